This design comes from an exercise in tuning for small area and a short achievable clock period on the open sky130 flow, not from production work. Where RTL was checked, it was by simulation tests only, not by an equivalence proof against the original. Order is by start time. A run may have started before the one above it ended, and the first run may already hold edits. Not every run is shown, and edits may drop behaviour that the tests do not exercise. For runs 5, 6, 8, 17 to 20 and 22 to 24, only the layout was checked, not whether the RTL still works.

==> design.v <==
package fp_format_pkg;
  typedef logic [31:0] fp_word_t;
  typedef logic [7:0] exp_t;
  typedef logic [22:0] frac_t;
  typedef logic [23:0] sig_t;
  typedef logic [47:0] prod_t;
  typedef logic [26:0] norm_sig_t;
  typedef struct packed {
    logic  sign;
    exp_t  exp;
    frac_t frac;
  } fp_fields_t;
  localparam int exp_bias  = 127;
  localparam int sig_width = 24;  
endpackage
package fpm_ctrl_pkg;
  typedef enum logic [2:0] {
    rne = 3'd0,  
    rtz = 3'd1,  
    rdn = 3'd2,
    rup = 3'd3,
    rmm = 3'd4   
  } round_mode_e;
  typedef struct packed {
    logic nan;
    logic inf;
    logic zer;
  } exc_flags_t;
  typedef struct packed {
    logic ovrf;
    logic udrf;
  } range_flags_t;
endpackage
module booth_multiple_gen #(
  parameter int sig_width = 24
) (
  input  logic [sig_width-1:0] sig_y,
  output logic [sig_width+2:0] mult_1y,
  output logic [sig_width+2:0] mult_2y,
  output logic [sig_width+2:0] mult_3y,
  output logic [sig_width+2:0] mult_4y
);
  logic [sig_width+2:0] y_ext;
  assign y_ext = {3'b000, sig_y};
  assign mult_1y = y_ext;
  assign mult_2y = y_ext << 1;
  assign mult_4y = y_ext << 2;
  assign mult_3y = mult_2y + y_ext;
endmodule
module booth_digit #(
  parameter int sig_width = 24
) (
  input  logic [3:0]           group,  
  input  logic [sig_width+2:0] mult_1y,
  input  logic [sig_width+2:0] mult_2y,
  input  logic [sig_width+2:0] mult_3y,
  input  logic [sig_width+2:0] mult_4y,
  output logic [sig_width+2:0] pp,
  output logic                 neg
);
  logic [2:0]           digit_mag;  
  logic [sig_width+2:0] mag_sel;
  always_comb begin
    case (group)
      4'b0001, 4'b0010, 4'b1101, 4'b1110: digit_mag = 3'd1;
      4'b0011, 4'b0100, 4'b1011, 4'b1100: digit_mag = 3'd2;
      4'b0101, 4'b0110, 4'b1001, 4'b1010: digit_mag = 3'd3;
      4'b0111, 4'b1000:                   digit_mag = 3'd4;
      default:                            digit_mag = 3'd0;
    endcase
  end
  always_comb begin
    case (digit_mag)
      3'd1:    mag_sel = mult_1y;
      3'd2:    mag_sel = mult_2y;
      3'd3:    mag_sel = mult_3y;
      3'd4:    mag_sel = mult_4y;
      default: mag_sel = '0;
    endcase
  end
  assign neg = group[3] & ~(&group[2:0]);
  assign pp = neg ? ~mag_sel : mag_sel;
endmodule
module pp_accumulate
#(
  parameter int  sig_width = 24,
  localparam int digits    = sig_width / 3 + 1
) (
  input  logic [digits-1:0][sig_width+2:0] pp_bus,
  input  logic [digits-1:0]    neg_bus,
  output fp_format_pkg::prod_t                product
);
  localparam int pp_w   = sig_width + 3;
  localparam int prod_w = $bits(product);
  fp_format_pkg::prod_t pp_ext;
  fp_format_pkg::prod_t neg_ext;
  always_comb begin
    product = '0;
    pp_ext  = '0;
    neg_ext = '0;
    for (int i = 0; i < digits; i++) begin
      pp_ext  = {{(prod_w - pp_w){pp_bus[i][pp_w-1]}}, pp_bus[i]};
      neg_ext = prod_w'(neg_bus[i]);  
      product = product + (pp_ext << (3 * i)) + (neg_ext << (3 * i));
    end
  end
endmodule
module sig_multiplier
#(
  parameter int sig_width = 24
) (
  input  logic [sig_width-1:0] sig_x,
  input  logic [sig_width-1:0] sig_y,
  output fp_format_pkg::prod_t                product
);
  localparam int digits = sig_width / 3 + 1;  
  localparam int pp_w   = sig_width + 3;
  logic [3*digits:0]   x_ext;  
  logic [pp_w-1:0]     mult_1y, mult_2y, mult_3y, mult_4y;
  logic [digits-1:0][pp_w-1:0] pp_bus;
  logic [digits-1:0]   neg_bus;
  assign x_ext = {{(3 * digits - sig_width){1'b0}}, sig_x, 1'b0};
  booth_multiple_gen #(.sig_width(sig_width)) booth_multiple_gen_inst (
    .sig_y   (sig_y),
    .mult_1y (mult_1y),
    .mult_2y (mult_2y),
    .mult_3y (mult_3y),
    .mult_4y (mult_4y)
  );
  for (genvar i = 0; i < digits; i++) begin : g_digit
    booth_digit #(.sig_width(sig_width)) booth_digit_inst (
      .group   (x_ext[3*i+3 -: 4]),  
      .mult_1y (mult_1y),
      .mult_2y (mult_2y),
      .mult_3y (mult_3y),
      .mult_4y (mult_4y),
      .pp      (pp_bus[i]),
      .neg     (neg_bus[i])
    );
  end
  pp_accumulate #(.sig_width(sig_width)) pp_accumulate_inst (
    .pp_bus  (pp_bus),
    .neg_bus (neg_bus),
    .product (product)
  );
endmodule
module norm_round
(
  input  fp_format_pkg::prod_t       product,
  input  logic        sign_z,
  input  logic [2:0]  r_mode,  
  output fp_format_pkg::frac_t       frac_z,
  output logic        renorm
);
  fp_format_pkg::prod_t       shifted;
  fp_format_pkg::norm_sig_t   norm_sig;
  fp_format_pkg::sig_t        trunc_sig;
  logic        guard;
  logic        round_bit;
  logic        sticky;
  logic [24:0] sig_keep;
  logic [24:0] sig_plus;
  logic [24:0] rounded;
  assign shifted = product[47] ? product : product << 1;
  assign norm_sig = {shifted[47:22], |shifted[21:0]};
  assign trunc_sig = norm_sig[26:3];
  assign guard     = norm_sig[2];
  assign round_bit = norm_sig[1];
  assign sticky    = norm_sig[0];
  assign sig_keep = {1'b0, trunc_sig};
  assign sig_plus = trunc_sig + 1'b1;  
  always_comb begin
    case (r_mode)
      fpm_ctrl_pkg::rne: begin
        if (guard && (round_bit || sticky || trunc_sig[0])) begin
          rounded = sig_plus;
        end else begin
          rounded = sig_keep;
        end
      end
      fpm_ctrl_pkg::rtz: rounded = sig_keep;
      fpm_ctrl_pkg::rdn: rounded = (sign_z && (guard || round_bit || sticky)) ? sig_plus : sig_keep;
      fpm_ctrl_pkg::rup: rounded = (!sign_z && (guard || round_bit || sticky)) ? sig_plus : sig_keep;
      default: begin
        rounded = guard ? sig_plus : sig_keep;
      end
    endcase
  end
  assign frac_z = rounded[22:0];
  assign renorm = product[47] | rounded[24];
endmodule
module exp_exc_pack
(
  input  logic         clk,
  input  logic         reset,
  input  fp_format_pkg::fp_fields_t   op_x,
  input  fp_format_pkg::fp_fields_t   op_y,
  input  fp_format_pkg::frac_t        frac_z,
  input  logic         renorm,
  output fp_format_pkg::fp_word_t     fp_z,
  output fpm_ctrl_pkg::range_flags_t range
);
  localparam fp_format_pkg::fp_word_t qnan_word = 32'h7FC0_0000;  
  logic [8:0]   exp_sum;
  logic [8:0]   bias;
  fp_format_pkg::exp_t         exp_z;
  logic         sign_z;
  logic         x_nan, y_nan, x_inf, y_inf, x_zer, y_zer;
  logic         x_max, y_max;
  fpm_ctrl_pkg::range_flags_t range_next;
  fpm_ctrl_pkg::exc_flags_t   exc;
  fp_format_pkg::fp_fields_t   result;
  assign exp_sum = op_x.exp + op_y.exp;
  assign bias    = renorm ? 9'(fp_format_pkg::exp_bias - 1) : 9'(fp_format_pkg::exp_bias);
  assign range_next.ovrf = exp_sum >= (9'd255 + bias);
  assign range_next.udrf = exp_sum <= bias;
  assign exp_z  = 8'(exp_sum - bias);
  assign sign_z = op_x.sign ^ op_y.sign;
  assign x_max = &op_x.exp;
  assign y_max = &op_y.exp;
  assign x_zer = ~|op_x.exp;  
  assign y_zer = ~|op_y.exp;
  assign x_nan = x_max & (|op_x.frac);
  assign y_nan = y_max & (|op_y.frac);
  assign x_inf = x_max & ~(|op_x.frac);
  assign y_inf = y_max & ~(|op_y.frac);
  assign exc.nan = x_nan | y_nan | (x_max & y_zer) | (y_max & x_zer);
  assign exc.inf = x_inf | y_inf | range_next.ovrf;
  assign exc.zer = x_zer | y_zer | range_next.udrf;
  always_comb begin
    result.sign = sign_z;
    result.exp  = exp_z;
    result.frac = frac_z;
    if (exc.nan) begin
      result = qnan_word;
    end else if (exc.inf) begin
      result.exp  = '1;
      result.frac = '0;
    end else if (exc.zer) begin
      result.exp  = '0;
      result.frac = '0;
    end
  end
  always_ff @(posedge clk) begin
    if (reset) begin
      fp_z  <= '0;
      range <= '0;
    end else begin
      fp_z  <= 32'(result);
      range <= range_next;
    end
  end
endmodule
module fp_mul_top
(
  input  logic        clk,
  input  logic        reset,
  input  logic [2:0]  r_mode,  
  input  logic [31:0] fp_x,
  input  logic [31:0] fp_y,
  output logic [31:0] fp_z,
  output logic        ovrf,
  output logic        udrf
);
  fp_format_pkg::fp_fields_t   op_x, op_y;
  fp_format_pkg::sig_t         sig_x, sig_y;
  fp_format_pkg::prod_t        product;
  fp_format_pkg::frac_t        frac_z;
  logic         renorm;
  logic         sign_z;
  fpm_ctrl_pkg::range_flags_t range;
  assign op_x = fp_x;
  assign op_y = fp_y;
  assign sig_x  = {1'b1, op_x.frac};  
  assign sig_y  = {1'b1, op_y.frac};
  assign sign_z = op_x.sign ^ op_y.sign;
  sig_multiplier #(.sig_width(fp_format_pkg::sig_width)) sig_multiplier_inst (
    .sig_x   (sig_x),
    .sig_y   (sig_y),
    .product (product)
  );
  norm_round norm_round_inst (
    .product (product),
    .sign_z  (sign_z),
    .r_mode  (r_mode),
    .frac_z  (frac_z),
    .renorm  (renorm)
  );
  exp_exc_pack exp_exc_pack_inst (
    .clk    (clk),
    .reset  (reset),
    .op_x   (op_x),
    .op_y   (op_y),
    .frac_z (frac_z),
    .renorm (renorm),
    .fp_z   (fp_z),
    .range  (range)
  );
  assign ovrf = range.ovrf;
  assign udrf = range.udrf;
endmodule
==> run.sh <==
#!/bin/bash
# synth_recipe.tcl (not shown) runs the flow's synth.tcl, then flattens the netlist and writes it again
# the make line also repeats each setting of config.mk as NAME=value (left out here)
make -C /OpenROAD-flow-scripts/flow DESIGN_CONFIG=/design/flow/config.mk WORK_HOME=/design/flow/orfs CLKGATE_MAP_FILE= SYNTH_SCRIPT=/design/flow/synth_recipe.tcl finish
==> config.mk <==
export PLATFORM = sky130hd
export DESIGN_NAME = fp_mul_top
export DESIGN_NICKNAME = fp_mul_top
export VERILOG_FILES = /design/flow/design.v
export SDC_FILE = /design/flow/constraint.sdc
export NUM_CORES = 4
export LEC_CHECK = 0
export CAP_MARGIN = 20
export CORE_MARGIN = 2
export CORE_UTILIZATION = 40
export SLEW_MARGIN = 20
==> constraint.sdc <==
create_clock -name core_clock -period 14.5 [get_ports {clk}]
set_input_delay 2.9000 -clock core_clock [delete_from_list [all_inputs] [get_ports {clk}]]
set_output_delay 2.9000 -clock core_clock [all_outputs]
set_load 0.01 [all_outputs]
==> impl_metrics.json, run 1 <==
{
  "synthSimpleGateAreaFrac_pct": 14.9,
  "ys.flop_type": "dfxtp_1",
  "n_fill_cell": 4423,
  "grt_usage_pct": 31.1,
  "ys_ff_latch": 34,
  "ys.warnings.count": 4,
  "nets": 3462,
  "multiInputGateArea_mm2": 0.0182,
  "seqCellArea_um2": 681,
  "core-area_mm2": 0.0477,
  "boundaryPins": 103,
  "cts_buffers": 5,
  "slew_headroom_pct": 36.9,
  "crit_family": "compound AO/OA/AOI/OAI gates",
  "final.period_utilization_pct": 97.7,
  "synth-adder-area-share_pct": 28.7,
  "fp-row-count": 80,
  "end_kind": "register",
  "drive_above_1_share_pct": 28.3,
  "avgSynthCellArea_um2": 7.76,
  "min_to": "exp_exc_pack_inst.fp_z[31]$_SDFF_PP0_",
  "dieHeight_um": 224,
  "synth.distinct_cells": 94,
  "floorplan.initialDensity_pct": 40.5,
  "overflow": 0,
  "die_w_um": 224,
  "wl_per_cell_um": 21.9,
  "setup-violations-final": 0,
  "via_count": 21904,
  "fp.dieArea_mm2": 0.0501,
  "clk_pin_slew_ps": 50,
  "ant_nets": 0,
  "arrival_ps": 14340,
  "cts_buffer_depth": 2,
  "max_cap_violations": 0,
  "drcViolationCount": 0,
  "synth_edf_count": 0,
  "htree_levels": 2,
  "timing.fmax_mhz": 70.6,
  "totalWireLength_mm": 80.5,
  "fin_hold_ws_ps": 3350,
  "antenna_cells": 0,
  "crit_required_ps": 14670,
  "initialDrtViolationCount": 2463,
  "cp_max_fo": 4,
  "areaGrowthSynthToFinish_pct": 37.6,
  "drtPass1Iterations": 9,
  "outcome": "timing/DRC/antenna clean",
  "syn_inst": 2489,
  "period_minus_slack_ps": 14170,
  "grt_max_degree": 34,
  "finalCoreUtilization_pct": 55.7,
  "clkSinkCount": 34,
  "yosysSeqAreaShare_pct": 3.52,
  "antenna_found_initial": 2,
  "crit_path_start_kind": "primary input",
  "ys_async_sr_fraction_pct": 0,
  "portBuffers": 102,
  "hold_depth": 3,
  "cts_tree": "built",
  "path_common_cell": "buf_4",
  "cts_root_buf": "clkbuf_16",
  "drv_slew": 0,
  "min_path_type": "primary input to register",
  "place_congestion": 1.02,
  "synth_comb_area_leader": "adder cells",
  "critPathKind": "primary input to register",
  "tightest_slew_ps": 945,
  "netlist_area_mm2": 0.0193,
  "hold_violations": 0,
  "critPathSlowestCell": "fa_1",
  "slowest_delay_ps": 580,
  "grt_setup_unrepaired": "true",
  "cts_hold_buf": 0,
  "synth-compound-area-share_pct": 27.6,
  "grt_pass1_wl_mm": 123,
  "path_buf_inv": 9,
  "grt_pass1_vias": 22047,
  "routed_via_density": 5.97,
  "worstHoldStart": "fp_x[31]",
  "crit_start": "fp_y[2]",
  "synth.area.mux_share_pct": 3.04,
  "synth_xor_area_share_pct": 14.5,
  "dp.final_hpwl_mm": 65.8
}
how the worst max path moves through the flow:
stage | endpoint | slack, ps | cells after the start
4_1_cts | exp_exc_pack_inst.fp_z[4]$_SDFF_PP0_ | 0.7 | 59
5_1_grt | exp_exc_pack_inst.fp_z[12]$_SDFF_PP0_ | -230 | 58
3_5_place_dp | exp_exc_pack_inst.fp_z[4]$_SDFF_PP0_ | -1310 | 55
2_1_floorplan | exp_exc_pack_inst.fp_z[12]$_SDFF_PP0_ | 20 | 58
6_report | exp_exc_pack_inst.fp_z[12]$_SDFF_PP0_ | 330 | 54
3_3_place_gp | exp_exc_pack_inst.fp_z[7]$_SDFF_PP0_ | -1120 | 55
final cells by class:
| type | instances | share of cell area (%) |
|---|---|---|
| clock buffers | 8 | 0.626 |
| inverters | 211 | 3.01 |
| multi-input cells | 2056 | 68.4 |
| flip-flops and latches | 34 | 2.56 |
| well taps | 615 | 2.89 |
| repair buffers | 744 | 22.5 |
registers in the layout, summed over array words and instances (netlist names):
signal	flops
exp_exc_pack_inst.fp_z	32
exp_exc_pack_inst.range	2
metal layers:
metal  routed length, um  GRT usage, %  part of all wire [%]  up-vias
li1                    -             -                     -    10097
met1               31400          38.0                    39    10510
met2               37900          54.6                    47     1062
met3                6420          3.48                   8.0      233
met4                4730          14.8                   5.9        2
met5                  13             0                 0.016        -
cells in the mapped netlist (all sizes together), types with 37 or more instances:
| master | count | area (um^2) |
|---|---|---|
| nor2 | 199 | 747 |
| inv | 209 | 785 |
| a22o | 44 | 385 |
| o22ai | 64 | 400 |
| fa | 170 | 3400 |
| nor3 | 37 | 195 |
| a222oi | 62 | 621 |
| nand2 | 167 | 627 |
| a22oi | 105 | 788 |
| xor2 | 62 | 543 |
| ha | 171 | 2140 |
| clkbuf | 176 | 661 |
| a21oi | 139 | 699 |
| xnor2 | 255 | 2230 |
| mux2i | 47 | 474 |
| a221oi | 46 | 409 |
| o21ai | 86 | 430 |
| nand3 | 44 | 220 |
cells in the final DEF (no fill, tap or decap), types with 12 or more instances in the layout:
master,n
buf_4,630
xnor2_1,243
inv_1,196
nor2_1,188
fa_1,168
nand2_1,164
ha_1,154
a21oi_1,112
a22oi_1,105
clkdlybuf4s50_1,87
o21ai_0,64
a222oi_1,62
xor2_1,61
o22ai_1,60
mux2i_1,45
a22o_1,44
nand3_1,42
a221oi_1,41
dfxtp_1,34
nor3_1,32
a21o_1,28
a31oi_1,26
nand4_1,24
a21oi_2,19
o21a_1,14
inv_2,13
nand2b_1,13
ha_4,13
o211ai_1,12
and3_1,12
o21bai_1,12
xnor2_2,12
cells by family (layout without fill, tap and decap cells):
logic type / count (synthesis) / in the layout
DFF: 34 / 34
AOI/OAI and AO/OA: 741 / 741
xor gates and xnor gates: 318 / 318
muxes: 55 / 55
and+or+nand+nor: 601 / 601
adders and majority gates: 341 / 341
buffers and inverters: 399 / 963
through the flow:
stage	setup TNS, ps	setup WS, ps	std cells	cell area [um^2]
global route	-3220	-230	3668	26600
global placement	-31000	-1120	3621	25200
finish	0	328	3668	26600
detailed placement	-36570	-1310	3621	25200
floorplan	0	16.2	2489	19500
CTS	0	0.711	3637	25600
repair_timing:
action | in CTS | in global routing
setup buffers | 8 | 30
resized for setup | 57 | 169
endpoints found under the setup margin | 33 | 33
cloned | 0 | 1
pin swaps | 19 | 95
worst min-delay path, delay by kind of cell:
kind,cells,cell delay [ps]
buffers and inverters,1,470
and+or+nand+nor,1,130
xor gates and xnor gates,1,90
Power of run 1 is left out: the tool's default activity adds up to more than one toggle a clock period on the data nets, which glitch-free logic cannot reach.
==> run 2: too many edits to list; what changed since run 1 <==
design.v: 301 -> 1713 lines; modules unchanged: 0
  sig_multiplier: edited, 39 -> 1537 lines, shown in part
  norm_round: edited, 45 -> 32 lines
  exp_exc_pack: edited, 62 -> 69 lines
  fp_mul_top: edited, 48 -> 42 lines
  removed: booth_multiple_gen, booth_digit, pp_accumulate
==> module sig_multiplier, changes in run 2, first 65 of 1575 lines <==
@@ -1,39 +1,1537 @@
-module sig_multiplier
-#(
-  parameter int sig_width = 24
-) (
-  input  logic [sig_width-1:0] sig_x,
-  input  logic [sig_width-1:0] sig_y,
-  output fp_format_pkg::prod_t                product
+module sig_multiplier (
+  input  logic [23:0] sig_x,
+  input  logic [23:0] sig_y,
+  output logic [47:0] sum_a,
+  output logic [47:0] sum_b
 );
-  localparam int digits = sig_width / 3 + 1;  
-  localparam int pp_w   = sig_width + 3;
-  logic [3*digits:0]   x_ext;  
-  logic [pp_w-1:0]     mult_1y, mult_2y, mult_3y, mult_4y;
-  logic [digits-1:0][pp_w-1:0] pp_bus;
-  logic [digits-1:0]   neg_bus;
-  assign x_ext = {{(3 * digits - sig_width){1'b0}}, sig_x, 1'b0};
-  booth_multiple_gen #(.sig_width(sig_width)) booth_multiple_gen_inst (
-    .sig_y   (sig_y),
-    .mult_1y (mult_1y),
-    .mult_2y (mult_2y),
-    .mult_3y (mult_3y),
-    .mult_4y (mult_4y)
-  );
-  for (genvar i = 0; i < digits; i++) begin : g_digit
-    booth_digit #(.sig_width(sig_width)) booth_digit_inst (
-      .group   (x_ext[3*i+3 -: 4]),  
-      .mult_1y (mult_1y),
-      .mult_2y (mult_2y),
-      .mult_3y (mult_3y),
-      .mult_4y (mult_4y),
-      .pp      (pp_bus[i]),
-      .neg     (neg_bus[i])
-    );
-  end
-  pp_accumulate #(.sig_width(sig_width)) pp_accumulate_inst (
-    .pp_bus  (pp_bus),
-    .neg_bus (neg_bus),
-    .product (product)
-  );
+  logic [23:0] x, y;
+  assign x = sig_x;
+  assign y = sig_y;
+  logic [24:0] pp_0;
+  logic [24:0] pp_1;
+  logic [24:0] pp_2;
+  logic [24:0] pp_3;
+  logic [24:0] pp_4;
+  logic [24:0] pp_5;
+  logic [24:0] pp_6;
+  logic [24:0] pp_7;
+  logic [24:0] pp_8;
+  logic [24:0] pp_9;
+  logic [24:0] pp_10;
+  logic [24:0] pp_11;
+  logic [11:0] b_neg, b_one, b_two;
+  logic s1;
+  logic c2;
+  logic s3;
+  logic c4;
+  logic s5;
==> module norm_round as of run 2 <==
module norm_round
(
  input  logic [47:0] sum_a,
  input  logic [47:0] sum_b,
  input  logic        sign_z,
  input  logic [2:0]  r_mode,  
  output logic [22:0] frac_z,
  output logic        renorm
);
  logic [47:0] product, shifted;
  logic [23:0] trunc_sig;
  logic        guard, round_bit, sticky, inc;
  logic [24:0] rounded;
  assign product = sum_a + sum_b;
  assign shifted = product[47] ? product : product << 1;
  assign trunc_sig = shifted[47:24];
  assign guard     = shifted[23];
  assign round_bit = shifted[22];
  assign sticky    = |shifted[21:0];
  always_comb begin
    case (r_mode)
      3'd0:    inc = guard & (round_bit | sticky | trunc_sig[0]);
      3'd1:    inc = 1'b0;
      3'd2:    inc = sign_z & (guard | round_bit | sticky);
      3'd3:    inc = ~sign_z & (guard | round_bit | sticky);
      default: inc = guard;
    endcase
  end
  assign rounded = trunc_sig + inc;
  assign frac_z = rounded[22:0];
  assign renorm = product[47] | rounded[24];
endmodule
==> module exp_exc_pack as of run 2 <==
module exp_exc_pack
(
  input  logic        clk,
  input  logic        reset,
  input  logic [31:0] fp_x,
  input  logic [31:0] fp_y,
  input  logic [22:0] frac_z,
  input  logic        renorm,
  output logic [31:0] fp_z,
  output logic        ovrf,
  output logic        udrf
);
  logic [7:0] ex, ey;
  logic [8:0] esum;
  logic       sign_z;
  logic       x_max, y_max, x_zer, y_zer, x_fnz, y_fnz;
  logic       is_nan, inf_op, zer_op;
  logic       ovrf0, ovrf1, udrf0, udrf1;
  logic [7:0] exp0, exp1;
  logic       ovrf_n, udrf_n, inf_n, zer_n;
  logic [7:0] exp_n;
  logic [31:0] result;
  assign ex     = fp_x[30:23];
  assign ey     = fp_y[30:23];
  assign esum   = ex + ey;
  assign sign_z = fp_x[31] ^ fp_y[31];
  assign x_max = &ex;
  assign y_max = &ey;
  assign x_zer = ~|ex;  
  assign y_zer = ~|ey;
  assign x_fnz = |fp_x[22:0];
  assign y_fnz = |fp_y[22:0];
  assign is_nan = (x_max & x_fnz) | (y_max & y_fnz) | (x_max & y_zer) | (y_max & x_zer);
  assign inf_op = x_max | y_max;
  assign zer_op = x_zer | y_zer;
  assign ovrf0 = esum >= 9'd382;
  assign ovrf1 = esum >= 9'd381;
  assign udrf0 = esum <= 9'd127;
  assign udrf1 = esum <= 9'd126;
  assign exp0  = 8'(esum - 9'd127);
  assign exp1  = 8'(esum - 9'd126);
  assign ovrf_n = renorm ? ovrf1 : ovrf0;
  assign udrf_n = renorm ? udrf1 : udrf0;
  assign exp_n  = renorm ? exp1 : exp0;
  assign inf_n  = inf_op | ovrf_n;
  assign zer_n  = zer_op | udrf_n;
  always_comb begin
    if (is_nan) begin
      result = 32'h7FC0_0000;
    end else if (inf_n) begin
      result = {sign_z, 8'hFF, 23'h0};
    end else if (zer_n) begin
      result = {sign_z, 31'h0};
    end else begin
      result = {sign_z, exp_n, frac_z};
    end
  end
  always_ff @(posedge clk) begin
    if (reset) begin
      fp_z <= '0;
      ovrf <= 1'b0;
      udrf <= 1'b0;
    end else begin
      fp_z <= result;
      ovrf <= ovrf_n;
      udrf <= udrf_n;
    end
  end
endmodule
==> module fp_mul_top as of run 2 <==
module fp_mul_top
(
  input  logic        clk,
  input  logic        reset,
  input  logic [2:0]  r_mode,  
  input  logic [31:0] fp_x,
  input  logic [31:0] fp_y,
  output logic [31:0] fp_z,
  output logic        ovrf,
  output logic        udrf
);
  logic [47:0] sum_a, sum_b;
  logic [22:0] frac_z;
  logic        renorm;
  logic        sign_z;
  assign sign_z = fp_x[31] ^ fp_y[31];
  sig_multiplier sig_multiplier_inst (
    .sig_x ({1'b1, fp_x[22:0]}),  
    .sig_y ({1'b1, fp_y[22:0]}),
    .sum_a (sum_a),
    .sum_b (sum_b)
  );
  norm_round norm_round_inst (
    .sum_a  (sum_a),
    .sum_b  (sum_b),
    .sign_z (sign_z),
    .r_mode (r_mode),
    .frac_z (frac_z),
    .renorm (renorm)
  );
  exp_exc_pack exp_exc_pack_inst (
    .clk    (clk),
    .reset  (reset),
    .fp_x   (fp_x),
    .fp_y   (fp_y),
    .frac_z (frac_z),
    .renorm (renorm),
    .fp_z   (fp_z),
    .ovrf   (ovrf),
    .udrf   (udrf)
  );
endmodule
==> run 2 against run 1 <==
Compared with the run above: via count rose by 8.6%; critical path type unchanged; critical path depth shrank 18; routed wire length grew 9.5%; maximum frequency increased by 5.5%; non-clock buffer count shrank 559; final cell count up 0.35%; still clean.
==> impl_metrics.json, run 2 <==
{
  "outcome": "timing/DRC/antenna clean",
  "cts_buffers": 5,
  "final_cell_mix": "nor2_1 (317), nand2_1 (301), a21oi_1 (300), inv_1 (290), fa_1 (255)",
  "yosysMostFrequentCell": "nor2_1",
  "fp.dieArea_mm2": 0.0567,
  "drv_slew": 0,
  "crit_required_ps": 14680,
  "busiest_layer": "met2",
  "cp_max_fo": 49,
  "setup_tns_ps": 0,
  "place_congestion": 0.953,
  "ys.flop_type": "dfxtp_1",
  "critPathSlowestCell": "buf_2",
  "grt_pass1_vias": 22302,
  "post-synth-top-area-cell": "fa_1",
  "core-area_mm2": 0.0540,
  "wl_per_cell_um": 23.9,
  "cts_buffer_depth": 2,
  "max_cap_violations": 0,
  "yosysSeqAreaShare_pct": 3.11,
  "synth.area.top_cells": "fa_1 (23%), a21oi_1 (6.9%), ha_1 (5.9%)",
  "postCtsSetupRepairBufs": 0,
  "synth.distinct_cells": 90,
  "cts_tree": "built",
  "cts_hold_buf": 0,
  "path_common_cell": "fa_1",
  "slew_headroom_pct": 24.7,
  "final.period_utilization_pct": 92.7,
  "ant_nets": 0,
  "critPathKind": "primary input to register",
  "totalWireLength_mm": 88.1,
  "ys.warnings.count": 2,
  "synth_edf_count": 0,
  "cts_resized": 0,
  "setup-violations-final": 0,
  "floorplan.initialDensity_pct": 40.5,
  "netlist_area_mm2": 0.0219,
  "areaGrowthSynthToFinish_pct": 5.54,
  "use_met2_pct": 49.1,
  "regMostFlops": "exp_exc_pack_inst.fp_z",
  "end_kind": "register",
  "portBuffers": 102,
  "antenna_found_initial": 0,
  "ys_ff_latch": 34,
  "initialDrtViolationCount": 2588,
  "post-place-ws_ps": 866,
  "cts_root_buf": "clkbuf_16",
  "dp_cells": 3672,
  "grt_setup_unrepaired": "false",
  "yosys-top-cells-count": "nor2_1 (323), nand2_1 (301), a21oi_1 (300)",
  "dp.final_hpwl_mm": 66.7,
  "avgSynthCellArea_um2": 6.99,
  "drtPass1Iterations": 6,
  "grt_pass1_wl_mm": 135,
  "dieHeight_um": 238,
  "mostFrequentLayoutCell": "nor2_1",
  "grtUsageMet3_pct": 3.92,
  "hold_violations": 0,
  "use_met1_pct": 42.0,
  "timing.fmax_mhz": 74.4,
  "n_fill_cell": 5627,
  "boundaryPins": 103,
  "grt_usage_pct": 30.4,
  "synth_top_area_share_pct": 23.3,
  "arrival_ps": 13610,
  "largest_register_ffs": 32,
  "overflow": 0,
  "via_count": 23793,
  "clk_pin_slew_ps": 50,
  "fin_cells": 3681,
  "period_minus_slack_ps": 13440,
  "grt_max_degree": 79,
  "reg.largest.list": "exp_exc_pack_inst.fp_z x32, exp_exc_pack_inst.ovrf x1, exp_exc_pack_inst.udrf x1",
  "routed_via_density": 6.46,
  "drcViolationCount": 0,
  "fp-row-count": 85,
  "clkSinkCount": 34,
  "tightest_slew_ps": 1130,
  "drive_above_1_share_pct": 5.93,
  "fin_ws_ps": 1060,
  "htree_levels": 2,
  "syn_inst": 3132,
  "nets": 3410,
  "crit_path_start_kind": "primary input",
  "min_path_type": "primary input to register",
  "ys_async_sr_fraction_pct": 0,
  "slowest_delay_ps": 740,
  "die_w_um": 238
}
-- run 2: changes by cell type in the layout (fill, tap and decap cells not counted), moves of 39 or more --
| cell | delta |
|---|---|
| o21ai_0 | +152 |
| buf_4 | -546 |
| a222oi_1 | -62 |
| a221oi_1 | +46 |
| nand2_1 | +137 |
| xnor2_1 | -190 |
| fa_1 | +87 |
| o22ai_1 | +58 |
| nor2_1 | +129 |
| ha_1 | -51 |
| a21oi_1 | +188 |
| maj3_1 | +39 |
| inv_1 | +94 |
-- run 2: path summary, 6_finish.rpt --
kind	start	endpoint	slack, ps	cells past startpoint
worst max-delay path	fp_x[11]	exp_exc_pack_inst.fp_z[22]$_SDFF_PP0_	1060	36
worst min-delay path	reset	exp_exc_pack_inst.ovrf$_SDFF_PP0_	3310	2
-- run 2: layer usage --
metal  share of wire (%)  routed length [um]  up-vias
li1                    -                   -    10699
met1                  41               35900    11443
met2                  45               39800     1447
met3                  10                9060      204
met4                 3.8                3370        0
met5                   0                   0        -
-- run 2: logic make-up (layout without fill, tap and decap cells) --
logic type                 after synthesis  count (layout)  synth area share [%]
adders and majority gates              397             397                  31.0
xor gates and xnor gates                93              93                  3.72
DFF                                     34              34                  3.11
buffers and inverters                  639             491                  11.2
AOI/OAI and AO/OA                     1093            1093                  32.7
muxes                                   24              24                  1.15
other                                    0               1                     0
and+or+nand+nor                        852             852                  17.2
-- run 2: layout make-up --
cell class                 instances  area [um^2]  area share, %
multi-input combinational       2459        18800           81.3
sequential                        34          681           2.94
timing repair buffer             185         1480           6.41
clock buffer                       8          166          0.720
tap                              696          871           3.77
inverter                         298         1120           4.84
antenna                            1         2.50         0.0108
-- run 2: critical path, delay by kind of cell --
family | cells | cell delay (ps)
AO/OA/AOI/OAI | 16 | 3910
adder cells (fa/ha/maj) | 8 | 3160
buffers and inverters | 5 | 1720
AND/OR/NAND/NOR | 7 | 1910
-- run 2: stage by stage --
stage	util, %	hold WS (ps)	area [um^2]
after global routing	42.8	3330	23100
after CTS	42.8	3300	23100
after detailed placement	42.5	3590	23000
final	42.8	3310	23100
after floorplan	-	2970	21900
after global placement	42.5	3610	23000
Power of run 2 is left out for the same reason.
==> run 3, diff against run 2 <==
--- a/config.mk
+++ b/config.mk
@@ -5,7 +5,9 @@
 export SDC_FILE = /design/flow/constraint.sdc
 export NUM_CORES = 4
 export LEC_CHECK = 0
+export ABC_AREA = 1
 export CAP_MARGIN = 20
 export CORE_MARGIN = 2
 export CORE_UTILIZATION = 40
+export SETUP_SLACK_MARGIN = 3
 export SLEW_MARGIN = 20
==> run 3 against run 2 <==
Compared with the run above: first-iteration DRC count is 33% lower; final cell count down 10%; non-clock buffer count down 45; clock-buffer cell count down 2; die area down 15%; routed wire length is 20% lower; design area fell by 11%; via count down 22%; utilization grew 1.8 points; global-route usage fell by 1.2 points.
==> impl_metrics.json, run 3 <==
{
  "multiInputGateArea_mm2": 0.0155,
  "clk_pin_slew_ps": 50,
  "nets": 3133,
  "wl_per_cell_um": 21.4,
  "grt_usage_pct": 29.2,
  "cts_buffer_depth": 2,
  "drtPass1Iterations": 6,
  "fp.dieArea_mm2": 0.0484,
  "grt_pass1_vias": 18328,
  "setup_tns_ps": 0,
  "path_buf_inv": 7,
  "dp.final_hpwl_mm": 55.4,
  "via_count": 18473,
  "cts_tree": "built",
  "path_common_cell": "nand2_1",
  "tightest_slew_ps": 1200,
  "floorplan.initialDensity_pct": 40.3,
  "portBuffers": 102,
  "dp_cells": 3283,
  "critPathSlowestCell": "fa_1",
  "fin_ws_ps": 3530,
  "min_path_type": "primary input to register",
  "ys.flop_type": "dfxtp_1",
  "yosys-top-cells-count": "nand2_1 (555), inv_1 (537), xor2_1 (276)",
  "finalCoreUtilization_pct": 44.6,
  "yosysSeqAreaShare_pct": 3.65,
  "post-synth-top-area-cell": "fa_1",
  "post-place-ws_ps": 1830,
  "slowest_delay_ps": 530,
  "cts_buffers": 5,
  "slew_headroom_pct": 19.9,
  "yosysMostFrequentCell": "nand2_1",
  "synth_top_area_share_pct": 27.4,
  "hold_violations": 0,
  "mostFrequentLayoutCell": "nand2_1",
  "avgSynthCellArea_um2": 6.96,
  "cp_max_fo": 23,
  "antenna_cells": 0,
  "die_w_um": 220,
  "largest_register_ffs": 32,
  "critPathKind": "primary input to register",
  "final.period_utilization_pct": 75.7,
  "htree_levels": 2,
  "cts_hold_buf": 0,
  "dieHeight_um": 220,
  "syn_inst": 2683,
  "timing.fmax_mhz": 91.2,
  "ys.warnings.count": 2,
  "place_congestion": 1.03,
  "overflow": 0,
  "core-area_mm2": 0.0463,
  "areaGrowthSynthToFinish_pct": 10.5,
  "final_cell_mix": "nand2_1 (539), inv_1 (528), xor2_1 (276), o22ai_1 (265), fa_1 (255)",
  "synth.distinct_cells": 49,
  "regMostFlops": "exp_exc_pack_inst.fp_z",
  "boundaryPins": 103,
  "cts_root_buf": "clkbuf_16",
  "ant_nets": 0,
  "netlist_area_mm2": 0.0187,
  "crit_path_start_kind": "primary input",
  "routed_via_density": 5.58,
  "end_kind": "register",
  "grt_setup_unrepaired": "false",
  "antenna_found_initial": 0,
  "synth.area.top_cells": "fa_1 (27%), xor2_1 (13%), nand2_1 (11%)",
  "initialDrtViolationCount": 1738,
  "period_minus_slack_ps": 10970,
  "clkSinkCount": 34,
  "drv_slew": 0,
  "crit_family": "adder cells",
  "fin_cells": 3312,
  "max_cap_violations": 0,
  "grt_max_degree": 28,
  "ys_async_sr_fraction_pct": 0,
  "reg.largest.list": "exp_exc_pack_inst.fp_z x32, exp_exc_pack_inst.ovrf x1, exp_exc_pack_inst.udrf x1",
  "drcViolationCount": 0,
  "totalWireLength_mm": 70.8,
  "ys_ff_latch": 34,
  "setup-violations-final": 0,
  "synth_edf_count": 0,
  "fp-row-count": 79,
  "grt_pass1_wl_mm": 108,
  "n_fill_cell": 4855,
  "arrival_ps": 11130,
  "drive_above_1_share_pct": 5.91,
  "seqCellArea_um2": 681,
  "crit_required_ps": 14660,
  "outcome": "timing/DRC/antenna clean"
}
==> run 3: cell types whose count changed after synthesis, sizes merged, moves of 39 or more <==
cell | before | now
a211oi | 48 | 1
a21oi | 302 | 85
a221oi | 87 | 0
a22oi | 131 | 0
clkbuf | 257 | 72
inv | 292 | 550
maj3 | 39 | 0
nand2 | 301 | 575
nand3 | 36 | 84
nor2 | 323 | 165
o21ai | 222 | 45
o22ai | 118 | 265
xor2 | 40 | 276
==> run 3: kinds of logic (layout without fill, tap and decap cells) <==
logic type	count (synthesis)	count (layout)	synth area share (%)
and+or+nand+nor	896	897	20.5
DFF	34	34	3.65
adders and majority gates	358	358	34.3
xor gates and xnor gates	297	297	13.9
buffers and inverters	681	702	14.0
AOI/OAI and AO/OA	417	417	13.6
==> run 3: repair_timing <==
item | CTS | global route
endpoints found under the setup margin | 33 | 32
pin swaps | 0 | 1
cloned | 1 | 5
gates resized for setup | 30 | 54
setup buffers | 9 | 8
endpoints found under the hold margin | 0 | 0
==> run 3: final cells by class <==
| type | instances | share of cell area (%) |
|---|---|---|
| Clock buffer | 6 | 0.674 |
| Inverter | 551 | 10.3 |
| Timing Repair Buffer | 140 | 6.49 |
| Tap cell | 607 | 3.68 |
| Timing Repair inverter | 5 | 0.134 |
| Multi-Input combinational cell | 1969 | 75.4 |
| Sequential cell | 34 | 3.30 |
==> run 3: layer usage <==
metal	GRT usage [%]	wire length [um]	share of wire, %
met1	37.8	28500	40
met2	48.6	33200	47
met3	4.76	6010	8.5
met4	11.3	3080	4.3
met5	0	0	0
==> run 3: metrics by stage <==
| stage | hold WS, ps | cell area, um^2 |
|---|---|---|
| after global placement | 3620 | 20100 |
| after CTS | 3340 | 20300 |
| after global routing | 3360 | 20600 |
| after detailed placement | 3630 | 20100 |
| final | 3350 | 20600 |
| after floorplan | 2970 | 18700 |
==> run 3: worst paths after layout <==
path | slack, ps | from | to | depth (start not counted)
worst max-delay path | 3530 | fp_x[21] | exp_exc_pack_inst.fp_z[3]$_SDFF_PP0_ | 40
worst min-delay path | 3350 | reset | exp_exc_pack_inst.fp_z[22]$_SDFF_PP0_ | 2
Power of run 3 is left out for the same reason.
==> run 4, diff against run 3 <==
--- a/config.mk
+++ b/config.mk
@@ -9,5 +9,5 @@
 export CAP_MARGIN = 20
 export CORE_MARGIN = 2
 export CORE_UTILIZATION = 40
-export SETUP_SLACK_MARGIN = 3
+export SETUP_SLACK_MARGIN = 5
 export SLEW_MARGIN = 20
==> run 4 against run 3 <==
Compared with the run above: still clean; final cell count rose by 7.2%; via count rose by 9.9%; first-iteration DRC count rose by 24%; sequential share of layout area fell by 0.56 points; global-route usage rose by 5.2 points; design area rose by 20%; synthesized area did not move; utilization rose by 9.1 points; die area did not move; routed wire length rose by 18%; highest routed layer unchanged.
==> impl_metrics.json, run 4 <==
{
  "outcome": "timing/DRC/antenna clean",
  "cts_buffer_depth": 2,
  "antenna_found_initial": 0,
  "place_congestion": 0.970,
  "critPathKind": "primary input to register",
  "timing.fmax_mhz": 104,
  "regMostFlops": "exp_exc_pack_inst.fp_z",
  "grt_setup_unrepaired": "true",
  "ys.flop_type": "dfxtp_1",
  "ant_nets": 0,
  "avgSynthCellArea_um2": 6.96,
  "tightest_slew_ps": 1160,
  "synth.area.top_cells": "fa_1 (27%), xor2_1 (13%), nand2_1 (11%)",
  "yosysSeqAreaShare_pct": 3.65,
  "via_count": 20299,
  "mostFrequentLayoutCell": "inv_1",
  "fp-row-count": 79,
  "setup-violations-final": 0,
  "totalWireLength_mm": 83.9,
  "ys_ff_latch": 34,
  "hold_violations": 0,
  "final_cell_mix": "inv_1 (496), nand2_1 (493), xor2_1 (269), fa_1 (224), o22ai_1 (221)",
  "drv_slew": 0,
  "cp_max_fo": 5,
  "n_fill_cell": 4361,
  "core-area_mm2": 0.0463,
  "cts_buffers": 5,
  "netlist_area_mm2": 0.0187,
  "dieHeight_um": 220,
  "floorplan.initialDensity_pct": 40.3,
  "ys.warnings.count": 2,
  "overflow": 0,
  "ys_async_sr_fraction_pct": 0,
  "portBuffers": 102,
  "crit_path_start_kind": "primary input",
  "end_kind": "register",
  "grt_pass1_wl_mm": 125,
  "areaGrowthSynthToFinish_pct": 33.0,
  "reg.largest.list": "exp_exc_pack_inst.fp_z x32, exp_exc_pack_inst.ovrf x1, exp_exc_pack_inst.udrf x1",
  "yosys-top-cells-count": "nand2_1 (555), inv_1 (537), xor2_1 (276)",
  "drcViolationCount": 0,
  "boundaryPins": 103,
  "crit_required_ps": 14720,
  "nets": 3368,
  "min_path_type": "primary input to register",
  "crit_family": "adder cells",
  "largest_register_ffs": 32,
  "htree_levels": 2,
  "arrival_ps": 9840,
  "synth_top_area_share_pct": 27.4,
  "slew_headroom_pct": 21.9,
  "antenna_cells": 0,
  "drive_above_1_share_pct": 22.4,
  "dp.final_hpwl_mm": 55.6,
  "final.period_utilization_pct": 66.3,
  "path_common_cell": "nand2_1",
  "clkSinkCount": 34,
  "post-synth-top-area-cell": "fa_1",
  "setup_tns_ps": 0,
  "slowest_delay_ps": 560,
  "yosysMostFrequentCell": "nand2_1",
  "cts_tree": "built",
  "initialDrtViolationCount": 2160,
  "cts_root_buf": "clkbuf_16",
  "grt_pass1_vias": 20623,
  "grt_max_degree": 26,
  "clk_pin_slew_ps": 50,
  "cts_hold_buf": 0,
  "path_buf_inv": 9,
  "synth_edf_count": 0,
  "drtPass1Iterations": 7,
  "critPathSlowestCell": "fa_1",
  "syn_inst": 2683,
  "wl_per_cell_um": 23.6,
  "fp.dieArea_mm2": 0.0484,
  "die_w_um": 220,
  "routed_via_density": 5.72,
  "synth.distinct_cells": 49,
  "max_cap_violations": 0,
  "period_minus_slack_ps": 9620,
  "grt_usage_pct": 34.4
}
## run 4: cell counts after synthesis
No cell type changed its count.
## run 4: stage by stage
stage | worst slack (ps) | instances | cell area [um^2] | utilization (%) | hold slack (ps)
6_report | 4880 | 3549 | 24800 | 53.7 | 3360
5_1_grt | 4590 | 3549 | 24800 | 53.7 | 3360
4_1_cts | 4990 | 3535 | 24400 | 52.8 | 3330
3_5_place_dp | 1550 | 3285 | 20200 | 43.6 | 3620
3_3_place_gp | 1650 | 3285 | 20200 | 43.6 | 3630
2_1_floorplan | 5010 | 2683 | 18900 | - | 2970
## run 4: worst paths after layout
check | from | end | slack [ps] | depth (start not counted)
worst min-delay path | fp_x[22] | exp_exc_pack_inst.fp_z[31]$_SDFF_PP0_ | 3360 | 6
worst max-delay path | fp_x[5] | exp_exc_pack_inst.fp_z[26]$_SDFF_PP0_ | 4880 | 36
## run 4: cell families (layout without fill, tap and decap cells)
kind of cell,after synthesis,after routing,share of synthesized area [%]
simple gates,896,913,20.5
compound gates,417,417,13.6
fa+ha+maj,358,358,34.3
xor+xnor,297,297,13.9
buf+inv,681,923,14.0
flops,34,34,3.65
## run 4: routing by layer
| metal | vias up | wire length, um | global-route usage (%) |
|---|---|---|---|
| li1 | 8988 | - | - |
| met1 | 9530 | 31700 | 42.5 |
| met2 | 1339 | 36900 | 54.5 |
| met3 | 442 | 8540 | 7.11 |
| met4 | 0 | 6780 | 21.7 |
| met5 | - | 0 | 0 |
## run 4: repair_timing
item,in CTS,in global routing
setup buffers,195,14
endpoints found under the setup margin,33,33
resized for setup,575,64
pin swaps,113,44
cloned,47,0
## run 4: tightest hold or removal path, delay by kind of cell
| kind | cells | cell delay (ps) |
|---|---|---|
| compound gates | 1 | 150 |
| buf+inv | 1 | 270 |
| simple gates | 4 | 280 |
## run 4: final cells by class
cell class              instances  area [um^2]  share of cell area, %
repair inverters               20          151                  0.610
clock buffers                   8          166                  0.670
multi-input cells            1985        17200                   69.5
inverters                     551         2320                   9.33
flip-flops and latches         34          681                   2.74
repair buffers                344         3510                   14.1
well taps                     607          759                   3.06
Power of run 4 is left out for the same reason.
==> run 5, diff against run 4 <==
--- a/design.v
+++ b/design.v
@@ -1577,28 +1577,80 @@
   output logic [22:0] frac_z,
   output logic        renorm
 );
-  logic [47:0] product, shifted;
-  logic [23:0] trunc_sig;
-  logic        guard, round_bit, sticky, inc;
-  logic [24:0] rounded;
-  assign product = sum_a + sum_b;
-  assign shifted = product[47] ? product : product << 1;
-  assign trunc_sig = shifted[47:24];
-  assign guard     = shifted[23];
-  assign round_bit = shifted[22];
-  assign sticky    = |shifted[21:0];
-  always_comb begin
-    case (r_mode)
-      3'd0:    inc = guard & (round_bit | sticky | trunc_sig[0]);
-      3'd1:    inc = 1'b0;
-      3'd2:    inc = sign_z & (guard | round_bit | sticky);
-      3'd3:    inc = ~sign_z & (guard | round_bit | sticky);
-      default: inc = guard;
+  logic [47:0] g [0:6];
+  logic [47:0] p [0:6];
+  logic [47:0] carry;    
+  logic [47:0] product;
+  assign g[0] = sum_a & sum_b;
+  assign p[0] = sum_a ^ sum_b;
+  for (genvar l = 0; l < 6; l++) begin : g_lvl
+    for (genvar i = 0; i < 48; i++) begin : g_bit
+      if (i >= (1 << l)) begin : g_op
+        assign g[l+1][i] = g[l][i] | (p[l][i] & g[l][i-(1<<l)]);
+        assign p[l+1][i] = p[l][i] & p[l][i-(1<<l)];
+      end else begin : g_pass
+        assign g[l+1][i] = g[l][i];
+        assign p[l+1][i] = p[l][i];
+      end
+    end
+  end
+  assign carry   = {g[6][46:0], 1'b0};
+  assign product = p[0] ^ carry;
+  logic [21:0] zt;
+  logic        st0, st1;  
+  assign zt[0] = ~(sum_a[0] ^ sum_b[0]);
+  for (genvar i = 1; i < 22; i++) begin : g_zt
+    assign zt[i] = ~((sum_a[i] ^ sum_b[i]) ^ (sum_a[i-1] | sum_b[i-1]));
+  end
+  assign st0 = ~&zt[20:0];
+  assign st1 = ~&zt[21:0];
+  logic inc0, inc1;
+  function automatic logic round_inc(input logic [2:0] mode, input logic s,
+                                     input logic lsb, input logic grd,
+                                     input logic rnd, input logic stk);
+    case (mode)
+      3'd0:    round_inc = grd & (rnd | stk | lsb);
+      3'd1:    round_inc = 1'b0;
+      3'd2:    round_inc = s & (grd | rnd | stk);
+      3'd3:    round_inc = ~s & (grd | rnd | stk);
+      default: round_inc = grd;
     endcase
+  endfunction
+  assign inc0 = round_inc(r_mode, sign_z, product[23], product[22], product[21], st0);
+  assign inc1 = round_inc(r_mode, sign_z, product[24], product[23], product[22], st1);
+  logic [23:0] k0, k1;      
+  logic [23:0] ones0, ones1;  
+  logic        all0;
+  assign k0 = product[46:23];
+  assign k1 = product[47:24];
+  prefix_and #(.N(24)) u_pa0 (.a(k0), .y(ones0));
+  prefix_and #(.N(24)) u_pa1 (.a(k1), .y(ones1));
+  assign all0 = ones0[23] & k0[23];
+  logic [22:0] r0, r1;
+  assign r0 = k0[22:0] ^ ({23{inc0}} & ones0[22:0]);
+  assign r1 = k1[22:0] ^ ({23{inc1}} & ones1[22:0]);
+  assign frac_z = product[47] ? r1 : r0;
+  assign renorm = product[47] | (inc0 & all0);
+endmodule
+module prefix_and #(
+  parameter int N = 24
+) (
+  input  logic [N-1:0] a,
+  output logic [N-1:0] y
+);
+  localparam int L = $clog2(N);
+  logic [N-1:0] t [0:L];
+  assign t[0] = {a[N-2:0], 1'b1};
+  for (genvar l = 0; l < L; l++) begin : g_lvl
+    for (genvar i = 0; i < N; i++) begin : g_bit
+      if (i >= (1 << l)) begin : g_op
+        assign t[l+1][i] = t[l][i] & t[l][i-(1<<l)];
+      end else begin : g_pass
+        assign t[l+1][i] = t[l][i];
+      end
+    end
   end
-  assign rounded = trunc_sig + inc;
-  assign frac_z = rounded[22:0];
-  assign renorm = product[47] | rounded[24];
+  assign y = t[L];
 endmodule
 module exp_exc_pack
 (
--- a/config.mk
+++ b/config.mk
@@ -9,5 +9,5 @@
 export CAP_MARGIN = 20
 export CORE_MARGIN = 2
 export CORE_UTILIZATION = 40
-export SETUP_SLACK_MARGIN = 5
+export SETUP_SLACK_MARGIN = 3
 export SLEW_MARGIN = 20
==> run 5 against run 4 <==
Compared with the run above: clock-buffer cell count down 3; routed wire length down 16%; hold slack better by 74 ps; critical path depth down 4; utilization down 9.8 points; maximum frequency down 12%; die area up 5.4%; first-iteration DRC count down 24%; critical path type unchanged; critical endpoint is now exp_exc_pack_inst.fp_z[21]$_SDFF_PP0_.
==> impl_metrics.json, run 5 <==
{
  "yosysMostFrequentCell": "nand2_1",
  "drv_slew": 0,
  "critPathKind": "primary input to register",
  "cts_hold_buf": 0,
  "ys_ff_latch": 34,
  "period_minus_slack_ps": 10970,
  "ys_async_sr_fraction_pct": 0,
  "dieHeight_um": 226,
  "end_kind": "register",
  "largest_register_ffs": 32,
  "min_path_type": "primary input to register",
  "place_congestion": 0.962,
  "floorplan.initialDensity_pct": 40.4,
  "ys.flop_type": "dfxtp_1",
  "mostFrequentLayoutCell": "nand2_1",
  "setup_tns_ps": 0,
  "synth_top_area_share_pct": 25.8,
  "avgSynthCellArea_um2": 6.79,
  "path_common_cell": "nand2_1",
  "drcViolationCount": 0,
  "arrival_ps": 11180,
  "grt_pass1_wl_mm": 111,
  "regMostFlops": "exp_exc_pack_inst.fp_z",
  "outcome": "timing/DRC/antenna clean",
  "tightest_slew_ps": 1120,
  "yosysSeqAreaShare_pct": 3.46,
  "reg.largest.list": "exp_exc_pack_inst.fp_z x32, exp_exc_pack_inst.ovrf x1, exp_exc_pack_inst.udrf x1",
  "hold_violations": 0,
  "grt_pass1_vias": 19369,
  "syn_inst": 2901,
  "netlist_area_mm2": 0.0197,
  "boundaryPins": 103,
  "synth.distinct_cells": 44,
  "crit_path_start_kind": "primary input",
  "htree_levels": 2,
  "totalWireLength_mm": 70.7,
  "fp.dieArea_mm2": 0.0510,
  "crit_required_ps": 14700,
  "slowest_delay_ps": 550,
  "drtPass1Iterations": 5,
  "cts_tree": "built",
  "fp-row-count": 81,
  "timing.fmax_mhz": 91.2,
  "cts_buffer_depth": 2,
  "grt_max_degree": 30,
  "drive_above_1_share_pct": 5.03,
  "grt_usage_pct": 28.0,
  "via_count": 19348,
  "antenna_found_initial": 0,
  "critPathSlowestCell": "fa_1",
  "ant_nets": 0,
  "clkSinkCount": 34,
  "synth_edf_count": 0,
  "cp_max_fo": 22,
  "grt_setup_unrepaired": "false",
  "post-synth-top-area-cell": "fa_1",
  "die_w_um": 226,
  "antenna_cells": 0,
  "max_cap_violations": 0,
  "cts_buffers": 5,
  "setup-violations-final": 0,
  "overflow": 0,
  "synth.area.top_cells": "fa_1 (26%), xor2_1 (13%), nand2_1 (12%)",
  "n_fill_cell": 5187,
  "slew_headroom_pct": 25.0,
  "ys.warnings.count": 6,
  "portBuffers": 102,
  "cts_root_buf": "clkbuf_16",
  "yosys-top-cells-count": "nand2_1 (617), inv_1 (603), xor2_1 (283)",
  "wl_per_cell_um": 19.8,
  "fin_hold_ws_ps": 3430,
  "initialDrtViolationCount": 1636,
  "areaGrowthSynthToFinish_pct": 8.65,
  "final.period_utilization_pct": 75.7,
  "dp.final_hpwl_mm": 56.8,
  "nets": 3351,
  "clk_pin_slew_ps": 50,
  "core-area_mm2": 0.0487,
  "routed_via_density": 5.42,
  "final_cell_mix": "nand2_1 (612), inv_1 (602), xor2_1 (283), o22ai_1 (263), fa_1 (254)"
}
==> run 5: changes by cell type after synthesis, moves of 7 or more <==
cell,previous run,this run
xor2_1,276,283
nor2_1,150,170
ha_1,103,124
xnor2_1,21,10
clkbuf_1,72,93
inv_1,537,603
buf_1,49,35
nand3_1,76,89
inv_2,12,27
nand2_1,555,617
nand4_1,28,51
==> run 5: final timing paths <==
path,start,end,slack [ps],depth (start not counted)
min,reset,exp_exc_pack_inst.fp_z[25]$_SDFF_PP0_,3430,2
max,fp_x[7],exp_exc_pack_inst.fp_z[21]$_SDFF_PP0_,3530,32
==> run 5: what timing repair did <==
item                                    CTS  global route
gates resized for setup                   0            10
setup buffers                             0             8
endpoints found under the setup margin    0            31
==> run 5: final cells by class <==
class                   count  area, um^2  share of cell area (%)
inverters                 636        2390                    11.2
multi-input cells        2097       16100                    75.3
repair buffers            130        1230                    5.74
clock inverters             3        21.3                  0.0994
flip-flops and latches     34         681                    3.18
well taps                 664         831                    3.88
clock buffers               5         125                   0.585
==> run 5: metal layers <==
layer	GRT usage (%)	wire length, um
met1	36.7	29600
met4	10.3	2920
met3	3.50	5410
met5	0	0
met2	47.3	32700
==> run 5: logic make-up (layout without fill, tap and decap cells) <==
family                     count (synthesis)  in the layout  share of synthesized area (%)
xor gates and xnor gates                 293            293                           13.0
DFF                                       34             34                           3.46
buffers and inverters                    770            774                           14.8
AOI/OAI and AO/OA                        400            400                           12.3
and+or+nand+nor                         1026           1026                           22.8
adders and majority gates                378            378                           33.7
==> run 5: critical path: cells and delay by family <==
family | cells | cell delay [ps]
xor+xnor | 2 | 360
buf+inv | 7 | 1930
fa+ha+maj | 6 | 2770
compound gates | 2 | 460
simple gates | 15 | 2700
==> run 5: stage by stage <==
| step | cell area [um^2] | setup slack [ps] | utilization (%) | instances |
|---|---|---|---|---|
| CTS | 21300 | 3120 | 43.7 | 3561 |
| global route | 21400 | 2980 | 43.9 | 3569 |
| detailed placement | 21200 | 2840 | 43.4 | 3553 |
| finish | 21400 | 3530 | 43.9 | 3569 |
| global placement | 21200 | 3030 | 43.4 | 3553 |
| floorplan | 19700 | 5410 | - | 2901 |
Power of run 5 is left out for the same reason.
==> run 6, diff against run 5 <==
--- a/config.mk
+++ b/config.mk
@@ -9,5 +9,5 @@
 export CAP_MARGIN = 20
 export CORE_MARGIN = 2
 export CORE_UTILIZATION = 40
-export SETUP_SLACK_MARGIN = 3
+export SETUP_SLACK_MARGIN = 4
 export SLEW_MARGIN = 20
==> run 6 against run 5 <==
Compared with the run above: synthesized cell count did not move; setup slack better by 860 ps; die area is the same; global-route usage is 0.17 points higher; clock-buffer cell count stayed put; non-clock buffer count increased by 2; first-iteration DRC count is 1.9% higher; design area rose by 1.7%; routed wire length up 2.4%.
==> impl_metrics.json, run 6 <==
{
  "slew_headroom_pct": 28.5,
  "avgSynthCellArea_um2": 6.79,
  "drive_above_1_share_pct": 6.69,
  "synth.area.top_cells": "fa_1 (26%), xor2_1 (13%), nand2_1 (12%)",
  "cts_buffers": 5,
  "n_fill_cell": 5156,
  "dieHeight_um": 226,
  "antenna_found_initial": 1,
  "syn_inst": 2901,
  "nets": 3362,
  "hold_violations": 0,
  "portBuffers": 102,
  "critPathKind": "primary input to register",
  "drtPass1Iterations": 7,
  "yosys-top-cells-count": "nand2_1 (617), inv_1 (603), xor2_1 (283)",
  "ys.flop_type": "dfxtp_1",
  "fp.dieArea_mm2": 0.0510,
  "final_cell_mix": "nand2_1 (599), inv_1 (595), xor2_1 (282), o22ai_1 (263), fa_1 (254)",
  "ys.warnings.count": 6,
  "grt_max_degree": 30,
  "mostFrequentLayoutCell": "nand2_1",
  "max_cap_violations": 0,
  "core-area_mm2": 0.0487,
  "final.period_utilization_pct": 69.8,
  "via_count": 19490,
  "yosysSeqAreaShare_pct": 3.46,
  "synth_top_area_share_pct": 25.8,
  "path_buf_inv": 9,
  "die_w_um": 226,
  "largest_register_ffs": 32,
  "critPathSlowestCell": "fa_1",
  "multiInputGateArea_mm2": 0.0163,
  "period_minus_slack_ps": 10110,
  "use_met2_pct": 47.5,
  "reg.largest.list": "exp_exc_pack_inst.fp_z x32, exp_exc_pack_inst.ovrf x1, exp_exc_pack_inst.udrf x1",
  "cp_max_fo": 21,
  "floorplan.initialDensity_pct": 40.4,
  "grtUsageMet3_pct": 3.62,
  "cts_buffer_depth": 2,
  "wl_per_cell_um": 20.2,
  "place_congestion": 0.962,
  "outcome": "timing/DRC/antenna clean",
  "routed_via_density": 5.44,
  "arrival_ps": 10320,
  "boundaryPins": 103,
  "drv_slew": 0,
  "yosysMostFrequentCell": "nand2_1",
  "path_common_cell": "nand2_1",
  "grt_setup_unrepaired": "false",
  "tightest_slew_ps": 1070,
  "cts_tree": "built",
  "fp-row-count": 81,
  "crit_path_start_kind": "primary input",
  "regMostFlops": "exp_exc_pack_inst.fp_z",
  "post-synth-top-area-cell": "fa_1",
  "antenna_cells": 0,
  "end_kind": "register",
  "busiest_layer": "met2",
  "clkSinkCount": 34,
  "ant_nets": 0,
  "dp.final_hpwl_mm": 56.8,
  "grt_pass1_wl_mm": 111,
  "crit_start": "fp_x[5]",
  "seqCellArea_um2": 681,
  "setup_tns_ps": 0,
  "synth_edf_count": 0,
  "grt_pass1_vias": 19434,
  "drcViolationCount": 0,
  "netlist_area_mm2": 0.0197,
  "grt_usage_pct": 28.2,
  "synth.distinct_cells": 44,
  "setup-violations-final": 0,
  "ys_ff_latch": 34,
  "totalWireLength_mm": 72.4,
  "clk_pin_slew_ps": 50,
  "use_met1_pct": 36.8,
  "cts_root_buf": "clkbuf_16",
  "overflow": 0,
  "worstHoldStart": "reset",
  "ys_async_sr_fraction_pct": 0,
  "crit_required_ps": 14710,
  "initialDrtViolationCount": 1667,
  "min_path_type": "primary input to register",
  "areaGrowthSynthToFinish_pct": 10.5,
  "htree_levels": 2,
  "cts_hold_buf": 0,
  "crit_family": "adder cells",
  "timing.fmax_mhz": 98.9,
  "slowest_delay_ps": 580
}
[run 6: cell counts after synthesis]
No cell type changed its count.
[run 6: layer usage]
layer / wire, um / part of all wire [%]
met1: 30300 / 42
met4: 3020 / 4.2
met5: 17 / 0.023
met2: 33500 / 46
met3: 5530 / 7.6
[run 6: stage by stage]
step                      instance area [um^2]  utilization, %  hold slack (ps)  setup slack [ps]  instances
after floorplan                          19700               -             2970              5410       2901
final                                    21800            44.7             3440              4390       3580
after CTS                                21500            44.0             3430              4040       3568
after detailed placement                 21200            43.4             3640              2840       3553
after global placement                   21200            43.4             3640              3030       3553
after global routing                     21800            44.7             3470              3980       3580
[run 6: kinds of logic after synthesis]
family	count (synthesis)	synth area share (%)
AND/OR/NAND/NOR	1026	22.8
AO/OA/AOI/OAI	400	12.3
XOR/XNOR	293	13.0
buffers and inverters	770	14.8
flip-flops	34	3.46
adder cells (fa/ha/maj)	378	33.7
[run 6: cell type report]
| cell class | count | share of cell area, % |
|---|---|---|
| tap | 664 | 3.82 |
| sequential | 34 | 3.13 |
| inverter | 636 | 11.2 |
| timing repair buffer | 132 | 6.03 |
| clock buffer | 5 | 0.575 |
| multi-input combinational | 2101 | 75.0 |
| timing repair inverter | 5 | 0.126 |
| clock inverter | 3 | 0.0977 |
[run 6: final timing paths]
kind | slack (ps) | endpoint | cells after the start
min | 3440 | exp_exc_pack_inst.fp_z[25]$_SDFF_PP0_ | 2
max | 4390 | exp_exc_pack_inst.fp_z[30]$_SDFF_PP0_ | 37
[run 6: repair_timing]
action,CTS,global route
endpoints found under the hold margin,0,0
endpoints found under the setup margin,32,32
gates resized for setup,37,54
pin swaps,1,6
cloned,2,8
setup buffers,5,4
Power of run 6 is left out for the same reason.
==> run 7, diff against run 6 <==
==> design.v: back to that of run 2 <==
==> run 7 against run 6 <==
Compared with the run above: final cell count fell by 4.1%; critical path depth rose by 6; hold slack got worse by 90 ps; die area fell by 5.2%; sequential share of layout area fell by 0.10 points; largest cell class unchanged; synthesized area fell by 5.2%; non-clock buffer count rose by 107; global-route usage rose by 3.3 points.
==> impl_metrics.json, run 7 <==
{
  "drive_above_1_share_pct": 13.5,
  "synth.area.mux_share_pct": 0,
  "fp.dieArea_mm2": 0.0484,
  "routed_via_density": 5.69,
  "floorplan.initialDensity_pct": 40.3,
  "netlist_area_mm2": 0.0187,
  "die_w_um": 220,
  "cts_hold_buf": 0,
  "post-place-ws_ps": 1830,
  "arrival_ps": 10460,
  "synth.area.top_cells": "fa_1 (27%), xor2_1 (13%), nand2_1 (11%)",
  "initialDrtViolationCount": 1963,
  "final_cell_mix": "nand2_1 (516), inv_1 (512), xor2_1 (274), o22ai_1 (254), fa_1 (250)",
  "cts_buffer_depth": 2,
  "avgSynthCellArea_um2": 6.96,
  "via_count": 19526,
  "synth-compound-area-share_pct": 13.6,
  "finalCoreUtilization_pct": 48.7,
  "syn_inst": 2683,
  "hold_violations": 0,
  "clkSinkCount": 34,
  "ys_async_sr_fraction_pct": 0,
  "cts_buffers": 5,
  "grt_pass1_wl_mm": 115,
  "place_congestion": 1.03,
  "reg.largest.list": "exp_exc_pack_inst.fp_z x32, exp_exc_pack_inst.ovrf x1, exp_exc_pack_inst.udrf x1",
  "overflow": 0,
  "cts_root_buf": "clkbuf_16",
  "dieHeight_um": 220,
  "grt_setup_unrepaired": "false",
  "htree_levels": 2,
  "setup-violations-final": 0,
  "cp_max_fo": 18,
  "ys_ff_latch": 34,
  "cts_tree": "built",
  "totalWireLength_mm": 77.2,
  "regMostFlops": "exp_exc_pack_inst.fp_z",
  "clk_pin_slew_ps": 50,
  "crit_path_start_kind": "primary input",
  "antenna_found_initial": 2,
  "synth_comb_area_leader": "adder cells",
  "synth_xor_area_share_pct": 13.9,
  "dp.final_hpwl_mm": 55.4,
  "path_common_cell": "inv_1",
  "synth.distinct_cells": 49,
  "slew_headroom_pct": 30.8,
  "grt_usage_pct": 31.5,
  "post-synth-top-area-cell": "fa_1",
  "boundaryPins": 103,
  "nets": 3254,
  "drv_slew": 0,
  "fin_ws_ps": 4250,
  "ys.flop_type": "dfxtp_1",
  "drtPass1Iterations": 6,
  "period_minus_slack_ps": 10250,
  "max_cap_violations": 0,
  "grt_max_degree": 26,
  "core-area_mm2": 0.0463,
  "portBuffers": 102,
  "final.period_utilization_pct": 70.7,
  "drcViolationCount": 0,
  "timing.fmax_mhz": 97.6,
  "outcome": "timing/DRC/antenna clean",
  "wl_per_cell_um": 22.5,
  "grt_pass1_vias": 19359,
  "largest_register_ffs": 32,
  "mostFrequentLayoutCell": "nand2_1",
  "yosys-top-cells-count": "nand2_1 (555), inv_1 (537), xor2_1 (276)",
  "setup_tns_ps": 0,
  "crit_required_ps": 14710,
  "slowest_delay_ps": 560,
  "synth_edf_count": 0,
  "synth_top_area_share_pct": 27.4,
  "synthSimpleGateAreaFrac_pct": 20.5,
  "min_path_type": "primary input to register",
  "tightest_slew_ps": 1030,
  "synth-adder-area-share_pct": 34.3,
  "ant_nets": 0,
  "ys.warnings.count": 2,
  "areaGrowthSynthToFinish_pct": 20.7,
  "end_kind": "register",
  "critPathKind": "primary input to register",
  "antenna_cells": 0,
  "critPathSlowestCell": "fa_1",
  "yosysSeqAreaShare_pct": 3.65,
  "fp-row-count": 79,
  "yosysMostFrequentCell": "nand2_1"
}
## run 7: kinds of logic (layout without fill, tap and decap cells)
family	count (synthesis)	in the layout
simple gates	896	907
compound gates	417	417
buf+inv	681	813
flops	34	34
fa+ha+maj	358	358
xor+xnor	297	297
## run 7: cell type report
cell class / instances / area (um^2)
Multi-Input combinational cell: 1979 / 16300
Sequential cell: 34 / 681
Clock buffer: 6 / 139
Inverter: 551 / 2210
Timing Repair inverter: 17 / 125
Tap cell: 607 / 759
Fill cell: 4685 / 23700
Timing Repair Buffer: 239 / 2320
## run 7: metal layers
metal	up-vias	wire, um	GRT usage (%)
li1	8742	-	-
met1	9219	29100	39.4
met2	1227	35100	51.0
met3	334	7730	5.85
met4	4	5280	17.4
met5	-	23	0
## run 7: metrics by stage
stage / cells / hold WS, ps / area [um^2]
4_1_cts: 3387 / 3350 / 21500
5_1_grt: 3433 / 3360 / 22500
2_1_floorplan: 2683 / 2970 / 18700
3_5_place_dp: 3283 / 3630 / 20100
3_3_place_gp: 3283 / 3620 / 20100
6_report: 3433 / 3350 / 22500
## run 7: final timing paths
kind                      from                               endpoint  slack (ps)  depth (start not counted)
worst max-delay path  fp_y[18]  exp_exc_pack_inst.fp_z[21]$_SDFF_PP0_        4250                         43
worst min-delay path     reset  exp_exc_pack_inst.fp_z[22]$_SDFF_PP0_        3350                          2
## run 7: critical path, delay by kind of cell
| family | cells | cell delay [ps] |
|---|---|---|
| fa+ha+maj | 8 | 3100 |
| simple gates | 21 | 2170 |
| buf+inv | 10 | 1690 |
| compound gates | 3 | 360 |
| xor+xnor | 1 | 180 |
## run 7: repair_timing
| action | CTS | global route |
|---|---|---|
| endpoints found under the setup margin | 33 | 33 |
| setup buffers | 71 | 41 |
| gates resized for setup | 173 | 144 |
| cloned | 27 | 5 |
| pin swaps | 17 | 43 |
Power of run 7 is left out for the same reason.
==> run 8, diff against run 7 <==
==> design.v: back to that of run 5 <==
--- a/config.mk
+++ b/config.mk
@@ -9,5 +9,5 @@
 export CAP_MARGIN = 20
 export CORE_MARGIN = 2
 export CORE_UTILIZATION = 40
-export SETUP_SLACK_MARGIN = 4
+export SETUP_SLACK_MARGIN = 5
 export SLEW_MARGIN = 20
==> run 8 against run 7 <==
Compared with the run above: die area increased by 5.4%; utilization increased by 2.0 points; non-clock buffer count increased by 3.
==> impl_metrics.json, run 8 <==
{
  "floorplan.initialDensity_pct": 40.4,
  "htree_levels": 2,
  "die_w_um": 226,
  "crit_required_ps": 14720,
  "clkSinkCount": 34,
  "drcViolationCount": 0,
  "yosysSeqAreaShare_pct": 3.46,
  "drive_above_1_share_pct": 18.6,
  "clk_pin_slew_ps": 50,
  "initialDrtViolationCount": 2141,
  "dp.final_hpwl_mm": 56.8,
  "drtPass1Iterations": 6,
  "post-synth-top-area-cell": "fa_1",
  "min_path_type": "primary input to register",
  "grt_max_degree": 27,
  "ys_async_sr_fraction_pct": 0,
  "setup_tns_ps": 0,
  "ant_nets": 0,
  "largest_register_ffs": 32,
  "drv_slew": 0,
  "end_kind": "register",
  "core-area_mm2": 0.0487,
  "grt_usage_pct": 29.9,
  "cts_buffers": 5,
  "ys.warnings.count": 6,
  "min_to": "exp_exc_pack_inst.fp_z[31]$_SDFF_PP0_",
  "cts_root_buf": "clkbuf_16",
  "overflow": 0,
  "cts_hold_buf": 0,
  "antenna_found_initial": 0,
  "setup-violations-final": 0,
  "period_minus_slack_ps": 9290,
  "cts_tree": "built",
  "yosys-top-cells-count": "nand2_1 (617), inv_1 (603), xor2_1 (283)",
  "outcome": "timing/DRC/antenna clean",
  "dieHeight_um": 226,
  "avgSynthCellArea_um2": 6.79,
  "netlist_area_mm2": 0.0197,
  "slowest_delay_ps": 650,
  "hold_violations": 0,
  "grt_setup_unrepaired": "false",
  "routed_via_density": 5.57,
  "critPathSlowestCell": "fa_2",
  "regMostFlops": "exp_exc_pack_inst.fp_z",
  "totalWireLength_mm": 78.4,
  "max_cap_violations": 0,
  "cts_buffer_depth": 2,
  "synth_top_area_share_pct": 25.8,
  "fp-row-count": 81,
  "final.period_utilization_pct": 64.1,
  "antenna_cells": 0,
  "nets": 3489,
  "tightest_slew_ps": 965,
  "fp.dieArea_mm2": 0.0510,
  "synth.area.top_cells": "fa_1 (26%), xor2_1 (13%), nand2_1 (12%)",
  "portBuffers": 102,
  "ys.flop_type": "dfxtp_1",
  "boundaryPins": 103,
  "path_common_cell": "nand2_1",
  "final_cell_mix": "inv_1 (579), nand2_1 (524), xor2_1 (272), fa_1 (233), o22ai_1 (231)",
  "via_count": 20652,
  "syn_inst": 2901,
  "place_congestion": 0.962,
  "crit_path_start_kind": "primary input",
  "cp_max_fo": 25,
  "hold_depth": 6,
  "wl_per_cell_um": 21.1,
  "areaGrowthSynthToFinish_pct": 25.5,
  "synth.distinct_cells": 44,
  "yosysMostFrequentCell": "nand2_1",
  "timing.fmax_mhz": 108,
  "reg.largest.list": "exp_exc_pack_inst.fp_z x32, exp_exc_pack_inst.ovrf x1, exp_exc_pack_inst.udrf x1",
  "ys_ff_latch": 34,
  "synth_edf_count": 0,
  "mostFrequentLayoutCell": "inv_1",
  "slew_headroom_pct": 35.0,
  "worstHoldStart": "fp_y[22]",
  "critPathKind": "primary input to register",
  "grt_pass1_vias": 20349,
  "grt_pass1_wl_mm": 117,
  "arrival_ps": 9500
}
run 8: stage by stage:
step	cells	utilization (%)	worst slack, ps	hold slack, ps	instance area [um^2]
3_3_place_gp	3553	43.4	3030	3640	21200
6_report	3707	50.7	5210	3360	24700
5_1_grt	3707	50.7	4930	3400	24700
3_5_place_dp	3553	43.4	2840	3640	21200
4_1_cts	3638	47.0	5000	3430	22900
2_1_floorplan	2901	-	5410	2970	19700
run 8: repair_timing:
item,CTS,global route
gates resized for setup,260,302
setup buffers,51,60
pin swaps,32,102
gates cloned,26,9
setup endpoints to repair,33,32
run 8: worst max path at each step:
stage                     startpoint                                     to  cells past startpoint
after global routing        fp_x[19]  exp_exc_pack_inst.fp_z[14]$_SDFF_PP0_                     37
final                        fp_y[7]  exp_exc_pack_inst.fp_z[14]$_SDFF_PP0_                     31
after detailed placement     fp_x[9]  exp_exc_pack_inst.fp_z[21]$_SDFF_PP0_                     30
after floorplan              fp_x[5]  exp_exc_pack_inst.fp_z[15]$_SDFF_PP0_                     30
after global placement       fp_x[9]  exp_exc_pack_inst.fp_z[18]$_SDFF_PP0_                     33
after CTS                   fp_x[13]  exp_exc_pack_inst.fp_z[14]$_SDFF_PP0_                     35
run 8: per-layer routing:
metal	track usage (%)	vias up	wire, um	part of all wire [%]
li1	-	9346	-	-
met1	37.5	9833	30600	39
met2	50.5	1189	36200	46
met3	5.39	284	7520	9.6
met4	12.6	0	4110	5.2
met5	0	-	0	0
run 8: final cells by class:
class	count	area [um^2]
Inverter	636	2540
Sequential cell	34	681
Timing Repair Buffer	242	2470
Multi-Input combinational cell	2115	18000
Clock buffer	5	125
Timing Repair inverter	8	53.8
Clock inverter	3	21.3
Fill cell	4813	24000
Tap cell	664	831
run 8: kinds of logic after synthesis:
| kind of cell | count (synthesis) | share of synthesized area (%) |
|---|---|---|
| XOR/XNOR | 293 | 13.0 |
| flip-flops | 34 | 3.46 |
| AO/OA/AOI/OAI | 400 | 12.3 |
| buffers and inverters | 770 | 14.8 |
| adder cells (fa/ha/maj) | 378 | 33.7 |
| AND/OR/NAND/NOR | 1026 | 22.8 |
run 8: critical path, delay by kind of cell:
| kind | cells | cell delay [ps] |
|---|---|---|
| AND/OR/NAND/NOR | 15 | 1870 |
| adder cells (fa/ha/maj) | 6 | 2710 |
| buffers and inverters | 6 | 1270 |
| XOR/XNOR | 1 | 200 |
| AO/OA/AOI/OAI | 3 | 500 |
Power of run 8 is left out for the same reason.
==> run 9, diff against run 8 <==
--- a/design.v
+++ b/design.v
@@ -1638,7 +1638,7 @@
   input  logic [N-1:0] a,
   output logic [N-1:0] y
 );
-  localparam int L = $clog2(N);
+  localparam int L = (N > 16) ? 5 : (N > 8) ? 4 : (N > 4) ? 3 : (N > 2) ? 2 : 1;
   logic [N-1:0] t [0:L];
   assign t[0] = {a[N-2:0], 1'b1};
   for (genvar l = 0; l < L; l++) begin : g_lvl
--- a/config.mk
+++ b/config.mk
@@ -9,5 +9,5 @@
 export CAP_MARGIN = 20
 export CORE_MARGIN = 2
 export CORE_UTILIZATION = 40
-export SETUP_SLACK_MARGIN = 5
+export SETUP_SLACK_MARGIN = 4
 export SLEW_MARGIN = 20
==> run 9 against run 8 <==
Compared with the run above: maximum frequency shrank 8.2%; non-clock buffer count fell by 110; final cell count down 3.4%; largest cell class unchanged; highest routed layer is now met5.
==> impl_metrics.json, run 9 <==
{
  "outcome": "timing/DRC/antenna clean",
  "timing.fmax_mhz": 98.9,
  "htree_levels": 2,
  "ys_async_sr_fraction_pct": 0,
  "grt_pass1_wl_mm": 111,
  "drcViolationCount": 0,
  "crit_path_start_kind": "primary input",
  "yosysMostFrequentCell": "nand2_1",
  "min_path_type": "primary input to register",
  "arrival_ps": 10320,
  "die_w_um": 226,
  "hold_violations": 0,
  "critPathKind": "primary input to register",
  "boundaryPins": 103,
  "synth_top_area_share_pct": 25.8,
  "slew_headroom_pct": 28.5,
  "setup_tns_ps": 0,
  "mostFrequentLayoutCell": "nand2_1",
  "antenna_found_initial": 1,
  "regMostFlops": "exp_exc_pack_inst.fp_z",
  "portBuffers": 102,
  "dp.final_hpwl_mm": 56.8,
  "syn_inst": 2901,
  "min_to": "exp_exc_pack_inst.fp_z[25]$_SDFF_PP0_",
  "cp_max_fo": 21,
  "avgSynthCellArea_um2": 6.79,
  "cts_tree": "built",
  "wl_per_cell_um": 20.2,
  "synth.area.top_cells": "fa_1 (26%), xor2_1 (13%), nand2_1 (12%)",
  "netlist_area_mm2": 0.0197,
  "largest_register_ffs": 32,
  "seqCellArea_um2": 681,
  "route.met2.wl_mm": 33.5,
  "hold_depth": 2,
  "tightest_slew_ps": 1070,
  "initialDrtViolationCount": 1667,
  "max_cap_violations": 0,
  "place_congestion": 0.962,
  "ys.flop_type": "dfxtp_1",
  "clk_pin_slew_ps": 50,
  "grt_usage_pct": 28.2,
  "drv_slew": 0,
  "grt_max_degree": 30,
  "fp.dieArea_mm2": 0.0510,
  "period_minus_slack_ps": 10110,
  "yosys-top-cells-count": "nand2_1 (617), inv_1 (603), xor2_1 (283)",
  "ys_ff_latch": 34,
  "synth_edf_count": 0,
  "dieHeight_um": 226,
  "synth.distinct_cells": 44,
  "dr.max_layer_used": "met5",
  "drtPass1Iterations": 7,
  "n_fill_cell": 5156,
  "totalWireLength_mm": 72.4,
  "setup-violations-final": 0,
  "clkSinkCount": 34,
  "grt_pass1_vias": 19434,
  "ant_nets": 0,
  "worstHoldStart": "reset",
  "slowest_delay_ps": 580,
  "areaGrowthSynthToFinish_pct": 10.5,
  "met1Wirelength_mm": 30.3,
  "floorplan.initialDensity_pct": 40.4,
  "antenna_cells": 0,
  "nets": 3362,
  "reg.largest.list": "exp_exc_pack_inst.fp_z x32, exp_exc_pack_inst.ovrf x1, exp_exc_pack_inst.udrf x1",
  "fp-row-count": 81,
  "overflow": 0,
  "yosysSeqAreaShare_pct": 3.46,
  "crit_required_ps": 14710,
  "critPathSlowestCell": "fa_1",
  "ys.warnings.count": 6,
  "multiInputGateArea_mm2": 0.0163,
  "cts_buffer_depth": 2,
  "cts_buffers": 5,
  "post-synth-top-area-cell": "fa_1",
  "cts_root_buf": "clkbuf_16",
  "via_count": 19490,
  "wl_met3_mm": 5.53,
  "routed_via_density": 5.44,
  "core-area_mm2": 0.0487,
  "end_kind": "register",
  "path_common_cell": "nand2_1",
  "final_cell_mix": "nand2_1 (599), inv_1 (595), xor2_1 (282), o22ai_1 (263), fa_1 (254)",
  "final.period_utilization_pct": 69.8,
  "grt_setup_unrepaired": "false",
  "drive_above_1_share_pct": 6.69
}
run 9: how the worst max path moves through the flow:
| stage | cells after the start | from | end |
|---|---|---|---|
| floorplan | 30 | fp_x[5] | exp_exc_pack_inst.fp_z[15]$_SDFF_PP0_ |
| global placement | 33 | fp_x[9] | exp_exc_pack_inst.fp_z[18]$_SDFF_PP0_ |
| detailed placement | 30 | fp_x[9] | exp_exc_pack_inst.fp_z[21]$_SDFF_PP0_ |
| CTS | 35 | fp_x[5] | exp_exc_pack_inst.fp_z[21]$_SDFF_PP0_ |
| global route | 37 | fp_x[5] | exp_exc_pack_inst.fp_z[30]$_SDFF_PP0_ |
| finish | 37 | fp_x[5] | exp_exc_pack_inst.fp_z[30]$_SDFF_PP0_ |
run 9: per-layer routing:
layer / GRT usage [%] / vias to the layer above
li1: - / 9067
met1: 36.8 / 9360
met2: 47.5 / 892
met3: 3.62 / 169
met4: 10.8 / 2
met5: 0 / -
run 9: what timing repair did:
| action | CTS | global route |
|---|---|---|
| pin swaps | 1 | 6 |
| hold buffers | 0 | 0 |
| gates resized for setup | 37 | 54 |
| endpoints found under the hold margin | 0 | 0 |
| setup buffers | 5 | 4 |
| gates cloned | 2 | 8 |
| endpoints found under the setup margin | 32 | 32 |
run 9: area by class of cell:
cell class | count | share of cell area (%)
multi-input combinational | 2101 | 75.0
inverter | 636 | 11.2
timing repair buffer | 132 | 6.03
tap | 664 | 3.82
sequential | 34 | 3.13
clock buffer | 5 | 0.575
timing repair inverter | 5 | 0.126
clock inverter | 3 | 0.0977
run 9: logic make-up after synthesis:
family / synth area share [%]
xor+xnor: 13.0
compound gates: 12.3
flops: 3.46
buf+inv: 14.8
fa+ha+maj: 33.7
simple gates: 22.8
run 9: worst max-delay path: cells and delay by family:
| kind | cells | cell delay [ps] |
|---|---|---|
| buffers and inverters | 9 | 1700 |
| XOR/XNOR | 1 | 190 |
| AO/OA/AOI/OAI | 2 | 250 |
| AND/OR/NAND/NOR | 19 | 2470 |
| adder cells (fa/ha/maj) | 6 | 2800 |
run 9: per-stage QoR:
stage	setup slack, ps	hold WS (ps)	instances	instance area [um^2]	utilization (%)
finish	4390	3440	3580	21800	44.7
global route	3980	3470	3580	21800	44.7
CTS	4040	3430	3568	21500	44.0
detailed placement	2840	3640	3553	21200	43.4
global placement	3030	3640	3553	21200	43.4
floorplan	5410	2970	2901	19700	-
Power of run 9 is left out for the same reason.
--- run 10: outline of the changes from run 9 ---
design.v: 1765 -> 1487 lines; modules unchanged: 4
  sig_multiplier: edited, 1537 -> 1251 lines, shown in part
  fa_cell: new, 4 lines
  ha_cell: new, 4 lines
==> module sig_multiplier as of run 10, first 123 of 1251 lines <==
module sig_multiplier (
  input  logic [23:0] sig_x,
  input  logic [23:0] sig_y,
  output logic [47:0] sum_a,
  output logic [47:0] sum_b
);
  logic [23:0] x, y;
  assign x = sig_x;
  assign y = sig_y;
  logic [24:0] pp_0;
  logic [24:0] pp_1;
  logic [24:0] pp_2;
  logic [24:0] pp_3;
  logic [24:0] pp_4;
  logic [24:0] pp_5;
  logic [24:0] pp_6;
  logic [24:0] pp_7;
  logic [24:0] pp_8;
  logic [24:0] pp_9;
  logic [24:0] pp_10;
  logic [24:0] pp_11;
  logic [11:0] b_neg, b_one, b_two;
  logic s1;
  logic c2;
  logic s3;
  logic c4;
  logic s5;
  logic c6;
  logic s7;
  logic c8;
  logic s9;
  logic c10;
  logic s11;
  logic c12;
  logic s13;
  logic c14;
  logic s15;
  logic c16;
  logic s17;
  logic c18;
  logic s19;
  logic c20;
  logic s21;
  logic c22;
  logic s23;
  logic c24;
  logic s25;
  logic c26;
  logic s27;
  logic c28;
  logic s29;
  logic c30;
  logic s31;
  logic c32;
  logic s33;
  logic c34;
  logic s35;
  logic c36;
  logic s37;
  logic c38;
  logic s39;
  logic c40;
  logic s41;
  logic c42;
  logic s43;
  logic c44;
  logic s45;
  logic c46;
  logic s47;
  logic c48;
  logic s49;
  logic c50;
  logic s51;
  logic c52;
  logic s53;
  logic c54;
  logic s55;
  logic c56;
  logic s57;
  logic c58;
  logic s59;
  logic c60;
  logic s61;
  logic c62;
  logic s63;
  logic c64;
  logic s65;
  logic c66;
  logic s67;
  logic c68;
  logic s69;
  logic c70;
  logic s71;
  logic c72;
  logic s73;
  logic c74;
  logic s75;
  logic c76;
  logic s77;
  logic c78;
  logic s79;
  logic c80;
  logic s81;
  logic c82;
  logic s83;
  logic c84;
  logic s85;
  logic c86;
  logic s87;
  logic c88;
  logic s89;
  logic c90;
  logic s91;
  logic c92;
  logic s93;
  logic c94;
  logic s95;
  logic c96;
  logic s97;
  logic c98;
  logic s99;
  logic c100;
  logic s101;
==> module fa_cell as of run 10 <==
module fa_cell (input logic a, input logic b, input logic ci, output logic s, output logic co);
  assign s  = a ^ b ^ ci;
  assign co = (a & b) | (a & ci) | (b & ci);
endmodule
==> module ha_cell as of run 10 <==
module ha_cell (input logic a, input logic b, output logic s, output logic co);
  assign s  = a ^ b;
  assign co = a & b;
endmodule
removed: run.sh
==> flow/run.sh (new file) <==
#!/bin/bash
# Layout flow: the standard flow (standard.sh) with two changes:
#  - synthesis maps the design's fa_cell/ha_cell modules straight to the
#    library's full/half adder cells before flattening (ORFS's synth.tcl with
#    one techmap added after its hierarchy check; everything else unchanged);
#  - the port buffers are buf_2 cells instead of the default delay buffers.
set -euo pipefail
here=$(pwd)

sed 's#^hierarchy -check -top \$::env(DESIGN_NAME)$#&\ntechmap -map '"$here"'/flow/adder_cells.v#' \
  "$FLOW_HOME/scripts/synth.tcl" > "$here/synth_adders.tcl"
grep -q adder_cells.v "$here/synth_adders.tcl"
sed 's#source \$::env(SCRIPTS_DIR)/synth.tcl#source '"$here"'/synth_adders.tcl#' \
  "$here/synth_recipe.tcl" > "$here/synth_recipe_adders.tcl"
grep -q synth_adders.tcl "$here/synth_recipe_adders.tcl"
sed 's#SYNTH_SCRIPT=[^ ]*#SYNTH_SCRIPT='"$here"'/synth_recipe_adders.tcl#' \
  "$here/standard.sh" > "$here/standard_adders.sh"
grep -q synth_recipe_adders.tcl "$here/standard_adders.sh"

export BUFFER_PORTS_ARGS="-buffer_cell sky130_fd_sc_hd__buf_2"
bash "$here/standard_adders.sh" > "$here/flow.log" 2>&1
==> flow/adder_cells.v (new file) <==
// maps the design's fa_cell and ha_cell modules to the library adder cells
module fa_cell (input a, input b, input ci, output s, output co);
  sky130_fd_sc_hd__fa_1 _TECHMAP_REPLACE_ (.A(a), .B(b), .CIN(ci), .SUM(s), .COUT(co));
endmodule

module ha_cell (input a, input b, output s, output co);
  sky130_fd_sc_hd__ha_1 _TECHMAP_REPLACE_ (.A(a), .B(b), .SUM(s), .COUT(co));
endmodule
==> standard.sh (new file) <==
#!/bin/bash
# synth_recipe.tcl (not shown) runs the flow's synth.tcl, then flattens the netlist and writes it again
# the make line also repeats each setting of config.mk as NAME=value (left out here)
make -C /OpenROAD-flow-scripts/flow DESIGN_CONFIG=/design/flow/config.mk WORK_HOME=/design/flow/orfs CLKGATE_MAP_FILE= SYNTH_SCRIPT=/design/flow/synth_recipe.tcl "${@:-finish}"
==> run 10 against run 9 <==
Compared with the run above: non-clock buffer count decreased by 9; critical path type unchanged; maximum frequency increased by 0.25%; critical endpoint is now exp_exc_pack_inst.fp_z[10]$_SDFF_PP0_; synthesized area decreased by 5.3%; hold slack got worse by 600 ps; highest routed layer unchanged; design area decreased by 8.9%; utilization decreased by 1.8 points; die area decreased by 5.3%.
==> impl_metrics.json, run 10 <==
{
  "nets": 3083,
  "routed_via_density": 5.59,
  "synthSimpleGateAreaFrac_pct": 23.0,
  "cp_max_fo": 29,
  "n_fill_cell": 4871,
  "drtPass1Iterations": 5,
  "synth_edf_count": 0,
  "arrival_ps": 10250,
  "min_path_type": "primary input to register",
  "synth_xor_area_share_pct": 13.6,
  "critPathSlowestCell": "fa_1",
  "via_count": 18126,
  "ant_nets": 0,
  "syn_inst": 2639,
  "setup-violations-final": 0,
  "synth.area.top_cells": "fa_1 (28%), xor2_1 (13%), nand2_1 (12%)",
  "regMostFlops": "exp_exc_pack_inst.fp_z",
  "fin_hold_ws_ps": 2840,
  "crit_path_start_kind": "primary input",
  "yosysMostFrequentCell": "nand2_1",
  "mostFrequentLayoutCell": "nand2_1",
  "areaGrowthSynthToFinish_pct": 6.31,
  "setup_tns_ps": 0,
  "period_minus_slack_ps": 10090,
  "cts_root_buf": "clkbuf_16",
  "totalWireLength_mm": 67.5,
  "core-area_mm2": 0.0463,
  "dp.final_hpwl_mm": 52.1,
  "netlist_area_mm2": 0.0186,
  "drv_slew": 0,
  "cts_buffer_depth": 2,
  "die_w_um": 220,
  "hold_violations": 0,
  "dp_cells": 3235,
  "antenna_cells": 0,
  "path_common_cell": "nand2_1",
  "grt_pass1_vias": 18046,
  "grt_usage_pct": 27.8,
  "portBuffers": 102,
  "largest_register_ffs": 32,
  "drcViolationCount": 0,
  "initialDrtViolationCount": 1544,
  "crit_required_ps": 14670,
  "synth-adder-area-share_pct": 35.7,
  "synth_top_area_share_pct": 27.6,
  "grt_setup_unrepaired": "false",
  "final_cell_mix": "nand2_1 (573), inv_1 (377), xor2_1 (275), o22ai_1 (263), fa_1 (257)",
  "boundaryPins": 103,
  "fin_area_mm2": 0.0198,
  "place_area_mm2": 0.0196,
  "critPathKind": "primary input to register",
  "post-synth-top-area-cell": "fa_1",
  "yosysSeqAreaShare_pct": 3.65,
  "antenna_found_initial": 1,
  "wl_per_cell_um": 20.8,
  "ys.flop_type": "dfxtp_1",
  "avgSynthCellArea_um2": 7.06,
  "synth.distinct_cells": 48,
  "slowest_delay_ps": 530,
  "htree_levels": 2,
  "tightest_slew_ps": 1060,
  "synth_comb_area_leader": "adder cells",
  "reg.largest.list": "exp_exc_pack_inst.fp_z x32, exp_exc_pack_inst.ovrf x1, exp_exc_pack_inst.udrf x1",
  "ys_async_sr_fraction_pct": 0,
  "place_congestion": 0.949,
  "cts_buffers": 5,
  "fin_cells": 3244,
  "timing.fmax_mhz": 99.1,
  "ys_ff_latch": 34,
  "cts_hold_buf": 0,
  "yosys-top-cells-count": "nand2_1 (589), inv_1 (378), xor2_1 (275)",
  "drive_above_1_share_pct": 9.44,
  "synth.area.mux_share_pct": 0.0537,
  "clk_pin_slew_ps": 50,
  "synth-compound-area-share_pct": 13.0,
  "fp-row-count": 79,
  "overflow": 0,
  "grt_pass1_wl_mm": 104,
  "grt_max_degree": 33,
  "dieHeight_um": 220,
  "end_kind": "register",
  "cts_tree": "built",
  "final.period_utilization_pct": 69.6,
  "ys.warnings.count": 6,
  "max_cap_violations": 0,
  "slew_headroom_pct": 29.1,
  "floorplan.initialDensity_pct": 40.3,
  "outcome": "timing/DRC/antenna clean",
  "postCtsSetupRepairBufs": 0,
  "clkSinkCount": 34,
  "fp.dieArea_mm2": 0.0484
}
## run 10: changes by cell type after synthesis, sizes merged, moves of 4 or more
cell	change
inv	-231
nand2	-29
o21ai	+20
a21oi	-13
xor2	-6
a31oi	-5
clkinv	-5
nand3	+5
o21bai	+4
or2	+4
## run 10: worst paths after layout
kind,startpoint,to,slack [ps],cells after the start
worst min-delay path,reset,exp_exc_pack_inst.udrf$_SDFF_PP0_,2840,2
worst max-delay path,fp_x[13],exp_exc_pack_inst.fp_z[10]$_SDFF_PP0_,4410,32
## run 10: critical path, delay by kind of cell
family / cells / cell delay (ps)
adders and majority gates: 6 / 2900
and+or+nand+nor: 20 / 3160
AOI/OAI and AO/OA: 1 / 340
buffers and inverters: 4 / 640
xor gates and xnor gates: 1 / 200
## run 10: layer usage
metal	share of wire, %	global-route usage [%]
met1	42	36.8
met5	0.018	0
met3	8.4	4.20
met2	46	46.7
met4	2.7	8.26
## run 10: per-stage QoR
stage | utilization [%] | setup WS (ps)
after floorplan | - | 5620
after global placement | 42.3 | 3400
after detailed placement | 42.3 | 3380
after CTS | 42.7 | 4030
after global routing | 42.8 | 4000
final | 42.8 | 4410
## run 10: logic make-up after synthesis
logic type,after synthesis
other cells,2
simple gates,995
buf+inv,535
flops,34
xor+xnor,286
fa+ha+maj,378
compound gates,408
mux,1
## run 10: timing repair
action / CTS / global route
resized for setup: 12 / 21
gates cloned: 0 / 1
endpoints found under the setup margin: 31 / 32
## run 10: final cells by class
class,count,area [um^2],share of cell area [%]
clock buffer,7,143,0.720
multi-input combinational,2071,16000,80.9
clock inverter,1,5.00,0.0252
inverter,400,1510,7.60
timing repair inverter,1,5.00,0.0252
sequential,34,681,3.43
tap,607,759,3.83
timing repair buffer,123,692,3.49
Power of run 10 is left out for the same reason.
==> run 11, diff against run 10 <==
--- a/flow/run.sh
+++ b/flow/run.sh
@@ -2,14 +2,17 @@
 # Layout flow: the standard flow (standard.sh) with two changes:
 #  - synthesis maps the design's fa_cell/ha_cell modules straight to the
 #    library's full/half adder cells before flattening (ORFS's synth.tcl with
-#    one techmap added after its hierarchy check; everything else unchanged);
+#    one techmap added after its hierarchy check), and skips Yosys's
+#    extract_fa, so the rest of the adders are left to abc;
 #  - the port buffers are buf_2 cells instead of the default delay buffers.
 set -euo pipefail
 here=$(pwd)
 
-sed 's#^hierarchy -check -top \$::env(DESIGN_NAME)$#&\ntechmap -map '"$here"'/flow/adder_cells.v#' \
+sed -e 's#^hierarchy -check -top \$::env(DESIGN_NAME)$#&\ntechmap -map '"$here"'/flow/adder_cells.v#' \
+    -e 's#^  extract_fa {\*}\[dont_use_extract_fa_args\]$#  \# extract_fa skipped#' \
   "$FLOW_HOME/scripts/synth.tcl" > "$here/synth_adders.tcl"
 grep -q adder_cells.v "$here/synth_adders.tcl"
+grep -q "extract_fa skipped" "$here/synth_adders.tcl"
 sed 's#source \$::env(SCRIPTS_DIR)/synth.tcl#source '"$here"'/synth_adders.tcl#' \
   "$here/synth_recipe.tcl" > "$here/synth_recipe_adders.tcl"
 grep -q synth_adders.tcl "$here/synth_recipe_adders.tcl"
--- a/config.mk
+++ b/config.mk
@@ -9,5 +9,5 @@
 export CAP_MARGIN = 20
 export CORE_MARGIN = 2
 export CORE_UTILIZATION = 40
-export SETUP_SLACK_MARGIN = 4
+export SETUP_SLACK_MARGIN = 5
 export SLEW_MARGIN = 20
==> run 11 against run 10 <==
Compared with the run above: design area increased by 7.7%; largest cell class unchanged; sequential cell count unchanged; critical path depth shrank 1; critical path type unchanged; final cell count increased by 1.9%; setup slack better by 770 ps; die area down 3.7%; sequential share of layout area is 0.24 points lower; maximum frequency increased by 8.3%.
==> impl_metrics.json, run 11 <==
{
  "end_kind": "register",
  "cp_max_fo": 15,
  "tightest_slew_ps": 1060,
  "drive_above_1_share_pct": 20.3,
  "portBuffers": 102,
  "die_w_um": 216,
  "mostFrequentLayoutCell": "nand2_1",
  "drcViolationCount": 0,
  "via_count": 19499,
  "areaGrowthSynthToFinish_pct": 18.9,
  "cp.depth": 31,
  "final.period_utilization_pct": 64.3,
  "routed_via_density": 5.90,
  "route.met2.wl_mm": 35.6,
  "hold_depth": 2,
  "fp-row-count": 77,
  "crit_required_ps": 14670,
  "totalWireLength_mm": 77.9,
  "grt_max_degree": 31,
  "synth.area.top_cells": "fa_1 (29%), xor2_1 (13%), nand2_1 (12%)",
  "ant_nets": 0,
  "synth.distinct_cells": 51,
  "slew_headroom_pct": 28.6,
  "cts_tree": "built",
  "critPathSlowestCell": "fa_1",
  "dieHeight_um": 216,
  "ys.warnings.count": 6,
  "netlist_area_mm2": 0.0179,
  "wl_met3_mm": 7.88,
  "synth_top_area_share_pct": 28.6,
  "final_cell_mix": "nand2_1 (493), inv_1 (291), xor2_1 (268), o22ai_1 (252), fa_1 (247)",
  "hold_violations": 0,
  "cts_buffers": 5,
  "yosysMostFrequentCell": "nand2_1",
  "post-synth-top-area-cell": "fa_1",
  "ys.flop_type": "dfxtp_1",
  "dr.max_layer_used": "met4",
  "dp.final_hpwl_mm": 53.0,
  "cts_buffer_depth": 2,
  "yosysSeqAreaShare_pct": 3.79,
  "regMostFlops": "exp_exc_pack_inst.fp_z",
  "min_path_type": "primary input to register",
  "nets": 3067,
  "initialDrtViolationCount": 2345,
  "fp.dieArea_mm2": 0.0466,
  "slowest_delay_ps": 480,
  "clkSinkCount": 34,
  "drtPass1Iterations": 6,
  "arrival_ps": 9490,
  "period_minus_slack_ps": 9320,
  "reg.largest.list": "exp_exc_pack_inst.fp_z x32, exp_exc_pack_inst.ovrf x1, exp_exc_pack_inst.udrf x1",
  "ys_ff_latch": 34,
  "max_cap_violations": 0,
  "setup_tns_ps": 0,
  "floorplan.initialDensity_pct": 40.6,
  "critPathKind": "primary input to register",
  "syn_inst": 2604,
  "overflow": 0,
  "drv_slew": 0,
  "htree_levels": 2,
  "antenna_found_initial": 0,
  "antenna_cells": 0,
  "finalCoreUtilization_pct": 48.3,
  "boundaryPins": 103,
  "crit_family": "simple AND/OR/NAND/NOR gates",
  "yosys-top-cells-count": "nand2_1 (564), inv_1 (314), xor2_1 (271)",
  "largest_register_ffs": 32,
  "synth_edf_count": 0,
  "cts_hold_buf": 0,
  "core-area_mm2": 0.0442,
  "grt_pass1_wl_mm": 108,
  "grt_setup_unrepaired": "false",
  "cts_root_buf": "clkbuf_16",
  "wl_per_cell_um": 23.6,
  "timing.fmax_mhz": 107,
  "crit_path_start_kind": "primary input",
  "avgSynthCellArea_um2": 6.89,
  "outcome": "timing/DRC/antenna clean",
  "grt_pass1_vias": 18420,
  "setup-violations-final": 0,
  "clk_pin_slew_ps": 60,
  "path_buf_inv": 5,
  "fin_hold_ws_ps": 2920,
  "met1Wirelength_mm": 29.4,
  "place_congestion": 0.957,
  "ys_async_sr_fraction_pct": 0,
  "grt_usage_pct": 29.7
}
[run 11: cell types whose count changed after synthesis, moves of 10 or more]
cell	before	now
nand4_1	48	27
a21oi_2	0	17
nand2_2	11	21
nor2_1	154	241
buf_1	37	47
ha_1	121	30
nand2_1	589	564
a21oi_1	63	88
clkbuf_1	92	79
inv_1	378	314
[run 11: final timing paths]
check             startpoint                              endpoint  slack [ps]
hold / removal         reset     exp_exc_pack_inst.udrf$_SDFF_PP0_        2920
setup / recovery    fp_x[13]  exp_exc_pack_inst.fp_z[5]$_SDFF_PP0_        5180
[run 11: through the flow]
stage	instances	setup slack, ps	cell area, um^2
after floorplan	2605	5700	18000
after global placement	3188	3050	18800
after CTS	3203	5000	19600
after detailed placement	3188	2980	18800
after global routing	3305	4930	21300
final	3305	5180	21300
[run 11: kinds of logic after synthesis]
| logic type | Yosys count | share of synthesized area, % |
|---|---|---|
| XOR/XNOR | 280 | 13.7 |
| buffers and inverters | 469 | 10.0 |
| flip-flops | 34 | 3.79 |
| AND/OR/NAND/NOR | 1071 | 26.3 |
| AO/OA/AOI/OAI | 462 | 15.5 |
| adder cells (fa/ha/maj) | 286 | 30.6 |
| other | 2 | 0.0418 |
[run 11: area by class of cell]
cell class	count	area [um^2]
Multi-Input combinational cell	2111	16600
Clock buffer	5	125
Clock inverter	3	68.8
Sequential cell	34	681
Inverter	335	1330
Fill cell	4427	22900
Timing Repair Buffer	209	1720
Timing Repair inverter	16	118
Tap cell	592	741
[run 11: metal layers]
metal | vias to the layer above | GRT usage, %
li1 | 8655 | -
met1 | 9240 | 39.0
met2 | 1260 | 49.8
met3 | 344 | 3.64
met4 | 0 | 11.7
met5 | - | 0
[run 11: timing repair]
item                                    in CTS  in global routing
endpoints found under the setup margin      33                 32
setup buffers                                0                 74
resized for setup                          117                211
pin swaps                                    5                 38
cloned                                       7                 28
Power of run 11 is left out for the same reason.
==> run 12, diff against run 11 <==
--- a/config.mk
+++ b/config.mk
@@ -9,5 +9,5 @@
 export CAP_MARGIN = 20
 export CORE_MARGIN = 2
 export CORE_UTILIZATION = 40
-export SETUP_SLACK_MARGIN = 5
+export SETUP_SLACK_MARGIN = 4
 export SLEW_MARGIN = 20
==> run 12 against run 11 <==
Compared with the run above: maximum frequency down 7.5%; still clean; final cell count fell by 3.3%; via count is 6.5% lower; critical path depth is 2 lower; global-route usage decreased by 0.65 points; largest cell class unchanged; critical path type unchanged; synthesized area is the same; sequential share of layout area grew 0.35 points; setup slack worse by 760 ps; non-clock buffer count fell by 84; highest routed layer unchanged; sequential cell count unchanged; design area is 9.9% lower.
==> impl_metrics.json, run 12 <==
{
  "antenna_cells": 0,
  "hold_violations": 0,
  "place_congestion": 0.957,
  "dieHeight_um": 216,
  "portBuffers": 102,
  "max_cap_violations": 0,
  "totalWireLength_mm": 68.9,
  "fp-row-count": 77,
  "regMostFlops": "exp_exc_pack_inst.fp_z",
  "worstHoldStart": "reset",
  "overflow": 0,
  "cts_hold_buf": 0,
  "clk_pin_slew_ps": 60,
  "ys.warnings.count": 6,
  "via_count": 18225,
  "syn_inst": 2604,
  "setup_tns_ps": 0,
  "timing.fmax_mhz": 99.2,
  "die_w_um": 216,
  "crit_start": "fp_y[21]",
  "dp.final_hpwl_mm": 53.0,
  "outcome": "timing/DRC/antenna clean",
  "yosysMostFrequentCell": "nand2_1",
  "crit_path_start_kind": "primary input",
  "ant_nets": 0,
  "clkSinkCount": 34,
  "yosysSeqAreaShare_pct": 3.79,
  "ys_ff_latch": 34,
  "boundaryPins": 103,
  "synth_edf_count": 0,
  "floorplan.initialDensity_pct": 40.6,
  "htree_levels": 2,
  "post-place-ws_ps": 2980,
  "nets": 2959,
  "drtPass1Iterations": 7,
  "period_minus_slack_ps": 10080,
  "slowest_delay_ps": 910,
  "routed_via_density": 5.70,
  "synth.distinct_cells": 51,
  "critPathKind": "primary input to register",
  "cts_buffers": 5,
  "grt_usage_pct": 29.1,
  "min_to": "exp_exc_pack_inst.udrf$_SDFF_PP0_",
  "grt_pass1_vias": 18279,
  "synth.area.top_cells": "fa_1 (29%), xor2_1 (13%), nand2_1 (12%)",
  "reg.largest.list": "exp_exc_pack_inst.fp_z x32, exp_exc_pack_inst.ovrf x1, exp_exc_pack_inst.udrf x1",
  "cts_root_buf": "clkbuf_16",
  "postCtsSetupRepairBufs": 0,
  "initialDrtViolationCount": 1836,
  "setup-violations-final": 0,
  "ys_async_sr_fraction_pct": 0,
  "grt_setup_unrepaired": "false",
  "yosys-top-cells-count": "nand2_1 (564), inv_1 (314), xor2_1 (271)",
  "post-synth-top-area-cell": "fa_1",
  "min_path_type": "primary input to register",
  "hold_depth": 2,
  "wl_per_cell_um": 21.5,
  "core-area_mm2": 0.0442,
  "netlist_area_mm2": 0.0179,
  "cp_max_fo": 24,
  "crit_required_ps": 14660,
  "final.period_utilization_pct": 69.5,
  "end_kind": "register",
  "cts_tree": "built",
  "tightest_slew_ps": 1240,
  "arrival_ps": 10240,
  "fin_area_mm2": 0.0192,
  "ys.flop_type": "dfxtp_1",
  "fin_hold_ws_ps": 2920,
  "drive_above_1_share_pct": 11.1,
  "final_cell_mix": "nand2_1 (547), inv_1 (311), xor2_1 (271), o22ai_1 (265), fa_1 (256)",
  "drv_slew": 0,
  "areaGrowthSynthToFinish_pct": 7.09,
  "synth_top_area_share_pct": 28.6,
  "n_fill_cell": 4598,
  "grt_max_degree": 31,
  "grt_pass1_wl_mm": 106,
  "slew_headroom_pct": 17.1,
  "place_area_mm2": 0.0188,
  "critPathSlowestCell": "inv_1",
  "largest_register_ffs": 32,
  "antenna_found_initial": 0,
  "fp.dieArea_mm2": 0.0466,
  "fin_ws_ps": 4420,
  "cts_buffer_depth": 2,
  "drcViolationCount": 0,
  "mostFrequentLayoutCell": "nand2_1",
  "avgSynthCellArea_um2": 6.89
}
## run 12: cell counts after synthesis
No cell type changed its count.
## run 12: worst max path at each step
| stage | endpoint | slack (ps) | cells past startpoint |
|---|---|---|---|
| floorplan | exp_exc_pack_inst.fp_z[19]$_SDFF_PP0_ | 5700 | 37 |
| CTS | exp_exc_pack_inst.fp_z[4]$_SDFF_PP0_ | 4010 | 34 |
| global placement | exp_exc_pack_inst.fp_z[4]$_SDFF_PP0_ | 3050 | 32 |
| global route | exp_exc_pack_inst.fp_z[20]$_SDFF_PP0_ | 3990 | 30 |
| finish | exp_exc_pack_inst.fp_z[5]$_SDFF_PP0_ | 4420 | 29 |
| detailed placement | exp_exc_pack_inst.fp_z[4]$_SDFF_PP0_ | 2980 | 32 |
## run 12: critical path, delay by kind of cell
| family | cells | cell delay [ps] |
|---|---|---|
| simple gates | 18 | 3200 |
| fa+ha+maj | 5 | 2430 |
| buf+inv | 3 | 1130 |
| compound gates | 2 | 310 |
| xor+xnor | 1 | 220 |
## run 12: per-layer routing
layer | part of all wire (%) | global-route usage (%)
met3 | 7.9 | 3.92
met1 | 41 | 38.0
met2 | 47 | 48.7
met4 | 3.6 | 11.2
met5 | 0 | 0
## run 12: timing repair
| item | 4_1_cts | 5_1_grt |
|---|---|---|
| gates cloned | 0 | 1 |
| setup endpoints to repair | 32 | 32 |
| gates resized for setup | 15 | 33 |
## run 12: cell families (layout without fill, tap and decap cells)
logic type      Yosys count  in the layout  synth area share [%]
flops                    34             34                  3.79
fa+ha+maj               286            286                  30.6
other cells               2              3                0.0418
xor+xnor                280            280                  13.7
buf+inv                 469            469                  10.0
simple gates           1071           1071                  26.3
compound gates          462            462                  15.5
## run 12: area by class of cell
class                           count  area, um^2  area share [%]
Clock inverter                      3        68.8           0.358
Inverter                          335        1270            6.59
Timing Repair inverter              1        5.00          0.0260
Clock buffer                        5         125           0.651
Timing Repair Buffer              125         716            3.72
Tap cell                          592         741            3.85
Sequential cell                    34         681            3.54
Multi-Input combinational cell   2102       15600            81.3
## run 12: stage by stage
stage | utilization [%] | cells
after floorplan | - | 2605
after global placement | 42.6 | 3188
after detailed placement | 42.6 | 3188
after CTS | 43.1 | 3196
after global routing | 43.5 | 3197
final | 43.5 | 3197
Power of run 12 is left out for the same reason.
==> run 13, diff against run 12 <==
--- a/design.v
+++ b/design.v
@@ -1299,25 +1299,27 @@
   output logic [22:0] frac_z,
   output logic        renorm
 );
-  logic [47:0] g [0:6];
-  logic [47:0] p [0:6];
-  logic [47:0] carry;    
-  logic [47:0] product;
-  assign g[0] = sum_a & sum_b;
-  assign p[0] = sum_a ^ sum_b;
-  for (genvar l = 0; l < 6; l++) begin : g_lvl
-    for (genvar i = 0; i < 48; i++) begin : g_bit
+  logic [23:0] lg [0:5];
+  logic [23:0] lp [0:5];
+  logic [24:0] lc;  
+  assign lg[0] = sum_a[23:0] & sum_b[23:0];
+  assign lp[0] = sum_a[23:0] ^ sum_b[23:0];
+  for (genvar l = 0; l < 5; l++) begin : g_llvl
+    for (genvar i = 0; i < 24; i++) begin : g_lbit
       if (i >= (1 << l)) begin : g_op
-        assign g[l+1][i] = g[l][i] | (p[l][i] & g[l][i-(1<<l)]);
-        assign p[l+1][i] = p[l][i] & p[l][i-(1<<l)];
+        assign lg[l+1][i] = lg[l][i] | (lp[l][i] & lg[l][i-(1<<l)]);
+        assign lp[l+1][i] = lp[l][i] & lp[l][i-(1<<l)];
       end else begin : g_pass
-        assign g[l+1][i] = g[l][i];
-        assign p[l+1][i] = p[l][i];
+        assign lg[l+1][i] = lg[l][i];
+        assign lp[l+1][i] = lp[l][i];
       end
     end
   end
-  assign carry   = {g[6][46:0], 1'b0};
-  assign product = p[0] ^ carry;
+  assign lc = {lg[5], 1'b0};
+  logic p21, p22, p23;
+  assign p21 = lp[0][21] ^ lc[21];
+  assign p22 = lp[0][22] ^ lc[22];
+  assign p23 = lp[0][23] ^ lc[23];
   logic [21:0] zt;
   logic        st0, st1;  
   assign zt[0] = ~(sum_a[0] ^ sum_b[0]);
@@ -1326,7 +1328,33 @@
   end
   assign st0 = ~&zt[20:0];
   assign st1 = ~&zt[21:0];
-  logic inc0, inc1;
+  logic [23:0] h;    
+  logic [23:0] k;    
+  assign h = sum_a[47:24] ^ sum_b[47:24];
+  assign k = {sum_a[46:24] & sum_b[46:24], 1'b0};
+  logic [23:1] ug [0:5];
+  logic [23:1] up [0:5];
+  assign ug[0] = h[23:1] & k[23:1];
+  assign up[0] = h[23:1] ^ k[23:1];
+  for (genvar l = 0; l < 5; l++) begin : g_ulvl
+    for (genvar i = 1; i < 24; i++) begin : g_ubit
+      if (i - 1 >= (1 << l)) begin : g_op
+        assign ug[l+1][i] = ug[l][i] | (up[l][i] & ug[l][i-(1<<l)]);
+        assign up[l+1][i] = up[l][i] & up[l][i-(1<<l)];
+      end else begin : g_pass
+        assign ug[l+1][i] = ug[l][i];
+        assign up[l+1][i] = up[l][i];
+      end
+    end
+  end
+  logic [23:1] w0, w1;  
+  assign w0 = up[0] ^ {ug[5][22:1], 1'b0};
+  assign w1 = up[0] ^ ({ug[5][22:1], 1'b0} | {up[5][22:1], 1'b1});
+  logic [23:0] u0, u1, u2;  
+  assign u0 = {w0, h[0]};
+  assign u1 = {h[0] ? w1 : w0, ~h[0]};
+  assign u2 = {w1, h[0]};
+  logic c24, p24, inc0, inc1, t0;
   function automatic logic round_inc(input logic [2:0] mode, input logic s,
                                      input logic lsb, input logic grd,
                                      input logic rnd, input logic stk);
@@ -1338,41 +1366,18 @@
       default: round_inc = grd;
     endcase
   endfunction
-  assign inc0 = round_inc(r_mode, sign_z, product[23], product[22], product[21], st0);
-  assign inc1 = round_inc(r_mode, sign_z, product[24], product[23], product[22], st1);
-  logic [23:0] k0, k1;      
-  logic [23:0] ones0, ones1;  
-  logic        all0;
-  assign k0 = product[46:23];
-  assign k1 = product[47:24];
-  prefix_and #(.N(24)) u_pa0 (.a(k0), .y(ones0));
-  prefix_and #(.N(24)) u_pa1 (.a(k1), .y(ones1));
-  assign all0 = ones0[23] & k0[23];
-  logic [22:0] r0, r1;
-  assign r0 = k0[22:0] ^ ({23{inc0}} & ones0[22:0]);
-  assign r1 = k1[22:0] ^ ({23{inc1}} & ones1[22:0]);
-  assign frac_z = product[47] ? r1 : r0;
-  assign renorm = product[47] | (inc0 & all0);
-endmodule
-module prefix_and #(
-  parameter int N = 24
-) (
-  input  logic [N-1:0] a,
-  output logic [N-1:0] y
-);
-  localparam int L = (N > 16) ? 5 : (N > 8) ? 4 : (N > 4) ? 3 : (N > 2) ? 2 : 1;
-  logic [N-1:0] t [0:L];
-  assign t[0] = {a[N-2:0], 1'b1};
-  for (genvar l = 0; l < L; l++) begin : g_lvl
-    for (genvar i = 0; i < N; i++) begin : g_bit
-      if (i >= (1 << l)) begin : g_op
-        assign t[l+1][i] = t[l][i] & t[l][i-(1<<l)];
-      end else begin : g_pass
-        assign t[l+1][i] = t[l][i];
-      end
-    end
-  end
-  assign y = t[L];
+  assign c24  = lc[24];
+  assign p24  = h[0] ^ c24;
+  assign inc0 = round_inc(r_mode, sign_z, p23, p22, p21, st0);
+  assign inc1 = round_inc(r_mode, sign_z, p24, p23, p22, st1);
+  assign t0   = p23 & inc0;  
+  logic [23:0] s0, s1;
+  logic        msb;
+  assign s0  = (c24 & t0)   ? u2 : (c24 ^ t0)   ? u1 : u0;
+  assign s1  = (c24 & inc1) ? u2 : (c24 ^ inc1) ? u1 : u0;
+  assign msb = c24 ? u1[23] : u0[23];
+  assign frac_z = msb ? s1[22:0] : {s0[21:0], p23 ^ inc0};
+  assign renorm = s0[23];
 endmodule
 module exp_exc_pack
 (
==> run 13 against run 12 <==
Compared with the run above: maximum frequency shrank 0.18%; still clean on timing, DRC and antenna; setup slack got worse by 18 ps; highest routed layer unchanged; routed wire length down 9.2%; hold slack better by 2.3 ps; utilization fell by 0.61 points; synthesized cell count is 7.3% lower.
==> impl_metrics.json, run 13 <==
{
  "mostFrequentLayoutCell": "nand2_1",
  "synth_edf_count": 0,
  "dp.final_hpwl_mm": 45.9,
  "ys_async_sr_fraction_pct": 0,
  "post-synth-top-area-cell": "fa_1",
  "largest_register_ffs": 32,
  "n_fill_cell": 4534,
  "antenna_cells": 0,
  "end_kind": "register",
  "path_buf_inv": 5,
  "ys_ff_latch": 34,
  "dieHeight_um": 212,
  "antenna_found_initial": 0,
  "drcViolationCount": 0,
  "min_path_type": "primary input to register",
  "drive_above_1_share_pct": 11.5,
  "fp-row-count": 76,
  "wl_per_cell_um": 20.9,
  "clkSinkCount": 34,
  "setup-violations-final": 0,
  "final_cell_mix": "nand2_1 (485), xor2_1 (299), o22ai_1 (265), fa_1 (256), nor2_1 (197)",
  "avgSynthCellArea_um2": 7.19,
  "cts_root_buf": "clkbuf_16",
  "grt_max_degree": 32,
  "yosysSeqAreaShare_pct": 3.92,
  "critPathKind": "primary input to register",
  "yosysMostFrequentCell": "nand2_1",
  "final.period_utilization_pct": 69.6,
  "cts_hold_buf": 0,
  "reg.largest.list": "exp_exc_pack_inst.fp_z x32, exp_exc_pack_inst.ovrf x1, exp_exc_pack_inst.udrf x1",
  "arrival_ps": 10310,
  "ys.warnings.count": 6,
  "cp_max_fo": 29,
  "grt_setup_unrepaired": "false",
  "totalWireLength_mm": 62.5,
  "yosys-top-cells-count": "nand2_1 (501), xor2_1 (299), o22ai_1 (265)",
  "initialDrtViolationCount": 1866,
  "nets": 2755,
  "core-area_mm2": 0.0430,
  "areaGrowthSynthToFinish_pct": 6.20,
  "die_w_um": 212,
  "cts_resized": 2,
  "ant_nets": 0,
  "overflow": 0,
  "slowest_delay_ps": 740,
  "fin_ws_ps": 4400,
  "timing.fmax_mhz": 99.1,
  "synth.distinct_cells": 56,
  "fp.dieArea_mm2": 0.0451,
  "netlist_area_mm2": 0.0173,
  "outcome": "timing/DRC/antenna clean",
  "cts_buffers": 5,
  "max_cap_violations": 0,
  "period_minus_slack_ps": 10100,
  "hold_violations": 0,
  "synth.area.top_cells": "fa_1 (30%), xor2_1 (15%), nand2_1 (11%)",
  "htree_levels": 2,
  "via_count": 17305,
  "post-place-ws_ps": 3560,
  "cts_tree": "built",
  "crit_path_start_kind": "primary input",
  "slew_headroom_pct": 30.2,
  "synth_top_area_share_pct": 29.5,
  "finalCoreUtilization_pct": 42.9,
  "postCtsSetupRepairBufs": 0,
  "fin_hold_ws_ps": 2920,
  "crit_family": "adder cells",
  "routed_via_density": 5.80,
  "boundaryPins": 103,
  "regMostFlops": "exp_exc_pack_inst.fp_z",
  "syn_inst": 2414,
  "drtPass1Iterations": 6,
  "floorplan.initialDensity_pct": 40.4,
  "grt_pass1_wl_mm": 97.5,
  "cts_buffer_depth": 2,
  "clk_pin_slew_ps": 60,
  "place_congestion": 0.952,
  "tightest_slew_ps": 1050,
  "drv_slew": 0,
  "ys.flop_type": "dfxtp_1",
  "critPathSlowestCell": "fa_1",
  "grt_usage_pct": 27.8,
  "portBuffers": 102,
  "grt_pass1_vias": 17117,
  "setup_tns_ps": 0,
  "crit_required_ps": 14720,
  "path_common_cell": "fa_1"
}
run 13: cell families (layout without fill, tap and decap cells):
| logic type | Yosys count | count (layout) | synth area share (%) |
|---|---|---|---|
| compound gates | 488 | 488 | 16.9 |
| xor+xnor | 317 | 317 | 16.0 |
| fa+ha+maj | 286 | 286 | 31.7 |
| buf+inv | 379 | 365 | 8.50 |
| flops | 34 | 34 | 3.92 |
| mux | 1 | 1 | 0.0577 |
| other cells | 2 | 3 | 0.0433 |
| simple gates | 907 | 907 | 22.8 |
run 13: layout make-up:
cell class / count / area (um^2) / share of cell area [%]
multi-input combinational: 2002 / 15300 / 82.8
inverter: 232 / 897 / 4.87
tap: 585 / 732 / 3.97
timing repair buffer: 125 / 712 / 3.86
sequential: 34 / 681 / 3.69
clock buffer: 7 / 143 / 0.774
clock inverter: 1 / 5.00 / 0.0272
run 13: routing by layer:
metal	vias up	part of all wire (%)	global-route usage, %
met2	933	43	42.4
met4	0	2.7	8.20
li1	7902	-	-
met1	8341	44	40.0
met5	-	0	0
met3	129	9.9	5.07
run 13: tightest hold or removal path, cell delays in order:
cell and delay (ps):
buf_2 80, xnor2_1 90, nor2_1 100
run 13: metrics by stage:
step,instances,cell area (um^2)
finish,2986,18400
global route,2986,18400
CTS,2986,18300
detailed placement,2978,18200
global placement,2977,18200
floorplan,2415,17400
run 13: worst paths after layout:
path	from	end	depth (start not counted)
worst min-delay path	fp_x[31]	exp_exc_pack_inst.fp_z[31]$_SDFF_PP0_	3
worst max-delay path	fp_x[9]	exp_exc_pack_inst.fp_z[15]$_SDFF_PP0_	32
Power of run 13 is left out for the same reason.
==> run 14, diff against run 13 <==
--- a/config.mk
+++ b/config.mk
@@ -9,5 +9,5 @@
 export CAP_MARGIN = 20
 export CORE_MARGIN = 2
 export CORE_UTILIZATION = 40
-export SETUP_SLACK_MARGIN = 4
+export SETUP_SLACK_MARGIN = 4.5
 export SLEW_MARGIN = 20
==> run 14 against run 13 <==
Compared with the run above: critical path depth is 3 higher; still clean; design area is 0.90% higher; first-iteration DRC count is 9.1% lower; final cell count rose by 0.10%; synthesized area unchanged; routed wire length grew 0.20%; hold slack gained 0.58 ps; non-clock buffer count grew 1; maximum frequency increased by 5.1%; synthesized cell count stayed put.
==> impl_metrics.json, run 14 <==
{
  "via_count": 17386,
  "antenna_found_initial": 0,
  "ys_ff_latch": 34,
  "floorplan.initialDensity_pct": 40.4,
  "ys.flop_type": "dfxtp_1",
  "grt_usage_pct": 27.8,
  "htree_levels": 2,
  "crit_family": "simple AND/OR/NAND/NOR gates",
  "cts_buffer_depth": 2,
  "final_cell_mix": "nand2_1 (485), xor2_1 (299), o22ai_1 (265), fa_1 (256), nor2_1 (196)",
  "ys_async_sr_fraction_pct": 0,
  "hold_violations": 0,
  "grt_max_degree": 32,
  "yosysSeqAreaShare_pct": 3.92,
  "place_congestion": 0.952,
  "worstHoldStart": "fp_x[31]",
  "fp-row-count": 76,
  "dieHeight_um": 212,
  "grt_pass1_vias": 17163,
  "clk_pin_slew_ps": 60,
  "synth_top_area_share_pct": 29.5,
  "crit_required_ps": 14710,
  "critPathKind": "primary input to register",
  "max_cap_violations": 0,
  "cts_root_buf": "clkbuf_16",
  "cts_tree": "built",
  "boundaryPins": 103,
  "areaGrowthSynthToFinish_pct": 7.15,
  "clkSinkCount": 34,
  "antenna_cells": 0,
  "ys.warnings.count": 6,
  "yosys-top-cells-count": "nand2_1 (501), xor2_1 (299), o22ai_1 (265)",
  "dp.final_hpwl_mm": 45.9,
  "path_common_cell": "nand2_1",
  "overflow": 0,
  "arrival_ps": 9810,
  "cp_max_fo": 29,
  "core-area_mm2": 0.0430,
  "setup_tns_ps": 0,
  "cts_hold_buf": 0,
  "synth_edf_count": 0,
  "drv_slew": 0,
  "slew_headroom_pct": 29.5,
  "hold_depth": 3,
  "syn_inst": 2414,
  "setup-violations-final": 0,
  "critPathSlowestCell": "fa_1",
  "path_buf_inv": 3,
  "final.period_utilization_pct": 66.2,
  "min_path_type": "primary input to register",
  "avgSynthCellArea_um2": 7.19,
  "initialDrtViolationCount": 1697,
  "ant_nets": 0,
  "end_kind": "register",
  "grt_pass1_wl_mm": 97.5,
  "slowest_delay_ps": 610,
  "die_w_um": 212,
  "totalWireLength_mm": 62.7,
  "drcViolationCount": 0,
  "regMostFlops": "exp_exc_pack_inst.fp_z",
  "drtPass1Iterations": 7,
  "period_minus_slack_ps": 9600,
  "fp.dieArea_mm2": 0.0451,
  "synth.distinct_cells": 56,
  "nets": 2758,
  "cts_buffers": 5,
  "timing.fmax_mhz": 104,
  "largest_register_ffs": 32,
  "netlist_area_mm2": 0.0173,
  "fin_cells": 2989,
  "reg.largest.list": "exp_exc_pack_inst.fp_z x32, exp_exc_pack_inst.ovrf x1, exp_exc_pack_inst.udrf x1",
  "dp_cells": 2978,
  "synth.area.top_cells": "fa_1 (30%), xor2_1 (15%), nand2_1 (11%)",
  "mostFrequentLayoutCell": "nand2_1",
  "yosysMostFrequentCell": "nand2_1",
  "crit_path_start_kind": "primary input",
  "portBuffers": 102,
  "tightest_slew_ps": 1060,
  "wl_per_cell_um": 21.0,
  "drive_above_1_share_pct": 11.6,
  "grt_setup_unrepaired": "false",
  "routed_via_density": 5.82,
  "outcome": "timing/DRC/antenna clean",
  "min_to": "exp_exc_pack_inst.fp_z[31]$_SDFF_PP0_",
  "post-synth-top-area-cell": "fa_1"
}
run 14: cell families after synthesis:
kind of cell | after synthesis | share of synthesized area (%)
muxes | 1 | 0.0577
other | 2 | 0.0433
DFF | 34 | 3.92
buffers and inverters | 379 | 8.50
and+or+nand+nor | 907 | 22.8
xor gates and xnor gates | 317 | 16.0
adders and majority gates | 286 | 31.7
AOI/OAI and AO/OA | 488 | 16.9
run 14: layer usage:
layer	part of all wire, %	vias to the layer above	GRT usage [%]
met5	0	-	0
met4	2.9	0	8.22
met3	9.9	129	5.07
met2	43	972	42.3
met1	44	8377	40.0
li1	-	7908	-
run 14: worst max path at each step:
stage / startpoint / end / slack (ps) / cells past startpoint
3_3_place_gp: fp_x[3] / exp_exc_pack_inst.fp_z[14]$_SDFF_PP0_ / 3700 / 32
5_1_grt: fp_x[5] / exp_exc_pack_inst.fp_z[14]$_SDFF_PP0_ / 4490 / 36
3_5_place_dp: fp_x[3] / exp_exc_pack_inst.fp_z[16]$_SDFF_PP0_ / 3560 / 32
4_1_cts: fp_x[3] / exp_exc_pack_inst.fp_z[16]$_SDFF_PP0_ / 4510 / 33
2_1_floorplan: fp_x[9] / exp_exc_pack_inst.fp_z[13]$_SDFF_PP0_ / 5750 / 32
6_report: fp_x[3] / exp_exc_pack_inst.fp_z[14]$_SDFF_PP0_ / 4900 / 35
run 14: cell type report:
class / instances / area [um^2]
Clock buffer: 7 / 143
Sequential cell: 34 / 681
Multi-Input combinational cell: 2002 / 15400
Fill cell: 4529 / 24400
Inverter: 232 / 898
Timing Repair Buffer: 126 / 759
Clock inverter: 1 / 5.00
Timing Repair inverter: 2 / 12.5
Tap cell: 585 / 732
run 14: what timing repair did:
item,in CTS,in global routing
hold endpoints to repair,0,0
gates cloned,0,2
setup buffers,0,1
gates resized for setup,22,38
endpoints found under the setup margin,33,31
run 14: per-stage QoR:
step / cell area (um^2) / utilization (%) / worst slack, ps / hold slack (ps)
after detailed placement: 18200 / 42.3 / 3560 / 3210
after CTS: 18400 / 42.8 / 4510 / 2920
after global placement: 18200 / 42.3 / 3700 / 3210
after global routing: 18600 / 43.2 / 4490 / 2930
final: 18600 / 43.2 / 4900 / 2920
after floorplan: 17400 / - / 5750 / 2970
run 14: worst min-delay path, stage by stage:
cell,delay (ps)
buf_2,80
xnor2_1,90
nor2_1,100
Power of run 14 is left out for the same reason.
==> run 15, diff against run 14 <==
--- a/config.mk
+++ b/config.mk
@@ -9,5 +9,5 @@
 export CAP_MARGIN = 20
 export CORE_MARGIN = 2
 export CORE_UTILIZATION = 40
-export SETUP_SLACK_MARGIN = 4.5
+export SETUP_SLACK_MARGIN = 5
 export SLEW_MARGIN = 20
==> run 15 against run 14 <==
Compared with the run above: hold slack got worse by 1.1 ps; critical endpoint is now exp_exc_pack_inst.fp_z[5]$_SDFF_PP0_; utilization increased by 1.6 points; routed wire length is 3.4% higher; clock-buffer cell count is the same; non-clock buffer count grew 24; maximum frequency rose by 5.1%; synthesized area unchanged; first-iteration DRC count grew 2.5%; setup slack better by 470 ps; still clean.
==> impl_metrics.json, run 15 <==
{
  "place_congestion": 0.952,
  "path_buf_inv": 4,
  "fin_area_mm2": 0.0193,
  "ys_async_sr_fraction_pct": 0,
  "yosysMostFrequentCell": "nand2_1",
  "tightest_slew_ps": 681,
  "boundaryPins": 103,
  "dp.final_hpwl_mm": 45.9,
  "areaGrowthSynthToFinish_pct": 11.2,
  "netlist_area_mm2": 0.0173,
  "antenna_found_initial": 0,
  "synth.area.top_cells": "fa_1 (30%), xor2_1 (15%), nand2_1 (11%)",
  "cp_max_fo": 29,
  "yosysSeqAreaShare_pct": 3.92,
  "cts_buffers": 5,
  "floorplan.initialDensity_pct": 40.4,
  "overflow": 0,
  "place_area_mm2": 0.0182,
  "post-place-ws_ps": 3560,
  "htree_levels": 2,
  "routed_via_density": 5.85,
  "min_path_type": "primary input to register",
  "drcViolationCount": 0,
  "drive_above_1_share_pct": 14.4,
  "critPathKind": "primary input to register",
  "yosys-top-cells-count": "nand2_1 (501), xor2_1 (299), o22ai_1 (265)",
  "setup_tns_ps": 0,
  "drtPass1Iterations": 7,
  "synth_top_area_share_pct": 29.5,
  "portBuffers": 102,
  "critPathSlowestCell": "fa_2",
  "dieHeight_um": 212,
  "cts_hold_buf": 0,
  "dp_cells": 2978,
  "outcome": "timing/DRC/antenna clean",
  "crit_family": "adder cells",
  "avgSynthCellArea_um2": 7.19,
  "slowest_delay_ps": 600,
  "clkSinkCount": 34,
  "cts_root_buf": "clkbuf_16",
  "ant_nets": 0,
  "grt_max_degree": 32,
  "clk_pin_slew_ps": 60,
  "antenna_cells": 0,
  "drv_slew": 0,
  "mostFrequentLayoutCell": "nand2_1",
  "arrival_ps": 9350,
  "core-area_mm2": 0.0430,
  "fp.dieArea_mm2": 0.0451,
  "syn_inst": 2414,
  "final_cell_mix": "nand2_1 (466), xor2_1 (297), o22ai_1 (263), fa_1 (253), nor2_1 (194)",
  "ys_ff_latch": 34,
  "grt_usage_pct": 27.9,
  "totalWireLength_mm": 64.8,
  "largest_register_ffs": 32,
  "final.period_utilization_pct": 63.0,
  "die_w_um": 212,
  "nets": 2790,
  "grt_setup_unrepaired": "true",
  "end_kind": "register",
  "timing.fmax_mhz": 109,
  "synth.distinct_cells": 56,
  "setup-violations-final": 0,
  "initialDrtViolationCount": 1739,
  "post-synth-top-area-cell": "fa_1",
  "wl_per_cell_um": 21.5,
  "crit_required_ps": 14720,
  "ys.warnings.count": 6,
  "regMostFlops": "exp_exc_pack_inst.fp_z",
  "fin_ws_ps": 5370,
  "grt_pass1_wl_mm": 98.0,
  "crit_path_start_kind": "primary input",
  "hold_violations": 0,
  "fin_cells": 3021,
  "via_count": 17661,
  "cts_tree": "built",
  "ys.flop_type": "dfxtp_1",
  "slew_headroom_pct": 54.5,
  "max_cap_violations": 0,
  "reg.largest.list": "exp_exc_pack_inst.fp_z x32, exp_exc_pack_inst.ovrf x1, exp_exc_pack_inst.udrf x1",
  "grt_pass1_vias": 17206,
  "fp-row-count": 76,
  "cts_buffer_depth": 2,
  "synth_edf_count": 0,
  "path_common_cell": "nor2_1",
  "period_minus_slack_ps": 9130
}
[run 15: changes by cell type in the layout (fill, tap and decap cells not counted), sizes merged]
cell	before	now
clkinvlp	6	11
nand2	528	533
buf	125	147
clkbuf	8	10
inv	222	220
[run 15: timing repair]
| action | in CTS | in global routing |
|---|---|---|
| resized for setup | 47 | 112 |
| cloned | 2 | 11 |
| setup endpoints to repair | 33 | 33 |
| hold endpoints to repair | 0 | 0 |
| pin swaps | 0 | 10 |
| setup buffers | 0 | 22 |
[run 15: routing by layer]
layer | up-vias | track usage, % | wire (um) | share of wire [%]
met3 | 124 | 5.05 | 6670 | 10
met5 | - | 0 | 0 | 0
met4 | 0 | 8.63 | 1800 | 2.8
met1 | 8519 | 40.1 | 28000 | 43
li1 | 8007 | - | - | -
met2 | 1011 | 42.5 | 28400 | 44
[run 15: cell type report]
class                   count  area [um^2]
fillers                  4448        23700
flip-flops and latches     34          681
multi-input cells        2007        15700
clock buffers               7          143
clock inverters             1         5.00
well taps                 585          732
inverters                 232          908
repair inverters            5         27.5
repair buffers            150         1090
[run 15: final timing paths]
check	startpoint	endpoint	slack [ps]	cells after the start
worst max-delay path	fp_x[3]	exp_exc_pack_inst.fp_z[5]$_SDFF_PP0_	5370	32
worst min-delay path	fp_x[31]	exp_exc_pack_inst.fp_z[31]$_SDFF_PP0_	2920	3
[run 15: cells by family after synthesis]
| logic type | Yosys count | share of synthesized area, % |
|---|---|---|
| and+or+nand+nor | 907 | 22.8 |
| adders and majority gates | 286 | 31.7 |
| xor gates and xnor gates | 317 | 16.0 |
| muxes | 1 | 0.0577 |
| DFF | 34 | 3.92 |
| other | 2 | 0.0433 |
| AOI/OAI and AO/OA | 488 | 16.9 |
| buffers and inverters | 379 | 8.50 |
[run 15: stage by stage]
stage	hold WS, ps	utilization, %
6_report	2920	44.9
5_1_grt	2930	44.9
4_1_cts	2920	43.1
3_5_place_dp	3210	42.3
3_3_place_gp	3210	42.3
2_1_floorplan	2970	-
Power of run 15 is left out for the same reason.
==> run 16, diff against run 15 <==
--- a/config.mk
+++ b/config.mk
@@ -8,6 +8,6 @@
 export ABC_AREA = 1
 export CAP_MARGIN = 20
 export CORE_MARGIN = 2
-export CORE_UTILIZATION = 40
-export SETUP_SLACK_MARGIN = 5
+export CORE_UTILIZATION = 60
+export SETUP_SLACK_MARGIN = 4.5
 export SLEW_MARGIN = 20
==> run 16 against run 15 <==
Compared with the run above: maximum frequency fell by 5.7%; die area is 33% lower; global-route usage increased by 13 points; largest cell class unchanged; still clean; hold slack got worse by 12 ps; sequential cell count stayed put; critical path depth rose by 1; highest routed layer unchanged.
==> impl_metrics.json, run 16 <==
{
  "place_area_mm2": 0.0179,
  "yosysSeqAreaShare_pct": 3.92,
  "antenna_cells": 0,
  "synth.area.mux_share_pct": 0.0577,
  "grt_setup_unrepaired": "false",
  "initialDrtViolationCount": 2134,
  "clkSinkCount": 34,
  "cts_buffers": 5,
  "cts_buffer_depth": 2,
  "regMostFlops": "exp_exc_pack_inst.fp_z",
  "crit_path_start_kind": "primary input",
  "crit_family": "simple AND/OR/NAND/NOR gates",
  "place_congestion": 0.985,
  "fin_area_mm2": 0.0182,
  "setup_tns_ps": 0,
  "die_w_um": 174,
  "timing.fmax_mhz": 103,
  "critPathKind": "primary input to register",
  "drive_above_1_share_pct": 11.5,
  "overflow": 0,
  "drcViolationCount": 0,
  "via_count": 17882,
  "cts_resized": 14,
  "htree_levels": 2,
  "dieHeight_um": 174,
  "postCtsSetupRepairBufs": 0,
  "wl_per_cell_um": 22.4,
  "max_cap_violations": 0,
  "outcome": "timing/DRC/antenna clean",
  "synth.distinct_cells": 56,
  "synth_xor_area_share_pct": 16.0,
  "synth_edf_count": 0,
  "synthSimpleGateAreaFrac_pct": 22.8,
  "arrival_ps": 9910,
  "n_fill_cell": 2642,
  "avgSynthCellArea_um2": 7.19,
  "portBuffers": 102,
  "ant_nets": 0,
  "synth-compound-area-share_pct": 16.9,
  "ys.warnings.count": 6,
  "slew_headroom_pct": 32.3,
  "crit_required_ps": 14720,
  "path_buf_inv": 4,
  "fp-row-count": 62,
  "cts_hold_buf": 0,
  "clk_pin_slew_ps": 70,
  "drtPass1Iterations": 6,
  "largest_register_ffs": 32,
  "mostFrequentLayoutCell": "nand2_1",
  "areaGrowthSynthToFinish_pct": 4.95,
  "synth_top_area_share_pct": 29.5,
  "floorplan.initialDensity_pct": 60.6,
  "yosys-top-cells-count": "nand2_1 (501), xor2_1 (299), o22ai_1 (265)",
  "yosysMostFrequentCell": "nand2_1",
  "tightest_slew_ps": 1010,
  "grt_max_degree": 32,
  "cts_root_buf": "clkbuf_16",
  "end_kind": "register",
  "synth-adder-area-share_pct": 31.7,
  "final.period_utilization_pct": 66.8,
  "core-area_mm2": 0.0286,
  "final_cell_mix": "nand2_1 (484), xor2_1 (299), o22ai_1 (265), fa_1 (256), nor2_1 (196)",
  "synth_comb_area_leader": "adder cells",
  "critPathSlowestCell": "fa_1",
  "cts_tree": "built",
  "hold_violations": 0,
  "syn_inst": 2414,
  "routed_via_density": 6.42,
  "reg.largest.list": "exp_exc_pack_inst.fp_z x32, exp_exc_pack_inst.ovrf x1, exp_exc_pack_inst.udrf x1",
  "path_common_cell": "nand2_1",
  "min_path_type": "primary input to register",
  "ys_ff_latch": 34,
  "grt_usage_pct": 40.9,
  "slowest_delay_ps": 600,
  "nets": 2755,
  "ys.flop_type": "dfxtp_1",
  "antenna_found_initial": 0,
  "netlist_area_mm2": 0.0173,
  "ys_async_sr_fraction_pct": 0,
  "drv_slew": 0,
  "fp.dieArea_mm2": 0.0303,
  "grt_pass1_vias": 17513,
  "setup-violations-final": 0,
  "cp_max_fo": 29,
  "period_minus_slack_ps": 9690,
  "boundaryPins": 103,
  "grt_pass1_wl_mm": 97.0,
  "totalWireLength_mm": 62.3,
  "dp.final_hpwl_mm": 45.8,
  "synth.area.top_cells": "fa_1 (30%), xor2_1 (15%), nand2_1 (11%)",
  "post-synth-top-area-cell": "fa_1",
  "finalCoreUtilization_pct": 63.6
}
run 16: cell counts after synthesis:
Identical to the previous run, type by type.
run 16: cell families (layout without fill, tap and decap cells):
family / count (synthesis) / count (layout)
flip-flops: 34 / 34
AND/OR/NAND/NOR: 907 / 907
adder cells (fa/ha/maj): 286 / 286
AO/OA/AOI/OAI: 488 / 488
multiplexers: 1 / 1
XOR/XNOR: 317 / 317
other: 2 / 3
buffers and inverters: 379 / 365
run 16: cell type report:
type                    count  area (um^2)  share of cell area [%]
clock inverters             2         12.5                  0.0687
inverters                 232          890                    4.89
multi-input cells        2002        15300                    83.9
well taps                 384          480                    2.64
clock buffers               6          139                   0.763
repair buffers            125          731                    4.01
flip-flops and latches     34          681                    3.74
run 16: stage by stage:
step	std cells	setup WS [ps]	hold WS [ps]
floorplan	2415	5750	2970
finish	2785	4810	2910
detailed placement	2777	3940	3220
global route	2785	4510	2930
global placement	2777	4040	3210
CTS	2785	4520	2910
run 16: path summary, 6_finish.rpt:
path | start | endpoint | slack, ps | depth (start not counted)
setup / recovery | fp_x[17] | exp_exc_pack_inst.fp_z[14]$_SDFF_PP0_ | 4810 | 33
hold / removal | reset | exp_exc_pack_inst.fp_z[22]$_SDFF_PP0_ | 2910 | 2
run 16: routing by layer:
layer / vias up / GRT usage (%) / wire length [um]
met5: - / 0 / 0
met2: 1310 / 61.4 / 26200
met1: 8416 / 56.3 / 25200
met4: 0 / 17.2 / 3020
li1: 7916 / - / -
met3: 240 / 10.5 / 7810
Power of run 16 is left out for the same reason.
==> run 17, diff against run 16 <==
--- a/design.v
+++ b/design.v
@@ -1299,13 +1299,13 @@
   output logic [22:0] frac_z,
   output logic        renorm
 );
-  logic [23:0] lg [0:5];
-  logic [23:0] lp [0:5];
-  logic [24:0] lc;  
-  assign lg[0] = sum_a[23:0] & sum_b[23:0];
-  assign lp[0] = sum_a[23:0] ^ sum_b[23:0];
+  logic [20:0] lg [0:5];
+  logic [20:0] lp [0:5];
+  logic        c21;
+  assign lg[0] = sum_a[20:0] & sum_b[20:0];
+  assign lp[0] = sum_a[20:0] ^ sum_b[20:0];
   for (genvar l = 0; l < 5; l++) begin : g_llvl
-    for (genvar i = 0; i < 24; i++) begin : g_lbit
+    for (genvar i = 0; i < 21; i++) begin : g_lbit
       if (i >= (1 << l)) begin : g_op
         assign lg[l+1][i] = lg[l][i] | (lp[l][i] & lg[l][i-(1<<l)]);
         assign lp[l+1][i] = lp[l][i] & lp[l][i-(1<<l)];
@@ -1315,19 +1315,14 @@
       end
     end
   end
-  assign lc = {lg[5], 1'b0};
-  logic p21, p22, p23;
-  assign p21 = lp[0][21] ^ lc[21];
-  assign p22 = lp[0][22] ^ lc[22];
-  assign p23 = lp[0][23] ^ lc[23];
-  logic [21:0] zt;
-  logic        st0, st1;  
+  assign c21 = lg[5][20];
+  logic [20:0] zt;
+  logic        st0;  
   assign zt[0] = ~(sum_a[0] ^ sum_b[0]);
-  for (genvar i = 1; i < 22; i++) begin : g_zt
+  for (genvar i = 1; i < 21; i++) begin : g_zt
     assign zt[i] = ~((sum_a[i] ^ sum_b[i]) ^ (sum_a[i-1] | sum_b[i-1]));
   end
   assign st0 = ~&zt[20:0];
-  assign st1 = ~&zt[21:0];
   logic [23:0] h;    
   logic [23:0] k;    
   assign h = sum_a[47:24] ^ sum_b[47:24];
@@ -1354,7 +1349,6 @@
   assign u0 = {w0, h[0]};
   assign u1 = {h[0] ? w1 : w0, ~h[0]};
   assign u2 = {w1, h[0]};
-  logic c24, p24, inc0, inc1, t0;
   function automatic logic round_inc(input logic [2:0] mode, input logic s,
                                      input logic lsb, input logic grd,
                                      input logic rnd, input logic stk);
@@ -1366,17 +1360,29 @@
       default: round_inc = grd;
     endcase
   endfunction
-  assign c24  = lc[24];
-  assign p24  = h[0] ^ c24;
-  assign inc0 = round_inc(r_mode, sign_z, p23, p22, p21, st0);
-  assign inc1 = round_inc(r_mode, sign_z, p24, p23, p22, st1);
-  assign t0   = p23 & inc0;  
+  logic [5:0] dec [0:1];
+  for (genvar ci = 0; ci < 2; ci++) begin : g_ci
+    logic p21, p22, p23, p24, c22, c23, c24, inc0, inc1, t0;
+    assign p21  = sum_a[21] ^ sum_b[21] ^ 1'(ci);
+    assign c22  = (sum_a[21] & sum_b[21]) | (1'(ci) & (sum_a[21] | sum_b[21]));
+    assign p22  = sum_a[22] ^ sum_b[22] ^ c22;
+    assign c23  = (sum_a[22] & sum_b[22]) | (c22 & (sum_a[22] | sum_b[22]));
+    assign p23  = sum_a[23] ^ sum_b[23] ^ c23;
+    assign c24  = (sum_a[23] & sum_b[23]) | (c23 & (sum_a[23] | sum_b[23]));
+    assign p24  = h[0] ^ c24;
+    assign inc0 = round_inc(r_mode, sign_z, p23, p22, p21, st0);
+    assign inc1 = round_inc(r_mode, sign_z, p24, p23, p22, st0 | p21);
+    assign t0   = p23 & inc0;  
+    assign dec[ci] = {c24, c24 ^ t0, c24 & t0, c24 ^ inc1, c24 & inc1, p23 ^ inc0};
+  end
+  logic       c24, s0u1, s0u2, s1u1, s1u2, lsb0;
+  assign {c24, s0u1, s0u2, s1u1, s1u2, lsb0} = c21 ? dec[1] : dec[0];
   logic [23:0] s0, s1;
   logic        msb;
-  assign s0  = (c24 & t0)   ? u2 : (c24 ^ t0)   ? u1 : u0;
-  assign s1  = (c24 & inc1) ? u2 : (c24 ^ inc1) ? u1 : u0;
+  assign s0  = s0u2 ? u2 : s0u1 ? u1 : u0;
+  assign s1  = s1u2 ? u2 : s1u1 ? u1 : u0;
   assign msb = c24 ? u1[23] : u0[23];
-  assign frac_z = msb ? s1[22:0] : {s0[21:0], p23 ^ inc0};
+  assign frac_z = msb ? s1[22:0] : {s0[21:0], lsb0};
   assign renorm = s0[23];
 endmodule
 module exp_exc_pack
@@ -1398,8 +1404,7 @@
   logic       is_nan, inf_op, zer_op;
   logic       ovrf0, ovrf1, udrf0, udrf1;
   logic [7:0] exp0, exp1;
-  logic       ovrf_n, udrf_n, inf_n, zer_n;
-  logic [7:0] exp_n;
+  logic       ovrf_n, udrf_n;
   logic [31:0] result;
   assign ex     = fp_x[30:23];
   assign ey     = fp_y[30:23];
@@ -1420,22 +1425,20 @@
   assign udrf1 = esum <= 9'd126;
   assign exp0  = 8'(esum - 9'd127);
   assign exp1  = 8'(esum - 9'd126);
+  logic       inf0, inf1, zer0, zer1, spc0, spc1;
+  logic [8:0] top0, top1;  
+  assign inf0 = inf_op | ovrf0;
+  assign inf1 = inf_op | ovrf1;
+  assign zer0 = zer_op | udrf0;
+  assign zer1 = zer_op | udrf1;
+  assign spc0 = is_nan | inf0 | zer0;
+  assign spc1 = is_nan | inf1 | zer1;
+  assign top0 = is_nan ? 9'h0FF : inf0 ? {sign_z, 8'hFF} : zer0 ? {sign_z, 8'h00} : {sign_z, exp0};
+  assign top1 = is_nan ? 9'h0FF : inf1 ? {sign_z, 8'hFF} : zer1 ? {sign_z, 8'h00} : {sign_z, exp1};
   assign ovrf_n = renorm ? ovrf1 : ovrf0;
   assign udrf_n = renorm ? udrf1 : udrf0;
-  assign exp_n  = renorm ? exp1 : exp0;
-  assign inf_n  = inf_op | ovrf_n;
-  assign zer_n  = zer_op | udrf_n;
-  always_comb begin
-    if (is_nan) begin
-      result = 32'h7FC0_0000;
-    end else if (inf_n) begin
-      result = {sign_z, 8'hFF, 23'h0};
-    end else if (zer_n) begin
-      result = {sign_z, 31'h0};
-    end else begin
-      result = {sign_z, exp_n, frac_z};
-    end
-  end
+  assign result = {renorm ? top1 : top0,
+                   (renorm ? spc1 : spc0) ? {is_nan, 22'h0} : frac_z};
   always_ff @(posedge clk) begin
     if (reset) begin
       fp_z <= '0;
--- a/config.mk
+++ b/config.mk
@@ -8,6 +8,6 @@
 export ABC_AREA = 1
 export CAP_MARGIN = 20
 export CORE_MARGIN = 2
-export CORE_UTILIZATION = 60
-export SETUP_SLACK_MARGIN = 4.5
+export CORE_UTILIZATION = 40
+export SETUP_SLACK_MARGIN = 5
 export SLEW_MARGIN = 20
==> run 17 against run 16 <==
Compared with the run above: setup slack improved by 510 ps; sequential share of layout area decreased by 0.20 points; synthesized cell count increased by 4.7%; maximum frequency increased by 5.6%; via count decreased by 0.87%; sequential cell count unchanged; critical endpoint is now exp_exc_pack_inst.fp_z[6]$_SDFF_PP0_.
==> impl_metrics.json, run 17 <==
{
  "overflow": 0,
  "min_path_type": "primary input to register",
  "crit_required_ps": 14710,
  "totalWireLength_mm": 62.2,
  "fp.dieArea_mm2": 0.0464,
  "critPathKind": "primary input to register",
  "fin_hold_ws_ps": 2850,
  "arrival_ps": 9390,
  "end_kind": "register",
  "crit_family": "simple AND/OR/NAND/NOR gates",
  "cts_buffer_depth": 2,
  "wl_per_cell_um": 19.9,
  "clk_pin_slew_ps": 60,
  "routed_via_density": 5.67,
  "ys.flop_type": "dfxtp_1",
  "synth.area.top_cells": "fa_1 (29%), xor2_1 (14%), nand2_1 (12%)",
  "path_buf_inv": 5,
  "synth_edf_count": 0,
  "hold_violations": 0,
  "drive_above_1_share_pct": 11.9,
  "n_fill_cell": 4637,
  "final.period_utilization_pct": 63.3,
  "synth.distinct_cells": 55,
  "regMostFlops": "exp_exc_pack_inst.fp_z",
  "initialDrtViolationCount": 1701,
  "clkSinkCount": 34,
  "setup_tns_ps": 0,
  "outcome": "timing/DRC/antenna clean",
  "portBuffers": 102,
  "cp_max_fo": 29,
  "antenna_cells": 0,
  "floorplan.initialDensity_pct": 40.5,
  "mostFrequentLayoutCell": "nand2_1",
  "grt_usage_pct": 26.2,
  "grt_pass1_wl_mm": 96.9,
  "yosysMostFrequentCell": "nand2_1",
  "period_minus_slack_ps": 9170,
  "cts_buffers": 5,
  "grt_max_degree": 31,
  "finalCoreUtilization_pct": 43.6,
  "multiInputGateArea_mm2": 0.0156,
  "cts_hold_buf": 0,
  "drcViolationCount": 0,
  "cts_root_buf": "clkbuf_16",
  "max_cap_violations": 0,
  "yosysSeqAreaShare_pct": 3.81,
  "critPathSlowestCell": "fa_2",
  "nets": 2887,
  "grt_pass1_vias": 17126,
  "timing.fmax_mhz": 109,
  "final_cell_mix": "nand2_1 (546), xor2_1 (293), o22ai_1 (265), fa_1 (255), inv_1 (246)",
  "crit_path_start_kind": "primary input",
  "netlist_area_mm2": 0.0179,
  "largest_register_ffs": 32,
  "ys_async_sr_fraction_pct": 0,
  "boundaryPins": 103,
  "drv_slew": 0,
  "seqCellArea_um2": 681,
  "dieHeight_um": 215,
  "grt_setup_unrepaired": "false",
  "post-synth-top-area-cell": "fa_1",
  "path_common_cell": "nand2_1",
  "fp-row-count": 77,
  "drtPass1Iterations": 6,
  "slowest_delay_ps": 590,
  "tightest_slew_ps": 1090,
  "cts_tree": "built",
  "areaGrowthSynthToFinish_pct": 7.62,
  "post-place-ws_ps": 3850,
  "dp.final_hpwl_mm": 47.0,
  "place_congestion": 0.928,
  "antenna_found_initial": 0,
  "slew_headroom_pct": 26.4,
  "avgSynthCellArea_um2": 7.06,
  "fin_ws_ps": 5330,
  "die_w_um": 215,
  "ys.warnings.count": 7,
  "htree_levels": 2,
  "via_count": 17726,
  "setup-violations-final": 0,
  "yosys-top-cells-count": "nand2_1 (558), xor2_1 (294), o22ai_1 (265)",
  "ys_ff_latch": 34,
  "core-area_mm2": 0.0441,
  "syn_inst": 2528,
  "reg.largest.list": "exp_exc_pack_inst.fp_z x32, exp_exc_pack_inst.ovrf x1, exp_exc_pack_inst.udrf x1",
  "ant_nets": 0,
  "synth_top_area_share_pct": 28.7
}
[run 17: path summary, 6_finish.rpt]
check / from / to / depth (start not counted)
worst max-delay path: fp_x[13] / exp_exc_pack_inst.fp_z[6]$_SDFF_PP0_ / 33
worst min-delay path: reset / exp_exc_pack_inst.udrf$_SDFF_PP0_ / 2
[run 17: cell families (layout without fill, tap and decap cells)]
| group | Yosys count | in the layout | synth area share, % |
|---|---|---|---|
| simple gates | 957 | 958 | 23.6 |
| compound gates | 510 | 510 | 16.9 |
| buf+inv | 429 | 432 | 9.58 |
| xor+xnor | 308 | 308 | 15.1 |
| fa+ha+maj | 286 | 286 | 30.8 |
| flops | 34 | 34 | 3.81 |
| other cells | 2 | 3 | 0.0421 |
| mux | 2 | 2 | 0.112 |
[run 17: what timing repair did]
| action | 4_1_cts | 5_1_grt |
|---|---|---|
| endpoints found under the setup margin | 33 | 31 |
| gates resized for setup | 23 | 53 |
| pin swaps | 0 | 0 |
| hold endpoints to repair | 0 | 0 |
| setup buffers | 0 | 7 |
| gates cloned | 1 | 0 |
[run 17: metrics by stage]
| stage | std cells | instance area (um^2) |
|---|---|---|
| final | 3125 | 19200 |
| after global routing | 3125 | 19200 |
| after CTS | 3118 | 19000 |
| after detailed placement | 3109 | 18700 |
| after global placement | 3109 | 18700 |
| after floorplan | 2529 | 17900 |
[run 17: final cells by class]
| class | instances | area share, % |
|---|---|---|
| Tap cell | 592 | 3.85 |
| Timing Repair Buffer | 147 | 5.11 |
| Clock buffer | 7 | 0.742 |
| Sequential cell | 34 | 3.54 |
| Inverter | 277 | 5.51 |
| Clock inverter | 1 | 0.0260 |
| Multi-Input combinational cell | 2067 | 81.2 |
[run 17: routing by layer]
metal | vias to the layer above | share of wire (%) | track usage [%]
li1 | 8249 | - | -
met1 | 8452 | 44 | 37.6
met2 | 925 | 43 | 40.1
met3 | 100 | 10 | 5.22
met4 | 0 | 2.5 | 7.22
met5 | - | 0 | 0
Power of run 17 is left out for the same reason.
==> run 18, diff against run 17 <==
--- a/flow/run.sh
+++ b/flow/run.sh
@@ -16,9 +16,16 @@
 sed 's#source \$::env(SCRIPTS_DIR)/synth.tcl#source '"$here"'/synth_adders.tcl#' \
   "$here/synth_recipe.tcl" > "$here/synth_recipe_adders.tcl"
 grep -q synth_adders.tcl "$here/synth_recipe_adders.tcl"
-sed 's#SYNTH_SCRIPT=[^ ]*#SYNTH_SCRIPT='"$here"'/synth_recipe_adders.tcl#' \
+# extra make variables, from flow/extra_vars.txt if present (one NAME=value per line)
+extra=""
+if [[ -f "$here/flow/extra_vars.txt" ]]; then
+  extra=$(grep -E '^[A-Z_]+=[^ ]+$' "$here/flow/extra_vars.txt" | tr '\n' ' ')
+fi
+sed -e 's#SYNTH_SCRIPT=[^ ]*#SYNTH_SCRIPT='"$here"'/synth_recipe_adders.tcl#' \
+    -e 's#"\${@:-finish}"#'"$extra"'"${@:-finish}"#' \
   "$here/standard.sh" > "$here/standard_adders.sh"
 grep -q synth_recipe_adders.tcl "$here/standard_adders.sh"
 
-export BUFFER_PORTS_ARGS="-buffer_cell sky130_fd_sc_hd__buf_2"
+port_buffer=sky130_fd_sc_hd__buf_1
+export BUFFER_PORTS_ARGS="-buffer_cell $port_buffer"
 bash "$here/standard_adders.sh" > "$here/flow.log" 2>&1
==> flow/extra_vars.txt (new file) <==
SETUP_SLACK_MARGIN=5.5
--- a/config.mk
+++ b/config.mk
@@ -8,6 +8,6 @@
 export ABC_AREA = 1
 export CAP_MARGIN = 20
 export CORE_MARGIN = 2
-export CORE_UTILIZATION = 40
+export CORE_UTILIZATION = 60
 export SETUP_SLACK_MARGIN = 5
 export SLEW_MARGIN = 20
==> run 18 against run 17 <==
Compared with the run above: sequential cell count unchanged; synthesized cell count unchanged; critical path depth is 3 higher; synthesized area did not move; global-route usage is 14 points higher; die area down 33%; routed wire length is 16% higher; design area increased by 10%; hold slack better by 110 ps; clock-buffer cell count fell by 1; critical path type unchanged; largest cell class unchanged.
==> impl_metrics.json, run 18 <==
{
  "outcome": "timing/DRC/antenna clean",
  "max_cap_violations": 0,
  "grt_pass1_vias": 17784,
  "dp.final_hpwl_mm": 44.5,
  "path_common_cell": "nand2_1",
  "clk_pin_slew_ps": 60,
  "post-place-ws_ps": 3400,
  "via_count": 19938,
  "yosysSeqAreaShare_pct": 3.81,
  "clkSinkCount": 34,
  "synth_edf_count": 0,
  "areaGrowthSynthToFinish_pct": 18.7,
  "portBuffers": 102,
  "cts_tree": "built",
  "grt_setup_unrepaired": "false",
  "critPathSlowestCell": "fa_1",
  "nets": 3013,
  "die_w_um": 177,
  "cts_buffers": 5,
  "synth.distinct_cells": 55,
  "ant_nets": 0,
  "setup-violations-final": 0,
  "htree_levels": 2,
  "cp_max_fo": 11,
  "drv_slew": 0,
  "overflow": 0,
  "grt_max_degree": 31,
  "ys.flop_type": "dfxtp_1",
  "cts_buffer_depth": 2,
  "largest_register_ffs": 32,
  "min_path_type": "primary input to register",
  "yosys-top-cells-count": "nand2_1 (558), xor2_1 (294), o22ai_1 (265)",
  "yosysMostFrequentCell": "nand2_1",
  "ys_async_sr_fraction_pct": 0,
  "critPathKind": "primary input to register",
  "end_kind": "register",
  "ys_ff_latch": 34,
  "synth_xor_area_share_pct": 15.1,
  "dieHeight_um": 177,
  "final_cell_mix": "nand2_1 (498), xor2_1 (284), fa_1 (243), o22ai_1 (239), inv_1 (230)",
  "synthSimpleGateAreaFrac_pct": 23.6,
  "netlist_area_mm2": 0.0179,
  "mostFrequentLayoutCell": "nand2_1",
  "synth-compound-area-share_pct": 16.9,
  "floorplan.initialDensity_pct": 60.6,
  "synth_top_area_share_pct": 28.7,
  "core-area_mm2": 0.0295,
  "arrival_ps": 9170,
  "antenna_found_initial": 0,
  "slowest_delay_ps": 720,
  "ys.warnings.count": 7,
  "final.period_utilization_pct": 62.0,
  "post-synth-top-area-cell": "fa_1",
  "synth_comb_area_leader": "adder cells",
  "tightest_slew_ps": 1410,
  "grt_pass1_wl_mm": 97.4,
  "slew_headroom_pct": 5.14,
  "initialDrtViolationCount": 2712,
  "synth.area.mux_share_pct": 0.112,
  "boundaryPins": 103,
  "synth.area.top_cells": "fa_1 (29%), xor2_1 (14%), nand2_1 (12%)",
  "place_congestion": 0.949,
  "timing.fmax_mhz": 111,
  "cts_hold_buf": 0,
  "place_area_mm2": 0.0183,
  "fp-row-count": 63,
  "reg.largest.list": "exp_exc_pack_inst.fp_z x32, exp_exc_pack_inst.ovrf x1, exp_exc_pack_inst.udrf x1",
  "setup_tns_ps": 0,
  "crit_path_start_kind": "primary input",
  "drcViolationCount": 0,
  "cts_root_buf": "clkbuf_16",
  "fin_ws_ps": 5510,
  "period_minus_slack_ps": 8990,
  "antenna_cells": 0,
  "routed_via_density": 6.54,
  "totalWireLength_mm": 72.2,
  "crit_required_ps": 14680,
  "regMostFlops": "exp_exc_pack_inst.fp_z",
  "fp.dieArea_mm2": 0.0312,
  "synth-adder-area-share_pct": 30.8,
  "fin_area_mm2": 0.0212,
  "grt_usage_pct": 40.2,
  "avgSynthCellArea_um2": 7.06,
  "drtPass1Iterations": 10,
  "wl_per_cell_um": 23.7,
  "syn_inst": 2528,
  "drive_above_1_share_pct": 18.4,
  "hold_violations": 0
}
## run 18: cell count changes in the layout (fill, tap and decap cells not counted), sizes merged
| cell | previous run | this run |
|---|---|---|
| clkinv | 4 | 5 |
| clkinvlp | 0 | 20 |
| clkbuf | 9 | 34 |
| nand2 | 594 | 605 |
| inv | 274 | 261 |
| buf | 145 | 221 |
| nand3 | 88 | 89 |
| bufinv | 0 | 2 |
| bufbuf | 0 | 2 |
## run 18: worst max-delay path, delay by kind of cell
family | cells | cell delay, ps
compound gates | 1 | 100
xor+xnor | 1 | 200
fa+ha+maj | 4 | 2320
buf+inv | 6 | 960
simple gates | 24 | 2660
## run 18: area by class of cell
| cell class | instances | area [um^2] |
|---|---|---|
| Clock buffer | 6 | 139 |
| Tap cell | 390 | 488 |
| Timing Repair inverter | 10 | 72.6 |
| Clock inverter | 1 | 30.0 |
| Fill cell | 2369 | 8280 |
| Multi-Input combinational cell | 2079 | 16600 |
| Sequential cell | 34 | 681 |
| Timing Repair Buffer | 251 | 2070 |
| Inverter | 277 | 1130 |
## run 18: stage by stage
| step | utilization (%) | hold WS (ps) | std cells |
|---|---|---|---|
| detailed placement | 62.0 | 3270 | 2897 |
| floorplan | - | 2980 | 2529 |
| global placement | 62.0 | 3270 | 2897 |
| CTS | 64.8 | 2970 | 2927 |
| global route | 71.9 | 2970 | 3048 |
| finish | 71.9 | 2960 | 3048 |
## run 18: cell families after synthesis
logic type	after synthesis
compound gates	510
flops	34
simple gates	957
mux	2
xor+xnor	308
buf+inv	429
other cells	2
fa+ha+maj	286
## run 18: path summary, 6_finish.rpt
kind                  depth (start not counted)     start  slack, ps                                     to
worst max-delay path                         36  fp_x[11]       5510  exp_exc_pack_inst.fp_z[13]$_SDFF_PP0_
worst min-delay path                          2     reset       2960      exp_exc_pack_inst.udrf$_SDFF_PP0_
## run 18: timing repair
action / in CTS / in global routing
setup endpoints to repair: 33 / 33
setup buffers: 12 / 96
pin swaps: 3 / 79
hold endpoints to repair: 0 / 0
gates cloned: 11 / 25
gates resized for setup: 105 / 238
## run 18: routing by layer
layer  GRT usage (%)  share of wire (%)  routed length, um
met3            10.4                 16              11600
met2            61.3                 41              29600
met4            15.0                6.5               4670
met1            55.1                 36              26300
met5               0              0.069                 50
Power of run 18 is left out for the same reason.
==> run 19, diff against run 18 <==
--- a/config.mk
+++ b/config.mk
@@ -9,5 +9,5 @@
 export CAP_MARGIN = 20
 export CORE_MARGIN = 2
 export CORE_UTILIZATION = 60
-export SETUP_SLACK_MARGIN = 5
+export SETUP_SLACK_MARGIN = 4.8
 export SLEW_MARGIN = 20
removed: flow/extra_vars.txt
==> run 19 against run 18 <==
Compared with the run above: maximum frequency down 4.2%; synthesized area unchanged; via count down 8.6%; non-clock buffer count down 116; critical endpoint is now exp_exc_pack_inst.fp_z[4]$_SDFF_PP0_; global-route usage down 1.0 points; die area unchanged; still clean on timing, DRC and antenna; sequential cell count unchanged; synthesized cell count unchanged; sequential share of layout area up 0.42 points.
==> impl_metrics.json, run 19 <==
{
  "timing.fmax_mhz": 107,
  "grtUsageMet3_pct": 9.86,
  "areaGrowthSynthToFinish_pct": 5.11,
  "clk_pin_slew_ps": 70,
  "initialDrtViolationCount": 1907,
  "avgSynthCellArea_um2": 7.06,
  "critPathSlowestCell": "fa_1",
  "mostFrequentLayoutCell": "nand2_1",
  "grt_usage_pct": 39.2,
  "synth_edf_count": 0,
  "grt_pass1_wl_mm": 95.3,
  "dieHeight_um": 177,
  "tightest_slew_ps": 1120,
  "synth.area.top_cells": "fa_1 (29%), xor2_1 (14%), nand2_1 (12%)",
  "wl_per_cell_um": 20.9,
  "slew_headroom_pct": 24.5,
  "floorplan.initialDensity_pct": 60.6,
  "antenna_found_initial": 0,
  "portBuffers": 102,
  "use_met1_pct": 53.8,
  "use_met2_pct": 60.3,
  "overflow": 0,
  "cts_buffers": 5,
  "fp-row-count": 63,
  "cts_root_buf": "clkbuf_16",
  "path_common_cell": "nand2_1",
  "core-area_mm2": 0.0295,
  "final.period_utilization_pct": 64.7,
  "synth.distinct_cells": 55,
  "syn_inst": 2528,
  "end_kind": "register",
  "synth_top_area_share_pct": 28.7,
  "min_path_type": "primary input to register",
  "cts_buffer_depth": 2,
  "grt_max_degree": 31,
  "reg.largest.list": "exp_exc_pack_inst.fp_z x32, exp_exc_pack_inst.ovrf x1, exp_exc_pack_inst.udrf x1",
  "drive_above_1_share_pct": 7.93,
  "dp.final_hpwl_mm": 44.5,
  "final_cell_mix": "nand2_1 (543), xor2_1 (294), o22ai_1 (265), fa_1 (256), inv_1 (245)",
  "yosysSeqAreaShare_pct": 3.81,
  "clkSinkCount": 34,
  "largest_register_ffs": 32,
  "setup-violations-final": 0,
  "ys.flop_type": "dfxtp_1",
  "yosysMostFrequentCell": "nand2_1",
  "arrival_ps": 9560,
  "grt_pass1_vias": 17480,
  "boundaryPins": 103,
  "netlist_area_mm2": 0.0179,
  "ys_ff_latch": 34,
  "drtPass1Iterations": 8,
  "grt_setup_unrepaired": "false",
  "drv_slew": 0,
  "ys.warnings.count": 7,
  "htree_levels": 2,
  "place_congestion": 0.949,
  "period_minus_slack_ps": 9380,
  "nets": 2876,
  "die_w_um": 177,
  "slowest_delay_ps": 650,
  "fp.dieArea_mm2": 0.0312,
  "drcViolationCount": 0,
  "yosys-top-cells-count": "nand2_1 (558), xor2_1 (294), o22ai_1 (265)",
  "crit_path_start_kind": "primary input",
  "outcome": "timing/DRC/antenna clean",
  "setup_tns_ps": 0,
  "hold_violations": 0,
  "routed_via_density": 6.25,
  "post-place-ws_ps": 3400,
  "cts_hold_buf": 0,
  "fin_ws_ps": 5120,
  "post-synth-top-area-cell": "fa_1",
  "ant_nets": 0,
  "max_cap_violations": 0,
  "crit_required_ps": 14670,
  "regMostFlops": "exp_exc_pack_inst.fp_z",
  "busiest_layer": "met2",
  "totalWireLength_mm": 60.8,
  "cts_tree": "built",
  "critPathKind": "primary input to register",
  "cp_max_fo": 29,
  "ys_async_sr_fraction_pct": 0,
  "via_count": 18214
}
[run 19: path summary, 6_finish.rpt]
path | startpoint | endpoint | cells past startpoint
hold / removal | reset | exp_exc_pack_inst.fp_z[31]$_SDFF_PP0_ | 2
setup / recovery | fp_x[13] | exp_exc_pack_inst.fp_z[4]$_SDFF_PP0_ | 38
[run 19: area by class of cell]
type	count	area, um^2
multi-input cells	2067	15600
fillers	2722	10700
inverters	277	1060
repair buffers	135	738
flip-flops and latches	34	681
well taps	390	488
clock buffers	6	139
clock inverters	1	30.0
repair inverters	1	7.51
diodes	1	2.50
[run 19: logic make-up after synthesis]
| kind of cell | after synthesis | synth area share [%] |
|---|---|---|
| and+or+nand+nor | 957 | 23.6 |
| AOI/OAI and AO/OA | 510 | 16.9 |
| buffers and inverters | 429 | 9.58 |
| xor gates and xnor gates | 308 | 15.1 |
| adders and majority gates | 286 | 30.8 |
| DFF | 34 | 3.81 |
| other | 2 | 0.0421 |
| muxes | 2 | 0.112 |
[run 19: repair_timing]
item,4_1_cts,5_1_grt
setup endpoints to repair,33,33
endpoints found under the hold margin,0,0
gates cloned,1,1
setup buffers,0,5
resized for setup,24,49
[run 19: layer usage]
layer | vias up | routed length [um] | share of wire [%]
li1 | 8216 | - | -
met1 | 8544 | 24600 | 40
met2 | 1240 | 26000 | 43
met3 | 214 | 7470 | 12
met4 | 0 | 2700 | 4.4
met5 | - | 0 | 0
[run 19: metrics by stage]
stage / instances / area, um^2 / hold slack (ps) / util (%)
after floorplan: 2529 / 17900 / 2980 / -
after global placement: 2897 / 18300 / 3270 / 62.0
after detailed placement: 2897 / 18300 / 3270 / 62.0
after CTS: 2905 / 18500 / 2970 / 62.9
after global routing: 2911 / 18800 / 2970 / 63.7
final: 2912 / 18800 / 2950 / 63.7
[run 19: critical path, delay by kind of cell]
kind	cells	cell delay (ps)
and+or+nand+nor	25	2700
buffers and inverters	6	1030
xor gates and xnor gates	1	230
AOI/OAI and AO/OA	1	140
adders and majority gates	5	2500
Power of run 19 is left out for the same reason.
==> run 20, diff against run 19 <==
--- a/config.mk
+++ b/config.mk
@@ -9,5 +9,5 @@
 export CAP_MARGIN = 20
 export CORE_MARGIN = 2
 export CORE_UTILIZATION = 60
-export SETUP_SLACK_MARGIN = 4.8
+export SETUP_SLACK_MARGIN = 5
 export SLEW_MARGIN = 20
==> run 20 against run 19 <==
Compared with the run above: first-iteration DRC count is 14% higher; die area unchanged; sequential cell count unchanged; synthesized cell count stayed put; critical path depth decreased by 11; routed wire length rose by 2.8%; hold slack improved by 6.0 ps; sequential share of layout area is 0.069 points lower; via count grew 0.94%; non-clock buffer count grew 9; maximum frequency grew 1.2%; final cell count grew 0.58%; critical path type unchanged.
==> impl_metrics.json, run 20 <==
{
  "outcome": "timing/DRC/antenna clean",
  "syn_inst": 2528,
  "path_common_cell": "fa_1",
  "cts_tree": "built",
  "drv_slew": 0,
  "routed_via_density": 6.28,
  "nets": 2893,
  "fp-row-count": 63,
  "slowest_delay_ps": 840,
  "totalWireLength_mm": 62.5,
  "synth.distinct_cells": 55,
  "dp.final_hpwl_mm": 44.5,
  "crit_family": "simple AND/OR/NAND/NOR gates",
  "cts_buffers": 5,
  "dieHeight_um": 177,
  "drcViolationCount": 0,
  "grt_usage_pct": 39.2,
  "tightest_slew_ps": 1140,
  "reg.largest.list": "exp_exc_pack_inst.fp_z x32, exp_exc_pack_inst.ovrf x1, exp_exc_pack_inst.udrf x1",
  "synth.area.top_cells": "fa_1 (29%), xor2_1 (14%), nand2_1 (12%)",
  "critPathSlowestCell": "inv_1",
  "grt_pass1_wl_mm": 95.4,
  "htree_levels": 2,
  "n_fill_cell": 2675,
  "die_w_um": 177,
  "boundaryPins": 103,
  "drtPass1Iterations": 6,
  "cts_root_buf": "clkbuf_16",
  "crit_path_start_kind": "primary input",
  "netlist_area_mm2": 0.0179,
  "post-synth-top-area-cell": "fa_1",
  "yosysMostFrequentCell": "nand2_1",
  "yosysSeqAreaShare_pct": 3.81,
  "initialDrtViolationCount": 2174,
  "floorplan.initialDensity_pct": 60.6,
  "synth_edf_count": 0,
  "clkSinkCount": 34,
  "portBuffers": 102,
  "drive_above_1_share_pct": 9.18,
  "ys.flop_type": "dfxtp_1",
  "largest_register_ffs": 32,
  "critPathKind": "primary input to register",
  "setup-violations-final": 0,
  "mostFrequentLayoutCell": "nand2_1",
  "hold_violations": 0,
  "ys.warnings.count": 7,
  "final_cell_mix": "nand2_1 (535), xor2_1 (294), o22ai_1 (265), fa_1 (256), inv_1 (238)",
  "ant_nets": 0,
  "timing.fmax_mhz": 108,
  "clk_pin_slew_ps": 70,
  "core-area_mm2": 0.0295,
  "ys_ff_latch": 34,
  "crit_required_ps": 14680,
  "synth_top_area_share_pct": 28.7,
  "overflow": 0,
  "arrival_ps": 9450,
  "regMostFlops": "exp_exc_pack_inst.fp_z",
  "via_count": 18385,
  "cp_max_fo": 24,
  "cts_hold_buf": 0,
  "grt_max_degree": 31,
  "ys_async_sr_fraction_pct": 0,
  "place_congestion": 0.949,
  "wl_per_cell_um": 21.3,
  "grt_pass1_vias": 17430,
  "max_cap_violations": 0,
  "grt_setup_unrepaired": "false",
  "avgSynthCellArea_um2": 7.06,
  "setup_tns_ps": 0,
  "areaGrowthSynthToFinish_pct": 7.14,
  "seqCellArea_um2": 681,
  "yosys-top-cells-count": "nand2_1 (558), xor2_1 (294), o22ai_1 (265)",
  "multiInputGateArea_mm2": 0.0158,
  "period_minus_slack_ps": 9270,
  "path_buf_inv": 3,
  "end_kind": "register",
  "final.period_utilization_pct": 63.9,
  "cts_buffer_depth": 2,
  "fp.dieArea_mm2": 0.0312,
  "slew_headroom_pct": 23.2,
  "min_path_type": "primary input to register",
  "antenna_found_initial": 0
}
-- run 20: path summary, 6_finish.rpt --
check | start | endpoint | slack, ps | cells past startpoint
worst min-delay path | reset | exp_exc_pack_inst.fp_z[31]$_SDFF_PP0_ | 2960 | 2
worst max-delay path | fp_y[5] | exp_exc_pack_inst.fp_z[21]$_SDFF_PP0_ | 5230 | 27
-- run 20: kinds of logic after synthesis --
group	Yosys count	share of synthesized area, %
AND/OR/NAND/NOR	957	23.6
flip-flops	34	3.81
buffers and inverters	429	9.58
AO/OA/AOI/OAI	510	16.9
XOR/XNOR	308	15.1
other	2	0.0421
multiplexers	2	0.112
adder cells (fa/ha/maj)	286	30.8
-- run 20: final cells by class --
type | count | area share, %
tap | 390 | 2.55
sequential | 34 | 3.56
multi-input combinational | 2071 | 82.5
timing repair buffer | 144 | 4.64
clock inverter | 1 | 0.157
clock buffer | 6 | 0.726
antenna | 1 | 0.0131
inverter | 277 | 5.62
timing repair inverter | 5 | 0.196
-- run 20: layer usage --
| metal | wire length (um) | share of wire (%) | GRT usage (%) | vias up |
|---|---|---|---|---|
| li1 | - | - | - | 8254 |
| met1 | 25100 | 40 | 53.9 | 8622 |
| met2 | 26600 | 43 | 60.6 | 1300 |
| met3 | 8290 | 13 | 9.67 | 209 |
| met4 | 2530 | 4.0 | 13.2 | 0 |
| met5 | 0 | 0 | 0 | - |
-- run 20: metrics by stage --
step / instance area (um^2) / worst slack [ps] / instances / hold slack, ps / util [%]
2_1_floorplan: 17900 / 5870 / 2529 / 2980 / -
3_3_place_gp: 18300 / 3590 / 2897 / 3270 / 62.0
3_5_place_dp: 18300 / 3400 / 2897 / 3270 / 62.0
4_1_cts: 18600 / 5010 / 2905 / 2970 / 63.1
5_1_grt: 19100 / 5000 / 2928 / 2970 / 64.9
6_report: 19100 / 5230 / 2929 / 2960 / 64.9
-- run 20: what timing repair did --
action,CTS,global route
gates resized for setup,36,87
gates cloned,1,10
endpoints found under the setup margin,33,33
pin swaps,0,5
setup buffers,0,13
Power of run 20 is left out for the same reason.
==> run 21, diff against run 20 <==
==> design.v: back to that of run 13 <==
--- a/flow/run.sh
+++ b/flow/run.sh
@@ -16,16 +16,9 @@
 sed 's#source \$::env(SCRIPTS_DIR)/synth.tcl#source '"$here"'/synth_adders.tcl#' \
   "$here/synth_recipe.tcl" > "$here/synth_recipe_adders.tcl"
 grep -q synth_adders.tcl "$here/synth_recipe_adders.tcl"
-# extra make variables, from flow/extra_vars.txt if present (one NAME=value per line)
-extra=""
-if [[ -f "$here/flow/extra_vars.txt" ]]; then
-  extra=$(grep -E '^[A-Z_]+=[^ ]+$' "$here/flow/extra_vars.txt" | tr '\n' ' ')
-fi
-sed -e 's#SYNTH_SCRIPT=[^ ]*#SYNTH_SCRIPT='"$here"'/synth_recipe_adders.tcl#' \
-    -e 's#"\${@:-finish}"#'"$extra"'"${@:-finish}"#' \
+sed 's#SYNTH_SCRIPT=[^ ]*#SYNTH_SCRIPT='"$here"'/synth_recipe_adders.tcl#' \
   "$here/standard.sh" > "$here/standard_adders.sh"
 grep -q synth_recipe_adders.tcl "$here/standard_adders.sh"
 
-port_buffer=sky130_fd_sc_hd__buf_1
-export BUFFER_PORTS_ARGS="-buffer_cell $port_buffer"
+export BUFFER_PORTS_ARGS="-buffer_cell sky130_fd_sc_hd__buf_2"
 bash "$here/standard_adders.sh" > "$here/flow.log" 2>&1
==> run 21 against run 20 <==
Compared with the run above: hold slack lost 46 ps; synthesized area is 2.9% lower; sequential share of layout area rose by 0.070 points; routed wire length is 2.2% higher; via count shrank 1.2%; setup slack better by 25 ps; critical path depth is 5 higher; final cell count decreased by 4.3%; critical endpoint is now exp_exc_pack_inst.fp_z[13]$_SDFF_PP0_; largest cell class unchanged.
==> impl_metrics.json, run 21 <==
{
  "ys.warnings.count": 6,
  "drcViolationCount": 0,
  "via_count": 18167,
  "slowest_delay_ps": 530,
  "setup_tns_ps": 0,
  "path_common_cell": "nand2_1",
  "wl_per_cell_um": 22.8,
  "die_w_um": 174,
  "outcome": "timing/DRC/antenna clean",
  "synth.area.top_cells": "fa_1 (30%), xor2_1 (15%), nand2_1 (11%)",
  "timing.fmax_mhz": 108,
  "regMostFlops": "exp_exc_pack_inst.fp_z",
  "path_buf_inv": 6,
  "grt_max_degree": 32,
  "synth_top_area_share_pct": 29.5,
  "ys_ff_latch": 34,
  "drive_above_1_share_pct": 13.0,
  "drv_slew": 0,
  "cts_root_buf": "clkbuf_16",
  "ant_nets": 0,
  "final_cell_mix": "nand2_1 (474), xor2_1 (299), o22ai_1 (263), fa_1 (256), nor2_1 (194)",
  "n_fill_cell": 2588,
  "cts_buffers": 5,
  "drtPass1Iterations": 9,
  "final.period_utilization_pct": 63.7,
  "htree_levels": 2,
  "routed_via_density": 6.48,
  "avgSynthCellArea_um2": 7.19,
  "yosysSeqAreaShare_pct": 3.92,
  "yosys-top-cells-count": "nand2_1 (501), xor2_1 (299), o22ai_1 (265)",
  "clkSinkCount": 34,
  "initialDrtViolationCount": 2233,
  "totalWireLength_mm": 63.9,
  "antenna_cells": 0,
  "cts_hold_buf": 0,
  "antenna_found_initial": 0,
  "setup-violations-final": 0,
  "yosysMostFrequentCell": "nand2_1",
  "cp_max_fo": 23,
  "max_cap_violations": 0,
  "tightest_slew_ps": 1000,
  "syn_inst": 2414,
  "clk_pin_slew_ps": 70,
  "netlist_area_mm2": 0.0173,
  "crit_family": "adder cells",
  "critPathSlowestCell": "fa_1",
  "ys_async_sr_fraction_pct": 0,
  "crit_required_ps": 14730,
  "boundaryPins": 103,
  "synth_edf_count": 0,
  "areaGrowthSynthToFinish_pct": 8.16,
  "place_congestion": 0.985,
  "cts_buffer_depth": 2,
  "cts_tree": "built",
  "overflow": 0,
  "dieHeight_um": 174,
  "hold_violations": 0,
  "grt_pass1_vias": 17462,
  "grt_setup_unrepaired": "true",
  "arrival_ps": 9480,
  "fp.dieArea_mm2": 0.0303,
  "reg.largest.list": "exp_exc_pack_inst.fp_z x32, exp_exc_pack_inst.ovrf x1, exp_exc_pack_inst.udrf x1",
  "dp.final_hpwl_mm": 45.8,
  "min_path_type": "primary input to register",
  "portBuffers": 102,
  "crit_path_start_kind": "primary input",
  "end_kind": "register",
  "synth.distinct_cells": 56,
  "core-area_mm2": 0.0286,
  "fp-row-count": 62,
  "slew_headroom_pct": 32.5,
  "floorplan.initialDensity_pct": 60.6,
  "mostFrequentLayoutCell": "nand2_1",
  "grt_usage_pct": 40.9,
  "largest_register_ffs": 32,
  "nets": 2773,
  "critPathKind": "primary input to register",
  "ys.flop_type": "dfxtp_1",
  "post-synth-top-area-cell": "fa_1",
  "grt_pass1_wl_mm": 97.1,
  "period_minus_slack_ps": 9240
}
[run 21: cell families (layout without fill, tap and decap cells)]
kind of cell               after synthesis  after routing  synth area share (%)
muxes                                    1              1                0.0577
other                                    2              3                0.0433
xor gates and xnor gates               317            317                  16.0
DFF                                     34             34                  3.92
adders and majority gates              286            286                  31.7
AOI/OAI and AO/OA                      488            488                  16.9
and+or+nand+nor                        907            911                  22.8
buffers and inverters                  379            379                  8.50
[run 21: final cells by class]
| class | instances | area [um^2] | share of cell area (%) |
|---|---|---|---|
| timing repair buffer | 138 | 981 | 5.23 |
| clock inverter | 2 | 12.5 | 0.0667 |
| sequential | 34 | 681 | 3.63 |
| timing repair inverter | 1 | 7.51 | 0.0400 |
| multi-input combinational | 2006 | 15600 | 83.0 |
| inverter | 232 | 890 | 4.74 |
| clock buffer | 6 | 139 | 0.740 |
| tap | 384 | 480 | 2.56 |
[run 21: metal layers]
layer,vias to the layer above,GRT usage [%],wire (um)
met5,-,0,0
met4,0,16.7,3020
met3,264,9.95,8500
met2,1423,62.0,26700
met1,8515,56.3,25600
li1,7965,-,-
[run 21: through the flow]
step	hold WS, ps	utilization (%)	worst slack, ps	cells	area [um^2]
after floorplan	2970	-	5750	2415	17400
after global placement	3210	62.6	4040	2777	17900
after detailed placement	3220	62.6	3940	2777	17900
after CTS	2910	63.6	5000	2785	18200
after global routing	2930	65.5	4950	2803	18800
final	2910	65.5	5260	2803	18800
[run 21: repair_timing]
item,4_1_cts,5_1_grt
setup buffers,0,11
hold endpoints to repair,0,0
pin swaps,0,8
setup endpoints to repair,33,32
cloned,0,7
gates resized for setup,41,91
[run 21: final timing paths]
path              slack (ps)  startpoint  depth (start not counted)                               endpoint
hold / removal          2910       reset                          2  exp_exc_pack_inst.fp_z[22]$_SDFF_PP0_
setup / recovery        5260    fp_x[13]                         32  exp_exc_pack_inst.fp_z[13]$_SDFF_PP0_
Power of run 21 is left out for the same reason.
==> run 22, diff against run 21 <==
--- a/design.v
+++ b/design.v
@@ -1299,48 +1299,43 @@
   output logic [22:0] frac_z,
   output logic        renorm
 );
-  logic [23:0] lg [0:5];
-  logic [23:0] lp [0:5];
-  logic [24:0] lc;  
-  assign lg[0] = sum_a[23:0] & sum_b[23:0];
-  assign lp[0] = sum_a[23:0] ^ sum_b[23:0];
+  logic [20:0] lg [0:5];
+  logic [20:0] lp [0:5];
+  logic        c21;
+  assign lg[0] = sum_a[20:0] & sum_b[20:0];
+  assign lp[0] = sum_a[20:0] ^ sum_b[20:0];
   for (genvar l = 0; l < 5; l++) begin : g_llvl
-    for (genvar i = 0; i < 24; i++) begin : g_lbit
-      if (i >= (1 << l)) begin : g_op
-        assign lg[l+1][i] = lg[l][i] | (lp[l][i] & lg[l][i-(1<<l)]);
-        assign lp[l+1][i] = lp[l][i] & lp[l][i-(1<<l)];
+    for (genvar i = 0; i < 21; i++) begin : g_lbit
+      if (((i >> l) & 1) == 1) begin : g_op
+        assign lg[l+1][i] = lg[l][i] | (lp[l][i] & lg[l][((i >> l) << l) - 1]);
+        assign lp[l+1][i] = lp[l][i] & lp[l][((i >> l) << l) - 1];
       end else begin : g_pass
         assign lg[l+1][i] = lg[l][i];
         assign lp[l+1][i] = lp[l][i];
       end
     end
   end
-  assign lc = {lg[5], 1'b0};
-  logic p21, p22, p23;
-  assign p21 = lp[0][21] ^ lc[21];
-  assign p22 = lp[0][22] ^ lc[22];
-  assign p23 = lp[0][23] ^ lc[23];
-  logic [21:0] zt;
-  logic        st0, st1;  
+  assign c21 = lg[5][20];
+  logic [20:0] zt;
+  logic        st0;  
   assign zt[0] = ~(sum_a[0] ^ sum_b[0]);
-  for (genvar i = 1; i < 22; i++) begin : g_zt
+  for (genvar i = 1; i < 21; i++) begin : g_zt
     assign zt[i] = ~((sum_a[i] ^ sum_b[i]) ^ (sum_a[i-1] | sum_b[i-1]));
   end
   assign st0 = ~&zt[20:0];
-  assign st1 = ~&zt[21:0];
   logic [23:0] h;    
   logic [23:0] k;    
   assign h = sum_a[47:24] ^ sum_b[47:24];
   assign k = {sum_a[46:24] & sum_b[46:24], 1'b0};
-  logic [23:1] ug [0:5];
-  logic [23:1] up [0:5];
+  logic [22:0] ug [0:5];
+  logic [22:0] up [0:5];
   assign ug[0] = h[23:1] & k[23:1];
   assign up[0] = h[23:1] ^ k[23:1];
   for (genvar l = 0; l < 5; l++) begin : g_ulvl
-    for (genvar i = 1; i < 24; i++) begin : g_ubit
-      if (i - 1 >= (1 << l)) begin : g_op
-        assign ug[l+1][i] = ug[l][i] | (up[l][i] & ug[l][i-(1<<l)]);
-        assign up[l+1][i] = up[l][i] & up[l][i-(1<<l)];
+    for (genvar i = 0; i < 23; i++) begin : g_ubit
+      if (((i >> l) & 1) == 1) begin : g_op
+        assign ug[l+1][i] = ug[l][i] | (up[l][i] & ug[l][((i >> l) << l) - 1]);
+        assign up[l+1][i] = up[l][i] & up[l][((i >> l) << l) - 1];
       end else begin : g_pass
         assign ug[l+1][i] = ug[l][i];
         assign up[l+1][i] = up[l][i];
@@ -1348,13 +1343,12 @@
     end
   end
   logic [23:1] w0, w1;  
-  assign w0 = up[0] ^ {ug[5][22:1], 1'b0};
-  assign w1 = up[0] ^ ({ug[5][22:1], 1'b0} | {up[5][22:1], 1'b1});
+  assign w0 = up[0] ^ {ug[5][21:0], 1'b0};
+  assign w1 = up[0] ^ ({ug[5][21:0], 1'b0} | {up[5][21:0], 1'b1});
   logic [23:0] u0, u1, u2;  
   assign u0 = {w0, h[0]};
   assign u1 = {h[0] ? w1 : w0, ~h[0]};
   assign u2 = {w1, h[0]};
-  logic c24, p24, inc0, inc1, t0;
   function automatic logic round_inc(input logic [2:0] mode, input logic s,
                                      input logic lsb, input logic grd,
                                      input logic rnd, input logic stk);
@@ -1366,17 +1360,29 @@
       default: round_inc = grd;
     endcase
   endfunction
-  assign c24  = lc[24];
-  assign p24  = h[0] ^ c24;
-  assign inc0 = round_inc(r_mode, sign_z, p23, p22, p21, st0);
-  assign inc1 = round_inc(r_mode, sign_z, p24, p23, p22, st1);
-  assign t0   = p23 & inc0;  
+  logic [5:0] dec [0:1];
+  for (genvar ci = 0; ci < 2; ci++) begin : g_ci
+    logic p21, p22, p23, p24, c22, c23, c24, inc0, inc1, t0;
+    assign p21  = sum_a[21] ^ sum_b[21] ^ 1'(ci);
+    assign c22  = (sum_a[21] & sum_b[21]) | (1'(ci) & (sum_a[21] | sum_b[21]));
+    assign p22  = sum_a[22] ^ sum_b[22] ^ c22;
+    assign c23  = (sum_a[22] & sum_b[22]) | (c22 & (sum_a[22] | sum_b[22]));
+    assign p23  = sum_a[23] ^ sum_b[23] ^ c23;
+    assign c24  = (sum_a[23] & sum_b[23]) | (c23 & (sum_a[23] | sum_b[23]));
+    assign p24  = h[0] ^ c24;
+    assign inc0 = round_inc(r_mode, sign_z, p23, p22, p21, st0);
+    assign inc1 = round_inc(r_mode, sign_z, p24, p23, p22, st0 | p21);
+    assign t0   = p23 & inc0;  
+    assign dec[ci] = {c24, c24 ^ t0, c24 & t0, c24 ^ inc1, c24 & inc1, p23 ^ inc0};
+  end
+  logic       c24, s0u1, s0u2, s1u1, s1u2, lsb0;
+  assign {c24, s0u1, s0u2, s1u1, s1u2, lsb0} = c21 ? dec[1] : dec[0];
   logic [23:0] s0, s1;
   logic        msb;
-  assign s0  = (c24 & t0)   ? u2 : (c24 ^ t0)   ? u1 : u0;
-  assign s1  = (c24 & inc1) ? u2 : (c24 ^ inc1) ? u1 : u0;
+  assign s0  = s0u2 ? u2 : s0u1 ? u1 : u0;
+  assign s1  = s1u2 ? u2 : s1u1 ? u1 : u0;
   assign msb = c24 ? u1[23] : u0[23];
-  assign frac_z = msb ? s1[22:0] : {s0[21:0], p23 ^ inc0};
+  assign frac_z = msb ? s1[22:0] : {s0[21:0], lsb0};
   assign renorm = s0[23];
 endmodule
 module exp_exc_pack
@@ -1398,8 +1404,7 @@
   logic       is_nan, inf_op, zer_op;
   logic       ovrf0, ovrf1, udrf0, udrf1;
   logic [7:0] exp0, exp1;
-  logic       ovrf_n, udrf_n, inf_n, zer_n;
-  logic [7:0] exp_n;
+  logic       ovrf_n, udrf_n;
   logic [31:0] result;
   assign ex     = fp_x[30:23];
   assign ey     = fp_y[30:23];
@@ -1420,22 +1425,20 @@
   assign udrf1 = esum <= 9'd126;
   assign exp0  = 8'(esum - 9'd127);
   assign exp1  = 8'(esum - 9'd126);
+  logic       inf0, inf1, zer0, zer1, spc0, spc1;
+  logic [8:0] top0, top1;  
+  assign inf0 = inf_op | ovrf0;
+  assign inf1 = inf_op | ovrf1;
+  assign zer0 = zer_op | udrf0;
+  assign zer1 = zer_op | udrf1;
+  assign spc0 = is_nan | inf0 | zer0;
+  assign spc1 = is_nan | inf1 | zer1;
+  assign top0 = is_nan ? 9'h0FF : inf0 ? {sign_z, 8'hFF} : zer0 ? {sign_z, 8'h00} : {sign_z, exp0};
+  assign top1 = is_nan ? 9'h0FF : inf1 ? {sign_z, 8'hFF} : zer1 ? {sign_z, 8'h00} : {sign_z, exp1};
   assign ovrf_n = renorm ? ovrf1 : ovrf0;
   assign udrf_n = renorm ? udrf1 : udrf0;
-  assign exp_n  = renorm ? exp1 : exp0;
-  assign inf_n  = inf_op | ovrf_n;
-  assign zer_n  = zer_op | udrf_n;
-  always_comb begin
-    if (is_nan) begin
-      result = 32'h7FC0_0000;
-    end else if (inf_n) begin
-      result = {sign_z, 8'hFF, 23'h0};
-    end else if (zer_n) begin
-      result = {sign_z, 31'h0};
-    end else begin
-      result = {sign_z, exp_n, frac_z};
-    end
-  end
+  assign result = {renorm ? top1 : top0,
+                   (renorm ? spc1 : spc0) ? {is_nan, 22'h0} : frac_z};
   always_ff @(posedge clk) begin
     if (reset) begin
       fp_z <= '0;
--- a/flow/run.sh
+++ b/flow/run.sh
@@ -16,9 +16,16 @@
 sed 's#source \$::env(SCRIPTS_DIR)/synth.tcl#source '"$here"'/synth_adders.tcl#' \
   "$here/synth_recipe.tcl" > "$here/synth_recipe_adders.tcl"
 grep -q synth_adders.tcl "$here/synth_recipe_adders.tcl"
-sed 's#SYNTH_SCRIPT=[^ ]*#SYNTH_SCRIPT='"$here"'/synth_recipe_adders.tcl#' \
+# extra make variables, from flow/extra_vars.txt if present (one NAME=value per line)
+extra=""
+if [[ -f "$here/flow/extra_vars.txt" ]]; then
+  extra=$(grep -E '^[A-Z_]+=[^ ]+$' "$here/flow/extra_vars.txt" | tr '\n' ' ')
+fi
+sed -e 's#SYNTH_SCRIPT=[^ ]*#SYNTH_SCRIPT='"$here"'/synth_recipe_adders.tcl#' \
+    -e 's#"\${@:-finish}"#'"$extra"'"${@:-finish}"#' \
   "$here/standard.sh" > "$here/standard_adders.sh"
 grep -q synth_recipe_adders.tcl "$here/standard_adders.sh"
 
-export BUFFER_PORTS_ARGS="-buffer_cell sky130_fd_sc_hd__buf_2"
+port_buffer=sky130_fd_sc_hd__buf_2
+export BUFFER_PORTS_ARGS="-buffer_cell $port_buffer"
 bash "$here/standard_adders.sh" > "$here/flow.log" 2>&1
--- a/config.mk
+++ b/config.mk
@@ -8,6 +8,6 @@
 export ABC_AREA = 1
 export CAP_MARGIN = 20
 export CORE_MARGIN = 2
-export CORE_UTILIZATION = 60
+export CORE_UTILIZATION = 40
 export SETUP_SLACK_MARGIN = 5
 export SLEW_MARGIN = 20
==> run 22 against run 21 <==
Compared with the run above: still clean; first-iteration DRC count shrank 30%; setup slack gained 150 ps; non-clock buffer count grew 3; sequential cell count is the same; hold slack lost 77 ps; final cell count grew 5.9%; via count shrank 7.3%; critical path depth grew 3; clock-buffer cell count is the same; sequential share of layout area is essentially flat.
==> impl_metrics.json, run 22 <==
{
  "grt_usage_pct": 25.5,
  "reg.largest.list": "exp_exc_pack_inst.fp_z x32, exp_exc_pack_inst.ovrf x1, exp_exc_pack_inst.udrf x1",
  "synth_top_area_share_pct": 29.6,
  "drv_slew": 0,
  "post-synth-top-area-cell": "fa_1",
  "cts_hold_buf": 0,
  "ant_nets": 0,
  "synth.distinct_cells": 58,
  "regMostFlops": "exp_exc_pack_inst.fp_z",
  "crit_required_ps": 14700,
  "setup_tns_ps": 0,
  "cts_buffer_depth": 2,
  "synth.area.top_cells": "fa_1 (30%), xor2_1 (15%), nand2_1 (12%)",
  "initialDrtViolationCount": 1563,
  "core-area_mm2": 0.0429,
  "wl_per_cell_um": 19.6,
  "largest_register_ffs": 32,
  "ys_ff_latch": 34,
  "finalCoreUtilization_pct": 43.6,
  "antenna_cells": 0,
  "dp.final_hpwl_mm": 43.8,
  "period_minus_slack_ps": 9100,
  "min_path_type": "primary input to register",
  "hold_violations": 0,
  "yosysMostFrequentCell": "nand2_1",
  "grt_max_degree": 31,
  "final.period_utilization_pct": 62.7,
  "crit_start": "fp_x[7]",
  "cts_root_buf": "clkbuf_16",
  "worstHoldStart": "reset",
  "netlist_area_mm2": 0.0173,
  "overflow": 0,
  "syn_inst": 2376,
  "htree_levels": 2,
  "mostFrequentLayoutCell": "nand2_1",
  "cts_tree": "built",
  "drcViolationCount": 0,
  "ys.flop_type": "dfxtp_1",
  "tightest_slew_ps": 1100,
  "critPathSlowestCell": "fa_1",
  "critPathKind": "primary input to register",
  "grt_pass1_vias": 16382,
  "slew_headroom_pct": 26.7,
  "drive_above_1_share_pct": 14.0,
  "boundaryPins": 103,
  "end_kind": "register",
  "setup-violations-final": 0,
  "die_w_um": 212,
  "drtPass1Iterations": 5,
  "place_congestion": 0.937,
  "crit_path_start_kind": "primary input",
  "fp.dieArea_mm2": 0.0450,
  "synth_edf_count": 0,
  "crit_family": "adder cells",
  "routed_via_density": 5.67,
  "clk_pin_slew_ps": 60,
  "yosysSeqAreaShare_pct": 3.93,
  "ys.warnings.count": 7,
  "arrival_ps": 9300,
  "areaGrowthSynthToFinish_pct": 7.94,
  "path_buf_inv": 6,
  "yosys-top-cells-count": "nand2_1 (537), xor2_1 (288), o22ai_1 (264)",
  "totalWireLength_mm": 58.1,
  "portBuffers": 102,
  "max_cap_violations": 0,
  "outcome": "timing/DRC/antenna clean",
  "grt_setup_unrepaired": "true",
  "clkSinkCount": 34,
  "avgSynthCellArea_um2": 7.29,
  "timing.fmax_mhz": 110,
  "floorplan.initialDensity_pct": 40.4,
  "path_common_cell": "nand2_4",
  "antenna_found_initial": 0,
  "cts_buffers": 5,
  "slowest_delay_ps": 540,
  "cp_max_fo": 29,
  "ys_async_sr_fraction_pct": 0,
  "via_count": 16842,
  "fp-row-count": 76,
  "nets": 2737,
  "grt_pass1_wl_mm": 90.3,
  "final_cell_mix": "nand2_1 (520), xor2_1 (288), o22ai_1 (264), fa_1 (255), inv_1 (183)",
  "dieHeight_um": 212
}
-- run 22: changes by cell type in the layout (fill, tap and decap cells not counted), moves of 13 or more --
| cell | delta |
|---|---|
| o21ai_0 | -13 |
| nand3_1 | +36 |
| a21oi_2 | +15 |
| nand2_1 | +46 |
| o2111ai_1 | -14 |
| o21ai_1 | -19 |
| nor2_1 | -60 |
| a21oi_1 | -15 |
-- run 22: repair_timing --
item / in CTS / in global routing
setup endpoints to repair: 33 / 33
setup buffers: 0 / 6
cloned: 0 / 3
gates resized for setup: 23 / 50
pin swaps: 0 / 2
-- run 22: per-stage QoR --
step	setup WS (ps)	cells	hold slack, ps	cell area [um^2]
finish	5400	2968	2840	18700
floorplan	5840	2377	2970	17300
CTS	5010	2959	2820	18400
detailed placement	4160	2951	3120	18200
global placement	4250	2950	3120	18200
global route	4990	2968	2820	18700
-- run 22: cell type report --
| class | count | area [um^2] |
|---|---|---|
| inverter | 224 | 853 |
| tap | 585 | 732 |
| sequential | 34 | 681 |
| timing repair buffer | 141 | 907 |
| fill | 4375 | 24200 |
| multi-input combinational | 1975 | 15400 |
| clock buffer | 6 | 139 |
| timing repair inverter | 1 | 5.00 |
| clock inverter | 2 | 12.5 |
-- run 22: logic make-up (layout without fill, tap and decap cells) --
family | Yosys count | after routing | share of synthesized area [%]
simple gates | 939 | 941 | 24.6
fa+ha+maj | 286 | 286 | 31.8
buf+inv | 370 | 374 | 8.46
compound gates | 445 | 445 | 15.9
mux | 1 | 1 | 0.0578
other cells | 2 | 3 | 0.0434
xor+xnor | 299 | 299 | 15.2
flops | 34 | 34 | 3.93
-- run 22: metal layers --
metal | track usage, % | routed length, um | up-vias
met5 | 0 | 0 | -
met1 | 35.0 | 25000 | 8113
met3 | 4.36 | 4920 | 122
met4 | 7.04 | 1540 | 0
li1 | - | - | 7835
met2 | 41.5 | 26600 | 772
-- run 22: final timing paths --
path | endpoint | slack (ps) | cells past startpoint
setup / recovery | exp_exc_pack_inst.fp_z[20]$_SDFF_PP0_ | 5400 | 35
hold / removal | exp_exc_pack_inst.udrf$_SDFF_PP0_ | 2840 | 2
Power of run 22 is left out for the same reason.
==> run 23, diff against run 22 <==
--- a/flow/run.sh
+++ b/flow/run.sh
@@ -1,10 +1,12 @@
 #!/bin/bash
-# Layout flow: the standard flow (standard.sh) with two changes:
+# Layout flow: the standard flow (standard.sh) with these changes:
 #  - synthesis maps the design's fa_cell/ha_cell modules straight to the
 #    library's full/half adder cells before flattening (ORFS's synth.tcl with
 #    one techmap added after its hierarchy check), and skips Yosys's
 #    extract_fa, so the rest of the adders are left to abc;
-#  - the port buffers are buf_2 cells instead of the default delay buffers.
+#  - abc maps with flow/abc.script, when the version has one;
+#  - the port buffers are buf_2 cells instead of the default delay buffers;
+#  - make variables from flow/extra_vars.txt, when the version has one.
 set -euo pipefail
 here=$(pwd)
 
@@ -13,6 +15,10 @@
   "$FLOW_HOME/scripts/synth.tcl" > "$here/synth_adders.tcl"
 grep -q adder_cells.v "$here/synth_adders.tcl"
 grep -q "extract_fa skipped" "$here/synth_adders.tcl"
+if [[ -f "$here/flow/abc.script" ]]; then
+  sed -i 's#^  log_cmd abc {\*}\$abc_args$#  log_cmd abc {*}[lreplace $abc_args 1 1 '"$here"'/flow/abc.script]#' "$here/synth_adders.tcl"
+  grep -q "flow/abc.script" "$here/synth_adders.tcl"
+fi
 sed 's#source \$::env(SCRIPTS_DIR)/synth.tcl#source '"$here"'/synth_adders.tcl#' \
   "$here/synth_recipe.tcl" > "$here/synth_recipe_adders.tcl"
 grep -q synth_adders.tcl "$here/synth_recipe_adders.tcl"
==> flow/abc.script (new file) <==
strash
dch
map -D 5500 -B 0.9
topo
stime -c
buffer -c
upsize -c
dnsize -c
==> run 23 against run 22 <==
Compared with the run above: final cell count is 5.1% lower; synthesized area down 5.1%; design area rose by 5.2%; die area decreased by 5.0%; still clean on timing, DRC and antenna; sequential share of layout area is 0.18 points lower; maximum frequency decreased by 1.5%; setup slack got worse by 140 ps; critical endpoint is now exp_exc_pack_inst.fp_z[21]$_SDFF_PP0_; sequential cell count stayed put; hold slack improved by 2.1 ps.
==> impl_metrics.json, run 23 <==
{
  "post-synth-top-area-cell": "fa_1",
  "max_cap_violations": 0,
  "grtUsageMet3_pct": 4.65,
  "nets": 2639,
  "final_cell_mix": "nand2_1 (328), xor2_1 (307), o22ai_1 (248), fa_1 (248), inv_1 (167)",
  "cts_buffer_depth": 2,
  "cp.depth": 34,
  "routed_via_density": 5.93,
  "grt_pass1_vias": 15556,
  "fp.dieArea_mm2": 0.0427,
  "hold_violations": 0,
  "core-area_mm2": 0.0406,
  "ys.warnings.count": 7,
  "mostFrequentLayoutCell": "nand2_1",
  "antenna_found_initial": 0,
  "totalWireLength_mm": 61.8,
  "crit_required_ps": 14660,
  "crit_path_start_kind": "primary input",
  "min_to": "exp_exc_pack_inst.fp_z[31]$_SDFF_PP0_",
  "netlist_area_mm2": 0.0164,
  "min_path_type": "primary input to register",
  "largest_register_ffs": 32,
  "n_fill_cell": 3949,
  "path_buf_inv": 6,
  "yosys-top-cells-count": "nand2_1 (375), xor2_1 (312), o22ai_1 (268)",
  "timing.fmax_mhz": 108,
  "wl_per_cell_um": 21.9,
  "initialDrtViolationCount": 1777,
  "grt_usage_pct": 26.2,
  "cts_tree": "built",
  "cts_root_buf": "clkbuf_16",
  "areaGrowthSynthToFinish_pct": 19.7,
  "grt_setup_unrepaired": "true",
  "drive_above_1_share_pct": 21.2,
  "dp_cells": 2688,
  "synth.area.top_cells": "fa_1 (31%), xor2_1 (17%), o22ai_1 (10%)",
  "period_minus_slack_ps": 9240,
  "grt_max_degree": 34,
  "via_count": 16710,
  "cp_max_fo": 25,
  "outcome": "timing/DRC/antenna clean",
  "end_kind": "register",
  "clkSinkCount": 34,
  "ant_nets": 0,
  "fp-row-count": 74,
  "cts_buffers": 5,
  "drtPass1Iterations": 6,
  "use_met1_pct": 36.6,
  "use_met2_pct": 41.4,
  "worstHoldStart": "reset",
  "overflow": 0,
  "drv_slew": 0,
  "clk_pin_slew_ps": 50,
  "htree_levels": 2,
  "place_congestion": 0.945,
  "critPathSlowestCell": "fa_1",
  "ys_ff_latch": 34,
  "yosysSeqAreaShare_pct": 4.14,
  "final.period_utilization_pct": 63.7,
  "ys.flop_type": "dfxtp_1",
  "setup-violations-final": 0,
  "regMostFlops": "exp_exc_pack_inst.fp_z",
  "portBuffers": 102,
  "tightest_slew_ps": 1000,
  "hold_depth": 2,
  "floorplan.initialDensity_pct": 40.4,
  "avgSynthCellArea_um2": 7.57,
  "dp.final_hpwl_mm": 40.4,
  "reg.largest.list": "exp_exc_pack_inst.fp_z x32, exp_exc_pack_inst.ovrf x1, exp_exc_pack_inst.udrf x1",
  "syn_inst": 2171,
  "synth_edf_count": 0,
  "drcViolationCount": 0,
  "ys_async_sr_fraction_pct": 0,
  "crit_family": "adder cells",
  "fin_area_mm2": 0.0197,
  "critPathKind": "primary input to register",
  "setup_tns_ps": 0,
  "arrival_ps": 9400,
  "synth.distinct_cells": 60,
  "slew_headroom_pct": 32.6,
  "dieHeight_um": 207,
  "die_w_um": 207,
  "place_area_mm2": 0.0172,
  "fin_cells": 2817,
  "yosysMostFrequentCell": "nand2_1",
  "boundaryPins": 103,
  "synth_top_area_share_pct": 31.2,
  "cts_hold_buf": 0,
  "antenna_cells": 0,
  "grt_pass1_wl_mm": 87.6,
  "busiest_layer": "met2",
  "slowest_delay_ps": 620
}
[run 23: kinds of logic after synthesis]
kind of cell	share of synthesized area, %
AO/OA/AOI/OAI	18.3
XOR/XNOR	18.1
adder cells (fa/ha/maj)	33.5
buffers and inverters	8.24
flip-flops	4.14
multiplexers	0.0609
other	0.0457
AND/OR/NAND/NOR	17.6
[run 23: area by class of cell]
type / count / area (um^2) / share of cell area [%]
Tap cell: 532 / 666 / 3.39
Clock inverter: 1 / 5.00 / 0.0255
Sequential cell: 34 / 681 / 3.46
Multi-Input combinational cell: 1799 / 15300 / 78.0
Clock buffer: 7 / 143 / 0.726
Timing Repair Buffer: 234 / 1950 / 9.92
Timing Repair inverter: 8 / 48.8 / 0.248
Inverter: 202 / 833 / 4.24
[run 23: per-stage QoR]
step                      worst slack (ps)  hold slack, ps  utilization [%]
after floorplan                       5500            2970                -
after global placement                3710            3120             42.4
after detailed placement              3620            3130             42.4
after CTS                             5010            2840             43.6
after global routing                  4920            2840             48.4
final                                 5260            2840             48.4
[run 23: what timing repair did]
action / CTS / global route
setup endpoints to repair: 33 / 33
setup buffers: 5 / 84
gates resized for setup: 64 / 209
pin swaps: 3 / 62
cloned: 3 / 29
[run 23: worst max-delay path by stage]
stage	start	to	slack (ps)
6_report	fp_x[7]	exp_exc_pack_inst.fp_z[21]$_SDFF_PP0_	5260
5_1_grt	fp_x[13]	exp_exc_pack_inst.fp_z[20]$_SDFF_PP0_	4920
4_1_cts	fp_x[9]	exp_exc_pack_inst.fp_z[18]$_SDFF_PP0_	5010
3_5_place_dp	fp_x[7]	exp_exc_pack_inst.fp_z[2]$_SDFF_PP0_	3620
3_3_place_gp	fp_x[7]	exp_exc_pack_inst.fp_z[2]$_SDFF_PP0_	3710
2_1_floorplan	fp_x[9]	exp_exc_pack_inst.fp_z[21]$_SDFF_PP0_	5500
[run 23: routing by layer]
metal	vias to the layer above	wire, um
met1	8060	25100
met5	-	40
li1	7415	-
met3	190	6500
met2	1043	27700
met4	2	2450
Power of run 23 is left out for the same reason.
==> run 24, diff against run 23 <==
--- a/config.mk
+++ b/config.mk
@@ -8,6 +8,6 @@
 export ABC_AREA = 1
 export CAP_MARGIN = 20
 export CORE_MARGIN = 2
-export CORE_UTILIZATION = 40
+export CORE_UTILIZATION = 60
 export SETUP_SLACK_MARGIN = 5
 export SLEW_MARGIN = 20
removed: flow/abc.script
==> run 24 against run 23 <==
Compared with the run above: sequential cell count stayed put; global-route usage is 12 points higher; design area is 6.7% lower; via count is 4.3% higher; final cell count is 2.2% lower; hold slack better by 22 ps; setup slack worse by 24 ps; critical path depth is 4 lower; utilization is 16 points higher; first-iteration DRC count is 14% higher; clock-buffer cell count stayed put; sequential share of layout area is 0.25 points higher.
==> impl_metrics.json, run 24 <==
{
  "outcome": "timing/DRC/antenna clean",
  "synth_top_area_share_pct": 29.6,
  "clk_pin_slew_ps": 60,
  "synth.distinct_cells": 58,
  "setup-violations-final": 0,
  "grt_pass1_wl_mm": 91.7,
  "via_count": 17423,
  "drcViolationCount": 0,
  "fp-row-count": 62,
  "drv_slew": 0,
  "ys.flop_type": "dfxtp_1",
  "die_w_um": 174,
  "slowest_delay_ps": 550,
  "drive_above_1_share_pct": 13.5,
  "place_congestion": 0.951,
  "timing.fmax_mhz": 108,
  "yosysSeqAreaShare_pct": 3.93,
  "grt_max_degree": 31,
  "tightest_slew_ps": 1170,
  "fp.dieArea_mm2": 0.0302,
  "final_cell_mix": "nand2_1 (521), xor2_1 (288), o22ai_1 (264), fa_1 (256), inv_1 (181)",
  "core-area_mm2": 0.0285,
  "ys_async_sr_fraction_pct": 0,
  "final.period_utilization_pct": 63.9,
  "mostFrequentLayoutCell": "nand2_1",
  "critPathSlowestCell": "fa_1",
  "grt_setup_unrepaired": "true",
  "cts_tree": "built",
  "overflow": 0,
  "netlist_area_mm2": 0.0173,
  "dieHeight_um": 174,
  "totalWireLength_mm": 58.4,
  "grt_usage_pct": 38.2,
  "nets": 2725,
  "cts_buffer_depth": 2,
  "crit_required_ps": 14660,
  "cts_buffers": 5,
  "slew_headroom_pct": 21.5,
  "arrival_ps": 9420,
  "min_path_type": "primary input to register",
  "ant_nets": 0,
  "clkSinkCount": 34,
  "wl_per_cell_um": 21.2,
  "hold_violations": 0,
  "fin_hold_ws_ps": 2860,
  "initialDrtViolationCount": 2032,
  "areaGrowthSynthToFinish_pct": 5.93,
  "htree_levels": 2,
  "regMostFlops": "exp_exc_pack_inst.fp_z",
  "ys.warnings.count": 7,
  "dp.final_hpwl_mm": 42.2,
  "period_minus_slack_ps": 9260,
  "path_common_cell": "nand2_1",
  "grt_pass1_vias": 17165,
  "end_kind": "register",
  "synth.area.top_cells": "fa_1 (30%), xor2_1 (15%), nand2_1 (12%)",
  "avgSynthCellArea_um2": 7.29,
  "cp_max_fo": 29,
  "place_area_mm2": 0.0179,
  "cts_root_buf": "clkbuf_16",
  "post-synth-top-area-cell": "fa_1",
  "portBuffers": 102,
  "antenna_found_initial": 1,
  "crit_path_start_kind": "primary input",
  "setup_tns_ps": 0,
  "max_cap_violations": 0,
  "synth_edf_count": 0,
  "fin_ws_ps": 5240,
  "reg.largest.list": "exp_exc_pack_inst.fp_z x32, exp_exc_pack_inst.ovrf x1, exp_exc_pack_inst.udrf x1",
  "critPathKind": "primary input to register",
  "post-place-ws_ps": 4250,
  "routed_via_density": 6.32,
  "ys_ff_latch": 34,
  "largest_register_ffs": 32,
  "fin_area_mm2": 0.0183,
  "yosysMostFrequentCell": "nand2_1",
  "cts_hold_buf": 0,
  "drtPass1Iterations": 6,
  "floorplan.initialDensity_pct": 60.6,
  "yosys-top-cells-count": "nand2_1 (537), xor2_1 (288), o22ai_1 (264)",
  "syn_inst": 2376,
  "boundaryPins": 103
}
-- run 24: routing by layer --
metal / share of wire, % / track usage (%)
met1: 40 / 50.9
met3: 11 / 7.41
met5: 0 / 0
met4: 3.9 / 12.3
met2: 45 / 63.0
-- run 24: worst max-delay path: cells and delay by family --
family / cells / cell delay (ps)
XOR/XNOR: 2 / 520
AO/OA/AOI/OAI: 2 / 660
AND/OR/NAND/NOR: 17 / 2340
adder cells (fa/ha/maj): 5 / 2340
buffers and inverters: 4 / 630
-- run 24: cell families (layout without fill, tap and decap cells) --
| group | count (synthesis) | count (layout) | synth area share [%] |
|---|---|---|---|
| other | 2 | 4 | 0.0434 |
| AO/OA/AOI/OAI | 445 | 445 | 15.9 |
| XOR/XNOR | 299 | 299 | 15.2 |
| buffers and inverters | 370 | 363 | 8.46 |
| adder cells (fa/ha/maj) | 286 | 286 | 31.8 |
| multiplexers | 1 | 1 | 0.0578 |
| flip-flops | 34 | 34 | 3.93 |
| AND/OR/NAND/NOR | 939 | 940 | 24.6 |
-- run 24: layout make-up --
cell class                      count  area [um^2]
Antenna cell                        1         2.50
Fill cell                        2624        10200
Tap cell                          384          480
Timing Repair inverter              2         10.0
Multi-Input combinational cell   1974        15300
Timing Repair Buffer              129          817
Clock buffer                        7          143
Clock inverter                      1         5.00
Sequential cell                    34          681
Inverter                          224          857
-- run 24: worst paths after layout --
path	cells after the start	startpoint	to	slack, ps
min	2	reset	exp_exc_pack_inst.ovrf$_SDFF_PP0_	2860
max	30	fp_x[7]	exp_exc_pack_inst.fp_z[16]$_SDFF_PP0_	5240
-- run 24: per-stage QoR --
step | std cells | util, %
finish | 2756 | 64.2
global route | 2755 | 64.2
CTS | 2748 | 63.3
detailed placement | 2740 | 62.6
global placement | 2740 | 62.6
floorplan | 2377 | -
-- run 24: repair_timing --
| action | in CTS | in global routing |
|---|---|---|
| gates resized for setup | 22 | 46 |
| setup buffers | 0 | 4 |
| pin swaps | 0 | 2 |
| endpoints found under the setup margin | 33 | 33 |
| hold endpoints to repair | 0 | 0 |
| cloned | 0 | 3 |
Power of run 24 is left out for the same reason.
## Run 25: large edit since run 24, in outline
design.v: 1495 -> 1795 lines; modules unchanged: 5
  sig_multiplier: edited, 1251 -> 1551 lines, shown in part
==> module sig_multiplier, changes in run 25, first 43 of 962 lines <==
@@ -20,6 +20,18 @@
   logic [24:0] pp_10;
   logic [24:0] pp_11;
   logic [11:0] b_neg, b_one, b_two;
+  logic [23:0] t_0;
+  logic [23:0] t_1;
+  logic [23:0] t_2;
+  logic [23:0] t_3;
+  logic [23:0] t_4;
+  logic [23:0] t_5;
+  logic [23:0] t_6;
+  logic [23:0] t_7;
+  logic [23:0] t_8;
+  logic [23:0] t_9;
+  logic [23:0] t_10;
+  logic [23:0] t_11;
   logic s1;
   logic c2;
   logic s3;
@@ -608,342 +620,630 @@
   logic c586;
   logic s587;
   logic c588;
-  assign b_neg[0] = x[1];
+  assign b_neg[0] = x[1] & ~(x[0] & 1'b0);
   assign b_one[0] = x[0] ^ 1'b0;
   assign b_two[0] = (x[1] & ~x[0] & ~1'b0) | (~x[1] & x[0] & 1'b0);
-  assign pp_0[0] = ((b_one[0] & y[0])) ^ b_neg[0];
-  assign pp_0[1] = ((b_one[0] & y[1]) | (b_two[0] & y[0])) ^ b_neg[0];
-  assign pp_0[2] = ((b_one[0] & y[2]) | (b_two[0] & y[1])) ^ b_neg[0];
-  assign pp_0[3] = ((b_one[0] & y[3]) | (b_two[0] & y[2])) ^ b_neg[0];
-  assign pp_0[4] = ((b_one[0] & y[4]) | (b_two[0] & y[3])) ^ b_neg[0];
-  assign pp_0[5] = ((b_one[0] & y[5]) | (b_two[0] & y[4])) ^ b_neg[0];
-  assign pp_0[6] = ((b_one[0] & y[6]) | (b_two[0] & y[5])) ^ b_neg[0];
-  assign pp_0[7] = ((b_one[0] & y[7]) | (b_two[0] & y[6])) ^ b_neg[0];
-  assign pp_0[8] = ((b_one[0] & y[8]) | (b_two[0] & y[7])) ^ b_neg[0];
-  assign pp_0[9] = ((b_one[0] & y[9]) | (b_two[0] & y[8])) ^ b_neg[0];
-  assign pp_0[10] = ((b_one[0] & y[10]) | (b_two[0] & y[9])) ^ b_neg[0];
-  assign pp_0[11] = ((b_one[0] & y[11]) | (b_two[0] & y[10])) ^ b_neg[0];
-  assign pp_0[12] = ((b_one[0] & y[12]) | (b_two[0] & y[11])) ^ b_neg[0];
-  assign pp_0[13] = ((b_one[0] & y[13]) | (b_two[0] & y[12])) ^ b_neg[0];
-  assign pp_0[14] = ((b_one[0] & y[14]) | (b_two[0] & y[13])) ^ b_neg[0];
-  assign pp_0[15] = ((b_one[0] & y[15]) | (b_two[0] & y[14])) ^ b_neg[0];
--- a/config.mk
+++ b/config.mk
@@ -8,6 +8,6 @@
 export ABC_AREA = 1
 export CAP_MARGIN = 20
 export CORE_MARGIN = 2
-export CORE_UTILIZATION = 60
+export CORE_UTILIZATION = 40
 export SETUP_SLACK_MARGIN = 5
 export SLEW_MARGIN = 20
==> run 25 against run 24 <==
Compared with the run above: final cell count rose by 7.1%; sequential cell count did not move; hold slack got worse by 25 ps; design area rose by 0.25%; synthesized cell count did not move; sequential share of layout area barely moved; via count fell by 2.7%; die area rose by 46%; non-clock buffer count fell by 2.
==> impl_metrics.json, run 25 <==
{
  "hold_depth": 2,
  "drv_slew": 0,
  "clk_pin_slew_ps": 60,
  "fp-row-count": 75,
  "end_kind": "register",
  "min_path_type": "primary input to register",
  "drcViolationCount": 0,
  "fp.dieArea_mm2": 0.0441,
  "tightest_slew_ps": 984,
  "cts_root_buf": "clkbuf_16",
  "timing.fmax_mhz": 109,
  "synth_edf_count": 0,
  "syn_inst": 2376,
  "overflow": 0,
  "outcome": "timing/DRC/antenna clean",
  "ant_nets": 0,
  "htree_levels": 2,
  "synth.distinct_cells": 50,
  "floorplan.initialDensity_pct": 40.5,
  "ys.warnings.count": 7,
  "ys_async_sr_fraction_pct": 0,
  "antenna_found_initial": 2,
  "netlist_area_mm2": 0.0170,
  "largest_register_ffs": 32,
  "slowest_delay_ps": 480,
  "portBuffers": 102,
  "arrival_ps": 9420,
  "final.period_utilization_pct": 63.5,
  "synth_top_area_share_pct": 30.2,
  "grt_pass1_vias": 15864,
  "crit_required_ps": 14720,
  "yosysMostFrequentCell": "nand2_1",
  "avgSynthCellArea_um2": 7.15,
  "via_count": 16947,
  "fin_hold_ws_ps": 2830,
  "slew_headroom_pct": 33.8,
  "cts_tree": "built",
  "drtPass1Iterations": 6,
  "die_w_um": 210,
  "ys.flop_type": "dfxtp_1",
  "routed_via_density": 5.74,
  "cts_buffers": 5,
  "hold_violations": 0,
  "initialDrtViolationCount": 2004,
  "synth.area.top_cells": "fa_1 (30%), xor2_1 (13%), nand2_1 (13%)",
  "setup_tns_ps": 0,
  "grt_usage_pct": 26.8,
  "grt_pass1_wl_mm": 92.3,
  "areaGrowthSynthToFinish_pct": 8.23,
  "cts_buffer_depth": 2,
  "mostFrequentLayoutCell": "nand2_1",
  "critPathSlowestCell": "fa_1",
  "clkSinkCount": 34,
  "nets": 2763,
  "critPathKind": "primary input to register",
  "period_minus_slack_ps": 9200,
  "ys_ff_latch": 34,
  "regMostFlops": "exp_exc_pack_inst.fp_z",
  "core-area_mm2": 0.0419,
  "place_congestion": 0.961,
  "dieHeight_um": 210,
  "totalWireLength_mm": 61.4,
  "wl_per_cell_um": 20.8,
  "setup-violations-final": 0,
  "reg.largest.list": "exp_exc_pack_inst.fp_z x32, exp_exc_pack_inst.ovrf x1, exp_exc_pack_inst.udrf x1",
  "dp.final_hpwl_mm": 48.6,
  "drive_above_1_share_pct": 12.8,
  "max_cap_violations": 0,
  "boundaryPins": 103,
  "yosys-top-cells-count": "nand2_1 (593), o22ai_1 (273), xor2_1 (257)",
  "grt_setup_unrepaired": "false",
  "final_cell_mix": "nand2_1 (579), o22ai_1 (271), xor2_1 (256), fa_1 (256), inv_1 (182)",
  "grt_max_degree": 31,
  "cp_max_fo": 16,
  "crit_path_start_kind": "primary input",
  "n_fill_cell": 4248,
  "yosysSeqAreaShare_pct": 4.01,
  "post-synth-top-area-cell": "fa_1"
}
-- run 25: cells by family (layout without fill, tap and decap cells) --
logic type / after synthesis / after routing / synth area share (%)
and+or+nand+nor: 963 / 965 / 24.5
AOI/OAI and AO/OA: 454 / 454 / 16.2
buffers and inverters: 350 / 381 / 8.02
xor gates and xnor gates: 287 / 287 / 14.8
adders and majority gates: 286 / 286 / 32.4
DFF: 34 / 34 / 4.01
other: 1 / 4 / 0.0221
muxes: 1 / 1 / 0.0589
-- run 25: cell type report --
class | count | area [um^2] | share of cell area [%]
well taps | 539 | 674 | 3.67
repair inverters | 12 | 75.1 | 0.408
clock buffers | 7 | 143 | 0.776
flip-flops and latches | 34 | 681 | 3.70
diodes | 3 | 7.51 | 0.0408
clock inverters | 1 | 5.00 | 0.0272
multi-input cells | 1994 | 15100 | 82.2
inverters | 234 | 930 | 5.06
repair buffers | 127 | 766 | 4.16
-- run 25: repair_timing --
| action | 4_1_cts | 5_1_grt |
|---|---|---|
| gates cloned | 0 | 14 |
| endpoints found under the setup margin | 33 | 33 |
| pin swaps | 0 | 1 |
| setup buffers | 0 | 12 |
| hold buffers | 0 | 0 |
| resized for setup | 7 | 61 |
-- run 25: per-layer routing --
metal | track usage, % | up-vias | wire (um)
met2 | 40.0 | 820 | 25700
met1 | 40.0 | 8099 | 27700
met3 | 4.14 | 120 | 5760
met4 | 7.78 | 2 | 2170
met5 | 0 | - | 13
li1 | - | 7906 | -
-- run 25: metrics by stage --
step | util, % | std cells | instance area, um^2 | setup WS [ps]
CTS | 42.9 | 2922 | 18000 | 5030
global placement | 42.5 | 2914 | 17800 | 4370
global route | 43.8 | 2949 | 18400 | 4980
floorplan | - | 2376 | 17000 | 5710
finish | 43.8 | 2951 | 18400 | 5300
detailed placement | 42.5 | 2914 | 17800 | 4190
-- run 25: worst paths after layout --
check | to | slack (ps) | startpoint
worst max-delay path | exp_exc_pack_inst.fp_z[5]$_SDFF_PP0_ | 5300 | fp_x[7]
worst min-delay path | exp_exc_pack_inst.fp_z[28]$_SDFF_PP0_ | 2830 | reset
-- run 25: worst max-delay path, delay by kind of cell --
| family | cells | cell delay (ps) |
|---|---|---|
| and+or+nand+nor | 21 | 3410 |
| adders and majority gates | 5 | 2330 |
| buffers and inverters | 2 | 410 |
| AOI/OAI and AO/OA | 2 | 380 |
Power of run 25 is left out for the same reason.
==> run 26, diff against run 25 <==
--- a/config.mk
+++ b/config.mk
@@ -9,5 +9,6 @@
 export CAP_MARGIN = 20
 export CORE_MARGIN = 2
 export CORE_UTILIZATION = 40
+export PLACE_DENSITY = 0.8
 export SETUP_SLACK_MARGIN = 5
 export SLEW_MARGIN = 20
==> run 26 against run 25 <==
Compared with the run above: still clean on timing, DRC and antenna; maximum frequency shrank 0.17%; first-iteration DRC count grew 0.45%; global-route usage shrank 1.8 points; utilization shrank 0.19 points; routed wire length shrank 8.1%; clock-buffer cell count shrank 2; hold slack gained 6.2 ps; critical path depth grew 2; via count grew 0.27%; final cell count shrank 0.27%.
==> impl_metrics.json, run 26 <==
{
  "avgSynthCellArea_um2": 7.15,
  "htree_levels": 2,
  "core-area_mm2": 0.0419,
  "period_minus_slack_ps": 9220,
  "ys_ff_latch": 34,
  "critPathKind": "primary input to register",
  "hold_depth": 2,
  "slew_headroom_pct": 30.8,
  "areaGrowthSynthToFinish_pct": 7.77,
  "dp.final_hpwl_mm": 44.8,
  "fin_area_mm2": 0.0183,
  "largest_register_ffs": 32,
  "ys.warnings.count": 7,
  "clkSinkCount": 34,
  "wl_met3_mm": 7.29,
  "fp.dieArea_mm2": 0.0441,
  "grt_setup_unrepaired": "true",
  "wl_per_cell_um": 19.2,
  "hold_violations": 0,
  "dr.max_layer_used": "met5",
  "clk_pin_slew_ps": 60,
  "synthSimpleGateAreaFrac_pct": 24.5,
  "slowest_delay_ps": 570,
  "fp-row-count": 75,
  "floorplan.initialDensity_pct": 40.5,
  "min_path_type": "primary input to register",
  "synth_xor_area_share_pct": 14.8,
  "worstHoldStart": "reset",
  "portBuffers": 102,
  "overflow": 0,
  "yosys-top-cells-count": "nand2_1 (593), o22ai_1 (273), xor2_1 (257)",
  "max_cap_violations": 0,
  "post-synth-top-area-cell": "fa_1",
  "mostFrequentLayoutCell": "nand2_1",
  "drcViolationCount": 0,
  "drv_slew": 0,
  "synth_top_area_share_pct": 30.2,
  "cts_root_buf": "clkbuf_16",
  "cts_hold_buf": 0,
  "final.period_utilization_pct": 63.6,
  "synth.area.mux_share_pct": 0.0589,
  "timing.fmax_mhz": 108,
  "n_fill_cell": 4214,
  "cts_buffers": 5,
  "synth_edf_count": 0,
  "synth-compound-area-share_pct": 16.2,
  "min_to": "exp_exc_pack_inst.udrf$_SDFF_PP0_",
  "syn_inst": 2376,
  "route.met2.wl_mm": 23.3,
  "reg.largest.list": "exp_exc_pack_inst.fp_z x32, exp_exc_pack_inst.ovrf x1, exp_exc_pack_inst.udrf x1",
  "met1Wirelength_mm": 24.1,
  "netlist_area_mm2": 0.0170,
  "outcome": "timing/DRC/antenna clean",
  "ys_async_sr_fraction_pct": 0,
  "antenna_found_initial": 4,
  "dieHeight_um": 210,
  "crit_path_start_kind": "primary input",
  "setup-violations-final": 0,
  "crit_required_ps": 14690,
  "ys.flop_type": "dfxtp_1",
  "grt_pass1_vias": 15781,
  "initialDrtViolationCount": 2013,
  "place_area_mm2": 0.0178,
  "die_w_um": 210,
  "yosysMostFrequentCell": "nand2_1",
  "yosysSeqAreaShare_pct": 4.01,
  "regMostFlops": "exp_exc_pack_inst.fp_z",
  "end_kind": "register",
  "grt_pass1_wl_mm": 87.5,
  "grt_usage_pct": 25.0,
  "arrival_ps": 9410,
  "synth.distinct_cells": 50,
  "nets": 2755,
  "setup_tns_ps": 0,
  "cts_buffer_depth": 2,
  "drive_above_1_share_pct": 12.4,
  "ant_nets": 0,
  "grt_max_degree": 31,
  "synth.area.top_cells": "fa_1 (30%), xor2_1 (13%), nand2_1 (13%)",
  "drtPass1Iterations": 6,
  "final_cell_mix": "nand2_1 (584), o22ai_1 (271), xor2_1 (256), fa_1 (256), inv_1 (183)",
  "place_congestion": 0.982,
  "routed_via_density": 5.77,
  "synth_comb_area_leader": "adder cells",
  "synth-adder-area-share_pct": 32.4,
  "cp_max_fo": 24,
  "critPathSlowestCell": "fa_1",
  "cts_tree": "built",
  "tightest_slew_ps": 1030,
  "via_count": 16993,
  "totalWireLength_mm": 56.4,
  "boundaryPins": 103
}
[run 26: cell count changes in the layout (fill, tap and decap cells not counted), sizes merged]
cell      delta
clkinvlp     -5
buf          -3
clkbuf       -3
bufinv       +2
inv          +2
nand3        -1
[run 26: worst max-delay path by stage]
stage	to	slack, ps	start	cells after the start
after global routing	exp_exc_pack_inst.fp_z[21]$_SDFF_PP0_	4970	fp_x[1]	32
after detailed placement	exp_exc_pack_inst.fp_z[1]$_SDFF_PP0_	3560	fp_x[1]	25
final	exp_exc_pack_inst.fp_z[21]$_SDFF_PP0_	5280	fp_x[5]	32
after global placement	exp_exc_pack_inst.fp_z[22]$_SDFF_PP0_	3750	fp_x[1]	27
after floorplan	exp_exc_pack_inst.fp_z[18]$_SDFF_PP0_	5710	fp_x[3]	33
after CTS	exp_exc_pack_inst.fp_z[21]$_SDFF_PP0_	5010	fp_x[1]	30
[run 26: timing repair]
item,in CTS,in global routing
gates resized for setup,12,40
setup buffers,0,8
cloned,2,8
hold endpoints to repair,0,0
setup endpoints to repair,33,33
[run 26: layout make-up]
cell class	instances	area, um^2	area share, %
Multi-Input combinational cell	1993	15100	82.3
Inverter	234	920	5.02
Timing Repair Buffer	123	708	3.87
Sequential cell	34	681	3.72
Tap cell	539	674	3.68
Clock buffer	5	125	0.683
Clock inverter	3	68.8	0.376
Timing Repair inverter	9	50.0	0.273
Antenna cell	3	7.51	0.0410
[run 26: kinds of logic after synthesis]
kind of cell	Yosys count
compound gates	454
xor+xnor	287
fa+ha+maj	286
buf+inv	350
flops	34
mux	1
other cells	1
simple gates	963
[run 26: critical path, delay by kind of cell]
family | cells | cell delay, ps
AOI/OAI and AO/OA | 2 | 430
adders and majority gates | 5 | 2480
and+or+nand+nor | 20 | 2600
buffers and inverters | 4 | 640
xor gates and xnor gates | 1 | 340
[run 26: metrics by stage]
stage	utilization [%]	hold slack [ps]	setup WS [ps]	cells
floorplan	-	2970	5710	2376
global placement	42.5	3140	3750	2914
detailed placement	42.5	3140	3560	2914
CTS	43.0	2840	5010	2924
global route	43.6	2860	4970	2942
finish	43.6	2840	5280	2943
[run 26: per-layer routing]
layer	vias to the layer above	track usage (%)
met1	7911	36.5
met2	1050	37.3
li1	7905	-
met5	-	0
met4	2	5.92
met3	125	5.91
Power of run 26 is left out for the same reason.
==> run 27, diff against run 26 <==
--- a/config.mk
+++ b/config.mk
@@ -9,6 +9,6 @@
 export CAP_MARGIN = 20
 export CORE_MARGIN = 2
 export CORE_UTILIZATION = 40
-export PLACE_DENSITY = 0.8
 export SETUP_SLACK_MARGIN = 5
 export SLEW_MARGIN = 20
+export TNS_END_PERCENT = 0
==> run 27 against run 26 <==
Compared with the run above: synthesized area stayed put; utilization up 0.19 points; synthesized cell count stayed put; critical endpoint is now exp_exc_pack_inst.fp_z[5]$_SDFF_PP0_; largest cell class unchanged.
==> impl_metrics.json, run 27 <==
{
  "nets": 2763,
  "final.period_utilization_pct": 63.5,
  "grt_pass1_vias": 15864,
  "ant_nets": 0,
  "yosys-top-cells-count": "nand2_1 (593), o22ai_1 (273), xor2_1 (257)",
  "max_cap_violations": 0,
  "drtPass1Iterations": 6,
  "synth.distinct_cells": 50,
  "period_minus_slack_ps": 9200,
  "yosysSeqAreaShare_pct": 4.01,
  "regMostFlops": "exp_exc_pack_inst.fp_z",
  "grt_setup_unrepaired": "false",
  "yosysMostFrequentCell": "nand2_1",
  "drv_slew": 0,
  "crit_required_ps": 14720,
  "fp-row-count": 75,
  "core-area_mm2": 0.0419,
  "path_buf_inv": 2,
  "totalWireLength_mm": 61.4,
  "initialDrtViolationCount": 2004,
  "crit_start": "fp_x[7]",
  "htree_levels": 2,
  "ys.flop_type": "dfxtp_1",
  "setup_tns_ps": 0,
  "clk_pin_slew_ps": 60,
  "dp.final_hpwl_mm": 48.6,
  "fp.dieArea_mm2": 0.0441,
  "fin_cells": 2951,
  "cts_root_buf": "clkbuf_16",
  "slowest_delay_ps": 480,
  "drcViolationCount": 0,
  "mostFrequentLayoutCell": "nand2_1",
  "grt_usage_pct": 26.8,
  "floorplan.initialDensity_pct": 40.5,
  "crit_family": "simple AND/OR/NAND/NOR gates",
  "outcome": "timing/DRC/antenna clean",
  "syn_inst": 2376,
  "largest_register_ffs": 32,
  "crit_path_start_kind": "primary input",
  "routed_via_density": 5.74,
  "timing.fmax_mhz": 109,
  "critPathKind": "primary input to register",
  "cp_max_fo": 16,
  "cts_buffer_depth": 2,
  "antenna_found_initial": 2,
  "wl_per_cell_um": 20.8,
  "hold_depth": 2,
  "final_cell_mix": "nand2_1 (579), o22ai_1 (271), xor2_1 (256), fa_1 (256), inv_1 (182)",
  "cts_hold_buf": 0,
  "arrival_ps": 9420,
  "min_to": "exp_exc_pack_inst.fp_z[28]$_SDFF_PP0_",
  "dp_cells": 2914,
  "slew_headroom_pct": 33.8,
  "avgSynthCellArea_um2": 7.15,
  "setup-violations-final": 0,
  "areaGrowthSynthToFinish_pct": 8.23,
  "overflow": 0,
  "clkSinkCount": 34,
  "via_count": 16947,
  "portBuffers": 102,
  "place_congestion": 0.961,
  "end_kind": "register",
  "die_w_um": 210,
  "tightest_slew_ps": 984,
  "cts_buffers": 5,
  "critPathSlowestCell": "fa_1",
  "ys_ff_latch": 34,
  "synth_edf_count": 0,
  "ys.warnings.count": 7,
  "drive_above_1_share_pct": 12.8,
  "grt_max_degree": 31,
  "hold_violations": 0,
  "dieHeight_um": 210,
  "netlist_area_mm2": 0.0170,
  "ys_async_sr_fraction_pct": 0,
  "synth_top_area_share_pct": 30.2,
  "reg.largest.list": "exp_exc_pack_inst.fp_z x32, exp_exc_pack_inst.ovrf x1, exp_exc_pack_inst.udrf x1",
  "boundaryPins": 103,
  "min_path_type": "primary input to register",
  "post-synth-top-area-cell": "fa_1",
  "cts_tree": "built",
  "worstHoldStart": "reset",
  "grt_pass1_wl_mm": 92.3,
  "synth.area.top_cells": "fa_1 (30%), xor2_1 (13%), nand2_1 (13%)"
}
run 27: cell counts after synthesis:
No cell type changed its count.
run 27: worst max-delay path by stage:
stage | endpoint | slack, ps | cells past startpoint
finish | exp_exc_pack_inst.fp_z[5]$_SDFF_PP0_ | 5300 | 30
global route | exp_exc_pack_inst.fp_z[13]$_SDFF_PP0_ | 4980 | 30
CTS | exp_exc_pack_inst.fp_z[21]$_SDFF_PP0_ | 5030 | 30
detailed placement | exp_exc_pack_inst.fp_z[21]$_SDFF_PP0_ | 4190 | 29
global placement | exp_exc_pack_inst.fp_z[1]$_SDFF_PP0_ | 4370 | 30
floorplan | exp_exc_pack_inst.fp_z[18]$_SDFF_PP0_ | 5710 | 33
run 27: cell type report:
cell class / count / area [um^2]
repair buffers: 127 / 766
clock buffers: 7 / 143
repair inverters: 12 / 75.1
multi-input cells: 1994 / 15100
diodes: 3 / 7.51
flip-flops and latches: 34 / 681
clock inverters: 1 / 5.00
inverters: 234 / 930
fillers: 4248 / 23600
well taps: 539 / 674
run 27: kinds of logic (layout without fill, tap and decap cells):
group	count (synthesis)	in the layout	synth area share, %
flip-flops	34	34	4.01
AO/OA/AOI/OAI	454	454	16.2
adder cells (fa/ha/maj)	286	286	32.4
AND/OR/NAND/NOR	963	965	24.5
buffers and inverters	350	381	8.02
XOR/XNOR	287	287	14.8
other	1	4	0.0221
multiplexers	1	1	0.0589
run 27: through the flow:
step                      hold slack [ps]  util (%)  worst slack [ps]  cell area (um^2)
after detailed placement             3130      42.5              4190             17800
after CTS                            2830      42.9              5030             18000
after global routing                 2850      43.8              4980             18400
final                                2830      43.8              5300             18400
after global placement               3120      42.5              4370             17800
after floorplan                      2970         -              5710             17000
run 27: per-layer routing:
metal	track usage (%)	routed length [um]
met3	4.14	5760
met2	40.0	25700
met5	0	13
met4	7.78	2170
met1	40.0	27700
run 27: repair_timing:
action	4_1_cts	5_1_grt
endpoints found under the setup margin	33	33
gates resized for setup	7	61
gates cloned	0	14
endpoints found under the hold margin	0	0
pin swaps	0	1
setup buffers	0	12
Power of run 27 is left out for the same reason.
==> run 28, diff against run 27 <==
--- a/config.mk
+++ b/config.mk
@@ -11,4 +11,4 @@
 export CORE_UTILIZATION = 40
 export SETUP_SLACK_MARGIN = 5
 export SLEW_MARGIN = 20
-export TNS_END_PERCENT = 0
+export TNS_END_PERCENT = 10
==> run 28 against run 27 <==
Compared with the run above: utilization unchanged; synthesized cell count unchanged; highest routed layer unchanged; maximum frequency stayed put; design area unchanged; via count unchanged; critical endpoint unchanged; still clean.
==> impl_metrics.json, run 28 <==
{
  "outcome": "timing/DRC/antenna clean",
  "place_area_mm2": 0.0178,
  "portBuffers": 102,
  "core-area_mm2": 0.0419,
  "dp.final_hpwl_mm": 48.6,
  "hold_violations": 0,
  "via_count": 16947,
  "setup-violations-final": 0,
  "antenna_found_initial": 2,
  "yosysMostFrequentCell": "nand2_1",
  "multiInputGateArea_mm2": 0.0151,
  "fp-row-count": 75,
  "grt_pass1_wl_mm": 92.3,
  "final_cell_mix": "nand2_1 (579), o22ai_1 (271), xor2_1 (256), fa_1 (256), inv_1 (182)",
  "grt_max_degree": 31,
  "arrival_ps": 9420,
  "fin_ws_ps": 5300,
  "grt_pass1_vias": 15864,
  "critPathKind": "primary input to register",
  "critPathSlowestCell": "fa_1",
  "yosysSeqAreaShare_pct": 4.01,
  "nets": 2763,
  "max_cap_violations": 0,
  "timing.fmax_mhz": 109,
  "regMostFlops": "exp_exc_pack_inst.fp_z",
  "largest_register_ffs": 32,
  "cts_root_buf": "clkbuf_16",
  "ys_async_sr_fraction_pct": 0,
  "grt_setup_unrepaired": "false",
  "areaGrowthSynthToFinish_pct": 8.23,
  "die_w_um": 210,
  "grt_usage_pct": 26.8,
  "drtPass1Iterations": 6,
  "synth.area.top_cells": "fa_1 (30%), xor2_1 (13%), nand2_1 (13%)",
  "synth.distinct_cells": 50,
  "final.period_utilization_pct": 63.5,
  "cts_buffers": 5,
  "ant_nets": 0,
  "drcViolationCount": 0,
  "initialDrtViolationCount": 2004,
  "tightest_slew_ps": 984,
  "drive_above_1_share_pct": 12.8,
  "yosys-top-cells-count": "nand2_1 (593), o22ai_1 (273), xor2_1 (257)",
  "routed_via_density": 5.74,
  "htree_levels": 2,
  "cts_buffer_depth": 2,
  "ys.warnings.count": 7,
  "cts_hold_buf": 0,
  "crit_required_ps": 14720,
  "synth_top_area_share_pct": 30.2,
  "fp.dieArea_mm2": 0.0441,
  "clkSinkCount": 34,
  "totalWireLength_mm": 61.4,
  "post-synth-top-area-cell": "fa_1",
  "overflow": 0,
  "drv_slew": 0,
  "period_minus_slack_ps": 9200,
  "path_buf_inv": 2,
  "seqCellArea_um2": 681,
  "netlist_area_mm2": 0.0170,
  "ys.flop_type": "dfxtp_1",
  "cp_max_fo": 16,
  "fin_area_mm2": 0.0184,
  "crit_family": "simple AND/OR/NAND/NOR gates",
  "ys_ff_latch": 34,
  "floorplan.initialDensity_pct": 40.5,
  "slowest_delay_ps": 480,
  "syn_inst": 2376,
  "reg.largest.list": "exp_exc_pack_inst.fp_z x32, exp_exc_pack_inst.ovrf x1, exp_exc_pack_inst.udrf x1",
  "setup_tns_ps": 0,
  "mostFrequentLayoutCell": "nand2_1",
  "n_fill_cell": 4248,
  "dieHeight_um": 210,
  "min_path_type": "primary input to register",
  "avgSynthCellArea_um2": 7.15,
  "cts_tree": "built",
  "post-place-ws_ps": 4190,
  "end_kind": "register",
  "crit_path_start_kind": "primary input",
  "place_congestion": 0.961,
  "synth_edf_count": 0,
  "clk_pin_slew_ps": 60,
  "slew_headroom_pct": 33.8,
  "wl_per_cell_um": 20.8,
  "boundaryPins": 103
}
==> run 28: metal layers <==
layer | part of all wire (%) | GRT usage, % | vias to the layer above
met5 | 0.021 | 0 | -
met4 | 3.5 | 7.78 | 2
met2 | 42 | 40.0 | 820
li1 | - | - | 7906
met1 | 45 | 40.0 | 8099
met3 | 9.4 | 4.14 | 120
==> run 28: final timing paths <==
check                                                to  slack (ps)  cells past startpoint  startpoint
setup / recovery   exp_exc_pack_inst.fp_z[5]$_SDFF_PP0_        5300                     30     fp_x[7]
hold / removal    exp_exc_pack_inst.fp_z[28]$_SDFF_PP0_        2830                      2       reset
==> run 28: repair_timing <==
item,4_1_cts,5_1_grt
gates cloned,0,14
gates resized for setup,7,61
pin swaps,0,1
setup endpoints to repair,33,33
setup buffers,0,12
==> run 28: logic make-up after synthesis <==
| kind of cell | after synthesis | synth area share, % |
|---|---|---|
| other | 1 | 0.0221 |
| buffers and inverters | 350 | 8.02 |
| flip-flops | 34 | 4.01 |
| multiplexers | 1 | 0.0589 |
| XOR/XNOR | 287 | 14.8 |
| AND/OR/NAND/NOR | 963 | 24.5 |
| adder cells (fa/ha/maj) | 286 | 32.4 |
| AO/OA/AOI/OAI | 454 | 16.2 |
==> run 28: per-stage QoR <==
step / hold slack [ps] / util (%) / std cells
after floorplan: 2970 / - / 2376
after global placement: 3120 / 42.5 / 2914
after detailed placement: 3130 / 42.5 / 2914
after CTS: 2830 / 42.9 / 2922
after global routing: 2850 / 43.8 / 2949
final: 2830 / 43.8 / 2951
==> run 28: final cells by class <==
type	instances	share of cell area, %
Multi-Input combinational cell	1994	82.2
Inverter	234	5.06
Sequential cell	34	3.70
Clock buffer	7	0.776
Antenna cell	3	0.0408
Timing Repair inverter	12	0.408
Clock inverter	1	0.0272
Timing Repair Buffer	127	4.16
Tap cell	539	3.67
Power of run 28 is left out for the same reason.
==> run 29, diff against run 28 <==
==> flow/abc.script (new file) <==
strash
dch
map -D 4000 -B 0.9
topo
stime -c
buffer -c
upsize -c
dnsize -c
--- a/config.mk
+++ b/config.mk
@@ -11,4 +11,3 @@
 export CORE_UTILIZATION = 40
 export SETUP_SLACK_MARGIN = 5
 export SLEW_MARGIN = 20
-export TNS_END_PERCENT = 10
==> run 29 against run 28 <==
Compared with the run above: non-clock buffer count unchanged; synthesized area unchanged; largest cell class unchanged; utilization unchanged; design area unchanged; setup slack unchanged; sequential share of layout area unchanged; die area unchanged; hold slack unchanged; critical endpoint unchanged; still clean on timing, DRC and antenna; synthesized cell count unchanged; clock-buffer cell count unchanged.
==> impl_metrics.json, run 29 <==
{
  "routed_via_density": 5.74,
  "place_congestion": 0.961,
  "dieHeight_um": 210,
  "die_w_um": 210,
  "netlist_area_mm2": 0.0170,
  "ys.flop_type": "dfxtp_1",
  "clkSinkCount": 34,
  "wl_per_cell_um": 20.8,
  "antenna_found_initial": 2,
  "drcViolationCount": 0,
  "areaGrowthSynthToFinish_pct": 8.23,
  "boundaryPins": 103,
  "synth.area.top_cells": "fa_1 (30%), xor2_1 (13%), nand2_1 (13%)",
  "via_count": 16947,
  "fp-row-count": 75,
  "tightest_slew_ps": 984,
  "hold_depth": 2,
  "crit_start": "fp_x[7]",
  "max_cap_violations": 0,
  "slew_headroom_pct": 33.8,
  "floorplan.initialDensity_pct": 40.5,
  "grt_max_degree": 31,
  "min_to": "exp_exc_pack_inst.fp_z[28]$_SDFF_PP0_",
  "fp.dieArea_mm2": 0.0441,
  "cts_hold_buf": 0,
  "ys_ff_latch": 34,
  "synth_top_area_share_pct": 30.2,
  "portBuffers": 102,
  "syn_inst": 2376,
  "yosysMostFrequentCell": "nand2_1",
  "end_kind": "register",
  "critPathSlowestCell": "fa_1",
  "fin_area_mm2": 0.0184,
  "ant_nets": 0,
  "reg.largest.list": "exp_exc_pack_inst.fp_z x32, exp_exc_pack_inst.ovrf x1, exp_exc_pack_inst.udrf x1",
  "drv_slew": 0,
  "regMostFlops": "exp_exc_pack_inst.fp_z",
  "grt_pass1_wl_mm": 92.3,
  "setup-violations-final": 0,
  "avgSynthCellArea_um2": 7.15,
  "overflow": 0,
  "drive_above_1_share_pct": 12.8,
  "final.period_utilization_pct": 63.5,
  "yosysSeqAreaShare_pct": 4.01,
  "cts_buffer_depth": 2,
  "yosys-top-cells-count": "nand2_1 (593), o22ai_1 (273), xor2_1 (257)",
  "clk_pin_slew_ps": 60,
  "setup_tns_ps": 0,
  "synth.distinct_cells": 50,
  "arrival_ps": 9420,
  "nets": 2763,
  "grt_setup_unrepaired": "false",
  "cts_buffers": 5,
  "synth_edf_count": 0,
  "grt_usage_pct": 26.8,
  "slowest_delay_ps": 480,
  "n_fill_cell": 4248,
  "place_area_mm2": 0.0178,
  "post-synth-top-area-cell": "fa_1",
  "cts_root_buf": "clkbuf_16",
  "initialDrtViolationCount": 2004,
  "drtPass1Iterations": 6,
  "timing.fmax_mhz": 109,
  "ys_async_sr_fraction_pct": 0,
  "ys.warnings.count": 7,
  "core-area_mm2": 0.0419,
  "largest_register_ffs": 32,
  "min_path_type": "primary input to register",
  "period_minus_slack_ps": 9200,
  "crit_path_start_kind": "primary input",
  "outcome": "timing/DRC/antenna clean",
  "worstHoldStart": "reset",
  "critPathKind": "primary input to register",
  "crit_required_ps": 14720,
  "grt_pass1_vias": 15864,
  "final_cell_mix": "nand2_1 (579), o22ai_1 (271), xor2_1 (256), fa_1 (256), inv_1 (182)",
  "dp.final_hpwl_mm": 48.6,
  "totalWireLength_mm": 61.4,
  "cp_max_fo": 16,
  "cts_tree": "built",
  "mostFrequentLayoutCell": "nand2_1",
  "htree_levels": 2,
  "hold_violations": 0
}
run 29: cell counts in the layout (fill, tap and decap cells not counted):
Identical to the previous run, type by type.
run 29: worst max path at each step:
| stage | slack [ps] | depth (start not counted) | end |
|---|---|---|---|
| after global placement | 4370 | 30 | exp_exc_pack_inst.fp_z[1]$_SDFF_PP0_ |
| final | 5300 | 30 | exp_exc_pack_inst.fp_z[5]$_SDFF_PP0_ |
| after detailed placement | 4190 | 29 | exp_exc_pack_inst.fp_z[21]$_SDFF_PP0_ |
| after floorplan | 5710 | 33 | exp_exc_pack_inst.fp_z[18]$_SDFF_PP0_ |
| after global routing | 4980 | 30 | exp_exc_pack_inst.fp_z[13]$_SDFF_PP0_ |
| after CTS | 5030 | 30 | exp_exc_pack_inst.fp_z[21]$_SDFF_PP0_ |
run 29: what timing repair did:
action,4_1_cts,5_1_grt
pin swaps,0,1
endpoints found under the setup margin,33,33
cloned,0,14
setup buffers,0,12
endpoints found under the hold margin,0,0
resized for setup,7,61
run 29: routing by layer:
layer,global-route usage (%),up-vias,routed length [um]
met1,40.0,8099,27700
met4,7.78,2,2170
met3,4.14,120,5760
met5,0,-,13
met2,40.0,820,25700
li1,-,7906,-
run 29: cell families after synthesis:
family                     share of synthesized area, %
buffers and inverters                              8.02
DFF                                                4.01
muxes                                            0.0589
adders and majority gates                          32.4
and+or+nand+nor                                    24.5
xor gates and xnor gates                           14.8
other                                            0.0221
AOI/OAI and AO/OA                                  16.2
run 29: cell type report:
cell class              instances  area [um^2]  area share [%]
repair buffers                127          766            4.16
well taps                     539          674            3.67
multi-input cells            1994        15100            82.2
clock inverters                 1         5.00          0.0272
flip-flops and latches         34          681            3.70
inverters                     234          930            5.06
repair inverters               12         75.1           0.408
diodes                          3         7.51          0.0408
clock buffers                   7          143           0.776
run 29: critical path: cells and delay by family:
family	cells	cell delay [ps]
adders and majority gates	5	2330
and+or+nand+nor	21	3410
buffers and inverters	2	410
AOI/OAI and AO/OA	2	380
run 29: per-stage QoR:
| step | instances | hold slack, ps | util [%] | setup WS, ps |
|---|---|---|---|---|
| 2_1_floorplan | 2376 | 2970 | - | 5710 |
| 3_5_place_dp | 2914 | 3130 | 42.5 | 4190 |
| 5_1_grt | 2949 | 2850 | 43.8 | 4980 |
| 4_1_cts | 2922 | 2830 | 42.9 | 5030 |
| 6_report | 2951 | 2830 | 43.8 | 5300 |
| 3_3_place_gp | 2914 | 3120 | 42.5 | 4370 |
Power of run 29 is left out for the same reason.
==> run 30, diff against run 29 <==
==> flow/abc.script (replaced) <==
strash
dch
map -D 4500 -B 0.9
topo
stime -c
buffer -c
upsize -c
dnsize -c
==> run 30 against run 29 <==
Compared with the run above: still clean; critical path type unchanged; sequential cell count unchanged; final cell count fell by 3.5%; die area shrank 1.5%; critical endpoint is now exp_exc_pack_inst.fp_z[18]$_SDFF_PP0_; setup slack better by 140 ps.
==> impl_metrics.json, run 30 <==
{
  "outcome": "timing/DRC/antenna clean",
  "synth.area.mux_share_pct": 0.0598,
  "period_minus_slack_ps": 9060,
  "cts_tree": "built",
  "post-synth-top-area-cell": "fa_1",
  "die_w_um": 209,
  "arrival_ps": 9240,
  "synth_comb_area_leader": "adder cells",
  "regMostFlops": "exp_exc_pack_inst.fp_z",
  "fp.dieArea_mm2": 0.0435,
  "nets": 2670,
  "synth_top_area_share_pct": 30.6,
  "portBuffers": 102,
  "wl_per_cell_um": 21.6,
  "slowest_delay_ps": 590,
  "cp_max_fo": 13,
  "max_cap_violations": 0,
  "yosys-top-cells-count": "nand2_1 (479), o22ai_1 (273), xor2_1 (258)",
  "setup_tns_ps": 0,
  "grt_usage_pct": 27.5,
  "grt_max_degree": 35,
  "clk_pin_slew_ps": 50,
  "grt_pass1_vias": 15819,
  "synth.area.top_cells": "fa_1 (31%), xor2_1 (14%), nand2_1 (11%)",
  "cts_buffers": 5,
  "grt_pass1_wl_mm": 93.0,
  "min_path_type": "primary input to register",
  "ys.flop_type": "dfxtp_1",
  "netlist_area_mm2": 0.0167,
  "drcViolationCount": 0,
  "core-area_mm2": 0.0410,
  "dp.final_hpwl_mm": 48.3,
  "synth.distinct_cells": 56,
  "final.period_utilization_pct": 62.5,
  "timing.fmax_mhz": 110,
  "avgSynthCellArea_um2": 7.36,
  "final_cell_mix": "nand2_1 (463), o22ai_1 (269), xor2_1 (257), fa_1 (256), inv_1 (169)",
  "drv_slew": 0,
  "mostFrequentLayoutCell": "nand2_1",
  "synth-adder-area-share_pct": 32.9,
  "overflow": 0,
  "place_congestion": 0.965,
  "synthSimpleGateAreaFrac_pct": 21.6,
  "setup-violations-final": 0,
  "dieHeight_um": 209,
  "tightest_slew_ps": 963,
  "clkSinkCount": 34,
  "synth_edf_count": 0,
  "antenna_found_initial": 1,
  "end_kind": "register",
  "yosysMostFrequentCell": "nand2_1",
  "hold_violations": 0,
  "cts_root_buf": "clkbuf_16",
  "ant_nets": 0,
  "areaGrowthSynthToFinish_pct": 10.1,
  "critPathKind": "primary input to register",
  "syn_inst": 2272,
  "routed_via_density": 5.83,
  "n_fill_cell": 4209,
  "synth_xor_area_share_pct": 15.7,
  "floorplan.initialDensity_pct": 40.8,
  "fp-row-count": 74,
  "drive_above_1_share_pct": 14.9,
  "grt_setup_unrepaired": "false",
  "crit_required_ps": 14680,
  "slew_headroom_pct": 35.2,
  "via_count": 16603,
  "critPathSlowestCell": "fa_1",
  "drtPass1Iterations": 6,
  "ys_ff_latch": 34,
  "totalWireLength_mm": 61.6,
  "yosysSeqAreaShare_pct": 4.07,
  "ys_async_sr_fraction_pct": 0,
  "ys.warnings.count": 7,
  "initialDrtViolationCount": 1684,
  "cts_buffer_depth": 2,
  "crit_path_start_kind": "primary input",
  "synth-compound-area-share_pct": 17.7,
  "largest_register_ffs": 32,
  "path_common_cell": "nand2_1",
  "reg.largest.list": "exp_exc_pack_inst.fp_z x32, exp_exc_pack_inst.ovrf x1, exp_exc_pack_inst.udrf x1",
  "htree_levels": 2,
  "boundaryPins": 103
}
## run 30: final timing paths
kind	from	to	slack [ps]	cells past startpoint
hold / removal	reset	exp_exc_pack_inst.udrf$_SDFF_PP0_	2810	2
setup / recovery	fp_x[7]	exp_exc_pack_inst.fp_z[18]$_SDFF_PP0_	5440	32
## run 30: routing by layer
layer	GRT usage (%)	share of wire (%)
met5	0	0
met4	6.30	2.9
met3	5.00	11
met2	41.2	42
met1	40.8	44
## run 30: stage by stage
step           setup WS, ps  instance area, um^2  cells  utilization, %  hold slack [ps]
2_1_floorplan          5550                16700   2272               -             2970
5_1_grt                4980                18400   2848            44.9             2810
6_report               5440                18400   2849            44.9             2810
3_5_place_dp           3440                17600   2804            42.8             3120
4_1_cts                5020                17900   2823            43.7             2810
3_3_place_gp           3530                17600   2804            42.8             3100
## run 30: timing repair
action | CTS | global route
setup endpoints to repair | 33 | 33
pin swaps | 1 | 6
gates resized for setup | 24 | 79
hold endpoints to repair | 0 | 0
setup buffers | 7 | 13
gates cloned | 4 | 12
hold buffers | 0 | 0
## run 30: layout make-up
class / instances / area, um^2 / area share (%)
multi-input cells: 1902 / 15000 / 81.6
inverters: 224 / 900 / 4.88
repair buffers: 136 / 865 / 4.69
flip-flops and latches: 34 / 681 / 3.70
well taps: 532 / 666 / 3.61
clock buffers: 5 / 125 / 0.679
repair inverters: 12 / 82.6 / 0.448
clock inverters: 3 / 68.8 / 0.374
diodes: 1 / 2.50 / 0.0136
## run 30: logic make-up after synthesis
group	count (synthesis)
fa+ha+maj	286
other cells	1
xor+xnor	297
mux	1
simple gates	820
flops	34
buf+inv	339
compound gates	494
## run 30: critical path, delay by kind of cell
family	cells	cell delay (ps)
buffers and inverters	4	640
adder cells (fa/ha/maj)	5	2400
AND/OR/NAND/NOR	15	1640
XOR/XNOR	2	600
AO/OA/AOI/OAI	6	1070
Power of run 30 is left out for the same reason.
==> run 31, diff against run 30 <==
--- a/design.v
+++ b/design.v
@@ -1645,10 +1645,6 @@
   logic [23:1] w0, w1;  
   assign w0 = up[0] ^ {ug[5][21:0], 1'b0};
   assign w1 = up[0] ^ ({ug[5][21:0], 1'b0} | {up[5][21:0], 1'b1});
-  logic [23:0] u0, u1, u2;  
-  assign u0 = {w0, h[0]};
-  assign u1 = {h[0] ? w1 : w0, ~h[0]};
-  assign u2 = {w1, h[0]};
   function automatic logic round_inc(input logic [2:0] mode, input logic s,
                                      input logic lsb, input logic grd,
                                      input logic rnd, input logic stk);
@@ -1677,13 +1673,17 @@
   end
   logic       c24, s0u1, s0u2, s1u1, s1u2, lsb0;
   assign {c24, s0u1, s0u2, s1u1, s1u2, lsb0} = c21 ? dec[1] : dec[0];
-  logic [23:0] s0, s1;
-  logic        msb;
-  assign s0  = s0u2 ? u2 : s0u1 ? u1 : u0;
-  assign s1  = s1u2 ? u2 : s1u1 ? u1 : u0;
-  assign msb = c24 ? u1[23] : u0[23];
-  assign frac_z = msb ? s1[22:0] : {s0[21:0], lsb0};
-  assign renorm = s0[23];
+  logic pick0, pick1, low0, low1, msb;
+  assign pick0 = s0u2 | (s0u1 & h[0]);
+  assign pick1 = s1u2 | (s1u1 & h[0]);
+  assign low0  = h[0] ^ (s0u1 & ~s0u2);
+  assign low1  = h[0] ^ (s1u1 & ~s1u2);
+  assign msb   = (c24 & h[0]) ? w1[23] : w0[23];
+  logic [22:0] r0, r1;  
+  assign r1 = {pick1 ? w1[22:1] : w0[22:1], low1};
+  assign r0 = {pick0 ? w1[21:1] : w0[21:1], low0, lsb0};
+  assign frac_z = msb ? r1 : r0;
+  assign renorm = pick0 ? w1[23] : w0[23];
 endmodule
 module exp_exc_pack
 (
==> run 31 against run 30 <==
Compared with the run above: critical path depth grew 3; critical path type unchanged; first-iteration DRC count down 18%; maximum frequency down 1.5%; still clean on timing, DRC and antenna.
==> impl_metrics.json, run 31 <==
{
  "floorplan.initialDensity_pct": 40.6,
  "crit_path_start_kind": "primary input",
  "arrival_ps": 9360,
  "setup_tns_ps": 0,
  "grt_pass1_wl_mm": 84.2,
  "overflow": 0,
  "antenna_found_initial": 0,
  "hold_violations": 0,
  "synth_top_area_share_pct": 31.7,
  "grt_pass1_vias": 15063,
  "place_congestion": 0.983,
  "cts_hold_buf": 0,
  "antenna_cells": 0,
  "cts_buffers": 5,
  "clk_pin_slew_ps": 60,
  "setup-violations-final": 0,
  "post-synth-top-area-cell": "fa_1",
  "grt_usage_pct": 25.9,
  "netlist_area_mm2": 0.0162,
  "cts_buffer_depth": 2,
  "mostFrequentLayoutCell": "nand2_1",
  "boundaryPins": 103,
  "crit_start": "fp_x[17]",
  "drive_above_1_share_pct": 14.4,
  "min_path_type": "primary input to register",
  "clkSinkCount": 34,
  "fp-row-count": 73,
  "slowest_delay_ps": 560,
  "ys.flop_type": "dfxtp_1",
  "synth.area.top_cells": "fa_1 (32%), xor2_1 (14%), o22ai_1 (11%)",
  "drcViolationCount": 0,
  "cts_root_buf": "clkbuf_16",
  "avgSynthCellArea_um2": 7.55,
  "drtPass1Iterations": 7,
  "die_w_um": 205,
  "initialDrtViolationCount": 1388,
  "reg.largest.list": "exp_exc_pack_inst.fp_z x32, exp_exc_pack_inst.ovrf x1, exp_exc_pack_inst.udrf x1",
  "htree_levels": 2,
  "totalWireLength_mm": 56.2,
  "ant_nets": 0,
  "nets": 2546,
  "period_minus_slack_ps": 9200,
  "outcome": "timing/DRC/antenna clean",
  "ys.warnings.count": 7,
  "worstHoldStart": "reset",
  "yosysMostFrequentCell": "nand2_1",
  "synth_edf_count": 0,
  "largest_register_ffs": 32,
  "final.period_utilization_pct": 63.4,
  "yosys-top-cells-count": "nand2_1 (387), o22ai_1 (274), xor2_1 (262)",
  "dp.final_hpwl_mm": 45.4,
  "routed_via_density": 5.70,
  "cp_max_fo": 12,
  "synth.distinct_cells": 54,
  "final_cell_mix": "nand2_1 (378), o22ai_1 (268), xor2_1 (255), fa_1 (255), inv_1 (195)",
  "wl_per_cell_um": 20.7,
  "end_kind": "register",
  "place_area_mm2": 0.0170,
  "crit_required_ps": 14660,
  "drv_slew": 0,
  "grt_max_degree": 39,
  "tightest_slew_ps": 992,
  "critPathSlowestCell": "fa_1",
  "slew_headroom_pct": 33.1,
  "path_common_cell": "nand2_2",
  "areaGrowthSynthToFinish_pct": 10.7,
  "ys_ff_latch": 34,
  "portBuffers": 102,
  "via_count": 15486,
  "cts_tree": "built",
  "regMostFlops": "exp_exc_pack_inst.fp_z",
  "fin_area_mm2": 0.0179,
  "yosysSeqAreaShare_pct": 4.21,
  "grt_setup_unrepaired": "true",
  "syn_inst": 2138,
  "dieHeight_um": 205,
  "timing.fmax_mhz": 109,
  "core-area_mm2": 0.0398,
  "critPathKind": "primary input to register",
  "max_cap_violations": 0,
  "fp.dieArea_mm2": 0.0420,
  "ys_async_sr_fraction_pct": 0
}
==> run 31: cell count changes after synthesis, sizes merged, moves of 8 or more <==
cell / delta
inv: +8
nand2: -99
nor2: -8
o21ai: -18
or2: -14
xnor2: +11
==> run 31: path summary, 6_finish.rpt <==
kind	end	slack, ps	depth (start not counted)
min	exp_exc_pack_inst.udrf$_SDFF_PP0_	2870	2
max	exp_exc_pack_inst.fp_z[2]$_SDFF_PP0_	5300	35
==> run 31: final cells by class <==
class / count / area, um^2
fillers: 4034 / 21900
multi-input cells: 1763 / 14400
repair buffers: 143 / 937
inverters: 233 / 907
flip-flops and latches: 34 / 681
well taps: 525 / 657
clock buffers: 5 / 125
clock inverters: 3 / 68.8
repair inverters: 11 / 62.6
==> run 31: worst max-delay path, delay by kind of cell <==
| family | cells | cell delay (ps) |
|---|---|---|
| adder cells (fa/ha/maj) | 5 | 2480 |
| AND/OR/NAND/NOR | 19 | 2000 |
| AO/OA/AOI/OAI | 6 | 1020 |
| buffers and inverters | 4 | 740 |
| XOR/XNOR | 1 | 200 |
==> run 31: cells by family (layout without fill, tap and decap cells) <==
| group | after synthesis | count (layout) | synth area share, % |
|---|---|---|---|
| compound gates | 469 | 469 | 18.0 |
| xor+xnor | 313 | 313 | 17.1 |
| fa+ha+maj | 286 | 286 | 34.1 |
| buf+inv | 346 | 395 | 8.57 |
| flops | 34 | 34 | 4.21 |
| other cells | 1 | 1 | 0.0232 |
| simple gates | 689 | 694 | 18.1 |
==> run 31: stage by stage <==
step           cells  hold WS, ps  setup slack (ps)  util [%]
4_1_cts         2683         2870              5050      43.4
3_3_place_gp    2669         3160              3880      42.6
6_report        2717         2870              5300      44.9
2_1_floorplan   2138         2970              5450         -
3_5_place_dp    2669         3160              3780      42.6
5_1_grt         2717         2870              4960      44.9
==> run 31: per-layer routing <==
layer	track usage [%]	vias to the layer above	share of wire (%)
met1	33.9	7452	42
met5	2.38	-	0.24
met4	8.97	2	3.9
li1	-	7200	-
met3	7.06	111	9.6
met2	41.0	721	44
==> run 31: repair_timing <==
item / in CTS / in global routing
pin swaps: 1 / 8
gates cloned: 3 / 14
endpoints found under the setup margin: 33 / 33
gates resized for setup: 25 / 68
setup buffers: 3 / 20
Power of run 31 is left out for the same reason.
==> run 32, diff against run 31 <==
removed: flow/abc.script
==> run 32 against run 31 <==
Compared with the run above: via count is 2.7% higher; maximum frequency grew 0.14%; setup slack better by 13 ps; critical path type unchanged.
==> impl_metrics.json, run 32 <==
{
  "drive_above_1_share_pct": 15.0,
  "initialDrtViolationCount": 1358,
  "finalCoreUtilization_pct": 43.8,
  "nets": 2599,
  "totalWireLength_mm": 57.3,
  "portBuffers": 102,
  "yosysMostFrequentCell": "nand2_1",
  "routed_via_density": 5.72,
  "via_count": 15903,
  "post-synth-top-area-cell": "fa_1",
  "outcome": "timing/DRC/antenna clean",
  "grt_pass1_wl_mm": 86.6,
  "setup_tns_ps": 0,
  "min_path_type": "primary input to register",
  "grt_usage_pct": 25.4,
  "drcViolationCount": 0,
  "ant_nets": 0,
  "die_w_um": 207,
  "setup-violations-final": 0,
  "slowest_delay_ps": 500,
  "htree_levels": 2,
  "synth_edf_count": 0,
  "antenna_found_initial": 2,
  "core-area_mm2": 0.0408,
  "multiInputGateArea_mm2": 0.0146,
  "yosysSeqAreaShare_pct": 4.12,
  "crit_path_start_kind": "primary input",
  "seqCellArea_um2": 681,
  "hold_violations": 0,
  "netlist_area_mm2": 0.0165,
  "cts_buffers": 5,
  "synth.distinct_cells": 56,
  "n_fill_cell": 4160,
  "cp_max_fo": 17,
  "avgSynthCellArea_um2": 7.49,
  "largest_register_ffs": 32,
  "ys_async_sr_fraction_pct": 0,
  "mostFrequentLayoutCell": "nand2_1",
  "cts_tree": "built",
  "fp-row-count": 74,
  "period_minus_slack_ps": 9190,
  "final_cell_mix": "nand2_1 (417), o22ai_1 (270), xor2_1 (256), fa_1 (256), inv_1 (192)",
  "path_buf_inv": 3,
  "slew_headroom_pct": 40.2,
  "clkSinkCount": 34,
  "floorplan.initialDensity_pct": 40.4,
  "timing.fmax_mhz": 109,
  "ys.flop_type": "dfxtp_1",
  "regMostFlops": "exp_exc_pack_inst.fp_z",
  "fin_hold_ws_ps": 2850,
  "areaGrowthSynthToFinish_pct": 8.33,
  "yosys-top-cells-count": "nand2_1 (433), o22ai_1 (274), xor2_1 (258)",
  "max_cap_violations": 0,
  "final.period_utilization_pct": 63.3,
  "place_congestion": 0.960,
  "cts_root_buf": "clkbuf_16",
  "arrival_ps": 9390,
  "wl_per_cell_um": 20.6,
  "crit_required_ps": 14710,
  "boundaryPins": 103,
  "cts_buffer_depth": 2,
  "critPathSlowestCell": "fa_1",
  "reg.largest.list": "exp_exc_pack_inst.fp_z x32, exp_exc_pack_inst.ovrf x1, exp_exc_pack_inst.udrf x1",
  "fp.dieArea_mm2": 0.0429,
  "dp_cells": 2735,
  "dp.final_hpwl_mm": 45.6,
  "tightest_slew_ps": 896,
  "drtPass1Iterations": 6,
  "drv_slew": 0,
  "path_common_cell": "nand2_2",
  "synth.area.top_cells": "fa_1 (31%), xor2_1 (14%), o22ai_1 (10%)",
  "overflow": 0,
  "fin_cells": 2779,
  "ys_ff_latch": 34,
  "dieHeight_um": 207,
  "crit_family": "simple AND/OR/NAND/NOR gates",
  "grt_setup_unrepaired": "false",
  "grt_max_degree": 40,
  "critPathKind": "primary input to register",
  "clk_pin_slew_ps": 50,
  "syn_inst": 2204,
  "ys.warnings.count": 7,
  "grt_pass1_vias": 15039,
  "synth_top_area_share_pct": 31.0,
  "end_kind": "register"
}
[run 32: changes by cell type after synthesis, sizes merged, moves of 4 or more]
cell,change
a21oi,-8
nand2,+66
nand3,+10
nor2,+10
nor3,-4
or2,+4
xnor2,-4
xor2,-5
[run 32: logic make-up (layout without fill, tap and decap cells)]
| group | Yosys count | count (layout) | share of synthesized area, % |
|---|---|---|---|
| XOR/XNOR | 304 | 304 | 16.3 |
| AO/OA/AOI/OAI | 457 | 458 | 17.0 |
| flip-flops | 34 | 34 | 4.12 |
| adder cells (fa/ha/maj) | 286 | 286 | 33.3 |
| multiplexers | 1 | 1 | 0.0606 |
| buffers and inverters | 346 | 385 | 8.39 |
| AND/OR/NAND/NOR | 775 | 776 | 20.8 |
| other | 1 | 3 | 0.0227 |
[run 32: path summary, 6_finish.rpt]
path                  from                                    end  cells after the start
setup / recovery  fp_x[15]  exp_exc_pack_inst.fp_z[12]$_SDFF_PP0_                     31
hold / removal       reset      exp_exc_pack_inst.udrf$_SDFF_PP0_                      2
[run 32: cell type report]
type	instances	area share [%]
Antenna cell	2	0.0280
Clock buffer	6	0.776
Clock inverter	2	0.0699
Inverter	233	5.09
Multi-Input combinational cell	1826	81.8
Sequential cell	34	3.81
Tap cell	532	3.72
Timing Repair Buffer	131	4.18
Timing Repair inverter	13	0.490
[run 32: layer usage]
layer  routed length [um]  track usage, %  vias to the layer above
met3                 5380            4.44                      103
met4                 1790            7.73                        0
li1                     -               -                     7375
met2                25200            39.6                      772
met5                    0               0                        -
met1                25000            35.9                     7653
[run 32: what timing repair did]
item | 4_1_cts | 5_1_grt
pin swaps | 1 | 2
gates cloned | 4 | 11
resized for setup | 12 | 50
hold buffers | 0 | 0
setup endpoints to repair | 33 | 32
setup buffers | 3 | 16
[run 32: through the flow]
stage	setup WS, ps	area (um^2)
after detailed placement	3840	17300
after CTS	5010	17500
after floorplan	5620	16500
after global routing	4960	17900
final	5310	17900
after global placement	3860	17300
Power of run 32 is left out for the same reason.
==> run 33, diff against run 32 <==
--- a/config.mk
+++ b/config.mk
@@ -9,5 +9,5 @@
 export CAP_MARGIN = 20
 export CORE_MARGIN = 2
 export CORE_UTILIZATION = 40
-export SETUP_SLACK_MARGIN = 5
+export SETUP_SLACK_MARGIN = 4.7
 export SLEW_MARGIN = 20
==> run 33 against run 32 <==
Compared with the run above: still clean; design area is 1.6% lower; routed wire length is 2.4% lower; hold slack worse by 1.4 ps; utilization is 0.69 points lower; setup slack worse by 230 ps; maximum frequency is 2.5% lower; die area stayed put; final cell count is 0.79% lower; synthesized cell count stayed put.
==> impl_metrics.json, run 33 <==
{
  "via_count": 15616,
  "crit_required_ps": 14670,
  "drive_above_1_share_pct": 13.3,
  "slew_headroom_pct": 40.8,
  "areaGrowthSynthToFinish_pct": 6.63,
  "clkSinkCount": 34,
  "initialDrtViolationCount": 1299,
  "period_minus_slack_ps": 9420,
  "synth.distinct_cells": 56,
  "floorplan.initialDensity_pct": 40.4,
  "totalWireLength_mm": 56.0,
  "post-place-ws_ps": 3840,
  "setup-violations-final": 0,
  "multiInputGateArea_mm2": 0.0145,
  "final_cell_mix": "nand2_1 (424), o22ai_1 (273), xor2_1 (258), fa_1 (256), inv_1 (194)",
  "arrival_ps": 9590,
  "critPathKind": "primary input to register",
  "boundaryPins": 103,
  "outcome": "timing/DRC/antenna clean",
  "seqCellArea_um2": 681,
  "ant_nets": 0,
  "crit_path_start_kind": "primary input",
  "slowest_delay_ps": 500,
  "clk_pin_slew_ps": 50,
  "drcViolationCount": 0,
  "place_congestion": 0.960,
  "ys_ff_latch": 34,
  "grt_pass1_vias": 14942,
  "yosys-top-cells-count": "nand2_1 (433), o22ai_1 (274), xor2_1 (258)",
  "synth_edf_count": 0,
  "drv_slew": 0,
  "ys.warnings.count": 7,
  "end_kind": "register",
  "yosysMostFrequentCell": "nand2_1",
  "ys.flop_type": "dfxtp_1",
  "ys_async_sr_fraction_pct": 0,
  "setup_tns_ps": 0,
  "timing.fmax_mhz": 106,
  "path_common_cell": "nand2_2",
  "grt_max_degree": 40,
  "core-area_mm2": 0.0408,
  "synth.area.top_cells": "fa_1 (31%), xor2_1 (14%), o22ai_1 (10%)",
  "syn_inst": 2204,
  "hold_violations": 0,
  "wl_per_cell_um": 20.3,
  "regMostFlops": "exp_exc_pack_inst.fp_z",
  "avgSynthCellArea_um2": 7.49,
  "mostFrequentLayoutCell": "nand2_1",
  "n_fill_cell": 4174,
  "netlist_area_mm2": 0.0165,
  "htree_levels": 2,
  "largest_register_ffs": 32,
  "post-synth-top-area-cell": "fa_1",
  "dp.final_hpwl_mm": 45.6,
  "drtPass1Iterations": 6,
  "portBuffers": 102,
  "final.period_utilization_pct": 64.9,
  "die_w_um": 207,
  "fin_ws_ps": 5080,
  "dieHeight_um": 207,
  "cts_buffers": 5,
  "min_path_type": "primary input to register",
  "cts_tree": "built",
  "fp.dieArea_mm2": 0.0429,
  "cts_buffer_depth": 2,
  "routed_via_density": 5.66,
  "fp-row-count": 74,
  "overflow": 0,
  "antenna_found_initial": 2,
  "cp_max_fo": 27,
  "nets": 2577,
  "grt_usage_pct": 25.1,
  "reg.largest.list": "exp_exc_pack_inst.fp_z x32, exp_exc_pack_inst.ovrf x1, exp_exc_pack_inst.udrf x1",
  "cts_root_buf": "clkbuf_16",
  "tightest_slew_ps": 886,
  "grt_pass1_wl_mm": 85.7,
  "synth_top_area_share_pct": 31.0,
  "yosysSeqAreaShare_pct": 4.12,
  "max_cap_violations": 0,
  "grt_setup_unrepaired": "false",
  "critPathSlowestCell": "fa_1"
}
run 33: through the flow:
step / hold slack, ps / area [um^2] / instances / utilization (%)
detailed placement: 3130 / 17300 / 2735 / 42.3
global route: 2860 / 17600 / 2755 / 43.1
floorplan: 2980 / 16500 / 2204 / -
finish: 2850 / 17600 / 2757 / 43.1
global placement: 3140 / 17300 / 2735 / 42.3
CTS: 2840 / 17400 / 2743 / 42.7
run 33: final timing paths:
path	start	endpoint	slack [ps]	depth (start not counted)
max	fp_x[15]	exp_exc_pack_inst.fp_z[22]$_SDFF_PP0_	5080	32
min	reset	exp_exc_pack_inst.udrf$_SDFF_PP0_	2850	2
run 33: critical path: cells and delay by family:
family | cells | cell delay [ps]
xor+xnor | 1 | 230
compound gates | 4 | 970
buf+inv | 3 | 610
simple gates | 19 | 2480
fa+ha+maj | 5 | 2350
run 33: timing repair:
action | 4_1_cts | 5_1_grt
pin swaps | 0 | 1
endpoints found under the hold margin | 0 | 0
cloned | 0 | 8
gates resized for setup | 4 | 27
endpoints found under the setup margin | 24 | 33
setup buffers | 0 | 4
hold buffers | 0 | 0
run 33: logic make-up (layout without fill, tap and decap cells):
group | count (synthesis) | after routing | synth area share, %
AO/OA/AOI/OAI | 457 | 458 | 17.0
XOR/XNOR | 304 | 304 | 16.3
adder cells (fa/ha/maj) | 286 | 286 | 33.3
buffers and inverters | 346 | 364 | 8.39
flip-flops | 34 | 34 | 4.12
multiplexers | 1 | 1 | 0.0606
other | 1 | 3 | 0.0227
AND/OR/NAND/NOR | 775 | 775 | 20.8
run 33: area by class of cell:
class	instances	share of cell area, %
Inverter	233	5.13
Tap cell	532	3.78
Timing Repair inverter	7	0.256
Multi-Input combinational cell	1825	82.5
Antenna cell	2	0.0284
Sequential cell	34	3.87
Clock buffer	6	0.789
Timing Repair Buffer	116	3.57
Clock inverter	2	0.0711
run 33: layer usage:
metal	vias up	global-route usage [%]	part of all wire [%]
met2	704	38.8	44
met5	-	0	0
li1	7331	-	-
met3	97	4.32	8.8
met1	7484	36.0	45
met4	0	7.17	2.9
Power of run 33 is left out for the same reason.
==> run 34, diff against run 33 <==
--- a/design.v
+++ b/design.v
@@ -1596,7 +1596,9 @@
   input  logic [47:0] sum_b,
   input  logic        sign_z,
   input  logic [2:0]  r_mode,  
-  output logic [22:0] frac_z,
+  output logic [22:0] frac0,   
+  output logic [22:0] frac1,   
+  output logic        msb,     
   output logic        renorm
 );
   logic [20:0] lg [0:5];
@@ -1673,16 +1675,14 @@
   end
   logic       c24, s0u1, s0u2, s1u1, s1u2, lsb0;
   assign {c24, s0u1, s0u2, s1u1, s1u2, lsb0} = c21 ? dec[1] : dec[0];
-  logic pick0, pick1, low0, low1, msb;
+  logic pick0, pick1, low0, low1;
   assign pick0 = s0u2 | (s0u1 & h[0]);
   assign pick1 = s1u2 | (s1u1 & h[0]);
   assign low0  = h[0] ^ (s0u1 & ~s0u2);
   assign low1  = h[0] ^ (s1u1 & ~s1u2);
   assign msb   = (c24 & h[0]) ? w1[23] : w0[23];
-  logic [22:0] r0, r1;  
-  assign r1 = {pick1 ? w1[22:1] : w0[22:1], low1};
-  assign r0 = {pick0 ? w1[21:1] : w0[21:1], low0, lsb0};
-  assign frac_z = msb ? r1 : r0;
+  assign frac1  = {pick1 ? w1[22:1] : w0[22:1], low1};
+  assign frac0  = {pick0 ? w1[21:1] : w0[21:1], low0, lsb0};
   assign renorm = pick0 ? w1[23] : w0[23];
 endmodule
 module exp_exc_pack
@@ -1691,7 +1691,9 @@
   input  logic        reset,
   input  logic [31:0] fp_x,
   input  logic [31:0] fp_y,
-  input  logic [22:0] frac_z,
+  input  logic [22:0] frac0,   
+  input  logic [22:0] frac1,   
+  input  logic        msb,     
   input  logic        renorm,
   output logic [31:0] fp_z,
   output logic        ovrf,
@@ -1737,8 +1739,10 @@
   assign top1 = is_nan ? 9'h0FF : inf1 ? {sign_z, 8'hFF} : zer1 ? {sign_z, 8'h00} : {sign_z, exp1};
   assign ovrf_n = renorm ? ovrf1 : ovrf0;
   assign udrf_n = renorm ? udrf1 : udrf0;
-  assign result = {renorm ? top1 : top0,
-                   (renorm ? spc1 : spc0) ? {is_nan, 22'h0} : frac_z};
+  logic [22:0] fz0, fz1;
+  assign fz0 = {is_nan, 22'h0} | ({23{~spc0}} & frac0);
+  assign fz1 = {is_nan, 22'h0} | ({23{~spc1}} & frac1);
+  assign result = {renorm ? top1 : top0, msb ? fz1 : fz0};
   always_ff @(posedge clk) begin
     if (reset) begin
       fp_z <= '0;
@@ -1763,8 +1767,8 @@
   output logic        udrf
 );
   logic [47:0] sum_a, sum_b;
-  logic [22:0] frac_z;
-  logic        renorm;
+  logic [22:0] frac0, frac1;
+  logic        msb, renorm;
   logic        sign_z;
   assign sign_z = fp_x[31] ^ fp_y[31];
   sig_multiplier sig_multiplier_inst (
@@ -1778,7 +1782,9 @@
     .sum_b  (sum_b),
     .sign_z (sign_z),
     .r_mode (r_mode),
-    .frac_z (frac_z),
+    .frac0  (frac0),
+    .frac1  (frac1),
+    .msb    (msb),
     .renorm (renorm)
   );
   exp_exc_pack exp_exc_pack_inst (
@@ -1786,7 +1792,9 @@
     .reset  (reset),
     .fp_x   (fp_x),
     .fp_y   (fp_y),
-    .frac_z (frac_z),
+    .frac0  (frac0),
+    .frac1  (frac1),
+    .msb    (msb),
     .renorm (renorm),
     .fp_z   (fp_z),
     .ovrf   (ovrf),
--- a/config.mk
+++ b/config.mk
@@ -9,5 +9,5 @@
 export CAP_MARGIN = 20
 export CORE_MARGIN = 2
 export CORE_UTILIZATION = 40
-export SETUP_SLACK_MARGIN = 4.7
+export SETUP_SLACK_MARGIN = 5
 export SLEW_MARGIN = 20
==> run 34 against run 33 <==
Compared with the run above: synthesized cell count fell by 2.3%; sequential cell count unchanged; final cell count fell by 1.3%; via count is 2.3% higher; clock-buffer cell count shrank 1; critical path depth unchanged; hold slack better by 210 ps; first-iteration DRC count increased by 15%; largest cell class unchanged.
==> impl_metrics.json, run 34 <==
{
  "grt_setup_unrepaired": "false",
  "routed_via_density": 5.87,
  "synth.area.top_cells": "fa_1 (31%), xor2_1 (14%), o22ai_1 (10%)",
  "final.period_utilization_pct": 63.5,
  "fin_ws_ps": 5290,
  "portBuffers": 102,
  "regMostFlops": "exp_exc_pack_inst.fp_z",
  "dp_cells": 2685,
  "fp-row-count": 74,
  "tightest_slew_ps": 1000,
  "cp_max_fo": 10,
  "period_minus_slack_ps": 9210,
  "largest_register_ffs": 32,
  "avgSynthCellArea_um2": 7.65,
  "syn_inst": 2154,
  "yosysSeqAreaShare_pct": 4.13,
  "wl_per_cell_um": 21.7,
  "grt_pass1_vias": 15717,
  "n_fill_cell": 4193,
  "mostFrequentLayoutCell": "nand2_1",
  "max_cap_violations": 0,
  "cts_tree": "built",
  "fp.dieArea_mm2": 0.0429,
  "crit_start": "fp_x[14]",
  "grt_usage_pct": 26.4,
  "setup-violations-final": 0,
  "outcome": "timing/DRC/antenna clean",
  "clkSinkCount": 34,
  "crit_required_ps": 14680,
  "place_area_mm2": 0.0173,
  "areaGrowthSynthToFinish_pct": 8.34,
  "drive_above_1_share_pct": 15.9,
  "post-place-ws_ps": 4210,
  "antenna_found_initial": 1,
  "post-synth-top-area-cell": "fa_1",
  "drtPass1Iterations": 8,
  "ys_ff_latch": 34,
  "overflow": 0,
  "ys.flop_type": "dfxtp_1",
  "final_cell_mix": "nand2_1 (399), o22ai_1 (272), xor2_1 (265), fa_1 (256), inv_1 (145)",
  "dieHeight_um": 207,
  "floorplan.initialDensity_pct": 40.5,
  "end_kind": "register",
  "via_count": 15981,
  "cts_root_buf": "clkbuf_16",
  "totalWireLength_mm": 59.1,
  "cts_buffers": 5,
  "arrival_ps": 9390,
  "ant_nets": 0,
  "slew_headroom_pct": 33.1,
  "min_path_type": "primary input to register",
  "worstHoldStart": "fp_y[30]",
  "boundaryPins": 103,
  "dp.final_hpwl_mm": 46.4,
  "synth_edf_count": 0,
  "initialDrtViolationCount": 1492,
  "path_common_cell": "nand2_1",
  "yosys-top-cells-count": "nand2_1 (406), o22ai_1 (274), xor2_1 (265)",
  "critPathSlowestCell": "fa_1",
  "slowest_delay_ps": 510,
  "antenna_cells": 0,
  "reg.largest.list": "exp_exc_pack_inst.fp_z x32, exp_exc_pack_inst.ovrf x1, exp_exc_pack_inst.udrf x1",
  "grt_pass1_wl_mm": 89.5,
  "synth_top_area_share_pct": 31.1,
  "grt_max_degree": 32,
  "fin_area_mm2": 0.0179,
  "drv_slew": 0,
  "multiInputGateArea_mm2": 0.0148,
  "cts_buffer_depth": 2,
  "ys_async_sr_fraction_pct": 0,
  "drcViolationCount": 0,
  "nets": 2543,
  "seqCellArea_um2": 681,
  "core-area_mm2": 0.0407,
  "ys.warnings.count": 7,
  "yosysMostFrequentCell": "nand2_1",
  "hold_violations": 0,
  "clk_pin_slew_ps": 60,
  "crit_path_start_kind": "primary input",
  "timing.fmax_mhz": 109,
  "netlist_area_mm2": 0.0165,
  "synth.distinct_cells": 55,
  "fin_cells": 2721,
  "die_w_um": 207,
  "critPathKind": "primary input to register",
  "place_congestion": 0.944,
  "htree_levels": 2,
  "setup_tns_ps": 0
}
## run 34: cell types whose count changed after synthesis, moves of 13 or more
| cell | change |
|---|---|
| inv_1 | -50 |
| nand2_1 | -27 |
| nand3_1 | +46 |
| nand3_2 | +22 |
| nor2_1 | -27 |
| o211ai_1 | -13 |
| o21ai_0 | -24 |
| or2_1 | +14 |
## run 34: path summary, 6_finish.rpt
| kind | slack, ps | depth (start not counted) | to |
|---|---|---|---|
| max | 5290 | 32 | exp_exc_pack_inst.fp_z[22]$_SDFF_PP0_ |
| min | 3060 | 4 | exp_exc_pack_inst.udrf$_SDFF_PP0_ |
## run 34: timing repair
item                       in CTS  in global routing
cloned                          1                  8
setup buffers                   0                 19
setup endpoints to repair      33                 33
pin swaps                       1                  5
resized for setup               8                 33
hold buffers                    0                  0
## run 34: kinds of logic after synthesis
family,count (synthesis),share of synthesized area (%)
buffers and inverters,309,7.45
AOI/OAI and AO/OA,414,15.6
other,1,0.0227
adders and majority gates,286,33.4
xor gates and xnor gates,307,16.6
DFF,34,4.13
and+or+nand+nor,803,22.8
## run 34: final cells by class
type	count	share of cell area, %
clock buffer	5	0.701
clock inverter	3	0.252
timing repair buffer	134	4.45
sequential	34	3.81
tap	532	3.73
timing repair inverter	5	0.168
inverter	193	4.21
multi-input combinational	1815	82.7
## run 34: layer usage
metal	GRT usage [%]	up-vias	routed length (um)
met3	6.63	186	5730
met5	0	-	13
li1	-	7286	-
met1	35.4	7656	24600
met2	41.7	851	26000
met4	8.72	2	2660
## run 34: per-stage QoR
step	hold slack, ps	util, %
after floorplan	3110	-
after global placement	3300	42.4
after detailed placement	3290	42.4
after CTS	3050	42.9
after global routing	3100	43.8
final	3060	43.8
## run 34: critical path, delay by kind of cell
| family | cells | cell delay, ps |
|---|---|---|
| AO/OA/AOI/OAI | 2 | 410 |
| adder cells (fa/ha/maj) | 5 | 2300 |
| AND/OR/NAND/NOR | 18 | 2970 |
| buffers and inverters | 7 | 810 |
Power of run 34 is left out for the same reason.
==> run 35, diff against run 34 <==
==> design.v: back to that of run 31 <==
==> flow/abc.script (new file) <==
strash
dc2
dch
map -B 0.9
topo
stime -c
buffer -c
upsize -c
dnsize -c
==> run 35 against run 34 <==
Compared with the run above: still clean on timing, DRC and antenna; global-route usage grew 1.4 points; sequential share of layout area shrank 0.51 points; via count grew 4.1%.
==> impl_metrics.json, run 35 <==
{
  "place_congestion": 0.945,
  "wl_per_cell_um": 23.0,
  "final_cell_mix": "nand2_1 (355), fa_1 (223), o22ai_1 (209), xor2_1 (207), inv_1 (129)",
  "clk_pin_slew_ps": 60,
  "cts_hold_buf": 0,
  "fp-row-count": 73,
  "dr.max_layer_used": "met4",
  "final.period_utilization_pct": 64.4,
  "min_to": "exp_exc_pack_inst.fp_z[31]$_SDFF_PP0_",
  "tightest_slew_ps": 1230,
  "timing.fmax_mhz": 107,
  "post-synth-top-area-cell": "fa_1",
  "boundaryPins": 103,
  "largest_register_ffs": 32,
  "worstHoldStart": "reset",
  "avgSynthCellArea_um2": 7.56,
  "grt_max_degree": 27,
  "wl_met3_mm": 7.32,
  "cp_max_fo": 8,
  "synth.distinct_cells": 49,
  "portBuffers": 102,
  "die_w_um": 203,
  "yosysSeqAreaShare_pct": 4.28,
  "crit_path_start_kind": "primary input",
  "synth_edf_count": 0,
  "hold_violations": 0,
  "critPathKind": "primary input to register",
  "reg.largest.list": "exp_exc_pack_inst.fp_z x32, exp_exc_pack_inst.ovrf x1, exp_exc_pack_inst.udrf x1",
  "n_fill_cell": 3620,
  "nets": 2632,
  "period_minus_slack_ps": 9340,
  "regMostFlops": "exp_exc_pack_inst.fp_z",
  "hold_depth": 2,
  "end_kind": "register",
  "drive_above_1_share_pct": 29.9,
  "ys_ff_latch": 34,
  "max_cap_violations": 0,
  "ys_async_sr_fraction_pct": 0,
  "synth.area.top_cells": "fa_1 (32%), xor2_1 (15%), o22ai_1 (10%)",
  "yosys-top-cells-count": "nand2_1 (406), xor2_1 (272), fa_1 (256), o22ai_1 (256), inv_1 (164)",
  "cts_tree": "built",
  "outcome": "timing/DRC/antenna clean",
  "fp.dieArea_mm2": 0.0414,
  "antenna_cells": 0,
  "synth_top_area_share_pct": 32.2,
  "crit_required_ps": 14680,
  "drv_slew": 0,
  "overflow": 0,
  "setup_tns_ps": 0,
  "cts_buffer_depth": 2,
  "routed_via_density": 5.93,
  "grt_pass1_wl_mm": 88.2,
  "dieHeight_um": 203,
  "slew_headroom_pct": 17.2,
  "via_count": 16633,
  "yosysMostFrequentCell": "nand2_1",
  "syn_inst": 2106,
  "grt_usage_pct": 27.8,
  "ys.flop_type": "dfxtp_1",
  "ant_nets": 0,
  "dp.final_hpwl_mm": 45.2,
  "clkSinkCount": 34,
  "grt_pass1_vias": 15293,
  "grt_setup_unrepaired": "true",
  "met1Wirelength_mm": 25.0,
  "cts_root_buf": "clkbuf_16",
  "initialDrtViolationCount": 1820,
  "cts_buffers": 5,
  "setup-violations-final": 0,
  "totalWireLength_mm": 64.4,
  "htree_levels": 2,
  "arrival_ps": 9520,
  "core-area_mm2": 0.0395,
  "antenna_found_initial": 0,
  "ys.warnings.count": 7,
  "netlist_area_mm2": 0.0159,
  "floorplan.initialDensity_pct": 40.3,
  "drtPass1Iterations": 6,
  "slowest_delay_ps": 570,
  "areaGrowthSynthToFinish_pct": 29.7,
  "critPathSlowestCell": "fa_1",
  "route.met2.wl_mm": 28.2,
  "min_path_type": "primary input to register",
  "mostFrequentLayoutCell": "nand2_1",
  "drcViolationCount": 0,
  "path_common_cell": "nor2_4"
}
run 35: what timing repair did:
action | in CTS | in global routing
setup endpoints to repair | 33 | 33
resized for setup | 61 | 421
pin swaps | 10 | 80
endpoints found under the hold margin | 0 | 0
cloned | 11 | 20
setup buffers | 23 | 103
run 35: worst max path at each step:
stage / endpoint / slack (ps) / depth (start not counted) / from
after floorplan: exp_exc_pack_inst.fp_z[0]$_SDFF_PP0_ / 5240 / 39 / fp_x[10]
after global placement: exp_exc_pack_inst.fp_z[14]$_SDFF_PP0_ / 3780 / 34 / fp_x[1]
after detailed placement: exp_exc_pack_inst.fp_z[14]$_SDFF_PP0_ / 3730 / 34 / fp_x[1]
after CTS: exp_exc_pack_inst.fp_z[27]$_SDFF_PP0_ / 5000 / 38 / fp_x[1]
after global routing: exp_exc_pack_inst.fp_z[16]$_SDFF_PP0_ / 4850 / 39 / fp_x[9]
final: exp_exc_pack_inst.fp_z[24]$_SDFF_PP0_ / 5160 / 42 / fp_x[14]
run 35: final cells by class:
class	instances	area, um^2	share of cell area, %
well taps	525	657	3.18
flip-flops and latches	34	681	3.30
clock buffers	5	125	0.606
repair inverters	14	95.1	0.461
multi-input cells	1777	16000	77.6
inverters	197	851	4.12
clock inverters	3	68.8	0.334
repair buffers	248	2150	10.4
run 35: critical path, delay by kind of cell:
family                   cells  cell delay (ps)
buffers and inverters        5              610
AND/OR/NAND/NOR             30             3160
XOR/XNOR                     1              210
AO/OA/AOI/OAI                1              120
adder cells (fa/ha/maj)      5             2500
run 35: cells by family (layout without fill, tap and decap cells):
| group | count (synthesis) | in the layout | synth area share, % |
|---|---|---|---|
| other | 1 | 1 | 0.0236 |
| adder cells (fa/ha/maj) | 287 | 287 | 34.6 |
| XOR/XNOR | 291 | 291 | 16.0 |
| flip-flops | 34 | 34 | 4.28 |
| AO/OA/AOI/OAI | 443 | 443 | 16.3 |
| AND/OR/NAND/NOR | 746 | 753 | 21.2 |
| buffers and inverters | 302 | 467 | 7.41 |
| multiplexers | 2 | 2 | 0.126 |
run 35: per-stage QoR:
stage                     cell area (um^2)  hold WS [ps]  instances  util (%)  setup slack, ps
after CTS                            17400          2840       2680      44.2             5000
final                                20600          2840       2803      52.3             5160
after global placement               16700          3140       2638      42.4             3780
after global routing                 20600          2860       2803      52.3             4850
after detailed placement             16700          3140       2638      42.4             3730
after floorplan                      15900          2970       2106         -             5240
run 35: metal layers:
metal	GRT usage [%]	vias to the layer above
met2	43.3	1140
met5	0	-
met3	6.04	247
met1	37.6	7929
li1	-	7317
met4	11.0	0
Power of run 35 is left out for the same reason.
==> run 36, diff against run 35 <==
==> design.v: back to that of run 34 <==
==> run 36 against run 35 <==
Compared with the run above: sequential cell count unchanged; maximum frequency up 0.36%; synthesized cell count up 1.6%; sequential share of layout area up 0.24 points; still clean on timing, DRC and antenna.
==> impl_metrics.json, run 36 <==
{
  "outcome": "timing/DRC/antenna clean",
  "antenna_cells": 0,
  "synth_top_area_share_pct": 31.3,
  "regMostFlops": "exp_exc_pack_inst.fp_z",
  "reg.largest.list": "exp_exc_pack_inst.fp_z x32, exp_exc_pack_inst.ovrf x1, exp_exc_pack_inst.udrf x1",
  "n_fill_cell": 3974,
  "clk_pin_slew_ps": 50,
  "path_common_cell": "nand2_1",
  "arrival_ps": 9480,
  "crit_required_ps": 14670,
  "drtPass1Iterations": 8,
  "portBuffers": 102,
  "syn_inst": 2139,
  "htree_levels": 2,
  "tightest_slew_ps": 1150,
  "ys.flop_type": "dfxtp_1",
  "slew_headroom_pct": 22.4,
  "floorplan.initialDensity_pct": 40.3,
  "netlist_area_mm2": 0.0164,
  "grt_usage_pct": 27.2,
  "initialDrtViolationCount": 1636,
  "finalCoreUtilization_pct": 47.3,
  "ys.warnings.count": 7,
  "synth_edf_count": 0,
  "min_path_type": "primary input to register",
  "core-area_mm2": 0.0406,
  "ys_ff_latch": 34,
  "ys_async_sr_fraction_pct": 0,
  "drv_slew": 0,
  "dieHeight_um": 206,
  "met1Wirelength_mm": 25.0,
  "hold_violations": 0,
  "synth.distinct_cells": 57,
  "wl_per_cell_um": 21.8,
  "cts_tree": "built",
  "drcViolationCount": 0,
  "dp.final_hpwl_mm": 44.9,
  "fin_ws_ps": 5190,
  "grt_max_degree": 41,
  "ant_nets": 0,
  "post-place-ws_ps": 4050,
  "critPathKind": "primary input to register",
  "via_count": 16155,
  "avgSynthCellArea_um2": 7.66,
  "yosysSeqAreaShare_pct": 4.15,
  "cts_root_buf": "clkbuf_16",
  "largest_register_ffs": 32,
  "end_kind": "register",
  "max_cap_violations": 0,
  "route.met2.wl_mm": 26.8,
  "min_to": "exp_exc_pack_inst.fp_z[31]$_SDFF_PP0_",
  "setup_tns_ps": 0,
  "mostFrequentLayoutCell": "nand2_1",
  "totalWireLength_mm": 60.6,
  "setup-violations-final": 0,
  "grt_pass1_wl_mm": 89.1,
  "yosys-top-cells-count": "nand2_1 (385), xor2_1 (277), o22ai_1 (258)",
  "worstHoldStart": "fp_x[31]",
  "cp_max_fo": 19,
  "boundaryPins": 103,
  "yosysMostFrequentCell": "nand2_1",
  "hold_depth": 4,
  "final_cell_mix": "nand2_1 (362), fa_1 (251), xor2_1 (242), o22ai_1 (229), inv_1 (150)",
  "clkSinkCount": 34,
  "overflow": 0,
  "wl_met3_mm": 5.86,
  "drive_above_1_share_pct": 23.5,
  "cts_hold_buf": 0,
  "cts_buffer_depth": 2,
  "synth.area.top_cells": "fa_1 (31%), xor2_1 (15%), o22ai_1 (9.9%)",
  "antenna_found_initial": 0,
  "cts_buffers": 5,
  "period_minus_slack_ps": 9310,
  "nets": 2599,
  "critPathSlowestCell": "fa_1",
  "fp.dieArea_mm2": 0.0426,
  "grt_setup_unrepaired": "true",
  "fp-row-count": 74,
  "routed_via_density": 5.82,
  "final.period_utilization_pct": 64.2,
  "slowest_delay_ps": 560,
  "grt_pass1_vias": 15759,
  "die_w_um": 206,
  "areaGrowthSynthToFinish_pct": 17.3,
  "timing.fmax_mhz": 107,
  "crit_path_start_kind": "primary input",
  "post-synth-top-area-cell": "fa_1",
  "place_congestion": 0.979,
  "dr.max_layer_used": "met5"
}
==> run 36: changes by cell type after synthesis, sizes merged, moves of 3 or more <==
cell / change
nand4: +14
nor3: +6
nor4: -4
clkbuf: +6
nand2: -9
nand3: +24
buf: +6
o21ai: -21
xnor2: -3
nor2: -5
o211ai: +3
a21oi: +9
xor2: +5
==> run 36: through the flow <==
step                      hold WS, ps  cells  cell area [um^2]
after floorplan                  2970   2139             16400
after global placement           3300   2670             17200
after detailed placement         3290   2670             17200
after CTS                        3050   2709             17700
after global routing             3060   2777             19200
final                            3030   2777             19200
==> run 36: how the worst max path moves through the flow <==
stage	cells after the start	to	from	slack, ps
finish	35	exp_exc_pack_inst.fp_z[23]$_SDFF_PP0_	fp_y[18]	5190
global route	41	exp_exc_pack_inst.fp_z[22]$_SDFF_PP0_	fp_x[3]	4910
CTS	40	exp_exc_pack_inst.fp_z[22]$_SDFF_PP0_	fp_x[3]	5000
detailed placement	33	exp_exc_pack_inst.fp_z[23]$_SDFF_PP0_	fp_x[1]	4050
global placement	35	exp_exc_pack_inst.fp_z[27]$_SDFF_PP0_	fp_x[1]	4130
floorplan	38	exp_exc_pack_inst.fp_z[0]$_SDFF_PP0_	fp_x[10]	5330
==> run 36: layer usage <==
| layer | vias to the layer above | global-route usage (%) |
|---|---|---|
| li1 | 7306 | - |
| met1 | 7770 | 36.2 |
| met2 | 901 | 43.5 |
| met3 | 176 | 6.28 |
| met4 | 2 | 8.83 |
| met5 | - | 0 |
==> run 36: repair_timing <==
action                                  CTS  global route
endpoints found under the setup margin   33            33
pin swaps                                 4            25
gates cloned                              9            18
setup buffers                            22            50
resized for setup                        40           168
==> run 36: area by class of cell <==
type,count,area [um^2],share of cell area (%)
Clock buffer,7,133,0.690
Clock inverter,1,30.0,0.156
Inverter,198,811,4.22
Timing Repair Buffer,192,1480,7.72
Tap cell,532,666,3.46
Multi-Input combinational cell,1798,15300,79.7
Timing Repair inverter,15,95.1,0.495
Sequential cell,34,681,3.54
==> run 36: cells by family (layout without fill, tap and decap cells) <==
logic type	after synthesis	count (layout)	synth area share, %
AND/OR/NAND/NOR	773	781	22.6
adder cells (fa/ha/maj)	286	286	33.6
AO/OA/AOI/OAI	436	436	16.1
flip-flops	34	34	4.15
buffers and inverters	315	413	7.80
other	1	1	0.0229
multiplexers	1	1	0.0611
XOR/XNOR	293	293	15.7
==> run 36: critical path: cells and delay by family <==
family | cells | cell delay [ps]
XOR/XNOR | 1 | 260
AND/OR/NAND/NOR | 22 | 2550
AO/OA/AOI/OAI | 3 | 460
adder cells (fa/ha/maj) | 5 | 2400
buffers and inverters | 4 | 870
Power of run 36 is left out for the same reason.
==> run 37, diff against run 36 <==
==> flow/abc.script (replaced) <==
strash
dc2
dch
map -B 0.9
topo
stime -c
upsize -c
dnsize -c
==> run 37 against run 36 <==
Compared with the run above: sequential share of layout area is 0.18 points lower; final cell count hardly changed; critical path depth is 3 higher; synthesized cell count is 5.5% lower; sequential cell count stayed put; critical path type unchanged; largest cell class unchanged.
==> impl_metrics.json, run 37 <==
{
  "outcome": "timing/DRC/antenna clean",
  "drv_slew": 0,
  "grt_usage_pct": 28.7,
  "synth_xor_area_share_pct": 16.7,
  "critPathKind": "primary input to register",
  "crit_start": "fp_y[15]",
  "ant_nets": 0,
  "hold_violations": 0,
  "routed_via_density": 6.16,
  "max_cap_violations": 0,
  "portBuffers": 102,
  "largest_register_ffs": 32,
  "setup-violations-final": 0,
  "reg.largest.list": "exp_exc_pack_inst.fp_z x32, exp_exc_pack_inst.ovrf x1, exp_exc_pack_inst.udrf x1",
  "dp.final_hpwl_mm": 43.5,
  "place_congestion": 0.976,
  "grt_max_degree": 41,
  "netlist_area_mm2": 0.0154,
  "seqCellArea_um2": 681,
  "place_area_mm2": 0.0167,
  "totalWireLength_mm": 65.3,
  "areaGrowthSynthToFinish_pct": 31.1,
  "slowest_delay_ps": 620,
  "synth_comb_area_leader": "adder cells",
  "yosys-top-cells-count": "nand2_1 (410), xor2_1 (276), o22ai_1 (258)",
  "ys_async_sr_fraction_pct": 0,
  "post-synth-top-area-cell": "fa_1",
  "ys_ff_latch": 34,
  "slew_headroom_pct": 35.8,
  "dieHeight_um": 201,
  "synth.area.top_cells": "fa_1 (33%), xor2_1 (16%), o22ai_1 (10%)",
  "synthSimpleGateAreaFrac_pct": 21.8,
  "die_w_um": 201,
  "synth-adder-area-share_pct": 35.6,
  "clk_pin_slew_ps": 50,
  "regMostFlops": "exp_exc_pack_inst.fp_z",
  "min_to": "exp_exc_pack_inst.fp_z[31]$_SDFF_PP0_",
  "boundaryPins": 103,
  "cp_max_fo": 11,
  "fin_area_mm2": 0.0203,
  "worstHoldStart": "fp_x[31]",
  "drive_above_1_share_pct": 26.1,
  "cts_tree": "built",
  "multiInputGateArea_mm2": 0.0160,
  "syn_inst": 2022,
  "yosysMostFrequentCell": "nand2_1",
  "ys.flop_type": "dfxtp_1",
  "synth.area.mux_share_pct": 0.0648,
  "synth_edf_count": 0,
  "crit_required_ps": 14670,
  "cts_root_buf": "clkbuf_16",
  "floorplan.initialDensity_pct": 40.8,
  "path_common_cell": "nand2_2",
  "fp-row-count": 71,
  "drcViolationCount": 0,
  "cts_buffer_depth": 2,
  "antenna_found_initial": 2,
  "critPathSlowestCell": "fa_2",
  "core-area_mm2": 0.0378,
  "hold_depth": 4,
  "final.period_utilization_pct": 65.2,
  "nets": 2620,
  "yosysSeqAreaShare_pct": 4.41,
  "clkSinkCount": 34,
  "end_kind": "register",
  "arrival_ps": 9620,
  "final_cell_mix": "nand2_1 (360), fa_1 (227), o22ai_1 (220), xor2_1 (201), clkinv_1 (134)",
  "n_fill_cell": 3487,
  "htree_levels": 2,
  "avgSynthCellArea_um2": 7.64,
  "min_path_type": "primary input to register",
  "initialDrtViolationCount": 2045,
  "timing.fmax_mhz": 106,
  "synth-compound-area-share_pct": 16.6,
  "period_minus_slack_ps": 9450,
  "setup_tns_ps": 0,
  "tightest_slew_ps": 962,
  "synth.distinct_cells": 47,
  "overflow": 0,
  "grt_setup_unrepaired": "false",
  "fp.dieArea_mm2": 0.0402,
  "grt_pass1_wl_mm": 90.6,
  "ys.warnings.count": 7,
  "cts_buffers": 5,
  "via_count": 17126,
  "synth_top_area_share_pct": 33.2,
  "grt_pass1_vias": 16062,
  "crit_path_start_kind": "primary input",
  "mostFrequentLayoutCell": "nand2_1",
  "wl_per_cell_um": 23.5,
  "drtPass1Iterations": 7
}
[run 37: cell types whose count changed in the layout (fill, tap and decap cells not counted), moves of 14 or more]
cell and delta:
fa_1 -24, xor2_2 +17, clkinv_1 +132, xor2_4 +24, inv_4 +15, nand3_1 +18, fa_2 +24, clkinvlp_4 -21
nand3_2 -22, inv_1 -148, nor2_1 +14, xor2_1 -41
[run 37: cell families (layout without fill, tap and decap cells)]
logic type               after synthesis  count (layout)
buffers and inverters                198             425
XOR/XNOR                             293             293
AND/OR/NAND/NOR                      773             790
flip-flops                            34              34
other                                  1               3
adder cells (fa/ha/maj)              286             286
AO/OA/AOI/OAI                        436             436
multiplexers                           1               1
[run 37: cell type report]
cell class,count,share of cell area (%)
diodes,2,0.0247
clock buffers,7,0.704
clock inverters,1,0.0247
inverters,198,4.68
multi-input cells,1807,79.0
flip-flops and latches,34,3.36
well taps,511,3.16
repair buffers,211,8.88
repair inverters,8,0.210
[run 37: worst max path at each step]
stage	endpoint	slack (ps)	depth (start not counted)
global placement	exp_exc_pack_inst.fp_z[22]$_SDFF_PP0_	3750	40
floorplan	exp_exc_pack_inst.fp_z[22]$_SDFF_PP0_	5150	37
detailed placement	exp_exc_pack_inst.fp_z[1]$_SDFF_PP0_	3600	39
finish	exp_exc_pack_inst.fp_z[22]$_SDFF_PP0_	5050	38
CTS	exp_exc_pack_inst.fp_z[28]$_SDFF_PP0_	5000	35
global route	exp_exc_pack_inst.fp_z[19]$_SDFF_PP0_	4830	37
[run 37: metrics by stage]
| stage | util, % | hold slack [ps] | std cells | worst slack, ps |
|---|---|---|---|---|
| after floorplan | - | 2970 | 2022 | 5150 |
| after global placement | 44.3 | 3290 | 2646 | 3750 |
| after detailed placement | 44.3 | 3290 | 2646 | 3600 |
| after CTS | 46.7 | 3040 | 2689 | 5000 |
| after global routing | 53.5 | 3050 | 2778 | 4830 |
| final | 53.5 | 3020 | 2779 | 5050 |
[run 37: critical path: cells and delay by family]
family	cells	cell delay [ps]
AND/OR/NAND/NOR	26	2950
adder cells (fa/ha/maj)	5	2530
buffers and inverters	5	800
XOR/XNOR	1	320
AO/OA/AOI/OAI	1	100
[run 37: per-layer routing]
metal	vias to the layer above	global-route usage [%]	part of all wire, %
li1	7395	-	-
met1	8175	38.8	39
met2	1288	45.1	43
met3	268	6.82	13
met4	0	9.63	5.5
met5	-	0	0
[run 37: timing repair]
action / in CTS / in global routing
cloned: 13 / 21
hold buffers: 0 / 0
setup endpoints to repair: 33 / 33
gates resized for setup: 132 / 325
pin swaps: 13 / 84
setup buffers: 22 / 67
Power of run 37 is left out for the same reason.
==> run 38, diff against run 37 <==
==> design.v: back to that of run 31 <==
==> flow/abc.script (replaced) <==
strash
balance
rewrite
refactor
balance
rewrite
rewrite -z
balance
refactor -z
rewrite -z
balance
dch
map -B 0.9
topo
stime -c
buffer -c
upsize -c
dnsize -c
==> run 38 against run 37 <==
Compared with the run above: still clean on timing, DRC and antenna; die area grew 3.8%; utilization shrank 9.4 points; critical path depth shrank 6; non-clock buffer count shrank 80.
==> impl_metrics.json, run 38 <==
{
  "outcome": "timing/DRC/antenna clean",
  "setup_tns_ps": 0,
  "path_common_cell": "fa_1",
  "core-area_mm2": 0.0396,
  "final.period_utilization_pct": 63.6,
  "nets": 2538,
  "grt_pass1_wl_mm": 86.4,
  "min_path_type": "primary input to register",
  "arrival_ps": 9410,
  "post-synth-top-area-cell": "fa_1",
  "slew_headroom_pct": 50.3,
  "end_kind": "register",
  "route.met2.wl_mm": 26.2,
  "crit_path_start_kind": "primary input",
  "cts_hold_buf": 0,
  "grt_setup_unrepaired": "true",
  "crit_start": "fp_x[13]",
  "cts_tree": "built",
  "ys_async_sr_fraction_pct": 0,
  "avgSynthCellArea_um2": 7.42,
  "crit_required_ps": 14680,
  "ys.flop_type": "dfxtp_1",
  "initialDrtViolationCount": 1509,
  "met1Wirelength_mm": 24.6,
  "ys.warnings.count": 7,
  "drive_above_1_share_pct": 12.8,
  "yosysMostFrequentCell": "nand2_1",
  "timing.fmax_mhz": 108,
  "areaGrowthSynthToFinish_pct": 8.97,
  "die_w_um": 204,
  "htree_levels": 2,
  "antenna_found_initial": 1,
  "floorplan.initialDensity_pct": 40.5,
  "via_count": 15503,
  "synth.distinct_cells": 47,
  "ys_ff_latch": 34,
  "dr.max_layer_used": "met4",
  "tightest_slew_ps": 746,
  "min_to": "exp_exc_pack_inst.fp_z[31]$_SDFF_PP0_",
  "synth_top_area_share_pct": 31.9,
  "final_cell_mix": "nand2_1 (442), xor2_1 (260), fa_1 (256), o22ai_1 (244), inv_1 (195)",
  "critPathSlowestCell": "fa_1",
  "hold_violations": 0,
  "netlist_area_mm2": 0.0160,
  "setup-violations-final": 0,
  "cts_buffer_depth": 2,
  "place_congestion": 0.910,
  "syn_inst": 2162,
  "grt_usage_pct": 26.6,
  "largest_register_ffs": 32,
  "routed_via_density": 5.72,
  "drcViolationCount": 0,
  "cts_buffers": 5,
  "fp-row-count": 73,
  "yosys-top-cells-count": "nand2_1 (457), xor2_1 (262), fa_1 (256)",
  "cp_max_fo": 23,
  "worstHoldStart": "reset",
  "totalWireLength_mm": 57.2,
  "portBuffers": 102,
  "regMostFlops": "exp_exc_pack_inst.fp_z",
  "ant_nets": 0,
  "dp.final_hpwl_mm": 43.9,
  "hold_depth": 2,
  "boundaryPins": 103,
  "drv_slew": 0,
  "reg.largest.list": "exp_exc_pack_inst.fp_z x32, exp_exc_pack_inst.ovrf x1, exp_exc_pack_inst.udrf x1",
  "dieHeight_um": 204,
  "yosysSeqAreaShare_pct": 4.24,
  "wl_per_cell_um": 21.1,
  "cts_root_buf": "clkbuf_16",
  "critPathKind": "primary input to register",
  "clkSinkCount": 34,
  "overflow": 0,
  "slowest_delay_ps": 540,
  "period_minus_slack_ps": 9230,
  "synth.area.top_cells": "fa_1 (32%), xor2_1 (14%), nand2_1 (11%)",
  "drtPass1Iterations": 5,
  "synth_edf_count": 0,
  "grt_pass1_vias": 15172,
  "mostFrequentLayoutCell": "nand2_1",
  "max_cap_violations": 0,
  "fp.dieArea_mm2": 0.0417,
  "grt_max_degree": 39,
  "clk_pin_slew_ps": 60,
  "wl_met3_mm": 4.45
}
## run 38: cell count changes after synthesis, sizes merged, moves of 21 or more
cell / delta
o211ai: +25
o21ai: -30
clkinv: -188
o221ai: +23
or2: -21
inv: +204
nand2: +56
nand3: -23
clkbuf: +105
buf: +26
## run 38: area by class of cell
class	instances	area, um^2
repair inverters	9	65.1
multi-input cells	1788	14300
repair buffers	131	763
clock inverters	1	30.0
fillers	4069	22200
well taps	525	657
inverters	214	817
clock buffers	6	139
flip-flops and latches	34	681
diodes	1	2.50
## run 38: per-stage QoR
stage	area (um^2)	worst slack, ps	std cells	utilization (%)	hold slack [ps]
5_1_grt	17500	4960	2708	44.1	2830
3_3_place_gp	16800	4380	2675	42.4	3100
2_1_floorplan	16000	5580	2162	-	2970
6_report	17500	5270	2709	44.1	2810
3_5_place_dp	16800	4350	2675	42.4	3110
4_1_cts	17000	5000	2685	43.0	2810
## run 38: worst max path at each step
stage          slack, ps  depth (start not counted)                               endpoint
6_report            5270                         32   exp_exc_pack_inst.fp_z[6]$_SDFF_PP0_
5_1_grt             4960                         36  exp_exc_pack_inst.fp_z[12]$_SDFF_PP0_
4_1_cts             5000                         34  exp_exc_pack_inst.fp_z[11]$_SDFF_PP0_
3_5_place_dp        4350                         34   exp_exc_pack_inst.fp_z[0]$_SDFF_PP0_
3_3_place_gp        4380                         34   exp_exc_pack_inst.fp_z[0]$_SDFF_PP0_
2_1_floorplan       5580                         34  exp_exc_pack_inst.fp_z[17]$_SDFF_PP0_
## run 38: metal layers
layer	vias to the layer above	track usage [%]
li1	7223	-
met1	7494	36.6
met2	695	43.9
met3	91	2.85
met4	0	8.33
met5	-	0
## run 38: cells by family (layout without fill, tap and decap cells)
| group | after synthesis | after routing | synth area share, % |
|---|---|---|---|
| buffers and inverters | 345 | 361 | 8.33 |
| AND/OR/NAND/NOR | 784 | 789 | 21.0 |
| other | 1 | 2 | 0.0234 |
| XOR/XNOR | 272 | 272 | 14.9 |
| AO/OA/AOI/OAI | 440 | 440 | 17.2 |
| flip-flops | 34 | 34 | 4.24 |
| adder cells (fa/ha/maj) | 286 | 286 | 34.3 |
## run 38: repair_timing
action / in CTS / in global routing
setup buffers: 2 / 10
cloned: 1 / 13
endpoints found under the setup margin: 25 / 33
pin swaps: 0 / 6
resized for setup: 14 / 81
hold endpoints to repair: 0 / 0
## run 38: worst max-delay path: cells and delay by family
family	cells	cell delay, ps
adder cells (fa/ha/maj)	5	2390
buffers and inverters	5	620
AO/OA/AOI/OAI	4	630
AND/OR/NAND/NOR	18	2850
Power of run 38 is left out for the same reason.
==> run 39, diff against run 38 <==
==> design.v: back to that of run 34 <==
--- a/flow/abc.script
+++ b/flow/abc.script
@@ -1,4 +1,14 @@
 strash
+balance
+rewrite
+refactor
+balance
+rewrite
+rewrite -z
+balance
+refactor -z
+rewrite -z
+balance
 balance
 rewrite
 refactor
==> run 39 against run 38 <==
Compared with the run above: maximum frequency grew 0.41%; synthesized cell count increased by 6.6%; utilization is 1.3 points lower; critical endpoint is now exp_exc_pack_inst.fp_z[30]$_SDFF_PP0_; die area up 7.4%; routed wire length increased by 5.8%; sequential share of layout area is 0.17 points lower; setup slack better by 38 ps; first-iteration DRC count down 9.8%; critical path depth increased by 3.
==> impl_metrics.json, run 39 <==
{
  "outcome": "timing/DRC/antenna clean",
  "cts_hold_buf": 0,
  "antenna_found_initial": 1,
  "final_cell_mix": "nand2_1 (424), xor2_1 (269), fa_1 (256), o22ai_1 (250), inv_1 (193)",
  "dr.max_layer_used": "met5",
  "met1Wirelength_mm": 26.7,
  "cts_buffer_depth": 2,
  "via_count": 16373,
  "routed_via_density": 5.72,
  "reg.largest.list": "exp_exc_pack_inst.fp_z x32, exp_exc_pack_inst.ovrf x1, exp_exc_pack_inst.udrf x1",
  "synth.distinct_cells": 62,
  "yosysSeqAreaShare_pct": 3.95,
  "ant_nets": 0,
  "netlist_area_mm2": 0.0173,
  "grt_usage_pct": 26.9,
  "grt_pass1_wl_mm": 93.2,
  "grt_max_degree": 50,
  "drive_above_1_share_pct": 16.8,
  "setup_tns_ps": 0,
  "grt_setup_unrepaired": "true",
  "route.met2.wl_mm": 26.5,
  "synth.area.top_cells": "fa_1 (30%), xor2_1 (14%), nand2_1 (9.3%)",
  "cts_buffers": 5,
  "slowest_delay_ps": 510,
  "htree_levels": 2,
  "mostFrequentLayoutCell": "nand2_1",
  "core-area_mm2": 0.0428,
  "areaGrowthSynthToFinish_pct": 6.13,
  "crit_required_ps": 14670,
  "ys.warnings.count": 7,
  "fp.dieArea_mm2": 0.0448,
  "floorplan.initialDensity_pct": 40.3,
  "clkSinkCount": 34,
  "avgSynthCellArea_um2": 7.49,
  "syn_inst": 2304,
  "drcViolationCount": 0,
  "period_minus_slack_ps": 9190,
  "dp.final_hpwl_mm": 49.5,
  "final.period_utilization_pct": 63.4,
  "setup-violations-final": 0,
  "nets": 2672,
  "ys.flop_type": "dfxtp_1",
  "regMostFlops": "exp_exc_pack_inst.fp_z",
  "critPathKind": "primary input to register",
  "cts_root_buf": "clkbuf_16",
  "dieHeight_um": 212,
  "fp-row-count": 76,
  "antenna_cells": 0,
  "largest_register_ffs": 32,
  "yosys-top-cells-count": "nand2_1 (429), xor2_1 (269), fa_1 (256)",
  "die_w_um": 212,
  "ys_ff_latch": 34,
  "n_fill_cell": 4423,
  "cts_tree": "built",
  "ys_async_sr_fraction_pct": 0,
  "arrival_ps": 9360,
  "crit_path_start_kind": "primary input",
  "synth_top_area_share_pct": 29.7,
  "clk_pin_slew_ps": 50,
  "critPathSlowestCell": "fa_1",
  "wl_per_cell_um": 21.1,
  "wl_met3_mm": 5.45,
  "place_congestion": 0.971,
  "slew_headroom_pct": 34.3,
  "hold_violations": 0,
  "grt_pass1_vias": 16361,
  "drtPass1Iterations": 6,
  "tightest_slew_ps": 976,
  "portBuffers": 102,
  "totalWireLength_mm": 60.5,
  "max_cap_violations": 0,
  "path_common_cell": "nand2_1",
  "initialDrtViolationCount": 1361,
  "cp_max_fo": 25,
  "synth_edf_count": 0,
  "min_path_type": "primary input to register",
  "yosysMostFrequentCell": "nand2_1",
  "drv_slew": 0,
  "timing.fmax_mhz": 109,
  "boundaryPins": 103,
  "end_kind": "register",
  "post-synth-top-area-cell": "fa_1",
  "overflow": 0
}
run 39: cell count changes after synthesis, sizes merged, moves of 9 or more:
cell	delta
nor2	+37
o211ai	-22
clkbuf	-12
nand4	-10
inv	+30
o221ai	-23
xor2	+13
a31oi	+9
o21ai	+15
nand2	+23
nand3	+64
run 39: cell type report:
type | instances | area, um^2 | share of cell area, %
Clock buffer | 7 | 143 | 0.779
Inverter | 252 | 971 | 5.30
Timing Repair Buffer | 122 | 679 | 3.71
Sequential cell | 34 | 681 | 3.72
Multi-Input combinational cell | 1899 | 15100 | 82.6
Tap cell | 546 | 683 | 3.73
Clock inverter | 1 | 5.00 | 0.0273
Timing Repair inverter | 3 | 17.5 | 0.0957
run 39: path summary, 6_finish.rpt:
check | slack [ps] | cells after the start | end | startpoint
max | 5310 | 35 | exp_exc_pack_inst.fp_z[30]$_SDFF_PP0_ | fp_x[5]
min | 3130 | 3 | exp_exc_pack_inst.fp_z[31]$_SDFF_PP0_ | fp_x[31]
run 39: cell families after synthesis:
group | Yosys count | share of synthesized area [%]
XOR/XNOR | 293 | 15.2
other | 1 | 0.0217
flip-flops | 34 | 3.95
buffers and inverters | 372 | 8.97
adder cells (fa/ha/maj) | 286 | 31.9
AND/OR/NAND/NOR | 896 | 24.8
AO/OA/AOI/OAI | 422 | 15.1
run 39: critical path, delay by kind of cell:
family / cells / cell delay (ps)
AOI/OAI and AO/OA: 2 / 490
and+or+nand+nor: 23 / 2990
buffers and inverters: 4 / 610
adders and majority gates: 5 / 2230
xor gates and xnor gates: 1 / 120
run 39: routing by layer:
layer	GRT usage (%)	up-vias
li1	-	7573
met1	37.8	7886
met2	42.7	797
met3	4.72	115
met4	7.43	2
met5	0	-
run 39: through the flow:
stage | util [%] | hold WS, ps | setup slack, ps | cells | area (um^2)
floorplan | - | 3110 | 5770 | 2304 | 17300
global placement | 42.0 | 3300 | 4480 | 2845 | 18000
detailed placement | 42.0 | 3300 | 4420 | 2845 | 18000
CTS | 42.4 | 3120 | 5020 | 2853 | 18100
global route | 42.8 | 3150 | 4900 | 2864 | 18300
finish | 42.8 | 3130 | 5310 | 2864 | 18300
run 39: repair_timing:
item	CTS	global route
setup buffers	0	7
setup endpoints to repair	32	33
gates cloned	0	4
pin swaps	0	3
gates resized for setup	3	26
Power of run 39 is left out for the same reason.
==> run 40, diff against run 39 <==
==> flow/abc.script (replaced) <==
strash
balance
rewrite
refactor
balance
rewrite
rewrite -z
balance
refactor -z
rewrite -z
balance
dch
map -B 0.9
topo
stime -c
buffer -c
upsize -c
dnsize -c
==> run 40 against run 39 <==
Compared with the run above: still clean; setup slack improved by 11 ps; final cell count down 4.2%; utilization grew 1.4 points; sequential cell count stayed put; via count decreased by 1.8%; first-iteration DRC count rose by 23%; synthesized cell count shrank 4.7%; design area decreased by 4.0%; routed wire length is 4.1% lower; hold slack got worse by 110 ps; critical path type unchanged; highest routed layer is now met4.
==> impl_metrics.json, run 40 <==
{
  "outcome": "timing/DRC/antenna clean",
  "dieHeight_um": 205,
  "wl_per_cell_um": 21.1,
  "overflow": 0,
  "critPathSlowestCell": "fa_1",
  "grt_setup_unrepaired": "false",
  "nets": 2572,
  "slew_headroom_pct": 45.5,
  "cts_tree": "built",
  "portBuffers": 102,
  "dp.final_hpwl_mm": 44.1,
  "end_kind": "register",
  "grt_usage_pct": 27.3,
  "areaGrowthSynthToFinish_pct": 9.01,
  "critPathKind": "primary input to register",
  "min_path_type": "primary input to register",
  "grt_pass1_wl_mm": 88.8,
  "timing.fmax_mhz": 109,
  "avgSynthCellArea_um2": 7.34,
  "clk_pin_slew_ps": 60,
  "largest_register_ffs": 32,
  "ys_ff_latch": 34,
  "core-area_mm2": 0.0397,
  "routed_via_density": 5.86,
  "totalWireLength_mm": 58.0,
  "crit_path_start_kind": "primary input",
  "cts_root_buf": "clkbuf_16",
  "netlist_area_mm2": 0.0161,
  "fin_hold_ws_ps": 3020,
  "fin_area_mm2": 0.0176,
  "place_area_mm2": 0.0169,
  "floorplan.initialDensity_pct": 40.6,
  "slowest_delay_ps": 560,
  "synth.distinct_cells": 47,
  "setup_tns_ps": 0,
  "drv_slew": 0,
  "htree_levels": 2,
  "period_minus_slack_ps": 9180,
  "reg.largest.list": "exp_exc_pack_inst.fp_z x32, exp_exc_pack_inst.ovrf x1, exp_exc_pack_inst.udrf x1",
  "antenna_found_initial": 1,
  "place_congestion": 0.911,
  "mostFrequentLayoutCell": "nand2_1",
  "syn_inst": 2196,
  "ys_async_sr_fraction_pct": 0,
  "fp-row-count": 73,
  "boundaryPins": 103,
  "max_cap_violations": 0,
  "ant_nets": 0,
  "synth_edf_count": 0,
  "cts_hold_buf": 0,
  "yosysSeqAreaShare_pct": 4.22,
  "synth_top_area_share_pct": 31.8,
  "n_fill_cell": 4066,
  "drtPass1Iterations": 5,
  "drcViolationCount": 0,
  "final_cell_mix": "nand2_1 (470), xor2_1 (277), fa_1 (256), o22ai_1 (252), inv_1 (192)",
  "final.period_utilization_pct": 63.3,
  "cts_buffers": 5,
  "regMostFlops": "exp_exc_pack_inst.fp_z",
  "multiInputGateArea_mm2": 0.0143,
  "crit_required_ps": 14710,
  "post-synth-top-area-cell": "fa_1",
  "setup-violations-final": 0,
  "synth.area.top_cells": "fa_1 (32%), xor2_1 (15%), nand2_1 (11%)",
  "ys.warnings.count": 7,
  "cts_buffer_depth": 2,
  "arrival_ps": 9380,
  "tightest_slew_ps": 814,
  "via_count": 16073,
  "clkSinkCount": 34,
  "hold_violations": 0,
  "die_w_um": 205,
  "grt_pass1_vias": 15875,
  "fp.dieArea_mm2": 0.0419,
  "seqCellArea_um2": 681,
  "cp_max_fo": 22,
  "drive_above_1_share_pct": 11.4,
  "yosysMostFrequentCell": "nand2_1",
  "ys.flop_type": "dfxtp_1",
  "initialDrtViolationCount": 1676,
  "grt_max_degree": 27,
  "yosys-top-cells-count": "nand2_1 (483), xor2_1 (279), fa_1 (256)"
}
run 40: area by class of cell:
type                       instances  area share, %
antenna                            2         0.0285
clock buffer                       5          0.712
clock inverter                     3          0.256
inverter                         211           4.68
multi-input combinational       1819           81.7
sequential                        34           3.87
tap                              525           3.74
timing repair buffer             137           4.70
timing repair inverter             9          0.356
run 40: timing repair:
action,CTS,global route
pin swaps,1,3
cloned,1,9
setup buffers,0,19
resized for setup,7,82
endpoints found under the setup margin,29,33
run 40: worst max-delay path: cells and delay by family:
family / cells / cell delay [ps]
AO/OA/AOI/OAI: 3 / 530
AND/OR/NAND/NOR: 14 / 2120
XOR/XNOR: 2 / 530
buffers and inverters: 5 / 880
adder cells (fa/ha/maj): 5 / 2370
run 40: cells by family after synthesis:
group | share of synthesized area, %
compound gates | 15.5
xor+xnor | 16.0
fa+ha+maj | 34.1
buf+inv | 8.17
flops | 4.22
other cells | 0.0233
simple gates | 21.9
run 40: metal layers:
layer  wire length, um  global-route usage, %
met4              1880                   8.23
met5                 0                      0
met3              5460                   5.09
met1             24700                   37.4
met2             26000                   43.6
run 40: final timing paths:
| kind | from | endpoint | slack, ps | cells after the start |
|---|---|---|---|---|
| worst max-delay path | fp_x[17] | exp_exc_pack_inst.fp_z[1]$_SDFF_PP0_ | 5320 | 29 |
| worst min-delay path | fp_x[31] | exp_exc_pack_inst.fp_z[31]$_SDFF_PP0_ | 3020 | 4 |
run 40: through the flow:
step	setup slack, ps	utilization, %	cells
final	5320	44.2	2745
after global routing	4970	44.2	2744
after CTS	4920	43.0	2715
after detailed placement	4340	42.5	2706
after global placement	4430	42.5	2706
after floorplan	5780	-	2196
Power of run 40 is left out for the same reason.
==> run 41, diff against run 40 <==
--- a/config.mk
+++ b/config.mk
@@ -8,6 +8,6 @@
 export ABC_AREA = 1
 export CAP_MARGIN = 20
 export CORE_MARGIN = 2
-export CORE_UTILIZATION = 40
+export CORE_UTILIZATION = 50
 export SETUP_SLACK_MARGIN = 5
 export SLEW_MARGIN = 20
==> run 41 against run 40 <==
Compared with the run above: sequential cell count stayed put; non-clock buffer count fell by 15; still clean on timing, DRC and antenna; setup slack better by 80 ps; critical endpoint is now exp_exc_pack_inst.fp_z[12]$_SDFF_PP0_; hold slack got worse by 0.91 ps; die area shrank 20%; first-iteration DRC count decreased by 6.7%; critical path depth unchanged; final cell count is 5.2% lower; clock-buffer cell count is 2 higher.
==> impl_metrics.json, run 41 <==
{
  "outcome": "timing/DRC/antenna clean",
  "setup_tns_ps": 0,
  "synth_edf_count": 0,
  "setup-violations-final": 0,
  "htree_levels": 2,
  "crit_required_ps": 14690,
  "crit_family": "adder cells",
  "max_cap_violations": 0,
  "grt_max_degree": 27,
  "dp_cells": 2580,
  "synth_top_area_share_pct": 31.8,
  "min_path_type": "primary input to register",
  "regMostFlops": "exp_exc_pack_inst.fp_z",
  "arrival_ps": 9290,
  "areaGrowthSynthToFinish_pct": 6.49,
  "post-synth-top-area-cell": "fa_1",
  "largest_register_ffs": 32,
  "drcViolationCount": 0,
  "core-area_mm2": 0.0316,
  "avgSynthCellArea_um2": 7.34,
  "cp_max_fo": 25,
  "critPathKind": "primary input to register",
  "final.period_utilization_pct": 62.7,
  "overflow": 0,
  "initialDrtViolationCount": 1563,
  "ys.warnings.count": 7,
  "grt_pass1_vias": 15098,
  "die_w_um": 184,
  "syn_inst": 2196,
  "reg.largest.list": "exp_exc_pack_inst.fp_z x32, exp_exc_pack_inst.ovrf x1, exp_exc_pack_inst.udrf x1",
  "end_kind": "register",
  "slew_headroom_pct": 49.4,
  "cts_buffers": 5,
  "dp.final_hpwl_mm": 42.6,
  "cts_hold_buf": 0,
  "fp.dieArea_mm2": 0.0337,
  "ys.flop_type": "dfxtp_1",
  "yosysSeqAreaShare_pct": 4.22,
  "place_congestion": 0.951,
  "place_area_mm2": 0.0167,
  "tightest_slew_ps": 750,
  "yosys-top-cells-count": "nand2_1 (483), xor2_1 (279), fa_1 (256)",
  "drv_slew": 0,
  "yosysMostFrequentCell": "nand2_1",
  "critPathSlowestCell": "fa_1",
  "final_cell_mix": "nand2_1 (472), xor2_1 (277), fa_1 (256), o22ai_1 (253), inv_1 (191)",
  "floorplan.initialDensity_pct": 50.9,
  "fin_cells": 2603,
  "clk_pin_slew_ps": 50,
  "period_minus_slack_ps": 9100,
  "mostFrequentLayoutCell": "nand2_1",
  "synth.area.top_cells": "fa_1 (32%), xor2_1 (15%), nand2_1 (11%)",
  "dieHeight_um": 184,
  "wl_per_cell_um": 21.2,
  "drtPass1Iterations": 5,
  "cts_buffer_depth": 2,
  "fin_area_mm2": 0.0172,
  "ys_ff_latch": 34,
  "boundaryPins": 103,
  "grt_setup_unrepaired": "false",
  "timing.fmax_mhz": 110,
  "routed_via_density": 5.99,
  "nets": 2554,
  "ant_nets": 0,
  "ys_async_sr_fraction_pct": 0,
  "path_common_cell": "nand2_1",
  "drive_above_1_share_pct": 10.3,
  "cts_tree": "built",
  "crit_path_start_kind": "primary input",
  "grt_usage_pct": 32.3,
  "netlist_area_mm2": 0.0161,
  "synth.distinct_cells": 47,
  "hold_violations": 0,
  "via_count": 15580,
  "portBuffers": 102,
  "grt_pass1_wl_mm": 84.1,
  "fp-row-count": 65,
  "cts_root_buf": "clkbuf_16",
  "n_fill_cell": 3120,
  "antenna_found_initial": 1,
  "path_buf_inv": 5,
  "totalWireLength_mm": 55.2,
  "slowest_delay_ps": 480,
  "clkSinkCount": 34
}
## run 41: cell types whose count changed in the layout (fill, tap and decap cells not counted), sizes merged
cell | previous run | this run
inv | 203 | 206
bufinv | 1 | 0
diode | 2 | 1
clkinv | 2 | 4
clkinvlp | 17 | 8
buf | 137 | 122
clkbuf | 5 | 7
## run 41: kinds of logic (layout without fill, tap and decap cells)
family | Yosys count | count (layout) | synth area share (%)
AND/OR/NAND/NOR | 828 | 828 | 21.9
AO/OA/AOI/OAI | 409 | 410 | 15.5
buffers and inverters | 344 | 347 | 8.17
XOR/XNOR | 294 | 294 | 16.0
adder cells (fa/ha/maj) | 286 | 286 | 34.1
flip-flops | 34 | 34 | 4.22
other | 1 | 2 | 0.0233
## run 41: per-stage QoR
step                utilization (%)  hold WS, ps  setup slack (ps)
finish                         54.2         3020              5400
global route                   54.2         3040              5030
CTS                            53.4         3010              5000
detailed placement             52.8         3290              4470
global placement               52.8         3300              4510
floorplan                         -         3100              5780
## run 41: worst min-delay path, stage by stage
cell     delay [ps]
buf_2            80
xor2_1          140
nand2_1          80
nor2_1           40
## run 41: layout make-up
| class | instances | area [um^2] | area share (%) |
|---|---|---|---|
| Sequential cell | 34 | 681 | 3.97 |
| Clock inverter | 1 | 5.00 | 0.0292 |
| Timing Repair Buffer | 122 | 721 | 4.20 |
| Inverter | 211 | 805 | 4.69 |
| Multi-Input combinational cell | 1819 | 14300 | 83.1 |
| Tap cell | 402 | 503 | 2.93 |
| Antenna cell | 1 | 2.50 | 0.0146 |
| Clock buffer | 7 | 143 | 0.831 |
| Timing Repair inverter | 6 | 45.0 | 0.262 |
## run 41: layer usage
metal	GRT usage, %	up-vias	part of all wire (%)
li1	-	7278	-
met1	44.6	7457	44
met2	51.3	726	45
met3	5.03	119	7.6
met4	11.9	0	3.8
met5	0	-	0
## run 41: path summary, 6_finish.rpt
check,startpoint,endpoint,slack [ps],cells after the start
setup / recovery,fp_x[5],exp_exc_pack_inst.fp_z[12]$_SDFF_PP0_,5400,29
hold / removal,fp_x[31],exp_exc_pack_inst.fp_z[31]$_SDFF_PP0_,3020,4
## run 41: what timing repair did
action | 4_1_cts | 5_1_grt
gates cloned | 1 | 6
endpoints found under the setup margin | 23 | 33
setup buffers | 0 | 7
pin swaps | 1 | 2
resized for setup | 8 | 58
Power of run 41 is left out for the same reason.
==> run 42, diff against run 41 <==
--- a/config.mk
+++ b/config.mk
@@ -8,6 +8,6 @@
 export ABC_AREA = 1
 export CAP_MARGIN = 20
 export CORE_MARGIN = 2
-export CORE_UTILIZATION = 50
+export CORE_UTILIZATION = 60
 export SETUP_SLACK_MARGIN = 5
 export SLEW_MARGIN = 20
==> run 42 against run 41 <==
Compared with the run above: hold slack better by 5.0 ps; global-route usage is 6.8 points higher; synthesized area stayed put; synthesized cell count stayed put; critical path depth is 1 higher.
==> impl_metrics.json, run 42 <==
{
  "cts_buffers": 5,
  "initialDrtViolationCount": 1936,
  "cts_root_buf": "clkbuf_16",
  "end_kind": "register",
  "routed_via_density": 6.33,
  "critPathKind": "primary input to register",
  "post-synth-top-area-cell": "fa_1",
  "largest_register_ffs": 32,
  "overflow": 0,
  "synth.area.top_cells": "fa_1 (32%), xor2_1 (15%), nand2_1 (11%)",
  "cts_hold_buf": 0,
  "grt_usage_pct": 39.0,
  "slowest_delay_ps": 620,
  "place_area_mm2": 0.0166,
  "boundaryPins": 103,
  "period_minus_slack_ps": 9220,
  "core-area_mm2": 0.0262,
  "critPathSlowestCell": "clkinvlp_2",
  "max_cap_violations": 0,
  "clkSinkCount": 34,
  "drtPass1Iterations": 6,
  "crit_path_start_kind": "primary input",
  "cts_buffer_depth": 2,
  "nets": 2563,
  "fp.dieArea_mm2": 0.0282,
  "tightest_slew_ps": 745,
  "drcViolationCount": 0,
  "crit_family": "simple AND/OR/NAND/NOR gates",
  "cts_tree": "built",
  "ys_ff_latch": 34,
  "portBuffers": 102,
  "outcome": "timing/DRC/antenna clean",
  "grt_pass1_wl_mm": 86.0,
  "mostFrequentLayoutCell": "nand2_1",
  "clk_pin_slew_ps": 50,
  "reg.largest.list": "exp_exc_pack_inst.fp_z x32, exp_exc_pack_inst.ovrf x1, exp_exc_pack_inst.udrf x1",
  "grt_setup_unrepaired": "true",
  "setup-violations-final": 0,
  "fin_cells": 2544,
  "synth_top_area_share_pct": 31.8,
  "fp-row-count": 59,
  "timing.fmax_mhz": 108,
  "areaGrowthSynthToFinish_pct": 6.09,
  "crit_required_ps": 14680,
  "grt_pass1_vias": 15805,
  "ys.warnings.count": 7,
  "dp_cells": 2516,
  "totalWireLength_mm": 55.1,
  "grt_max_degree": 27,
  "hold_violations": 0,
  "final_cell_mix": "nand2_1 (475), xor2_1 (279), fa_1 (256), o22ai_1 (249), inv_1 (191)",
  "dp.final_hpwl_mm": 41.6,
  "die_w_um": 168,
  "final.period_utilization_pct": 63.6,
  "yosys-top-cells-count": "nand2_1 (483), xor2_1 (279), fa_1 (256)",
  "wl_per_cell_um": 21.7,
  "drv_slew": 0,
  "drive_above_1_share_pct": 10.5,
  "path_common_cell": "nand2_1",
  "ant_nets": 0,
  "arrival_ps": 9400,
  "cp_max_fo": 25,
  "finalCoreUtilization_pct": 65.2,
  "syn_inst": 2196,
  "place_congestion": 0.957,
  "setup_tns_ps": 0,
  "netlist_area_mm2": 0.0161,
  "dieHeight_um": 168,
  "synth_edf_count": 0,
  "htree_levels": 2,
  "yosysMostFrequentCell": "nand2_1",
  "path_buf_inv": 4,
  "min_path_type": "primary input to register",
  "floorplan.initialDensity_pct": 61.5,
  "antenna_found_initial": 0,
  "avgSynthCellArea_um2": 7.34,
  "ys.flop_type": "dfxtp_1",
  "antenna_cells": 0,
  "regMostFlops": "exp_exc_pack_inst.fp_z",
  "synth.distinct_cells": 47,
  "fin_area_mm2": 0.0171,
  "slew_headroom_pct": 49.8,
  "yosysSeqAreaShare_pct": 4.22,
  "via_count": 16092,
  "ys_async_sr_fraction_pct": 0
}
-- run 42: worst paths after layout --
check / from / end / slack (ps) / cells after the start
max: fp_x[1] / exp_exc_pack_inst.fp_z[24]$_SDFF_PP0_ / 5280 / 30
min: fp_x[31] / exp_exc_pack_inst.fp_z[31]$_SDFF_PP0_ / 3030 / 4
-- run 42: cell type report --
| type | instances | area, um^2 |
|---|---|---|
| multi-input cells | 1819 | 14200 |
| fillers | 2377 | 9110 |
| inverters | 211 | 816 |
| repair buffers | 131 | 759 |
| flip-flops and latches | 34 | 681 |
| well taps | 335 | 419 |
| clock buffers | 6 | 139 |
| repair inverters | 6 | 40.0 |
| clock inverters | 2 | 12.5 |
-- run 42: metal layers --
metal	vias up	wire length [um]	GRT usage (%)
met3	131	6890	10.8
met4	0	1550	9.22
met1	7663	23000	55.4
met2	1017	23700	59.6
li1	7281	-	-
met5	-	0	0
-- run 42: through the flow --
step | hold slack, ps | worst slack [ps]
2_1_floorplan | 3100 | 5780
3_3_place_gp | 3290 | 4850
3_5_place_dp | 3290 | 4610
4_1_cts | 3010 | 4960
5_1_grt | 3050 | 4870
6_report | 3030 | 5280
-- run 42: repair_timing --
item,4_1_cts,5_1_grt
setup buffers,0,13
hold endpoints to repair,0,0
gates resized for setup,0,54
pin swaps,1,2
cloned,1,6
endpoints found under the setup margin,17,33
-- run 42: cells by family after synthesis --
kind of cell               count (synthesis)  share of synthesized area [%]
DFF                                       34                           4.22
and+or+nand+nor                          828                           21.9
adders and majority gates                286                           34.1
AOI/OAI and AO/OA                        409                           15.5
buffers and inverters                    344                           8.17
xor gates and xnor gates                 294                           16.0
other                                      1                         0.0233
Power of run 42 is left out for the same reason.
==> run 43, diff against run 42 <==
--- a/config.mk
+++ b/config.mk
@@ -8,6 +8,6 @@
 export ABC_AREA = 1
 export CAP_MARGIN = 20
 export CORE_MARGIN = 2
-export CORE_UTILIZATION = 60
+export CORE_UTILIZATION = 55
 export SETUP_SLACK_MARGIN = 5
 export SLEW_MARGIN = 20
==> run 43 against run 42 <==
Compared with the run above: critical path depth down 2; synthesized cell count unchanged; first-iteration DRC count down 30%; global-route usage down 4.5 points; non-clock buffer count down 6; design area up 0.20%; clock-buffer cell count up 1; hold slack worse by 20 ps; final cell count up 1.7%; critical endpoint is now exp_exc_pack_inst.fp_z[17]$_SDFF_PP0_; maximum frequency up 1.3%; still clean; sequential cell count unchanged; synthesized area unchanged.
==> impl_metrics.json, run 43 <==
{
  "outcome": "timing/DRC/antenna clean",
  "yosysSeqAreaShare_pct": 4.22,
  "largest_register_ffs": 32,
  "clkSinkCount": 34,
  "critPathKind": "primary input to register",
  "floorplan.initialDensity_pct": 56.0,
  "boundaryPins": 103,
  "htree_levels": 2,
  "hold_violations": 0,
  "avgSynthCellArea_um2": 7.34,
  "drcViolationCount": 0,
  "fp.dieArea_mm2": 0.0307,
  "synth.distinct_cells": 47,
  "synth_top_area_share_pct": 31.8,
  "routed_via_density": 6.04,
  "cts_tree": "built",
  "areaGrowthSynthToFinish_pct": 6.30,
  "path_common_cell": "fa_1",
  "netlist_area_mm2": 0.0161,
  "portBuffers": 102,
  "crit_required_ps": 14630,
  "ys.warnings.count": 7,
  "grt_pass1_vias": 15211,
  "wl_per_cell_um": 20.7,
  "mostFrequentLayoutCell": "nand2_1",
  "synth_edf_count": 0,
  "post-place-ws_ps": 4510,
  "synth.area.top_cells": "fa_1 (32%), xor2_1 (15%), nand2_1 (11%)",
  "ant_nets": 0,
  "fp-row-count": 62,
  "die_w_um": 175,
  "period_minus_slack_ps": 9100,
  "grt_usage_pct": 34.5,
  "slowest_delay_ps": 540,
  "final_cell_mix": "nand2_1 (470), xor2_1 (279), fa_1 (256), o22ai_1 (253), inv_1 (193)",
  "grt_setup_unrepaired": "false",
  "min_path_type": "primary input to register",
  "grt_max_degree": 27,
  "setup_tns_ps": 0,
  "core-area_mm2": 0.0288,
  "cts_root_buf": "clkbuf_16",
  "setup-violations-final": 0,
  "final.period_utilization_pct": 62.7,
  "yosysMostFrequentCell": "nand2_1",
  "ys.flop_type": "dfxtp_1",
  "overflow": 0,
  "tightest_slew_ps": 951,
  "antenna_found_initial": 0,
  "ys_ff_latch": 34,
  "cts_buffer_depth": 2,
  "place_congestion": 0.929,
  "dieHeight_um": 175,
  "crit_path_start_kind": "primary input",
  "grt_pass1_wl_mm": 83.1,
  "reg.largest.list": "exp_exc_pack_inst.fp_z x32, exp_exc_pack_inst.ovrf x1, exp_exc_pack_inst.udrf x1",
  "cp_max_fo": 22,
  "totalWireLength_mm": 53.6,
  "critPathSlowestCell": "fa_1",
  "regMostFlops": "exp_exc_pack_inst.fp_z",
  "drtPass1Iterations": 6,
  "drv_slew": 0,
  "dp.final_hpwl_mm": 42.0,
  "post-synth-top-area-cell": "fa_1",
  "drive_above_1_share_pct": 10.4,
  "yosys-top-cells-count": "nand2_1 (483), xor2_1 (279), fa_1 (256)",
  "arrival_ps": 9230,
  "antenna_cells": 0,
  "nets": 2557,
  "cts_buffers": 5,
  "timing.fmax_mhz": 110,
  "clk_pin_slew_ps": 50,
  "end_kind": "register",
  "via_count": 15626,
  "max_cap_violations": 0,
  "syn_inst": 2196,
  "initialDrtViolationCount": 1355,
  "ys_async_sr_fraction_pct": 0,
  "fin_ws_ps": 5400,
  "slew_headroom_pct": 36.5
}
-- run 43: cell type report --
| cell class | count | area [um^2] |
|---|---|---|
| sequential | 34 | 681 |
| timing repair buffer | 125 | 723 |
| timing repair inverter | 6 | 42.5 |
| fill | 2751 | 11600 |
| tap | 384 | 480 |
| multi-input combinational | 1819 | 14300 |
| clock buffer | 7 | 143 |
| inverter | 211 | 805 |
| clock inverter | 1 | 5.00 |
-- run 43: worst max-delay path: cells and delay by family --
family                     cells  cell delay (ps)
adders and majority gates      5             2430
AOI/OAI and AO/OA              3              630
and+or+nand+nor               15             2400
buffers and inverters          5              840
-- run 43: repair_timing --
| action | CTS | global route |
|---|---|---|
| endpoints found under the setup margin | 23 | 33 |
| pin swaps | 1 | 3 |
| cloned | 1 | 6 |
| setup buffers | 0 | 9 |
| resized for setup | 4 | 63 |
| hold buffers | 0 | 0 |
-- run 43: kinds of logic (layout without fill, tap and decap cells) --
kind of cell,after synthesis,count (layout),synth area share [%]
simple gates,828,828,21.9
compound gates,409,410,15.5
buf+inv,344,350,8.17
xor+xnor,294,294,16.0
fa+ha+maj,286,286,34.1
flops,34,34,4.22
other cells,1,1,0.0233
-- run 43: per-stage QoR --
step                area (um^2)  instances  hold slack, ps  util, %
floorplan                 16100       2196            3100        -
global placement          16700       2563            3290     58.0
detailed placement        16700       2563            3290     58.0
CTS                       16900       2572            3010     58.6
global route              17100       2587            3020     59.5
finish                    17100       2587            3010     59.5
-- run 43: metal layers --
metal | routed length, um | share of wire, % | global-route usage [%] | vias up
li1 | - | - | - | 7266
met1 | 22800 | 43 | 47.9 | 7498
met2 | 23900 | 45 | 54.5 | 758
met3 | 4930 | 9.2 | 6.18 | 104
met4 | 1930 | 3.6 | 12.0 | 0
met5 | 0 | 0 | 0 | -
-- run 43: worst paths after layout --
kind / cells after the start / end / slack [ps] / start
max: 28 / exp_exc_pack_inst.fp_z[17]$_SDFF_PP0_ / 5400 / fp_x[5]
min: 4 / exp_exc_pack_inst.fp_z[31]$_SDFF_PP0_ / 3010 / fp_x[31]
Power of run 43 is left out for the same reason.
==> run 44, diff against run 43 <==
--- a/config.mk
+++ b/config.mk
@@ -9,5 +9,6 @@
 export CAP_MARGIN = 20
 export CORE_MARGIN = 2
 export CORE_UTILIZATION = 55
+export PLACE_DENSITY = 0.7
 export SETUP_SLACK_MARGIN = 5
 export SLEW_MARGIN = 20
==> run 44 against run 43 <==
Compared with the run above: highest routed layer unchanged; non-clock buffer count increased by 11; still clean on timing, DRC and antenna; via count up 3.4%; design area increased by 0.85%; hold slack improved by 21 ps.
==> impl_metrics.json, run 44 <==
{
  "outcome": "timing/DRC/antenna clean",
  "crit_path_start_kind": "primary input",
  "cp_max_fo": 22,
  "place_congestion": 0.911,
  "n_fill_cell": 2686,
  "cts_buffers": 5,
  "crit_start": "fp_x[1]",
  "portBuffers": 102,
  "period_minus_slack_ps": 9210,
  "syn_inst": 2196,
  "ys_ff_latch": 34,
  "cts_tree": "built",
  "critPathKind": "primary input to register",
  "overflow": 0,
  "dieHeight_um": 175,
  "clk_pin_slew_ps": 60,
  "antenna_found_initial": 0,
  "mostFrequentLayoutCell": "nand2_1",
  "antenna_cells": 0,
  "grt_usage_pct": 35.8,
  "tightest_slew_ps": 757,
  "route.met2.wl_mm": 24.2,
  "fp-row-count": 62,
  "grt_max_degree": 27,
  "hold_depth": 4,
  "min_path_type": "primary input to register",
  "drive_above_1_share_pct": 10.7,
  "setup_tns_ps": 0,
  "synth.distinct_cells": 47,
  "synth_top_area_share_pct": 31.8,
  "path_buf_inv": 7,
  "end_kind": "register",
  "die_w_um": 175,
  "synth_edf_count": 0,
  "hold_violations": 0,
  "synth.area.top_cells": "fa_1 (32%), xor2_1 (15%), nand2_1 (11%)",
  "drcViolationCount": 0,
  "grt_pass1_vias": 15598,
  "core-area_mm2": 0.0288,
  "wl_met3_mm": 7.10,
  "initialDrtViolationCount": 1861,
  "min_to": "exp_exc_pack_inst.fp_z[31]$_SDFF_PP0_",
  "path_common_cell": "nand2_1",
  "dr.max_layer_used": "met4",
  "cts_root_buf": "clkbuf_16",
  "met1Wirelength_mm": 22.7,
  "regMostFlops": "exp_exc_pack_inst.fp_z",
  "max_cap_violations": 0,
  "avgSynthCellArea_um2": 7.34,
  "drtPass1Iterations": 5,
  "grt_pass1_wl_mm": 85.5,
  "ant_nets": 0,
  "crit_family": "adder cells",
  "cts_buffer_depth": 2,
  "crit_required_ps": 14710,
  "netlist_area_mm2": 0.0161,
  "fp.dieArea_mm2": 0.0307,
  "worstHoldStart": "fp_x[31]",
  "cts_hold_buf": 0,
  "nets": 2568,
  "slew_headroom_pct": 49.0,
  "ys.flop_type": "dfxtp_1",
  "arrival_ps": 9420,
  "ys.warnings.count": 7,
  "yosysMostFrequentCell": "nand2_1",
  "routed_via_density": 6.22,
  "areaGrowthSynthToFinish_pct": 7.21,
  "final_cell_mix": "nand2_1 (473), xor2_1 (278), fa_1 (256), o22ai_1 (253), inv_1 (194)",
  "ys_async_sr_fraction_pct": 0,
  "setup-violations-final": 0,
  "slowest_delay_ps": 530,
  "via_count": 16163,
  "floorplan.initialDensity_pct": 56.0,
  "clkSinkCount": 34,
  "htree_levels": 2,
  "critPathSlowestCell": "fa_1",
  "boundaryPins": 103,
  "yosys-top-cells-count": "nand2_1 (483), xor2_1 (279), fa_1 (256)",
  "reg.largest.list": "exp_exc_pack_inst.fp_z x32, exp_exc_pack_inst.ovrf x1, exp_exc_pack_inst.udrf x1",
  "drv_slew": 0,
  "totalWireLength_mm": 56.3,
  "timing.fmax_mhz": 109,
  "yosysSeqAreaShare_pct": 4.22,
  "wl_per_cell_um": 21.7,
  "final.period_utilization_pct": 63.5,
  "largest_register_ffs": 32,
  "post-synth-top-area-cell": "fa_1",
  "dp.final_hpwl_mm": 41.3,
  "grt_setup_unrepaired": "false"
}
run 44: cell counts after synthesis:
No cell type changed its count.
run 44: cells by family (layout without fill, tap and decap cells):
group                    after synthesis  count (layout)  share of synthesized area [%]
adder cells (fa/ha/maj)              286             286                           34.1
buffers and inverters                344             360                           8.17
flip-flops                            34              34                           4.22
AND/OR/NAND/NOR                      828             828                           21.9
XOR/XNOR                             294             294                           16.0
other                                  1               1                         0.0233
AO/OA/AOI/OAI                        409             410                           15.5
run 44: metrics by stage:
stage / cell area [um^2] / setup WS [ps] / utilization, % / hold slack (ps) / std cells
after floorplan: 16100 / 5780 / - / 3100 / 2196
final: 17300 / 5290 / 60.0 / 3030 / 2597
after detailed placement: 16700 / 4690 / 58.1 / 3290 / 2567
after global routing: 17300 / 5000 / 60.0 / 3050 / 2597
after CTS: 16900 / 4970 / 58.7 / 3020 / 2574
after global placement: 16700 / 4660 / 58.1 / 3290 / 2567
run 44: how the worst max path moves through the flow:
stage,end,slack (ps),cells after the start
5_1_grt,exp_exc_pack_inst.fp_z[8]$_SDFF_PP0_,5000,31
2_1_floorplan,exp_exc_pack_inst.fp_z[18]$_SDFF_PP0_,5780,29
4_1_cts,exp_exc_pack_inst.fp_z[11]$_SDFF_PP0_,4970,31
3_3_place_gp,exp_exc_pack_inst.fp_z[10]$_SDFF_PP0_,4660,31
3_5_place_dp,exp_exc_pack_inst.fp_z[11]$_SDFF_PP0_,4690,31
6_report,exp_exc_pack_inst.fp_z[11]$_SDFF_PP0_,5290,34
run 44: final cells by class:
type	instances	area, um^2	area share, %
multi-input combinational	1819	14300	82.6
timing repair buffer	136	821	4.75
inverter	211	816	4.72
sequential	34	681	3.94
tap	384	480	2.78
clock buffer	6	139	0.804
timing repair inverter	6	43.8	0.253
clock inverter	1	30.0	0.174
run 44: what timing repair did:
| item | in CTS | in global routing |
|---|---|---|
| pin swaps | 0 | 2 |
| setup endpoints to repair | 9 | 33 |
| setup buffers | 0 | 16 |
| resized for setup | 2 | 62 |
| gates cloned | 0 | 7 |
run 44: routing by layer:
layer | GRT usage (%) | vias to the layer above
met2 | 54.0 | 1144
met3 | 8.68 | 145
met4 | 13.6 | 0
met1 | 49.8 | 7582
li1 | - | 7292
met5 | 0 | -
Power of run 44 is left out for the same reason.
==> run 45, diff against run 44 <==
--- a/flow/abc.script
+++ b/flow/abc.script
@@ -10,7 +10,7 @@
 rewrite -z
 balance
 dch
-map -B 0.9
+map
 topo
 stime -c
 buffer -c
--- a/config.mk
+++ b/config.mk
@@ -9,6 +9,5 @@
 export CAP_MARGIN = 20
 export CORE_MARGIN = 2
 export CORE_UTILIZATION = 55
-export PLACE_DENSITY = 0.7
 export SETUP_SLACK_MARGIN = 5
 export SLEW_MARGIN = 20
==> run 45 against run 44 <==
Compared with the run above: still clean; final cell count fell by 6.1%; design area fell by 0.35%; sequential share of layout area barely moved; global-route usage fell by 0.21 points; setup slack improved by 34 ps; non-clock buffer count fell by 3; synthesized area rose by 0.85%; sequential cell count did not move; die area rose by 0.84%; first-iteration DRC count fell by 33%; synthesized cell count fell by 6.3%; largest cell class unchanged; highest routed layer unchanged.
==> impl_metrics.json, run 45 <==
{
  "drcViolationCount": 0,
  "grt_setup_unrepaired": "false",
  "ys_async_sr_fraction_pct": 0,
  "cp_max_fo": 25,
  "crit_path_start_kind": "primary input",
  "portBuffers": 102,
  "areaGrowthSynthToFinish_pct": 5.92,
  "crit_family": "adder cells",
  "max_cap_violations": 0,
  "dp.final_hpwl_mm": 42.5,
  "path_buf_inv": 3,
  "fin_ws_ps": 5330,
  "drtPass1Iterations": 7,
  "initialDrtViolationCount": 1238,
  "multiInputGateArea_mm2": 0.0147,
  "dieHeight_um": 176,
  "path_common_cell": "fa_1",
  "synth.distinct_cells": 70,
  "ant_nets": 0,
  "seqCellArea_um2": 681,
  "critPathKind": "primary input to register",
  "place_congestion": 0.918,
  "fp-row-count": 62,
  "ys.flop_type": "dfxtp_1",
  "antenna_found_initial": 0,
  "floorplan.initialDensity_pct": 56.2,
  "min_to": "exp_exc_pack_inst.fp_z[31]$_SDFF_PP0_",
  "syn_inst": 2057,
  "finalCoreUtilization_pct": 59.5,
  "antenna_cells": 0,
  "grt_max_degree": 41,
  "tightest_slew_ps": 973,
  "fp.dieArea_mm2": 0.0309,
  "slew_headroom_pct": 35.1,
  "n_fill_cell": 2694,
  "synth_edf_count": 0,
  "ys.warnings.count": 7,
  "mostFrequentLayoutCell": "o22ai_1",
  "min_path_type": "primary input to register",
  "timing.fmax_mhz": 109,
  "avgSynthCellArea_um2": 7.90,
  "largest_register_ffs": 32,
  "clk_pin_slew_ps": 50,
  "drive_above_1_share_pct": 12.5,
  "clkSinkCount": 34,
  "post-synth-top-area-cell": "fa_1",
  "fin_cells": 2438,
  "final_cell_mix": "o22ai_1 (270), xor2_1 (262), fa_1 (256), nand2_1 (241), nor2_1 (161)",
  "boundaryPins": 103,
  "routed_via_density": 6.43,
  "period_minus_slack_ps": 9170,
  "htree_levels": 2,
  "outcome": "timing/DRC/antenna clean",
  "dp_cells": 2419,
  "cts_hold_buf": 0,
  "grt_pass1_vias": 15584,
  "reg.largest.list": "exp_exc_pack_inst.fp_z x32, exp_exc_pack_inst.ovrf x1, exp_exc_pack_inst.udrf x1",
  "hold_depth": 4,
  "regMostFlops": "exp_exc_pack_inst.fp_z",
  "ys_ff_latch": 34,
  "drv_slew": 0,
  "yosysMostFrequentCell": "o22ai_1",
  "worstHoldStart": "fp_x[31]",
  "final.period_utilization_pct": 63.3,
  "wl_per_cell_um": 22.3,
  "setup-violations-final": 0,
  "hold_violations": 0,
  "netlist_area_mm2": 0.0163,
  "grt_pass1_wl_mm": 85.6,
  "synth_top_area_share_pct": 31.5,
  "setup_tns_ps": 0,
  "yosysSeqAreaShare_pct": 4.19,
  "cts_tree": "built",
  "arrival_ps": 9380,
  "cts_buffer_depth": 2,
  "end_kind": "register",
  "cts_buffers": 5,
  "nets": 2408,
  "grt_usage_pct": 35.6,
  "synth.area.top_cells": "fa_1 (32%), xor2_1 (14%), o22ai_1 (10%)",
  "die_w_um": 176,
  "post-place-ws_ps": 4530,
  "critPathSlowestCell": "fa_1",
  "totalWireLength_mm": 54.4,
  "cts_root_buf": "clkbuf_16",
  "overflow": 0,
  "via_count": 15667,
  "slowest_delay_ps": 560,
  "yosys-top-cells-count": "o22ai_1 (271), xor2_1 (264), nand2_1 (257)",
  "core-area_mm2": 0.0289,
  "crit_required_ps": 14710
}
[run 45: cell types whose count changed after synthesis, moves of 18 or more]
cell,previous run,this run
a21oi_1,42,80
inv_1,203,123
o211ai_1,2,25
nor2_1,135,168
nand3_1,123,62
o22ai_1,253,271
nand4_1,16,37
nand2_1,483,257
o2111ai_1,1,20
and2_1,3,23
o21ai_0,64,43
[run 45: metrics by stage]
stage | area (um^2) | hold WS, ps
floorplan | 16300 | 2970
global placement | 16800 | 3200
detailed placement | 16800 | 3210
CTS | 17000 | 2910
global route | 17200 | 2930
finish | 17200 | 2910
[run 45: layout make-up]
| cell class | count | area share, % |
|---|---|---|
| repair buffers | 133 | 4.43 |
| inverters | 129 | 2.83 |
| flip-flops and latches | 34 | 3.95 |
| multi-input cells | 1750 | 85.1 |
| clock inverters | 1 | 0.0291 |
| clock buffers | 7 | 0.829 |
| well taps | 384 | 2.79 |
[run 45: cell families (layout without fill, tap and decap cells)]
family / count (synthesis) / count (layout) / share of synthesized area, %
buf+inv: 274 / 270 / 6.61
simple gates: 643 / 644 / 18.3
xor+xnor: 288 / 288 / 15.7
other cells: 1 / 1 / 0.0231
compound gates: 531 / 531 / 21.4
flops: 34 / 34 / 4.19
fa+ha+maj: 286 / 286 / 33.8
[run 45: routing by layer]
layer	up-vias	wire [um]	global-route usage [%]
li1	7162	-	-
met1	7653	22200	47.1
met2	727	25800	59.2
met3	125	4380	6.41
met4	0	2030	11.6
met5	-	0	0
[run 45: what timing repair did]
| item | in CTS | in global routing |
|---|---|---|
| setup buffers | 2 | 8 |
| gates resized for setup | 4 | 40 |
| gates cloned | 1 | 0 |
| endpoints found under the setup margin | 23 | 33 |
| pin swaps | 2 | 5 |
[run 45: how the worst max path moves through the flow]
| stage | from | endpoint | slack (ps) | cells after the start |
|---|---|---|---|---|
| 6_report | fp_x[3] | exp_exc_pack_inst.fp_z[6]$_SDFF_PP0_ | 5330 | 26 |
| 2_1_floorplan | fp_x[9] | exp_exc_pack_inst.fp_z[8]$_SDFF_PP0_ | 5750 | 26 |
| 3_3_place_gp | fp_x[3] | exp_exc_pack_inst.fp_z[22]$_SDFF_PP0_ | 4670 | 26 |
| 5_1_grt | fp_x[3] | exp_exc_pack_inst.fp_z[14]$_SDFF_PP0_ | 4960 | 27 |
| 4_1_cts | fp_x[3] | exp_exc_pack_inst.fp_z[8]$_SDFF_PP0_ | 5020 | 27 |
| 3_5_place_dp | fp_x[3] | exp_exc_pack_inst.fp_z[17]$_SDFF_PP0_ | 4530 | 26 |
Power of run 45 is left out for the same reason.
==> run 46, diff against run 45 <==
--- a/flow/abc.script
+++ b/flow/abc.script
@@ -9,8 +9,8 @@
 refactor -z
 rewrite -z
 balance
-dch
-map
+dch -f
+map -B 0.9
 topo
 stime -c
 buffer -c
==> run 46 against run 45 <==
Compared with the run above: design area increased by 1.9%; clock-buffer cell count is the same; global-route usage rose by 0.67 points; maximum frequency is 0.11% lower; setup slack got worse by 10 ps; via count up 3.0%; highest routed layer unchanged.
==> impl_metrics.json, run 46 <==
{
  "outcome": "timing/DRC/antenna clean",
  "slew_headroom_pct": 28.4,
  "critPathSlowestCell": "fa_1",
  "cts_tree": "built",
  "setup-violations-final": 0,
  "crit_required_ps": 14710,
  "fp.dieArea_mm2": 0.0314,
  "max_cap_violations": 0,
  "grt_max_degree": 30,
  "netlist_area_mm2": 0.0165,
  "mostFrequentLayoutCell": "nand2_1",
  "dieHeight_um": 177,
  "wl_per_cell_um": 21.7,
  "hold_violations": 0,
  "slowest_delay_ps": 520,
  "arrival_ps": 9390,
  "path_buf_inv": 6,
  "initialDrtViolationCount": 1454,
  "portBuffers": 102,
  "ant_nets": 0,
  "drcViolationCount": 0,
  "grt_setup_unrepaired": "false",
  "clk_pin_slew_ps": 50,
  "yosys-top-cells-count": "nand2_1 (485), xor2_1 (274), fa_1 (256)",
  "tightest_slew_ps": 1070,
  "antenna_found_initial": 3,
  "cts_root_buf": "clkbuf_16",
  "boundaryPins": 103,
  "ys_ff_latch": 34,
  "ys_async_sr_fraction_pct": 0,
  "cp.depth": 30,
  "cp_max_fo": 12,
  "cts_buffer_depth": 2,
  "cts_buffers": 5,
  "crit_path_start_kind": "primary input",
  "period_minus_slack_ps": 9180,
  "nets": 2589,
  "die_w_um": 177,
  "min_path_type": "primary input to register",
  "via_count": 16134,
  "grt_pass1_wl_mm": 87.7,
  "ys.flop_type": "dfxtp_1",
  "regMostFlops": "exp_exc_pack_inst.fp_z",
  "overflow": 0,
  "end_kind": "register",
  "final_cell_mix": "nand2_1 (476), xor2_1 (274), fa_1 (256), o22ai_1 (253), inv_1 (183)",
  "post-synth-top-area-cell": "fa_1",
  "timing.fmax_mhz": 109,
  "n_fill_cell": 2841,
  "drtPass1Iterations": 6,
  "fp-row-count": 63,
  "avgSynthCellArea_um2": 7.41,
  "syn_inst": 2225,
  "yosysSeqAreaShare_pct": 4.13,
  "largest_register_ffs": 32,
  "drv_slew": 0,
  "floorplan.initialDensity_pct": 55.8,
  "clkSinkCount": 34,
  "dp.final_hpwl_mm": 43.6,
  "grt_pass1_vias": 16229,
  "critPathKind": "primary input to register",
  "synth.area.top_cells": "fa_1 (31%), xor2_1 (15%), nand2_1 (11%)",
  "synth_top_area_share_pct": 31.1,
  "drive_above_1_share_pct": 11.9,
  "synth_edf_count": 0,
  "routed_via_density": 6.14,
  "grt_usage_pct": 36.3,
  "areaGrowthSynthToFinish_pct": 6.41,
  "setup_tns_ps": 0,
  "crit_family": "simple AND/OR/NAND/NOR gates",
  "synth.distinct_cells": 50,
  "htree_levels": 2,
  "reg.largest.list": "exp_exc_pack_inst.fp_z x32, exp_exc_pack_inst.ovrf x1, exp_exc_pack_inst.udrf x1",
  "totalWireLength_mm": 57.1,
  "ys.warnings.count": 7,
  "path_common_cell": "fa_1",
  "final.period_utilization_pct": 63.3,
  "yosysMostFrequentCell": "nand2_1",
  "hold_depth": 4,
  "core-area_mm2": 0.0296,
  "place_congestion": 0.966
}
-- run 46: cell families (layout without fill, tap and decap cells) --
group                      after synthesis  count (layout)  share of synthesized area [%]
DFF                                     34              34                           4.13
other                                    1               4                         0.0227
xor gates and xnor gates               295             295                           16.1
and+or+nand+nor                        861             862                           23.1
adders and majority gates              286             286                           33.4
buffers and inverters                  339             347                           8.11
AOI/OAI and AO/OA                      409             410                           15.3
-- run 46: cell type report --
cell class                 instances  area [um^2]  area share (%)
multi-input combinational       1854        14600            83.2
inverter                         203          788            4.49
timing repair buffer             128          767            4.37
sequential                        34          681            3.88
tap                              390          488            2.78
clock buffer                       7          133           0.756
timing repair inverter             8         57.6           0.328
clock inverter                     1         30.0           0.171
antenna                            3         7.51          0.0428
-- run 46: final timing paths --
kind                     start                                    end
worst max-delay path  fp_x[11]  exp_exc_pack_inst.fp_z[22]$_SDFF_PP0_
worst min-delay path  fp_x[31]  exp_exc_pack_inst.fp_z[31]$_SDFF_PP0_
-- run 46: layer usage --
metal	part of all wire (%)	GRT usage, %	wire (um)
met1	41	49.0	23500
met2	45	58.9	25700
met3	9.3	5.33	5300
met4	4.5	14.2	2560
met5	0	0	0
-- run 46: what timing repair did --
action	CTS	global route
endpoints found under the setup margin	25	33
hold buffers	0	0
setup buffers	0	16
pin swaps	0	3
gates resized for setup	4	54
hold endpoints to repair	0	0
gates cloned	0	10
-- run 46: tightest hold or removal path: stages --
cell     delay [ps]
buf_2            80
xor2_1          100
nand2_1         120
nor2_1           50
-- run 46: stage by stage --
stage	hold WS [ps]	util [%]	cells	setup slack, ps	area [um^2]
floorplan	3100	-	2225	5850	16500
detailed placement	3290	57.5	2591	4320	17000
global route	3040	59.4	2628	4980	17500
finish	3030	59.4	2628	5320	17500
CTS	3040	58.1	2599	5000	17200
global placement	3290	57.5	2591	4420	17000
Power of run 46 is left out for the same reason.
==> run 47, diff against run 46 <==
--- a/flow/abc.script
+++ b/flow/abc.script
@@ -9,7 +9,7 @@
 refactor -z
 rewrite -z
 balance
-dch -f
+dch
 map -B 0.9
 topo
 stime -c
--- a/config.mk
+++ b/config.mk
@@ -9,5 +9,6 @@
 export CAP_MARGIN = 20
 export CORE_MARGIN = 2
 export CORE_UTILIZATION = 55
+export GPL_ROUTABILITY_DRIVEN = 0
 export SETUP_SLACK_MARGIN = 5
 export SLEW_MARGIN = 20
==> run 47 against run 46 <==
Compared with the run above: synthesized area fell by 2.3%; design area down 2.6%; via count fell by 2.7%; maximum frequency up 0.81%; critical path depth decreased by 3.
==> impl_metrics.json, run 47 <==
{
  "antenna_found_initial": 1,
  "routed_via_density": 6.08,
  "use_met2_pct": 55.3,
  "grt_pass1_vias": 15053,
  "min_path_type": "primary input to register",
  "antenna_cells": 0,
  "yosysMostFrequentCell": "nand2_1",
  "grt_setup_unrepaired": "false",
  "floorplan.initialDensity_pct": 56.0,
  "dp.final_hpwl_mm": 41.9,
  "cts_tree": "built",
  "post-synth-top-area-cell": "fa_1",
  "initialDrtViolationCount": 1561,
  "crit_path_start_kind": "primary input",
  "wl_per_cell_um": 20.7,
  "crit_required_ps": 14690,
  "cts_hold_buf": 0,
  "drv_slew": 0,
  "yosysSeqAreaShare_pct": 4.22,
  "fp-row-count": 62,
  "synth.distinct_cells": 47,
  "final.period_utilization_pct": 62.8,
  "ys_async_sr_fraction_pct": 0,
  "dieHeight_um": 175,
  "ys.warnings.count": 7,
  "grt_max_degree": 27,
  "ys.flop_type": "dfxtp_1",
  "clkSinkCount": 34,
  "setup-violations-final": 0,
  "fp.dieArea_mm2": 0.0307,
  "critPathKind": "primary input to register",
  "ys_ff_latch": 34,
  "slew_headroom_pct": 52.8,
  "netlist_area_mm2": 0.0161,
  "outcome": "timing/DRC/antenna clean",
  "grt_pass1_wl_mm": 82.9,
  "final_cell_mix": "nand2_1 (472), xor2_1 (277), fa_1 (256), o22ai_1 (251), inv_1 (191)",
  "syn_inst": 2196,
  "htree_levels": 2,
  "max_cap_violations": 0,
  "die_w_um": 175,
  "setup_tns_ps": 0,
  "nets": 2554,
  "synth_top_area_share_pct": 31.8,
  "fin_hold_ws_ps": 3010,
  "via_count": 15692,
  "drtPass1Iterations": 5,
  "overflow": 0,
  "ant_nets": 0,
  "drcViolationCount": 0,
  "cp_max_fo": 25,
  "drive_above_1_share_pct": 10.1,
  "busiest_layer": "met2",
  "synth_edf_count": 0,
  "period_minus_slack_ps": 9110,
  "arrival_ps": 9300,
  "mostFrequentLayoutCell": "nand2_1",
  "clk_pin_slew_ps": 50,
  "cts_buffer_depth": 2,
  "timing.fmax_mhz": 110,
  "grt_usage_pct": 34.4,
  "areaGrowthSynthToFinish_pct": 6.01,
  "tightest_slew_ps": 707,
  "boundaryPins": 103,
  "use_met1_pct": 48.7,
  "largest_register_ffs": 32,
  "grtUsageMet3_pct": 4.53,
  "regMostFlops": "exp_exc_pack_inst.fp_z",
  "reg.largest.list": "exp_exc_pack_inst.fp_z x32, exp_exc_pack_inst.ovrf x1, exp_exc_pack_inst.udrf x1",
  "core-area_mm2": 0.0288,
  "avgSynthCellArea_um2": 7.34,
  "yosys-top-cells-count": "nand2_1 (483), xor2_1 (279), fa_1 (256)",
  "totalWireLength_mm": 53.5,
  "hold_violations": 0,
  "end_kind": "register",
  "synth.area.top_cells": "fa_1 (32%), xor2_1 (15%), nand2_1 (11%)",
  "cts_buffers": 5,
  "portBuffers": 102,
  "cts_root_buf": "clkbuf_16"
}
[run 47: cell families (layout without fill, tap and decap cells)]
kind of cell | after synthesis | count (layout) | synth area share, %
fa+ha+maj | 286 | 286 | 34.1
buf+inv | 344 | 346 | 8.17
flops | 34 | 34 | 4.22
xor+xnor | 294 | 294 | 16.0
simple gates | 828 | 828 | 21.9
other cells | 1 | 1 | 0.0233
compound gates | 409 | 410 | 15.5
[run 47: final cells by class]
class	count	area (um^2)
Clock inverter	2	10.0
Sequential cell	34	681
Tap cell	384	480
Clock buffer	5	125
Timing Repair Buffer	123	704
Fill cell	2766	11700
Multi-Input combinational cell	1819	14200
Inverter	211	808
Timing Repair inverter	5	32.5
[run 47: worst paths after layout]
path | start | to | slack, ps | cells past startpoint
worst max-delay path | fp_x[5] | exp_exc_pack_inst.fp_z[1]$_SDFF_PP0_ | 5390 | 27
worst min-delay path | fp_x[31] | exp_exc_pack_inst.fp_z[31]$_SDFF_PP0_ | 3010 | 4
[run 47: repair_timing]
item | in CTS | in global routing
setup endpoints to repair | 23 | 33
resized for setup | 2 | 51
pin swaps | 1 | 1
gates cloned | 0 | 6
setup buffers | 0 | 7
[run 47: critical path, stage by stage]
cell and delay (ps):
buf_2 250, nand2_1 190, nand2_1 110, buf_6 300, inv_1 210, o21ai_0 250, inv_1 90, fa_1 430
fa_1 420, fa_1 520, fa_1 440, fa_1 600, nand2_1 120, nor2_1 170, o21ai_1 120, a21boi_0 370
o21ai_0 200, o21a_1 250, nand2_2 130, nand2_1 90, nand3_1 90, nand2_1 120, o21ai_2 190, nand3_1 210
clkinv_4 200, nand3_1 100, a21oi_1 180
[run 47: per-stage QoR]
stage          cell area (um^2)  setup slack (ps)  cells  util (%)
2_1_floorplan             16100              5780   2196         -
3_3_place_gp              16700              4750   2563      58.0
3_5_place_dp              16700              4670   2563      58.0
4_1_cts                   16800              5010   2570      58.5
5_1_grt                   17100              4960   2583      59.4
6_report                  17100              5390   2583      59.4
[run 47: layer usage]
layer / wire (um) / up-vias
li1: - / 7265
met1: 23200 / 7483
met2: 23900 / 852
met3: 4810 / 90
met4: 1610 / 2
met5: 13 / -
Power of run 47 is left out for the same reason.
==> run 48, diff against run 47 <==
==> flow/extra_vars.txt (new file) <==
SETUP_SLACK_MARGIN=5.2
--- a/config.mk
+++ b/config.mk
@@ -9,6 +9,5 @@
 export CAP_MARGIN = 20
 export CORE_MARGIN = 2
 export CORE_UTILIZATION = 55
-export GPL_ROUTABILITY_DRIVEN = 0
 export SETUP_SLACK_MARGIN = 5
 export SLEW_MARGIN = 20
==> run 48 against run 47 <==
Compared with the run above: hold slack better by 3.0 ps; sequential cell count stayed put; global-route usage is 0.12 points higher; utilization is 0.85 points higher; largest cell class unchanged; critical path type unchanged; sequential share of layout area is 0.056 points lower; maximum frequency is 1.3% higher; setup slack better by 120 ps; design area is 1.4% higher.
==> impl_metrics.json, run 48 <==
{
  "yosys-top-cells-count": "nand2_1 (483), xor2_1 (279), fa_1 (256)",
  "hold_depth": 4,
  "overflow": 0,
  "ys_async_sr_fraction_pct": 0,
  "cp_max_fo": 22,
  "cts_buffer_depth": 2,
  "fin_cells": 2594,
  "place_congestion": 0.929,
  "grt_pass1_wl_mm": 83.2,
  "slew_headroom_pct": 37.3,
  "synth_comb_area_leader": "adder cells",
  "avgSynthCellArea_um2": 7.34,
  "crit_path_start_kind": "primary input",
  "cts_buffers": 5,
  "fp-row-count": 62,
  "largest_register_ffs": 32,
  "final_cell_mix": "nand2_1 (470), xor2_1 (278), fa_1 (256), o22ai_1 (249), inv_1 (192)",
  "boundaryPins": 103,
  "initialDrtViolationCount": 1462,
  "yosysSeqAreaShare_pct": 4.22,
  "slowest_delay_ps": 530,
  "tightest_slew_ps": 940,
  "grt_pass1_vias": 15222,
  "min_to": "exp_exc_pack_inst.fp_z[31]$_SDFF_PP0_",
  "dp_cells": 2563,
  "mostFrequentLayoutCell": "nand2_1",
  "timing.fmax_mhz": 111,
  "cts_tree": "built",
  "setup-violations-final": 0,
  "synth_edf_count": 0,
  "final.period_utilization_pct": 62.0,
  "syn_inst": 2196,
  "yosysMostFrequentCell": "nand2_1",
  "totalWireLength_mm": 54.2,
  "arrival_ps": 9180,
  "end_kind": "register",
  "ys.flop_type": "dfxtp_1",
  "finalCoreUtilization_pct": 60.2,
  "grt_max_degree": 27,
  "core-area_mm2": 0.0288,
  "ant_nets": 0,
  "drtPass1Iterations": 5,
  "synth_xor_area_share_pct": 16.0,
  "critPathKind": "primary input to register",
  "grt_setup_unrepaired": "false",
  "cts_hold_buf": 0,
  "floorplan.initialDensity_pct": 56.0,
  "netlist_area_mm2": 0.0161,
  "min_path_type": "primary input to register",
  "synth.area.mux_share_pct": 0,
  "antenna_found_initial": 0,
  "clk_pin_slew_ps": 50,
  "die_w_um": 175,
  "synthSimpleGateAreaFrac_pct": 21.9,
  "htree_levels": 2,
  "grt_usage_pct": 34.5,
  "fp.dieArea_mm2": 0.0307,
  "clkSinkCount": 34,
  "regMostFlops": "exp_exc_pack_inst.fp_z",
  "critPathSlowestCell": "fa_1",
  "portBuffers": 102,
  "cts_root_buf": "clkbuf_16",
  "areaGrowthSynthToFinish_pct": 7.53,
  "antenna_cells": 0,
  "synth-compound-area-share_pct": 15.5,
  "crit_required_ps": 14680,
  "synth_top_area_share_pct": 31.8,
  "outcome": "timing/DRC/antenna clean",
  "via_count": 15781,
  "synth.area.top_cells": "fa_1 (32%), xor2_1 (15%), nand2_1 (11%)",
  "ys.warnings.count": 7,
  "post-synth-top-area-cell": "fa_1",
  "ys_ff_latch": 34,
  "nets": 2564,
  "routed_via_density": 6.08,
  "dieHeight_um": 175,
  "dp.final_hpwl_mm": 42.0,
  "n_fill_cell": 2728,
  "period_minus_slack_ps": 8990,
  "drive_above_1_share_pct": 11.2,
  "max_cap_violations": 0,
  "drv_slew": 0,
  "drcViolationCount": 0,
  "wl_per_cell_um": 20.9,
  "synth-adder-area-share_pct": 34.1,
  "reg.largest.list": "exp_exc_pack_inst.fp_z x32, exp_exc_pack_inst.ovrf x1, exp_exc_pack_inst.udrf x1",
  "path_common_cell": "nand2_1",
  "worstHoldStart": "fp_x[31]",
  "setup_tns_ps": 0,
  "synth.distinct_cells": 47,
  "hold_violations": 0
}
==> run 48: changes by cell type in the layout (fill, tap and decap cells not counted), sizes merged <==
cell      delta
bufinv       +1
inv          +1
buf          +5
clkinv       -1
clkinvlp     +3
clkbuf       +2
==> run 48: metal layers <==
layer  part of all wire [%]  global-route usage, %  up-vias
li1                       -                      -     7290
met1                     42                   47.9     7589
met2                     45                   54.5      786
met3                    9.3                   6.18      116
met4                    3.6                   12.0        0
met5                      0                      0        -
==> run 48: cells by family (layout without fill, tap and decap cells) <==
group,after synthesis,count (layout)
buffers and inverters,344,357
AND/OR/NAND/NOR,828,828
XOR/XNOR,294,294
adder cells (fa/ha/maj),286,286
AO/OA/AOI/OAI,409,410
other,1,1
flip-flops,34,34
==> run 48: how the worst max path moves through the flow <==
stage	slack (ps)	cells past startpoint	to	from
6_report	5510	30	exp_exc_pack_inst.fp_z[16]$_SDFF_PP0_	fp_x[21]
3_5_place_dp	4510	27	exp_exc_pack_inst.fp_z[16]$_SDFF_PP0_	fp_x[17]
2_1_floorplan	5780	29	exp_exc_pack_inst.fp_z[18]$_SDFF_PP0_	fp_x[3]
5_1_grt	5160	30	exp_exc_pack_inst.fp_z[16]$_SDFF_PP0_	fp_x[21]
3_3_place_gp	4650	27	exp_exc_pack_inst.fp_z[22]$_SDFF_PP0_	fp_x[17]
4_1_cts	5220	27	exp_exc_pack_inst.fp_z[16]$_SDFF_PP0_	fp_x[15]
==> run 48: stage by stage <==
step | worst slack [ps] | hold slack (ps) | instance area [um^2]
after floorplan | 5780 | 3100 | 16100
after global placement | 4650 | 3290 | 16700
after detailed placement | 4510 | 3290 | 16700
after CTS | 5220 | 3010 | 16900
after global routing | 5160 | 3020 | 17300
final | 5510 | 3010 | 17300
==> run 48: repair_timing <==
action | 4_1_cts | 5_1_grt
pin swaps | 1 | 5
gates cloned | 1 | 10
resized for setup | 22 | 84
setup endpoints to repair | 33 | 33
setup buffers | 0 | 12
==> run 48: cell type report <==
cell class                      instances  area (um^2)  share of cell area, %
Multi-Input combinational cell       1819        14400                   82.9
Sequential cell                        34          681                   3.93
Inverter                              211          818                   4.72
Clock buffer                            7          143                  0.823
Clock inverter                          1         5.00                 0.0289
Timing Repair Buffer                  128          773                   4.46
Timing Repair inverter                 10         68.8                  0.397
Tap cell                              384          480                   2.77
==> run 48: worst max-delay path, delay by kind of cell <==
kind / cells / cell delay (ps)
buffers and inverters: 6 / 1080
AOI/OAI and AO/OA: 4 / 860
adders and majority gates: 5 / 2240
and+or+nand+nor: 14 / 1780
xor gates and xnor gates: 1 / 290
Power of run 48 is left out for the same reason.
==> run 49, diff against run 48 <==
--- a/flow/run.sh
+++ b/flow/run.sh
@@ -32,6 +32,6 @@
   "$here/standard.sh" > "$here/standard_adders.sh"
 grep -q synth_recipe_adders.tcl "$here/standard_adders.sh"
 
-port_buffer=sky130_fd_sc_hd__buf_2
+port_buffer=sky130_fd_sc_hd__buf_1
 export BUFFER_PORTS_ARGS="-buffer_cell $port_buffer"
 bash "$here/standard_adders.sh" > "$here/flow.log" 2>&1
removed: flow/extra_vars.txt
==> run 49 against run 48 <==
Compared with the run above: sequential cell count is the same; first-iteration DRC count fell by 2.7%; clock-buffer cell count down 1; critical path depth fell by 3; synthesized cell count did not move; setup slack worse by 230 ps; critical path type unchanged.
==> impl_metrics.json, run 49 <==
{
  "outcome": "timing/DRC/antenna clean",
  "synth_comb_area_leader": "adder cells",
  "min_path_type": "primary input to register",
  "syn_inst": 2196,
  "synthSimpleGateAreaFrac_pct": 21.9,
  "netlist_area_mm2": 0.0161,
  "fin_ws_ps": 5280,
  "synth_top_area_share_pct": 31.8,
  "crit_start": "fp_x[21]",
  "cts_tree": "built",
  "reg.largest.list": "exp_exc_pack_inst.fp_z x32, exp_exc_pack_inst.ovrf x1, exp_exc_pack_inst.udrf x1",
  "synth-compound-area-share_pct": 15.5,
  "end_kind": "register",
  "dp.final_hpwl_mm": 42.0,
  "boundaryPins": 103,
  "grt_pass1_wl_mm": 83.0,
  "post-place-ws_ps": 4510,
  "ys.warnings.count": 7,
  "slew_headroom_pct": 53.7,
  "largest_register_ffs": 32,
  "fp-row-count": 62,
  "timing.fmax_mhz": 108,
  "grt_setup_unrepaired": "false",
  "areaGrowthSynthToFinish_pct": 7.26,
  "setup_tns_ps": 0,
  "ant_nets": 0,
  "overflow": 0,
  "antenna_cells": 0,
  "grt_max_degree": 27,
  "cts_root_buf": "clkbuf_16",
  "antenna_found_initial": 0,
  "synth_edf_count": 0,
  "fp.dieArea_mm2": 0.0307,
  "period_minus_slack_ps": 9220,
  "place_congestion": 0.935,
  "clk_pin_slew_ps": 50,
  "finalCoreUtilization_pct": 60.1,
  "cp_max_fo": 11,
  "yosys-top-cells-count": "nand2_1 (483), xor2_1 (279), fa_1 (256)",
  "cts_buffer_depth": 2,
  "dieHeight_um": 175,
  "fin_hold_ws_ps": 3010,
  "portBuffers": 102,
  "nets": 2584,
  "yosysSeqAreaShare_pct": 4.22,
  "clkSinkCount": 34,
  "synth.area.top_cells": "fa_1 (32%), xor2_1 (15%), nand2_1 (11%)",
  "max_cap_violations": 0,
  "drtPass1Iterations": 5,
  "hold_violations": 0,
  "drv_slew": 0,
  "synth_xor_area_share_pct": 16.0,
  "final_cell_mix": "nand2_1 (472), xor2_1 (279), fa_1 (256), o22ai_1 (248), inv_1 (190)",
  "synth.area.mux_share_pct": 0,
  "setup-violations-final": 0,
  "mostFrequentLayoutCell": "nand2_1",
  "grt_pass1_vias": 14908,
  "drcViolationCount": 0,
  "htree_levels": 2,
  "routed_via_density": 6.05,
  "crit_path_end": "exp_exc_pack_inst.fp_z[5]$_SDFF_PP0_",
  "regMostFlops": "exp_exc_pack_inst.fp_z",
  "crit_required_ps": 14690,
  "core-area_mm2": 0.0288,
  "final.period_utilization_pct": 63.6,
  "yosysMostFrequentCell": "nand2_1",
  "arrival_ps": 9410,
  "ys_async_sr_fraction_pct": 0,
  "synth.distinct_cells": 47,
  "floorplan.initialDensity_pct": 56.0,
  "die_w_um": 175,
  "n_fill_cell": 2770,
  "critPathKind": "primary input to register",
  "wl_per_cell_um": 20.7,
  "ys_ff_latch": 34,
  "ys.flop_type": "dfxtp_1",
  "via_count": 15817,
  "synth-adder-area-share_pct": 34.1,
  "drive_above_1_share_pct": 7.58,
  "post-synth-top-area-cell": "fa_1",
  "cts_buffers": 5,
  "crit_path_start_kind": "primary input",
  "totalWireLength_mm": 54.1,
  "avgSynthCellArea_um2": 7.34,
  "initialDrtViolationCount": 1423,
  "grt_usage_pct": 34.3,
  "tightest_slew_ps": 687,
  "cts_hold_buf": 0
}
## run 49: how the worst min path moves through the flow
stage / from / end / slack (ps) / cells after the start
after CTS: fp_x[31] / exp_exc_pack_inst.fp_z[31]$_SDFF_PP0_ / 3010 / 4
final: fp_x[31] / exp_exc_pack_inst.fp_z[31]$_SDFF_PP0_ / 3010 / 4
after detailed placement: exp_exc_pack_inst.fp_z[31]$_SDFF_PP0_ / fp_z[31] / 3290 / 1
after global placement: exp_exc_pack_inst.fp_z[27]$_SDFF_PP0_ / fp_z[27] / 3290 / 1
after floorplan: fp_x[31] / exp_exc_pack_inst.fp_z[31]$_SDFF_PP0_ / 3100 / 3
after global routing: fp_y[31] / exp_exc_pack_inst.fp_z[31]$_SDFF_PP0_ / 3050 / 4
## run 49: what timing repair did
item / in CTS / in global routing
gates resized for setup: 6 / 82
setup buffers: 0 / 11
hold endpoints to repair: 0 / 0
gates cloned: 1 / 10
pin swaps: 1 / 3
setup endpoints to repair: 33 / 33
## run 49: routing by layer
| metal | track usage [%] | vias to the layer above | share of wire [%] |
|---|---|---|---|
| li1 | - | 7335 | - |
| met1 | 49.4 | 7575 | 44 |
| met2 | 55.8 | 824 | 46 |
| met3 | 3.89 | 83 | 8.5 |
| met4 | 7.60 | 0 | 2.2 |
| met5 | 0 | - | 0 |
## run 49: area by class of cell
class / instances / area [um^2] / area share, %
sequential: 34 / 681 / 3.94
timing repair buffer: 148 / 796 / 4.60
clock inverter: 2 / 37.5 / 0.217
clock buffer: 6 / 129 / 0.746
timing repair inverter: 10 / 63.8 / 0.369
inverter: 211 / 812 / 4.70
tap: 384 / 480 / 2.78
multi-input combinational: 1819 / 14300 / 82.6
## run 49: worst max-delay path, stage by stage
cell	delay (ps)
buf_1	190
nand2_1	240
inv_1	140
nor2_2	340
clkinvlp_2	600
o22ai_1	320
fa_1	490
fa_1	450
fa_1	430
fa_1	440
or2_2	300
nand2_1	90
nor2_1	100
o21ai_1	250
a21boi_0	220
o21ai_0	290
o21a_1	250
nand2_2	120
nand2_1	100
nand2_1	50
nand2_1	70
nand2_1	110
o21ai_2	200
nand3_2	260
inv_4	200
nand3_1	90
a21oi_1	180
## run 49: logic make-up after synthesis
family                     count (synthesis)
buffers and inverters                    344
AOI/OAI and AO/OA                        409
adders and majority gates                286
other                                      1
and+or+nand+nor                          828
DFF                                       34
xor gates and xnor gates                 294
## run 49: metrics by stage
stage	instances	area [um^2]
2_1_floorplan	2196	16100
3_3_place_gp	2584	16700
3_5_place_dp	2584	16700
4_1_cts	2593	16900
5_1_grt	2614	17300
6_report	2614	17300
Power of run 49 is left out for the same reason.
==> run 50, diff against run 49 <==
--- a/flow/run.sh
+++ b/flow/run.sh
@@ -32,6 +32,6 @@
   "$here/standard.sh" > "$here/standard_adders.sh"
 grep -q synth_recipe_adders.tcl "$here/standard_adders.sh"
 
-port_buffer=sky130_fd_sc_hd__buf_1
+port_buffer=sky130_fd_sc_hd__buf_2
 export BUFFER_PORTS_ARGS="-buffer_cell $port_buffer"
 bash "$here/standard_adders.sh" > "$here/flow.log" 2>&1
--- a/config.mk
+++ b/config.mk
@@ -9,5 +9,5 @@
 export CAP_MARGIN = 20
 export CORE_MARGIN = 2
 export CORE_UTILIZATION = 55
-export SETUP_SLACK_MARGIN = 5
+export SETUP_SLACK_MARGIN = 4.9
 export SLEW_MARGIN = 20
==> run 50 against run 49 <==
Compared with the run above: critical path depth grew 2; hold slack lost 5.3 ps; synthesized cell count is the same; final cell count shrank 1.3%.
==> impl_metrics.json, run 50 <==
{
  "outcome": "timing/DRC/antenna clean",
  "wl_per_cell_um": 20.6,
  "yosysMostFrequentCell": "nand2_1",
  "drtPass1Iterations": 6,
  "synth.area.mux_share_pct": 0,
  "clk_pin_slew_ps": 50,
  "arrival_ps": 9350,
  "slew_headroom_pct": 36.0,
  "drive_above_1_share_pct": 9.84,
  "period_minus_slack_ps": 9170,
  "ys.flop_type": "dfxtp_1",
  "setup-violations-final": 0,
  "cts_tree": "built",
  "portBuffers": 102,
  "ys_async_sr_fraction_pct": 0,
  "nets": 2550,
  "crit_family": "adder cells",
  "fp.dieArea_mm2": 0.0307,
  "antenna_cells": 0,
  "core-area_mm2": 0.0288,
  "floorplan.initialDensity_pct": 56.0,
  "dp.final_hpwl_mm": 42.0,
  "overflow": 0,
  "crit_path_end": "exp_exc_pack_inst.fp_z[16]$_SDFF_PP0_",
  "regMostFlops": "exp_exc_pack_inst.fp_z",
  "path_common_cell": "nand2_1",
  "cts_buffers": 5,
  "slowest_delay_ps": 540,
  "post-synth-top-area-cell": "fa_1",
  "ant_nets": 0,
  "timing.fmax_mhz": 109,
  "routed_via_density": 6.05,
  "grt_pass1_vias": 15212,
  "grt_usage_pct": 34.5,
  "setup_tns_ps": 0,
  "place_congestion": 0.929,
  "netlist_area_mm2": 0.0161,
  "synth_xor_area_share_pct": 16.0,
  "areaGrowthSynthToFinish_pct": 5.68,
  "drv_slew": 0,
  "die_w_um": 175,
  "grt_setup_unrepaired": "true",
  "fin_area_mm2": 0.0170,
  "synth-compound-area-share_pct": 15.5,
  "boundaryPins": 103,
  "avgSynthCellArea_um2": 7.34,
  "yosysSeqAreaShare_pct": 4.22,
  "grt_pass1_wl_mm": 83.1,
  "synth_comb_area_leader": "adder cells",
  "crit_path_start_kind": "primary input",
  "antenna_found_initial": 0,
  "crit_required_ps": 14680,
  "synth_top_area_share_pct": 31.8,
  "ys.warnings.count": 7,
  "end_kind": "register",
  "cts_buffer_depth": 2,
  "critPathSlowestCell": "fa_1",
  "final.period_utilization_pct": 63.2,
  "drcViolationCount": 0,
  "synth-adder-area-share_pct": 34.1,
  "largest_register_ffs": 32,
  "htree_levels": 2,
  "clkSinkCount": 34,
  "max_cap_violations": 0,
  "reg.largest.list": "exp_exc_pack_inst.fp_z x32, exp_exc_pack_inst.ovrf x1, exp_exc_pack_inst.udrf x1",
  "mostFrequentLayoutCell": "nand2_1",
  "hold_depth": 4,
  "grt_max_degree": 27,
  "crit_start": "fp_x[5]",
  "synth.distinct_cells": 47,
  "cts_root_buf": "clkbuf_16",
  "cts_hold_buf": 0,
  "dieHeight_um": 175,
  "synth.area.top_cells": "fa_1 (32%), xor2_1 (15%), nand2_1 (11%)",
  "cp_max_fo": 25,
  "synthSimpleGateAreaFrac_pct": 21.9,
  "place_area_mm2": 0.0167,
  "path_buf_inv": 5,
  "hold_violations": 0,
  "totalWireLength_mm": 53.1,
  "tightest_slew_ps": 958,
  "min_path_type": "primary input to register",
  "fp-row-count": 62,
  "via_count": 15597,
  "cp.depth": 29,
  "syn_inst": 2196,
  "critPathKind": "primary input to register",
  "yosys-top-cells-count": "nand2_1 (483), xor2_1 (279), fa_1 (256)",
  "initialDrtViolationCount": 1375,
  "synth_edf_count": 0,
  "ys_ff_latch": 34,
  "final_cell_mix": "nand2_1 (471), xor2_1 (279), fa_1 (256), o22ai_1 (253), inv_1 (193)"
}
==> run 50: cell counts after synthesis <==
No cell type changed its count.
==> run 50: how the worst min path moves through the flow <==
stage / endpoint / start
floorplan: exp_exc_pack_inst.fp_z[31]$_SDFF_PP0_ / fp_x[31]
global placement: exp_exc_pack_inst.fp_z[31]$_SDFF_PP0_ / fp_x[31]
detailed placement: exp_exc_pack_inst.fp_z[31]$_SDFF_PP0_ / fp_x[31]
CTS: exp_exc_pack_inst.fp_z[31]$_SDFF_PP0_ / fp_x[31]
global route: exp_exc_pack_inst.fp_z[31]$_SDFF_PP0_ / fp_x[31]
finish: exp_exc_pack_inst.fp_z[31]$_SDFF_PP0_ / fp_x[31]
==> run 50: kinds of logic after synthesis <==
group	Yosys count
simple gates	828
fa+ha+maj	286
xor+xnor	294
other cells	1
buf+inv	344
flops	34
compound gates	409
==> run 50: tightest hold or removal path: stages <==
cell and delay (ps):
buf_2 80, xor2_1 120, nand2_1 70, nor2_1 50
==> run 50: what timing repair did <==
item                                    4_1_cts  5_1_grt
setup buffers                                 0        5
gates resized for setup                       2       46
hold endpoints to repair                      0        0
endpoints found under the setup margin       23       33
cloned                                        1        3
pin swaps                                     1        2
==> run 50: layer usage <==
layer,routed length [um],vias to the layer above,GRT usage (%),part of all wire [%]
met5,0,-,0,0
li1,-,7254,-,-
met3,4820,111,6.18,9.1
met4,1900,0,12.0,3.6
met1,22800,7469,47.9,43
met2,23600,763,54.5,44
==> run 50: cell type report <==
cell class,count,area (um^2)
Tap cell,384,480
Clock buffer,7,143
Timing Repair inverter,3,20.0
Timing Repair Buffer,121,669
Fill cell,2759,11700
Sequential cell,34,681
Inverter,211,805
Multi-Input combinational cell,1819,14200
Clock inverter,1,5.00
==> run 50: metrics by stage <==
stage,std cells,hold slack [ps],setup slack [ps],utilization (%)
3_5_place_dp,2563,3290,4510,58.0
2_1_floorplan,2196,3100,5780,-
5_1_grt,2580,3020,4880,59.2
4_1_cts,2572,3010,4940,58.6
6_report,2580,3000,5330,59.2
3_3_place_gp,2563,3290,4650,58.0
Power of run 50 is left out for the same reason.

-- what the ideal ports hide --
The results above use ideal ports. As a check the final layouts listed here were re-extracted and re-timed, cells and wires unchanged. Step 1 assumes that a clkbuf_16 drives the clock port and a buf_2 every other input. Step 2 moves the port delays by t, midway between the first and last clock arrival at a register: inputs arrive t later, outputs are due t later. That takes back most of the time a late clock gives input paths. Slacks: ideal / step 1 / step 2; pairs: ideal / step 1.
run	t (ns)	setup WS [ns]	slew at the worst register clock pin (ns)
run 1	0.311	0.328 / 0.329 / 0.018	0.05 / 0.05
run 2	0.304	1.065 / 1.067 / 0.763	0.05 / 0.05
run 3	0.307	3.529 / 3.533 / 3.226	0.05 / 0.05
run 4	0.313	4.884 / 4.889 / 4.576	0.06 / 0.06
run 5	0.327	3.529 / 3.547 / 3.220	0.05 / 0.05
run 6	0.328	4.386 / 4.404 / 4.076	0.05 / 0.05
run 7	0.305	4.251 / 4.247 / 3.942	0.05 / 0.05
run 8	0.325	5.212 / 5.221 / 4.896	0.05 / 0.05
run 9	0.328	4.386 / 4.404 / 4.076	0.05 / 0.05
run 10	0.312	4.411 / 4.425 / 4.112	0.05 / 0.05
run 11	0.320	5.181 / 5.181 / 4.862	0.06 / 0.06
run 12	0.319	4.423 / 4.443 / 4.125	0.06 / 0.06
run 13	0.314	4.405 / 4.420 / 4.107	0.06 / 0.06
run 14	0.315	4.899 / 4.875 / 4.560	0.06 / 0.06
run 15	0.314	5.366 / 5.317 / 5.004	0.06 / 0.06
run 16	0.328	4.812 / 4.826 / 4.498	0.07 / 0.07
run 17	0.310	5.326 / 5.316 / 5.006	0.06 / 0.06
run 18	0.337	5.511 / 5.531 / 5.194	0.07 / 0.07
run 19	0.337	5.118 / 5.139 / 4.802	0.07 / 0.07
run 20	0.337	5.233 / 5.252 / 4.915	0.07 / 0.07
run 21	0.328	5.258 / 5.249 / 4.922	0.07 / 0.07
run 22	0.306	5.404 / 5.410 / 5.104	0.06 / 0.06
run 23	0.311	5.262 / 5.270 / 4.959	0.05 / 0.05
run 24	0.311	5.237 / 5.250 / 4.938	0.06 / 0.06
run 25	0.328	5.298 / 5.319 / 4.991	0.06 / 0.06
run 26	0.318	5.282 / 5.302 / 4.984	0.06 / 0.06
run 27	0.328	5.298 / 5.319 / 4.991	0.06 / 0.06
run 28	0.328	5.298 / 5.319 / 4.991	0.06 / 0.06
run 29	0.328	5.298 / 5.319 / 4.991	0.06 / 0.06
run 30	0.334	5.443 / 5.410 / 5.076	0.05 / 0.05
run 31	0.317	5.301 / 5.320 / 5.003	0.06 / 0.06
run 32	0.308	5.315 / 5.298 / 4.990	0.05 / 0.05
run 33	0.307	5.084 / 5.094 / 4.787	0.05 / 0.05
run 34	0.321	5.290 / 5.288 / 4.967	0.06 / 0.06
run 35	0.323	5.158 / 5.148 / 4.825	0.06 / 0.06
run 36	0.301	5.191 / 5.196 / 4.895	0.05 / 0.05
run 37	0.309	5.049 / 5.047 / 4.737	0.05 / 0.05
run 38	0.324	5.272 / 5.277 / 4.954	0.06 / 0.06
run 39	0.305	5.310 / 5.317 / 5.012	0.06 / 0.06
run 40	0.325	5.321 / 5.306 / 4.981	0.06 / 0.06
run 41	0.301	5.402 / 5.409 / 5.108	0.05 / 0.05
run 42	0.324	5.280 / 5.294 / 4.970	0.06 / 0.06
run 43	0.302	5.401 / 5.406 / 5.104	0.05 / 0.05
run 44	0.324	5.292 / 5.310 / 4.986	0.06 / 0.06
run 45	0.321	5.327 / 5.345 / 5.024	0.06 / 0.06
run 46	0.317	5.317 / 5.329 / 5.012	0.05 / 0.05
run 47	0.304	5.390 / 5.401 / 5.097	0.06 / 0.06
run 48	0.301	5.508 / 5.521 / 5.220	0.05 / 0.05
run 49	0.314	5.278 / 5.289 / 4.975	0.05 / 0.05
run 50	0.301	5.332 / 5.336 / 5.035	0.05 / 0.05
After both steps every run listed still meets setup and hold. For run 30, which loses most, drivers alone change the setup slack by -0.033 ns; drivers and shift together by -0.367 ns.
